Source: an optimization exercise on an open RTL-to-GDS flow (aim: small area, a short achievable clock period and few clock cycles per item). Production flows keep margins and buffers that such runs may drop.
Only simulation tests tie the RTL to the original design; equivalence was not proved.
The runs stand in the order in which they began. Some may have run side by side, so a run need not build on the results above it, and the first need not be the original design.
The series may have gaps, and a smaller design here may also do less where the tests do not look.
Power and IR drop assume default switching activity.

<file path="design/flow/config.mk">
export PLATFORM = sky130hd
export DESIGN_NAME = sparse_batch_accum
export DESIGN_NICKNAME = sparse_batch_accum
export VERILOG_FILES = /design/flow/design.v
export SDC_FILE = /design/flow/constraint.sdc
export NUM_CORES = 4
export LEC_CHECK = 0
export CAP_MARGIN = 20
export CORE_MARGIN = 2
export CORE_UTILIZATION = 40
export SLEW_MARGIN = 20
</file>
<file path="design/flow/constraint.sdc">
create_clock -name core_clock -period 8.0 [get_ports {clk}]
set_input_delay 1.6000 -clock core_clock [delete_from_list [all_inputs] [get_ports {clk}]]
set_output_delay 1.6000 -clock core_clock [all_outputs]
set_load 0.01 [all_outputs]
</file>
<file path="design/flow/design.v">
package sparse_batch_accum_pkg;
  localparam int DATA_W = 8;
  localparam int RES_W  = 32;
  localparam int IDX_W  = 4;
  localparam int BATCH  = 32;
  function automatic int bw(input int v);
    if (v <= 2) begin
      bw = 1;
    end else begin
      bw = $clog2(v);
    end
  endfunction
  typedef enum logic [1:0] {
    ACCUM = 2'd0,
    FLUSH = 2'd1,
    DRAIN = 2'd2
  } state_t;
endpackage
module sparse_mac_stage #(
  parameter int DATA_W = sparse_batch_accum_pkg::DATA_W,
  parameter int RES_W  = sparse_batch_accum_pkg::RES_W,
  parameter int IDX_W  = sparse_batch_accum_pkg::IDX_W
) (
  input  logic              clk,
  input  logic              rst,
  input  logic              accept,
  input  logic [DATA_W-1:0] in_data,
  input  logic [DATA_W-1:0] in_weight,
  input  logic [IDX_W-1:0]  in_idx,
  input  logic [RES_W-1:0]  acc_cur,
  output logic              s1_valid,
  output logic [IDX_W-1:0]  s1_idx,
  output logic [RES_W-1:0]  acc_new
  , output logic            sat
);
  logic signed [2*DATA_W-1:0] prod;
  logic signed [RES_W-1:0]    prod_ext;
  always_ff @(posedge clk or posedge rst) begin
    if (rst) begin
      s1_valid <= 1'b0;
      s1_idx   <= '0;
      prod     <= '0;
    end else begin
      s1_valid <= accept;
      if (accept) begin
        prod   <= $signed(in_data) * $signed(in_weight);
        s1_idx <= in_idx;
      end
    end
  end
  assign prod_ext = RES_W'(prod);
  logic [RES_W:0] wide;
  logic           ovf;
  assign wide = {acc_cur[RES_W-1], acc_cur} + {prod_ext[RES_W-1], prod_ext};
  assign ovf  = (wide[RES_W] != wide[RES_W-1]);
  assign sat  = s1_valid & ovf;
  always_comb begin
    if (ovf) begin
      acc_new = wide[RES_W] ? {1'b1, {(RES_W-1){1'b0}}} : {1'b0, {(RES_W-1){1'b1}}};
    end else begin
      acc_new = wide[RES_W-1:0];
    end
  end
endmodule
module sparse_batch_accum #(
  parameter int DATA_W = sparse_batch_accum_pkg::DATA_W,
  parameter int RES_W  = sparse_batch_accum_pkg::RES_W,
  parameter int IDX_W  = sparse_batch_accum_pkg::IDX_W,
  parameter int BATCH  = sparse_batch_accum_pkg::BATCH
) (
  input  logic              clk,
  input  logic              rst,
  input  logic              in_valid,
  output logic              in_ready,
  input  logic [DATA_W-1:0] in_data,
  input  logic [DATA_W-1:0] in_weight,
  input  logic [IDX_W-1:0]  in_idx,
  input  logic              in_last,
  output logic              out_valid,
  input  logic              out_ready,
  output logic [RES_W-1:0]  out_data,
  output logic [IDX_W-1:0]  out_idx,
  output logic              out_last,
  output logic [sparse_batch_accum_pkg::bw(BATCH+1)-1:0] sample_cnt
  , output logic            sat_flag
);
  localparam int NACC  = 2**IDX_W;
  localparam int CNT_W = sparse_batch_accum_pkg::bw(BATCH+1);
  sparse_batch_accum_pkg::state_t state, state_nxt;
  logic [IDX_W-1:0]   ptr, ptr_nxt;
  logic [CNT_W-1:0]   cnt_nxt;
  logic               in_ready_nxt;
  logic               accept, handshake;
  logic               s1_valid;
  logic [IDX_W-1:0]   s1_idx;
  logic [RES_W-1:0]   acc_new;
  logic [RES_W-1:0]   acc [NACC];
  assign accept    = in_valid & in_ready;
  assign handshake = out_valid & out_ready;
  assign out_valid = (state == sparse_batch_accum_pkg::DRAIN);
  assign out_data  = out_valid ? acc[ptr] : '0;
  assign out_idx   = out_valid ? ptr : '0;
  assign out_last  = out_valid & (&ptr);
  logic sat;
  sparse_mac_stage #(.DATA_W(DATA_W), .RES_W(RES_W), .IDX_W(IDX_W)) u_mac (
    .clk(clk), .rst(rst), .accept(accept),
    .in_data(in_data), .in_weight(in_weight), .in_idx(in_idx),
    .acc_cur(acc[s1_idx]), .s1_valid(s1_valid), .s1_idx(s1_idx),
    .acc_new(acc_new), .sat(sat)
  );
  always_ff @(posedge clk or posedge rst) begin
    if (rst) begin
      sat_flag <= 1'b0;
    end else if (handshake && out_last) begin
      sat_flag <= 1'b0;
    end else begin
      sat_flag <= sat_flag | sat;
    end
  end
  always_comb begin
    state_nxt = state;
    ptr_nxt   = ptr;
    cnt_nxt   = sample_cnt;
    case (state)
      sparse_batch_accum_pkg::ACCUM: begin
        if (accept && in_last) begin
          cnt_nxt = sample_cnt + 1'b1;
          if (cnt_nxt == CNT_W'(BATCH)) begin
            state_nxt = sparse_batch_accum_pkg::FLUSH;
          end
        end
      end
      sparse_batch_accum_pkg::FLUSH: begin
        if (!s1_valid) begin
          state_nxt = sparse_batch_accum_pkg::DRAIN;
          ptr_nxt   = '0;
        end
      end
      sparse_batch_accum_pkg::DRAIN: begin
        if (out_ready) begin
          ptr_nxt = ptr + 1'b1;
          if (&ptr) begin
            state_nxt = sparse_batch_accum_pkg::ACCUM;
            cnt_nxt   = '0;
          end
        end
      end
      default: begin
        state_nxt = sparse_batch_accum_pkg::ACCUM;
      end
    endcase
    in_ready_nxt = (state_nxt == sparse_batch_accum_pkg::ACCUM);
  end
  always_ff @(posedge clk or posedge rst) begin
    if (rst) begin
      state      <= sparse_batch_accum_pkg::ACCUM;
      ptr        <= '0;
      sample_cnt <= '0;
      in_ready   <= 1'b0;
    end else begin
      state      <= state_nxt;
      ptr        <= ptr_nxt;
      sample_cnt <= cnt_nxt;
      in_ready   <= in_ready_nxt;
    end
  end
  always_ff @(posedge clk or posedge rst) begin
    if (rst) begin
      for (int i = 0; i < NACC; i++) begin
        acc[i] <= '0;
      end
    end else begin
      if (s1_valid) begin
        acc[s1_idx] <= acc_new;
      end
      if (handshake) begin
        acc[ptr] <= '0;
      end
    end
  end
endmodule
</file>
<file path="design/flow/run.sh">
#!/bin/bash
# synth_recipe.tcl (not shown) runs the flow's synth.tcl, then flattens the netlist and writes it again
# the make line also repeats each setting of config.mk as NAME=value (left out here)
make -C /OpenROAD-flow-scripts/flow DESIGN_CONFIG=/design/flow/config.mk WORK_HOME=/design/flow/orfs CLKGATE_MAP_FILE= SYNTH_SCRIPT=/design/flow/synth_recipe.tcl finish
</file>
==> impl_metrics.json, run 1 <==
{
  "synth-simple-area-share_pct": 8.65,
  "fin_crit_ps": 6450,
  "layout.nets": 3313,
  "grt_pass1_wl_um": 211000,
  "crit_chain": "nand2_1 > nor2_4 > a22oi_1 > nand4_1 > o22a_1 > ha_1 > inv_1 > fa_1 > nand2b_1 > a21oi_1 > o21ai_1 > o21ai_1 > a211oi_2 > a21oi_2 > buf_4 > and3_1 > a22o_1",
  "wl_met1_um": 53100,
  "yosys-top-cells-count": "dfrtp_1 (547), a21oi_1 (421), o21ai_0 (365), a22oi_1 (334), clkbuf_1 (280)",
  "syn_area_um2": 31000,
  "p_total_mw": 17.9,
  "power.leakage_nw": 14.1,
  "synth_warnings": 4,
  "antenna_left": 0,
  "grt_pass1_vias": 29721,
  "synthAdderAreaFrac_pct": 6.43,
  "clock_skew_ps": 32.0,
  "dp.cells": 4141,
  "die_h_um": 283,
  "end_kind": "register",
  "dieArea_um2": 79800,
  "insertion_delay_ps": 650,
  "maxCapViolCount": 0,
  "synth_flop_cell": "dfrtp_1",
  "cp.required_ps": 8570,
  "yosysMostFrequentCell": "dfrtp_1",
  "antenna_found_initial": 8,
  "cts_resized": 0,
  "stdcell_count": 4253,
  "cts.sinks": 547,
  "dp_hpwl_um": 82800,
  "min_period_over_period_pct": 80.6,
  "path_common_cell": "o21ai_1",
  "ir_drop_uv": 533,
  "syn_nets": 3411,
  "avgSynthCellArea_um2": 9.52,
  "drv_slew": 0,
  "layout-drive-gt1-share_pct": 10.0,
  "track_usage_pct": 36.5,
  "drt_iter0_drc": 5180,
  "synth.distinct_cells": 58,
  "grt_start_max_net_pins": 179,
  "num_rows": 102,
  "wirelength_um": 146000,
  "critPathMaxStageDelay_ps": 1010,
  "dr_wl_met3_um": 23700,
  "fillers": 7284,
  "holdWs_ps": 536,
  "p_per_area_nw_per_um2": 513,
  "drt-pass1-iter-count": 8,
  "gp_congestion": 0.962,
  "die_w_um": 283,
  "synth_top_cell_by_area": "dfrtp_1",
  "crit_slowest_cell": "nor2_4",
  "clockRootBuffer": "clkbuf_16",
  "crit_family": "simple AND/OR/NAND/NOR gates",
  "synth-async-reset-ratio_pct": 100,
  "start_kind": "register",
  "cts_tree": "built",
  "synth_mux_area_share_pct": 0.319,
  "numCtsBuffers": 59,
  "fmaxAchievable_mhz": 155,
  "synth_xor_area_share_pct": 1.02,
  "post_cts_buffers": 0,
  "io_buffers": 70,
  "avgViaCountPerCell": 7.27,
  "worstPathMaxFanout": 17,
  "synth-edff-count": 0,
  "ys_seq_area_share_pct": 44.1,
  "crit_buf_inv": 2,
  "pin_count": 71,
  "area_growth_pct": 12.3,
  "top_layer": "met5",
  "core_um2": 77100,
  "worstPathArrival_ps": 7020,
  "fin_setup_tns_ps": 0,
  "synth_compound_area_share_pct": 34.1,
  "cts.clk_slew.worst_paths_ps": 60,
  "wl_per_cell_um": 34.4,
  "tightestPinTransition_ps": 1230,
  "yosys_register_bits": 547,
  "relSlewSlack_pct": 17.8,
  "grt_remaining_overflow": 0,
  "grt_setup_unrepaired": "false",
  "clk_path_buf_depth": 3,
  "drc_errors": 0,
  "outcome": "finished clean",
  "setup_violations": 0,
  "vias": 30915,
  "synth_comb_area_leader": "compound AO/OA/AOI/OAI gates",
  "wl_met2_um": 58200,
  "start_util_pct": 40.3,
  "syn_inst": 3260,
  "synth_top_area_share_pct": 44.1,
  "synth_area_leaders": "dfrtp_1 (44%), a22oi_1 (8.1%), a21oi_1 (6.8%)",
  "htree_levels": 2,
  "cts_hold_buf": 0,
  "report.final.hold_viol_count": 0,
  "hold_class": "reg -> reg",
  "worst-setup-path-type": "reg -> reg"
}
[kinds of logic (layout without fill, tap and decap cells)]
kind of cell,after synthesis,after routing
adder cells (fa/ha/maj),126,126
AND/OR/NAND/NOR,512,512
other,0,5
flip-flops,547,547
AO/OA/AOI/OAI,1604,1604
XOR/XNOR,36,36
buffers and inverters,426,374
multiplexers,9,9
[flip-flops by register name, summed over array words and instances, names as in the netlist]
register	cells
acc	512
u_mac.prod	16
sample_cnt	6
in_ready	1
u_mac.s1_idx	4
sat_flag	1
state	2
ptr	4
u_mac.s1_valid	1
[cell type report]
| cell class | instances | area, µm² | area share (%) |
|---|---|---|---|
| multi-input cells | 2287 | 15900 | 45.6 |
| repair buffers | 177 | 1630 | 4.67 |
| clock buffers | 88 | 1760 | 5.04 |
| clock inverters | 19 | 235 | 0.675 |
| inverters | 90 | 342 | 0.980 |
| flip-flops and latches | 547 | 13700 | 39.3 |
| diodes | 5 | 12.5 | 0.0359 |
| well taps | 1040 | 1300 | 3.73 |
[where the power goes]
part | switching (mW) | internal (mW) | leakage (nW)
Sequential | 1.28 | 4.14 | 6.48
Combinational | 6.56 | 3.03 | 6.60
Clock | 1.20 | 1.67 | 0.976
[per-stage QoR]
step / setup slack, ps / cell area, µm² / util (%)
2_1_floorplan: -1040 / 31000 / -
3_3_place_gp: 1810 / 32800 / 42.6
3_5_place_dp: 1750 / 32800 / 42.6
4_1_cts: 2070 / 34800 / 45.2
5_1_grt: 1510 / 34900 / 45.2
6_report: 1550 / 34900 / 45.2
[metal layers]
metal	global-route usage [%]	vias up
met5	0.427	-
met4	22.6	2
met3	16.5	844
met2	49.8	2925
met1	46.6	14960
li1	-	12184
[path summary, 6_finish.rpt]
check | slack [ps] | depth (start not counted) | from | to
setup / recovery | 1550 | 17 | u_mac.s1_idx[3] | acc[1][4]
hold / removal | 540 | 1 | acc[5][17] | acc[5][17]
setup reg to reg | 1550 | 17 | u_mac.s1_idx[3] | acc[1][4]
hold reg to reg | 540 | 1 | acc[5][17] | acc[5][17]
max in group asynchronous | 5020 | 3 | rst | acc[7][26]
min in group asynchronous | 1480 | 2 | rst | acc[0][30]
[cell usage in the layout (no fill, tap or decap), types with 26 or more instances in the layout]
master,count
inv_1,89
a21oi_1,419
clkbuf_16,61
o22a_1,32
a31oi_1,27
clkdlybuf4s50_1,70
buf_4,97
and3_1,36
fa_1,56
nor2_1,49
ha_1,69
nand3_1,58
a211oi_1,26
o21ai_0,364
nand4_1,85
a22o_1,235
and2_1,52
and2_2,28
a22oi_1,334
nand2_1,102
o221a_2,29
a221oi_1,58
dfrtp_1,547
Testbench counts, summed over its fixed seeds: cycles 5,226, items 4,650.
==> run 2, diff against run 1 <==
==> design/flow/design.v (replaced) <==
package sparse_batch_accum_pkg;
  localparam int DATA_W = 8;
  localparam int RES_W  = 32;
  localparam int IDX_W  = 4;
  localparam int BATCH  = 32;
  function automatic int bw(input int v);
    if (v <= 2) begin
      bw = 1;
    end else begin
      bw = $clog2(v);
    end
  endfunction
  typedef enum logic [1:0] {
    ACCUM = 2'd0,
    FLUSH = 2'd1,
    DRAIN = 2'd2
  } state_t;
endpackage
module sparse_mac_stage #(
  parameter int DATA_W = sparse_batch_accum_pkg::DATA_W,
  parameter int RES_W  = sparse_batch_accum_pkg::RES_W
) (
  input  logic [RES_W-1:0]    acc_cur,
  input  logic [2*DATA_W-1:0] prod,
  output logic [RES_W-1:0]    acc_new,
  output logic                ovf
);
  localparam int PW = 2*DATA_W;
  localparam int HW = RES_W - PW;
  logic [PW:0]   lo;
  logic [HW-1:0] hi, hi_inc, hi_dec, hi_new;
  logic          c, s, up, dn, ovf_p, ovf_n;
  assign lo     = {1'b0, acc_cur[PW-1:0]} + {1'b0, prod};
  assign hi     = acc_cur[RES_W-1:PW];
  assign hi_inc = hi + 1'b1;
  assign hi_dec = hi - 1'b1;
  assign c      = lo[PW];
  assign s      = prod[PW-1];
  assign up     = c & ~s;
  assign dn     = s & ~c;
  assign ovf_p  = up & (hi == {1'b0, {(HW-1){1'b1}}});
  assign ovf_n  = dn & (hi == {1'b1, {(HW-1){1'b0}}});
  assign ovf    = ovf_p | ovf_n;
  assign hi_new = up ? hi_inc : (dn ? hi_dec : hi);
  always_comb begin
    if (ovf_p) begin
      acc_new = {1'b0, {(RES_W-1){1'b1}}};
    end else if (ovf_n) begin
      acc_new = {1'b1, {(RES_W-1){1'b0}}};
    end else begin
      acc_new = {hi_new, lo[PW-1:0]};
    end
  end
endmodule
module sparse_batch_accum #(
  parameter int DATA_W = sparse_batch_accum_pkg::DATA_W,
  parameter int RES_W  = sparse_batch_accum_pkg::RES_W,
  parameter int IDX_W  = sparse_batch_accum_pkg::IDX_W,
  parameter int BATCH  = sparse_batch_accum_pkg::BATCH
) (
  input  logic              clk,
  input  logic              rst,
  input  logic              in_valid,
  output logic              in_ready,
  input  logic [DATA_W-1:0] in_data,
  input  logic [DATA_W-1:0] in_weight,
  input  logic [IDX_W-1:0]  in_idx,
  input  logic              in_last,
  output logic              out_valid,
  input  logic              out_ready,
  output logic [RES_W-1:0]  out_data,
  output logic [IDX_W-1:0]  out_idx,
  output logic              out_last,
  output logic [sparse_batch_accum_pkg::bw(BATCH+1)-1:0] sample_cnt
  , output logic            sat_flag
);
  localparam int NACC  = 2**IDX_W;
  localparam int CNT_W = sparse_batch_accum_pkg::bw(BATCH+1);
  localparam int PW    = 2*DATA_W;
  typedef enum logic [2:0] {
    ACCUM = 3'd0,
    WAIT1 = 3'd1,
    WAIT2 = 3'd2,
    LOAD  = 3'd3,
    DRAIN = 3'd4
  } st_t;
  st_t                state, state_nxt;
  logic               accept, handshake, done;
  logic               last_sample;
  logic               s0_valid;
  logic [DATA_W-1:0]  s0_data, s0_weight;
  logic [IDX_W-1:0]   s0_idx, s0_idx_nxt;
  logic               s1_valid;
  logic [IDX_W-1:0]   s1_idx;
  logic [PW-1:0]      s1_prod;
  logic [RES_W-1:0]   s1_acc;
  logic               s1_fwd;
  logic               s1_load;
  logic               s2_valid;
  logic [IDX_W-1:0]   s2_idx;
  logic [RES_W-1:0]   s2_res;
  logic [RES_W-1:0]   acc [NACC];
  logic [NACC-1:0]    acc_vld;
  logic [RES_W-1:0]   rd_val;
  logic [RES_W-1:0]   add_in, add_out;
  logic               add_ovf;
  assign accept    = in_valid & in_ready;
  assign handshake = out_valid & out_ready;
  assign done      = handshake & out_last;
  assign last_sample = (sample_cnt == CNT_W'(BATCH - 1));
  always_comb begin
    state_nxt  = state;
    s0_idx_nxt = in_idx;
    case (state)
      ACCUM: begin
        if (accept && in_last && last_sample) state_nxt = WAIT1;
      end
      WAIT1: begin
        state_nxt  = WAIT2;
        s0_idx_nxt = '0;
      end
      WAIT2: begin
        state_nxt  = LOAD;
        s0_idx_nxt = '0;
      end
      LOAD: begin
        state_nxt  = DRAIN;
        s0_idx_nxt = IDX_W'(1);
      end
      DRAIN: begin
        s0_idx_nxt = handshake ? s0_idx + 1'b1 : s0_idx;
        if (done) state_nxt = ACCUM;
      end
      default: begin
        state_nxt = ACCUM;
      end
    endcase
  end
  always_ff @(posedge clk or posedge rst) begin
    if (rst) begin
      state      <= ACCUM;
      in_ready   <= 1'b0;
      out_valid  <= 1'b0;
      out_last   <= 1'b0;
      out_idx    <= '0;
      sample_cnt <= '0;
      s0_valid   <= 1'b0;
      s1_valid   <= 1'b0;
      s2_valid   <= 1'b0;
      acc_vld    <= '0;
    end else begin
      state     <= state_nxt;
      in_ready  <= (state_nxt == ACCUM);
      out_valid <= (state_nxt == DRAIN);
      if (state == LOAD) begin
        out_idx  <= '0;
        out_last <= 1'b0;
      end else if (handshake) begin
        out_idx  <= out_idx + 1'b1;
        out_last <= (out_idx == IDX_W'(NACC - 2));
      end
      if (done) begin
        sample_cnt <= '0;
      end else if (accept && in_last) begin
        sample_cnt <= sample_cnt + 1'b1;
      end
      s0_valid <= accept;
      s1_valid <= s0_valid;
      s2_valid <= s1_valid;
      if (done) begin
        acc_vld <= '0;
      end else if (s2_valid) begin
        acc_vld[s2_idx] <= 1'b1;
      end
    end
  end
  always_ff @(posedge clk or posedge rst) begin
    if (rst) begin
      sat_flag <= 1'b0;
    end else if (done) begin
      sat_flag <= 1'b0;
    end else if (s1_valid && add_ovf) begin
      sat_flag <= 1'b1;
    end
  end
  always_ff @(posedge clk) begin
    s0_data   <= in_data;
    s0_weight <= in_weight;
    s0_idx    <= s0_idx_nxt;
  end
  always_comb begin
    if (s2_valid && (s2_idx == s0_idx)) begin
      rd_val = s2_res;
    end else if (acc_vld[s0_idx]) begin
      rd_val = acc[s0_idx];
    end else begin
      rd_val = '0;
    end
  end
  assign s1_load = (state != DRAIN) | out_ready;
  always_ff @(posedge clk) begin
    s1_idx  <= s0_idx;
    s1_prod <= $signed(s0_data) * $signed(s0_weight);
    s1_fwd  <= s1_valid & (s1_idx == s0_idx);
    if (s1_load) begin
      s1_acc <= rd_val;
    end
  end
  assign out_data = s1_acc;
  assign add_in = s1_fwd ? s2_res : s1_acc;
  sparse_mac_stage #(.DATA_W(DATA_W), .RES_W(RES_W)) u_mac (
    .acc_cur(add_in), .prod(s1_prod), .acc_new(add_out), .ovf(add_ovf)
  );
  always_ff @(posedge clk) begin
    s2_idx <= s1_idx;
    s2_res <= add_out;
  end
  always_ff @(posedge clk) begin
    if (s2_valid) begin
      acc[s2_idx] <= s2_res;
    end
  end
endmodule
==> run 2 against run 1 <==
Compared with the run above:
- wire length is 55% lower
- worst setup slack better by 2100 ps
- global-route usage down 18 points
- clock-buffer cell count up 4
- non-clock buffer count shrank 81
- area after synthesis decreased by 6.5%
- critical endpoint is now s1_prod[14]
- fmax up 48%
- highest routed layer is now met4
==> impl_metrics.json, run 2 <==
{
  "outcome": "finished clean",
  "cts_hold_buf": 0,
  "fin_crit_ps": 4340,
  "dieArea_um2": 74700,
  "area_growth_pct": 14.5,
  "dr_wl_met3_um": 3440,
  "syn_inst": 1730,
  "cts.sinks": 661,
  "synth_flop_cell": "edfxtp_1",
  "r2r-start": "s0_data[7]",
  "yosys_register_bits": 661,
  "yosysMostFrequentCell": "edfxtp_1",
  "fin_setup_tns_ps": 0,
  "die_w_um": 273,
  "grt_setup_unrepaired": "false",
  "wirelength_um": 66500,
  "yosys-top-cells-count": "edfxtp_1 (548), mux4_2 (164), inv_1 (96), nand2_1 (96), dfxtp_1 (77)",
  "layout-drive-gt1-share_pct": 19.5,
  "vias": 15259,
  "htree_levels": 3,
  "wl_per_cell_um": 23.5,
  "layout.nets": 1966,
  "report.final.hold_viol_count": 0,
  "diodes": 0,
  "die_h_um": 273,
  "worstPathArrival_ps": 4820,
  "grt_pass1_wl_um": 100000,
  "hold_end": "s1_valid",
  "wl_met1_um": 29800,
  "min-delay-start": "s0_valid",
  "top_layer": "met4",
  "fmaxAchievable_mhz": 230,
  "grt_start_max_net_pins": 96,
  "cts_tree": "built",
  "final_cell_mix": "edfxtp_1 (548), mux4_2 (164), nand2_1 (96), inv_1 (96), clkbuf_16 (75)",
  "reg2reg_slack_ps": 3660,
  "synth_area_leaders": "edfxtp_1 (57%), mux4_2 (13%), dfxtp_1 (5.3%)",
  "synth_top_cell_by_area": "edfxtp_1",
  "synth_top_area_share_pct": 56.7,
  "synth_warnings": 2,
  "r2r-end": "s1_prod[14]",
  "grt_remaining_overflow": 0,
  "reg.largest.list": "acc: 512 flops, s1_acc: 32 flops, s2_res: 32 flops",
  "cp.required_ps": 8480,
  "ff_latch_area_um2": 18900,
  "grt_pass1_vias": 15948,
  "tightestPinTransition_ps": 1060,
  "hold_class": "reg -> reg",
  "insertion_delay_ps": 620,
  "drt_iter0_drc": 1495,
  "setup_violations": 0,
  "antenna_found_initial": 2,
  "syn_nets": 1867,
  "end_kind": "register",
  "ys_seq_area_share_pct": 65.1,
  "cts_resized": 0,
  "drc_errors": 0,
  "final_common_cell": "edfxtp_1",
  "holdPathStages": 0,
  "worst-setup-path-type": "reg -> reg",
  "io_buffers": 70,
  "clk_path_buf_depth": 3,
  "core_um2": 71600,
  "dp.cells": 2705,
  "relSlewSlack_pct": 29.4,
  "cts.clk_slew.worst_paths_ps": 70,
  "synth-async-reset-ratio_pct": 5.45,
  "avgViaCountPerCell": 5.38,
  "maxCapViolCount": 0,
  "syn_area_um2": 29000,
  "synth-edff-count": 548,
  "largest_register_ffs": 512,
  "worstPathMaxFanout": 8,
  "power.leakage_nw": 11.5,
  "fillers": 6128,
  "gp_congestion": 0.822,
  "reg2reg_depth": 17,
  "stdcell_count": 2837,
  "drt-pass1-iter-count": 5,
  "synth.distinct_cells": 67,
  "ir_drop_uv": 304,
  "p_per_area_nw_per_um2": 396,
  "track_usage_pct": 18.1,
  "avgSynthCellArea_um2": 16.8,
  "antenna_left": 0,
  "dp_hpwl_um": 36800,
  "start_util_pct": 40.5,
  "finalCoreUtilization_pct": 46.4,
  "largest_register": "acc",
  "wl_met2_um": 31900,
  "clock_skew_ps": 26.3,
  "numCtsBuffers": 72,
  "post_cts_buffers": 0,
  "clockRootBuffer": "clkbuf_16",
  "min_period_over_period_pct": 54.3,
  "multiInputGateArea_um2": 9470,
  "pin_count": 71,
  "num_rows": 98,
  "drv_slew": 0,
  "start_kind": "register"
}
-- run 2: cell types whose count changed in the layout (fill, tap and decap cells not counted), sizes merged, moves of 81 or more --
cell,previous run,this run
mux4,0,164
a22o,235,0
a22oi,334,1
o21ai,371,70
dfrtp,547,36
edfxtp,0,548
a21oi,435,46
buf,107,26
-- run 2: worst max path at each step --
stage / depth (start not counted) / slack [ps] / startpoint / endpoint
2_1_floorplan: 17 / 3980 / s0_weight[2] / s1_prod[14]
3_3_place_gp: 11 / 3710 / s1_fwd / sat_flag
3_5_place_dp: 12 / 3620 / s1_fwd / s2_res[25]
4_1_cts: 11 / 3600 / s1_fwd / sat_flag
5_1_grt: 11 / 3270 / s1_fwd / sat_flag
6_report: 17 / 3660 / s0_data[7] / s1_prod[14]
-- run 2: cells by family after synthesis --
logic type / count (synthesis) / share of synthesized area [%]
flops: 661 / 65.1
simple gates: 346 / 6.15
mux: 217 / 14.7
buf+inv: 167 / 2.45
compound gates: 166 / 3.44
fa+ha+maj: 113 / 6.31
xor+xnor: 60 / 1.81
-- run 2: layout make-up --
| cell class | count | area share, % |
|---|---|---|
| Clock inverter | 40 | 1.18 |
| Tap cell | 950 | 3.58 |
| Inverter | 96 | 1.08 |
| Multi-Input combinational cell | 902 | 28.5 |
| Timing Repair Buffer | 96 | 2.73 |
| Clock buffer | 92 | 5.99 |
| Sequential cell | 661 | 56.9 |
-- run 2: critical path: stages (launching register included) --
cell and delay, ps:
dfxtp_1 380, and2_1 230, fa_1 500, inv_1 60, fa_1 490, inv_1 50
fa_1 520, inv_1 50, fa_1 470, inv_1 40, ha_1 300, o21ai_0 110
a21boi_0 160, o21ai_0 230, a21oi_1 120, o21ai_0 220, mux2i_1 210, nand2_1 70
-- run 2: per-stage QoR --
stage               hold slack, ps  total power [mW]  area [µm²]  worst slack (ps)
detailed placement             336              9.93       30800              3620
CTS                            348              13.3       33200              3600
global placement               340              9.83       30800              3710
finish                         345              13.1       33200              3660
floorplan                      331              8.46       29000              3980
global route                   353              13.9       33200              3270
-- run 2: metal layers --
| metal | track usage, % | vias up |
|---|---|---|
| li1 | - | 6776 |
| met5 | 0 | - |
| met2 | 29.1 | 398 |
| met1 | 25.4 | 7990 |
| met4 | 4.89 | 0 |
| met3 | 3.39 | 95 |
-- run 2: where the power goes --
part | internal [mW] | total, mW | switching [mW]
combinational | 2.11 | 4.25 | 2.15
clock | 1.94 | 3.31 | 1.37
sequential | 4.72 | 5.58 | 0.860
Testbench counts for the RTL of run 2, summed over its fixed seeds: cycles 5,258, items 4,650.
==> run 3, diff against run 2 <==
--- a/design/flow/design.v
+++ b/design/flow/design.v
@@ -54,2 +54,209 @@
 endmodule
+module sparse_mul_csa (
+  input  logic [7:0]  a,
+  input  logic [7:0]  b,
+  output logic [15:0] row0,
+  output logic [15:0] row1
+);
+  logic s1;
+  logic c2;
+  logic s3;
+  logic c4;
+  logic s5;
+  logic c6;
+  logic s7;
+  logic c8;
+  logic s9;
+  logic c10;
+  logic s11;
+  logic c12;
+  logic s13;
+  logic c14;
+  logic s15;
+  logic c16;
+  logic s17;
+  logic c18;
+  logic s19;
+  logic c20;
+  logic s21;
+  logic c22;
+  logic s23;
+  logic c24;
+  logic s25;
+  logic c26;
+  logic s27;
+  logic c28;
+  logic s29;
+  logic c30;
+  logic s31;
+  logic c32;
+  logic s33;
+  logic c34;
+  logic s35;
+  logic c36;
+  logic s37;
+  logic c38;
+  logic s39;
+  logic c40;
+  logic s41;
+  logic c42;
+  logic s43;
+  logic c44;
+  logic s45;
+  logic c46;
+  logic s47;
+  logic c48;
+  logic s49;
+  logic c50;
+  logic s51;
+  logic c52;
+  logic s53;
+  logic c54;
+  logic s55;
+  logic c56;
+  logic s57;
+  logic c58;
+  logic s59;
+  logic c60;
+  logic s61;
+  logic c62;
+  logic s63;
+  logic c64;
+  logic s65;
+  logic c66;
+  logic s67;
+  logic c68;
+  logic s69;
+  logic c70;
+  logic s71;
+  logic c72;
+  logic s73;
+  logic c74;
+  logic s75;
+  logic c76;
+  logic s77;
+  logic c78;
+  logic s79;
+  logic c80;
+  logic s81;
+  logic c82;
+  logic s83;
+  logic c84;
+  assign s1 = (a[0] & b[6]) ^ (a[1] & b[5]);
+  assign c2 = (a[0] & b[6]) & (a[1] & b[5]);
+  assign s3 = (~(a[0] & b[7])) ^ (a[1] & b[6]) ^ (a[2] & b[5]);
+  assign c4 = ((~(a[0] & b[7])) & (a[1] & b[6])) | ((~(a[0] & b[7])) & (a[2] & b[5])) | ((a[1] & b[6]) & (a[2] & b[5]));
+  assign s5 = (a[3] & b[4]) ^ (a[4] & b[3]);
+  assign c6 = (a[3] & b[4]) & (a[4] & b[3]);
+  assign s7 = (~(a[1] & b[7])) ^ (a[2] & b[6]) ^ (a[3] & b[5]);
+  assign c8 = ((~(a[1] & b[7])) & (a[2] & b[6])) | ((~(a[1] & b[7])) & (a[3] & b[5])) | ((a[2] & b[6]) & (a[3] & b[5]));
+  assign s9 = (a[4] & b[4]) ^ (a[5] & b[3]) ^ (a[6] & b[2]);
+  assign c10 = ((a[4] & b[4]) & (a[5] & b[3])) | ((a[4] & b[4]) & (a[6] & b[2])) | ((a[5] & b[3]) & (a[6] & b[2]));
+  assign s11 = (~(a[2] & b[7])) ^ (a[3] & b[6]) ^ (a[4] & b[5]);
+  assign c12 = ((~(a[2] & b[7])) & (a[3] & b[6])) | ((~(a[2] & b[7])) & (a[4] & b[5])) | ((a[3] & b[6]) & (a[4] & b[5]));
+  assign s13 = (a[0] & b[4]) ^ (a[1] & b[3]);
+  assign c14 = (a[0] & b[4]) & (a[1] & b[3]);
+  assign s15 = (a[0] & b[5]) ^ (a[1] & b[4]) ^ (a[2] & b[3]);
+  assign c16 = ((a[0] & b[5]) & (a[1] & b[4])) | ((a[0] & b[5]) & (a[2] & b[3])) | ((a[1] & b[4]) & (a[2] & b[3]));
+  assign s17 = (a[3] & b[2]) ^ (a[4] & b[1]);
+  assign c18 = (a[3] & b[2]) & (a[4] & b[1]);
+  assign s19 = (a[2] & b[4]) ^ (a[3] & b[3]) ^ (a[4] & b[2]);
+  assign c20 = ((a[2] & b[4]) & (a[3] & b[3])) | ((a[2] & b[4]) & (a[4] & b[2])) | ((a[3] & b[3]) & (a[4] & b[2]));
+  assign s21 = (a[5] & b[1]) ^ (a[6] & b[0]) ^ s1;
+  assign c22 = ((a[5] & b[1]) & (a[6] & b[0])) | ((a[5] & b[1]) & s1) | ((a[6] & b[0]) & s1);
+  assign s23 = (a[5] & b[2]) ^ (a[6] & b[1]) ^ (~(a[7] & b[0]));
+  assign c24 = ((a[5] & b[2]) & (a[6] & b[1])) | ((a[5] & b[2]) & (~(a[7] & b[0]))) | ((a[6] & b[1]) & (~(a[7] & b[0])));
+  assign s25 = s3 ^ s5 ^ c2;
+  assign c26 = (s3 & s5) | (s3 & c2) | (s5 & c2);
+  assign s27 = (~(a[7] & b[1])) ^ 1'b1 ^ s7;
+  assign c28 = ((~(a[7] & b[1])) & 1'b1) | ((~(a[7] & b[1])) & s7) | (1'b1 & s7);
+  assign s29 = s9 ^ c4 ^ c6;
+  assign c30 = (s9 & c4) | (s9 & c6) | (c4 & c6);
+  assign s31 = (a[5] & b[4]) ^ (a[6] & b[3]) ^ (~(a[7] & b[2]));
+  assign c32 = ((a[5] & b[4]) & (a[6] & b[3])) | ((a[5] & b[4]) & (~(a[7] & b[2]))) | ((a[6] & b[3]) & (~(a[7] & b[2])));
+  assign s33 = s11 ^ c8 ^ c10;
+  assign c34 = (s11 & c8) | (s11 & c10) | (c8 & c10);
+  assign s35 = (~(a[3] & b[7])) ^ (a[4] & b[6]) ^ (a[5] & b[5]);
+  assign c36 = ((~(a[3] & b[7])) & (a[4] & b[6])) | ((~(a[3] & b[7])) & (a[5] & b[5])) | ((a[4] & b[6]) & (a[5] & b[5]));
+  assign s37 = (a[6] & b[4]) ^ (~(a[7] & b[3])) ^ c12;
+  assign c38 = ((a[6] & b[4]) & (~(a[7] & b[3]))) | ((a[6] & b[4]) & c12) | ((~(a[7] & b[3])) & c12);
+  assign s39 = (~(a[4] & b[7])) ^ (a[5] & b[6]) ^ (a[6] & b[5]);
+  assign c40 = ((~(a[4] & b[7])) & (a[5] & b[6])) | ((~(a[4] & b[7])) & (a[6] & b[5])) | ((a[5] & b[6]) & (a[6] & b[5]));
+  assign s41 = (a[0] & b[3]) ^ (a[1] & b[2]);
+  assign c42 = (a[0] & b[3]) & (a[1] & b[2]);
+  assign s43 = (a[2] & b[2]) ^ (a[3] & b[1]) ^ (a[4] & b[0]);
+  assign c44 = ((a[2] & b[2]) & (a[3] & b[1])) | ((a[2] & b[2]) & (a[4] & b[0])) | ((a[3] & b[1]) & (a[4] & b[0]));
+  assign s45 = (a[5] & b[0]) ^ s15 ^ s17;
+  assign c46 = ((a[5] & b[0]) & s15) | ((a[5] & b[0]) & s17) | (s15 & s17);
+  assign s47 = s19 ^ s21 ^ c16;
+  assign c48 = (s19 & s21) | (s19 & c16) | (s21 & c16);
+  assign s49 = s23 ^ s25 ^ c20;
+  assign c50 = (s23 & s25) | (s23 & c20) | (s25 & c20);
+  assign s51 = s27 ^ s29 ^ c24;
+  assign c52 = (s27 & s29) | (s27 & c24) | (s29 & c24);
+  assign s53 = s31 ^ s33 ^ c28;
+  assign c54 = (s31 & s33) | (s31 & c28) | (s33 & c28);
+  assign s55 = s35 ^ s37 ^ c32;
+  assign c56 = (s35 & s37) | (s35 & c32) | (s37 & c32);
+  assign s57 = (~(a[7] & b[4])) ^ s39 ^ c36;
+  assign c58 = ((~(a[7] & b[4])) & s39) | ((~(a[7] & b[4])) & c36) | (s39 & c36);
+  assign s59 = (~(a[5] & b[7])) ^ (a[6] & b[6]) ^ (~(a[7] & b[5]));
+  assign c60 = ((~(a[5] & b[7])) & (a[6] & b[6])) | ((~(a[5] & b[7])) & (~(a[7] & b[5]))) | ((a[6] & b[6]) & (~(a[7] & b[5])));
+  assign s61 = (a[0] & b[2]) ^ (a[1] & b[1]);
+  assign c62 = (a[0] & b[2]) & (a[1] & b[1]);
+  assign s63 = (a[2] & b[1]) ^ (a[3] & b[0]) ^ s41;
+  assign c64 = ((a[2] & b[1]) & (a[3] & b[0])) | ((a[2] & b[1]) & s41) | ((a[3] & b[0]) & s41);
+  assign s65 = s13 ^ s43 ^ c42;
+  assign c66 = (s13 & s43) | (s13 & c42) | (s43 & c42);
+  assign s67 = c14 ^ s45 ^ c44;
+  assign c68 = (c14 & s45) | (c14 & c44) | (s45 & c44);
+  assign s69 = c18 ^ s47 ^ c46;
+  assign c70 = (c18 & s47) | (c18 & c46) | (s47 & c46);
+  assign s71 = c22 ^ s49 ^ c48;
+  assign c72 = (c22 & s49) | (c22 & c48) | (s49 & c48);
+  assign s73 = c26 ^ s51 ^ c50;
+  assign c74 = (c26 & s51) | (c26 & c50) | (s51 & c50);
+  assign s75 = c30 ^ s53 ^ c52;
+  assign c76 = (c30 & s53) | (c30 & c52) | (s53 & c52);
+  assign s77 = c34 ^ s55 ^ c54;
+  assign c78 = (c34 & s55) | (c34 & c54) | (s55 & c54);
+  assign s79 = c38 ^ s57 ^ c56;
+  assign c80 = (c38 & s57) | (c38 & c56) | (s57 & c56);
+  assign s81 = c40 ^ s59 ^ c58;
+  assign c82 = (c40 & s59) | (c40 & c58) | (s59 & c58);
+  assign s83 = (~(a[6] & b[7])) ^ (~(a[7] & b[6])) ^ c60;
+  assign c84 = ((~(a[6] & b[7])) & (~(a[7] & b[6]))) | ((~(a[6] & b[7])) & c60) | ((~(a[7] & b[6])) & c60);
+  assign row0[0] = (a[0] & b[0]);
+  assign row1[0] = 1'b0;
+  assign row0[1] = (a[0] & b[1]);
+  assign row1[1] = (a[1] & b[0]);
+  assign row0[2] = (a[2] & b[0]);
+  assign row1[2] = s61;
+  assign row0[3] = s63;
+  assign row1[3] = c62;
+  assign row0[4] = s65;
+  assign row1[4] = c64;
+  assign row0[5] = s67;
+  assign row1[5] = c66;
+  assign row0[6] = s69;
+  assign row1[6] = c68;
+  assign row0[7] = s71;
+  assign row1[7] = c70;
+  assign row0[8] = s73;
+  assign row1[8] = c72;
+  assign row0[9] = s75;
+  assign row1[9] = c74;
+  assign row0[10] = s77;
+  assign row1[10] = c76;
+  assign row0[11] = s79;
+  assign row1[11] = c78;
+  assign row0[12] = s81;
+  assign row1[12] = c80;
+  assign row0[13] = s83;
+  assign row1[13] = c82;
+  assign row0[14] = (a[7] & b[7]);
+  assign row1[14] = c84;
+  assign row0[15] = 1'b1;
+  assign row1[15] = 1'b0;
+endmodule
 module sparse_batch_accum #(
@@ -83,4 +290,5 @@
     WAIT2 = 3'd2,
-    LOAD  = 3'd3,
-    DRAIN = 3'd4
+    WAIT3 = 3'd3,
+    LOAD  = 3'd4,
+    DRAIN = 3'd5
   } st_t;
@@ -91,3 +299,6 @@
   logic [DATA_W-1:0]  s0_data, s0_weight;
-  logic [IDX_W-1:0]   s0_idx, s0_idx_nxt;
+  logic [IDX_W-1:0]   s0_idx;
+  logic               m_valid;
+  logic [IDX_W-1:0]   m_idx, m_idx_nxt;
+  logic [PW-1:0]      m_row0, m_row1, mul_row0, mul_row1;
   logic               s1_valid;
@@ -111,4 +322,4 @@
   always_comb begin
-    state_nxt  = state;
-    s0_idx_nxt = in_idx;
+    state_nxt = state;
+    m_idx_nxt = s0_idx;
     case (state)
@@ -118,15 +329,18 @@
       WAIT1: begin
-        state_nxt  = WAIT2;
-        s0_idx_nxt = '0;
+        state_nxt = WAIT2;
       end
       WAIT2: begin
-        state_nxt  = LOAD;
-        s0_idx_nxt = '0;
+        state_nxt = WAIT3;
+        m_idx_nxt = '0;
+      end
+      WAIT3: begin
+        state_nxt = LOAD;
+        m_idx_nxt = '0;
       end
       LOAD: begin
-        state_nxt  = DRAIN;
-        s0_idx_nxt = IDX_W'(1);
+        state_nxt = DRAIN;
+        m_idx_nxt = IDX_W'(1);
       end
       DRAIN: begin
-        s0_idx_nxt = handshake ? s0_idx + 1'b1 : s0_idx;
+        m_idx_nxt = handshake ? m_idx + 1'b1 : m_idx;
         if (done) state_nxt = ACCUM;
@@ -147,2 +361,3 @@
       s0_valid   <= 1'b0;
+      m_valid    <= 1'b0;
       s1_valid   <= 1'b0;
@@ -167,3 +382,4 @@
       s0_valid <= accept;
-      s1_valid <= s0_valid;
+      m_valid  <= s0_valid;
+      s1_valid <= m_valid;
       s2_valid <= s1_valid;
@@ -188,9 +404,15 @@
     s0_weight <= in_weight;
-    s0_idx    <= s0_idx_nxt;
+    s0_idx    <= in_idx;
+  end
+  sparse_mul_csa u_mul (.a(s0_data), .b(s0_weight), .row0(mul_row0), .row1(mul_row1));
+  always_ff @(posedge clk) begin
+    m_idx  <= m_idx_nxt;
+    m_row0 <= mul_row0;
+    m_row1 <= mul_row1;
   end
   always_comb begin
-    if (s2_valid && (s2_idx == s0_idx)) begin
+    if (s2_valid && (s2_idx == m_idx)) begin
       rd_val = s2_res;
-    end else if (acc_vld[s0_idx]) begin
-      rd_val = acc[s0_idx];
+    end else if (acc_vld[m_idx]) begin
+      rd_val = acc[m_idx];
     end else begin
@@ -201,5 +423,5 @@
   always_ff @(posedge clk) begin
-    s1_idx  <= s0_idx;
-    s1_prod <= $signed(s0_data) * $signed(s0_weight);
-    s1_fwd  <= s1_valid & (s1_idx == s0_idx);
+    s1_idx  <= m_idx;
+    s1_prod <= m_row0 + m_row1;
+    s1_fwd  <= s1_valid & (s1_idx == m_idx);
     if (s1_load) begin
--- a/design/flow/config.mk
+++ b/design/flow/config.mk
@@ -7,5 +7,7 @@
 export LEC_CHECK = 0
+export ABC_AREA = 1
 export CAP_MARGIN = 20
 export CORE_MARGIN = 2
-export CORE_UTILIZATION = 40
+export CORE_UTILIZATION = 55
+export SETUP_SLACK_MARGIN = 5
 export SLEW_MARGIN = 20
==> run 3 against run 2 <==
Compared with the run above:
- area after synthesis up 4.4%
- combinational power up 8.2%
- register-to-register slack better by 1500 ps
- fmax up 46%
- via count up 31%
- largest power group unchanged
==> impl_metrics.json, run 3 <==
{
  "fmaxAchievable_mhz": 337,
  "r2r-start": "s0_weight[7]",
  "critPathMaxStageDelay_ps": 490,
  "grt_setup_unrepaired": "false",
  "cp.required_ps": 6400,
  "io_buffers": 70,
  "crit_chain": "clkdlybuf4s15_2",
  "layout.nets": 2879,
  "yosysMostFrequentCell": "edfxtp_1",
  "crit_family": "flip-flops",
  "synth.distinct_cells": 48,
  "yosys-top-cells-count": "edfxtp_1 (548), nand2_1 (403), o21ai_0 (366), inv_1 (351), a21oi_1 (196)",
  "worst-setup-path-type": "reg -> out",
  "numCtsBuffers": 73,
  "final_common_cell": "edfxtp_1",
  "synth_top_area_share_pct": 54.3,
  "fillers": 4360,
  "synth_top_cell_by_area": "edfxtp_1",
  "synth_warnings": 2,
  "avgSynthCellArea_um2": 11.2,
  "core_um2": 54800,
  "p_per_area_nw_per_um2": 392,
  "relSlewSlack_pct": 33.8,
  "tightestPinTransition_ps": 983,
  "hold_class": "reg -> reg",
  "power.leakage_nw": 13.7,
  "yosys_register_bits": 695,
  "grt_pass1_vias": 19262,
  "avgViaCountPerCell": 5.65,
  "fin_crit_ps": 2970,
  "outcome": "finished clean",
  "clockRootBuffer": "clkbuf_16",
  "crit_slowest_cell": "edfxtp_1",
  "synth-edff-count": 548,
  "wl_per_cell_um": 21.6,
  "synth-async-reset-ratio_pct": 5.32,
  "dieArea_um2": 57000,
  "ys_seq_area_share_pct": 64.6,
  "syn_inst": 2706,
  "setup_violations": 0,
  "drv_slew": 0,
  "grt_start_max_net_pins": 112,
  "drt-pass1-iter-count": 6,
  "pin_count": 71,
  "reg.largest.list": "acc: 512 flops, s1_acc: 32 flops, s2_res: 32 flops",
  "cts.clk_slew.worst_paths_ps": 60,
  "gp_congestion": 0.892,
  "report.final.hold_viol_count": 0,
  "min-delay-start": "m_row0[0]",
  "min_period_over_period_pct": 37.1,
  "worstPathMaxFanout": 2,
  "clk_path_buf_depth": 3,
  "num_rows": 86,
  "die_h_um": 239,
  "syn_nets": 2817,
  "drt_iter0_drc": 1730,
  "synth_area_leaders": "edfxtp_1 (54%), dfxtp_1 (7.3%), o21ai_0 (6.0%)",
  "final_cell_mix": "edfxtp_1 (548), nand2_1 (399), o21ai_0 (363)",
  "layout-drive-gt1-share_pct": 7.55,
  "antenna_left": 0,
  "antenna_found_initial": 2,
  "largest_register": "acc",
  "cts.sinks": 695,
  "worstPathArrival_ps": 1370,
  "track_usage_pct": 26.9,
  "synth_flop_cell": "edfxtp_1",
  "dp_hpwl_um": 43200,
  "area_growth_pct": 12.9,
  "htree_levels": 3,
  "stdcell_count": 3529,
  "largest_register_ffs": 512,
  "start_util_pct": 55.3,
  "grt_remaining_overflow": 0,
  "ir_drop_uv": 221,
  "maxCapViolCount": 0,
  "dp.cells": 3382,
  "finalCoreUtilization_pct": 62.5,
  "insertion_delay_ps": 610,
  "fin_setup_tns_ps": 0,
  "crit_buf_inv": 1,
  "grt_pass1_wl_um": 114000,
  "syn_area_um2": 30300,
  "drc_errors": 0,
  "end_kind": "output pin",
  "die_w_um": 239,
  "clock_skew_ps": 25.1,
  "wirelength_um": 76100,
  "vias": 19930,
  "cts_tree": "built",
  "start_kind": "register",
  "cp-startpoint": "s1_acc[22]"
}
## run 3: cell count changes after synthesis, sizes merged, moves of 32 or more
cell and delta:
inv +261, dfxtp +33, a21oi +151, mux2i +91, and2 -56, mux4 -164
clkbuf +32, nand2b -37, o21ai +305, nand3 +123, nor2 +33, nand2 +311
## run 3: per-layer routing
| metal | track usage, % | vias up | routed length, µm |
|---|---|---|---|
| met5 | 0 | - | 0 |
| met4 | 7.01 | 0 | 1270 |
| met3 | 3.52 | 94 | 4390 |
| met2 | 42.9 | 576 | 35600 |
| met1 | 39.3 | 9831 | 34800 |
| li1 | - | 9429 | - |
## run 3: worst paths after layout
kind / to / slack [ps] / cells past startpoint
max in group asynchronous: acc_vld[5] / 6230 / 3
setup / recovery: out_data[22] / 5030 / 1
setup reg to reg: m_row0[7] / 5150 / 7
hold / removal: s1_prod[0] / 330 / 0
hold reg to reg: s1_prod[0] / 330 / 0
min in group asynchronous: out_valid / 1430 / 3
## run 3: area by class of cell
type | count | area (µm²) | share of cell area [%]
flip-flops and latches | 695 | 19600 | 57.4
well taps | 704 | 881 | 2.57
clock inverters | 27 | 219 | 0.640
repair buffers | 118 | 1130 | 3.30
clock buffers | 103 | 1990 | 5.82
multi-input cells | 1521 | 8990 | 26.3
inverters | 359 | 1380 | 4.03
diodes | 2 | 5.00 | 0.0146
## run 3: report_power, final
group	switching, mW	internal (mW)
Clock	1.35	1.83
Combinational	3.08	1.51
Sequential	0.761	4.88
Total	5.20	8.23
## run 3: cell families after synthesis
group,share of synthesized area [%]
flip-flops,64.6
AND/OR/NAND/NOR,9.15
AO/OA/AOI/OAI,10.7
buffers and inverters,6.33
multiplexers,3.77
adder cells (fa/ha/maj),4.47
XOR/XNOR,0.896
## run 3: what timing repair did
action / 4_1_cts / 5_1_grt
gates resized for setup: 80 / 46
pin swaps: 2 / 1
gates cloned: 0 / 1
hold buffers: 0 / 0
setup endpoints to repair: 106 / 51
setup buffers: 13 / 1
## run 3: through the flow
step	hold WS (ps)	cell area (µm²)	setup WS, ps	power, mW
CTS	336	34100	5000	13.4
detailed placement	325	31700	4310	10.2
global placement	311	31700	4340	10.1
floorplan	310	30300	5150	8.43
finish	329	34200	5030	13.4
global route	346	34200	5000	14.2
Testbench counts for the RTL of run 3, summed over its fixed seeds: cycles 5,290, items 4,650.
==> run 4, diff against run 3 <==
--- a/design/flow/config.mk
+++ b/design/flow/config.mk
@@ -7,3 +7,2 @@
 export LEC_CHECK = 0
-export ABC_AREA = 1
 export CAP_MARGIN = 20
==> run 4 against run 3 <==
Compared with the run above:
- via count shrank 22%
- non-clock buffer count is 45 higher
- sequential share of layout area rose by 0.48 points
- synthesized cell count is 38% lower
- clock power up 1%
- fmax decreased by 5.7%
- critical path type is now reg -> reg
- largest cell class unchanged
- highest routed layer unchanged
==> impl_metrics.json, run 4 <==
{
  "htree_levels": 3,
  "final_cell_mix": "edfxtp_1 (548), mux4_2 (164), nand2_1 (100)",
  "fin_setup_tns_ps": 0,
  "fmaxAchievable_mhz": 318,
  "finalCoreUtilization_pct": 64.7,
  "diodes": 0,
  "report.final.hold_viol_count": 0,
  "yosys-top-cells-count": "edfxtp_1 (548), mux4_2 (164), dfxtp_1 (110), nand2_1 (103), nor2_1 (60)",
  "drt-pass1-iter-count": 4,
  "grt_setup_unrepaired": "true",
  "synth_top_cell_by_area": "edfxtp_1",
  "synth_flop_cell": "edfxtp_1",
  "maxCapViolCount": 0,
  "wl_per_cell_um": 26.6,
  "cts_tree": "built",
  "clock_skew_ps": 27.7,
  "min_period_over_period_pct": 39.3,
  "grt_pass1_wl_um": 102000,
  "power.leakage_nw": 11.7,
  "largest_register": "acc",
  "start_kind": "register",
  "final_cell_area_um2": 33900,
  "end_kind": "register",
  "worstPathArrival_ps": 3690,
  "syn_nets": 1799,
  "met1_usage_pct": 36.9,
  "gp_congestion": 0.821,
  "clockRootBuffer": "clkbuf_16",
  "dp_slack_ps": 3630,
  "gr-usage-met3_pct": 4.41,
  "drc_errors": 0,
  "io_buffers": 70,
  "hold_class": "reg -> reg",
  "multiInputGateArea_um2": 9380,
  "fin_crit_ps": 3140,
  "final_common_cell": "edfxtp_1",
  "vias": 15637,
  "grt_pass1_vias": 16092,
  "grt.busiest_layer": "met2",
  "synth-edff-count": 548,
  "insertion_delay_ps": 610,
  "worst-setup-path-type": "reg -> reg",
  "synth_top_area_share_pct": 56.6,
  "ff_latch_area_um2": 19600,
  "grt_start_max_net_pins": 66,
  "numCtsBuffers": 73,
  "worstPathMaxFanout": 6,
  "largest_register_ffs": 512,
  "fillers": 3738,
  "core_um2": 52400,
  "cts.clk_slew.worst_paths_ps": 60,
  "drv_slew": 0,
  "cp.required_ps": 8540,
  "track_usage_pct": 25.9,
  "num_rows": 84,
  "cts_hold_buf": 0,
  "grt_remaining_overflow": 0,
  "synth-async-reset-ratio_pct": 5.32,
  "synth.distinct_cells": 73,
  "avgSynthCellArea_um2": 17.2,
  "yosysMostFrequentCell": "edfxtp_1",
  "start_util_pct": 55.4,
  "yosys_register_bits": 695,
  "relSlewSlack_pct": 31.6,
  "pin_count": 71,
  "ir_drop_uv": 197,
  "outcome": "finished clean",
  "antenna_left": 0,
  "synth_area_leaders": "edfxtp_1 (57%), mux4_2 (13%), dfxtp_1 (7.6%)",
  "syn_inst": 1688,
  "synth_warnings": 2,
  "setup_violations": 0,
  "setup_ws_ps": 4860,
  "die_w_um": 234,
  "antenna_found_initial": 0,
  "p_per_area_nw_per_um2": 393,
  "cts.sinks": 695,
  "dieArea_um2": 54700,
  "met2_usage_pct": 41.6,
  "area_growth_pct": 16.7,
  "layout.nets": 1962,
  "reg.largest.list": "acc: 512 flops, s1_acc: 32 flops, s2_res: 32 flops",
  "ys_seq_area_share_pct": 67.4,
  "wirelength_um": 68800,
  "p_total_mw": 13.3,
  "clk_path_buf_depth": 3,
  "die_h_um": 234,
  "dp_hpwl_um": 37400,
  "drt_iter0_drc": 1399,
  "tightestPinTransition_ps": 1030,
  "syn_area_um2": 29100,
  "place_area_um2": 30700,
  "avgViaCountPerCell": 6.03,
  "layout-drive-gt1-share_pct": 27.0
}
==> run 4: worst paths after layout <==
path                            startpoint     endpoint  slack, ps  depth (start not counted)
worst max-delay path                s1_fwd     sat_flag       4860                         15
worst min-delay path              s0_valid      m_valid        350                          0
worst max register to register      s1_fwd     sat_flag       4860                         15
worst min register to register    s0_valid      m_valid        350                          0
max in group asynchronous              rst  acc_vld[12]       6260                          3
min in group asynchronous              rst     sat_flag       1410                          3
==> run 4: logic make-up after synthesis <==
group / after synthesis / share of synthesized area [%]
AO/OA/AOI/OAI: 183 / 4.09
adder cells (fa/ha/maj): 86 / 4.66
flip-flops: 695 / 67.4
XOR/XNOR: 56 / 1.69
multiplexers: 201 / 14.1
AND/OR/NAND/NOR: 340 / 6.00
buffers and inverters: 127 / 2.09
==> run 4: where the power goes <==
part,leakage [nW],internal (mW),switching (mW)
clock network,1.11,1.86,1.36
logic,4.25,2.28,2.17
registers,6.34,4.89,0.791
==> run 4: timing repair <==
item / 4_1_cts / 5_1_grt
gates resized for setup: 109 / 31
setup buffers: 55 / 5
gates cloned: 6 / 1
pin swaps: 11 / 16
setup endpoints to repair: 103 / 62
==> run 4: critical path, stage by stage, from the launching register on <==
cell	delay [ps]
dfxtp_4	350
buf_12	130
buf_6	110
buf_6	110
mux2_4	300
ha_4	290
a21o_1	160
o21ai_2	90
a211oi_2	260
a211oi_4	80
buf_12	140
buf_12	120
or4_4	640
nand2_2	110
a21oi_2	70
nor2_1	90
==> run 4: final cells by class <==
type	instances	share of cell area (%)
inverters	50	0.553
flip-flops and latches	695	57.8
well taps	688	2.54
clock buffers	95	5.90
multi-input cells	868	27.7
repair buffers	163	4.78
clock inverters	33	0.734
==> run 4: routing by layer <==
layer	up-vias	share of wire, %
met5	-	0
met4	0	2.1
met3	102	5.5
met2	456	49
met1	8247	44
li1	6832	-
==> run 4: per-stage QoR <==
stage / cells / hold WS (ps)
final: 2592 / 348
after global routing: 2592 / 351
after CTS: 2586 / 351
after detailed placement: 2397 / 335
after global placement: 2397 / 334
after floorplan: 1688 / 310
==> run 5, diff against run 4 <==
--- a/design/flow/design.v
+++ b/design/flow/design.v
@@ -18,18 +18,18 @@
 endpackage
-module sparse_mac_stage #(
-  parameter int DATA_W = sparse_batch_accum_pkg::DATA_W,
-  parameter int RES_W  = sparse_batch_accum_pkg::RES_W
+module sparse_add_raw #(
+  parameter int PW    = 16,
+  parameter int RES_W = 32
 ) (
-  input  logic [RES_W-1:0]    acc_cur,
-  input  logic [2*DATA_W-1:0] prod,
-  output logic [RES_W-1:0]    acc_new,
-  output logic                ovf
+  input  logic [RES_W-1:0] acc,
+  input  logic [PW-1:0]    prod,
+  output logic [RES_W-1:0] sum,
+  output logic             ovf_p,
+  output logic             ovf_n
 );
-  localparam int PW = 2*DATA_W;
   localparam int HW = RES_W - PW;
   logic [PW:0]   lo;
-  logic [HW-1:0] hi, hi_inc, hi_dec, hi_new;
-  logic          c, s, up, dn, ovf_p, ovf_n;
-  assign lo     = {1'b0, acc_cur[PW-1:0]} + {1'b0, prod};
-  assign hi     = acc_cur[RES_W-1:PW];
+  logic [HW-1:0] hi, hi_inc, hi_dec;
+  logic          c, s, up, dn;
+  assign lo     = {1'b0, acc[PW-1:0]} + {1'b0, prod};
+  assign hi     = acc[RES_W-1:PW];
   assign hi_inc = hi + 1'b1;
@@ -42,12 +42,45 @@
   assign ovf_n  = dn & (hi == {1'b1, {(HW-1){1'b0}}});
-  assign ovf    = ovf_p | ovf_n;
-  assign hi_new = up ? hi_inc : (dn ? hi_dec : hi);
+  assign sum    = {(up ? hi_inc : (dn ? hi_dec : hi)), lo[PW-1:0]};
+endmodule
+module sparse_mac_stage #(
+  parameter int DATA_W = sparse_batch_accum_pkg::DATA_W,
+  parameter int RES_W  = sparse_batch_accum_pkg::RES_W
+) (
+  input  logic [RES_W-1:0]    acc_rd,
+  input  logic                fwd,
+  input  logic [RES_W-1:0]    prev_raw,
+  input  logic                prev_sat_p,
+  input  logic                prev_sat_n,
+  input  logic [2*DATA_W-1:0] prod,
+  output logic [RES_W-1:0]    res_raw,
+  output logic                res_sat_p,
+  output logic                res_sat_n,
+  output logic                ovf
+);
+  localparam int PW = 2*DATA_W;
+  localparam int HW = RES_W - PW;
+  logic [RES_W-1:0] sum_a, sum_b, sum_c;
+  logic             ovf_pa, ovf_na, ovf_pb, ovf_nb;
+  logic             sel_a, sel_b, sel_c;
+  logic             p_pos, p_neg, sat_pc, sat_nc, ovf_c;
+  sparse_add_raw #(.PW(PW), .RES_W(RES_W)) u_add_a (
+    .acc(acc_rd), .prod(prod), .sum(sum_a), .ovf_p(ovf_pa), .ovf_n(ovf_na)
+  );
+  sparse_add_raw #(.PW(PW), .RES_W(RES_W)) u_add_b (
+    .acc(prev_raw), .prod(prod), .sum(sum_b), .ovf_p(ovf_pb), .ovf_n(ovf_nb)
+  );
+  assign p_neg  = prod[PW-1];
+  assign p_pos  = ~prod[PW-1] & (|prod);
+  assign sat_pc = prev_sat_p & p_pos;
+  assign sat_nc = prev_sat_n & p_neg;
+  assign ovf_c  = sat_pc | sat_nc;
+  assign sum_c  = prev_sat_p ? {1'b0, {(HW-1){1'b1}}, prod - 1'b1} : {1'b1, {(HW-1){1'b0}}, prod};
+  assign sel_a = ~fwd;
+  assign sel_b = fwd & ~(prev_sat_p | prev_sat_n);
+  assign sel_c = fwd & (prev_sat_p | prev_sat_n);
   always_comb begin
-    if (ovf_p) begin
-      acc_new = {1'b0, {(RES_W-1){1'b1}}};
-    end else if (ovf_n) begin
-      acc_new = {1'b1, {(RES_W-1){1'b0}}};
-    end else begin
-      acc_new = {hi_new, lo[PW-1:0]};
-    end
+    res_raw   = ({RES_W{sel_a}} & sum_a) | ({RES_W{sel_b}} & sum_b) | ({RES_W{sel_c}} & sum_c);
+    res_sat_p = (sel_a & ovf_pa) | (sel_b & ovf_pb) | (sel_c & sat_pc);
+    res_sat_n = (sel_a & ovf_na) | (sel_b & ovf_nb) | (sel_c & sat_nc);
+    ovf       = (sel_a & (ovf_pa | ovf_na)) | (sel_b & (ovf_pb | ovf_nb)) | (sel_c & ovf_c);
   end
@@ -311,3 +344,4 @@
   logic [IDX_W-1:0]   s2_idx;
-  logic [RES_W-1:0]   s2_res;
+  logic [RES_W-1:0]   s2_raw, s2_res;
+  logic               s2_sat_p, s2_sat_n;
   logic [RES_W-1:0]   acc [NACC];
@@ -315,4 +349,4 @@
   logic [RES_W-1:0]   rd_val;
-  logic [RES_W-1:0]   add_in, add_out;
-  logic               add_ovf;
+  logic [RES_W-1:0]   add_raw;
+  logic               add_sat_p, add_sat_n, add_ovf;
   assign accept    = in_valid & in_ready;
@@ -431,9 +465,21 @@
   assign out_data = s1_acc;
-  assign add_in = s1_fwd ? s2_res : s1_acc;
   sparse_mac_stage #(.DATA_W(DATA_W), .RES_W(RES_W)) u_mac (
-    .acc_cur(add_in), .prod(s1_prod), .acc_new(add_out), .ovf(add_ovf)
+    .acc_rd(s1_acc), .fwd(s1_fwd), .prev_raw(s2_raw), .prev_sat_p(s2_sat_p),
+    .prev_sat_n(s2_sat_n), .prod(s1_prod), .res_raw(add_raw), .res_sat_p(add_sat_p),
+    .res_sat_n(add_sat_n), .ovf(add_ovf)
   );
   always_ff @(posedge clk) begin
-    s2_idx <= s1_idx;
-    s2_res <= add_out;
+    s2_idx   <= s1_idx;
+    s2_raw   <= add_raw;
+    s2_sat_p <= add_sat_p;
+    s2_sat_n <= add_sat_n;
+  end
+  always_comb begin
+    if (s2_sat_p) begin
+      s2_res = {1'b0, {(RES_W-1){1'b1}}};
+    end else if (s2_sat_n) begin
+      s2_res = {1'b1, {(RES_W-1){1'b0}}};
+    end else begin
+      s2_res = s2_raw;
+    end
   end
==> run 5 against run 4 <==
Compared with the run above:
- global-route usage is 0.50 points higher
- fmax is 5.5% higher
- first-iteration DRC count is 40% higher
- die area is 5.5% higher
- register-to-register slack better by 190 ps
- critical path depth is 14 lower
- combinational power is 24% higher
- sequential cell count is 2 higher
- synthesized cell count is 18% higher
- total power is 6.2% higher
- sequential power is 5.5% lower
==> impl_metrics.json, run 5 <==
{
  "critPathMaxStageDelay_ps": 450,
  "syn_inst": 1987,
  "crit_family": "flip-flops",
  "yosys_register_bits": 697,
  "num_rows": 86,
  "avgViaCountPerCell": 6.12,
  "die_w_um": 240,
  "layout-drive-gt1-share_pct": 19.5,
  "synth_warnings": 2,
  "hold_class": "reg -> reg",
  "maxCapViolCount": 0,
  "p_per_area_nw_per_um2": 402,
  "fin_crit_ps": 2980,
  "drc_errors": 0,
  "clockRootBuffer": "clkbuf_16",
  "grt_remaining_overflow": 0,
  "htree_levels": 3,
  "ir_drop_uv": 261,
  "cts.sinks": 697,
  "gp_congestion": 0.891,
  "min-delay-start": "m_row0[0]",
  "clock_skew_ps": 24.0,
  "finalCoreUtilization_pct": 64.0,
  "final_common_cell": "edfxtp_1",
  "dp_slack_ps": 4190,
  "syn_area_um2": 30700,
  "pin_count": 71,
  "final_cell_mix": "edfxtp_1 (548), mux4_2 (165), nor2_1 (105)",
  "numCtsBuffers": 74,
  "start_util_pct": 55.7,
  "largest_register": "acc",
  "syn_nets": 2119,
  "avgSynthCellArea_um2": 15.4,
  "cp-startpoint": "s1_acc[26]",
  "cts_tree": "built",
  "wl_per_cell_um": 25.3,
  "dieArea_um2": 57700,
  "vias": 17858,
  "clk_path_buf_depth": 3,
  "wirelength_um": 73900,
  "track_usage_pct": 26.4,
  "synth_flop_cell": "edfxtp_1",
  "yosysMostFrequentCell": "edfxtp_1",
  "cts_hold_buf": 0,
  "grt_pass1_vias": 17600,
  "antenna_left": 0,
  "synth-edff-count": 548,
  "report.final.hold_viol_count": 0,
  "r2r-start": "s1_acc[10]",
  "synth_area_leaders": "edfxtp_1 (54%), mux4_2 (12%), dfxtp_1 (7.3%)",
  "outcome": "finished clean",
  "drt-pass1-iter-count": 5,
  "fmaxAchievable_mhz": 335,
  "synth.distinct_cells": 72,
  "place_area_um2": 32400,
  "yosys-top-cells-count": "edfxtp_1 (548), mux4_2 (165), nor2_1 (119), dfxtp_1 (112), inv_1 (101)",
  "antenna_found_initial": 1,
  "grt_setup_unrepaired": "true",
  "min_period_over_period_pct": 37.3,
  "area_growth_pct": 15.0,
  "synth_top_area_share_pct": 53.6,
  "tightestPinTransition_ps": 1160,
  "worstPathArrival_ps": 1380,
  "setup_violations": 0,
  "diodes": 0,
  "relSlewSlack_pct": 22.2,
  "drt_iter0_drc": 1955,
  "final_cell_area_um2": 35300,
  "largest_register_ffs": 512,
  "die_h_um": 240,
  "drv_slew": 0,
  "reg.largest.list": "acc: 512 flops, s1_acc: 32 flops, s2_raw: 32 flops",
  "insertion_delay_ps": 630,
  "layout.nets": 2249,
  "synth-async-reset-ratio_pct": 5.31,
  "crit_chain": "clkdlybuf4s15_1",
  "setup_ws_ps": 5020,
  "crit_slowest_cell": "edfxtp_1",
  "start_kind": "register",
  "grt_pass1_wl_um": 111000,
  "cts.clk_slew.worst_paths_ps": 60,
  "worstPathMaxFanout": 2,
  "cp.required_ps": 6400,
  "fillers": 4050,
  "grt_start_max_net_pins": 65,
  "worst-setup-path-type": "reg -> out",
  "power.leakage_nw": 12.3,
  "io_buffers": 70,
  "synth_top_cell_by_area": "edfxtp_1",
  "ys_seq_area_share_pct": 63.9,
  "core_um2": 55100,
  "crit_buf_inv": 1,
  "fin_setup_tns_ps": 0,
  "dp_hpwl_um": 42800,
  "end_kind": "output pin"
}
-- run 5: cell types whose count changed after synthesis, sizes merged, moves of 23 or more --
| cell | before | now |
|---|---|---|
| nand2b | 43 | 13 |
| nor2 | 62 | 119 |
| inv | 50 | 101 |
| nand3 | 13 | 57 |
| a21oi | 44 | 67 |
| clkbuf | 40 | 64 |
-- run 5: final timing paths --
check                           endpoint  depth (start not counted)  slack, ps
setup / recovery            out_data[26]                          1       5020
hold / removal                s1_prod[0]                          0        330
setup reg to reg              s2_raw[24]                         10       5050
hold reg to reg               s1_prod[0]                          0        330
max in group asynchronous  sample_cnt[2]                          3       6240
min in group asynchronous  sample_cnt[4]                          3       1410
-- run 5: per-layer routing --
layer / share of wire, % / global-route usage, %
met3: 6.0 / 3.80
met2: 47 / 40.7
met5: 0 / 0
met4: 2.1 / 6.91
met1: 45 / 39.8
-- run 5: kinds of logic after synthesis --
kind of cell | count (synthesis) | synth area share (%)
flip-flops | 697 | 63.9
AO/OA/AOI/OAI | 265 | 5.59
adder cells (fa/ha/maj) | 107 | 5.29
buffers and inverters | 191 | 2.38
multiplexers | 201 | 13.3
XOR/XNOR | 76 | 2.17
AND/OR/NAND/NOR | 450 | 7.30
-- run 5: area by class of cell --
class	count	area [µm²]	area share (%)
clock buffer	92	1970	5.58
clock inverter	38	364	1.03
inverter	101	379	1.07
multi-input combinational	1103	10700	30.4
sequential	697	19700	55.7
tap	748	936	2.65
timing repair buffer	140	1270	3.59
-- run 5: what timing repair did --
| item | in CTS | in global routing |
|---|---|---|
| endpoints found under the setup margin | 92 | 27 |
| setup buffers | 28 | 11 |
| hold endpoints to repair | 0 | 0 |
| pin swaps | 1 | 8 |
| cloned | 4 | 2 |
| gates resized for setup | 90 | 32 |
-- run 5: report_power, final --
| part | total, mW | switching [mW] | internal [mW] | leakage, nW |
|---|---|---|---|---|
| logic | 5.52 | 3.17 | 2.35 | 4.81 |
| clock network | 3.28 | 1.42 | 1.86 | 1.13 |
| registers | 5.37 | 0.478 | 4.90 | 6.36 |
| total | 14.2 | 5.07 | 9.11 | 12.3 |
-- run 5: through the flow --
| step | cells | hold slack (ps) | total power [mW] |
|---|---|---|---|
| floorplan | 1987 | 310 | 8.91 |
| global placement | 2744 | 324 | 10.5 |
| detailed placement | 2744 | 318 | 10.6 |
| CTS | 2906 | 335 | 14.1 |
| global route | 2919 | 339 | 14.9 |
| finish | 2919 | 333 | 14.2 |
Testbench counts for the RTL of run 5, summed over its fixed seeds: cycles 5,290, items 4,650.
==> run 6, diff against run 5 <==
--- a/design/flow/config.mk
+++ b/design/flow/config.mk
@@ -10,2 +10,4 @@
 export CORE_UTILIZATION = 55
+export CTS_CLUSTER_DIAMETER = 80
+export CTS_CLUSTER_SIZE = 30
 export SETUP_SLACK_MARGIN = 5
==> run 6 against run 5 <==
Compared with the run above:
- largest power group unchanged
- clock skew increased by 21 ps
- area after synthesis unchanged
- worst setup slack better by 16 ps
- global-route usage decreased by 0.46 points
- final cell count fell by 2.3%
==> impl_metrics.json, run 6 <==
{
  "final_cell_area_um2": 34200,
  "syn_nets": 2119,
  "worst-setup-path-type": "reg -> out",
  "reg2reg_slack_ps": 5040,
  "power.leakage_nw": 11.8,
  "clock_skew_ps": 44.8,
  "final_cell_mix": "edfxtp_1 (548), mux4_2 (165), nor2_1 (105)",
  "worstPathMaxFanout": 2,
  "cts_tree": "built",
  "drt-pass1-iter-count": 5,
  "start_util_pct": 55.7,
  "wirelength_um": 73000,
  "min-delay-start": "m_row0[0]",
  "worstPathArrival_ps": 1370,
  "layout-drive-gt1-share_pct": 18.1,
  "p_total_mw": 13.1,
  "min_period_over_period_pct": 37.1,
  "crit_chain": "dlygate4sd2_1",
  "io_buffers": 70,
  "fin_setup_tns_ps": 0,
  "area_growth_pct": 11.5,
  "cts.clk_slew.worst_paths_ps": 100,
  "fin_crit_ps": 2970,
  "pin_count": 71,
  "yosys_register_bits": 697,
  "start_kind": "register",
  "insertion_delay_ps": 610,
  "critPathMaxStageDelay_ps": 430,
  "grt_remaining_overflow": 0,
  "crit_family": "flip-flops",
  "reg2reg_depth": 11,
  "cts.sinks": 697,
  "setup_ws_ps": 5030,
  "setup_violations": 0,
  "wl_per_cell_um": 25.6,
  "r2r-start": "s1_acc[10]",
  "clk_path_buf_depth": 3,
  "fillers": 4136,
  "crit_cells": 1,
  "synth_area_leaders": "edfxtp_1 (54%), mux4_2 (12%), dfxtp_1 (7.3%)",
  "p_per_area_nw_per_um2": 384,
  "synth_top_cell_by_area": "edfxtp_1",
  "num_rows": 86,
  "synth.distinct_cells": 72,
  "antenna_found_initial": 3,
  "holdPathStages": 0,
  "grt_pass1_wl_um": 110000,
  "cts_hold_buf": 0,
  "vias": 17556,
  "yosys-top-cells-count": "edfxtp_1 (548), mux4_2 (165), nor2_1 (119), dfxtp_1 (112), inv_1 (101)",
  "finalCoreUtilization_pct": 62.1,
  "outcome": "finished clean",
  "track_usage_pct": 25.9,
  "grt_setup_unrepaired": "true",
  "r2r-end": "s2_raw[29]",
  "layout.nets": 2214,
  "gp_congestion": 0.891,
  "die_h_um": 240,
  "avgSynthCellArea_um2": 15.4,
  "grt_start_max_net_pins": 65,
  "relSlewSlack_pct": 25.6,
  "dp_hpwl_um": 42800,
  "drv_slew": 0,
  "drc_errors": 0,
  "dp_slack_ps": 4190,
  "ir_drop_uv": 287,
  "report.final.hold_viol_count": 0,
  "syn_area_um2": 30700,
  "synth_top_area_share_pct": 53.6,
  "avgViaCountPerCell": 6.16,
  "diodes": 0,
  "hold_class": "reg -> reg",
  "dieArea_um2": 57700,
  "maxCapViolCount": 0,
  "reg.largest.list": "acc: 512 flops, s1_acc: 32 flops, s2_raw: 32 flops",
  "die_w_um": 240,
  "yosysMostFrequentCell": "edfxtp_1",
  "synth_warnings": 2,
  "largest_register": "acc",
  "synth-edff-count": 548,
  "place_area_um2": 32400,
  "hold_end": "s1_prod[0]",
  "crit_buf_inv": 1,
  "core_um2": 55100,
  "htree_levels": 2,
  "synth_flop_cell": "edfxtp_1",
  "antenna_left": 0,
  "drt_iter0_drc": 2001,
  "final_common_cell": "edfxtp_1",
  "clockRootBuffer": "clkbuf_16",
  "synth-async-reset-ratio_pct": 5.31,
  "syn_inst": 1987,
  "largest_register_ffs": 512,
  "fmaxAchievable_mhz": 337,
  "ys_seq_area_share_pct": 63.9,
  "crit_slowest_cell": "edfxtp_1",
  "end_kind": "output pin",
  "tightestPinTransition_ps": 1110,
  "grt_pass1_vias": 17146,
  "numCtsBuffers": 36,
  "cp.required_ps": 6400
}
==> run 6: through the flow <==
stage               hold slack [ps]  cells
floorplan                       310   1987
global placement                324   2744
detailed placement              318   2744
CTS                             340   2840
global route                    344   2852
finish                          338   2852
==> run 6: worst max path at each step <==
stage / startpoint / endpoint / slack [ps]
final: s1_acc[24] / out_data[24] / 5030
after global routing: s1_prod[0] / s2_raw[17] / 4970
after CTS: s1_prod[0] / s2_raw[28] / 4980
after detailed placement: s1_prod[0] / s2_raw[17] / 4190
after global placement: s1_prod[0] / s2_raw[20] / 4270
after floorplan: s1_prod[0] / s2_raw[20] / 5030
==> run 6: cell type report <==
| class | count | area [µm²] | area share, % |
|---|---|---|---|
| repair buffers | 143 | 1300 | 3.79 |
| clock inverters | 20 | 278 | 0.812 |
| flip-flops and latches | 697 | 19700 | 57.4 |
| inverters | 101 | 379 | 1.11 |
| clock buffers | 40 | 937 | 2.74 |
| well taps | 748 | 936 | 2.74 |
| multi-input cells | 1103 | 10700 | 31.4 |
==> run 6: per-layer routing <==
metal,up-vias,routed length [µm],track usage (%)
met4,0,1320,5.50
met5,-,0,0
met3,95,4430,2.88
met2,572,34100,40.6
met1,9091,33100,39.8
li1,7798,-,-
==> run 6: repair_timing <==
action | in CTS | in global routing
pin swaps | 2 | 13
setup endpoints to repair | 93 | 28
setup buffers | 32 | 10
cloned | 4 | 2
resized for setup | 84 | 36
==> run 6: where the power goes <==
group / switching, mW / leakage (nW) / total (mW) / internal, mW
Combinational: 3.19 / 4.87 / 5.57 / 2.38
Clock: 1.21 / 0.591 / 2.20 / 0.992
Sequential: 0.467 / 6.36 / 5.36 / 4.89
Total: 4.87 / 11.8 / 13.1 / 8.26
==> run 6: cell families (layout without fill, tap and decap cells) <==
group           Yosys count  count (layout)  share of synthesized area [%]
flops                   697             697                           63.9
simple gates            450             453                           7.30
compound gates          265             266                           5.59
mux                     201             201                           13.3
buf+inv                 191             304                           2.38
fa+ha+maj               107             107                           5.29
xor+xnor                 76              76                           2.17
==> run 7, diff against run 6 <==
--- a/design/flow/config.mk
+++ b/design/flow/config.mk
@@ -7,2 +7,3 @@
 export LEC_CHECK = 0
+export ABC_AREA = 1
 export CAP_MARGIN = 20
@@ -11,3 +12,3 @@
 export CTS_CLUSTER_DIAMETER = 80
-export CTS_CLUSTER_SIZE = 30
+export CTS_CLUSTER_SIZE = 25
 export SETUP_SLACK_MARGIN = 5
==> run 7 against run 6 <==
Compared with the run above:
- synthesized cell count increased by 56%
- sequential share of layout area decreased by 2.4 points
- first-iteration DRC count decreased by 6.4%
- global-route usage increased by 1.3 points
- highest routed layer unchanged
- still clean on timing, DRC and antenna
- sequential cell count unchanged
- sequential power increased by 3%
- clock-buffer cell count increased by 9
- worst setup slack got worse by 53 ps
==> impl_metrics.json, run 7 <==
{
  "largest_register": "acc",
  "p_per_area_nw_per_um2": 380,
  "wl_met1_um": 36200,
  "start_util_pct": 55.6,
  "tightestPinTransition_ps": 988,
  "yosys-top-cells-count": "edfxtp_1 (548), nand2_1 (519), inv_1 (361), o21ai_0 (291), a21oi_1 (219)",
  "grt_pass1_vias": 21731,
  "reg.largest.list": "acc: 512 flops, s1_acc: 32 flops, s2_raw: 32 flops",
  "antenna_found_initial": 0,
  "worst-setup-path-type": "reg -> out",
  "worstPathMaxFanout": 2,
  "finalCoreUtilization_pct": 60.5,
  "syn_inst": 3095,
  "grt_start_max_net_pins": 213,
  "place_area_um2": 34200,
  "htree_levels": 2,
  "io_buffers": 70,
  "core_um2": 59000,
  "num_rows": 89,
  "antenna_left": 0,
  "worstPathArrival_ps": 1420,
  "synth-edff-count": 548,
  "synth_warnings": 2,
  "start_kind": "register",
  "pin_count": 71,
  "largest_register_ffs": 512,
  "area_growth_pct": 8.94,
  "syn_nets": 3227,
  "numCtsBuffers": 38,
  "cts.sinks": 697,
  "grt_pass1_wl_um": 126000,
  "dp_hpwl_um": 49800,
  "dr_wl_met3_um": 4650,
  "clock_skew_ps": 22.5,
  "synth_top_area_share_pct": 50.2,
  "ir_drop_uv": 260,
  "drt-pass1-iter-count": 7,
  "avgSynthCellArea_um2": 10.6,
  "ys_seq_area_share_pct": 59.8,
  "power.leakage_nw": 14.3,
  "setup_violations": 0,
  "synth_flop_cell": "edfxtp_1",
  "cts_hold_buf": 0,
  "final_cell_area_um2": 35700,
  "grt_remaining_overflow": 0,
  "report.final.hold_viol_count": 0,
  "insertion_delay_ps": 600,
  "yosysMostFrequentCell": "edfxtp_1",
  "fin_crit_ps": 3020,
  "track_usage_pct": 27.2,
  "die_h_um": 248,
  "layout.nets": 3279,
  "hold_class": "reg -> reg",
  "top_layer": "met4",
  "clockRootBuffer": "clkbuf_16",
  "die_w_um": 248,
  "synth-async-reset-ratio_pct": 5.31,
  "drt_iter0_drc": 1872,
  "synth.distinct_cells": 63,
  "dieArea_um2": 61600,
  "end_kind": "output pin",
  "grt_setup_unrepaired": "true",
  "layout-drive-gt1-share_pct": 7.51,
  "synth_top_cell_by_area": "edfxtp_1",
  "cts.clk_slew.worst_paths_ps": 100,
  "maxCapViolCount": 0,
  "wl_per_cell_um": 21.4,
  "final_cell_mix": "edfxtp_1 (548), nand2_1 (518), inv_1 (360)",
  "diodes": 0,
  "yosys_register_bits": 697,
  "clk_path_buf_depth": 3,
  "vias": 22638,
  "gp_congestion": 0.897,
  "fin_setup_tns_ps": 0,
  "cts_tree": "built",
  "reg2reg_slack_ps": 5120,
  "cp.required_ps": 6400,
  "relSlewSlack_pct": 34.1,
  "avgViaCountPerCell": 5.74,
  "synth_area_leaders": "edfxtp_1 (50%), dfxtp_1 (6.8%), nand2_1 (5.9%)",
  "wirelength_um": 84400,
  "drv_slew": 0,
  "syn_area_um2": 32800,
  "final_common_cell": "edfxtp_1",
  "drc_errors": 0,
  "fmaxAchievable_mhz": 331,
  "outcome": "finished clean",
  "min_period_over_period_pct": 37.7,
  "wl_met2_um": 40200
}
-- run 7: routing by layer --
layer / global-route usage [%] / vias to the layer above
li1: - / 10767
met1: 36.1 / 11053
met2: 45.9 / 673
met3: 3.67 / 145
met4: 10.4 / 0
met5: 0 / -
-- run 7: repair_timing --
action	in CTS	in global routing
gates resized for setup	122	27
setup buffers	31	6
hold endpoints to repair	0	0
endpoints found under the setup margin	78	53
gates cloned	0	3
-- run 7: stage by stage --
step	std cells	worst slack (ps)	power (mW)	hold WS, ps
floorplan	3095	5150	9.48	310
global placement	3840	4400	11.2	332
detailed placement	3840	4320	11.3	336
CTS	3934	4850	13.5	357
global route	3943	4930	14.5	366
finish	3943	4980	13.6	359
-- run 7: worst paths after layout --
check / from / end / cells past startpoint
max: s1_acc[0] / out_data[0] / 2
min reg2reg: m_valid / s1_valid / 0
min: m_valid / s1_valid / 0
max in group asynchronous: rst / out_idx[2] / 3
max reg2reg: s0_weight[3] / m_row0[8] / 8
min in group asynchronous: rst / m_valid / 3
-- run 7: power breakdown --
group / internal (mW) / switching, mW / total [mW]
clock network: 0.960 / 1.20 / 2.16
logic: 1.97 / 3.93 / 5.90
registers: 4.90 / 0.613 / 5.51
total: 7.83 / 5.74 / 13.6
-- run 7: critical path: stages (launching register included) --
cell and delay [ps]:
edfxtp_1 440, buf_4 170, clkdlybuf4s15_1 220
-- run 7: logic make-up after synthesis --
family / share of synthesized area, %
AO/OA/AOI/OAI: 11.5
XOR/XNOR: 1.42
adder cells (fa/ha/maj): 4.95
buffers and inverters: 6.57
flip-flops: 59.8
multiplexers: 3.91
AND/OR/NAND/NOR: 11.8
-- run 7: layout make-up --
| class | instances | area (µm²) |
|---|---|---|
| inverter | 371 | 1420 |
| tap | 773 | 967 |
| sequential | 697 | 19600 |
| timing repair inverter | 1 | 5.00 |
| multi-input combinational | 1884 | 11200 |
| fill | 4922 | 23300 |
| clock buffer | 49 | 1030 |
| timing repair buffer | 154 | 1280 |
| clock inverter | 14 | 174 |
==> run 8, diff against run 7 <==
==> design/flow/flow/run.sh (new file) <==
#!/bin/bash
set -euo pipefail
bash standard.sh SETUP_SLACK_MARGIN=5.5 finish > flow_standard.log 2>&1
==> design/flow/standard.sh (new file) <==
#!/bin/bash
# synth_recipe.tcl (not shown) runs the flow's synth.tcl, then flattens the netlist and writes it again
# the make line also repeats each setting of config.mk as NAME=value (left out here)
make -C /OpenROAD-flow-scripts/flow DESIGN_CONFIG=/design/flow/config.mk WORK_HOME=/design/flow/orfs CLKGATE_MAP_FILE= SYNTH_SCRIPT=/design/flow/synth_recipe.tcl "${@:-finish}"
removed: design/flow/run.sh
==> run 8 against run 7 <==
Compared with the run above:
- area after synthesis unchanged
- synthesized cell count unchanged
- clock skew up 19 ps
- global-route usage up 0.83 points
- fmax up 2.7%
- core utilization up 2.2 points
- worst setup slack better by 80 ps
- largest cell class unchanged
- sequential cell count unchanged
- non-clock buffer count up 71
- still clean
==> impl_metrics.json, run 8 <==
{
  "grt.busiest_layer": "met2",
  "synth_warnings": 2,
  "maxCapViolCount": 0,
  "antenna_left": 0,
  "area_growth_pct": 12.9,
  "drt_iter0_drc": 1852,
  "die_h_um": 248,
  "crit_chain": "buf_2",
  "worst-setup-path-type": "reg -> out",
  "track_usage_pct": 28.1,
  "avgSynthCellArea_um2": 10.6,
  "num_rows": 89,
  "cts.sinks": 697,
  "min_period_over_period_pct": 36.7,
  "synth.distinct_cells": 63,
  "ir_drop_uv": 235,
  "htree_levels": 2,
  "grt_start_max_net_pins": 87,
  "core_um2": 59000,
  "synth_mux_area_share_pct": 3.91,
  "grt_setup_unrepaired": "true",
  "start_kind": "register",
  "grt_pass1_vias": 22117,
  "drc_errors": 0,
  "pin_count": 71,
  "synthAdderAreaFrac_pct": 4.95,
  "cts_tree": "built",
  "end_kind": "output pin",
  "met1_usage_pct": 38.5,
  "syn_nets": 3227,
  "synth_flop_cell": "edfxtp_1",
  "wl_per_cell_um": 21.8,
  "largest_register_ffs": 512,
  "crit_buf_inv": 1,
  "final_cell_mix": "edfxtp_1 (548), nand2_1 (488), inv_1 (345)",
  "drt-pass1-iter-count": 5,
  "synth-simple-area-share_pct": 11.8,
  "clock_skew_ps": 41.1,
  "dieArea_um2": 61600,
  "start_util_pct": 55.6,
  "vias": 23160,
  "worstPathMaxFanout": 2,
  "yosys-top-cells-count": "edfxtp_1 (548), nand2_1 (519), inv_1 (361), o21ai_0 (291), a21oi_1 (219)",
  "io_buffers": 70,
  "synth_xor_area_share_pct": 1.42,
  "critPathMaxStageDelay_ps": 540,
  "p_total_mw": 14.4,
  "largest_register": "acc",
  "relSlewSlack_pct": 23.5,
  "yosys_register_bits": 697,
  "synth_area_leaders": "edfxtp_1 (50%), dfxtp_1 (6.8%), nand2_1 (5.9%)",
  "layout-drive-gt1-share_pct": 13.9,
  "holdWs_ps": 342,
  "tightestPinTransition_ps": 1140,
  "worstPathArrival_ps": 1340,
  "avgViaCountPerCell": 5.77,
  "cts_hold_buf": 0,
  "setup_ws_ps": 5060,
  "min-delay-start": "m_row0[0]",
  "synth_comb_area_leader": "simple AND/OR/NAND/NOR gates",
  "insertion_delay_ps": 600,
  "hold_end": "s1_prod[0]",
  "hold_class": "reg -> reg",
  "dp_hpwl_um": 50300,
  "fin_crit_ps": 2940,
  "report.final.hold_viol_count": 0,
  "clockRootBuffer": "clkbuf_16",
  "synth-async-reset-ratio_pct": 5.31,
  "reg2reg_slack_ps": 5270,
  "crit_family": "flip-flops",
  "gr-usage-met3_pct": 2.24,
  "antenna_found_initial": 0,
  "dp_slack_ps": 4230,
  "die_w_um": 248,
  "clk_path_buf_depth": 3,
  "final_common_cell": "edfxtp_1",
  "grt_pass1_wl_um": 130000,
  "met2_usage_pct": 47.5,
  "diodes": 0,
  "fmaxAchievable_mhz": 340,
  "fillers": 4781,
  "holdPathStages": 0,
  "cts.clk_slew.worst_paths_ps": 100,
  "wirelength_um": 87700,
  "cp.required_ps": 6400,
  "outcome": "finished clean",
  "p_per_area_nw_per_um2": 389,
  "layout.nets": 3355,
  "crit_slowest_cell": "edfxtp_1",
  "synth-edff-count": 548,
  "drv_slew": 0,
  "ys_seq_area_share_pct": 59.8,
  "finalCoreUtilization_pct": 62.7,
  "reg2reg_depth": 11,
  "synth_top_area_share_pct": 50.2,
  "syn_inst": 3095,
  "gp_congestion": 0.887,
  "yosysMostFrequentCell": "edfxtp_1",
  "r2r-start": "s1_fwd",
  "setup_violations": 0,
  "reg.largest.list": "acc: 512 flops, s1_acc: 32 flops, s2_raw: 32 flops",
  "fin_setup_tns_ps": 0,
  "power.leakage_nw": 14.9,
  "syn_area_um2": 32800,
  "r2r-end": "sat_flag",
  "synth_compound_area_share_pct": 11.5,
  "grt_remaining_overflow": 0,
  "numCtsBuffers": 37,
  "synth_top_cell_by_area": "edfxtp_1",
  "cp-startpoint": "s1_acc[13]"
}
[run 8: final cells by class]
cell class | count | area (µm²) | area share (%)
Sequential cell | 697 | 19700 | 53.2
Multi-Input combinational cell | 1884 | 11700 | 31.5
Timing Repair Buffer | 225 | 1990 | 5.37
Inverter | 371 | 1450 | 3.91
Clock buffer | 46 | 981 | 2.65
Tap cell | 773 | 967 | 2.61
Clock inverter | 13 | 221 | 0.598
Timing Repair inverter | 7 | 62.6 | 0.169
[run 8: worst max path at each step]
stage / to / slack [ps] / cells past startpoint
6_report: out_data[13] / 5060 / 1
5_1_grt: out_data[13] / 5040 / 1
4_1_cts: out_data[8] / 5030 / 1
3_5_place_dp: in_ready / 4230 / 9
3_3_place_gp: in_ready / 4300 / 9
2_1_floorplan: m_row0[8] / 5400 / 9
[run 8: power breakdown]
group	total [mW]	leakage (nW)	internal [mW]	switching, mW
Combinational	6.76	7.92	2.43	4.33
Clock	2.19	0.579	1.00	1.18
Sequential	5.46	6.44	4.90	0.564
Total	14.4	14.9	8.33	6.08
[run 8: timing repair]
action / CTS / global route
setup buffers: 71 / 39
cloned: 6 / 4
setup endpoints to repair: 170 / 123
pin swaps: 13 / 50
resized for setup: 288 / 131
[run 8: cell families after synthesis]
kind of cell	Yosys count
compound gates	686
xor+xnor	53
fa+ha+maj	107
buf+inv	515
flops	697
mux	128
simple gates	909
[run 8: routing by layer]
layer	part of all wire (%)	routed length [µm]	vias to the layer above
li1	-	-	10914
met2	49	43000	751
met1	43	37400	11360
met4	3.2	2810	0
met5	0	0	-
met3	5.1	4520	135
[run 8: through the flow]
step / cell area (µm²) / cells
after floorplan: 32900 / 3095
after global placement: 34200 / 3837
after detailed placement: 34200 / 3837
after CTS: 36200 / 3973
after global routing: 37000 / 4016
final: 37000 / 4016
==> run 9, diff against run 8 <==
==> design/flow/design.v (replaced) <==
package sparse_batch_accum_pkg;
  localparam int DATA_W = 8;
  localparam int RES_W  = 32;
  localparam int IDX_W  = 4;
  localparam int BATCH  = 32;
  function automatic int bw(input int v);
    if (v <= 2) begin
      bw = 1;
    end else begin
      bw = $clog2(v);
    end
  endfunction
  typedef enum logic [1:0] {
    ACCUM = 2'd0,
    FLUSH = 2'd1,
    DRAIN = 2'd2
  } state_t;
endpackage
module sparse_add_raw #(
  parameter int PW    = 16,
  parameter int RES_W = 32
) (
  input  logic [RES_W-1:0] acc,
  input  logic [PW-1:0]    prod,
  output logic [RES_W-1:0] sum,
  output logic             ovf_p,
  output logic             ovf_n
);
  localparam int HW = RES_W - PW;
  logic [PW:0]   lo;
  logic [HW-1:0] hi, hi_inc, hi_dec;
  logic          c, s, up, dn;
  assign lo     = {1'b0, acc[PW-1:0]} + {1'b0, prod};
  assign hi     = acc[RES_W-1:PW];
  assign hi_inc = hi + 1'b1;
  assign hi_dec = hi - 1'b1;
  assign c      = lo[PW];
  assign s      = prod[PW-1];
  assign up     = c & ~s;
  assign dn     = s & ~c;
  assign ovf_p  = up & (hi == {1'b0, {(HW-1){1'b1}}});
  assign ovf_n  = dn & (hi == {1'b1, {(HW-1){1'b0}}});
  assign sum    = {(up ? hi_inc : (dn ? hi_dec : hi)), lo[PW-1:0]};
endmodule
module sparse_mac_stage #(
  parameter int DATA_W = sparse_batch_accum_pkg::DATA_W,
  parameter int RES_W  = sparse_batch_accum_pkg::RES_W
) (
  input  logic [RES_W-1:0]    acc_rd,
  input  logic                fwd,
  input  logic [RES_W-1:0]    prev_raw,
  input  logic                prev_sat_p,
  input  logic                prev_sat_n,
  input  logic [2*DATA_W-1:0] prod,
  output logic [RES_W-1:0]    res_raw,
  output logic                res_sat_p,
  output logic                res_sat_n,
  output logic                ovf
);
  localparam int PW = 2*DATA_W;
  localparam int HW = RES_W - PW;
  logic [RES_W-1:0] sum_a, sum_b, sum_c;
  logic             ovf_pa, ovf_na, ovf_pb, ovf_nb;
  logic             sel_a, sel_b, sel_c;
  logic             p_pos, p_neg, sat_pc, sat_nc, ovf_c;
  sparse_add_raw #(.PW(PW), .RES_W(RES_W)) u_add_a (
    .acc(acc_rd), .prod(prod), .sum(sum_a), .ovf_p(ovf_pa), .ovf_n(ovf_na)
  );
  sparse_add_raw #(.PW(PW), .RES_W(RES_W)) u_add_b (
    .acc(prev_raw), .prod(prod), .sum(sum_b), .ovf_p(ovf_pb), .ovf_n(ovf_nb)
  );
  assign p_neg  = prod[PW-1];
  assign p_pos  = ~prod[PW-1] & (|prod);
  assign sat_pc = prev_sat_p & p_pos;
  assign sat_nc = prev_sat_n & p_neg;
  assign ovf_c  = sat_pc | sat_nc;
  assign sum_c  = prev_sat_p ? {1'b0, {(HW-1){1'b1}}, prod - 1'b1} : {1'b1, {(HW-1){1'b0}}, prod};
  assign sel_a = ~fwd;
  assign sel_b = fwd & ~(prev_sat_p | prev_sat_n);
  assign sel_c = fwd & (prev_sat_p | prev_sat_n);
  always_comb begin
    res_raw   = ({RES_W{sel_a}} & sum_a) | ({RES_W{sel_b}} & sum_b) | ({RES_W{sel_c}} & sum_c);
    res_sat_p = (sel_a & ovf_pa) | (sel_b & ovf_pb) | (sel_c & sat_pc);
    res_sat_n = (sel_a & ovf_na) | (sel_b & ovf_nb) | (sel_c & sat_nc);
    ovf       = (sel_a & (ovf_pa | ovf_na)) | (sel_b & (ovf_pb | ovf_nb)) | (sel_c & ovf_c);
  end
endmodule
module sparse_mul_pp (
  input  logic [7:0]  a,
  input  logic [7:0]  b,
  output logic [15:0] r0,
  output logic [15:0] r1,
  output logic [15:0] r2,
  output logic [15:0] r3
);
  logic ps1;
  logic pc2;
  logic ps3;
  logic pc4;
  logic ps5;
  logic pc6;
  logic ps7;
  logic pc8;
  logic ps9;
  logic pc10;
  logic ps11;
  logic pc12;
  logic ps13;
  logic pc14;
  logic ps15;
  logic pc16;
  logic ps17;
  logic pc18;
  logic ps19;
  logic pc20;
  logic ps21;
  logic pc22;
  logic ps23;
  logic pc24;
  logic ps25;
  logic pc26;
  logic ps27;
  logic pc28;
  logic ps29;
  logic pc30;
  logic ps31;
  logic pc32;
  logic ps33;
  logic pc34;
  logic ps35;
  logic pc36;
  logic ps37;
  logic pc38;
  logic ps39;
  logic pc40;
  assign ps1 = (a[0] & b[6]) ^ (a[1] & b[5]);
  assign pc2 = (a[0] & b[6]) & (a[1] & b[5]);
  assign ps3 = (~(a[0] & b[7])) ^ (a[1] & b[6]) ^ (a[2] & b[5]);
  assign pc4 = ((~(a[0] & b[7])) & (a[1] & b[6])) | ((~(a[0] & b[7])) & (a[2] & b[5])) | ((a[1] & b[6]) & (a[2] & b[5]));
  assign ps5 = (a[3] & b[4]) ^ (a[4] & b[3]);
  assign pc6 = (a[3] & b[4]) & (a[4] & b[3]);
  assign ps7 = (~(a[1] & b[7])) ^ (a[2] & b[6]) ^ (a[3] & b[5]);
  assign pc8 = ((~(a[1] & b[7])) & (a[2] & b[6])) | ((~(a[1] & b[7])) & (a[3] & b[5])) | ((a[2] & b[6]) & (a[3] & b[5]));
  assign ps9 = (a[4] & b[4]) ^ (a[5] & b[3]) ^ (a[6] & b[2]);
  assign pc10 = ((a[4] & b[4]) & (a[5] & b[3])) | ((a[4] & b[4]) & (a[6] & b[2])) | ((a[5] & b[3]) & (a[6] & b[2]));
  assign ps11 = (~(a[2] & b[7])) ^ (a[3] & b[6]) ^ (a[4] & b[5]);
  assign pc12 = ((~(a[2] & b[7])) & (a[3] & b[6])) | ((~(a[2] & b[7])) & (a[4] & b[5])) | ((a[3] & b[6]) & (a[4] & b[5]));
  assign ps13 = (a[0] & b[4]) ^ (a[1] & b[3]);
  assign pc14 = (a[0] & b[4]) & (a[1] & b[3]);
  assign ps15 = (a[0] & b[5]) ^ (a[1] & b[4]) ^ (a[2] & b[3]);
  assign pc16 = ((a[0] & b[5]) & (a[1] & b[4])) | ((a[0] & b[5]) & (a[2] & b[3])) | ((a[1] & b[4]) & (a[2] & b[3]));
  assign ps17 = (a[3] & b[2]) ^ (a[4] & b[1]);
  assign pc18 = (a[3] & b[2]) & (a[4] & b[1]);
  assign ps19 = (a[2] & b[4]) ^ (a[3] & b[3]) ^ (a[4] & b[2]);
  assign pc20 = ((a[2] & b[4]) & (a[3] & b[3])) | ((a[2] & b[4]) & (a[4] & b[2])) | ((a[3] & b[3]) & (a[4] & b[2]));
  assign ps21 = (a[5] & b[1]) ^ (a[6] & b[0]) ^ ps1;
  assign pc22 = ((a[5] & b[1]) & (a[6] & b[0])) | ((a[5] & b[1]) & ps1) | ((a[6] & b[0]) & ps1);
  assign ps23 = (a[5] & b[2]) ^ (a[6] & b[1]) ^ (~(a[7] & b[0]));
  assign pc24 = ((a[5] & b[2]) & (a[6] & b[1])) | ((a[5] & b[2]) & (~(a[7] & b[0]))) | ((a[6] & b[1]) & (~(a[7] & b[0])));
  assign ps25 = ps3 ^ ps5 ^ pc2;
  assign pc26 = (ps3 & ps5) | (ps3 & pc2) | (ps5 & pc2);
  assign ps27 = (~(a[7] & b[1])) ^ 1'b1 ^ ps7;
  assign pc28 = ((~(a[7] & b[1])) & 1'b1) | ((~(a[7] & b[1])) & ps7) | (1'b1 & ps7);
  assign ps29 = ps9 ^ pc4 ^ pc6;
  assign pc30 = (ps9 & pc4) | (ps9 & pc6) | (pc4 & pc6);
  assign ps31 = (a[5] & b[4]) ^ (a[6] & b[3]) ^ (~(a[7] & b[2]));
  assign pc32 = ((a[5] & b[4]) & (a[6] & b[3])) | ((a[5] & b[4]) & (~(a[7] & b[2]))) | ((a[6] & b[3]) & (~(a[7] & b[2])));
  assign ps33 = ps11 ^ pc8 ^ pc10;
  assign pc34 = (ps11 & pc8) | (ps11 & pc10) | (pc8 & pc10);
  assign ps35 = (~(a[3] & b[7])) ^ (a[4] & b[6]) ^ (a[5] & b[5]);
  assign pc36 = ((~(a[3] & b[7])) & (a[4] & b[6])) | ((~(a[3] & b[7])) & (a[5] & b[5])) | ((a[4] & b[6]) & (a[5] & b[5]));
  assign ps37 = (a[6] & b[4]) ^ (~(a[7] & b[3])) ^ pc12;
  assign pc38 = ((a[6] & b[4]) & (~(a[7] & b[3]))) | ((a[6] & b[4]) & pc12) | ((~(a[7] & b[3])) & pc12);
  assign ps39 = (~(a[4] & b[7])) ^ (a[5] & b[6]) ^ (a[6] & b[5]);
  assign pc40 = ((~(a[4] & b[7])) & (a[5] & b[6])) | ((~(a[4] & b[7])) & (a[6] & b[5])) | ((a[5] & b[6]) & (a[6] & b[5]));
  assign r0[0] = (a[0] & b[0]);
  assign r0[1] = (a[0] & b[1]);
  assign r0[2] = (a[0] & b[2]);
  assign r0[3] = (a[0] & b[3]);
  assign r0[4] = (a[2] & b[2]);
  assign r0[5] = (a[5] & b[0]);
  assign r0[6] = ps19;
  assign r0[7] = ps23;
  assign r0[8] = ps27;
  assign r0[9] = ps31;
  assign r0[10] = ps35;
  assign r0[11] = (~(a[7] & b[4]));
  assign r0[12] = (~(a[5] & b[7]));
  assign r0[13] = (~(a[6] & b[7]));
  assign r0[14] = (a[7] & b[7]);
  assign r0[15] = 1'b1;
  assign r1[0] = 1'b0;
  assign r1[1] = (a[1] & b[0]);
  assign r1[2] = (a[1] & b[1]);
  assign r1[3] = (a[1] & b[2]);
  assign r1[4] = (a[3] & b[1]);
  assign r1[5] = ps15;
  assign r1[6] = ps21;
  assign r1[7] = ps25;
  assign r1[8] = ps29;
  assign r1[9] = ps33;
  assign r1[10] = ps37;
  assign r1[11] = ps39;
  assign r1[12] = (a[6] & b[6]);
  assign r1[13] = (~(a[7] & b[6]));
  assign r1[14] = 1'b0;
  assign r1[15] = 1'b0;
  assign r2[0] = 1'b0;
  assign r2[1] = 1'b0;
  assign r2[2] = (a[2] & b[0]);
  assign r2[3] = (a[2] & b[1]);
  assign r2[4] = (a[4] & b[0]);
  assign r2[5] = ps17;
  assign r2[6] = pc16;
  assign r2[7] = pc20;
  assign r2[8] = pc24;
  assign r2[9] = pc28;
  assign r2[10] = pc32;
  assign r2[11] = pc36;
  assign r2[12] = (~(a[7] & b[5]));
  assign r2[13] = 1'b0;
  assign r2[14] = 1'b0;
  assign r2[15] = 1'b0;
  assign r3[0] = 1'b0;
  assign r3[1] = 1'b0;
  assign r3[2] = 1'b0;
  assign r3[3] = (a[3] & b[0]);
  assign r3[4] = ps13;
  assign r3[5] = pc14;
  assign r3[6] = pc18;
  assign r3[7] = pc22;
  assign r3[8] = pc26;
  assign r3[9] = pc30;
  assign r3[10] = pc34;
  assign r3[11] = pc38;
  assign r3[12] = pc40;
  assign r3[13] = 1'b0;
  assign r3[14] = 1'b0;
  assign r3[15] = 1'b0;
endmodule
module sparse_mul_fin (
  input  logic [15:0] r0,
  input  logic [15:0] r1,
  input  logic [15:0] r2,
  input  logic [15:0] r3,
  output logic [15:0] prod
);
  logic [15:0] x0, x1;
  logic fs1;
  logic fc2;
  logic fs3;
  logic fc4;
  logic fs5;
  logic fc6;
  logic fs7;
  logic fc8;
  logic fs9;
  logic fc10;
  logic fs11;
  logic fc12;
  logic fs13;
  logic fc14;
  logic fs15;
  logic fc16;
  logic fs17;
  logic fc18;
  logic fs19;
  logic fc20;
  logic fs21;
  logic fc22;
  logic fs23;
  logic fc24;
  logic fs25;
  logic fc26;
  logic fs27;
  logic fc28;
  logic fs29;
  logic fc30;
  logic fs31;
  logic fc32;
  logic fs33;
  logic fc34;
  logic fs35;
  logic fc36;
  logic fs37;
  logic fc38;
  logic fs39;
  logic fc40;
  logic fs41;
  logic fc42;
  logic fs43;
  logic fc44;
  assign fs1 = r0[3] ^ r1[3];
  assign fc2 = r0[3] & r1[3];
  assign fs3 = r0[4] ^ r1[4] ^ r2[4];
  assign fc4 = (r0[4] & r1[4]) | (r0[4] & r2[4]) | (r1[4] & r2[4]);
  assign fs5 = r0[5] ^ r1[5] ^ r2[5];
  assign fc6 = (r0[5] & r1[5]) | (r0[5] & r2[5]) | (r1[5] & r2[5]);
  assign fs7 = r0[6] ^ r1[6] ^ r2[6];
  assign fc8 = (r0[6] & r1[6]) | (r0[6] & r2[6]) | (r1[6] & r2[6]);
  assign fs9 = r0[7] ^ r1[7] ^ r2[7];
  assign fc10 = (r0[7] & r1[7]) | (r0[7] & r2[7]) | (r1[7] & r2[7]);
  assign fs11 = r0[8] ^ r1[8] ^ r2[8];
  assign fc12 = (r0[8] & r1[8]) | (r0[8] & r2[8]) | (r1[8] & r2[8]);
  assign fs13 = r0[9] ^ r1[9] ^ r2[9];
  assign fc14 = (r0[9] & r1[9]) | (r0[9] & r2[9]) | (r1[9] & r2[9]);
  assign fs15 = r0[10] ^ r1[10] ^ r2[10];
  assign fc16 = (r0[10] & r1[10]) | (r0[10] & r2[10]) | (r1[10] & r2[10]);
  assign fs17 = r0[11] ^ r1[11] ^ r2[11];
  assign fc18 = (r0[11] & r1[11]) | (r0[11] & r2[11]) | (r1[11] & r2[11]);
  assign fs19 = r0[12] ^ r1[12] ^ r2[12];
  assign fc20 = (r0[12] & r1[12]) | (r0[12] & r2[12]) | (r1[12] & r2[12]);
  assign fs21 = r0[2] ^ r1[2];
  assign fc22 = r0[2] & r1[2];
  assign fs23 = r2[3] ^ r3[3] ^ fs1;
  assign fc24 = (r2[3] & r3[3]) | (r2[3] & fs1) | (r3[3] & fs1);
  assign fs25 = r3[4] ^ fs3 ^ fc2;
  assign fc26 = (r3[4] & fs3) | (r3[4] & fc2) | (fs3 & fc2);
  assign fs27 = r3[5] ^ fs5 ^ fc4;
  assign fc28 = (r3[5] & fs5) | (r3[5] & fc4) | (fs5 & fc4);
  assign fs29 = r3[6] ^ fs7 ^ fc6;
  assign fc30 = (r3[6] & fs7) | (r3[6] & fc6) | (fs7 & fc6);
  assign fs31 = r3[7] ^ fs9 ^ fc8;
  assign fc32 = (r3[7] & fs9) | (r3[7] & fc8) | (fs9 & fc8);
  assign fs33 = r3[8] ^ fs11 ^ fc10;
  assign fc34 = (r3[8] & fs11) | (r3[8] & fc10) | (fs11 & fc10);
  assign fs35 = r3[9] ^ fs13 ^ fc12;
  assign fc36 = (r3[9] & fs13) | (r3[9] & fc12) | (fs13 & fc12);
  assign fs37 = r3[10] ^ fs15 ^ fc14;
  assign fc38 = (r3[10] & fs15) | (r3[10] & fc14) | (fs15 & fc14);
  assign fs39 = r3[11] ^ fs17 ^ fc16;
  assign fc40 = (r3[11] & fs17) | (r3[11] & fc16) | (fs17 & fc16);
  assign fs41 = r3[12] ^ fs19 ^ fc18;
  assign fc42 = (r3[12] & fs19) | (r3[12] & fc18) | (fs19 & fc18);
  assign fs43 = r0[13] ^ r1[13] ^ fc20;
  assign fc44 = (r0[13] & r1[13]) | (r0[13] & fc20) | (r1[13] & fc20);
  assign x0[0] = r0[0];
  assign x1[0] = 1'b0;
  assign x0[1] = r0[1];
  assign x1[1] = r1[1];
  assign x0[2] = r2[2];
  assign x1[2] = fs21;
  assign x0[3] = fs23;
  assign x1[3] = fc22;
  assign x0[4] = fs25;
  assign x1[4] = fc24;
  assign x0[5] = fs27;
  assign x1[5] = fc26;
  assign x0[6] = fs29;
  assign x1[6] = fc28;
  assign x0[7] = fs31;
  assign x1[7] = fc30;
  assign x0[8] = fs33;
  assign x1[8] = fc32;
  assign x0[9] = fs35;
  assign x1[9] = fc34;
  assign x0[10] = fs37;
  assign x1[10] = fc36;
  assign x0[11] = fs39;
  assign x1[11] = fc38;
  assign x0[12] = fs41;
  assign x1[12] = fc40;
  assign x0[13] = fs43;
  assign x1[13] = fc42;
  assign x0[14] = r0[14];
  assign x1[14] = fc44;
  assign x0[15] = r0[15];
  assign x1[15] = 1'b0;
  assign prod = x0 + x1;
endmodule
module sparse_batch_accum #(
  parameter int DATA_W = sparse_batch_accum_pkg::DATA_W,
  parameter int RES_W  = sparse_batch_accum_pkg::RES_W,
  parameter int IDX_W  = sparse_batch_accum_pkg::IDX_W,
  parameter int BATCH  = sparse_batch_accum_pkg::BATCH
) (
  input  logic              clk,
  input  logic              rst,
  input  logic              in_valid,
  output logic              in_ready,
  input  logic [DATA_W-1:0] in_data,
  input  logic [DATA_W-1:0] in_weight,
  input  logic [IDX_W-1:0]  in_idx,
  input  logic              in_last,
  output logic              out_valid,
  input  logic              out_ready,
  output logic [RES_W-1:0]  out_data,
  output logic [IDX_W-1:0]  out_idx,
  output logic              out_last,
  output logic [sparse_batch_accum_pkg::bw(BATCH+1)-1:0] sample_cnt
  , output logic            sat_flag
);
  localparam int NACC  = 2**IDX_W;
  localparam int CNT_W = sparse_batch_accum_pkg::bw(BATCH+1);
  localparam int PW    = 2*DATA_W;
  typedef enum logic [2:0] {
    ACCUM = 3'd0,
    WAIT1 = 3'd1,
    WAIT2 = 3'd2,
    LOAD  = 3'd3,
    DRAIN = 3'd4
  } st_t;
  st_t                state, state_nxt;
  logic               accept, handshake, done;
  logic               last_sample;
  logic               i_valid;
  logic [IDX_W-1:0]   i_idx, i_idx_nxt;
  logic [PW-1:0]      i_r0, i_r1, i_r2, i_r3, pp_r0, pp_r1, pp_r2, pp_r3;
  logic [PW-1:0]      prod;
  logic               s1_valid;
  logic [IDX_W-1:0]   s1_idx;
  logic [PW-1:0]      s1_prod;
  logic [RES_W-1:0]   s1_acc;
  logic               s1_fwd;
  logic               s1_load;
  logic               s2_valid;
  logic [IDX_W-1:0]   s2_idx;
  logic [RES_W-1:0]   s2_raw, s2_res;
  logic               s2_sat_p, s2_sat_n;
  logic [RES_W-1:0]   acc [NACC];
  logic [NACC-1:0]    acc_vld;
  logic [RES_W-1:0]   rd_val;
  logic [RES_W-1:0]   add_raw;
  logic               add_sat_p, add_sat_n, add_ovf;
  assign accept    = in_valid & in_ready;
  assign handshake = out_valid & out_ready;
  assign done      = handshake & out_last;
  assign last_sample = (sample_cnt == CNT_W'(BATCH - 1));
  always_comb begin
    state_nxt = state;
    i_idx_nxt = in_idx;
    case (state)
      ACCUM: begin
        if (accept && in_last && last_sample) state_nxt = WAIT1;
      end
      WAIT1: begin
        state_nxt = WAIT2;
        i_idx_nxt = '0;
      end
      WAIT2: begin
        state_nxt = LOAD;
        i_idx_nxt = '0;
      end
      LOAD: begin
        state_nxt = DRAIN;
        i_idx_nxt = IDX_W'(1);
      end
      DRAIN: begin
        i_idx_nxt = handshake ? i_idx + 1'b1 : i_idx;
        if (done) state_nxt = ACCUM;
      end
      default: begin
        state_nxt = ACCUM;
      end
    endcase
  end
  always_ff @(posedge clk or posedge rst) begin
    if (rst) begin
      state      <= ACCUM;
      in_ready   <= 1'b0;
      out_valid  <= 1'b0;
      out_last   <= 1'b0;
      out_idx    <= '0;
      sample_cnt <= '0;
      i_valid    <= 1'b0;
      s1_valid   <= 1'b0;
      s2_valid   <= 1'b0;
      acc_vld    <= '0;
    end else begin
      state     <= state_nxt;
      in_ready  <= (state_nxt == ACCUM);
      out_valid <= (state_nxt == DRAIN);
      if (state == LOAD) begin
        out_idx  <= '0;
        out_last <= 1'b0;
      end else if (handshake) begin
        out_idx  <= out_idx + 1'b1;
        out_last <= (out_idx == IDX_W'(NACC - 2));
      end
      if (done) begin
        sample_cnt <= '0;
      end else if (accept && in_last) begin
        sample_cnt <= sample_cnt + 1'b1;
      end
      i_valid  <= accept;
      s1_valid <= i_valid;
      s2_valid <= s1_valid;
      if (done) begin
        acc_vld <= '0;
      end else if (s2_valid) begin
        acc_vld[s2_idx] <= 1'b1;
      end
    end
  end
  always_ff @(posedge clk or posedge rst) begin
    if (rst) begin
      sat_flag <= 1'b0;
    end else if (done) begin
      sat_flag <= 1'b0;
    end else if (s1_valid && add_ovf) begin
      sat_flag <= 1'b1;
    end
  end
  sparse_mul_pp u_pp (
    .a(in_data), .b(in_weight), .r0(pp_r0), .r1(pp_r1), .r2(pp_r2), .r3(pp_r3)
  );
  always_ff @(posedge clk) begin
    i_idx <= i_idx_nxt;
    i_r0  <= pp_r0;
    i_r1  <= pp_r1;
    i_r2  <= pp_r2;
    i_r3  <= pp_r3;
  end
  sparse_mul_fin u_fin (.r0(i_r0), .r1(i_r1), .r2(i_r2), .r3(i_r3), .prod(prod));
  always_comb begin
    if (s2_valid && (s2_idx == i_idx)) begin
      rd_val = s2_res;
    end else if (acc_vld[i_idx]) begin
      rd_val = acc[i_idx];
    end else begin
      rd_val = '0;
    end
  end
  assign s1_load = (state != DRAIN) | out_ready;
  always_ff @(posedge clk) begin
    s1_idx  <= i_idx;
    s1_prod <= prod;
    s1_fwd  <= s1_valid & (s1_idx == i_idx);
    if (s1_load) begin
      s1_acc <= rd_val;
    end
  end
  assign out_data = s1_acc;
  sparse_mac_stage #(.DATA_W(DATA_W), .RES_W(RES_W)) u_mac (
    .acc_rd(s1_acc), .fwd(s1_fwd), .prev_raw(s2_raw), .prev_sat_p(s2_sat_p),
    .prev_sat_n(s2_sat_n), .prod(s1_prod), .res_raw(add_raw), .res_sat_p(add_sat_p),
    .res_sat_n(add_sat_n), .ovf(add_ovf)
  );
  always_ff @(posedge clk) begin
    s2_idx   <= s1_idx;
    s2_raw   <= add_raw;
    s2_sat_p <= add_sat_p;
    s2_sat_n <= add_sat_n;
  end
  always_comb begin
    if (s2_sat_p) begin
      s2_res = {1'b0, {(RES_W-1){1'b1}}};
    end else if (s2_sat_n) begin
      s2_res = {1'b1, {(RES_W-1){1'b0}}};
    end else begin
      s2_res = s2_raw;
    end
  end
  always_ff @(posedge clk) begin
    if (s2_valid) begin
      acc[s2_idx] <= s2_res;
    end
  end
endmodule
--- a/design/flow/config.mk
+++ b/design/flow/config.mk
@@ -7,3 +7,2 @@
 export LEC_CHECK = 0
-export ABC_AREA = 1
 export CAP_MARGIN = 20
==> run 9 against run 8 <==
Compared with the run above:
- via count shrank 24%
- worst hold slack better by 20 ps
- design area down 4.4%
- largest cell class unchanged
- final cell count shrank 28%
- total power decreased by 3.3%
- worst setup slack worse by 310 ps
- clock skew shrank 11 ps
- critical endpoint is now s1_prod[13]
==> impl_metrics.json, run 9 <==
{
  "outcome": "finished clean",
  "fillers": 3971,
  "ir_drop_uv": 246,
  "avgSynthCellArea_um2": 15.6,
  "synth-edff-count": 548,
  "synth-simple-area-share_pct": 6.48,
  "largest_register": "acc",
  "holdWs_ps": 361,
  "report.final.hold_viol_count": 0,
  "grt_remaining_overflow": 0,
  "wirelength_um": 78400,
  "fin_setup_tns_ps": 0,
  "syn_area_um2": 30500,
  "crit_slowest_cell": "fa_1",
  "drt_iter0_drc": 1720,
  "power.leakage_nw": 12.5,
  "syn_inst": 1956,
  "synthAdderAreaFrac_pct": 5.32,
  "drt-pass1-iter-count": 5,
  "final_cell_mix": "edfxtp_1 (548), mux4_2 (165), buf_4 (112)",
  "p_per_area_nw_per_um2": 394,
  "yosys-top-cells-count": "edfxtp_1 (548), mux4_2 (165), dfxtp_1 (112), inv_1 (111), a21oi_1 (100)",
  "final_cell_area_um2": 35400,
  "fmaxAchievable_mhz": 307,
  "fin_crit_ps": 3250,
  "diodes": 0,
  "largest_register_ffs": 512,
  "grt_pass1_vias": 18098,
  "cts.sinks": 696,
  "num_rows": 86,
  "dp_hpwl_um": 44500,
  "clk_path_buf_depth": 3,
  "synth.distinct_cells": 77,
  "layout-drive-gt1-share_pct": 29.2,
  "synth_flop_cell": "edfxtp_1",
  "dp.cells": 2721,
  "tightestPinTransition_ps": 925,
  "place_area_um2": 32400,
  "cts.clk_slew.worst_paths_ps": 100,
  "synth_mux_area_share_pct": 13.0,
  "ys_seq_area_share_pct": 64.3,
  "io_buffers": 70,
  "wl_per_cell_um": 27.0,
  "core_um2": 55000,
  "setup_ws_ps": 4750,
  "dieArea_um2": 57400,
  "vias": 17643,
  "maxCapViolCount": 0,
  "crit_chain": "inv_2 > fa_1 > fa_1 > inv_2 > ha_4 > a21oi_4 > nor2_2 > o21a_1 > o311a_1 > o21a_1 > o21ai_2 > a21oi_2 > xor2_2",
  "syn_nets": 2088,
  "cts_tree": "built",
  "antenna_found_initial": 2,
  "htree_levels": 2,
  "die_h_um": 239,
  "worst-setup-path-type": "reg -> reg",
  "synth_top_cell_by_area": "edfxtp_1",
  "cts_hold_buf": 0,
  "start_kind": "register",
  "worstPathMaxFanout": 3,
  "stdcell_count": 2899,
  "track_usage_pct": 27.7,
  "yosysMostFrequentCell": "edfxtp_1",
  "start_util_pct": 55.5,
  "grt_start_max_net_pins": 66,
  "cp.required_ps": 8480,
  "layout.nets": 2259,
  "min_period_over_period_pct": 40.7,
  "hold_class": "reg -> reg",
  "drv_slew": 0,
  "pin_count": 71,
  "grt_setup_unrepaired": "true",
  "gp_congestion": 0.905,
  "grt_pass1_wl_um": 115000,
  "clockRootBuffer": "clkbuf_16",
  "avgViaCountPerCell": 6.09,
  "critPathMaxStageDelay_ps": 530,
  "insertion_delay_ps": 610,
  "clock_skew_ps": 30.5,
  "dp_slack_ps": 4440,
  "synth-async-reset-ratio_pct": 5.17,
  "p_total_mw": 13.9,
  "synth_xor_area_share_pct": 2.73,
  "setup_violations": 0,
  "end_kind": "register",
  "reg.largest.list": "acc: 512 flops, s1_acc: 32 flops, s2_raw: 32 flops",
  "synth_warnings": 2,
  "yosys_register_bits": 696,
  "worstPathArrival_ps": 3740,
  "antenna_left": 0,
  "synth_area_leaders": "edfxtp_1 (54%), mux4_2 (12%), dfxtp_1 (7.4%)",
  "finalCoreUtilization_pct": 64.3,
  "synth_compound_area_share_pct": 5.74,
  "synth_comb_area_leader": "multiplexers",
  "drc_errors": 0,
  "relSlewSlack_pct": 38.3,
  "final_common_cell": "edfxtp_1",
  "numCtsBuffers": 37,
  "synth_top_area_share_pct": 54.0,
  "die_w_um": 239,
  "area_growth_pct": 16.0
}
run 9: changes by cell type in the layout (fill, tap and decap cells not counted), moves of 67 or more:
cell      previous run  this run
mux2i_1            128        17
a21oi_1            212        80
nand3_1            131        34
o21ai_0            280        29
inv_1              345       106
mux4_2               0       165
nand2_1            488        89
o211ai_1            73         6
run 9: logic make-up after synthesis:
group	count (synthesis)
multiplexers	189
XOR/XNOR	95
AO/OA/AOI/OAI	273
AND/OR/NAND/NOR	398
buffers and inverters	198
flip-flops	696
adder cells (fa/ha/maj)	107
run 9: routing by layer:
metal  vias to the layer above  wire (µm)  global-route usage (%)
met3                       114       4620                    3.88
met5                         -          0                       0
met2                       536      37300                    44.6
met4                         0       2460                    8.37
met1                      9207      34000                    39.7
li1                       7786          -                       -
run 9: report_power, final:
| part | switching [mW] | total, mW | internal (mW) | leakage, nW |
|---|---|---|---|---|
| logic | 3.46 | 6.49 | 3.02 | 5.65 |
| registers | 0.418 | 5.32 | 4.90 | 6.34 |
| clock network | 1.19 | 2.13 | 0.945 | 0.559 |
run 9: final cells by class:
type / count / area [µm²] / area share (%)
clock buffers: 49 / 992 / 2.80
clock inverters: 14 / 169 / 0.477
inverters: 112 / 420 / 1.19
multi-input cells: 1063 / 11300 / 31.9
flip-flops and latches: 696 / 19600 / 55.5
well taps: 748 / 936 / 2.65
repair buffers: 217 / 1940 / 5.50
run 9: worst max-delay path: cells and delay by family (launching register included):
family	cells	cell delay, ps
compound gates	6	1140
xor+xnor	1	270
fa+ha+maj	3	1270
buf+inv	2	90
flops	1	340
simple gates	1	40
run 9: path summary, 6_finish.rpt:
check / startpoint / end / slack [ps] / depth (start not counted)
hold / removal: i_valid / s1_valid / 360 / 0
hold reg to reg: i_valid / s1_valid / 360 / 0
setup / recovery: i_r0[4] / s1_prod[13] / 4750 / 13
setup reg to reg: i_r0[4] / s1_prod[13] / 4750 / 13
max in group asynchronous: rst / sat_flag / 6170 / 3
min in group asynchronous: rst / out_idx[1] / 1440 / 3
run 9: what timing repair did:
action,CTS,global route
setup buffers,84,25
cloned,2,4
resized for setup,373,133
endpoints found under the setup margin,240,168
pin swaps,55,44
Testbench counts for the RTL of run 9, summed over its fixed seeds: cycles 5,258, items 4,650.
==> run 10, diff against run 9 <==
--- a/design/flow/design.v
+++ b/design/flow/design.v
@@ -18,2 +18,29 @@
 endpackage
+module sparse_ks_add #(
+  parameter int W = 16
+) (
+  input  logic [W-1:0] a,
+  input  logic [W-1:0] b,
+  output logic [W-1:0] sum,
+  output logic         cout
+);
+  localparam int L = $clog2(W);
+  logic [W-1:0] g [L+1];
+  logic [W-1:0] p [L+1];
+  assign g[0] = a & b;
+  assign p[0] = a ^ b;
+  for (genvar l = 0; l < L; l++) begin : g_lvl
+    for (genvar i = 0; i < W; i++) begin : g_bit
+      if (i >= (1 << l)) begin : g_op
+        assign g[l+1][i] = g[l][i] | (p[l][i] & g[l][i-(1<<l)]);
+        assign p[l+1][i] = p[l][i] & p[l][i-(1<<l)];
+      end else begin : g_pass
+        assign g[l+1][i] = g[l][i];
+        assign p[l+1][i] = p[l][i];
+      end
+    end
+  end
+  assign sum  = p[0] ^ {g[L][W-2:0], 1'b0};
+  assign cout = g[L][W-1];
+endmodule
 module sparse_add_raw #(
@@ -30,15 +57,15 @@
   logic [PW:0]   lo;
-  logic [HW-1:0] hi, hi_inc, hi_dec;
-  logic          c, s, up, dn;
-  assign lo     = {1'b0, acc[PW-1:0]} + {1'b0, prod};
+  logic [HW-1:0] hi, hi_c1, hi_c0;
+  logic          c, s, top_p, bot_n;
+  sparse_ks_add #(.W(PW)) u_lo (.a(acc[PW-1:0]), .b(prod), .sum(lo[PW-1:0]), .cout(lo[PW]));
   assign hi     = acc[RES_W-1:PW];
-  assign hi_inc = hi + 1'b1;
-  assign hi_dec = hi - 1'b1;
   assign c      = lo[PW];
   assign s      = prod[PW-1];
-  assign up     = c & ~s;
-  assign dn     = s & ~c;
-  assign ovf_p  = up & (hi == {1'b0, {(HW-1){1'b1}}});
-  assign ovf_n  = dn & (hi == {1'b1, {(HW-1){1'b0}}});
-  assign sum    = {(up ? hi_inc : (dn ? hi_dec : hi)), lo[PW-1:0]};
+  assign hi_c1  = s ? hi : hi + 1'b1;
+  assign hi_c0  = s ? hi - 1'b1 : hi;
+  assign top_p  = ~s & (hi == {1'b0, {(HW-1){1'b1}}});
+  assign bot_n  = s & (hi == {1'b1, {(HW-1){1'b0}}});
+  assign ovf_p  = c & top_p;
+  assign ovf_n  = ~c & bot_n;
+  assign sum    = {(c ? hi_c1 : hi_c0), lo[PW-1:0]};
 endmodule
@@ -368,3 +395,4 @@
   assign x1[15] = 1'b0;
-  assign prod = x0 + x1;
+  logic        unused_cout;
+  sparse_ks_add #(.W(16)) u_cpa (.a(x0), .b(x1), .sum(prod), .cout(unused_cout));
 endmodule
@@ -395,8 +423,7 @@
   localparam int PW    = 2*DATA_W;
-  typedef enum logic [2:0] {
-    ACCUM = 3'd0,
-    WAIT1 = 3'd1,
-    WAIT2 = 3'd2,
-    LOAD  = 3'd3,
-    DRAIN = 3'd4
+  typedef enum logic [1:0] {
+    ACCUM = 2'd0,
+    WAIT  = 2'd1,
+    LOAD  = 2'd2,
+    DRAIN = 2'd3
   } st_t;
@@ -433,9 +460,5 @@
       ACCUM: begin
-        if (accept && in_last && last_sample) state_nxt = WAIT1;
-      end
-      WAIT1: begin
-        state_nxt = WAIT2;
-        i_idx_nxt = '0;
+        if (accept && in_last && last_sample) state_nxt = WAIT;
       end
-      WAIT2: begin
+      WAIT: begin
         state_nxt = LOAD;
@@ -444,4 +467,8 @@
       LOAD: begin
-        state_nxt = DRAIN;
-        i_idx_nxt = IDX_W'(1);
+        if (s1_valid && (s1_idx == '0)) begin
+          i_idx_nxt = '0;
+        end else begin
+          state_nxt = DRAIN;
+          i_idx_nxt = IDX_W'(1);
+        end
       end
@@ -472,3 +499,3 @@
       out_valid <= (state_nxt == DRAIN);
-      if (state == LOAD) begin
+      if (state != DRAIN) begin
         out_idx  <= '0;
==> run 10 against run 9 <==
Compared with the run above:
- register-to-register slack improved by 320 ps
- synthesized cell count fell by 0.26%
- die area barely moved
- sequential share of layout area fell by 0.16 points
- via count rose by 2.7%
- clock skew rose by 23 ps
- clock-buffer cell count fell by 8
- critical endpoint is now out_data[22]
- highest routed layer unchanged
==> impl_metrics.json, run 10 <==
{
  "outcome": "finished clean",
  "setup_violations": 0,
  "final_common_cell": "edfxtp_1",
  "synth_flop_cell": "edfxtp_1",
  "drt_iter0_drc": 2003,
  "tightestPinTransition_ps": 1030,
  "holdWs_ps": 362,
  "yosysMostFrequentCell": "edfxtp_1",
  "area_growth_pct": 16.2,
  "final_cell_area_um2": 35500,
  "core_um2": 55000,
  "yosys_register_bits": 695,
  "drv_slew": 0,
  "drt-pass1-iter-count": 6,
  "fmaxAchievable_mhz": 334,
  "layout.nets": 2286,
  "vias": 18118,
  "avgSynthCellArea_um2": 15.6,
  "io_buffers": 70,
  "htree_levels": 2,
  "synth_top_cell_by_area": "edfxtp_1",
  "wirelength_um": 80000,
  "start_kind": "register",
  "grt_pass1_wl_um": 118000,
  "syn_inst": 1951,
  "synth_warnings": 5,
  "maxCapViolCount": 0,
  "clock_skew_ps": 53.9,
  "syn_area_um2": 30500,
  "power.leakage_nw": 12.6,
  "min_period_over_period_pct": 37.5,
  "layout-drive-gt1-share_pct": 28.9,
  "cts_tree": "built",
  "grt_pass1_vias": 17947,
  "end_kind": "output pin",
  "dp_hpwl_um": 43100,
  "fin_crit_ps": 3000,
  "hold_class": "reg -> reg",
  "reg.largest.list": "acc: 512 flops, s1_acc: 32 flops, s2_raw: 32 flops",
  "cts_hold_buf": 0,
  "dieArea_um2": 57400,
  "wl_per_cell_um": 27.4,
  "synth_area_leaders": "edfxtp_1 (54%), mux4_2 (12%), dfxtp_1 (7.3%)",
  "pin_count": 71,
  "largest_register_ffs": 512,
  "numCtsBuffers": 39,
  "synth-async-reset-ratio_pct": 5.04,
  "place_area_um2": 32400,
  "worstPathArrival_ps": 1400,
  "ys_seq_area_share_pct": 64.1,
  "die_h_um": 240,
  "fin_setup_tns_ps": 0,
  "clockRootBuffer": "clkbuf_16",
  "p_total_mw": 14.2,
  "syn_nets": 2084,
  "yosys-top-cells-count": "edfxtp_1 (548), mux4_2 (165), dfxtp_1 (112), nor2_1 (100), inv_1 (88)",
  "worst-setup-path-type": "reg -> out",
  "ff_latch_area_um2": 19600,
  "cp.required_ps": 6400,
  "cts.sinks": 695,
  "die_w_um": 240,
  "relSlewSlack_pct": 30.8,
  "antenna_left": 0,
  "grt_remaining_overflow": 0,
  "antenna_found_initial": 1,
  "synth.distinct_cells": 76,
  "grt_start_max_net_pins": 68,
  "insertion_delay_ps": 620,
  "ir_drop_uv": 226,
  "p_per_area_nw_per_um2": 399,
  "multiInputGateArea_um2": 11300,
  "final_cell_mix": "edfxtp_1 (548), mux4_2 (166), buf_4 (136)",
  "synth_top_area_share_pct": 53.9,
  "num_rows": 86,
  "grt_setup_unrepaired": "true",
  "worstPathMaxFanout": 2,
  "cts.clk_slew.worst_paths_ps": 90,
  "largest_register": "acc",
  "track_usage_pct": 28.3,
  "drc_errors": 0,
  "synth-edff-count": 548,
  "fillers": 3987,
  "avgViaCountPerCell": 6.21,
  "start_util_pct": 55.5,
  "report.final.hold_viol_count": 0,
  "clk_path_buf_depth": 3,
  "gp_congestion": 0.889
}
## run 10: cell type report
cell class | instances | share of cell area [%]
Sequential cell | 695 | 55.3
Antenna cell | 2 | 0.0141
Tap cell | 748 | 2.64
Inverter | 89 | 0.952
Clock inverter | 13 | 0.515
Clock buffer | 41 | 2.80
Multi-Input combinational cell | 1086 | 31.7
Timing Repair Buffer | 242 | 6.02
## run 10: metal layers
metal / wire, µm / global-route usage [%] / vias to the layer above
met3: 5680 / 4.11 / 101
met2: 38400 / 44.5 / 685
li1: - / - / 7904
met4: 1650 / 6.50 / 0
met1: 34300 / 42.3 / 9428
met5: 0 / 0 / -
## run 10: report_power, final
group / leakage (nW) / switching (mW) / total, mW / internal [mW]
logic: 5.65 / 3.64 / 6.75 / 3.11
clock network: 0.576 / 1.19 / 2.18 / 0.984
registers: 6.34 / 0.474 / 5.24 / 4.76
## run 10: cell families (layout without fill, tap and decap cells)
group                      Yosys count  count (layout)  synth area share, %
AOI/OAI and AO/OA                  257             257                 5.43
xor gates and xnor gates            86              86                 2.47
adders and majority gates          108             108                 5.36
buffers and inverters              176             385                 2.19
DFF                                695             695                 64.1
muxes                              195             197                 13.2
other                                0               2                    0
and+or+nand+nor                    434             438                 7.22
## run 10: timing repair
item / 4_1_cts / 5_1_grt
gates resized for setup: 323 / 103
cloned: 7 / 4
setup buffers: 110 / 29
pin swaps: 30 / 17
setup endpoints to repair: 312 / 136
hold endpoints to repair: 0 / 0
## run 10: worst paths after layout
kind                       depth (start not counted)        from  slack, ps            end
min in group asynchronous                          3         rst       1430  sample_cnt[3]
hold / removal                                     0     i_valid        360       s1_valid
hold reg to reg                                    0     i_valid        360       s1_valid
setup reg to reg                                  12   s1_acc[5]       5070     s2_raw[17]
setup / recovery                                   2  s1_acc[22]       5000   out_data[22]
max in group asynchronous                          3         rst       6200      out_valid
## run 10: per-stage QoR
step                      cells  setup WS, ps  utilization [%]
after CTS                  2881          5010             63.4
after global routing       2914          4960             64.5
after floorplan            1951          5180                -
after global placement     2710          4320             59.0
final                      2916          5000             64.5
after detailed placement   2710          4250             59.0
## run 10: worst max-delay path, cell delays in order, from the launching register on
cell      delay (ps)
edfxtp_1         500
buf_6            170
buf_6            120
Testbench counts for the RTL of run 10, summed over its fixed seeds: cycles 5,226, items 4,650.
==> run 11, diff against run 10 <==
==> design/flow/flow/run.sh (replaced) <==
#!/bin/bash
set -euo pipefail
bash standard.sh SETUP_SLACK_MARGIN=5.8 finish > flow_standard.log 2>&1
==> run 11 against run 10 <==
Compared with the run above:
- clock-buffer cell count rose by 1
- global-route usage is 0.73 points higher
- critical path depth increased by 10
- worst setup slack worse by 71 ps
- sequential cell count did not move
- total power increased by 9.5%
- synthesized cell count did not move
- critical path type is now reg -> reg
- final cell count is 1.2% higher
- first-iteration DRC count is 5.4% lower
- sequential power up 0.8%
- area after synthesis unchanged
==> impl_metrics.json, run 11 <==
{
  "io_buffers": 70,
  "stdcell_count": 2951,
  "cts.clk_slew.worst_paths_ps": 100,
  "syn_inst": 1951,
  "final_cell_mix": "edfxtp_1 (548), mux4_2 (165), buf_4 (119)",
  "reg2reg_slack_ps": 4930,
  "synth-async-reset-ratio_pct": 5.04,
  "numCtsBuffers": 39,
  "die_w_um": 240,
  "clockRootBuffer": "clkbuf_16",
  "reg.largest.list": "acc: 512 flops, s1_acc: 32 flops, s2_raw: 32 flops",
  "wl_per_cell_um": 27.9,
  "cp.required_ps": 8480,
  "crit_slowest_cell": "fa_1",
  "layout.nets": 2318,
  "setup_ws_ps": 4930,
  "holdPathStages": 0,
  "worstPathMaxFanout": 3,
  "largest_register_ffs": 512,
  "grt_remaining_overflow": 0,
  "dp_slack_ps": 4290,
  "grt_start_max_net_pins": 65,
  "cts_hold_buf": 0,
  "maxCapViolCount": 0,
  "yosys_register_bits": 695,
  "area_growth_pct": 22.0,
  "reg2reg_depth": 12,
  "final_cell_area_um2": 37200,
  "start_kind": "register",
  "synth_comb_area_leader": "multiplexers",
  "place_area_um2": 32700,
  "report.final.hold_viol_count": 0,
  "htree_levels": 2,
  "synth.distinct_cells": 76,
  "diodes": 0,
  "avgSynthCellArea_um2": 15.6,
  "grt_pass1_vias": 18257,
  "grt_pass1_wl_um": 121000,
  "track_usage_pct": 29.0,
  "antenna_left": 0,
  "syn_area_um2": 30500,
  "final_common_cell": "edfxtp_1",
  "largest_register": "acc",
  "synthAdderAreaFrac_pct": 5.36,
  "synth_warnings": 5,
  "fin_crit_ps": 3070,
  "dp.cells": 2707,
  "insertion_delay_ps": 630,
  "yosysMostFrequentCell": "edfxtp_1",
  "fin_setup_tns_ps": 0,
  "dp_hpwl_um": 43200,
  "yosys-top-cells-count": "edfxtp_1 (548), mux4_2 (165), dfxtp_1 (112), nor2_1 (100), inv_1 (88)",
  "fillers": 3735,
  "synth_mux_area_share_pct": 13.2,
  "die_h_um": 240,
  "relSlewSlack_pct": 21.6,
  "cts.sinks": 695,
  "drc_errors": 0,
  "synth_area_leaders": "edfxtp_1 (54%), mux4_2 (12%), dfxtp_1 (7.3%)",
  "p_per_area_nw_per_um2": 416,
  "grt_setup_unrepaired": "true",
  "synth-simple-area-share_pct": 7.22,
  "worstPathArrival_ps": 3550,
  "wirelength_um": 82300,
  "gp_congestion": 0.871,
  "avgViaCountPerCell": 6.26,
  "critPathMaxStageDelay_ps": 530,
  "drt_iter0_drc": 1895,
  "synth_top_area_share_pct": 53.9,
  "pin_count": 71,
  "synth_top_cell_by_area": "edfxtp_1",
  "ir_drop_uv": 347,
  "antenna_found_initial": 2,
  "clock_skew_ps": 34.8,
  "synth_flop_cell": "edfxtp_1",
  "setup_violations": 0,
  "min_period_over_period_pct": 38.4,
  "synth-edff-count": 548,
  "crit_chain": "inv_2 > fa_1 > fa_1 > inv_2 > ha_4 > a21oi_4 > nor2b_2 > o21a_1 > o311a_1 > nor3_2 > nor3_2 > a31oi_2",
  "clk_path_buf_depth": 3,
  "start_util_pct": 55.5,
  "hold_end": "s1_valid",
  "core_um2": 55000,
  "r2r-start": "i_r2[4]",
  "tightestPinTransition_ps": 1170,
  "synth_xor_area_share_pct": 2.47,
  "drt-pass1-iter-count": 6,
  "min-delay-start": "i_valid",
  "hold_class": "reg -> reg",
  "syn_nets": 2084,
  "vias": 18465,
  "layout-drive-gt1-share_pct": 36.0,
  "outcome": "finished clean",
  "synth_compound_area_share_pct": 5.43,
  "end_kind": "register",
  "r2r-end": "s1_prod[15]",
  "drv_slew": 0,
  "fmaxAchievable_mhz": 326,
  "power.leakage_nw": 13.1,
  "ys_seq_area_share_pct": 64.1,
  "cts_tree": "built",
  "num_rows": 86,
  "worst-setup-path-type": "reg -> reg",
  "dieArea_um2": 57400
}
[run 11: cell count changes in the layout (fill, tap and decap cells not counted), sizes merged, moves of 2 or more]
cell           before  now
clkdlybuf4s50      10    5
mux4              167  165
buf               224  263
dlygate4sd2         0    2
diode               2    0
clkdlybuf4s15       2    4
[run 11: worst max-delay path by stage]
stage | slack [ps] | endpoint | startpoint
6_report | 4930 | s1_prod[15] | i_r2[4]
2_1_floorplan | 5150 | s2_raw[31] | s2_raw[21]
3_5_place_dp | 4290 | s1_acc[5] | register
5_1_grt | 4830 | s1_prod[15] | i_r2[4]
3_3_place_gp | 4260 | s1_acc[5] | register
4_1_cts | 4940 | s1_prod[15] | i_r2[4]
[run 11: final cells by class]
| cell class | count | area [µm²] | share of cell area [%] |
|---|---|---|---|
| clock inverter | 17 | 303 | 0.813 |
| clock buffer | 42 | 987 | 2.65 |
| sequential | 695 | 19600 | 52.7 |
| timing repair buffer | 277 | 2970 | 7.99 |
| multi-input combinational | 1083 | 12100 | 32.4 |
| tap | 748 | 936 | 2.51 |
| inverter | 89 | 339 | 0.911 |
[run 11: logic make-up after synthesis]
group / count (synthesis)
flops: 695
simple gates: 434
compound gates: 257
mux: 195
buf+inv: 176
fa+ha+maj: 108
xor+xnor: 86
[run 11: worst max-delay path: cells and delay by family (launching register included)]
kind,cells,cell delay [ps]
buffers and inverters,2,80
adder cells (fa/ha/maj),3,1270
flip-flops,1,330
AO/OA/AOI/OAI,4,980
AND/OR/NAND/NOR,3,280
[run 11: what timing repair did]
| item | 4_1_cts | 5_1_grt |
|---|---|---|
| setup buffers | 121 | 48 |
| gates resized for setup | 528 | 173 |
| pin swaps | 62 | 55 |
| gates cloned | 14 | 2 |
| endpoints found under the setup margin | 946 | 471 |
[run 11: through the flow]
step	hold WS [ps]	utilization, %	total power, mW
after floorplan	309	-	9.13
after global placement	344	59.4	10.7
after detailed placement	343	59.4	10.7
after CTS	358	65.6	14.7
after global routing	378	67.7	16.2
final	354	67.7	15.5
[run 11: power by group]
group	switching, mW	internal [mW]
registers	0.515	4.77
logic	4.07	3.86
clock network	1.27	1.03
total	5.85	9.65
[run 11: routing by layer]
| layer | part of all wire [%] | global-route usage (%) | up-vias |
|---|---|---|---|
| li1 | - | - | 7982 |
| met1 | 42 | 43.1 | 9638 |
| met2 | 49 | 47.0 | 744 |
| met3 | 7.0 | 3.48 | 101 |
| met4 | 2.0 | 6.04 | 0 |
| met5 | 0 | 0 | - |
==> run 12, diff against run 11 <==
--- a/design/flow/design.v
+++ b/design/flow/design.v
@@ -439,3 +439,3 @@
   logic [PW-1:0]      s1_prod;
-  logic [RES_W-1:0]   s1_acc;
+  logic [RES_W-1:0]   s1_acc, s1_out;
   logic               s1_fwd;
@@ -488,4 +488,2 @@
       out_valid  <= 1'b0;
-      out_last   <= 1'b0;
-      out_idx    <= '0;
       sample_cnt <= '0;
@@ -499,9 +497,2 @@
       out_valid <= (state_nxt == DRAIN);
-      if (state != DRAIN) begin
-        out_idx  <= '0;
-        out_last <= 1'b0;
-      end else if (handshake) begin
-        out_idx  <= out_idx + 1'b1;
-        out_last <= (out_idx == IDX_W'(NACC - 2));
-      end
       if (done) begin
@@ -530,2 +521,11 @@
   end
+  always_ff @(posedge clk) begin
+    if (state != DRAIN) begin
+      out_idx  <= '0;
+      out_last <= 1'b0;
+    end else if (handshake) begin
+      out_idx  <= out_idx + 1'b1;
+      out_last <= (out_idx == IDX_W'(NACC - 2));
+    end
+  end
   sparse_mul_pp u_pp (
@@ -555,7 +555,8 @@
     s1_fwd  <= s1_valid & (s1_idx == i_idx);
+    s1_acc  <= rd_val;
     if (s1_load) begin
-      s1_acc <= rd_val;
+      s1_out <= rd_val;
     end
   end
-  assign out_data = s1_acc;
+  assign out_data = s1_out;
   sparse_mac_stage #(.DATA_W(DATA_W), .RES_W(RES_W)) u_mac (
==> design/flow/flow/run.sh (replaced) <==
#!/bin/bash
set -euo pipefail
bash standard.sh SETUP_SLACK_MARGIN=5.5 finish > flow_standard.log 2>&1
==> run 12 against run 11 <==
Compared with the run above:
- still clean
- sequential share of layout area up 4.2 points
- synthesized cell count up 0.62%
- total power down 9.0%
- sequential cell count up 32
- worst setup slack worse by 14 ps
- largest cell class unchanged
- largest power group unchanged
==> impl_metrics.json, run 12 <==
{
  "wl_per_cell_um": 27.6,
  "fin_crit_ps": 3080,
  "report.final.hold_viol_count": 0,
  "largest_register": "acc",
  "ys_seq_area_share_pct": 65.4,
  "cts.clk_slew.worst_paths_ps": 90,
  "start_util_pct": 55.9,
  "final_cell_mix": "edfxtp_1 (548), mux4_2 (165), dfxtp_1 (125)",
  "synth_warnings": 5,
  "cts.sinks": 727,
  "clockRootBuffer": "clkbuf_16",
  "pin_count": 71,
  "setup_ws_ps": 4920,
  "antenna_found_initial": 3,
  "syn_nets": 2096,
  "maxCapViolCount": 0,
  "crit_chain": "inv_2 > fa_1 > fa_1 > inv_2 > ha_4 > a21oi_4 > nor2b_1 > o21a_1 > o311a_1 > o21a_1 > o21ai_2 > a21oi_2 > xor2_1",
  "crit_family": "adder cells",
  "dp.cells": 2725,
  "track_usage_pct": 27.9,
  "synth_flop_cell": "edfxtp_1",
  "fin_setup_tns_ps": 0,
  "dieArea_um2": 58100,
  "cts_tree": "built",
  "start_kind": "register",
  "worstPathMaxFanout": 2,
  "fillers": 4048,
  "synth_area_leaders": "edfxtp_1 (53%), mux4_2 (12%), dfxtp_1 (9.7%)",
  "hold_class": "reg -> reg",
  "yosys-top-cells-count": "edfxtp_1 (548), mux4_2 (165), dfxtp_1 (149), nor2_1 (100), a21oi_1 (94)",
  "grt_start_max_net_pins": 38,
  "io_buffers": 70,
  "p_total_mw": 14.1,
  "min_period_over_period_pct": 38.5,
  "ir_drop_uv": 315,
  "power.leakage_nw": 12.5,
  "clock_skew_ps": 25.9,
  "cp-startpoint": "i_r2[4]",
  "dp_slack_ps": 4260,
  "num_rows": 86,
  "syn_inst": 1963,
  "clk_path_buf_depth": 3,
  "setup_violations": 0,
  "outcome": "finished clean",
  "crit_slowest_cell": "fa_1",
  "cp.required_ps": 8460,
  "htree_levels": 2,
  "drt_iter0_drc": 1721,
  "yosys_register_bits": 727,
  "layout.nets": 2245,
  "worst-setup-path-type": "reg -> reg",
  "grt_pass1_vias": 17828,
  "layout-drive-gt1-share_pct": 27.0,
  "grt_setup_unrepaired": "true",
  "synth_top_cell_by_area": "edfxtp_1",
  "final_common_cell": "edfxtp_1",
  "end_kind": "register",
  "grt_pass1_wl_um": 116000,
  "avgSynthCellArea_um2": 15.7,
  "vias": 17752,
  "grt_remaining_overflow": 0,
  "stdcell_count": 2892,
  "yosysMostFrequentCell": "edfxtp_1",
  "synth-edff-count": 548,
  "antenna_left": 0,
  "numCtsBuffers": 38,
  "p_per_area_nw_per_um2": 397,
  "tightestPinTransition_ps": 1170,
  "die_h_um": 241,
  "wirelength_um": 79900,
  "dp_hpwl_um": 45000,
  "critPathMaxStageDelay_ps": 510,
  "synth.distinct_cells": 75,
  "r2r-start": "i_r2[4]",
  "drc_errors": 0,
  "fmaxAchievable_mhz": 324,
  "relSlewSlack_pct": 21.1,
  "syn_area_um2": 30900,
  "cts_hold_buf": 0,
  "worstPathArrival_ps": 3550,
  "multiInputGateArea_um2": 10900,
  "drt-pass1-iter-count": 5,
  "synth-async-reset-ratio_pct": 4.13,
  "min-delay-start": "i_r0[0]",
  "core_um2": 55300,
  "avgViaCountPerCell": 6.14,
  "area_growth_pct": 15.0,
  "largest_register_ffs": 512,
  "die_w_um": 241,
  "ff_latch_area_um2": 20200,
  "drv_slew": 0,
  "synth_top_area_share_pct": 53.3,
  "gp_congestion": 0.871,
  "crit_buf_inv": 2,
  "insertion_delay_ps": 600
}
[run 12: path summary, 6_finish.rpt]
check | cells after the start | end | slack, ps
worst min register to register | 0 | s1_prod[0] | 340
worst max register to register | 13 | s1_prod[13] | 4920
worst min-delay path | 0 | s1_prod[0] | 340
min in group asynchronous | 2 | sat_flag | 1390
worst max-delay path | 13 | s1_prod[13] | 4920
max in group asynchronous | 2 | s2_valid | 6160
[run 12: timing repair]
item | 4_1_cts | 5_1_grt
cloned | 7 | 4
setup buffers | 50 | 34
pin swaps | 30 | 55
endpoints found under the setup margin | 234 | 115
resized for setup | 356 | 103
[run 12: cell type report]
cell class,count,area share [%]
sequential,727,56.9
multi-input combinational,1061,30.7
timing repair buffer,195,5.43
clock buffer,56,2.93
tap,748,2.63
inverter,89,0.947
clock inverter,13,0.422
antenna,3,0.0211
[run 12: through the flow]
step | area [µm²] | hold WS [ps] | util (%)
final | 35500 | 336 | 64.3
after global routing | 35500 | 343 | 64.2
after CTS | 34800 | 337 | 63.0
after detailed placement | 32800 | 321 | 59.3
after global placement | 32800 | 315 | 59.3
after floorplan | 31200 | 309 | -
[run 12: worst register-to-register path: stages, from the launching register on]
cell,delay (ps)
dfxtp_2,330
inv_2,40
fa_1,490
fa_1,510
inv_2,50
ha_4,240
a21oi_4,140
nor2b_1,60
o21a_1,180
o311a_1,310
o21a_1,210
o21ai_2,160
a21oi_2,90
xor2_1,160
[run 12: logic make-up (layout without fill, tap and decap cells)]
kind of cell               after synthesis  count (layout)  synth area share (%)
AOI/OAI and AO/OA                      277             277                  5.56
adders and majority gates              108             108                  5.30
xor gates and xnor gates                97              97                  2.75
buffers and inverters                  177             353                  2.19
muxes                                  176             176                  12.4
other                                    0               3                     0
and+or+nand+nor                        401             403                  6.44
DFF                                    727             727                  65.4
[run 12: report_power, final]
part	total [mW]	switching [mW]	leakage [nW]	internal (mW)
combinational	6.36	3.45	5.34	2.91
sequential	5.55	0.540	6.60	5.02
clock	2.20	1.22	0.572	0.976
[run 12: routing by layer]
metal	up-vias	track usage (%)	share of wire (%)
met5	-	0	0
met4	0	7.01	1.9
met3	89	5.22	6.8
met2	572	44.5	48
met1	9288	40.1	43
li1	7803	-	-
Testbench counts for the RTL of run 12, summed over its fixed seeds: cycles 5,226, items 4,650.
==> run 13, diff against run 12 <==
--- a/design/flow/design.v
+++ b/design/flow/design.v
@@ -439,3 +439,3 @@
   logic [PW-1:0]      s1_prod;
-  logic [RES_W-1:0]   s1_acc, s1_out;
+  logic [RES_W-1:0]   s1_acc;
   logic               s1_fwd;
@@ -488,2 +488,4 @@
       out_valid  <= 1'b0;
+      out_last   <= 1'b0;
+      out_idx    <= '0;
       sample_cnt <= '0;
@@ -497,2 +499,9 @@
       out_valid <= (state_nxt == DRAIN);
+      if (state != DRAIN) begin
+        out_idx  <= '0;
+        out_last <= 1'b0;
+      end else if (handshake) begin
+        out_idx  <= out_idx + 1'b1;
+        out_last <= (out_idx == IDX_W'(NACC - 2));
+      end
       if (done) begin
@@ -521,11 +530,2 @@
   end
-  always_ff @(posedge clk) begin
-    if (state != DRAIN) begin
-      out_idx  <= '0;
-      out_last <= 1'b0;
-    end else if (handshake) begin
-      out_idx  <= out_idx + 1'b1;
-      out_last <= (out_idx == IDX_W'(NACC - 2));
-    end
-  end
   sparse_mul_pp u_pp (
@@ -555,8 +555,7 @@
     s1_fwd  <= s1_valid & (s1_idx == i_idx);
-    s1_acc  <= rd_val;
     if (s1_load) begin
-      s1_out <= rd_val;
+      s1_acc <= rd_val;
     end
   end
-  assign out_data = s1_out;
+  assign out_data = s1_acc;
   sparse_mac_stage #(.DATA_W(DATA_W), .RES_W(RES_W)) u_mac (
==> design/flow/run.sh (new file) <==
#!/bin/bash
# synth_recipe.tcl (not shown) runs the flow's synth.tcl, then flattens the netlist and writes it again
# the make line also repeats each setting of config.mk as NAME=value (left out here)
make -C /OpenROAD-flow-scripts/flow DESIGN_CONFIG=/design/flow/config.mk WORK_HOME=/design/flow/orfs CLKGATE_MAP_FILE= SYNTH_SCRIPT=/design/flow/synth_recipe.tcl finish
--- a/design/flow/config.mk
+++ b/design/flow/config.mk
@@ -7,2 +7,3 @@
 export LEC_CHECK = 0
+export ABC_AREA = 1
 export CAP_MARGIN = 20
removed: design/flow/flow/run.sh
removed: design/flow/standard.sh
==> run 13 against run 12 <==
Compared with the run above:
- wire length grew 11%
- global-route usage grew 0.39 points
- final cell count grew 40%
- register-to-register slack gained 270 ps
- clock power shrank 3%
- highest routed layer unchanged
==> impl_metrics.json, run 13 <==
{
  "outcome": "finished clean",
  "crit_chain": "clkdlybuf4s15_1",
  "drc_errors": 0,
  "drt-pass1-iter-count": 7,
  "yosys_register_bits": 695,
  "p_sw_mw": 5.96,
  "sw_frac_of_total_pct": 43.1,
  "yosys-top-cells-count": "nand2_1 (591), edfxtp_1 (548), o21ai_0 (353), inv_1 (329), a21oi_1 (221)",
  "fmaxAchievable_mhz": 337,
  "p_total_mw": 13.8,
  "clk_path_buf_depth": 3,
  "final_cell_mix": "nand2_1 (588), edfxtp_1 (548), o21ai_0 (344)",
  "synth_top_cell_by_area": "edfxtp_1",
  "antenna_left": 0,
  "place_area_um2": 34400,
  "num_rows": 89,
  "ir_drop_uv": 260,
  "combPwrFrac_pct": 46.4,
  "crit_buf_inv": 1,
  "grt_setup_unrepaired": "true",
  "largest_register_ffs": 512,
  "setup_violations": 0,
  "clock_skew_ps": 31.3,
  "wirelength_um": 88400,
  "start_kind": "register",
  "synth-edff-count": 548,
  "dieArea_um2": 62100,
  "io_buffers": 70,
  "die_w_um": 249,
  "ys_seq_area_share_pct": 59.2,
  "fillers": 4927,
  "synth_warnings": 5,
  "grt_pass1_vias": 22555,
  "final_cell_area_um2": 36000,
  "dp_hpwl_um": 53300,
  "grt_start_max_net_pins": 89,
  "power.leakage_nw": 14.4,
  "synth_area_leaders": "edfxtp_1 (50%), dfxtp_1 (6.8%), nand2_1 (6.7%)",
  "core_um2": 59200,
  "area_growth_pct": 8.72,
  "reg.largest.list": "acc: 512 flops, s1_acc: 32 flops, s2_raw: 32 flops",
  "cts_tree": "built",
  "cp.required_ps": 6400,
  "multiInputGateArea_um2": 11500,
  "wl_per_cell_um": 21.9,
  "insertion_delay_ps": 600,
  "worst-setup-path-type": "reg -> out",
  "end_kind": "output pin",
  "vias": 23340,
  "start_util_pct": 55.8,
  "critPathMaxStageDelay_ps": 500,
  "htree_levels": 2,
  "p_per_area_nw_per_um2": 385,
  "min_period_over_period_pct": 37.0,
  "crit_family": "flip-flops",
  "worstPathMaxFanout": 2,
  "final_common_cell": "nand2_1",
  "syn_inst": 3206,
  "pin_count": 71,
  "avgViaCountPerCell": 5.78,
  "pwr-share-seq_pct": 38.2,
  "syn_nets": 3339,
  "diodes": 0,
  "fin_crit_ps": 2960,
  "maxCapViolCount": 0,
  "antenna_found_initial": 0,
  "track_usage_pct": 28.3,
  "synth_top_area_share_pct": 49.8,
  "synth-async-reset-ratio_pct": 5.04,
  "drt_iter0_drc": 2127,
  "report.final.hold_viol_count": 0,
  "grt_pass1_wl_um": 135000,
  "synth_flop_cell": "edfxtp_1",
  "yosysMostFrequentCell": "nand2_1",
  "numCtsBuffers": 37,
  "crit_slowest_cell": "edfxtp_1",
  "avgSynthCellArea_um2": 10.3,
  "die_h_um": 249,
  "clockRootBuffer": "clkbuf_16",
  "largest_register": "acc",
  "relSlewSlack_pct": 31.0,
  "syn_area_um2": 33100,
  "holdWs_ps": 346,
  "hold_class": "reg -> reg",
  "layout.nets": 3379,
  "ff_latch_area_um2": 19600,
  "intPower_mw": 7.87,
  "pwr-share-clk_pct": 15.4,
  "gp_congestion": 0.879,
  "tightestPinTransition_ps": 1030,
  "drv_slew": 0,
  "fin_setup_tns_ps": 0,
  "cts.clk_slew.worst_paths_ps": 100,
  "layout-drive-gt1-share_pct": 6.67,
  "cts.sinks": 695,
  "synth.distinct_cells": 51,
  "grt_remaining_overflow": 0,
  "worstPathArrival_ps": 1360
}
run 13: metrics by stage:
stage               setup WS [ps]  utilization, %  instances
CTS                          4690            60.5       4030
global placement             4420            58.1       3932
global route                 5000            60.7       4040
detailed placement           4380            58.1       3932
floorplan                    5000               -       3206
finish                       5040            60.7       4040
run 13: layer usage:
layer | wire, µm | vias to the layer above | GRT usage, % | part of all wire [%]
met5 | 0 | - | 0 | 0
met4 | 2160 | 0 | 7.50 | 2.4
met3 | 4620 | 102 | 3.13 | 5.2
met2 | 43400 | 703 | 48.0 | 49
met1 | 38300 | 11468 | 39.0 | 43
li1 | - | 11067 | - | -
run 13: final cells by class:
type	instances	share of cell area (%)
sequential	695	54.5
inverter	339	3.56
multi-input combinational	2007	32.1
clock inverter	11	0.449
tap	773	2.69
timing repair buffer	166	3.94
clock buffer	49	2.79
run 13: power by group through the flow:
| stage | logic [mW] | clock network, mW | registers (mW) |
|---|---|---|---|
| after floorplan | 4.44 | 0 | 5.08 |
| after global placement | 5.78 | 0 | 5.59 |
| after detailed placement | 5.88 | 0 | 5.59 |
| after CTS | 6.27 | 2.17 | 5.30 |
| after global routing | 7.13 | 2.31 | 5.33 |
| final | 6.41 | 2.14 | 5.28 |
run 13: cell families (layout without fill, tap and decap cells):
group	count (synthesis)	in the layout	share of synthesized area, %
multiplexers	128	128	3.87
buffers and inverters	504	565	6.39
AND/OR/NAND/NOR	997	997	12.4
XOR/XNOR	58	58	1.54
flip-flops	695	695	59.2
adder cells (fa/ha/maj)	108	108	4.95
AO/OA/AOI/OAI	716	716	11.6
run 13: final timing paths:
kind	start	endpoint	slack, ps	cells past startpoint
hold reg to reg	i_r0[0]	s1_prod[0]	350	0
setup / recovery	s1_acc[25]	out_data[25]	5040	1
min in group asynchronous	rst	sample_cnt[1]	1410	3
setup reg to reg	i_r0[4]	s1_prod[15]	5190	12
max in group asynchronous	rst	acc_vld[8]	6260	3
hold / removal	i_r0[0]	s1_prod[0]	350	0
run 13: timing repair:
| action | CTS | global route |
|---|---|---|
| gates resized for setup | 111 | 19 |
| pin swaps | 0 | 2 |
| setup buffers | 38 | 9 |
| setup endpoints to repair | 86 | 52 |
| cloned | 0 | 0 |
| endpoints found under the hold margin | 0 | 0 |
| hold buffers | 0 | 0 |
Testbench counts for the RTL of run 13, summed over its fixed seeds: cycles 5,226, items 4,650.
==> run 14, diff against run 13 <==
==> design/flow/flow/run.sh (new file) <==
#!/bin/bash
set -euo pipefail
bash standard.sh SETUP_SLACK_MARGIN=5.5 finish > flow_standard.log 2>&1
==> design/flow/standard.sh (new file) <==
#!/bin/bash
# synth_recipe.tcl (not shown) runs the flow's synth.tcl, then flattens the netlist and writes it again
# the make line also repeats each setting of config.mk as NAME=value (left out here)
make -C /OpenROAD-flow-scripts/flow DESIGN_CONFIG=/design/flow/config.mk WORK_HOME=/design/flow/orfs CLKGATE_MAP_FILE= SYNTH_SCRIPT=/design/flow/synth_recipe.tcl "${@:-finish}"
removed: design/flow/run.sh
==> run 14 against run 13 <==
Compared with the run above:
- total power is 4.4% higher
- largest cell class unchanged
- worst setup slack better by 23 ps
- via count is 1.3% higher
- wire length is 0.39% higher
- critical endpoint is now out_data[13]
==> impl_metrics.json, run 14 <==
{
  "synth_area_leaders": "edfxtp_1 (50%), dfxtp_1 (6.8%), nand2_1 (6.7%)",
  "critPathMaxStageDelay_ps": 530,
  "power.leakage_nw": 14.7,
  "fillers": 4867,
  "synth_top_area_share_pct": 49.8,
  "worstPathArrival_ps": 1340,
  "syn_inst": 3206,
  "layout-drive-gt1-share_pct": 12.1,
  "core_um2": 59200,
  "drc_errors": 0,
  "largest_register_ffs": 512,
  "num_rows": 89,
  "wirelength_um": 88800,
  "grt_pass1_wl_um": 134000,
  "vias": 23646,
  "place_area_um2": 34400,
  "dp_hpwl_um": 53100,
  "die_h_um": 249,
  "crit_buf_inv": 1,
  "avgSynthCellArea_um2": 10.3,
  "synth_xor_area_share_pct": 1.54,
  "synth-edff-count": 548,
  "io_buffers": 70,
  "numCtsBuffers": 36,
  "cts_tree": "built",
  "p_per_area_nw_per_um2": 392,
  "htree_levels": 2,
  "hold_class": "reg -> reg",
  "synth_compound_area_share_pct": 11.6,
  "pin_count": 71,
  "synth_comb_area_leader": "simple AND/OR/NAND/NOR gates",
  "pwr-share-clk_pct": 14.2,
  "clockRootBuffer": "clkbuf_16",
  "cts.clk_slew.worst_paths_ps": 100,
  "synthAdderAreaFrac_pct": 4.95,
  "track_usage_pct": 28.1,
  "yosysMostFrequentCell": "nand2_1",
  "maxCapViolCount": 0,
  "start_util_pct": 55.8,
  "grt_pass1_vias": 22796,
  "worst-setup-path-type": "reg -> out",
  "setup_violations": 0,
  "cp.required_ps": 6400,
  "largest_register": "acc",
  "final_cell_area_um2": 36800,
  "fin_crit_ps": 2940,
  "grt_setup_unrepaired": "true",
  "drv_slew": 0,
  "diodes": 0,
  "crit_chain": "buf_2",
  "crit_slowest_cell": "edfxtp_1",
  "clk_path_buf_depth": 3,
  "synth_flop_cell": "edfxtp_1",
  "combPwrFrac_pct": 49.6,
  "dieArea_um2": 62100,
  "final_cell_mix": "nand2_1 (559), edfxtp_1 (548), o21ai_0 (340)",
  "drt_iter0_drc": 2222,
  "synth.distinct_cells": 51,
  "ys_seq_area_share_pct": 59.2,
  "intPower_mw": 8.16,
  "grt_start_max_net_pins": 88,
  "end_kind": "output pin",
  "gp_congestion": 0.907,
  "grt_remaining_overflow": 0,
  "final_common_cell": "nand2_1",
  "reg.largest.list": "acc: 512 flops, s1_acc: 32 flops, s2_raw: 32 flops",
  "yosys-top-cells-count": "nand2_1 (591), edfxtp_1 (548), o21ai_0 (353), inv_1 (329), a21oi_1 (221)",
  "tightestPinTransition_ps": 980,
  "synth-simple-area-share_pct": 12.4,
  "clock_skew_ps": 32.7,
  "synth_mux_area_share_pct": 3.87,
  "yosys_register_bits": 695,
  "synth_top_cell_by_area": "edfxtp_1",
  "sw_frac_of_total_pct": 43.5,
  "syn_nets": 3339,
  "fmaxAchievable_mhz": 340,
  "synth_warnings": 5,
  "antenna_left": 0,
  "start_kind": "register",
  "avgViaCountPerCell": 5.80,
  "drt-pass1-iter-count": 5,
  "wl_per_cell_um": 21.8,
  "p_sw_mw": 6.28,
  "fin_setup_tns_ps": 0,
  "cts_hold_buf": 0,
  "cts.sinks": 695,
  "synth-async-reset-ratio_pct": 5.04,
  "die_w_um": 249,
  "pwr-share-seq_pct": 36.2,
  "antenna_found_initial": 0,
  "crit_family": "flip-flops",
  "worstPathMaxFanout": 2,
  "ir_drop_uv": 268,
  "syn_area_um2": 33100,
  "outcome": "finished clean",
  "insertion_delay_ps": 610,
  "layout.nets": 3418,
  "min_period_over_period_pct": 36.8,
  "report.final.hold_viol_count": 0,
  "relSlewSlack_pct": 33.0,
  "area_growth_pct": 11.2
}
==> run 14: cell count changes in the layout (fill, tap and decap cells not counted), moves of 9 or more <==
cell and change:
nand3_1 -28, nand2_4 +10, nand2_1 -29, buf_2 +40, ha_4 +9, nand2_2 +19
buf_4 +23, dlygate4sd2_1 -16, a21oi_1 -10, clkdlybuf4s50_1 -11, nand3_2 +25, ha_1 -9
inv_1 -11
==> run 14: layer usage <==
metal,global-route usage [%],up-vias,wire [µm]
li1,-,11161,-
met2,48.0,803,43400
met1,38.1,11538,37600
met3,2.50,144,5090
met4,9.12,0,2740
met5,0,-,0
==> run 14: timing repair <==
| item | 4_1_cts | 5_1_grt |
|---|---|---|
| gates resized for setup | 310 | 132 |
| endpoints found under the setup margin | 157 | 132 |
| pin swaps | 26 | 46 |
| setup buffers | 51 | 32 |
| gates cloned | 3 | 2 |
==> run 14: layout make-up <==
type                    instances  area, µm²  area share [%]
clock buffers                  48        946            2.57
clock inverters                10        125           0.340
inverters                     339       1310            3.55
multi-input cells            2007      12100            32.9
flip-flops and latches        695      19600            53.3
well taps                     773        967            2.63
repair buffers                205       1730            4.69
repair inverters                1       7.51          0.0204
==> run 14: path summary, 6_finish.rpt <==
check | from | end | slack [ps] | cells past startpoint
worst min-delay path | i_r0[0] | s1_prod[0] | 330 | 0
worst max-delay path | s1_acc[13] | out_data[13] | 5060 | 1
worst min register to register | i_r0[0] | s1_prod[0] | 330 | 0
min in group asynchronous | rst | s2_valid | 1390 | 3
max in group asynchronous | rst | out_valid | 6270 | 3
worst max register to register | i_r2[5] | s1_prod[10] | 5420 | 8
==> run 14: through the flow <==
step           cells  setup WS [ps]  util [%]  power, mW  hold WS (ps)
2_1_floorplan   3206           5110         -       9.53           310
3_3_place_gp    3932           4510      58.1       11.4           316
3_5_place_dp    3932           4440      58.1       11.5           318
4_1_cts         4044           5010      60.9       14.0           340
5_1_grt         4078           5040      62.1       15.4           339
6_report        4078           5060      62.1       14.4           330
==> run 14: logic make-up after synthesis <==
kind of cell / count (synthesis)
xor gates and xnor gates: 58
adders and majority gates: 108
buffers and inverters: 504
and+or+nand+nor: 997
DFF: 695
muxes: 128
AOI/OAI and AO/OA: 716
==> run 14: power by group through the flow <==
stage | Clock [mW] | Sequential (mW) | Combinational (mW)
2_1_floorplan | 0 | 5.08 | 4.45
3_3_place_gp | 0 | 5.48 | 5.95
3_5_place_dp | 0 | 5.48 | 6.04
4_1_cts | 2.09 | 5.24 | 6.65
5_1_grt | 2.21 | 5.26 | 7.89
6_report | 2.05 | 5.22 | 7.16
==> run 15, diff against run 14 <==
--- a/design/flow/design.v
+++ b/design/flow/design.v
@@ -45,28 +45,2 @@
 endmodule
-module sparse_add_raw #(
-  parameter int PW    = 16,
-  parameter int RES_W = 32
-) (
-  input  logic [RES_W-1:0] acc,
-  input  logic [PW-1:0]    prod,
-  output logic [RES_W-1:0] sum,
-  output logic             ovf_p,
-  output logic             ovf_n
-);
-  localparam int HW = RES_W - PW;
-  logic [PW:0]   lo;
-  logic [HW-1:0] hi, hi_c1, hi_c0;
-  logic          c, s, top_p, bot_n;
-  sparse_ks_add #(.W(PW)) u_lo (.a(acc[PW-1:0]), .b(prod), .sum(lo[PW-1:0]), .cout(lo[PW]));
-  assign hi     = acc[RES_W-1:PW];
-  assign c      = lo[PW];
-  assign s      = prod[PW-1];
-  assign hi_c1  = s ? hi : hi + 1'b1;
-  assign hi_c0  = s ? hi - 1'b1 : hi;
-  assign top_p  = ~s & (hi == {1'b0, {(HW-1){1'b1}}});
-  assign bot_n  = s & (hi == {1'b1, {(HW-1){1'b0}}});
-  assign ovf_p  = c & top_p;
-  assign ovf_n  = ~c & bot_n;
-  assign sum    = {(c ? hi_c1 : hi_c0), lo[PW-1:0]};
-endmodule
 module sparse_mac_stage #(
@@ -75,12 +49,15 @@
 ) (
-  input  logic [RES_W-1:0]    acc_rd,
-  input  logic                fwd,
-  input  logic [RES_W-1:0]    prev_raw,
-  input  logic                prev_sat_p,
-  input  logic                prev_sat_n,
-  input  logic [2*DATA_W-1:0] prod,
-  output logic [RES_W-1:0]    res_raw,
-  output logic                res_sat_p,
-  output logic                res_sat_n,
-  output logic                ovf
+  input  logic [RES_W-1:0]          acc_rd,
+  input  logic                      fwd,
+  input  logic [RES_W-2*DATA_W-1:0] prev_top,
+  input  logic [2*DATA_W-1:0]       prev_lo,
+  input  logic                      prev_sat_p,
+  input  logic                      prev_sat_n,
+  input  logic [2*DATA_W-1:0]       prod,
+  output logic [RES_W-2*DATA_W-1:0] res_hi,
+  output logic [2*DATA_W-1:0]       res_lo,
+  output logic                      res_k,
+  output logic                      res_sat_p,
+  output logic                      res_sat_n,
+  output logic                      ovf
 );
@@ -88,18 +65,20 @@
   localparam int HW = RES_W - PW;
-  logic [RES_W-1:0] sum_a, sum_b, sum_c;
-  logic             ovf_pa, ovf_na, ovf_pb, ovf_nb;
-  logic             sel_a, sel_b, sel_c;
-  logic             p_pos, p_neg, sat_pc, sat_nc, ovf_c;
-  sparse_add_raw #(.PW(PW), .RES_W(RES_W)) u_add_a (
-    .acc(acc_rd), .prod(prod), .sum(sum_a), .ovf_p(ovf_pa), .ovf_n(ovf_na)
-  );
-  sparse_add_raw #(.PW(PW), .RES_W(RES_W)) u_add_b (
-    .acc(prev_raw), .prod(prod), .sum(sum_b), .ovf_p(ovf_pb), .ovf_n(ovf_nb)
-  );
-  assign p_neg  = prod[PW-1];
-  assign p_pos  = ~prod[PW-1] & (|prod);
-  assign sat_pc = prev_sat_p & p_pos;
-  assign sat_nc = prev_sat_n & p_neg;
-  assign ovf_c  = sat_pc | sat_nc;
-  assign sum_c  = prev_sat_p ? {1'b0, {(HW-1){1'b1}}, prod - 1'b1} : {1'b1, {(HW-1){1'b0}}, prod};
+  localparam logic [HW-1:0] HI_MAX = {1'b0, {(HW-1){1'b1}}};
+  localparam logic [HW-1:0] HI_MIN = {1'b1, {(HW-1){1'b0}}};
+  logic [PW:0]   u_a, u_b, u_c;
+  logic [HW-1:0] hi_a, hi_c;
+  logic          ps, sel_a, sel_b, sel_c;
+  logic          ovf_pa, ovf_na, ovf_pb, ovf_nb, ovf_pc, ovf_nc;
+  assign ps = prod[PW-1];
+  sparse_ks_add #(.W(PW)) u_add_a (.a(acc_rd[PW-1:0]), .b(prod), .sum(u_a[PW-1:0]), .cout(u_a[PW]));
+  assign hi_a   = acc_rd[RES_W-1:PW];
+  assign ovf_pa = (hi_a == HI_MAX) & u_a[PW] & ~ps;
+  assign ovf_na = (hi_a == HI_MIN) & ~u_a[PW] & ps;
+  sparse_ks_add #(.W(PW)) u_add_b (.a(prev_lo), .b(prod), .sum(u_b[PW-1:0]), .cout(u_b[PW]));
+  assign ovf_pb = (prev_top == HI_MAX) & u_b[PW] & ~ps;
+  assign ovf_nb = (prev_top == HI_MIN) & ~u_b[PW] & ps;
+  assign u_c    = prev_sat_p ? ({1'b0, {PW{1'b1}}} + {1'b0, prod}) : {1'b0, prod};
+  assign hi_c   = prev_sat_p ? HI_MAX : HI_MIN;
+  assign ovf_pc = prev_sat_p & u_c[PW] & ~ps;
+  assign ovf_nc = prev_sat_n & ~u_c[PW] & ps;
   assign sel_a = ~fwd;
@@ -108,6 +87,8 @@
   always_comb begin
-    res_raw   = ({RES_W{sel_a}} & sum_a) | ({RES_W{sel_b}} & sum_b) | ({RES_W{sel_c}} & sum_c);
-    res_sat_p = (sel_a & ovf_pa) | (sel_b & ovf_pb) | (sel_c & sat_pc);
-    res_sat_n = (sel_a & ovf_na) | (sel_b & ovf_nb) | (sel_c & sat_nc);
-    ovf       = (sel_a & (ovf_pa | ovf_na)) | (sel_b & (ovf_pb | ovf_nb)) | (sel_c & ovf_c);
+    res_hi    = ({HW{sel_a}} & hi_a) | ({HW{sel_b}} & prev_top) | ({HW{sel_c}} & hi_c);
+    res_lo    = ({PW{sel_a}} & u_a[PW-1:0]) | ({PW{sel_b}} & u_b[PW-1:0]) | ({PW{sel_c}} & u_c[PW-1:0]);
+    res_k     = (sel_a & u_a[PW]) | (sel_b & u_b[PW]) | (sel_c & u_c[PW]);
+    res_sat_p = (sel_a & ovf_pa) | (sel_b & ovf_pb) | (sel_c & ovf_pc);
+    res_sat_n = (sel_a & ovf_na) | (sel_b & ovf_nb) | (sel_c & ovf_nc);
+    ovf       = res_sat_p | res_sat_n;
   end
@@ -442,5 +423,9 @@
   logic               s1_load;
+  localparam int HW = RES_W - PW;
   logic               s2_valid;
   logic [IDX_W-1:0]   s2_idx;
-  logic [RES_W-1:0]   s2_raw, s2_res;
+  logic [HW-1:0]      s2_hi, s2_top;
+  logic [PW-1:0]      s2_lo;
+  logic               s2_k, s2_s;
+  logic [RES_W-1:0]   s2_res;
   logic               s2_sat_p, s2_sat_n;
@@ -449,4 +434,5 @@
   logic [RES_W-1:0]   rd_val;
-  logic [RES_W-1:0]   add_raw;
-  logic               add_sat_p, add_sat_n, add_ovf;
+  logic [HW-1:0]      add_hi;
+  logic [PW-1:0]      add_lo;
+  logic               add_k, add_sat_p, add_sat_n, add_ovf;
   assign accept    = in_valid & in_ready;
@@ -561,5 +547,6 @@
   sparse_mac_stage #(.DATA_W(DATA_W), .RES_W(RES_W)) u_mac (
-    .acc_rd(s1_acc), .fwd(s1_fwd), .prev_raw(s2_raw), .prev_sat_p(s2_sat_p),
-    .prev_sat_n(s2_sat_n), .prod(s1_prod), .res_raw(add_raw), .res_sat_p(add_sat_p),
-    .res_sat_n(add_sat_n), .ovf(add_ovf)
+    .acc_rd(s1_acc), .fwd(s1_fwd), .prev_top(s2_top), .prev_lo(s2_lo),
+    .prev_sat_p(s2_sat_p), .prev_sat_n(s2_sat_n), .prod(s1_prod), .res_hi(add_hi),
+    .res_lo(add_lo), .res_k(add_k), .res_sat_p(add_sat_p), .res_sat_n(add_sat_n),
+    .ovf(add_ovf)
   );
@@ -567,3 +554,6 @@
     s2_idx   <= s1_idx;
-    s2_raw   <= add_raw;
+    s2_hi    <= add_hi;
+    s2_lo    <= add_lo;
+    s2_k     <= add_k;
+    s2_s     <= s1_prod[PW-1];
     s2_sat_p <= add_sat_p;
@@ -572,2 +562,11 @@
   always_comb begin
+    if (s2_k && !s2_s) begin
+      s2_top = s2_hi + 1'b1;
+    end else if (s2_s && !s2_k) begin
+      s2_top = s2_hi - 1'b1;
+    end else begin
+      s2_top = s2_hi;
+    end
+  end
+  always_comb begin
     if (s2_sat_p) begin
@@ -577,3 +576,3 @@
     end else begin
-      s2_res = s2_raw;
+      s2_res = {s2_top, s2_lo};
     end
==> design/flow/run.sh (new file) <==
#!/bin/bash
# synth_recipe.tcl (not shown) runs the flow's synth.tcl, then flattens the netlist and writes it again
# the make line also repeats each setting of config.mk as NAME=value (left out here)
make -C /OpenROAD-flow-scripts/flow DESIGN_CONFIG=/design/flow/config.mk WORK_HOME=/design/flow/orfs CLKGATE_MAP_FILE= SYNTH_SCRIPT=/design/flow/synth_recipe.tcl finish
--- a/design/flow/config.mk
+++ b/design/flow/config.mk
@@ -7,3 +7,2 @@
 export LEC_CHECK = 0
-export ABC_AREA = 1
 export CAP_MARGIN = 20
removed: design/flow/flow/run.sh
removed: design/flow/standard.sh
==> run 15 against run 14 <==
Compared with the run above:
- first-iteration DRC count is 25% lower
- critical endpoint is now s1_prod[13]
- critical path depth is 12 higher
- die area is 9.1% lower
- design area is 9.1% lower
- area after synthesis is 9.3% lower
- critical path type is now reg -> reg
- total power is 12% lower
- register-to-register slack worse by 480 ps
- highest routed layer is now met5
- largest power group is now sequential cells
- combinational power is 27% lower
==> impl_metrics.json, run 15 <==
{
  "outcome": "finished clean",
  "pwr-share-clk_pct": 16.8,
  "grt_setup_unrepaired": "true",
  "cts_tree": "built",
  "sw_frac_of_total_pct": 36.5,
  "clock_skew_ps": 25.2,
  "io_buffers": 70,
  "drv_slew": 0,
  "p_sw_mw": 4.65,
  "avgSynthCellArea_um2": 15.9,
  "die_h_um": 238,
  "grt_pass1_vias": 16861,
  "dp.cells": 2595,
  "avgViaCountPerCell": 6.22,
  "num_rows": 85,
  "start_util_pct": 55.7,
  "core_um2": 53900,
  "fillers": 4012,
  "crit_family": "adder cells",
  "grt_start_max_net_pins": 65,
  "clk_path_buf_depth": 3,
  "antenna_left": 0,
  "dp_hpwl_um": 42200,
  "grt_pass1_wl_um": 109000,
  "numCtsBuffers": 38,
  "synth_area_leaders": "edfxtp_1 (55%), mux4_2 (12%), dfxtp_1 (7.6%)",
  "final_cell_mix": "edfxtp_1 (548), mux4_2 (165), nor2_1 (111)",
  "path_common_cell": "fa_1",
  "yosys_register_bits": 697,
  "hold_class": "reg -> reg",
  "fmaxAchievable_mhz": 327,
  "track_usage_pct": 26.5,
  "synth.distinct_cells": 78,
  "critPathMaxStageDelay_ps": 530,
  "reg2reg_depth": 13,
  "wl_per_cell_um": 27.0,
  "synth_top_area_share_pct": 54.8,
  "drt-pass1-iter-count": 5,
  "fin_crit_ps": 3060,
  "cts.clk_slew.worst_paths_ps": 80,
  "area_growth_pct": 11.4,
  "min-delay-start": "i_r0[0]",
  "pwr-share-seq_pct": 42.3,
  "min_period_over_period_pct": 38.2,
  "place_area_um2": 31600,
  "insertion_delay_ps": 600,
  "final_common_cell": "edfxtp_1",
  "vias": 16827,
  "worstPathMaxFanout": 3,
  "antenna_found_initial": 1,
  "layout-drive-gt1-share_pct": 20.5,
  "synth_top_cell_by_area": "edfxtp_1",
  "pin_count": 71,
  "final_cell_area_um2": 33400,
  "synth_flop_cell": "edfxtp_1",
  "r2r-end": "s1_prod[13]",
  "drc_errors": 0,
  "htree_levels": 2,
  "fin_setup_tns_ps": 0,
  "synth_warnings": 5,
  "synth-edff-count": 548,
  "worst-setup-path-type": "reg -> reg",
  "worstPathArrival_ps": 3550,
  "holdWs_ps": 339,
  "gp_congestion": 0.879,
  "syn_nets": 2010,
  "crit_buf_inv": 2,
  "clockRootBuffer": "clkbuf_16",
  "largest_register": "acc",
  "drt_iter0_drc": 1674,
  "yosysMostFrequentCell": "edfxtp_1",
  "crit_chain": "fa_1 > inv_1 > fa_1 > inv_2 > ha_4 > a21oi_4 > o21bai_1 > a21oi_2 > nor2b_2 > o2111ai_2 > nand3_2 > o41ai_4 > xnor2_1",
  "maxCapViolCount": 0,
  "synth-async-reset-ratio_pct": 5.02,
  "reg.largest.list": "acc: 512 flops, s1_acc: 32 flops",
  "hold_end": "s1_prod[0]",
  "intPower_mw": 8.09,
  "start_kind": "register",
  "combPwrFrac_pct": 40.9,
  "cp-startpoint": "i_r0[4]",
  "cp.required_ps": 8500,
  "yosys-top-cells-count": "edfxtp_1 (548), mux4_2 (165), nor2_1 (130), dfxtp_1 (114), nand2_1 (86)",
  "syn_inst": 1882,
  "r2r-start": "i_r0[4]",
  "dieArea_um2": 56500,
  "setup_violations": 0,
  "largest_register_ffs": 512,
  "stdcell_count": 2707,
  "ir_drop_uv": 313,
  "cts.sinks": 697,
  "tightestPinTransition_ps": 991,
  "end_kind": "register",
  "power.leakage_nw": 11.7,
  "report.final.hold_viol_count": 0,
  "layout.nets": 2121,
  "reg2reg_slack_ps": 4940,
  "holdPathStages": 0,
  "p_per_area_nw_per_um2": 381,
  "wirelength_um": 73200,
  "die_w_um": 238,
  "syn_area_um2": 30000,
  "crit_slowest_cell": "fa_1",
  "grt_remaining_overflow": 0,
  "ys_seq_area_share_pct": 65.4,
  "relSlewSlack_pct": 33.2
}
==> run 15: cell type report <==
cell class / count / area, µm² / share of cell area, %
tap: 696 / 871 / 2.61
clock buffer: 41 / 983 / 2.94
antenna: 1 / 2.50 / 0.00749
sequential: 697 / 19600 / 58.8
inverter: 80 / 313 / 0.936
multi-input combinational: 1025 / 10100 / 30.2
clock inverter: 16 / 170 / 0.509
timing repair buffer: 151 / 1330 / 3.98
==> run 15: how the worst max path moves through the flow <==
stage	to	slack (ps)	depth (start not counted)
finish	s1_prod[13]	4940	13
global route	s1_prod[13]	4820	13
CTS	s1_prod[13]	4890	13
detailed placement	sat_flag	4300	11
global placement	sat_flag	4260	11
floorplan	s1_prod[13]	5010	13
==> run 15: logic make-up (layout without fill, tap and decap cells) <==
logic type,count (synthesis),in the layout,synth area share (%)
AOI/OAI and AO/OA,224,224,4.67
xor gates and xnor gates,86,86,2.51
adders and majority gates,103,103,5.24
buffers and inverters,160,288,2.18
DFF,697,697,65.4
muxes,178,178,12.8
other,0,1,0
and+or+nand+nor,434,434,7.19
==> run 15: per-layer routing <==
metal / up-vias / wire length [µm] / part of all wire [%] / GRT usage (%)
li1: 7427 / - / - / -
met1: 8816 / 33100 / 45 / 40.5
met2: 511 / 34800 / 48 / 42.1
met3: 71 / 4080 / 5.6 / 2.79
met4: 2 / 1200 / 1.6 / 5.36
met5: - / 12 / 0.016 / 0
==> run 15: power groups by stage <==
stage	sequential, mW	clock (mW)	combinational (mW)
after floorplan	5.16	0	3.58
after global placement	5.57	0	4.71
after global routing	5.43	2.30	5.69
final	5.38	2.14	5.21
after CTS	5.40	2.18	5.11
after detailed placement	5.56	0	4.78
==> run 15: repair_timing <==
item                                    in CTS  in global routing
endpoints found under the setup margin     245                186
gates cloned                                 1                  0
resized for setup                          130                 31
pin swaps                                   17                 17
hold buffers                                 0                  0
setup buffers                               47                  6
==> run 15: stage by stage <==
step	power [mW]	utilization (%)	setup WS [ps]
global placement	10.3	58.6	4260
floorplan	8.74	-	5010
CTS	12.7	61.7	4890
detailed placement	10.3	58.6	4300
finish	12.7	62.0	4940
global route	13.4	62.0	4820
Testbench counts for the RTL of run 15, summed over its fixed seeds: cycles 5,226, items 4,650.
==> run 16, diff against run 15 <==
==> design/flow/flow/run.sh (new file) <==
#!/bin/bash
set -euo pipefail
bash standard.sh SETUP_SLACK_MARGIN=5.5 finish > flow_standard.log 2>&1
==> design/flow/standard.sh (new file) <==
#!/bin/bash
# synth_recipe.tcl (not shown) runs the flow's synth.tcl, then flattens the netlist and writes it again
# the make line also repeats each setting of config.mk as NAME=value (left out here)
make -C /OpenROAD-flow-scripts/flow DESIGN_CONFIG=/design/flow/config.mk WORK_HOME=/design/flow/orfs CLKGATE_MAP_FILE= SYNTH_SCRIPT=/design/flow/synth_recipe.tcl "${@:-finish}"
removed: design/flow/run.sh
==> run 16 against run 15 <==
Compared with the run above:
- core utilization up 3.8 points
- synthesized cell count stayed put
- sequential cell count unchanged
- wire length up 4.6%
- clock power barely moved
- combinational power rose by 29%
- critical path depth decreased by 10
- die area unchanged
- sequential share of layout area is 3.3 points lower
- worst setup slack better by 16 ps
- critical endpoint is now out_data[0]
==> impl_metrics.json, run 16 <==
{
  "fmaxAchievable_mhz": 329,
  "r2r-end": "s1_prod[14]",
  "area_growth_pct": 18.1,
  "synth_flop_cell": "edfxtp_1",
  "io_buffers": 70,
  "yosys_register_bits": 697,
  "syn_nets": 2010,
  "ir_drop_uv": 233,
  "hold_class": "reg -> reg",
  "grt_start_max_net_pins": 66,
  "fin_setup_tns_ps": 0,
  "reg2reg_depth": 13,
  "yosys-top-cells-count": "edfxtp_1 (548), mux4_2 (165), nor2_1 (130), dfxtp_1 (114), nand2_1 (86)",
  "holdPathStages": 0,
  "dieArea_um2": 56500,
  "hold_end": "s1_prod[0]",
  "layout-drive-gt1-share_pct": 33.3,
  "start_kind": "register",
  "largest_register": "acc",
  "dp_slack_ps": 4240,
  "min-delay-start": "i_r0[0]",
  "grt_setup_unrepaired": "true",
  "track_usage_pct": 27.4,
  "worstPathArrival_ps": 1440,
  "numCtsBuffers": 38,
  "r2r-start": "i_r0[4]",
  "cp.required_ps": 6400,
  "clock_skew_ps": 34.5,
  "die_h_um": 238,
  "maxCapViolCount": 0,
  "insertion_delay_ps": 600,
  "tightestPinTransition_ps": 1090,
  "synth.distinct_cells": 78,
  "synth-async-reset-ratio_pct": 5.02,
  "ys_seq_area_share_pct": 65.4,
  "die_w_um": 238,
  "pin_count": 71,
  "gp_congestion": 0.855,
  "cts_hold_buf": 0,
  "report.final.hold_viol_count": 0,
  "synth_warnings": 5,
  "drt_iter0_drc": 1753,
  "clockRootBuffer": "clkbuf_16",
  "wl_per_cell_um": 27.2,
  "largest_register_ffs": 512,
  "final_cell_mix": "edfxtp_1 (548), mux4_2 (165), buf_4 (118)",
  "reg.largest.list": "acc: 512 flops, s1_acc: 32 flops",
  "synth_area_leaders": "edfxtp_1 (55%), mux4_2 (12%), dfxtp_1 (7.6%)",
  "reg2reg_slack_ps": 4980,
  "syn_area_um2": 30000,
  "p_per_area_nw_per_um2": 402,
  "dp.cells": 2596,
  "grt_pass1_vias": 17575,
  "antenna_found_initial": 2,
  "stdcell_count": 2816,
  "min_period_over_period_pct": 38.0,
  "final_common_cell": "edfxtp_1",
  "synth_top_cell_by_area": "edfxtp_1",
  "end_kind": "output pin",
  "vias": 17551,
  "start_util_pct": 55.7,
  "fin_crit_ps": 3040,
  "clk_path_buf_depth": 3,
  "syn_inst": 1882,
  "cts.clk_slew.worst_paths_ps": 90,
  "avgViaCountPerCell": 6.23,
  "drt-pass1-iter-count": 5,
  "worstPathMaxFanout": 2,
  "avgSynthCellArea_um2": 15.9,
  "cts_tree": "built",
  "layout.nets": 2225,
  "drc_errors": 0,
  "num_rows": 85,
  "wirelength_um": 76600,
  "core_um2": 53900,
  "drv_slew": 0,
  "grt_pass1_wl_um": 112000,
  "cts.sinks": 697,
  "power.leakage_nw": 12.4,
  "p_total_mw": 14.2,
  "setup_ws_ps": 4960,
  "antenna_left": 0,
  "yosysMostFrequentCell": "edfxtp_1",
  "holdWs_ps": 329,
  "outcome": "finished clean",
  "worst-setup-path-type": "reg -> out",
  "dp_hpwl_um": 43400,
  "relSlewSlack_pct": 26.6,
  "synth-edff-count": 548,
  "htree_levels": 2,
  "setup_violations": 0,
  "synth_top_area_share_pct": 54.8,
  "grt_remaining_overflow": 0
}
## run 16: area by class of cell
class / instances / area, µm²
Antenna cell: 2 / 5.00
Clock buffer: 49 / 1020
Clock inverter: 12 / 148
Fill cell: 3776 / 18500
Inverter: 80 / 345
Multi-Input combinational cell: 1028 / 11100
Sequential cell: 697 / 19700
Tap cell: 696 / 871
Timing Repair Buffer: 248 / 2290
Timing Repair inverter: 4 / 30.0
## run 16: how the worst max path moves through the flow
| stage | start | endpoint | slack (ps) | depth (start not counted) |
|---|---|---|---|---|
| CTS | i_r0[4] | s1_prod[14] | 4920 | 13 |
| global route | i_r0[4] | s1_prod[14] | 4840 | 13 |
| global placement | out_ready | acc_vld[8] | 4300 | 6 |
| detailed placement | out_ready | acc_vld[8] | 4240 | 6 |
| finish | s1_acc[0] | out_data[0] | 4960 | 3 |
| floorplan | i_r0[4] | s1_prod[13] | 5030 | 13 |
## run 16: metal layers
| layer | global-route usage (%) | share of wire, % |
|---|---|---|
| met1 | 39.6 | 42 |
| met2 | 43.3 | 48 |
| met3 | 5.07 | 7.6 |
| met4 | 7.87 | 2.4 |
| met5 | 0 | 0 |
## run 16: repair_timing
action | 4_1_cts | 5_1_grt
gates cloned | 8 | 3
pin swaps | 63 | 53
setup buffers | 115 | 31
setup endpoints to repair | 746 | 438
gates resized for setup | 422 | 162
## run 16: critical path, stage by stage, from the launching register on
cell      delay (ps)
edfxtp_1         470
buf_6            160
buf_6            110
buf_6            110
## run 16: cell families after synthesis
family          Yosys count  share of synthesized area [%]
compound gates          224                           4.67
xor+xnor                 86                           2.51
fa+ha+maj               103                           5.24
buf+inv                 160                           2.18
flops                   697                           65.4
mux                     178                           12.8
simple gates            434                           7.19
## run 16: through the flow
step / utilization (%) / area [µm²]
after floorplan: - / 30200
after global placement: 58.8 / 31700
after detailed placement: 58.8 / 31700
after CTS: 63.9 / 34400
after global routing: 65.7 / 35400
final: 65.7 / 35400
## run 16: power by group
| part | internal (mW) | leakage, nW | switching, mW | total (mW) |
|---|---|---|---|---|
| clock | 0.949 | 0.567 | 1.21 | 2.16 |
| combinational | 3.20 | 5.45 | 3.50 | 6.71 |
| sequential | 4.83 | 6.35 | 0.532 | 5.36 |
| total | 8.99 | 12.4 | 5.25 | 14.2 |
==> run 17, diff against run 16 <==
--- a/design/flow/design.v
+++ b/design/flow/design.v
@@ -52,2 +52,4 @@
   input  logic [RES_W-2*DATA_W-1:0] prev_top,
+  input  logic                      prev_top_max,
+  input  logic                      prev_top_min,
   input  logic [2*DATA_W-1:0]       prev_lo,
@@ -57,2 +59,6 @@
   output logic [RES_W-2*DATA_W-1:0] res_hi,
+  output logic                      res_h_max,
+  output logic                      res_h_maxm1,
+  output logic                      res_h_min,
+  output logic                      res_h_minp1,
   output logic [2*DATA_W-1:0]       res_lo,
@@ -70,2 +76,3 @@
   logic          ps, sel_a, sel_b, sel_c;
+  logic          a_max, a_maxm1, a_min, a_minp1, b_max, b_maxm1, b_min, b_minp1;
   logic          ovf_pa, ovf_na, ovf_pb, ovf_nb, ovf_pc, ovf_nc;
@@ -73,8 +80,16 @@
   sparse_ks_add #(.W(PW)) u_add_a (.a(acc_rd[PW-1:0]), .b(prod), .sum(u_a[PW-1:0]), .cout(u_a[PW]));
-  assign hi_a   = acc_rd[RES_W-1:PW];
-  assign ovf_pa = (hi_a == HI_MAX) & u_a[PW] & ~ps;
-  assign ovf_na = (hi_a == HI_MIN) & ~u_a[PW] & ps;
+  assign hi_a    = acc_rd[RES_W-1:PW];
+  assign a_max   = (hi_a == HI_MAX);
+  assign a_maxm1 = (hi_a == HI_MAX - 1'b1);
+  assign a_min   = (hi_a == HI_MIN);
+  assign a_minp1 = (hi_a == HI_MIN + 1'b1);
+  assign ovf_pa  = a_max & u_a[PW] & ~ps;
+  assign ovf_na  = a_min & ~u_a[PW] & ps;
   sparse_ks_add #(.W(PW)) u_add_b (.a(prev_lo), .b(prod), .sum(u_b[PW-1:0]), .cout(u_b[PW]));
-  assign ovf_pb = (prev_top == HI_MAX) & u_b[PW] & ~ps;
-  assign ovf_nb = (prev_top == HI_MIN) & ~u_b[PW] & ps;
+  assign b_max   = (prev_top == HI_MAX);
+  assign b_maxm1 = (prev_top == HI_MAX - 1'b1);
+  assign b_min   = (prev_top == HI_MIN);
+  assign b_minp1 = (prev_top == HI_MIN + 1'b1);
+  assign ovf_pb  = prev_top_max & u_b[PW] & ~ps;
+  assign ovf_nb  = prev_top_min & ~u_b[PW] & ps;
   assign u_c    = prev_sat_p ? ({1'b0, {PW{1'b1}}} + {1'b0, prod}) : {1'b0, prod};
@@ -87,8 +102,12 @@
   always_comb begin
-    res_hi    = ({HW{sel_a}} & hi_a) | ({HW{sel_b}} & prev_top) | ({HW{sel_c}} & hi_c);
-    res_lo    = ({PW{sel_a}} & u_a[PW-1:0]) | ({PW{sel_b}} & u_b[PW-1:0]) | ({PW{sel_c}} & u_c[PW-1:0]);
-    res_k     = (sel_a & u_a[PW]) | (sel_b & u_b[PW]) | (sel_c & u_c[PW]);
-    res_sat_p = (sel_a & ovf_pa) | (sel_b & ovf_pb) | (sel_c & ovf_pc);
-    res_sat_n = (sel_a & ovf_na) | (sel_b & ovf_nb) | (sel_c & ovf_nc);
-    ovf       = res_sat_p | res_sat_n;
+    res_hi      = ({HW{sel_a}} & hi_a) | ({HW{sel_b}} & prev_top) | ({HW{sel_c}} & hi_c);
+    res_h_max   = (sel_a & a_max) | (sel_b & b_max) | (sel_c & prev_sat_p);
+    res_h_maxm1 = (sel_a & a_maxm1) | (sel_b & b_maxm1);
+    res_h_min   = (sel_a & a_min) | (sel_b & b_min) | (sel_c & prev_sat_n);
+    res_h_minp1 = (sel_a & a_minp1) | (sel_b & b_minp1);
+    res_lo      = ({PW{sel_a}} & u_a[PW-1:0]) | ({PW{sel_b}} & u_b[PW-1:0]) | ({PW{sel_c}} & u_c[PW-1:0]);
+    res_k       = (sel_a & u_a[PW]) | (sel_b & u_b[PW]) | (sel_c & u_c[PW]);
+    res_sat_p   = (sel_a & ovf_pa) | (sel_b & ovf_pb) | (sel_c & ovf_pc);
+    res_sat_n   = (sel_a & ovf_na) | (sel_b & ovf_nb) | (sel_c & ovf_nc);
+    ovf         = res_sat_p | res_sat_n;
   end
@@ -253,5 +272,5 @@
   input  logic [15:0] r3,
-  output logic [15:0] prod
+  output logic [15:0] x0,
+  output logic [15:0] x1
 );
-  logic [15:0] x0, x1;
   logic fs1;
@@ -376,4 +395,2 @@
   assign x1[15] = 1'b0;
-  logic        unused_cout;
-  sparse_ks_add #(.W(16)) u_cpa (.a(x0), .b(x1), .sum(prod), .cout(unused_cout));
 endmodule
@@ -404,7 +421,9 @@
   localparam int PW    = 2*DATA_W;
-  typedef enum logic [1:0] {
-    ACCUM = 2'd0,
-    WAIT  = 2'd1,
-    LOAD  = 2'd2,
-    DRAIN = 2'd3
+  localparam int HW    = RES_W - PW;
+  typedef enum logic [2:0] {
+    ACCUM = 3'd0,
+    WAIT1 = 3'd1,
+    WAIT2 = 3'd2,
+    LOAD  = 3'd3,
+    DRAIN = 3'd4
   } st_t;
@@ -414,5 +433,9 @@
   logic               i_valid;
-  logic [IDX_W-1:0]   i_idx, i_idx_nxt;
+  logic [IDX_W-1:0]   i_idx;
   logic [PW-1:0]      i_r0, i_r1, i_r2, i_r3, pp_r0, pp_r1, pp_r2, pp_r3;
+  logic               m_valid;
+  logic [IDX_W-1:0]   m_idx, m_idx_nxt;
+  logic [PW-1:0]      m_x0, m_x1, fin_x0, fin_x1;
   logic [PW-1:0]      prod;
+  logic               prod_cout;
   logic               s1_valid;
@@ -420,6 +443,5 @@
   logic [PW-1:0]      s1_prod;
-  logic [RES_W-1:0]   s1_acc;
+  logic [RES_W-1:0]   s1_acc, s1_out;
   logic               s1_fwd;
   logic               s1_load;
-  localparam int HW = RES_W - PW;
   logic               s2_valid;
@@ -429,2 +451,4 @@
   logic               s2_k, s2_s;
+  logic               s2_h_max, s2_h_maxm1, s2_h_min, s2_h_minp1;
+  logic               s2_top_max, s2_top_min;
   logic [RES_W-1:0]   s2_res;
@@ -436,2 +460,3 @@
   logic [PW-1:0]      add_lo;
+  logic               add_h_max, add_h_maxm1, add_h_min, add_h_minp1;
   logic               add_k, add_sat_p, add_sat_n, add_ovf;
@@ -443,10 +468,13 @@
     state_nxt = state;
-    i_idx_nxt = in_idx;
+    m_idx_nxt = i_idx;
     case (state)
       ACCUM: begin
-        if (accept && in_last && last_sample) state_nxt = WAIT;
+        if (accept && in_last && last_sample) state_nxt = WAIT1;
+      end
+      WAIT1: begin
+        state_nxt = WAIT2;
       end
-      WAIT: begin
+      WAIT2: begin
         state_nxt = LOAD;
-        i_idx_nxt = '0;
+        m_idx_nxt = '0;
       end
@@ -454,6 +482,6 @@
         if (s1_valid && (s1_idx == '0)) begin
-          i_idx_nxt = '0;
+          m_idx_nxt = '0;
         end else begin
           state_nxt = DRAIN;
-          i_idx_nxt = IDX_W'(1);
+          m_idx_nxt = IDX_W'(1);
         end
@@ -461,3 +489,3 @@
       DRAIN: begin
-        i_idx_nxt = handshake ? i_idx + 1'b1 : i_idx;
+        m_idx_nxt = handshake ? m_idx + 1'b1 : m_idx;
         if (done) state_nxt = ACCUM;
@@ -474,6 +502,5 @@
       out_valid  <= 1'b0;
-      out_last   <= 1'b0;
-      out_idx    <= '0;
       sample_cnt <= '0;
       i_valid    <= 1'b0;
+      m_valid    <= 1'b0;
       s1_valid   <= 1'b0;
@@ -485,9 +512,2 @@
       out_valid <= (state_nxt == DRAIN);
-      if (state != DRAIN) begin
-        out_idx  <= '0;
-        out_last <= 1'b0;
-      end else if (handshake) begin
-        out_idx  <= out_idx + 1'b1;
-        out_last <= (out_idx == IDX_W'(NACC - 2));
-      end
       if (done) begin
@@ -498,3 +518,4 @@
       i_valid  <= accept;
-      s1_valid <= i_valid;
+      m_valid  <= i_valid;
+      s1_valid <= m_valid;
       s2_valid <= s1_valid;
@@ -507,2 +528,11 @@
   end
+  always_ff @(posedge clk) begin
+    if (state != DRAIN) begin
+      out_idx  <= '0;
+      out_last <= 1'b0;
+    end else if (handshake) begin
+      out_idx  <= out_idx + 1'b1;
+      out_last <= (out_idx == IDX_W'(NACC - 2));
+    end
+  end
   always_ff @(posedge clk or posedge rst) begin
@@ -520,3 +550,3 @@
   always_ff @(posedge clk) begin
-    i_idx <= i_idx_nxt;
+    i_idx <= in_idx;
     i_r0  <= pp_r0;
@@ -526,8 +556,14 @@
   end
-  sparse_mul_fin u_fin (.r0(i_r0), .r1(i_r1), .r2(i_r2), .r3(i_r3), .prod(prod));
+  sparse_mul_fin u_fin (.r0(i_r0), .r1(i_r1), .r2(i_r2), .r3(i_r3), .x0(fin_x0), .x1(fin_x1));
+  always_ff @(posedge clk) begin
+    m_idx <= m_idx_nxt;
+    m_x0  <= fin_x0;
+    m_x1  <= fin_x1;
+  end
+  sparse_ks_add #(.W(PW)) u_cpa (.a(m_x0), .b(m_x1), .sum(prod), .cout(prod_cout));
   always_comb begin
-    if (s2_valid && (s2_idx == i_idx)) begin
+    if (s2_valid && (s2_idx == m_idx)) begin
       rd_val = s2_res;
-    end else if (acc_vld[i_idx]) begin
-      rd_val = acc[i_idx];
+    end else if (acc_vld[m_idx]) begin
+      rd_val = acc[m_idx];
     end else begin
@@ -538,24 +574,32 @@
   always_ff @(posedge clk) begin
-    s1_idx  <= i_idx;
+    s1_idx  <= m_idx;
     s1_prod <= prod;
-    s1_fwd  <= s1_valid & (s1_idx == i_idx);
+    s1_fwd  <= s1_valid & (s1_idx == m_idx);
+    s1_acc  <= rd_val;
     if (s1_load) begin
-      s1_acc <= rd_val;
+      s1_out <= rd_val;
     end
   end
-  assign out_data = s1_acc;
+  assign out_data = s1_out;
+  assign s2_top_max = (s2_h_max & (s2_k == s2_s)) | (s2_h_maxm1 & s2_k & ~s2_s);
+  assign s2_top_min = (s2_h_min & (s2_k == s2_s)) | (s2_h_minp1 & s2_s & ~s2_k);
   sparse_mac_stage #(.DATA_W(DATA_W), .RES_W(RES_W)) u_mac (
-    .acc_rd(s1_acc), .fwd(s1_fwd), .prev_top(s2_top), .prev_lo(s2_lo),
-    .prev_sat_p(s2_sat_p), .prev_sat_n(s2_sat_n), .prod(s1_prod), .res_hi(add_hi),
-    .res_lo(add_lo), .res_k(add_k), .res_sat_p(add_sat_p), .res_sat_n(add_sat_n),
-    .ovf(add_ovf)
+    .acc_rd(s1_acc), .fwd(s1_fwd), .prev_top(s2_top), .prev_top_max(s2_top_max),
+    .prev_top_min(s2_top_min), .prev_lo(s2_lo), .prev_sat_p(s2_sat_p), .prev_sat_n(s2_sat_n),
+    .prod(s1_prod), .res_hi(add_hi), .res_h_max(add_h_max), .res_h_maxm1(add_h_maxm1),
+    .res_h_min(add_h_min), .res_h_minp1(add_h_minp1), .res_lo(add_lo), .res_k(add_k),
+    .res_sat_p(add_sat_p), .res_sat_n(add_sat_n), .ovf(add_ovf)
   );
   always_ff @(posedge clk) begin
-    s2_idx   <= s1_idx;
-    s2_hi    <= add_hi;
-    s2_lo    <= add_lo;
-    s2_k     <= add_k;
-    s2_s     <= s1_prod[PW-1];
-    s2_sat_p <= add_sat_p;
-    s2_sat_n <= add_sat_n;
+    s2_idx     <= s1_idx;
+    s2_hi      <= add_hi;
+    s2_h_max   <= add_h_max;
+    s2_h_maxm1 <= add_h_maxm1;
+    s2_h_min   <= add_h_min;
+    s2_h_minp1 <= add_h_minp1;
+    s2_lo      <= add_lo;
+    s2_k       <= add_k;
+    s2_s       <= s1_prod[PW-1];
+    s2_sat_p   <= add_sat_p;
+    s2_sat_n   <= add_sat_n;
   end
==> design/flow/run.sh (new file) <==
#!/bin/bash
# synth_recipe.tcl (not shown) runs the flow's synth.tcl, then flattens the netlist and writes it again
# the make line also repeats each setting of config.mk as NAME=value (left out here)
make -C /OpenROAD-flow-scripts/flow DESIGN_CONFIG=/design/flow/config.mk WORK_HOME=/design/flow/orfs CLKGATE_MAP_FILE= SYNTH_SCRIPT=/design/flow/synth_recipe.tcl finish
removed: design/flow/flow/run.sh
removed: design/flow/standard.sh
==> run 17 against run 16 <==
Compared with the run above:
- sequential share of layout area rose by 5.4 points
- synthesized cell count rose by 4.1%
- via count is 2.9% lower
- clock power up 4%
- clock-buffer cell count increased by 9
- highest routed layer unchanged
==> impl_metrics.json, run 17 <==
{
  "dp.cells": 2735,
  "htree_levels": 2,
  "dp_slack_ps": 4150,
  "cp.required_ps": 6400,
  "start_util_pct": 55.7,
  "cts.clk_slew.worst_paths_ps": 100,
  "area_growth_pct": 10.1,
  "clk_path_buf_depth": 3,
  "synth.distinct_cells": 71,
  "avgViaCountPerCell": 6.04,
  "cts_hold_buf": 0,
  "finalCoreUtilization_pct": 61.3,
  "pwr-share-clk_pct": 16.8,
  "largest_register": "acc",
  "drv_slew": 0,
  "wl_per_cell_um": 26.5,
  "die_w_um": 243,
  "yosysMostFrequentCell": "edfxtp_1",
  "worstPathArrival_ps": 1370,
  "tightestPinTransition_ps": 993,
  "setup_ws_ps": 5030,
  "io_buffers": 70,
  "synth_top_cell_by_area": "edfxtp_1",
  "clockRootBuffer": "clkbuf_16",
  "synth-edff-count": 548,
  "worst-setup-path-type": "reg -> out",
  "start_kind": "register",
  "hold_class": "reg -> reg",
  "largest_register_ffs": 512,
  "drt-pass1-iter-count": 5,
  "sw_frac_of_total_pct": 35.8,
  "fin_setup_tns_ps": 0,
  "cts_tree": "built",
  "synth_area_leaders": "edfxtp_1 (52%), dfxtp_1 (12%), mux4_2 (12%)",
  "intPower_mw": 8.61,
  "pin_count": 71,
  "syn_inst": 1960,
  "final_common_cell": "edfxtp_1",
  "layout.nets": 2171,
  "setup_violations": 0,
  "fin_crit_ps": 2970,
  "syn_area_um2": 31400,
  "holdWs_ps": 335,
  "critPathMaxStageDelay_ps": 490,
  "drt_iter0_drc": 1398,
  "pwr-share-seq_pct": 44.9,
  "report.final.hold_viol_count": 0,
  "dieArea_um2": 59000,
  "clock_skew_ps": 16.1,
  "reg.largest.list": "acc: 512 flops, s1_acc: 32 flops, s1_out: 32 flops",
  "insertion_delay_ps": 600,
  "numCtsBuffers": 39,
  "yosys-top-cells-count": "edfxtp_1 (548), dfxtp_1 (188), mux4_2 (165), nor2_1 (108), inv_1 (85)",
  "avgSynthCellArea_um2": 16.0,
  "stdcell_count": 2823,
  "dp_hpwl_um": 44300,
  "worstPathMaxFanout": 1,
  "power.leakage_nw": 12.0,
  "antenna_left": 0,
  "crit_slowest_cell": "edfxtp_1",
  "diodes": 0,
  "syn_nets": 2090,
  "drc_errors": 0,
  "grt_start_max_net_pins": 72,
  "fmaxAchievable_mhz": 337,
  "p_sw_mw": 4.80,
  "yosys_register_bits": 768,
  "core_um2": 56400,
  "synth_flop_cell": "edfxtp_1",
  "wirelength_um": 74800,
  "crit_chain": "clkdlybuf4s15_1",
  "outcome": "finished clean",
  "antenna_found_initial": 0,
  "vias": 17045,
  "min_period_over_period_pct": 37.1,
  "die_h_um": 243,
  "layout-drive-gt1-share_pct": 16.7,
  "synth_warnings": 5,
  "crit_buf_inv": 1,
  "combPwrFrac_pct": 38.3,
  "final_cell_mix": "edfxtp_1 (548), dfxtp_1 (180), mux4_2 (165)",
  "gp_congestion": 0.823,
  "synth_top_area_share_pct": 52.4,
  "grt_pass1_vias": 17220,
  "track_usage_pct": 25.8,
  "cts.sinks": 768,
  "synth-async-reset-ratio_pct": 4.17,
  "crit_family": "flip-flops",
  "num_rows": 87,
  "maxCapViolCount": 0,
  "p_per_area_nw_per_um2": 388,
  "relSlewSlack_pct": 33.8,
  "grt_pass1_wl_um": 112000,
  "grt_setup_unrepaired": "false",
  "ys_seq_area_share_pct": 66.9,
  "grt_remaining_overflow": 0,
  "end_kind": "output pin",
  "ir_drop_uv": 264
}
[run 17: cell types whose count changed in the layout (fill, tap and decap cells not counted), moves of 38 or more]
cell / change
buf_4: -74
buf_6: -46
dfxtp_1: +83
nand3_1: +44
o21ai_0: +46
buf_2: -38
[run 17: cell type report]
type / count / area [µm²]
Inverter: 86 / 327
Clock inverter: 9 / 97.6
Sequential cell: 768 / 21000
Clock buffer: 58 / 1110
Timing Repair Buffer: 120 / 1080
Fill cell: 4317 / 21800
Tap cell: 756 / 946
Multi-Input combinational cell: 1026 / 9970
[run 17: cell families (layout without fill, tap and decap cells)]
| group | count (synthesis) | after routing | synth area share, % |
|---|---|---|---|
| AO/OA/AOI/OAI | 256 | 256 | 4.95 |
| buffers and inverters | 166 | 273 | 2.00 |
| adder cells (fa/ha/maj) | 105 | 105 | 5.09 |
| multiplexers | 179 | 179 | 12.3 |
| XOR/XNOR | 77 | 77 | 2.17 |
| flip-flops | 768 | 768 | 66.9 |
| AND/OR/NAND/NOR | 409 | 409 | 6.53 |
[run 17: power groups by stage]
stage	registers, mW	clock network, mW	logic (mW)
global route	6.09	2.43	5.62
floorplan	5.79	0	3.61
finish	6.03	2.25	5.13
detailed placement	6.20	0	4.98
CTS	6.06	2.30	5.06
global placement	6.19	0	4.89
[run 17: path summary, 6_finish.rpt]
| check | from | endpoint | slack (ps) | cells past startpoint |
|---|---|---|---|---|
| setup / recovery | s1_out[3] | out_data[3] | 5030 | 1 |
| hold / removal | fin_x1[1] | m_x1[1] | 330 | 0 |
| setup reg to reg | s1_prod[2] | sat_flag | 5150 | 9 |
| hold reg to reg | fin_x1[1] | m_x1[1] | 330 | 0 |
| max in group asynchronous | rst | m_valid | 6290 | 3 |
| min in group asynchronous | rst | acc_vld[8] | 1400 | 3 |
[run 17: what timing repair did]
action | 4_1_cts | 5_1_grt
setup buffers | 6 | 15
pin swaps | 0 | 3
setup endpoints to repair | 201 | 151
resized for setup | 106 | 15
[run 17: metal layers]
layer	routed length, µm	part of all wire, %	global-route usage (%)
met1	31100	42	34.5
met2	38300	51	45.1
met3	3290	4.4	2.69
met4	2130	2.8	7.70
met5	0	0	0
[run 17: through the flow]
step	cell area (µm²)	total power [mW]
2_1_floorplan	31400	9.40
5_1_grt	34600	14.1
3_5_place_dp	33100	11.2
4_1_cts	34400	13.4
6_report	34600	13.4
3_3_place_gp	33100	11.1
Testbench counts for the RTL of run 17, summed over its fixed seeds: cycles 5,258, items 4,650.
==> run 18, diff against run 17 <==
==> design/flow/flow/run.sh (new file) <==
#!/bin/bash
set -euo pipefail
bash standard.sh SETUP_SLACK_MARGIN=5.5 finish > flow_standard.log 2>&1
==> design/flow/standard.sh (new file) <==
#!/bin/bash
# synth_recipe.tcl (not shown) runs the flow's synth.tcl, then flattens the netlist and writes it again
# the make line also repeats each setting of config.mk as NAME=value (left out here)
make -C /OpenROAD-flow-scripts/flow DESIGN_CONFIG=/design/flow/config.mk WORK_HOME=/design/flow/orfs CLKGATE_MAP_FILE= SYNTH_SCRIPT=/design/flow/synth_recipe.tcl "${@:-finish}"
removed: design/flow/run.sh
==> run 18 against run 17 <==
Compared with the run above:
- still clean on timing, DRC and antenna
- via count up 1.9%
- design area is 2.4% higher
- register-to-register slack gained 250 ps
- wire length is 1.6% higher
- sequential share of layout area down 1.4 points
- clock power hardly changed
- worst setup slack gained 110 ps
- non-clock buffer count increased by 39
- total power up 3.9%
- die area stayed put
- critical path depth is the same
- critical path type unchanged
- critical endpoint is now out_data[14]
- largest cell class unchanged
==> impl_metrics.json, run 18 <==
{
  "yosys_register_bits": 768,
  "end_kind": "output pin",
  "syn_inst": 1960,
  "vias": 17372,
  "grt_setup_unrepaired": "true",
  "htree_levels": 2,
  "gp_congestion": 0.846,
  "final_cell_mix": "edfxtp_1 (548), mux4_2 (165), dfxtp_1 (161)",
  "drv_slew": 0,
  "wirelength_um": 76000,
  "outcome": "finished clean",
  "die_w_um": 243,
  "cts_tree": "built",
  "crit_buf_inv": 1,
  "worstPathMaxFanout": 1,
  "die_h_um": 243,
  "diodes": 0,
  "antenna_left": 0,
  "layout.nets": 2211,
  "fmaxAchievable_mhz": 350,
  "num_rows": 87,
  "top_layer": "met5",
  "largest_register_ffs": 512,
  "grt_pass1_wl_um": 112000,
  "synth-edff-count": 548,
  "wl_per_cell_um": 26.5,
  "cp.required_ps": 6400,
  "reg.largest.list": "acc: 512 flops, s1_acc: 32 flops, s1_out: 32 flops",
  "yosys-top-cells-count": "edfxtp_1 (548), dfxtp_1 (188), mux4_2 (165), nor2_1 (108), inv_1 (85)",
  "grt_remaining_overflow": 0,
  "area_growth_pct": 12.8,
  "maxCapViolCount": 0,
  "clock_skew_ps": 22.9,
  "syn_area_um2": 31400,
  "avgViaCountPerCell": 6.06,
  "worst-setup-path-type": "reg -> out",
  "drt-pass1-iter-count": 5,
  "p_per_area_nw_per_um2": 394,
  "critPathMaxStageDelay_ps": 490,
  "wl_met2_um": 37800,
  "start_util_pct": 55.7,
  "numCtsBuffers": 40,
  "clk_path_buf_depth": 3,
  "final_common_cell": "edfxtp_1",
  "cts.sinks": 768,
  "fin_setup_tns_ps": 0,
  "syn_nets": 2090,
  "synth_warnings": 5,
  "start_kind": "register",
  "core_um2": 56400,
  "grt_start_max_net_pins": 63,
  "synth_flop_cell": "edfxtp_1",
  "drt_iter0_drc": 1384,
  "crit_slowest_cell": "edfxtp_1",
  "pin_count": 71,
  "relSlewSlack_pct": 37.1,
  "power.leakage_nw": 12.4,
  "report.final.hold_viol_count": 0,
  "dr_wl_met3_um": 3850,
  "hold_class": "reg -> reg",
  "tightestPinTransition_ps": 944,
  "setup_violations": 0,
  "dp_hpwl_um": 42600,
  "layout-drive-gt1-share_pct": 24.4,
  "drc_errors": 0,
  "dieArea_um2": 59000,
  "synth.distinct_cells": 71,
  "worstPathArrival_ps": 1260,
  "antenna_found_initial": 1,
  "synth_top_cell_by_area": "edfxtp_1",
  "yosysMostFrequentCell": "edfxtp_1",
  "wl_met1_um": 32300,
  "largest_register": "acc",
  "insertion_delay_ps": 590,
  "cts.clk_slew.worst_paths_ps": 100,
  "place_area_um2": 33200,
  "fin_crit_ps": 2860,
  "avgSynthCellArea_um2": 16.0,
  "synth_area_leaders": "edfxtp_1 (52%), dfxtp_1 (12%), mux4_2 (12%)",
  "clockRootBuffer": "clkbuf_16",
  "track_usage_pct": 25.8,
  "crit_family": "flip-flops",
  "final_cell_area_um2": 35400,
  "ys_seq_area_share_pct": 66.9,
  "min_period_over_period_pct": 35.8,
  "synth-async-reset-ratio_pct": 4.17,
  "ir_drop_uv": 269,
  "crit_chain": "buf_2",
  "synth_top_area_share_pct": 52.4,
  "io_buffers": 70,
  "grt_pass1_vias": 17439
}
[run 18: area by class of cell]
| type | instances | area, µm² |
|---|---|---|
| inverters | 86 | 329 |
| multi-input cells | 1026 | 10400 |
| clock inverters | 12 | 125 |
| well taps | 756 | 946 |
| fillers | 4226 | 21000 |
| repair buffers | 159 | 1450 |
| clock buffers | 60 | 1110 |
| flip-flops and latches | 768 | 21100 |
[run 18: final timing paths]
path	from	end	depth (start not counted)	slack (ps)
setup / recovery	s1_out[14]	out_data[14]	1	5140
hold reg to reg	m_x0[0]	s1_prod[0]	0	330
setup reg to reg	s2_hi[7]	s2_h_max	9	5400
hold / removal	m_x0[0]	s1_prod[0]	0	330
min in group asynchronous	rst	acc_vld[9]	3	1410
max in group asynchronous	rst	sample_cnt[4]	3	6290
[run 18: logic make-up after synthesis]
group,Yosys count,share of synthesized area [%]
compound gates,256,4.95
fa+ha+maj,105,5.09
mux,179,12.3
buf+inv,166,2.00
simple gates,409,6.53
flops,768,66.9
xor+xnor,77,2.17
[run 18: through the flow]
step	power (mW)	std cells	hold WS, ps	setup WS, ps	utilization, %
after floorplan	9.43	1960	310	5200	-
after global placement	11.1	2736	314	4530	58.8
after detailed placement	11.1	2736	314	4480	58.8
after CTS	13.8	2850	331	5110	62.1
after global routing	14.7	2867	345	5110	62.8
final	13.9	2867	329	5140	62.8
[run 18: repair_timing]
action | in CTS | in global routing
pin swaps | 20 | 39
endpoints found under the setup margin | 437 | 227
gates resized for setup | 330 | 84
gates cloned | 4 | 3
setup buffers | 38 | 14
hold buffers | 0 | 0
[run 18: where the power goes]
group	leakage, nW	switching, mW	internal (mW)	total, mW
Sequential	6.92	0.543	5.42	5.97
Combinational	4.85	3.19	2.51	5.70
Clock	0.596	1.27	1.00	2.27
[run 18: per-layer routing]
layer	global-route usage [%]	vias up
li1	-	7732
met1	35.9	9056
met2	43.5	485
met3	3.11	97
met4	7.07	2
met5	0	-
==> run 19, diff against run 18 <==
--- a/design/flow/config.mk
+++ b/design/flow/config.mk
@@ -9,3 +9,3 @@
 export CORE_MARGIN = 2
-export CORE_UTILIZATION = 55
+export CORE_UTILIZATION = 70
 export CTS_CLUSTER_DIAMETER = 80
==> run 19 against run 18 <==
Compared with the run above:
- total power increased by 6.5%
- combinational power rose by 16%
- sequential power is 1% higher
- design area increased by 1.4%
- fmax is 1.2% lower
- largest cell class unchanged
- largest power group is now combinational logic
==> impl_metrics.json, run 19 <==
{
  "p_sw_mw": 5.54,
  "clockRootBuffer": "clkbuf_16",
  "min-delay-start": "i_r0[14]",
  "gp_congestion": 0.915,
  "cts.sinks": 768,
  "report.final.hold_viol_count": 0,
  "stdcell_count": 2710,
  "dp.cells": 2568,
  "cp-startpoint": "s1_out[15]",
  "syn_nets": 2090,
  "synth_top_cell_by_area": "edfxtp_1",
  "pin_count": 71,
  "final_cell_area_um2": 35900,
  "synth-edff-count": 548,
  "largest_register_ffs": 512,
  "final_common_cell": "edfxtp_1",
  "power.leakage_nw": 12.5,
  "grt_setup_unrepaired": "true",
  "fin_setup_tns_ps": 0,
  "ir_drop_uv": 449,
  "num_rows": 77,
  "combPwrFrac_pct": 44.4,
  "r2r-start": "m_idx[0]",
  "dieArea_um2": 46600,
  "intPower_mw": 9.30,
  "die_h_um": 216,
  "relSlewSlack_pct": 26.1,
  "synth.distinct_cells": 71,
  "antenna_left": 0,
  "ys_seq_area_share_pct": 66.9,
  "grt_pass1_wl_um": 118000,
  "dp_slack_ps": 4480,
  "synth_warnings": 5,
  "cts.clk_slew.worst_paths_ps": 100,
  "drv_slew": 0,
  "avgViaCountPerCell": 6.84,
  "htree_levels": 2,
  "min_period_over_period_pct": 36.2,
  "synth-async-reset-ratio_pct": 4.17,
  "setup_ws_ps": 5110,
  "io_buffers": 70,
  "worstPathMaxFanout": 1,
  "clock_skew_ps": 24.3,
  "layout-drive-gt1-share_pct": 28.2,
  "reg.largest.list": "acc: 512 flops, s1_acc: 32 flops, s1_out: 32 flops",
  "crit_buf_inv": 1,
  "p_per_area_nw_per_um2": 413,
  "worstPathArrival_ps": 1290,
  "grt_start_max_net_pins": 80,
  "clk_path_buf_depth": 3,
  "wirelength_um": 83000,
  "maxCapViolCount": 0,
  "crit_family": "flip-flops",
  "insertion_delay_ps": 600,
  "crit_slowest_cell": "edfxtp_1",
  "hold_class": "reg -> reg",
  "p_total_mw": 14.8,
  "synth_top_area_share_pct": 52.4,
  "sw_frac_of_total_pct": 37.3,
  "pwr-share-clk_pct": 14.8,
  "final_cell_mix": "edfxtp_1 (548), mux4_2 (165), dfxtp_1 (163)",
  "place_area_um2": 32900,
  "grt_remaining_overflow": 0,
  "syn_area_um2": 31400,
  "area_growth_pct": 14.4,
  "vias": 18540,
  "die_w_um": 216,
  "cp.required_ps": 6400,
  "critPathMaxStageDelay_ps": 500,
  "largest_register": "acc",
  "fmaxAchievable_mhz": 345,
  "worst-setup-path-type": "reg -> out",
  "synth_flop_cell": "edfxtp_1",
  "dp_hpwl_um": 42700,
  "drc_errors": 0,
  "setup_violations": 0,
  "synth_area_leaders": "edfxtp_1 (52%), dfxtp_1 (12%), mux4_2 (12%)",
  "antenna_found_initial": 1,
  "numCtsBuffers": 38,
  "layout.nets": 2220,
  "yosys-top-cells-count": "edfxtp_1 (548), dfxtp_1 (188), mux4_2 (165), nor2_1 (108), inv_1 (85)",
  "track_usage_pct": 35.3,
  "end_kind": "output pin",
  "pwr-share-seq_pct": 40.8,
  "grt_pass1_vias": 18621,
  "finalCoreUtilization_pct": 81.2,
  "fin_crit_ps": 2890,
  "tightestPinTransition_ps": 1110,
  "wl_per_cell_um": 30.6,
  "crit_chain": "buf_2",
  "start_util_pct": 71.0,
  "holdWs_ps": 338,
  "avgSynthCellArea_um2": 16.0,
  "cts_tree": "built",
  "drt_iter0_drc": 2389,
  "yosysMostFrequentCell": "edfxtp_1",
  "yosys_register_bits": 768,
  "core_um2": 44200,
  "syn_inst": 1960,
  "outcome": "finished clean",
  "start_kind": "register",
  "cts_hold_buf": 0,
  "drt-pass1-iter-count": 5
}
[run 19: worst paths after layout]
check	end	slack, ps	cells after the start
setup reg to reg	s1_out[21]	5300	7
min in group asynchronous	state[0]	1380	3
hold reg to reg	m_x0[14]	340	0
setup / recovery	out_data[15]	5110	1
max in group asynchronous	s2_valid	6310	3
hold / removal	m_x0[14]	340	0
[run 19: layer usage]
metal | GRT usage [%] | wire length [µm]
met1 | 44.4 | 28300
met2 | 59.2 | 42100
met3 | 6.55 | 8010
met4 | 18.3 | 4580
met5 | 0 | 0
[run 19: power by group through the flow]
stage          registers [mW]  clock network, mW  logic (mW)
2_1_floorplan            5.79                  0        3.64
3_3_place_gp             6.10                  0        4.80
3_5_place_dp             6.12                  0        4.95
4_1_cts                  6.00               2.20        5.80
5_1_grt                  6.08               2.32        6.98
6_report                 6.05               2.20        6.59
[run 19: cell families (layout without fill, tap and decap cells)]
| logic type | count (synthesis) | count (layout) | synth area share [%] |
|---|---|---|---|
| flip-flops | 768 | 768 | 66.9 |
| AND/OR/NAND/NOR | 409 | 409 | 6.53 |
| AO/OA/AOI/OAI | 256 | 256 | 4.95 |
| multiplexers | 179 | 180 | 12.3 |
| buffers and inverters | 166 | 322 | 2.00 |
| adder cells (fa/ha/maj) | 105 | 105 | 5.09 |
| XOR/XNOR | 77 | 77 | 2.17 |
| other | 0 | 1 | 0 |
[run 19: what timing repair did]
item                       4_1_cts  5_1_grt
pin swaps                       26       36
setup buffers                   53       16
cloned                           5        0
setup endpoints to repair      490      384
resized for setup              399      171
[run 19: area by class of cell]
| class | count | area, µm² |
|---|---|---|
| Fill cell | 2211 | 8310 |
| Clock inverter | 6 | 72.6 |
| Multi-Input combinational cell | 1027 | 11000 |
| Timing Repair Buffer | 169 | 1570 |
| Tap cell | 592 | 741 |
| Sequential cell | 768 | 21100 |
| Inverter | 86 | 345 |
| Antenna cell | 1 | 2.50 |
| Clock buffer | 61 | 1080 |
==> run 20, diff against run 19 <==
--- a/design/flow/design.v
+++ b/design/flow/design.v
@@ -426,4 +426,5 @@
     WAIT2 = 3'd2,
-    LOAD  = 3'd3,
-    DRAIN = 3'd4
+    LOAD1 = 3'd3,
+    LOAD2 = 3'd4,
+    DRAIN = 3'd5
   } st_t;
@@ -443,5 +444,6 @@
   logic [PW-1:0]      s1_prod;
-  logic [RES_W-1:0]   s1_acc, s1_out;
+  logic [RES_W-1:0]   s1_acc;
   logic               s1_fwd;
   logic               s1_load;
+  logic               draining, mac_fwd;
   logic               s2_valid;
@@ -477,6 +479,6 @@
       WAIT2: begin
-        state_nxt = LOAD;
+        state_nxt = LOAD1;
         m_idx_nxt = '0;
       end
-      LOAD: begin
+      LOAD1: begin
         if (s1_valid && (s1_idx == '0)) begin
@@ -484,3 +486,3 @@
         end else begin
-          state_nxt = DRAIN;
+          state_nxt = LOAD2;
           m_idx_nxt = IDX_W'(1);
@@ -488,2 +490,6 @@
       end
+      LOAD2: begin
+        state_nxt = DRAIN;
+        m_idx_nxt = IDX_W'(2);
+      end
       DRAIN: begin
@@ -575,10 +581,11 @@
     s1_idx  <= m_idx;
-    s1_prod <= prod;
+    s1_prod <= m_valid ? prod : '0;
     s1_fwd  <= s1_valid & (s1_idx == m_idx);
-    s1_acc  <= rd_val;
     if (s1_load) begin
-      s1_out <= rd_val;
+      s1_acc <= rd_val;
     end
   end
-  assign out_data = s1_out;
+  assign draining = (state == DRAIN);
+  assign mac_fwd  = draining ? ~out_ready : s1_fwd;
+  assign out_data = {s2_hi, s2_lo};
   assign s2_top_max = (s2_h_max & (s2_k == s2_s)) | (s2_h_maxm1 & s2_k & ~s2_s);
@@ -586,3 +593,3 @@
   sparse_mac_stage #(.DATA_W(DATA_W), .RES_W(RES_W)) u_mac (
-    .acc_rd(s1_acc), .fwd(s1_fwd), .prev_top(s2_top), .prev_top_max(s2_top_max),
+    .acc_rd(s1_acc), .fwd(mac_fwd), .prev_top(s2_top), .prev_top_max(s2_top_max),
     .prev_top_min(s2_top_min), .prev_lo(s2_lo), .prev_sat_p(s2_sat_p), .prev_sat_n(s2_sat_n),
--- a/design/flow/config.mk
+++ b/design/flow/config.mk
@@ -9,3 +9,3 @@
 export CORE_MARGIN = 2
-export CORE_UTILIZATION = 70
+export CORE_UTILIZATION = 55
 export CTS_CLUSTER_DIAMETER = 80
==> run 20 against run 19 <==
Compared with the run above:
- register-to-register slack better by 40 ps
- clock-buffer cell count down 18
- sequential cell count down 32
- non-clock buffer count up 38
- highest routed layer is now met5
==> impl_metrics.json, run 20 <==
{
  "outcome": "finished clean",
  "drc_errors": 0,
  "layout-drive-gt1-share_pct": 29.0,
  "fmaxAchievable_mhz": 363,
  "clockRootBuffer": "clkbuf_16",
  "synth_top_area_share_pct": 53.4,
  "crit_buf_inv": 1,
  "min-delay-start": "fin_x1[1]",
  "fillers": 4031,
  "wl_per_cell_um": 26.4,
  "numCtsBuffers": 38,
  "report.final.hold_viol_count": 0,
  "synth_flop_cell": "edfxtp_1",
  "ir_drop_uv": 337,
  "area_growth_pct": 15.7,
  "yosys-top-cells-count": "edfxtp_1 (548), mux4_2 (165), dfxtp_1 (156), nor2_1 (110), nand2_1 (89)",
  "crit_chain": "buf_6",
  "worstPathMaxFanout": 2,
  "start_kind": "register",
  "reg2reg_depth": 10,
  "synth_top_cell_by_area": "edfxtp_1",
  "cp.required_ps": 6400,
  "setup_ws_ps": 5240,
  "fin_setup_tns_ps": 0,
  "num_rows": 86,
  "gp_congestion": 0.866,
  "drv_slew": 0,
  "grt_remaining_overflow": 0,
  "crit_slowest_cell": "dfrtp_1",
  "synth_area_leaders": "edfxtp_1 (53%), mux4_2 (12%), dfxtp_1 (10%)",
  "maxCapViolCount": 0,
  "drt-pass1-iter-count": 5,
  "track_usage_pct": 26.3,
  "synth.distinct_cells": 71,
  "final_common_cell": "edfxtp_1",
  "avgSynthCellArea_um2": 15.8,
  "drt_iter0_drc": 1494,
  "dieArea_um2": 57900,
  "wirelength_um": 76300,
  "syn_nets": 2077,
  "cts_tree": "built",
  "largest_register_ffs": 512,
  "ys_seq_area_share_pct": 66.2,
  "htree_levels": 2,
  "reg2reg_slack_ps": 5340,
  "synth-edff-count": 548,
  "yosysMostFrequentCell": "edfxtp_1",
  "cts.clk_slew.worst_paths_ps": 100,
  "fin_crit_ps": 2760,
  "holdPathStages": 0,
  "start_util_pct": 55.8,
  "final_cell_mix": "edfxtp_1 (548), mux4_2 (166), buf_4 (112)",
  "min_period_over_period_pct": 34.5,
  "grt_pass1_wl_um": 110000,
  "finalCoreUtilization_pct": 64.5,
  "crit_family": "flip-flops",
  "largest_register": "acc",
  "synth-async-reset-ratio_pct": 4.35,
  "clk_path_buf_depth": 3,
  "cts.sinks": 736,
  "die_w_um": 241,
  "grt_pass1_vias": 17435,
  "dp_hpwl_um": 42200,
  "grt_setup_unrepaired": "true",
  "antenna_left": 0,
  "worstPathArrival_ps": 1160,
  "grt_start_max_net_pins": 65,
  "p_total_mw": 13.2,
  "tightestPinTransition_ps": 885,
  "critPathMaxStageDelay_ps": 430,
  "holdWs_ps": 334,
  "reg.largest.list": "acc: 512 flops, s1_acc: 32 flops",
  "synth_warnings": 5,
  "core_um2": 55200,
  "power.leakage_nw": 12.4,
  "insertion_delay_ps": 590,
  "dp_slack_ps": 3390,
  "r2r-end": "s2_h_minp1",
  "die_h_um": 241,
  "relSlewSlack_pct": 41.0,
  "cts_hold_buf": 0,
  "syn_inst": 1947,
  "r2r-start": "s2_s",
  "yosys_register_bits": 736,
  "antenna_found_initial": 3,
  "worst-setup-path-type": "reg -> out",
  "avgViaCountPerCell": 6.11,
  "hold_end": "m_x1[1]",
  "pin_count": 71,
  "layout.nets": 2249,
  "crit_cells": 1,
  "p_per_area_nw_per_um2": 371,
  "syn_area_um2": 30800,
  "vias": 17621,
  "setup_violations": 0,
  "io_buffers": 70,
  "hold_class": "reg -> reg",
  "clock_skew_ps": 18.3,
  "end_kind": "output pin"
}
run 20: cell count changes in the layout (fill, tap and decap cells not counted), moves of 24 or more:
| cell | previous run | this run |
|---|---|---|
| o21ai_0 | 26 | 66 |
| buf_6 | 26 | 52 |
| nand3_1 | 27 | 52 |
| dfxtp_1 | 163 | 106 |
| buf_2 | 40 | 16 |
| dfxtp_4 | 8 | 38 |
| buf_4 | 72 | 112 |
run 20: layout make-up:
class                   count  area, µm²  area share, %
diodes                      4       10.0         0.0281
clock buffers              43        991           2.78
clock inverters            12        124          0.348
inverters                  89        360           1.01
multi-input cells        1045      10700           30.0
flip-flops and latches    736      20500           57.7
well taps                 748        936           2.63
repair buffers            207       1970           5.53
repair inverters            2       13.8         0.0386
run 20: routing by layer:
metal  vias to the layer above  wire, µm  GRT usage (%)
met3                       124      4730           3.49
met5                         -        10              0
met2                       559     37900           44.4
met4                         2      2220           7.94
met1                      9147     31400           36.1
li1                       7789         -              -
run 20: kinds of logic after synthesis:
group | count (synthesis) | share of synthesized area, %
DFF | 736 | 66.2
and+or+nand+nor | 425 | 6.90
AOI/OAI and AO/OA | 262 | 5.13
muxes | 173 | 12.3
buffers and inverters | 171 | 2.11
adders and majority gates | 105 | 5.19
xor gates and xnor gates | 75 | 2.13
run 20: timing repair:
action                                  4_1_cts  5_1_grt
resized for setup                           454      110
endpoints found under the setup margin      461      410
gates cloned                                  7        4
setup buffers                                74       36
pin swaps                                    32       44
run 20: power by group:
group,internal (mW),switching [mW]
Clock,0.918,1.21
Sequential,5.21,0.484
Combinational,2.37,3.02
run 20: how the worst max path moves through the flow:
stage	startpoint	end	slack, ps
finish	sat_flag	sat_flag	5240
global route	s2_s	s2_h_minp1	5190
CTS	sat_flag	sat_flag	5210
detailed placement	out_ready	sat_flag	3390
global placement	out_ready	sat_flag	3540
floorplan	out_ready	s2_h_min	4670
run 20: metrics by stage:
| stage | std cells | area (µm²) |
|---|---|---|
| global route | 2882 | 35600 |
| global placement | 2706 | 32500 |
| finish | 2886 | 35600 |
| detailed placement | 2706 | 32500 |
| CTS | 2842 | 34800 |
| floorplan | 1947 | 31000 |
Testbench counts for the RTL of run 20, summed over its fixed seeds: cycles 5,290, items 4,650.
==> run 21, diff against run 20 <==
--- a/design/flow/design.v
+++ b/design/flow/design.v
@@ -51,2 +51,3 @@
   input  logic                      fwd,
+  input  logic                      fwd_flags,
   input  logic [RES_W-2*DATA_W-1:0] prev_top,
@@ -75,3 +76,3 @@
   logic [HW-1:0] hi_a, hi_c;
-  logic          ps, sel_a, sel_b, sel_c;
+  logic          ps, sel_a, sel_b, sel_c, fsel_a, fsel_b, fsel_c;
   logic          a_max, a_maxm1, a_min, a_minp1, b_max, b_maxm1, b_min, b_minp1;
@@ -101,12 +102,15 @@
   assign sel_c = fwd & (prev_sat_p | prev_sat_n);
+  assign fsel_a = ~fwd_flags;
+  assign fsel_b = fwd_flags & ~(prev_sat_p | prev_sat_n);
+  assign fsel_c = fwd_flags & (prev_sat_p | prev_sat_n);
   always_comb begin
     res_hi      = ({HW{sel_a}} & hi_a) | ({HW{sel_b}} & prev_top) | ({HW{sel_c}} & hi_c);
-    res_h_max   = (sel_a & a_max) | (sel_b & b_max) | (sel_c & prev_sat_p);
-    res_h_maxm1 = (sel_a & a_maxm1) | (sel_b & b_maxm1);
-    res_h_min   = (sel_a & a_min) | (sel_b & b_min) | (sel_c & prev_sat_n);
-    res_h_minp1 = (sel_a & a_minp1) | (sel_b & b_minp1);
+    res_h_max   = (fsel_a & a_max) | (fsel_b & b_max) | (fsel_c & prev_sat_p);
+    res_h_maxm1 = (fsel_a & a_maxm1) | (fsel_b & b_maxm1);
+    res_h_min   = (fsel_a & a_min) | (fsel_b & b_min) | (fsel_c & prev_sat_n);
+    res_h_minp1 = (fsel_a & a_minp1) | (fsel_b & b_minp1);
     res_lo      = ({PW{sel_a}} & u_a[PW-1:0]) | ({PW{sel_b}} & u_b[PW-1:0]) | ({PW{sel_c}} & u_c[PW-1:0]);
     res_k       = (sel_a & u_a[PW]) | (sel_b & u_b[PW]) | (sel_c & u_c[PW]);
-    res_sat_p   = (sel_a & ovf_pa) | (sel_b & ovf_pb) | (sel_c & ovf_pc);
-    res_sat_n   = (sel_a & ovf_na) | (sel_b & ovf_nb) | (sel_c & ovf_nc);
+    res_sat_p   = (fsel_a & ovf_pa) | (fsel_b & ovf_pb) | (fsel_c & ovf_pc);
+    res_sat_n   = (fsel_a & ovf_na) | (fsel_b & ovf_nb) | (fsel_c & ovf_nc);
     ovf         = res_sat_p | res_sat_n;
@@ -593,3 +597,3 @@
   sparse_mac_stage #(.DATA_W(DATA_W), .RES_W(RES_W)) u_mac (
-    .acc_rd(s1_acc), .fwd(mac_fwd), .prev_top(s2_top), .prev_top_max(s2_top_max),
+    .acc_rd(s1_acc), .fwd(mac_fwd), .fwd_flags(s1_fwd), .prev_top(s2_top), .prev_top_max(s2_top_max),
     .prev_top_min(s2_top_min), .prev_lo(s2_lo), .prev_sat_p(s2_sat_p), .prev_sat_n(s2_sat_n),
==> run 21 against run 20 <==
Compared with the run above:
- still clean
- die area increased by 0.67%
- combinational power is 8.0% higher
- non-clock buffer count rose by 5
- synthesized cell count is 1.5% higher
- worst setup slack improved by 33 ps
- sequential share of layout area decreased by 0.84 points
- register-to-register slack got worse by 30 ps
- critical endpoint is now out_valid
- highest routed layer is now met4
==> impl_metrics.json, run 21 <==
{
  "worstPathArrival_ps": 1120,
  "setup_ws_ps": 5280,
  "drc_errors": 0,
  "setup_violations": 0,
  "track_usage_pct": 26.3,
  "crit_slowest_cell": "dfrtp_1",
  "finalCoreUtilization_pct": 64.4,
  "area_growth_pct": 16.4,
  "sw_frac_of_total_pct": 35.6,
  "grt_start_max_net_pins": 65,
  "dp_slack_ps": 3870,
  "fmaxAchievable_mhz": 367,
  "start_kind": "register",
  "final_cell_mix": "edfxtp_1 (548), mux4_2 (165), buf_4 (110)",
  "fin_crit_ps": 2720,
  "min_period_over_period_pct": 34.0,
  "synth_top_cell_by_area": "edfxtp_1",
  "pwr-share-clk_pct": 15.4,
  "pwr-share-seq_pct": 41.6,
  "pin_count": 71,
  "p_sw_mw": 4.83,
  "hold_end": "m_x1[1]",
  "ys_seq_area_share_pct": 65.7,
  "drt_iter0_drc": 1433,
  "cts.clk_slew.worst_paths_ps": 90,
  "r2r-start": "s2_hi[5]",
  "synth-edff-count": 548,
  "vias": 17770,
  "synth_area_leaders": "edfxtp_1 (53%), mux4_2 (12%), dfxtp_1 (10%)",
  "numCtsBuffers": 36,
  "dieArea_um2": 58300,
  "die_w_um": 241,
  "power.leakage_nw": 12.5,
  "yosys-top-cells-count": "edfxtp_1 (548), mux4_2 (165), dfxtp_1 (156), nor2_1 (116), nand2_1 (91)",
  "relSlewSlack_pct": 42.9,
  "min-delay-start": "fin_x1[1]",
  "avgViaCountPerCell": 6.08,
  "wirelength_um": 76400,
  "reg2reg_slack_ps": 5310,
  "hold_class": "reg -> reg",
  "dp_hpwl_um": 41600,
  "crit_chain": "buf_2",
  "outcome": "finished clean",
  "start_util_pct": 55.3,
  "gp_congestion": 0.856,
  "antenna_left": 0,
  "report.final.hold_viol_count": 0,
  "layout-drive-gt1-share_pct": 30.2,
  "cts_tree": "built",
  "grt_setup_unrepaired": "true",
  "synth-async-reset-ratio_pct": 4.35,
  "critPathMaxStageDelay_ps": 410,
  "crit_buf_inv": 1,
  "num_rows": 87,
  "p_per_area_nw_per_um2": 375,
  "combPwrFrac_pct": 42.9,
  "avgSynthCellArea_um2": 15.7,
  "die_h_um": 241,
  "yosys_register_bits": 736,
  "crit_family": "flip-flops",
  "clock_skew_ps": 26.1,
  "grt_pass1_wl_um": 111000,
  "fin_setup_tns_ps": 0,
  "intPower_mw": 8.72,
  "insertion_delay_ps": 590,
  "core_um2": 56100,
  "ir_drop_uv": 239,
  "io_buffers": 70,
  "yosysMostFrequentCell": "edfxtp_1",
  "final_common_cell": "edfxtp_1",
  "layout.nets": 2275,
  "fillers": 4083,
  "synth_top_area_share_pct": 53.1,
  "grt_pass1_vias": 17824,
  "syn_nets": 2106,
  "htree_levels": 2,
  "grt_remaining_overflow": 0,
  "synth_warnings": 5,
  "holdPathStages": 0,
  "worstPathMaxFanout": 2,
  "reg2reg_depth": 7,
  "end_kind": "output pin",
  "largest_register": "acc",
  "reg.largest.list": "acc: 512 flops, s1_acc: 32 flops",
  "synth_flop_cell": "edfxtp_1",
  "clockRootBuffer": "clkbuf_16",
  "drt-pass1-iter-count": 5,
  "drv_slew": 0,
  "cts_hold_buf": 0,
  "wl_per_cell_um": 26.1,
  "clk_path_buf_depth": 3,
  "tightestPinTransition_ps": 857,
  "cp.required_ps": 6400,
  "synth.distinct_cells": 71,
  "maxCapViolCount": 0,
  "worst-setup-path-type": "reg -> out",
  "syn_inst": 1976,
  "cts.sinks": 736,
  "largest_register_ffs": 512,
  "syn_area_um2": 31000,
  "antenna_found_initial": 1,
  "r2r-end": "acc[11][31]"
}
run 21: worst max-delay path by stage:
stage | start | end | slack [ps] | depth (start not counted)
after floorplan | in_weight[5] | i_r1[7] | 5170 | 3
after global placement | out_ready | s2_lo[15] | 3970 | 5
after detailed placement | out_ready | s2_lo[15] | 3870 | 5
after CTS | out_valid | out_valid | 5250 | 1
after global routing | s2_hi[5] | acc[9][31] | 5230 | 7
final | out_valid | out_valid | 5280 | 1
run 21: through the flow:
step	instance area, µm²	instances	hold slack [ps]	total power [mW]
final	36100	2924	330	13.6
after global routing	36100	2922	343	14.2
after floorplan	31200	1976	310	8.71
after detailed placement	32800	2741	312	10.3
after CTS	35300	2892	335	13.1
after global placement	32800	2741	315	10.2
run 21: what timing repair did:
item,in CTS,in global routing
gates resized for setup,464,143
setup buffers,84,25
endpoints found under the setup margin,579,238
gates cloned,8,5
pin swaps,28,48
run 21: area by class of cell:
type,count,area (µm²),share of cell area (%)
Timing Repair Buffer,212,2030,5.63
Clock inverter,6,71.3,0.198
Multi-Input combinational cell,1066,11100,30.9
Inverter,90,360,0.998
Antenna cell,2,5.00,0.0139
Sequential cell,736,20500,56.8
Clock buffer,53,996,2.76
Timing Repair inverter,3,22.5,0.0624
Tap cell,756,946,2.62
run 21: cell families (layout without fill, tap and decap cells):
logic type,count (synthesis),count (layout),synth area share (%)
flops,736,736,65.7
fa+ha+maj,105,105,5.16
simple gates,434,436,6.97
other cells,0,2,0
mux,179,180,12.5
compound gates,274,274,5.47
xor+xnor,71,71,2.03
buf+inv,177,364,2.18
run 21: per-layer routing:
layer	part of all wire [%]	vias up	GRT usage, %
met2	52	481	45.8
met3	4.5	101	2.59
met4	2.9	0	7.80
met5	0	-	0
li1	-	7878	-
met1	41	9310	35.3
run 21: power groups by stage:
stage	logic [mW]	clock network (mW)	registers, mW
floorplan	3.21	0	5.49
global placement	4.43	0	5.76
detailed placement	4.50	0	5.77
CTS	5.32	2.13	5.63
global route	6.25	2.27	5.69
finish	5.82	2.09	5.64
Testbench counts for the RTL of run 21, summed over its fixed seeds: cycles 5,290, items 4,650.
==> run 22, diff against run 21 <==
--- a/design/flow/config.mk
+++ b/design/flow/config.mk
@@ -10,4 +10,4 @@
 export CORE_UTILIZATION = 55
-export CTS_CLUSTER_DIAMETER = 80
-export CTS_CLUSTER_SIZE = 25
+export CTS_CLUSTER_DIAMETER = 60
+export CTS_CLUSTER_SIZE = 40
 export SETUP_SLACK_MARGIN = 5
==> run 22 against run 21 <==
Compared with the run above:
- still clean on timing, DRC and antenna
- global-route usage is 0.34 points higher
- die area stayed put
- sequential share of layout area is 1.6 points lower
- synthesized cell count stayed put
- wire length is 0.57% higher
- critical endpoint unchanged
- largest power group unchanged
==> impl_metrics.json, run 22 <==
{
  "vias": 17968,
  "grt_remaining_overflow": 0,
  "synth_top_cell_by_area": "edfxtp_1",
  "dp_slack_ps": 3870,
  "die_w_um": 241,
  "largest_register_ffs": 512,
  "yosys_register_bits": 736,
  "worst-setup-path-type": "reg -> out",
  "drv_slew": 0,
  "setup_violations": 0,
  "holdWs_ps": 331,
  "syn_area_um2": 31000,
  "ir_drop_uv": 238,
  "clock_skew_ps": 49.6,
  "synth_area_leaders": "edfxtp_1 (53%), mux4_2 (12%), dfxtp_1 (10%)",
  "clk_path_buf_depth": 3,
  "drt_iter0_drc": 1296,
  "cts.clk_slew.worst_paths_ps": 90,
  "stdcell_count": 2965,
  "outcome": "finished clean",
  "grt_setup_unrepaired": "true",
  "wl_per_cell_um": 25.9,
  "drt-pass1-iter-count": 5,
  "die_h_um": 241,
  "dr_wl_met3_um": 4440,
  "synth_comb_area_leader": "multiplexers",
  "synthAdderAreaFrac_pct": 5.16,
  "insertion_delay_ps": 630,
  "grt_start_max_net_pins": 65,
  "drc_errors": 0,
  "power.leakage_nw": 13.0,
  "synth_xor_area_share_pct": 2.03,
  "crit_buf_inv": 1,
  "hold_class": "reg -> reg",
  "top_layer": "met4",
  "yosys-top-cells-count": "edfxtp_1 (548), mux4_2 (165), dfxtp_1 (156), nor2_1 (116), nand2_1 (91)",
  "crit_chain": "buf_2",
  "synth_flop_cell": "edfxtp_1",
  "synth_warnings": 5,
  "synth_top_area_share_pct": 53.1,
  "final_cell_mix": "edfxtp_1 (548), mux4_2 (165), dfxtp_1 (106)",
  "cp.required_ps": 6400,
  "core_um2": 56100,
  "wl_met1_um": 30200,
  "clockRootBuffer": "clkbuf_16",
  "synth_compound_area_share_pct": 5.47,
  "wl_met2_um": 39300,
  "start_kind": "register",
  "yosysMostFrequentCell": "edfxtp_1",
  "grt_pass1_vias": 18025,
  "crit_family": "flip-flops",
  "worstPathArrival_ps": 1190,
  "p_per_area_nw_per_um2": 389,
  "cts_tree": "built",
  "avgViaCountPerCell": 6.06,
  "track_usage_pct": 26.6,
  "synth-async-reset-ratio_pct": 4.35,
  "antenna_found_initial": 2,
  "tightestPinTransition_ps": 898,
  "grt_pass1_wl_um": 112000,
  "synth-simple-area-share_pct": 6.97,
  "reg.largest.list": "acc: 512 flops, s1_acc: 32 flops",
  "fin_crit_ps": 2790,
  "ys_seq_area_share_pct": 65.7,
  "report.final.hold_viol_count": 0,
  "fmaxAchievable_mhz": 359,
  "finalCoreUtilization_pct": 66.3,
  "final_common_cell": "edfxtp_1",
  "layout.nets": 2297,
  "end_kind": "output pin",
  "pin_count": 71,
  "start_util_pct": 55.3,
  "relSlewSlack_pct": 40.1,
  "htree_levels": 2,
  "largest_register": "acc",
  "layout-drive-gt1-share_pct": 32.7,
  "syn_nets": 2106,
  "num_rows": 87,
  "antenna_left": 0,
  "critPathMaxStageDelay_ps": 410,
  "worstPathMaxFanout": 2,
  "fillers": 3928,
  "gp_congestion": 0.856,
  "fin_setup_tns_ps": 0,
  "io_buffers": 70,
  "dp.cells": 2741,
  "synth-edff-count": 548,
  "syn_inst": 1976,
  "dieArea_um2": 58300,
  "synth_mux_area_share_pct": 12.5,
  "wirelength_um": 76900,
  "maxCapViolCount": 0,
  "numCtsBuffers": 48,
  "synth.distinct_cells": 71,
  "min_period_over_period_pct": 34.8,
  "cts.sinks": 736,
  "area_growth_pct": 19.8,
  "dp_hpwl_um": 41600,
  "avgSynthCellArea_um2": 15.7,
  "setup_ws_ps": 5210,
  "crit_slowest_cell": "dfrtp_1"
}
==> run 22: final cells by class <==
type / count / area [µm²] / share of cell area (%)
diodes: 2 / 5.00 / 0.0135
clock buffers: 51 / 1250 / 3.38
clock inverters: 39 / 526 / 1.41
inverters: 90 / 360 / 0.970
multi-input cells: 1066 / 11300 / 30.4
flip-flops and latches: 736 / 20500 / 55.2
well taps: 756 / 946 / 2.55
repair buffers: 223 / 2240 / 6.03
repair inverters: 2 / 15.0 / 0.0404
==> run 22: final timing paths <==
kind,slack [ps],startpoint,cells after the start,endpoint
max,5210,out_valid,1,out_valid
min,330,i_r0[14],0,m_x0[14]
max reg2reg,5220,s2_hi[5],9,acc[13][25]
min reg2reg,330,i_r0[14],0,m_x0[14]
max in group asynchronous,6220,rst,3,s1_valid
min in group asynchronous,1400,rst,3,sample_cnt[5]
==> run 22: worst register-to-register path: cells and delay by family, from the launching register on <==
| kind | cells | cell delay [ps] |
|---|---|---|
| AND/OR/NAND/NOR | 4 | 1410 |
| XOR/XNOR | 1 | 170 |
| AO/OA/AOI/OAI | 1 | 100 |
| buffers and inverters | 3 | 500 |
| flip-flops | 1 | 360 |
==> run 22: through the flow <==
step | cell area (µm²) | total power [mW]
after CTS | 36300 | 14.0
after detailed placement | 32800 | 10.3
after floorplan | 31200 | 8.71
after global placement | 32800 | 10.2
final | 37100 | 14.4
after global routing | 37100 | 15.1
==> run 22: where the power goes <==
group | total (mW) | switching, mW | internal [mW] | leakage [nW]
clock network | 2.76 | 1.50 | 1.26 | 0.852
logic | 6.04 | 3.28 | 2.77 | 5.52
registers | 5.63 | 0.450 | 5.18 | 6.67
==> run 22: repair_timing <==
action,4_1_cts,5_1_grt
pin swaps,31,42
hold buffers,0,0
resized for setup,511,135
hold endpoints to repair,0,0
endpoints found under the setup margin,575,343
setup buffers,94,26
gates cloned,11,1
==> run 22: cell families (layout without fill, tap and decap cells) <==
kind of cell,after synthesis,count (layout)
xor+xnor,71,71
compound gates,274,274
fa+ha+maj,105,105
simple gates,434,436
buf+inv,177,405
other cells,0,2
flops,736,736
mux,179,180
==> run 22: metal layers <==
metal,up-vias,track usage [%]
li1,7952,-
met1,9331,34.7
met2,561,45.6
met3,124,4.05
met4,0,9.86
met5,-,0
==> run 23, diff against run 22 <==
--- a/design/flow/design.v
+++ b/design/flow/design.v
@@ -118,283 +118,208 @@
 endmodule
-module sparse_mul_pp (
+module sparse_mul_csa (
   input  logic [7:0]  a,
   input  logic [7:0]  b,
-  output logic [15:0] r0,
-  output logic [15:0] r1,
-  output logic [15:0] r2,
-  output logic [15:0] r3
+  output logic [15:0] row0,
+  output logic [15:0] row1
 );
-  logic ps1;
-  logic pc2;
-  logic ps3;
-  logic pc4;
-  logic ps5;
-  logic pc6;
-  logic ps7;
-  logic pc8;
-  logic ps9;
-  logic pc10;
-  logic ps11;
-  logic pc12;
-  logic ps13;
-  logic pc14;
-  logic ps15;
-  logic pc16;
-  logic ps17;
-  logic pc18;
-  logic ps19;
-  logic pc20;
-  logic ps21;
-  logic pc22;
-  logic ps23;
-  logic pc24;
-  logic ps25;
-  logic pc26;
-  logic ps27;
-  logic pc28;
-  logic ps29;
-  logic pc30;
-  logic ps31;
-  logic pc32;
-  logic ps33;
-  logic pc34;
-  logic ps35;
-  logic pc36;
-  logic ps37;
-  logic pc38;
-  logic ps39;
-  logic pc40;
-  assign ps1 = (a[0] & b[6]) ^ (a[1] & b[5]);
-  assign pc2 = (a[0] & b[6]) & (a[1] & b[5]);
-  assign ps3 = (~(a[0] & b[7])) ^ (a[1] & b[6]) ^ (a[2] & b[5]);
-  assign pc4 = ((~(a[0] & b[7])) & (a[1] & b[6])) | ((~(a[0] & b[7])) & (a[2] & b[5])) | ((a[1] & b[6]) & (a[2] & b[5]));
-  assign ps5 = (a[3] & b[4]) ^ (a[4] & b[3]);
-  assign pc6 = (a[3] & b[4]) & (a[4] & b[3]);
-  assign ps7 = (~(a[1] & b[7])) ^ (a[2] & b[6]) ^ (a[3] & b[5]);
-  assign pc8 = ((~(a[1] & b[7])) & (a[2] & b[6])) | ((~(a[1] & b[7])) & (a[3] & b[5])) | ((a[2] & b[6]) & (a[3] & b[5]));
-  assign ps9 = (a[4] & b[4]) ^ (a[5] & b[3]) ^ (a[6] & b[2]);
-  assign pc10 = ((a[4] & b[4]) & (a[5] & b[3])) | ((a[4] & b[4]) & (a[6] & b[2])) | ((a[5] & b[3]) & (a[6] & b[2]));
-  assign ps11 = (~(a[2] & b[7])) ^ (a[3] & b[6]) ^ (a[4] & b[5]);
-  assign pc12 = ((~(a[2] & b[7])) & (a[3] & b[6])) | ((~(a[2] & b[7])) & (a[4] & b[5])) | ((a[3] & b[6]) & (a[4] & b[5]));
-  assign ps13 = (a[0] & b[4]) ^ (a[1] & b[3]);
-  assign pc14 = (a[0] & b[4]) & (a[1] & b[3]);
-  assign ps15 = (a[0] & b[5]) ^ (a[1] & b[4]) ^ (a[2] & b[3]);
-  assign pc16 = ((a[0] & b[5]) & (a[1] & b[4])) | ((a[0] & b[5]) & (a[2] & b[3])) | ((a[1] & b[4]) & (a[2] & b[3]));
-  assign ps17 = (a[3] & b[2]) ^ (a[4] & b[1]);
-  assign pc18 = (a[3] & b[2]) & (a[4] & b[1]);
-  assign ps19 = (a[2] & b[4]) ^ (a[3] & b[3]) ^ (a[4] & b[2]);
-  assign pc20 = ((a[2] & b[4]) & (a[3] & b[3])) | ((a[2] & b[4]) & (a[4] & b[2])) | ((a[3] & b[3]) & (a[4] & b[2]));
-  assign ps21 = (a[5] & b[1]) ^ (a[6] & b[0]) ^ ps1;
-  assign pc22 = ((a[5] & b[1]) & (a[6] & b[0])) | ((a[5] & b[1]) & ps1) | ((a[6] & b[0]) & ps1);
-  assign ps23 = (a[5] & b[2]) ^ (a[6] & b[1]) ^ (~(a[7] & b[0]));
-  assign pc24 = ((a[5] & b[2]) & (a[6] & b[1])) | ((a[5] & b[2]) & (~(a[7] & b[0]))) | ((a[6] & b[1]) & (~(a[7] & b[0])));
-  assign ps25 = ps3 ^ ps5 ^ pc2;
-  assign pc26 = (ps3 & ps5) | (ps3 & pc2) | (ps5 & pc2);
-  assign ps27 = (~(a[7] & b[1])) ^ 1'b1 ^ ps7;
-  assign pc28 = ((~(a[7] & b[1])) & 1'b1) | ((~(a[7] & b[1])) & ps7) | (1'b1 & ps7);
-  assign ps29 = ps9 ^ pc4 ^ pc6;
-  assign pc30 = (ps9 & pc4) | (ps9 & pc6) | (pc4 & pc6);
-  assign ps31 = (a[5] & b[4]) ^ (a[6] & b[3]) ^ (~(a[7] & b[2]));
-  assign pc32 = ((a[5] & b[4]) & (a[6] & b[3])) | ((a[5] & b[4]) & (~(a[7] & b[2]))) | ((a[6] & b[3]) & (~(a[7] & b[2])));
-  assign ps33 = ps11 ^ pc8 ^ pc10;
-  assign pc34 = (ps11 & pc8) | (ps11 & pc10) | (pc8 & pc10);
-  assign ps35 = (~(a[3] & b[7])) ^ (a[4] & b[6]) ^ (a[5] & b[5]);
-  assign pc36 = ((~(a[3] & b[7])) & (a[4] & b[6])) | ((~(a[3] & b[7])) & (a[5] & b[5])) | ((a[4] & b[6]) & (a[5] & b[5]));
-  assign ps37 = (a[6] & b[4]) ^ (~(a[7] & b[3])) ^ pc12;
-  assign pc38 = ((a[6] & b[4]) & (~(a[7] & b[3]))) | ((a[6] & b[4]) & pc12) | ((~(a[7] & b[3])) & pc12);
-  assign ps39 = (~(a[4] & b[7])) ^ (a[5] & b[6]) ^ (a[6] & b[5]);
-  assign pc40 = ((~(a[4] & b[7])) & (a[5] & b[6])) | ((~(a[4] & b[7])) & (a[6] & b[5])) | ((a[5] & b[6]) & (a[6] & b[5]));
-  assign r0[0] = (a[0] & b[0]);
-  assign r0[1] = (a[0] & b[1]);
-  assign r0[2] = (a[0] & b[2]);
-  assign r0[3] = (a[0] & b[3]);
-  assign r0[4] = (a[2] & b[2]);
-  assign r0[5] = (a[5] & b[0]);
-  assign r0[6] = ps19;
-  assign r0[7] = ps23;
-  assign r0[8] = ps27;
-  assign r0[9] = ps31;
-  assign r0[10] = ps35;
-  assign r0[11] = (~(a[7] & b[4]));
-  assign r0[12] = (~(a[5] & b[7]));
-  assign r0[13] = (~(a[6] & b[7]));
-  assign r0[14] = (a[7] & b[7]);
-  assign r0[15] = 1'b1;
-  assign r1[0] = 1'b0;
-  assign r1[1] = (a[1] & b[0]);
-  assign r1[2] = (a[1] & b[1]);
-  assign r1[3] = (a[1] & b[2]);
-  assign r1[4] = (a[3] & b[1]);
-  assign r1[5] = ps15;
-  assign r1[6] = ps21;
-  assign r1[7] = ps25;
-  assign r1[8] = ps29;
-  assign r1[9] = ps33;
-  assign r1[10] = ps37;
-  assign r1[11] = ps39;
-  assign r1[12] = (a[6] & b[6]);
-  assign r1[13] = (~(a[7] & b[6]));
-  assign r1[14] = 1'b0;
-  assign r1[15] = 1'b0;
-  assign r2[0] = 1'b0;
-  assign r2[1] = 1'b0;
-  assign r2[2] = (a[2] & b[0]);
-  assign r2[3] = (a[2] & b[1]);
-  assign r2[4] = (a[4] & b[0]);
-  assign r2[5] = ps17;
-  assign r2[6] = pc16;
-  assign r2[7] = pc20;
-  assign r2[8] = pc24;
-  assign r2[9] = pc28;
-  assign r2[10] = pc32;
-  assign r2[11] = pc36;
-  assign r2[12] = (~(a[7] & b[5]));
-  assign r2[13] = 1'b0;
-  assign r2[14] = 1'b0;
-  assign r2[15] = 1'b0;
-  assign r3[0] = 1'b0;
-  assign r3[1] = 1'b0;
-  assign r3[2] = 1'b0;
-  assign r3[3] = (a[3] & b[0]);
-  assign r3[4] = ps13;
-  assign r3[5] = pc14;
-  assign r3[6] = pc18;
-  assign r3[7] = pc22;
-  assign r3[8] = pc26;
-  assign r3[9] = pc30;
-  assign r3[10] = pc34;
-  assign r3[11] = pc38;
-  assign r3[12] = pc40;
-  assign r3[13] = 1'b0;
-  assign r3[14] = 1'b0;
-  assign r3[15] = 1'b0;
-endmodule
-module sparse_mul_fin (
-  input  logic [15:0] r0,
-  input  logic [15:0] r1,
-  input  logic [15:0] r2,
-  input  logic [15:0] r3,
-  output logic [15:0] x0,
-  output logic [15:0] x1
-);
-  logic fs1;
-  logic fc2;
-  logic fs3;
-  logic fc4;
-  logic fs5;
-  logic fc6;
-  logic fs7;
-  logic fc8;
-  logic fs9;
-  logic fc10;
-  logic fs11;
-  logic fc12;
-  logic fs13;
-  logic fc14;
-  logic fs15;
-  logic fc16;
-  logic fs17;
-  logic fc18;
-  logic fs19;
-  logic fc20;
-  logic fs21;
-  logic fc22;
-  logic fs23;
-  logic fc24;
-  logic fs25;
-  logic fc26;
-  logic fs27;
-  logic fc28;
-  logic fs29;
-  logic fc30;
-  logic fs31;
-  logic fc32;
-  logic fs33;
-  logic fc34;
-  logic fs35;
-  logic fc36;
-  logic fs37;
-  logic fc38;
-  logic fs39;
-  logic fc40;
-  logic fs41;
-  logic fc42;
-  logic fs43;
-  logic fc44;
-  assign fs1 = r0[3] ^ r1[3];
-  assign fc2 = r0[3] & r1[3];
-  assign fs3 = r0[4] ^ r1[4] ^ r2[4];
-  assign fc4 = (r0[4] & r1[4]) | (r0[4] & r2[4]) | (r1[4] & r2[4]);
-  assign fs5 = r0[5] ^ r1[5] ^ r2[5];
-  assign fc6 = (r0[5] & r1[5]) | (r0[5] & r2[5]) | (r1[5] & r2[5]);
-  assign fs7 = r0[6] ^ r1[6] ^ r2[6];
-  assign fc8 = (r0[6] & r1[6]) | (r0[6] & r2[6]) | (r1[6] & r2[6]);
-  assign fs9 = r0[7] ^ r1[7] ^ r2[7];
-  assign fc10 = (r0[7] & r1[7]) | (r0[7] & r2[7]) | (r1[7] & r2[7]);
-  assign fs11 = r0[8] ^ r1[8] ^ r2[8];
-  assign fc12 = (r0[8] & r1[8]) | (r0[8] & r2[8]) | (r1[8] & r2[8]);
-  assign fs13 = r0[9] ^ r1[9] ^ r2[9];
-  assign fc14 = (r0[9] & r1[9]) | (r0[9] & r2[9]) | (r1[9] & r2[9]);
-  assign fs15 = r0[10] ^ r1[10] ^ r2[10];
-  assign fc16 = (r0[10] & r1[10]) | (r0[10] & r2[10]) | (r1[10] & r2[10]);
-  assign fs17 = r0[11] ^ r1[11] ^ r2[11];
-  assign fc18 = (r0[11] & r1[11]) | (r0[11] & r2[11]) | (r1[11] & r2[11]);
-  assign fs19 = r0[12] ^ r1[12] ^ r2[12];
-  assign fc20 = (r0[12] & r1[12]) | (r0[12] & r2[12]) | (r1[12] & r2[12]);
-  assign fs21 = r0[2] ^ r1[2];
-  assign fc22 = r0[2] & r1[2];
-  assign fs23 = r2[3] ^ r3[3] ^ fs1;
-  assign fc24 = (r2[3] & r3[3]) | (r2[3] & fs1) | (r3[3] & fs1);
-  assign fs25 = r3[4] ^ fs3 ^ fc2;
-  assign fc26 = (r3[4] & fs3) | (r3[4] & fc2) | (fs3 & fc2);
-  assign fs27 = r3[5] ^ fs5 ^ fc4;
-  assign fc28 = (r3[5] & fs5) | (r3[5] & fc4) | (fs5 & fc4);
-  assign fs29 = r3[6] ^ fs7 ^ fc6;
-  assign fc30 = (r3[6] & fs7) | (r3[6] & fc6) | (fs7 & fc6);
-  assign fs31 = r3[7] ^ fs9 ^ fc8;
-  assign fc32 = (r3[7] & fs9) | (r3[7] & fc8) | (fs9 & fc8);
-  assign fs33 = r3[8] ^ fs11 ^ fc10;
-  assign fc34 = (r3[8] & fs11) | (r3[8] & fc10) | (fs11 & fc10);
-  assign fs35 = r3[9] ^ fs13 ^ fc12;
-  assign fc36 = (r3[9] & fs13) | (r3[9] & fc12) | (fs13 & fc12);
-  assign fs37 = r3[10] ^ fs15 ^ fc14;
-  assign fc38 = (r3[10] & fs15) | (r3[10] & fc14) | (fs15 & fc14);
-  assign fs39 = r3[11] ^ fs17 ^ fc16;
-  assign fc40 = (r3[11] & fs17) | (r3[11] & fc16) | (fs17 & fc16);
-  assign fs41 = r3[12] ^ fs19 ^ fc18;
-  assign fc42 = (r3[12] & fs19) | (r3[12] & fc18) | (fs19 & fc18);
-  assign fs43 = r0[13] ^ r1[13] ^ fc20;
-  assign fc44 = (r0[13] & r1[13]) | (r0[13] & fc20) | (r1[13] & fc20);
-  assign x0[0] = r0[0];
-  assign x1[0] = 1'b0;
-  assign x0[1] = r0[1];
-  assign x1[1] = r1[1];
-  assign x0[2] = r2[2];
-  assign x1[2] = fs21;
-  assign x0[3] = fs23;
-  assign x1[3] = fc22;
-  assign x0[4] = fs25;
-  assign x1[4] = fc24;
-  assign x0[5] = fs27;
-  assign x1[5] = fc26;
-  assign x0[6] = fs29;
-  assign x1[6] = fc28;
-  assign x0[7] = fs31;
-  assign x1[7] = fc30;
-  assign x0[8] = fs33;
-  assign x1[8] = fc32;
-  assign x0[9] = fs35;
-  assign x1[9] = fc34;
-  assign x0[10] = fs37;
-  assign x1[10] = fc36;
-  assign x0[11] = fs39;
-  assign x1[11] = fc38;
-  assign x0[12] = fs41;
-  assign x1[12] = fc40;
-  assign x0[13] = fs43;
-  assign x1[13] = fc42;
-  assign x0[14] = r0[14];
-  assign x1[14] = fc44;
-  assign x0[15] = r0[15];
-  assign x1[15] = 1'b0;
+  logic s1;
+  logic c2;
+  logic s3;
+  logic c4;
+  logic s5;
+  logic c6;
+  logic s7;
+  logic c8;
+  logic s9;
+  logic c10;
+  logic s11;
+  logic c12;
+  logic s13;
+  logic c14;
+  logic s15;
+  logic c16;
+  logic s17;
+  logic c18;
+  logic s19;
+  logic c20;
+  logic s21;
+  logic c22;
+  logic s23;
+  logic c24;
+  logic s25;
+  logic c26;
+  logic s27;
+  logic c28;
+  logic s29;
+  logic c30;
+  logic s31;
+  logic c32;
+  logic s33;
+  logic c34;
+  logic s35;
+  logic c36;
+  logic s37;
+  logic c38;
+  logic s39;
+  logic c40;
+  logic s41;
+  logic c42;
+  logic s43;
+  logic c44;
+  logic s45;
+  logic c46;
+  logic s47;
+  logic c48;
+  logic s49;
+  logic c50;
+  logic s51;
+  logic c52;
+  logic s53;
+  logic c54;
+  logic s55;
+  logic c56;
+  logic s57;
+  logic c58;
+  logic s59;
+  logic c60;
+  logic s61;
+  logic c62;
+  logic s63;
+  logic c64;
+  logic s65;
+  logic c66;
+  logic s67;
+  logic c68;
+  logic s69;
+  logic c70;
+  logic s71;
+  logic c72;
+  logic s73;
+  logic c74;
+  logic s75;
+  logic c76;
+  logic s77;
+  logic c78;
+  logic s79;
+  logic c80;
+  logic s81;
+  logic c82;
+  logic s83;
+  logic c84;
+  assign s1 = (a[0] & b[6]) ^ (a[1] & b[5]);
+  assign c2 = (a[0] & b[6]) & (a[1] & b[5]);
+  assign s3 = (~(a[0] & b[7])) ^ (a[1] & b[6]) ^ (a[2] & b[5]);
+  assign c4 = ((~(a[0] & b[7])) & (a[1] & b[6])) | ((~(a[0] & b[7])) & (a[2] & b[5])) | ((a[1] & b[6]) & (a[2] & b[5]));
+  assign s5 = (a[3] & b[4]) ^ (a[4] & b[3]);
+  assign c6 = (a[3] & b[4]) & (a[4] & b[3]);
+  assign s7 = (~(a[1] & b[7])) ^ (a[2] & b[6]) ^ (a[3] & b[5]);
+  assign c8 = ((~(a[1] & b[7])) & (a[2] & b[6])) | ((~(a[1] & b[7])) & (a[3] & b[5])) | ((a[2] & b[6]) & (a[3] & b[5]));
+  assign s9 = (a[4] & b[4]) ^ (a[5] & b[3]) ^ (a[6] & b[2]);
+  assign c10 = ((a[4] & b[4]) & (a[5] & b[3])) | ((a[4] & b[4]) & (a[6] & b[2])) | ((a[5] & b[3]) & (a[6] & b[2]));
+  assign s11 = (~(a[2] & b[7])) ^ (a[3] & b[6]) ^ (a[4] & b[5]);
+  assign c12 = ((~(a[2] & b[7])) & (a[3] & b[6])) | ((~(a[2] & b[7])) & (a[4] & b[5])) | ((a[3] & b[6]) & (a[4] & b[5]));
+  assign s13 = (a[0] & b[4]) ^ (a[1] & b[3]);
+  assign c14 = (a[0] & b[4]) & (a[1] & b[3]);
+  assign s15 = (a[0] & b[5]) ^ (a[1] & b[4]) ^ (a[2] & b[3]);
+  assign c16 = ((a[0] & b[5]) & (a[1] & b[4])) | ((a[0] & b[5]) & (a[2] & b[3])) | ((a[1] & b[4]) & (a[2] & b[3]));
+  assign s17 = (a[3] & b[2]) ^ (a[4] & b[1]);
+  assign c18 = (a[3] & b[2]) & (a[4] & b[1]);
+  assign s19 = (a[2] & b[4]) ^ (a[3] & b[3]) ^ (a[4] & b[2]);
+  assign c20 = ((a[2] & b[4]) & (a[3] & b[3])) | ((a[2] & b[4]) & (a[4] & b[2])) | ((a[3] & b[3]) & (a[4] & b[2]));
+  assign s21 = (a[5] & b[1]) ^ (a[6] & b[0]) ^ s1;
+  assign c22 = ((a[5] & b[1]) & (a[6] & b[0])) | ((a[5] & b[1]) & s1) | ((a[6] & b[0]) & s1);
+  assign s23 = (a[5] & b[2]) ^ (a[6] & b[1]) ^ (~(a[7] & b[0]));
+  assign c24 = ((a[5] & b[2]) & (a[6] & b[1])) | ((a[5] & b[2]) & (~(a[7] & b[0]))) | ((a[6] & b[1]) & (~(a[7] & b[0])));
+  assign s25 = s3 ^ s5 ^ c2;
+  assign c26 = (s3 & s5) | (s3 & c2) | (s5 & c2);
+  assign s27 = (~(a[7] & b[1])) ^ 1'b1 ^ s7;
+  assign c28 = ((~(a[7] & b[1])) & 1'b1) | ((~(a[7] & b[1])) & s7) | (1'b1 & s7);
+  assign s29 = s9 ^ c4 ^ c6;
+  assign c30 = (s9 & c4) | (s9 & c6) | (c4 & c6);
+  assign s31 = (a[5] & b[4]) ^ (a[6] & b[3]) ^ (~(a[7] & b[2]));
+  assign c32 = ((a[5] & b[4]) & (a[6] & b[3])) | ((a[5] & b[4]) & (~(a[7] & b[2]))) | ((a[6] & b[3]) & (~(a[7] & b[2])));
+  assign s33 = s11 ^ c8 ^ c10;
+  assign c34 = (s11 & c8) | (s11 & c10) | (c8 & c10);
+  assign s35 = (~(a[3] & b[7])) ^ (a[4] & b[6]) ^ (a[5] & b[5]);
+  assign c36 = ((~(a[3] & b[7])) & (a[4] & b[6])) | ((~(a[3] & b[7])) & (a[5] & b[5])) | ((a[4] & b[6]) & (a[5] & b[5]));
+  assign s37 = (a[6] & b[4]) ^ (~(a[7] & b[3])) ^ c12;
+  assign c38 = ((a[6] & b[4]) & (~(a[7] & b[3]))) | ((a[6] & b[4]) & c12) | ((~(a[7] & b[3])) & c12);
+  assign s39 = (~(a[4] & b[7])) ^ (a[5] & b[6]) ^ (a[6] & b[5]);
+  assign c40 = ((~(a[4] & b[7])) & (a[5] & b[6])) | ((~(a[4] & b[7])) & (a[6] & b[5])) | ((a[5] & b[6]) & (a[6] & b[5]));
+  assign s41 = (a[0] & b[3]) ^ (a[1] & b[2]);
+  assign c42 = (a[0] & b[3]) & (a[1] & b[2]);
+  assign s43 = (a[2] & b[2]) ^ (a[3] & b[1]) ^ (a[4] & b[0]);
+  assign c44 = ((a[2] & b[2]) & (a[3] & b[1])) | ((a[2] & b[2]) & (a[4] & b[0])) | ((a[3] & b[1]) & (a[4] & b[0]));
+  assign s45 = (a[5] & b[0]) ^ s15 ^ s17;
+  assign c46 = ((a[5] & b[0]) & s15) | ((a[5] & b[0]) & s17) | (s15 & s17);
+  assign s47 = s19 ^ s21 ^ c16;
+  assign c48 = (s19 & s21) | (s19 & c16) | (s21 & c16);
+  assign s49 = s23 ^ s25 ^ c20;
+  assign c50 = (s23 & s25) | (s23 & c20) | (s25 & c20);
+  assign s51 = s27 ^ s29 ^ c24;
+  assign c52 = (s27 & s29) | (s27 & c24) | (s29 & c24);
+  assign s53 = s31 ^ s33 ^ c28;
+  assign c54 = (s31 & s33) | (s31 & c28) | (s33 & c28);
+  assign s55 = s35 ^ s37 ^ c32;
+  assign c56 = (s35 & s37) | (s35 & c32) | (s37 & c32);
+  assign s57 = (~(a[7] & b[4])) ^ s39 ^ c36;
+  assign c58 = ((~(a[7] & b[4])) & s39) | ((~(a[7] & b[4])) & c36) | (s39 & c36);
+  assign s59 = (~(a[5] & b[7])) ^ (a[6] & b[6]) ^ (~(a[7] & b[5]));
+  assign c60 = ((~(a[5] & b[7])) & (a[6] & b[6])) | ((~(a[5] & b[7])) & (~(a[7] & b[5]))) | ((a[6] & b[6]) & (~(a[7] & b[5])));
+  assign s61 = (a[0] & b[2]) ^ (a[1] & b[1]);
+  assign c62 = (a[0] & b[2]) & (a[1] & b[1]);
+  assign s63 = (a[2] & b[1]) ^ (a[3] & b[0]) ^ s41;
+  assign c64 = ((a[2] & b[1]) & (a[3] & b[0])) | ((a[2] & b[1]) & s41) | ((a[3] & b[0]) & s41);
+  assign s65 = s13 ^ s43 ^ c42;
+  assign c66 = (s13 & s43) | (s13 & c42) | (s43 & c42);
+  assign s67 = c14 ^ s45 ^ c44;
+  assign c68 = (c14 & s45) | (c14 & c44) | (s45 & c44);
+  assign s69 = c18 ^ s47 ^ c46;
+  assign c70 = (c18 & s47) | (c18 & c46) | (s47 & c46);
+  assign s71 = c22 ^ s49 ^ c48;
+  assign c72 = (c22 & s49) | (c22 & c48) | (s49 & c48);
+  assign s73 = c26 ^ s51 ^ c50;
+  assign c74 = (c26 & s51) | (c26 & c50) | (s51 & c50);
+  assign s75 = c30 ^ s53 ^ c52;
+  assign c76 = (c30 & s53) | (c30 & c52) | (s53 & c52);
+  assign s77 = c34 ^ s55 ^ c54;
+  assign c78 = (c34 & s55) | (c34 & c54) | (s55 & c54);
+  assign s79 = c38 ^ s57 ^ c56;
+  assign c80 = (c38 & s57) | (c38 & c56) | (s57 & c56);
+  assign s81 = c40 ^ s59 ^ c58;
+  assign c82 = (c40 & s59) | (c40 & c58) | (s59 & c58);
+  assign s83 = (~(a[6] & b[7])) ^ (~(a[7] & b[6])) ^ c60;
+  assign c84 = ((~(a[6] & b[7])) & (~(a[7] & b[6]))) | ((~(a[6] & b[7])) & c60) | ((~(a[7] & b[6])) & c60);
+  assign row0[0] = (a[0] & b[0]);
+  assign row1[0] = 1'b0;
+  assign row0[1] = (a[0] & b[1]);
+  assign row1[1] = (a[1] & b[0]);
+  assign row0[2] = (a[2] & b[0]);
+  assign row1[2] = s61;
+  assign row0[3] = s63;
+  assign row1[3] = c62;
+  assign row0[4] = s65;
+  assign row1[4] = c64;
+  assign row0[5] = s67;
+  assign row1[5] = c66;
+  assign row0[6] = s69;
+  assign row1[6] = c68;
+  assign row0[7] = s71;
+  assign row1[7] = c70;
+  assign row0[8] = s73;
+  assign row1[8] = c72;
+  assign row0[9] = s75;
+  assign row1[9] = c74;
+  assign row0[10] = s77;
+  assign row1[10] = c76;
+  assign row0[11] = s79;
+  assign row1[11] = c78;
+  assign row0[12] = s81;
+  assign row1[12] = c80;
+  assign row0[13] = s83;
+  assign row1[13] = c82;
+  assign row0[14] = (a[7] & b[7]);
+  assign row1[14] = c84;
+  assign row0[15] = 1'b1;
+  assign row1[15] = 1'b0;
 endmodule
@@ -439,3 +364,3 @@
   logic [IDX_W-1:0]   i_idx;
-  logic [PW-1:0]      i_r0, i_r1, i_r2, i_r3, pp_r0, pp_r1, pp_r2, pp_r3;
+  logic [DATA_W-1:0]  i_data, i_weight;
   logic               m_valid;
@@ -556,13 +481,8 @@
   end
-  sparse_mul_pp u_pp (
-    .a(in_data), .b(in_weight), .r0(pp_r0), .r1(pp_r1), .r2(pp_r2), .r3(pp_r3)
-  );
   always_ff @(posedge clk) begin
-    i_idx <= in_idx;
-    i_r0  <= pp_r0;
-    i_r1  <= pp_r1;
-    i_r2  <= pp_r2;
-    i_r3  <= pp_r3;
+    i_idx    <= in_idx;
+    i_data   <= in_data;
+    i_weight <= in_weight;
   end
-  sparse_mul_fin u_fin (.r0(i_r0), .r1(i_r1), .r2(i_r2), .r3(i_r3), .x0(fin_x0), .x1(fin_x1));
+  sparse_mul_csa u_mul (.a(i_data), .b(i_weight), .row0(fin_x0), .row1(fin_x1));
   always_ff @(posedge clk) begin
==> design/flow/flow/run.sh (replaced) <==
#!/bin/bash
set -euo pipefail
bash standard.sh SETUP_SLACK_MARGIN=5.3 finish > flow_standard.log 2>&1
--- a/design/flow/config.mk
+++ b/design/flow/config.mk
@@ -10,4 +10,4 @@
 export CORE_UTILIZATION = 55
-export CTS_CLUSTER_DIAMETER = 60
-export CTS_CLUSTER_SIZE = 40
+export CTS_CLUSTER_DIAMETER = 80
+export CTS_CLUSTER_SIZE = 25
 export SETUP_SLACK_MARGIN = 5
==> run 23 against run 22 <==
Compared with the run above:
- combinational power is about 20% lower
- clock power decreased by 23%
- area after synthesis decreased by 2.2%
- wire length decreased by 1.5%
- worst setup slack worse by 1.6 ps
- final cell count fell by 5.2%
- clock-buffer cell count down 7
- largest cell class unchanged
- highest routed layer unchanged
==> impl_metrics.json, run 23 <==
{
  "report.final.hold_viol_count": 0,
  "track_usage_pct": 26.6,
  "yosys_register_bits": 703,
  "ys_seq_area_share_pct": 65.1,
  "fin_setup_tns_ps": 0,
  "clockRootBuffer": "clkbuf_16",
  "synth-simple-area-share_pct": 7.06,
  "place_area_um2": 31900,
  "final_cell_area_um2": 34600,
  "synth_flop_cell": "edfxtp_1",
  "worstPathMaxFanout": 2,
  "gp_congestion": 0.867,
  "min_period_over_period_pct": 34.9,
  "cts_hold_buf": 0,
  "insertion_delay_ps": 600,
  "drv_slew": 0,
  "clock_skew_ps": 21.4,
  "antenna_left": 0,
  "drc_errors": 0,
  "dieArea_um2": 57000,
  "numCtsBuffers": 37,
  "drt_iter0_drc": 1789,
  "stdcell_count": 2811,
  "clk_path_buf_depth": 3,
  "worstPathArrival_ps": 1190,
  "avgSynthCellArea_um2": 15.6,
  "syn_inst": 1941,
  "core_um2": 54800,
  "area_growth_pct": 14.0,
  "critPathMaxStageDelay_ps": 430,
  "grt_pass1_wl_um": 111000,
  "fmaxAchievable_mhz": 359,
  "hold_class": "reg -> reg",
  "die_h_um": 239,
  "layout-drive-gt1-share_pct": 26.5,
  "synth_top_area_share_pct": 54.3,
  "avgViaCountPerCell": 6.15,
  "fin_crit_ps": 2790,
  "pin_count": 71,
  "dp.cells": 2653,
  "worst-setup-path-type": "reg -> out",
  "synth-edff-count": 548,
  "grt_setup_unrepaired": "true",
  "antenna_found_initial": 1,
  "synthAdderAreaFrac_pct": 5.28,
  "io_buffers": 70,
  "p_per_area_nw_per_um2": 361,
  "setup_violations": 0,
  "cts.clk_slew.worst_paths_ps": 100,
  "die_w_um": 239,
  "num_rows": 86,
  "multiInputGateArea_um2": 10500,
  "final_cell_mix": "edfxtp_1 (548), mux4_2 (165), nor2_1 (111)",
  "tightestPinTransition_ps": 1040,
  "relSlewSlack_pct": 30.6,
  "synth_compound_area_share_pct": 5.42,
  "crit_chain": "buf_2",
  "synth_comb_area_leader": "multiplexers",
  "largest_register_ffs": 512,
  "fillers": 4016,
  "htree_levels": 2,
  "yosys-top-cells-count": "edfxtp_1 (548), mux4_2 (165), nor2_1 (126), dfxtp_1 (123), inv_1 (95)",
  "power.leakage_nw": 12.1,
  "grt_start_max_net_pins": 69,
  "crit_buf_inv": 1,
  "setup_ws_ps": 5210,
  "ff_latch_area_um2": 19900,
  "synth_mux_area_share_pct": 12.6,
  "final_common_cell": "edfxtp_1",
  "wl_per_cell_um": 26.9,
  "cts.sinks": 703,
  "crit_family": "flip-flops",
  "reg.largest.list": "acc: 512 flops, s1_acc: 32 flops",
  "largest_register": "acc",
  "start_kind": "register",
  "cts_tree": "built",
  "outcome": "finished clean",
  "synth_top_cell_by_area": "edfxtp_1",
  "syn_nets": 2071,
  "crit_slowest_cell": "dfrtp_1",
  "ir_drop_uv": 277,
  "cp.required_ps": 6400,
  "end_kind": "output pin",
  "yosysMostFrequentCell": "edfxtp_1",
  "drt-pass1-iter-count": 7,
  "maxCapViolCount": 0,
  "synth_warnings": 5,
  "wirelength_um": 75700,
  "synth_area_leaders": "edfxtp_1 (54%), mux4_2 (12%), dfxtp_1 (8.1%)",
  "holdWs_ps": 366,
  "vias": 17288,
  "synth_xor_area_share_pct": 2.22,
  "layout.nets": 2219,
  "synth-async-reset-ratio_pct": 4.55,
  "synth.distinct_cells": 68,
  "grt_remaining_overflow": 0,
  "dp_slack_ps": 4230,
  "start_util_pct": 55.3,
  "dp_hpwl_um": 41900,
  "syn_area_um2": 30300,
  "grt_pass1_vias": 17327
}
-- run 23: cell types whose count changed after synthesis, sizes merged, moves of 5 or more --
cell   previous run  this run
o21ai            82        74
nor2            116       127
and3              5        14
nor3             26        19
a21oi            82        90
xor2             33        38
nand2            92        76
inv              90        95
dfxtp           156       123
-- run 23: report_power, final --
part	switching (mW)	internal (mW)
Sequential	0.506	4.98
Clock	1.19	0.941
Combinational	2.69	2.16
-- run 23: final cells by class --
class	count	share of cell area (%)
antenna	2	0.0145
timing repair inverter	1	0.0145
clock inverter	11	0.366
multi-input combinational	1059	30.3
sequential	703	57.6
timing repair buffer	192	5.10
clock buffer	44	2.94
tap	704	2.55
inverter	95	1.06
-- run 23: worst paths after layout --
check / startpoint / endpoint / slack [ps] / cells past startpoint
worst max-delay path: sat_flag / sat_flag / 5210 / 1
worst min-delay path: i_valid / m_valid / 370 / 0
worst max register to register: s2_hi[3] / s2_h_min / 5250 / 8
worst min register to register: i_valid / m_valid / 370 / 0
max in group asynchronous: rst / acc_vld[0] / 6300 / 3
min in group asynchronous: rst / sat_flag / 1390 / 3
-- run 23: cell families (layout without fill, tap and decap cells) --
logic type | after synthesis | in the layout
other | 0 | 2
muxes | 175 | 176
xor gates and xnor gates | 77 | 77
adders and majority gates | 105 | 105
DFF | 703 | 703
and+or+nand+nor | 427 | 429
AOI/OAI and AO/OA | 272 | 272
buffers and inverters | 182 | 343
-- run 23: timing repair --
action	in CTS	in global routing
pin swaps	23	48
resized for setup	382	65
setup buffers	69	26
endpoints found under the setup margin	402	126
cloned	5	1
-- run 23: stage by stage --
stage | utilization, % | power [mW]
2_1_floorplan | - | 8.33
3_3_place_gp | 58.2 | 9.74
3_5_place_dp | 58.2 | 9.81
4_1_cts | 62.2 | 12.3
5_1_grt | 63.1 | 13.1
6_report | 63.1 | 12.5
-- run 23: routing by layer --
| layer | vias up | global-route usage [%] | wire [µm] |
|---|---|---|---|
| met1 | 8950 | 36.6 | 30900 |
| met2 | 549 | 46.2 | 38800 |
| li1 | 7688 | - | - |
| met5 | - | 0 | 0 |
| met3 | 101 | 2.36 | 4100 |
| met4 | 0 | 6.67 | 1900 |
Testbench counts for the RTL of run 23, summed over its fixed seeds: cycles 5,290, items 4,650.
==> run 24, diff against run 23 <==
==> design/flow/design.v: back to that of run 21 <==
==> run 24 against run 23 <==
Compared with the run above:
- sequential cell count is 33 higher
- highest routed layer unchanged
- synthesized cell count is 1.8% higher
- fmax is 1.0% higher
- global-route usage is 0.71 points lower
- combinational power is 4% higher
- total power is 2.7% higher
- worst setup slack better by 28 ps
- area after synthesis is 2.3% higher
==> impl_metrics.json, run 24 <==
{
  "dp.cells": 2741,
  "avgViaCountPerCell": 6.07,
  "worstPathArrival_ps": 1160,
  "yosys-top-cells-count": "edfxtp_1 (548), mux4_2 (165), dfxtp_1 (156), nor2_1 (116), nand2_1 (91)",
  "die_h_um": 241,
  "report.final.hold_viol_count": 0,
  "yosys_register_bits": 736,
  "synth_area_leaders": "edfxtp_1 (53%), mux4_2 (12%), dfxtp_1 (10%)",
  "holdWs_ps": 336,
  "worst-setup-path-type": "reg -> out",
  "syn_nets": 2106,
  "synth-async-reset-ratio_pct": 4.35,
  "final_common_cell": "edfxtp_1",
  "synth_top_cell_by_area": "edfxtp_1",
  "track_usage_pct": 25.9,
  "io_buffers": 70,
  "crit_buf_inv": 1,
  "grt_start_max_net_pins": 65,
  "largest_register_ffs": 512,
  "syn_inst": 1976,
  "fin_setup_tns_ps": 0,
  "reg.largest.list": "acc: 512 flops, s1_acc: 32 flops",
  "avgSynthCellArea_um2": 15.7,
  "grt_pass1_vias": 17398,
  "clockRootBuffer": "clkbuf_16",
  "synth_top_area_share_pct": 53.1,
  "fin_crit_ps": 2760,
  "fmaxAchievable_mhz": 362,
  "insertion_delay_ps": 600,
  "crit_chain": "buf_2",
  "drt-pass1-iter-count": 7,
  "ir_drop_uv": 237,
  "crit_slowest_cell": "dfrtp_1",
  "ys_seq_area_share_pct": 65.7,
  "hold_class": "reg -> reg",
  "drt_iter0_drc": 1460,
  "p_per_area_nw_per_um2": 366,
  "outcome": "finished clean",
  "antenna_found_initial": 1,
  "cts_tree": "built",
  "synth.distinct_cells": 71,
  "dieArea_um2": 58300,
  "crit_family": "flip-flops",
  "setup_violations": 0,
  "power.leakage_nw": 12.1,
  "pin_count": 71,
  "dp_hpwl_um": 42600,
  "numCtsBuffers": 37,
  "grt_setup_unrepaired": "true",
  "drc_errors": 0,
  "critPathMaxStageDelay_ps": 430,
  "synth_warnings": 5,
  "worstPathMaxFanout": 4,
  "area_growth_pct": 12.7,
  "tightestPinTransition_ps": 915,
  "clock_skew_ps": 30.0,
  "yosysMostFrequentCell": "edfxtp_1",
  "largest_register": "acc",
  "cts.clk_slew.worst_paths_ps": 100,
  "finalCoreUtilization_pct": 62.3,
  "layout-drive-gt1-share_pct": 24.0,
  "fillers": 4192,
  "clk_path_buf_depth": 3,
  "die_w_um": 241,
  "stdcell_count": 2873,
  "relSlewSlack_pct": 38.9,
  "layout.nets": 2234,
  "syn_area_um2": 31000,
  "wl_per_cell_um": 26.1,
  "grt_remaining_overflow": 0,
  "synth-edff-count": 548,
  "end_kind": "output pin",
  "start_kind": "register",
  "vias": 17429,
  "antenna_left": 0,
  "gp_congestion": 0.881,
  "num_rows": 87,
  "cts_hold_buf": 0,
  "drv_slew": 0,
  "maxCapViolCount": 0,
  "start_util_pct": 55.3,
  "core_um2": 56100,
  "htree_levels": 2,
  "grt_pass1_wl_um": 110000,
  "final_cell_mix": "edfxtp_1 (548), mux4_2 (166), dfxtp_1 (110)",
  "wirelength_um": 75000,
  "min_period_over_period_pct": 34.5,
  "synth_flop_cell": "edfxtp_1",
  "cp.required_ps": 6400,
  "cts.sinks": 736
}
==> run 24: repair_timing <==
| item | in CTS | in global routing |
|---|---|---|
| setup endpoints to repair | 344 | 433 |
| pin swaps | 9 | 12 |
| hold endpoints to repair | 0 | 0 |
| cloned | 3 | 1 |
| setup buffers | 59 | 17 |
| resized for setup | 349 | 52 |
==> run 24: final cells by class <==
cell class	count	area, µm²	area share [%]
flip-flops and latches	736	20500	58.7
multi-input cells	1065	10500	30.0
repair buffers	173	1570	4.50
clock buffers	44	973	2.79
well taps	756	946	2.71
inverters	90	349	0.999
clock inverters	7	93.8	0.268
repair inverters	1	7.51	0.0215
diodes	1	2.50	0.00716
==> run 24: path summary, 6_finish.rpt <==
check	start	end	slack, ps	depth (start not counted)
min reg2reg	i_r0[14]	m_x0[14]	340	0
max in group asynchronous	rst	sample_cnt[3]	6290	3
max	sample_cnt[3]	sample_cnt[3]	5240	1
min in group asynchronous	rst	in_ready	1420	3
max reg2reg	s2_hi[5]	acc[14][31]	5280	7
min	i_r0[14]	m_x0[14]	340	0
==> run 24: power by group <==
group / switching, mW / internal [mW]
registers: 0.503 / 5.19
clock network: 1.18 / 0.891
logic: 2.83 / 2.22
==> run 24: cells by family after synthesis <==
kind of cell             share of synthesized area (%)
adder cells (fa/ha/maj)                           5.16
AND/OR/NAND/NOR                                   6.97
multiplexers                                      12.5
buffers and inverters                             2.18
XOR/XNOR                                          2.03
flip-flops                                        65.7
AO/OA/AOI/OAI                                     5.47
==> run 24: per-layer routing <==
metal / track usage [%] / share of wire, % / wire length, µm / vias to the layer above
li1: - / - / - / 7771
met1: 34.4 / 41 / 30500 / 9047
met2: 45.3 / 51 / 38200 / 488
met3: 3.10 / 5.3 / 4000 / 123
met4: 7.24 / 3.0 / 2280 / 0
met5: 0 / 0 / 0 / -
==> run 24: stage by stage <==
step / worst slack (ps) / total power [mW] / area (µm²)
after floorplan: 5180 / 8.67 / 31100
after global placement: 4380 / 10.1 / 32700
after detailed placement: 4330 / 10.2 / 32700
after CTS: 5100 / 12.7 / 34500
after global routing: 5200 / 13.5 / 34900
final: 5240 / 12.8 / 35000
Testbench counts for the RTL of run 24, summed over its fixed seeds: cycles 5,290, items 4,650.
==> run 25, diff against run 24 <==
==> design/flow/design.v: back to that of run 23 <==
==> design/flow/run.sh (new file) <==
#!/bin/bash
# synth_recipe.tcl (not shown) runs the flow's synth.tcl, then flattens the netlist and writes it again
# the make line also repeats each setting of config.mk as NAME=value (left out here)
make -C /OpenROAD-flow-scripts/flow DESIGN_CONFIG=/design/flow/config.mk WORK_HOME=/design/flow/orfs CLKGATE_MAP_FILE= SYNTH_SCRIPT=/design/flow/synth_recipe.tcl finish
removed: design/flow/flow/run.sh
removed: design/flow/standard.sh
==> run 25 against run 24 <==
Compared with the run above:
- still clean
- total power is 7.2% lower
- combinational power fell by 14%
- clock-buffer cell count grew 3
- wire length fell by 4.4%
- critical path depth unchanged
- via count shrank 3.8%
- non-clock buffer count fell by 63
- sequential cell count down 33
- first-iteration DRC count decreased by 1.4%
- fmax down 11%
- area after synthesis fell by 2.2%
- critical path type unchanged
- critical endpoint is now out_data[19]
- highest routed layer is now met5
==> impl_metrics.json, run 25 <==
{
  "outcome": "finished clean",
  "end_kind": "output pin",
  "synth_compound_area_share_pct": 5.42,
  "crit_slowest_cell": "clkdlybuf4s50_1",
  "worst-setup-path-type": "reg -> out",
  "p_per_area_nw_per_um2": 357,
  "clockRootBuffer": "clkbuf_16",
  "drc_errors": 0,
  "yosysMostFrequentCell": "edfxtp_1",
  "multiInputGateArea_um2": 10100,
  "cts.sinks": 703,
  "gp_congestion": 0.839,
  "setup_ws_ps": 4880,
  "crit_chain": "clkdlybuf4s50_1",
  "critPathMaxStageDelay_ps": 540,
  "synth_comb_area_leader": "multiplexers",
  "reg.largest.list": "acc: 512 flops, s1_acc: 32 flops",
  "htree_levels": 2,
  "syn_area_um2": 30300,
  "largest_register": "acc",
  "power.leakage_nw": 11.5,
  "crit_family": "buffers and inverters",
  "area_growth_pct": 9.75,
  "yosys_register_bits": 703,
  "synth_mux_area_share_pct": 12.6,
  "layout-drive-gt1-share_pct": 17.2,
  "avgViaCountPerCell": 6.15,
  "synth.distinct_cells": 68,
  "yosys-top-cells-count": "edfxtp_1 (548), mux4_2 (165), nor2_1 (126), dfxtp_1 (123), inv_1 (95)",
  "dp_hpwl_um": 41700,
  "synth_warnings": 5,
  "synth_top_area_share_pct": 54.3,
  "fmaxAchievable_mhz": 321,
  "start_util_pct": 55.3,
  "io_buffers": 70,
  "drv_slew": 0,
  "p_total_mw": 11.9,
  "p_sw_mw": 4.18,
  "fin_setup_tns_ps": 0,
  "numCtsBuffers": 36,
  "cts.clk_slew.worst_paths_ps": 100,
  "grt_remaining_overflow": 0,
  "dieArea_um2": 57000,
  "wl_per_cell_um": 26.3,
  "largest_register_ffs": 512,
  "pin_count": 71,
  "synth_xor_area_share_pct": 2.22,
  "pwr-share-clk_pct": 17.2,
  "final_common_cell": "edfxtp_1",
  "ir_drop_uv": 224,
  "grt_pass1_vias": 16728,
  "relSlewSlack_pct": 35.3,
  "synth-async-reset-ratio_pct": 4.55,
  "synth_top_cell_by_area": "edfxtp_1",
  "hold_class": "reg -> reg",
  "diodes": 0,
  "tightestPinTransition_ps": 967,
  "intPower_mw": 7.70,
  "synthAdderAreaFrac_pct": 5.28,
  "worstPathMaxFanout": 3,
  "report.final.hold_viol_count": 0,
  "grt_setup_unrepaired": "true",
  "syn_inst": 1941,
  "ys_seq_area_share_pct": 65.1,
  "crit_buf_inv": 1,
  "ff_latch_area_um2": 19800,
  "final_cell_mix": "edfxtp_1 (548), mux4_2 (165), nor2_1 (114)",
  "sw_frac_of_total_pct": 35.2,
  "num_rows": 86,
  "fillers": 4157,
  "synth_flop_cell": "edfxtp_1",
  "stdcell_count": 2729,
  "cp.required_ps": 6400,
  "insertion_delay_ps": 590,
  "grt_start_max_net_pins": 65,
  "dp_slack_ps": 4050,
  "drt_iter0_drc": 1440,
  "core_um2": 54800,
  "start_kind": "register",
  "maxCapViolCount": 0,
  "pwr-share-seq_pct": 46.3,
  "synth-simple-area-share_pct": 7.06,
  "combPwrFrac_pct": 36.5,
  "antenna_left": 0,
  "clk_path_buf_depth": 3,
  "antenna_found_initial": 1,
  "dp.cells": 2653,
  "worstPathArrival_ps": 1520,
  "drt-pass1-iter-count": 5,
  "die_h_um": 239,
  "cts_tree": "built",
  "track_usage_pct": 25.5,
  "synth-edff-count": 548,
  "avgSynthCellArea_um2": 15.6,
  "setup_violations": 0,
  "min_period_over_period_pct": 39.0,
  "cts_hold_buf": 0,
  "fin_crit_ps": 3120,
  "vias": 16770,
  "grt_pass1_wl_um": 106000,
  "clock_skew_ps": 20.9,
  "synth_area_leaders": "edfxtp_1 (54%), mux4_2 (12%), dfxtp_1 (8.1%)",
  "layout.nets": 2134,
  "die_w_um": 239,
  "wirelength_um": 71700,
  "syn_nets": 2071
}
run 25: changes by cell type after synthesis, moves of 10 or more:
| cell | change |
|---|---|
| o21ai_0 | -11 |
| nor2_1 | +10 |
| dfxtp_1 | -33 |
| nand2_1 | -15 |
run 25: power by group through the flow:
stage,combinational [mW],clock [mW],sequential [mW]
floorplan,3.06,0,5.27
global placement,4.15,0,5.62
detailed placement,4.22,0,5.63
CTS,4.29,2.09,5.54
global route,4.73,2.21,5.56
finish,4.33,2.05,5.50
run 25: logic make-up after synthesis:
| logic type | count (synthesis) |
|---|---|
| compound gates | 272 |
| xor+xnor | 77 |
| fa+ha+maj | 105 |
| buf+inv | 182 |
| flops | 703 |
| mux | 175 |
| simple gates | 427 |
run 25: layer usage:
layer | up-vias | global-route usage, % | wire length, µm
met5 | - | 0 | 9
li1 | 7525 | - | -
met1 | 8763 | 35.2 | 30800
met4 | 2 | 7.65 | 2100
met2 | 371 | 43.5 | 36200
met3 | 109 | 2.45 | 2620
run 25: per-stage QoR:
step / area, µm² / hold slack [ps] / util [%]
2_1_floorplan: 30300 / 331 / -
3_3_place_gp: 31900 / 340 / 58.2
3_5_place_dp: 31900 / 337 / 58.2
4_1_cts: 33100 / 359 / 60.5
5_1_grt: 33300 / 369 / 60.7
6_report: 33300 / 357 / 60.7
run 25: worst paths after layout:
path                            startpoint           end  slack, ps  depth (start not counted)
worst max-delay path              s2_hi[3]  out_data[19]       4880                          1
max in group asynchronous              rst    acc_vld[0]       6280                          3
worst min register to register     i_valid       m_valid        360                          0
worst min-delay path               i_valid       m_valid        360                          0
min in group asynchronous              rst      state[0]       1400                          3
worst max register to register    s2_lo[1]     s2_lo[15]       5090                          9
run 25: layout make-up:
type / count / share of cell area [%]
repair inverters: 1 / 0.0150
inverters: 95 / 1.08
clock inverters: 12 / 0.308
repair buffers: 110 / 3.11
multi-input cells: 1057 / 30.4
flip-flops and latches: 703 / 59.5
clock buffers: 47 / 2.90
well taps: 704 / 2.65
run 25: timing repair:
action,CTS,global route
setup buffers,7,7
cloned,1,2
resized for setup,102,21
setup endpoints to repair,124,218
pin swaps,1,3
Testbench counts for the RTL of run 25, summed over its fixed seeds: cycles 5,290, items 4,650.
==> run 26, diff against run 25 <==
==> design/flow/flow/run.sh (new file) <==
#!/bin/bash
set -euo pipefail
bash standard.sh SETUP_SLACK_MARGIN=5.15 finish > flow_standard.log 2>&1
==> design/flow/standard.sh (new file) <==
#!/bin/bash
# synth_recipe.tcl (not shown) runs the flow's synth.tcl, then flattens the netlist and writes it again
# the make line also repeats each setting of config.mk as NAME=value (left out here)
make -C /OpenROAD-flow-scripts/flow DESIGN_CONFIG=/design/flow/config.mk WORK_HOME=/design/flow/orfs CLKGATE_MAP_FILE= SYNTH_SCRIPT=/design/flow/synth_recipe.tcl "${@:-finish}"
removed: design/flow/run.sh
==> run 26 against run 25 <==
Compared with the run above:
- final cell count grew 1.2%
- clock power hardly changed
- sequential power about the same
- sequential share of layout area decreased by 0.52 points
- sequential cell count unchanged
- critical endpoint is now out_data[4]
- largest cell class unchanged
==> impl_metrics.json, run 26 <==
{
  "insertion_delay_ps": 600,
  "start_util_pct": 55.3,
  "syn_inst": 1941,
  "yosys-top-cells-count": "edfxtp_1 (548), mux4_2 (165), nor2_1 (126), dfxtp_1 (123), inv_1 (95)",
  "clock_skew_ps": 23.7,
  "maxCapViolCount": 0,
  "yosys_register_bits": 703,
  "worstPathMaxFanout": 3,
  "wl_per_cell_um": 26.7,
  "vias": 16957,
  "fin_crit_ps": 2820,
  "drt_iter0_drc": 1481,
  "cts.clk_slew.worst_paths_ps": 90,
  "num_rows": 86,
  "diodes": 0,
  "wirelength_um": 73700,
  "avgViaCountPerCell": 6.14,
  "crit_cells": 1,
  "grt_setup_unrepaired": "true",
  "synth_warnings": 5,
  "hold_class": "reg -> reg",
  "synth_flop_cell": "edfxtp_1",
  "start_kind": "register",
  "p_per_area_nw_per_um2": 359,
  "avgSynthCellArea_um2": 15.6,
  "end_kind": "output pin",
  "finalCoreUtilization_pct": 61.5,
  "fmaxAchievable_mhz": 355,
  "fillers": 4080,
  "antenna_found_initial": 1,
  "relSlewSlack_pct": 35.9,
  "antenna_left": 0,
  "power.leakage_nw": 11.7,
  "largest_register": "acc",
  "synth_area_leaders": "edfxtp_1 (54%), mux4_2 (12%), dfxtp_1 (8.1%)",
  "critPathMaxStageDelay_ps": 390,
  "p_total_mw": 12.1,
  "grt_pass1_vias": 16903,
  "drt-pass1-iter-count": 5,
  "layout.nets": 2172,
  "ir_drop_uv": 276,
  "min_period_over_period_pct": 35.3,
  "grt_start_max_net_pins": 65,
  "syn_area_um2": 30300,
  "dieArea_um2": 57000,
  "dp_hpwl_um": 42400,
  "cp.required_ps": 6400,
  "syn_nets": 2071,
  "core_um2": 54800,
  "drv_slew": 0,
  "worstPathArrival_ps": 1220,
  "crit_buf_inv": 1,
  "io_buffers": 70,
  "die_w_um": 239,
  "report.final.hold_viol_count": 0,
  "die_h_um": 239,
  "synth_top_cell_by_area": "edfxtp_1",
  "setup_ws_ps": 5180,
  "clockRootBuffer": "clkbuf_16",
  "layout-drive-gt1-share_pct": 22.1,
  "pin_count": 71,
  "dp_slack_ps": 4180,
  "setup_violations": 0,
  "synth-async-reset-ratio_pct": 4.55,
  "holdPathStages": 0,
  "tightestPinTransition_ps": 958,
  "fin_setup_tns_ps": 0,
  "area_growth_pct": 11.2,
  "crit_slowest_cell": "dfxtp_2",
  "ff_latch_area_um2": 19900,
  "clk_path_buf_depth": 3,
  "reg.largest.list": "acc: 512 flops, s1_acc: 32 flops",
  "outcome": "finished clean",
  "gp_congestion": 0.849,
  "worst-setup-path-type": "reg -> out",
  "reg2reg_depth": 9,
  "track_usage_pct": 26.1,
  "ys_seq_area_share_pct": 65.1,
  "cts_hold_buf": 0,
  "largest_register_ffs": 512,
  "cts_tree": "built",
  "yosysMostFrequentCell": "edfxtp_1",
  "cts.sinks": 703,
  "htree_levels": 2,
  "final_cell_mix": "edfxtp_1 (548), mux4_2 (164), nor2_1 (113)",
  "multiInputGateArea_um2": 10200,
  "synth_top_area_share_pct": 54.3,
  "numCtsBuffers": 37,
  "synth-edff-count": 548,
  "final_common_cell": "edfxtp_1",
  "synth.distinct_cells": 68,
  "crit_family": "flip-flops",
  "crit_chain": "clkdlybuf4s15_2",
  "drc_errors": 0,
  "grt_pass1_wl_um": 109000,
  "grt_remaining_overflow": 0
}
## run 26: worst paths after layout
kind	startpoint	end	slack, ps
worst min-delay path	i_valid	m_valid	350
min in group asynchronous	rst	state[2]	1390
worst max register to register	s2_lo[1]	s2_lo[15]	5190
worst min register to register	i_valid	m_valid	350
max in group asynchronous	rst	acc_vld[6]	6310
worst max-delay path	s2_lo[4]	out_data[4]	5180
## run 26: layout make-up
cell class | count | area share (%)
clock buffer | 42 | 2.80
clock inverter | 14 | 0.479
inverter | 95 | 1.06
multi-input combinational | 1058 | 30.3
sequential | 703 | 59.0
tap | 704 | 2.61
timing repair buffer | 147 | 3.75
## run 26: repair_timing
| action | in CTS | in global routing |
|---|---|---|
| gates resized for setup | 253 | 39 |
| setup buffers | 37 | 12 |
| cloned | 1 | 2 |
| pin swaps | 3 | 13 |
| endpoints found under the setup margin | 153 | 130 |
## run 26: power by group
part / switching (mW) / internal (mW) / leakage [nW]
logic: 2.58 / 1.96 / 4.77
registers: 0.505 / 4.98 / 6.40
clock network: 1.19 / 0.885 / 0.534
total: 4.27 / 7.82 / 11.7
## run 26: logic make-up after synthesis
family	synth area share, %
flops	65.1
mux	12.6
xor+xnor	2.22
buf+inv	2.36
compound gates	5.42
simple gates	7.06
fa+ha+maj	5.28
## run 26: stage by stage
step / hold WS, ps / instances / area (µm²)
2_1_floorplan: 331 / 1941 / 30300
3_3_place_gp: 336 / 2655 / 31900
3_5_place_dp: 336 / 2655 / 31900
4_1_cts: 355 / 2749 / 33500
5_1_grt: 364 / 2763 / 33700
6_report: 355 / 2763 / 33700
## run 26: metal layers
| layer | track usage, % | vias to the layer above | wire (µm) |
|---|---|---|---|
| met5 | 0 | - | 0 |
| met4 | 6.33 | 0 | 1870 |
| met3 | 2.94 | 108 | 3110 |
| met2 | 46.1 | 420 | 37900 |
| met1 | 35.0 | 8832 | 30800 |
| li1 | - | 7597 | - |
==> run 27, diff against run 26 <==
--- a/design/flow/design.v
+++ b/design/flow/design.v
@@ -387,4 +387,5 @@
   logic [RES_W-1:0]   acc [NACC];
-  logic [NACC-1:0]    acc_vld;
   logic [RES_W-1:0]   rd_val;
+  logic               clear;
+  logic [RES_W-1:0]   wr_data;
   logic [HW-1:0]      add_hi;
@@ -442,3 +443,2 @@
       s2_valid   <= 1'b0;
-      acc_vld    <= '0;
     end else begin
@@ -456,7 +456,2 @@
       s2_valid <= s1_valid;
-      if (done) begin
-        acc_vld <= '0;
-      end else if (s2_valid) begin
-        acc_vld[s2_idx] <= 1'b1;
-      end
     end
@@ -496,6 +491,4 @@
       rd_val = s2_res;
-    end else if (acc_vld[m_idx]) begin
-      rd_val = acc[m_idx];
     end else begin
-      rd_val = '0;
+      rd_val = acc[m_idx];
     end
@@ -554,5 +547,9 @@
   end
+  assign clear   = rst | done;
+  assign wr_data = clear ? '0 : s2_res;
   always_ff @(posedge clk) begin
-    if (s2_valid) begin
-      acc[s2_idx] <= s2_res;
+    for (int i = 0; i < NACC; i++) begin
+      if (clear || (s2_valid && (s2_idx == IDX_W'(i)))) begin
+        acc[i] <= wr_data;
+      end
     end
==> design/flow/flow/run.sh (replaced) <==
#!/bin/bash
set -euo pipefail
bash standard.sh SETUP_SLACK_MARGIN=5.3 finish > flow_standard.log 2>&1
==> run 27 against run 26 <==
Compared with the run above:
- largest cell class unchanged
- fmax up 1.1%
- sequential share of layout area shrank 2.9 points
- synthesized cell count is 8.4% higher
- worst setup slack improved by 30 ps
- wire length grew 15%
- critical endpoint is now out_data[17]
- total power increased by 0.90%
- clock skew is 3.2 ps higher
- still clean on timing, DRC and antenna
==> impl_metrics.json, run 27 <==
{
  "synth-edff-count": 548,
  "synth_area_leaders": "edfxtp_1 (58%), dfxtp_1 (8.3%), a22oi_1 (3.1%)",
  "met1_usage_pct": 43.2,
  "reg2reg_slack_ps": 5220,
  "outcome": "finished clean",
  "end_kind": "output pin",
  "yosys-top-cells-count": "edfxtp_1 (548), nor2_1 (171), a22oi_1 (119), dfxtp_1 (119), a21oi_1 (108)",
  "grt.busiest_layer": "met2",
  "layout.nets": 2441,
  "dieArea_um2": 53800,
  "gp_congestion": 0.849,
  "clockRootBuffer": "clkbuf_16",
  "antenna_found_initial": 1,
  "fin_crit_ps": 2790,
  "ff_latch_area_um2": 19400,
  "p_total_mw": 12.2,
  "core_um2": 51300,
  "synth.distinct_cells": 74,
  "track_usage_pct": 30.9,
  "grt_pass1_vias": 18642,
  "drt_iter0_drc": 2427,
  "antenna_left": 0,
  "diodes": 0,
  "start_util_pct": 55.7,
  "vias": 19230,
  "min_period_over_period_pct": 34.9,
  "grt_setup_unrepaired": "true",
  "drv_slew": 0,
  "stdcell_count": 3014,
  "grt_pass1_wl_um": 121000,
  "syn_inst": 2104,
  "io_buffers": 70,
  "multiInputGateArea_um2": 9900,
  "htree_levels": 2,
  "p_per_area_nw_per_um2": 352,
  "cts_tree": "built",
  "insertion_delay_ps": 600,
  "setup_violations": 0,
  "reg.largest.list": "acc: 512 flops, s1_acc: 32 flops",
  "drc_errors": 0,
  "maxCapViolCount": 0,
  "fin_setup_tns_ps": 0,
  "hold_class": "reg -> reg",
  "cts_hold_buf": 0,
  "final_common_cell": "edfxtp_1",
  "largest_register_ffs": 512,
  "worst-setup-path-type": "reg -> out",
  "met2_usage_pct": 50.6,
  "worstPathArrival_ps": 1190,
  "grt_remaining_overflow": 0,
  "synth_flop_cell": "edfxtp_1",
  "clock_skew_ps": 26.9,
  "syn_nets": 2232,
  "gr-usage-met3_pct": 4.53,
  "area_growth_pct": 21.2,
  "yosys_register_bits": 683,
  "largest_register": "acc",
  "die_h_um": 232,
  "fmaxAchievable_mhz": 358,
  "report.final.hold_viol_count": 0,
  "cp.required_ps": 6400,
  "ir_drop_uv": 397,
  "num_rows": 83,
  "cts.sinks": 683,
  "ys_seq_area_share_pct": 67.3,
  "wl_per_cell_um": 28.1,
  "synth_top_cell_by_area": "edfxtp_1",
  "yosysMostFrequentCell": "edfxtp_1",
  "synth_top_area_share_pct": 57.6,
  "start_kind": "register",
  "clk_path_buf_depth": 3,
  "drt-pass1-iter-count": 7,
  "avgViaCountPerCell": 6.38,
  "numCtsBuffers": 36,
  "dp.cells": 2791,
  "final_cell_area_um2": 34600,
  "power.leakage_nw": 12.7,
  "avgSynthCellArea_um2": 13.6,
  "holdWs_ps": 357,
  "dp_hpwl_um": 44900,
  "pin_count": 71,
  "tightestPinTransition_ps": 986,
  "worstPathMaxFanout": 2,
  "relSlewSlack_pct": 34.0,
  "die_w_um": 232,
  "synth-async-reset-ratio_pct": 2.34,
  "place_area_um2": 30500,
  "final_cell_mix": "edfxtp_1 (548), nor2_1 (122), buf_4 (121)",
  "wirelength_um": 84800,
  "grt_start_max_net_pins": 65,
  "layout-drive-gt1-share_pct": 23.2,
  "synth_warnings": 6,
  "fillers": 3632,
  "cts.clk_slew.worst_paths_ps": 100,
  "syn_area_um2": 28600
}
run 27: cell count changes after synthesis, moves of 17 or more:
cell / delta
mux2i_1: +17
nand4_1: +29
a22oi_1: +119
a221oi_1: +43
a21oi_1: +18
nor2_1: +45
a22o_1: +46
mux4_2: -165
clkbuf_1: +18
nand2_1: +28
inv_1: -32
run 27: repair_timing:
| item | 4_1_cts | 5_1_grt |
|---|---|---|
| resized for setup | 460 | 130 |
| gates cloned | 9 | 10 |
| setup buffers | 108 | 37 |
| pin swaps | 33 | 85 |
| setup endpoints to repair | 979 | 507 |
run 27: stage by stage:
stage | util [%] | setup WS, ps
final | 67.5 | 5210
after global routing | 67.5 | 5050
after CTS | 65.3 | 5170
after detailed placement | 59.4 | 3730
after global placement | 59.4 | 3780
after floorplan | - | 4950
run 27: kinds of logic after synthesis:
family,after synthesis,synth area share [%]
buffers and inverters,166,2.18
adders and majority gates,103,5.51
DFF,683,67.3
muxes,22,0.770
AOI/OAI and AO/OA,505,12.3
xor gates and xnor gates,71,2.18
and+or+nand+nor,554,9.71
run 27: cell type report:
type | count | area share [%]
repair inverters | 1 | 0.0144
multi-input cells | 1259 | 28.6
well taps | 680 | 2.46
flip-flops and latches | 683 | 56.1
repair buffers | 267 | 8.94
clock inverters | 10 | 0.426
clock buffers | 49 | 2.80
inverters | 65 | 0.726
run 27: critical path, cell delays in order, from the launching register on:
cell and delay [ps]:
dfxtp_4 370, buf_6 110, buf_6 110
run 27: final timing paths:
check,endpoint,depth (start not counted),startpoint
max,out_data[17],2,s2_hi[1]
min,m_valid,0,i_valid
max reg2reg,s2_h_minp1,12,s2_s
min reg2reg,m_valid,0,i_valid
max in group asynchronous,sample_cnt[0],2,rst
min in group asynchronous,s1_valid,2,rst
run 27: where the power goes:
group / internal [mW] / leakage [nW] / switching, mW
Combinational: 1.83 / 5.28 / 2.81
Sequential: 5.01 / 6.86 / 0.448
Clock: 0.926 / 0.542 / 1.17
Total: 7.77 / 12.7 / 4.43
run 27: routing by layer:
metal | vias up | wire length (µm)
met5 | - | 11
met4 | 2 | 2530
met3 | 131 | 6650
met2 | 832 | 40700
met1 | 9789 | 34900
li1 | 8476 | -
Testbench counts for the RTL of run 27, summed over its fixed seeds: cycles 5,290, items 4,650.
==> run 28, diff against run 27 <==
==> design/flow/flow/run.sh (replaced) <==
#!/bin/bash
set -euo pipefail
bash standard.sh SETUP_SLACK_MARGIN=5.4 finish > flow_standard.log 2>&1
==> run 28 against run 27 <==
Compared with the run above:
- critical path type is now reg -> reg
- wire length grew 0.68%
- critical endpoint is now s1_acc[18]
- global-route usage grew 0.53 points
- sequential share of layout area fell by 0.73 points
==> impl_metrics.json, run 28 <==
{
  "outcome": "finished clean",
  "num_rows": 83,
  "top_layer": "met4",
  "avgSynthCellArea_um2": 13.6,
  "setup_violations": 0,
  "gp_congestion": 0.879,
  "avgViaCountPerCell": 6.37,
  "intPower_mw": 7.86,
  "track_usage_pct": 31.4,
  "clockRootBuffer": "clkbuf_16",
  "vias": 19271,
  "io_buffers": 70,
  "p_per_area_nw_per_um2": 352,
  "reg2reg_depth": 10,
  "diodes": 0,
  "yosysMostFrequentCell": "edfxtp_1",
  "start_kind": "register",
  "layout.nets": 2453,
  "syn_area_um2": 28600,
  "final_cell_mix": "edfxtp_1 (548), buf_4 (128), nor2_1 (115)",
  "reg.largest.list": "acc: 512 flops, s1_acc: 32 flops",
  "synth_top_area_share_pct": 57.6,
  "synth-async-reset-ratio_pct": 2.34,
  "cp.required_ps": 8300,
  "cts.sinks": 683,
  "min_period_over_period_pct": 34.8,
  "worst-setup-path-type": "reg -> reg",
  "power.leakage_nw": 12.8,
  "layout-drive-gt1-share_pct": 25.3,
  "p_total_mw": 12.4,
  "cts.clk_slew.worst_paths_ps": 100,
  "wl_met1_um": 34200,
  "final_common_cell": "edfxtp_1",
  "wirelength_um": 85400,
  "numCtsBuffers": 36,
  "fin_crit_ps": 2780,
  "fmaxAchievable_mhz": 359,
  "grt_remaining_overflow": 0,
  "crit_buf_inv": 1,
  "die_w_um": 232,
  "hold_class": "reg -> reg",
  "holdPathStages": 0,
  "crit_family": "compound AO/OA/AOI/OAI gates",
  "dp_hpwl_um": 44400,
  "wl_met2_um": 40400,
  "start_util_pct": 55.7,
  "synth.distinct_cells": 74,
  "yosys-top-cells-count": "edfxtp_1 (548), nor2_1 (171), a22oi_1 (119), dfxtp_1 (119), a21oi_1 (108)",
  "path_common_cell": "a21oi_2",
  "grt_start_max_net_pins": 65,
  "reg2reg_slack_ps": 5220,
  "cts_hold_buf": 0,
  "largest_register": "acc",
  "core_um2": 51300,
  "relSlewSlack_pct": 35.6,
  "hold_end": "m_valid",
  "grt_pass1_wl_um": 122000,
  "r2r-start": "m_idx[0]",
  "grt_pass1_vias": 18910,
  "synth_flop_cell": "edfxtp_1",
  "drt-pass1-iter-count": 8,
  "worstPathArrival_ps": 3080,
  "ys_seq_area_share_pct": 67.3,
  "syn_inst": 2104,
  "synth-edff-count": 548,
  "die_h_um": 232,
  "maxCapViolCount": 0,
  "ir_drop_uv": 328,
  "yosys_register_bits": 683,
  "area_growth_pct": 22.9,
  "wl_per_cell_um": 28.2,
  "fillers": 3583,
  "synth_top_cell_by_area": "edfxtp_1",
  "r2r-end": "s1_acc[18]",
  "report.final.hold_viol_count": 0,
  "drv_slew": 0,
  "worstPathMaxFanout": 32,
  "fin_setup_tns_ps": 0,
  "synth_area_leaders": "edfxtp_1 (58%), dfxtp_1 (8.3%), a22oi_1 (3.1%)",
  "insertion_delay_ps": 600,
  "htree_levels": 2,
  "p_sw_mw": 4.50,
  "dieArea_um2": 53800,
  "drc_errors": 0,
  "pwr-share-seq_pct": 44.4,
  "tightestPinTransition_ps": 962,
  "sw_frac_of_total_pct": 36.4,
  "holdWs_ps": 364,
  "crit_chain": "ha_4 > and3b_1 > buf_8 > a22o_1 > a221oi_1 > nand3_1 > a211oi_2 > a21oi_2 > nor2_2 > a21oi_2",
  "syn_nets": 2232,
  "crit_slowest_cell": "edfxtp_1",
  "synth_warnings": 6,
  "combPwrFrac_pct": 39.0,
  "dr_wl_met3_um": 7600,
  "clk_path_buf_depth": 3,
  "cts_tree": "built",
  "antenna_left": 0,
  "pwr-share-clk_pct": 16.6,
  "largest_register_ffs": 512,
  "min-delay-start": "i_valid",
  "antenna_found_initial": 2,
  "grt_setup_unrepaired": "true",
  "clock_skew_ps": 33.2,
  "drt_iter0_drc": 2187,
  "critPathMaxStageDelay_ps": 530,
  "end_kind": "register",
  "pin_count": 71
}
## run 28: how the worst max path moves through the flow
stage | from | to | slack, ps | depth (start not counted)
after floorplan | out_ready | s2_lo[13] | 4950 | 6
after global placement | out_ready | acc[10][16] | 3820 | 5
after detailed placement | out_ready | acc[10][14] | 3790 | 5
after CTS | sample_cnt[5] | sample_cnt[5] | 5220 | 1
after global routing | m_idx[1] | s1_acc[18] | 5150 | 11
final | m_idx[0] | s1_acc[18] | 5220 | 10
## run 28: kinds of logic (layout without fill, tap and decap cells)
family,Yosys count,count (layout),synth area share (%)
AND/OR/NAND/NOR,554,556,9.71
adder cells (fa/ha/maj),103,103,5.51
flip-flops,683,683,67.3
XOR/XNOR,71,71,2.18
buffers and inverters,166,407,2.18
multiplexers,22,22,0.770
AO/OA/AOI/OAI,505,505,12.3
## run 28: power by group through the flow
| stage | Clock [mW] | Combinational, mW | Sequential (mW) |
|---|---|---|---|
| final | 2.06 | 4.82 | 5.49 |
| after floorplan | 0 | 2.38 | 5.38 |
| after global routing | 2.21 | 5.14 | 5.56 |
| after CTS | 2.08 | 4.49 | 5.47 |
| after detailed placement | 0 | 3.71 | 5.56 |
| after global placement | 0 | 3.65 | 5.54 |
## run 28: per-layer routing
| metal | track usage [%] | vias up |
|---|---|---|
| li1 | - | 8482 |
| met1 | 42.8 | 9682 |
| met2 | 50.1 | 960 |
| met3 | 5.77 | 147 |
| met4 | 13.1 | 0 |
| met5 | 0 | - |
## run 28: layout make-up
type                            instances  area [µm²]  share of cell area (%)
Multi-Input combinational cell       1257       10100                    28.9
Timing Repair Buffer                  281        3340                    9.52
Sequential cell                       683       19400                    55.3
Clock inverter                         10         128                   0.363
Timing Repair inverter                  1        7.51                  0.0214
Inverter                               65         249                   0.709
Clock buffer                           50         975                    2.77
Tap cell                              680         851                    2.42
## run 28: repair_timing
| item | 4_1_cts | 5_1_grt |
|---|---|---|
| pin swaps | 76 | 91 |
| setup buffers | 111 | 45 |
| setup endpoints to repair | 1134 | 357 |
| gates cloned | 12 | 6 |
| resized for setup | 546 | 117 |
## run 28: through the flow
stage | utilization, % | instance area (µm²) | setup WS [ps] | instances
global placement | 59.5 | 30500 | 3820 | 2793
detailed placement | 59.5 | 30500 | 3790 | 2793
global route | 68.5 | 35100 | 5150 | 3027
floorplan | - | 29200 | 4950 | 2104
finish | 68.5 | 35100 | 5220 | 3027
CTS | 66.5 | 34100 | 5220 | 2976
==> run 29, diff against run 28 <==
==> design/flow/design.v: back to that of run 21 <==
==> design/flow/flow/run.sh (replaced) <==
#!/bin/bash
set -euo pipefail
bash standard.sh SETUP_SLACK_MARGIN=5.3 finish > flow_standard.log 2>&1
--- a/design/flow/config.mk
+++ b/design/flow/config.mk
@@ -10,4 +10,4 @@
 export CORE_UTILIZATION = 55
-export CTS_CLUSTER_DIAMETER = 80
-export CTS_CLUSTER_SIZE = 25
+export CTS_CLUSTER_DIAMETER = 100
+export CTS_CLUSTER_SIZE = 30
 export SETUP_SLACK_MARGIN = 5
==> run 29 against run 28 <==
Compared with the run above:
- worst hold slack lost 26 ps
- register-to-register slack gained 70 ps
- area after synthesis grew 8.5%
- sequential share of layout area grew 3.7 points
- die area grew 8.3%
- synthesized cell count shrank 6.1%
- wire length shrank 12%
- design area shrank 0.94%
- clock power shrank about 10%
==> impl_metrics.json, run 29 <==
{
  "synth.distinct_cells": 71,
  "drv_slew": 0,
  "cts_tree": "built",
  "r2r-start": "s2_hi[5]",
  "vias": 17450,
  "dp_hpwl_um": 42600,
  "insertion_delay_ps": 660,
  "p_per_area_nw_per_um2": 362,
  "clk_path_buf_depth": 3,
  "synth_flop_cell": "edfxtp_1",
  "p_total_mw": 12.6,
  "synth_top_area_share_pct": 53.1,
  "tightestPinTransition_ps": 869,
  "htree_levels": 1,
  "place_area_um2": 32700,
  "grt_pass1_wl_um": 109000,
  "crit_buf_inv": 1,
  "die_h_um": 241,
  "crit_slowest_cell": "dfrtp_1",
  "wl_per_cell_um": 26.1,
  "io_buffers": 70,
  "syn_area_um2": 31000,
  "report.final.hold_viol_count": 0,
  "grt_remaining_overflow": 0,
  "core_um2": 56100,
  "yosys-top-cells-count": "edfxtp_1 (548), mux4_2 (165), dfxtp_1 (156), nor2_1 (116), nand2_1 (91)",
  "synth-async-reset-ratio_pct": 4.35,
  "largest_register_ffs": 512,
  "reg2reg_depth": 7,
  "holdWs_ps": 338,
  "avgViaCountPerCell": 6.09,
  "grt_pass1_vias": 17315,
  "start_kind": "register",
  "grt_setup_unrepaired": "true",
  "syn_nets": 2106,
  "avgSynthCellArea_um2": 15.7,
  "power.leakage_nw": 12.1,
  "antenna_left": 0,
  "numCtsBuffers": 29,
  "ys_seq_area_share_pct": 65.7,
  "critPathMaxStageDelay_ps": 440,
  "cts.clk_slew.worst_paths_ps": 110,
  "crit_chain": "buf_2",
  "clockRootBuffer": "clkbuf_16",
  "synth_warnings": 5,
  "worst-setup-path-type": "reg -> out",
  "cp.required_ps": 6400,
  "wirelength_um": 74900,
  "reg2reg_slack_ps": 5290,
  "hold_class": "reg -> reg",
  "yosys_register_bits": 736,
  "setup_violations": 0,
  "drt_iter0_drc": 1601,
  "die_w_um": 241,
  "drt-pass1-iter-count": 5,
  "min-delay-start": "i_r0[14]",
  "yosysMostFrequentCell": "edfxtp_1",
  "finalCoreUtilization_pct": 62.1,
  "layout-drive-gt1-share_pct": 24.0,
  "outcome": "finished clean",
  "worstPathMaxFanout": 4,
  "maxCapViolCount": 0,
  "final_cell_area_um2": 34800,
  "track_usage_pct": 25.7,
  "start_util_pct": 55.3,
  "min_period_over_period_pct": 35.4,
  "worstPathArrival_ps": 1230,
  "gp_congestion": 0.881,
  "area_growth_pct": 12.2,
  "cts_hold_buf": 0,
  "crit_family": "flip-flops",
  "final_cell_mix": "edfxtp_1 (548), mux4_2 (166), dfxtp_1 (110)",
  "holdPathStages": 0,
  "dieArea_um2": 58300,
  "drc_errors": 0,
  "r2r-end": "acc[1][31]",
  "num_rows": 87,
  "synth_top_cell_by_area": "edfxtp_1",
  "fin_crit_ps": 2830,
  "syn_inst": 1976,
  "layout.nets": 2230,
  "end_kind": "output pin",
  "largest_register": "acc",
  "ir_drop_uv": 220,
  "hold_end": "m_x0[14]",
  "cts.sinks": 736,
  "pin_count": 71,
  "fmaxAchievable_mhz": 353,
  "clock_skew_ps": 41.0,
  "synth_area_leaders": "edfxtp_1 (53%), mux4_2 (12%), dfxtp_1 (10%)",
  "fin_setup_tns_ps": 0,
  "reg.largest.list": "acc: 512 flops, s1_acc: 32 flops",
  "final_common_cell": "edfxtp_1",
  "antenna_found_initial": 2,
  "grt_start_max_net_pins": 65,
  "relSlewSlack_pct": 42.0,
  "synth-edff-count": 548
}
==> run 29: cell types whose count changed in the layout (fill, tap and decap cells not counted), sizes merged, moves of 43 or more <==
cell    delta
buf       -97
a22oi    -117
a22o      -45
mux4     +166
a221oi    -43
nor2      -56
==> run 29: final cells by class <==
cell class                 count  area [µm²]
antenna                        2        5.00
clock buffer                  33         741
clock inverter                 7         101
fill                        4197       21300
inverter                      90         357
multi-input combinational   1065       10500
sequential                   736       20500
tap                          756         946
timing repair buffer         176        1600
timing repair inverter         2        12.5
==> run 29: kinds of logic after synthesis <==
family,count (synthesis),synth area share (%)
simple gates,434,6.97
compound gates,274,5.47
buf+inv,177,2.18
mux,179,12.5
xor+xnor,71,2.03
fa+ha+maj,105,5.16
flops,736,65.7
==> run 29: worst max-delay path by stage <==
stage | from | endpoint | slack (ps) | cells after the start
after floorplan | in_weight[7] | i_r1[7] | 5180 | 4
after global placement | out_ready | s2_lo[15] | 4380 | 6
after detailed placement | out_ready | s2_lo[15] | 4330 | 6
after CTS | s2_k | s1_acc[24] | 5090 | 9
after global routing | sample_cnt[3] | sample_cnt[3] | 5130 | 1
final | sample_cnt[3] | sample_cnt[3] | 5170 | 1
==> run 29: metrics by stage <==
step           std cells  worst slack [ps]
6_report            2867              5170
5_1_grt             2865              5130
4_1_cts             2844              5090
3_5_place_dp        2741              4330
3_3_place_gp        2741              4380
2_1_floorplan       1976              5180
==> run 29: timing repair <==
| action | 4_1_cts | 5_1_grt |
|---|---|---|
| setup buffers | 59 | 20 |
| gates cloned | 4 | 1 |
| gates resized for setup | 358 | 55 |
| pin swaps | 8 | 21 |
| setup endpoints to repair | 358 | 194 |
==> run 29: power by group <==
| part | switching [mW] | leakage [nW] | internal [mW] |
|---|---|---|---|
| Combinational | 2.84 | 4.96 | 2.22 |
| Sequential | 0.505 | 6.67 | 5.19 |
| Clock | 1.14 | 0.414 | 0.715 |
| Total | 4.48 | 12.1 | 8.12 |
==> run 29: layer usage <==
layer	vias up	share of wire, %	GRT usage [%]
li1	7766	-	-
met1	9094	41	34.6
met2	484	52	45.5
met3	104	4.8	2.19
met4	2	2.4	6.49
met5	-	0.016	0
Testbench counts for the RTL of run 29, summed over its fixed seeds: cycles 5,290, items 4,650.
==> run 30, diff against run 29 <==
==> design/flow/design.v: back to that of run 23 <==
==> run 30 against run 29 <==
Compared with the run above:
- combinational power shrank 4%
- clock skew down 12 ps
- area after synthesis down 2.2%
- global-route usage up 0.59 points
- core utilization increased by 0.53 points
- clock-buffer cell count fell by 1
- die area fell by 2.2%
- fmax decreased by 0.13%
- sequential share of layout area down 0.92 points
- critical path type unchanged
==> impl_metrics.json, run 30 <==
{
  "outcome": "finished clean",
  "fmaxAchievable_mhz": 353,
  "synth_comb_area_leader": "multiplexers",
  "cp-startpoint": "sat_flag",
  "synth-simple-area-share_pct": 7.06,
  "synth_mux_area_share_pct": 12.6,
  "setup_ws_ps": 5170,
  "start_util_pct": 55.3,
  "fin_crit_ps": 2830,
  "hold_class": "reg -> reg",
  "drv_slew": 0,
  "core_um2": 54800,
  "final_common_cell": "edfxtp_1",
  "reg.largest.list": "acc: 512 flops, s1_acc: 32 flops",
  "antenna_left": 0,
  "worst-setup-path-type": "reg -> out",
  "synth_compound_area_share_pct": 5.42,
  "start_kind": "register",
  "dieArea_um2": 57000,
  "die_w_um": 239,
  "clockRootBuffer": "clkbuf_16",
  "area_growth_pct": 13.1,
  "io_buffers": 70,
  "avgViaCountPerCell": 6.17,
  "maxCapViolCount": 0,
  "tightestPinTransition_ps": 1030,
  "cp.required_ps": 6400,
  "crit_chain": "buf_2",
  "drc_errors": 0,
  "worstPathArrival_ps": 1230,
  "reg2reg_slack_ps": 5240,
  "numCtsBuffers": 28,
  "cts.sinks": 703,
  "crit_cells": 1,
  "clk_path_buf_depth": 3,
  "sw_frac_of_total_pct": 35.3,
  "antenna_found_initial": 1,
  "htree_levels": 1,
  "avgSynthCellArea_um2": 15.6,
  "drt-pass1-iter-count": 7,
  "synth_area_leaders": "edfxtp_1 (54%), mux4_2 (12%), dfxtp_1 (8.1%)",
  "p_sw_mw": 4.29,
  "synth_top_area_share_pct": 54.3,
  "grt_setup_unrepaired": "true",
  "setup_violations": 0,
  "ir_drop_uv": 309,
  "synth_warnings": 5,
  "synth_xor_area_share_pct": 2.22,
  "relSlewSlack_pct": 30.9,
  "vias": 17257,
  "reg2reg_depth": 9,
  "syn_inst": 1941,
  "clock_skew_ps": 29.3,
  "holdWs_ps": 367,
  "yosys-top-cells-count": "edfxtp_1 (548), mux4_2 (165), nor2_1 (126), dfxtp_1 (123), inv_1 (95)",
  "layout-drive-gt1-share_pct": 26.0,
  "synth_flop_cell": "edfxtp_1",
  "ys_seq_area_share_pct": 65.1,
  "layout.nets": 2212,
  "power.leakage_nw": 11.9,
  "pwr-share-clk_pct": 14.6,
  "grt_pass1_wl_um": 110000,
  "num_rows": 86,
  "grt_remaining_overflow": 0,
  "gp_congestion": 0.867,
  "synth.distinct_cells": 68,
  "track_usage_pct": 26.3,
  "wl_per_cell_um": 26.8,
  "cts.clk_slew.worst_paths_ps": 110,
  "fillers": 4061,
  "yosys_register_bits": 703,
  "die_h_um": 239,
  "end_kind": "output pin",
  "largest_register": "acc",
  "cts_tree": "built",
  "insertion_delay_ps": 640,
  "drt_iter0_drc": 1572,
  "report.final.hold_viol_count": 0,
  "syn_area_um2": 30300,
  "dp_hpwl_um": 41900,
  "cp-endpoint": "sat_flag",
  "intPower_mw": 7.84,
  "crit_slowest_cell": "dfrtp_1",
  "r2r-start": "s2_s",
  "cts_hold_buf": 0,
  "crit_buf_inv": 1,
  "finalCoreUtilization_pct": 62.6,
  "min_period_over_period_pct": 35.4,
  "final_cell_mix": "edfxtp_1 (548), mux4_2 (165), nor2_1 (111)",
  "p_per_area_nw_per_um2": 354,
  "multiInputGateArea_um2": 10500,
  "pin_count": 71,
  "fin_setup_tns_ps": 0,
  "yosysMostFrequentCell": "edfxtp_1",
  "critPathMaxStageDelay_ps": 440,
  "synth-async-reset-ratio_pct": 4.55,
  "ff_latch_area_um2": 19900,
  "r2r-end": "s2_h_min",
  "crit_family": "flip-flops",
  "worstPathMaxFanout": 2,
  "largest_register_ffs": 512,
  "pwr-share-seq_pct": 45.2,
  "wirelength_um": 75100,
  "dp_slack_ps": 4230,
  "syn_nets": 2071,
  "grt_pass1_vias": 17195,
  "synth-edff-count": 548,
  "grt_start_max_net_pins": 69,
  "synthAdderAreaFrac_pct": 5.28,
  "synth_top_cell_by_area": "edfxtp_1",
  "combPwrFrac_pct": 40.2
}
==> run 30: cell count changes after synthesis, moves of 8 or more <==
cell	change
o21ai_0	-11
dfxtp_1	-33
nor2_1	+10
and3_1	+8
nand2_1	-15
nor3_1	-8
a21oi_1	+8
==> run 30: power groups by stage <==
stage	Sequential [mW]	Clock, mW	Combinational (mW)
finish	5.48	1.77	4.87
global route	5.52	1.94	5.28
CTS	5.49	1.82	4.65
detailed placement	5.62	0	4.20
global placement	5.61	0	4.13
floorplan	5.27	0	3.06
==> run 30: final cells by class <==
cell class / count / share of cell area, %
sequential: 703 / 58.1
multi-input combinational: 1058 / 30.6
timing repair buffer: 195 / 5.27
tap: 704 / 2.57
clock buffer: 32 / 2.09
inverter: 95 / 1.08
clock inverter: 9 / 0.339
timing repair inverter: 1 / 0.0146
antenna: 1 / 0.00730
==> run 30: timing repair <==
item / 4_1_cts / 5_1_grt
cloned: 4 / 1
pin swaps: 23 / 34
resized for setup: 385 / 70
setup buffers: 70 / 28
setup endpoints to repair: 402 / 176
==> run 30: layer usage <==
metal  wire, µm  vias to the layer above  GRT usage, %  share of wire [%]
li1           -                     7664             -                  -
met3       3690                       96          2.27                4.9
met4       1780                        0          5.55                2.4
met2      38500                      477          46.1                 51
met1      31100                     9020          36.3                 41
met5          0                        -             0                  0
==> run 30: cells by family after synthesis <==
family,after synthesis
AOI/OAI and AO/OA,272
xor gates and xnor gates,77
adders and majority gates,105
buffers and inverters,182
DFF,703
muxes,175
and+or+nand+nor,427
==> run 30: worst min path at each step <==
| stage | from | endpoint | cells past startpoint |
|---|---|---|---|
| finish | i_valid | m_valid | 0 |
| global route | i_valid | m_valid | 0 |
| CTS | i_valid | m_valid | 0 |
| detailed placement | i_valid | m_valid | 0 |
| global placement | i_valid | m_valid | 0 |
| floorplan | i_valid | m_valid | 0 |
==> run 30: through the flow <==
stage                     cell area [µm²]  power, mW  instances
after floorplan                     30400       8.33       1941
after global placement              31900       9.74       2652
after detailed placement            31900       9.81       2653
after CTS                           33800       12.0       2768
after global routing                34300       12.7       2798
final                               34300       12.1       2798
Testbench counts for the RTL of run 30, summed over its fixed seeds: cycles 5,290, items 4,650.
==> run 31, diff against run 30 <==
--- a/design/flow/design.v
+++ b/design/flow/design.v
@@ -52,5 +52,6 @@
   input  logic                      fwd_flags,
+  input  logic [RES_W-2*DATA_W-1:0] prev_hi,
+  input  logic                      prev_k,
+  input  logic                      prev_s,
   input  logic [RES_W-2*DATA_W-1:0] prev_top,
-  input  logic                      prev_top_max,
-  input  logic                      prev_top_min,
   input  logic [2*DATA_W-1:0]       prev_lo,
@@ -60,6 +61,2 @@
   output logic [RES_W-2*DATA_W-1:0] res_hi,
-  output logic                      res_h_max,
-  output logic                      res_h_maxm1,
-  output logic                      res_h_min,
-  output logic                      res_h_minp1,
   output logic [2*DATA_W-1:0]       res_lo,
@@ -77,3 +74,3 @@
   logic          ps, sel_a, sel_b, sel_c, fsel_a, fsel_b, fsel_c;
-  logic          a_max, a_maxm1, a_min, a_minp1, b_max, b_maxm1, b_min, b_minp1;
+  logic          pend_up, pend_dn, pend_0, top_max, top_min;
   logic          ovf_pa, ovf_na, ovf_pb, ovf_nb, ovf_pc, ovf_nc;
@@ -81,16 +78,13 @@
   sparse_ks_add #(.W(PW)) u_add_a (.a(acc_rd[PW-1:0]), .b(prod), .sum(u_a[PW-1:0]), .cout(u_a[PW]));
-  assign hi_a    = acc_rd[RES_W-1:PW];
-  assign a_max   = (hi_a == HI_MAX);
-  assign a_maxm1 = (hi_a == HI_MAX - 1'b1);
-  assign a_min   = (hi_a == HI_MIN);
-  assign a_minp1 = (hi_a == HI_MIN + 1'b1);
-  assign ovf_pa  = a_max & u_a[PW] & ~ps;
-  assign ovf_na  = a_min & ~u_a[PW] & ps;
+  assign hi_a   = acc_rd[RES_W-1:PW];
+  assign ovf_pa = (hi_a == HI_MAX) & u_a[PW] & ~ps;
+  assign ovf_na = (hi_a == HI_MIN) & ~u_a[PW] & ps;
   sparse_ks_add #(.W(PW)) u_add_b (.a(prev_lo), .b(prod), .sum(u_b[PW-1:0]), .cout(u_b[PW]));
-  assign b_max   = (prev_top == HI_MAX);
-  assign b_maxm1 = (prev_top == HI_MAX - 1'b1);
-  assign b_min   = (prev_top == HI_MIN);
-  assign b_minp1 = (prev_top == HI_MIN + 1'b1);
-  assign ovf_pb  = prev_top_max & u_b[PW] & ~ps;
-  assign ovf_nb  = prev_top_min & ~u_b[PW] & ps;
+  assign pend_up = prev_k & ~prev_s;
+  assign pend_dn = prev_s & ~prev_k;
+  assign pend_0  = ~(pend_up | pend_dn);
+  assign top_max = ((prev_hi == HI_MAX) & pend_0) | ((prev_hi == HI_MAX - 1'b1) & pend_up);
+  assign top_min = ((prev_hi == HI_MIN) & pend_0) | ((prev_hi == HI_MIN + 1'b1) & pend_dn);
+  assign ovf_pb  = top_max & u_b[PW] & ~ps;
+  assign ovf_nb  = top_min & ~u_b[PW] & ps;
   assign u_c    = prev_sat_p ? ({1'b0, {PW{1'b1}}} + {1'b0, prod}) : {1'b0, prod};
@@ -106,12 +100,8 @@
   always_comb begin
-    res_hi      = ({HW{sel_a}} & hi_a) | ({HW{sel_b}} & prev_top) | ({HW{sel_c}} & hi_c);
-    res_h_max   = (fsel_a & a_max) | (fsel_b & b_max) | (fsel_c & prev_sat_p);
-    res_h_maxm1 = (fsel_a & a_maxm1) | (fsel_b & b_maxm1);
-    res_h_min   = (fsel_a & a_min) | (fsel_b & b_min) | (fsel_c & prev_sat_n);
-    res_h_minp1 = (fsel_a & a_minp1) | (fsel_b & b_minp1);
-    res_lo      = ({PW{sel_a}} & u_a[PW-1:0]) | ({PW{sel_b}} & u_b[PW-1:0]) | ({PW{sel_c}} & u_c[PW-1:0]);
-    res_k       = (sel_a & u_a[PW]) | (sel_b & u_b[PW]) | (sel_c & u_c[PW]);
-    res_sat_p   = (fsel_a & ovf_pa) | (fsel_b & ovf_pb) | (fsel_c & ovf_pc);
-    res_sat_n   = (fsel_a & ovf_na) | (fsel_b & ovf_nb) | (fsel_c & ovf_nc);
-    ovf         = res_sat_p | res_sat_n;
+    res_hi    = ({HW{sel_a}} & hi_a) | ({HW{sel_b}} & prev_top) | ({HW{sel_c}} & hi_c);
+    res_lo    = ({PW{sel_a}} & u_a[PW-1:0]) | ({PW{sel_b}} & u_b[PW-1:0]) | ({PW{sel_c}} & u_c[PW-1:0]);
+    res_k     = (sel_a & u_a[PW]) | (sel_b & u_b[PW]) | (sel_c & u_c[PW]);
+    res_sat_p = (fsel_a & ovf_pa) | (fsel_b & ovf_pb) | (fsel_c & ovf_pc);
+    res_sat_n = (fsel_a & ovf_na) | (fsel_b & ovf_nb) | (fsel_c & ovf_nc);
+    ovf       = res_sat_p | res_sat_n;
   end
@@ -382,4 +372,2 @@
   logic               s2_k, s2_s;
-  logic               s2_h_max, s2_h_maxm1, s2_h_min, s2_h_minp1;
-  logic               s2_top_max, s2_top_min;
   logic [RES_W-1:0]   s2_res;
@@ -391,3 +379,2 @@
   logic [PW-1:0]      add_lo;
-  logic               add_h_max, add_h_maxm1, add_h_min, add_h_minp1;
   logic               add_k, add_sat_p, add_sat_n, add_ovf;
@@ -514,9 +501,6 @@
   assign out_data = {s2_hi, s2_lo};
-  assign s2_top_max = (s2_h_max & (s2_k == s2_s)) | (s2_h_maxm1 & s2_k & ~s2_s);
-  assign s2_top_min = (s2_h_min & (s2_k == s2_s)) | (s2_h_minp1 & s2_s & ~s2_k);
   sparse_mac_stage #(.DATA_W(DATA_W), .RES_W(RES_W)) u_mac (
-    .acc_rd(s1_acc), .fwd(mac_fwd), .fwd_flags(s1_fwd), .prev_top(s2_top), .prev_top_max(s2_top_max),
-    .prev_top_min(s2_top_min), .prev_lo(s2_lo), .prev_sat_p(s2_sat_p), .prev_sat_n(s2_sat_n),
-    .prod(s1_prod), .res_hi(add_hi), .res_h_max(add_h_max), .res_h_maxm1(add_h_maxm1),
-    .res_h_min(add_h_min), .res_h_minp1(add_h_minp1), .res_lo(add_lo), .res_k(add_k),
+    .acc_rd(s1_acc), .fwd(mac_fwd), .fwd_flags(s1_fwd), .prev_hi(s2_hi), .prev_k(s2_k),
+    .prev_s(s2_s), .prev_top(s2_top), .prev_lo(s2_lo), .prev_sat_p(s2_sat_p),
+    .prev_sat_n(s2_sat_n), .prod(s1_prod), .res_hi(add_hi), .res_lo(add_lo), .res_k(add_k),
     .res_sat_p(add_sat_p), .res_sat_n(add_sat_n), .ovf(add_ovf)
@@ -526,6 +510,2 @@
     s2_hi      <= add_hi;
-    s2_h_max   <= add_h_max;
-    s2_h_maxm1 <= add_h_maxm1;
-    s2_h_min   <= add_h_min;
-    s2_h_minp1 <= add_h_minp1;
     s2_lo      <= add_lo;
--- a/design/flow/config.mk
+++ b/design/flow/config.mk
@@ -10,4 +10,4 @@
 export CORE_UTILIZATION = 55
-export CTS_CLUSTER_DIAMETER = 100
-export CTS_CLUSTER_SIZE = 30
+export CTS_CLUSTER_DIAMETER = 80
+export CTS_CLUSTER_SIZE = 25
 export SETUP_SLACK_MARGIN = 5
==> run 31 against run 30 <==
Compared with the run above:
- highest routed layer is now met5
- largest power group unchanged
- sequential cell count is 4 lower
- still clean on timing, DRC and antenna
- worst hold slack got worse by 10 ps
- register-to-register slack worse by 130 ps
- wire length rose by 1.4%
==> impl_metrics.json, run 31 <==
{
  "outcome": "finished clean",
  "reg2reg_depth": 11,
  "grt_start_max_net_pins": 69,
  "holdPathStages": 0,
  "wl_per_cell_um": 27.6,
  "yosys_register_bits": 699,
  "die_h_um": 238,
  "cts.clk_slew.worst_paths_ps": 100,
  "clk_path_buf_depth": 3,
  "min_period_over_period_pct": 36.1,
  "setup_ws_ps": 5110,
  "syn_area_um2": 30200,
  "avgViaCountPerCell": 6.24,
  "hold_class": "reg -> reg",
  "relSlewSlack_pct": 40.4,
  "final_cell_area_um2": 34000,
  "fin_crit_ps": 2890,
  "cp.required_ps": 8480,
  "synth_top_cell_by_area": "edfxtp_1",
  "synth-edff-count": 548,
  "crit_slowest_cell": "a2111o_1",
  "wirelength_um": 76100,
  "antenna_found_initial": 2,
  "place_area_um2": 31800,
  "multiInputGateArea_um2": 10400,
  "layout-drive-gt1-share_pct": 24.3,
  "power.leakage_nw": 11.9,
  "synth_comb_area_leader": "multiplexers",
  "area_growth_pct": 12.4,
  "grt_pass1_wl_um": 111000,
  "cts.sinks": 699,
  "worstPathArrival_ps": 3370,
  "die_w_um": 238,
  "synth.distinct_cells": 68,
  "num_rows": 85,
  "crit_family": "compound AO/OA/AOI/OAI gates",
  "ir_drop_uv": 197,
  "drc_errors": 0,
  "synth-simple-area-share_pct": 7.66,
  "drt_iter0_drc": 1746,
  "synth_mux_area_share_pct": 12.7,
  "avgSynthCellArea_um2": 15.8,
  "setup_violations": 0,
  "worst-setup-path-type": "reg -> reg",
  "crit_chain": "ha_2 > inv_1 > fa_2 > nor2b_2 > o31a_1 > o2111ai_4 > o22ai_2 > o21a_1 > nor2_2 > a2111o_1 > o21a_1",
  "fin_setup_tns_ps": 0,
  "diodes": 0,
  "core_um2": 54100,
  "min-delay-start": "i_valid",
  "crit_buf_inv": 1,
  "path_common_cell": "o21a_1",
  "syn_nets": 2043,
  "synth_xor_area_share_pct": 1.97,
  "clock_skew_ps": 18.8,
  "vias": 17192,
  "critPathMaxStageDelay_ps": 550,
  "final_common_cell": "edfxtp_1",
  "synth_warnings": 5,
  "synth_area_leaders": "edfxtp_1 (54%), mux4_2 (12%), dfxtp_1 (7.9%)",
  "synth-async-reset-ratio_pct": 4.58,
  "final_cell_mix": "edfxtp_1 (548), mux4_2 (165), nor2_1 (131)",
  "cts_tree": "built",
  "grt_setup_unrepaired": "true",
  "gp_congestion": 0.856,
  "io_buffers": 70,
  "dp_hpwl_um": 41500,
  "start_kind": "register",
  "hold_end": "m_valid",
  "largest_register": "acc",
  "numCtsBuffers": 37,
  "reg.largest.list": "acc: 512 flops, s1_acc: 32 flops",
  "reg2reg_slack_ps": 5110,
  "ff_latch_area_um2": 19800,
  "yosys-top-cells-count": "edfxtp_1 (548), mux4_2 (165), nor2_1 (144), dfxtp_1 (119), nand2_1 (104)",
  "end_kind": "register",
  "cts_hold_buf": 0,
  "r2r-end": "sat_flag",
  "clockRootBuffer": "clkbuf_16",
  "synth_compound_area_share_pct": 5.17,
  "fmaxAchievable_mhz": 346,
  "p_per_area_nw_per_um2": 362,
  "largest_register_ffs": 512,
  "tightestPinTransition_ps": 894,
  "synth_top_area_share_pct": 54.4,
  "dp_slack_ps": 4080,
  "pin_count": 71,
  "antenna_left": 0,
  "dieArea_um2": 56900,
  "drv_slew": 0,
  "start_util_pct": 55.9,
  "synthAdderAreaFrac_pct": 5.41,
  "holdWs_ps": 357,
  "drt-pass1-iter-count": 5,
  "r2r-start": "s1_acc[0]",
  "synth_flop_cell": "edfxtp_1",
  "grt_pass1_vias": 17315,
  "ys_seq_area_share_pct": 65.0,
  "layout.nets": 2171,
  "maxCapViolCount": 0,
  "report.final.hold_viol_count": 0,
  "insertion_delay_ps": 600,
  "htree_levels": 2,
  "worstPathMaxFanout": 4,
  "yosysMostFrequentCell": "edfxtp_1",
  "p_total_mw": 12.3,
  "track_usage_pct": 26.8,
  "fillers": 3968,
  "syn_inst": 1910,
  "grt_remaining_overflow": 0
}
==> run 31: changes by cell type in the layout (fill, tap and decap cells not counted), sizes merged, moves of 19 or more <==
cell / change
o21ai: -35
buf: -22
clkbuf: +19
nand2: +30
a21o: +38
a21oi: -50
inv: -25
==> run 31: through the flow <==
| step | instances | utilization, % |
|---|---|---|
| 5_1_grt | 2755 | 62.8 |
| 4_1_cts | 2736 | 62.2 |
| 6_report | 2755 | 62.8 |
| 3_5_place_dp | 2618 | 58.7 |
| 3_3_place_gp | 2618 | 58.7 |
| 2_1_floorplan | 1910 | - |
==> run 31: worst max-delay path by stage <==
stage	depth (start not counted)	end	slack, ps	start
finish	11	sat_flag	5110	s1_acc[0]
global route	11	sat_flag	5050	s1_acc[0]
CTS	11	sat_flag	5100	s1_acc[0]
detailed placement	4	s2_lo[14]	4080	out_ready
global placement	4	s2_lo[14]	4160	out_ready
floorplan	5	acc[12][0]	5130	s2_idx[0]
==> run 31: worst reg2reg max path, cell delays in order, from the launching register on <==
cell and delay, ps:
edfxtp_1 450, ha_2 220, inv_1 50, fa_2 350
nor2b_2 150, o31a_1 240, o2111ai_4 170, o22ai_2 150
o21a_1 150, nor2_2 70, a2111o_1 550, o21a_1 230
==> run 31: repair_timing <==
action / CTS / global route
pin swaps: 12 / 8
gates cloned: 4 / 2
gates resized for setup: 327 / 33
setup buffers: 54 / 16
setup endpoints to repair: 205 / 135
==> run 31: layer usage <==
metal	up-vias	part of all wire (%)	wire, µm	global-route usage [%]
li1	7561	-	-	-
met1	8985	42	31600	37.3
met4	2	2.6	1950	7.50
met3	93	5.9	4460	2.76
met5	-	0.014	11	0
met2	551	50	38100	45.6
==> run 31: cells by family (layout without fill, tap and decap cells) <==
| logic type | after synthesis | after routing |
|---|---|---|
| adder cells (fa/ha/maj) | 108 | 108 |
| buffers and inverters | 148 | 293 |
| AO/OA/AOI/OAI | 232 | 232 |
| multiplexers | 176 | 177 |
| AND/OR/NAND/NOR | 479 | 482 |
| XOR/XNOR | 68 | 68 |
| flip-flops | 699 | 699 |
==> run 31: cell type report <==
| type | count | area share [%] |
|---|---|---|
| inverters | 62 | 0.685 |
| clock buffers | 51 | 3.07 |
| clock inverters | 9 | 0.353 |
| multi-input cells | 1067 | 30.5 |
| repair buffers | 171 | 4.48 |
| flip-flops and latches | 699 | 58.3 |
| well taps | 696 | 2.56 |
==> run 31: power breakdown <==
group	internal [mW]	switching [mW]
registers	4.95	0.495
logic	2.13	2.58
clock network	0.955	1.18
Testbench counts for the RTL of run 31, summed over its fixed seeds: cycles 5,290, items 4,650.
==> run 32, diff against run 31 <==
==> design/flow/flow/run.sh (replaced) <==
#!/bin/bash
set -euo pipefail
bash standard.sh SETUP_SLACK_MARGIN=5.4 finish > flow_standard.log 2>&1
==> run 32 against run 31 <==
Compared with the run above:
- still clean on timing, DRC and antenna
- sequential share of layout area decreased by 0.75 points
- combinational power is 5.1% higher
- wire length increased by 0.48%
- area after synthesis unchanged
- critical path type unchanged
==> impl_metrics.json, run 32 <==
{
  "worst-setup-path-type": "reg -> reg",
  "met2_usage_pct": 45.6,
  "finalCoreUtilization_pct": 63.7,
  "antenna_found_initial": 4,
  "start_kind": "register",
  "met1_usage_pct": 38.5,
  "syn_inst": 1910,
  "holdWs_ps": 360,
  "synth-async-reset-ratio_pct": 4.58,
  "setup_ws_ps": 5170,
  "grt.busiest_layer": "met2",
  "relSlewSlack_pct": 39.2,
  "drt-pass1-iter-count": 5,
  "dp_hpwl_um": 41700,
  "synth-edff-count": 548,
  "report.final.hold_viol_count": 0,
  "fillers": 3934,
  "layout.nets": 2194,
  "pwr-share-clk_pct": 16.5,
  "final_common_cell": "edfxtp_1",
  "drc_errors": 0,
  "pin_count": 71,
  "synth.distinct_cells": 68,
  "syn_nets": 2043,
  "grt_setup_unrepaired": "true",
  "worstPathMaxFanout": 2,
  "synth_flop_cell": "edfxtp_1",
  "grt_start_max_net_pins": 67,
  "final_cell_area_um2": 34500,
  "gr-usage-met3_pct": 2.94,
  "fin_crit_ps": 2830,
  "avgViaCountPerCell": 6.23,
  "die_w_um": 238,
  "num_rows": 85,
  "largest_register": "acc",
  "clk_path_buf_depth": 3,
  "cts_tree": "built",
  "gp_congestion": 0.874,
  "final_cell_mix": "edfxtp_1 (548), mux4_2 (165), nor2_1 (131)",
  "yosys-top-cells-count": "edfxtp_1 (548), mux4_2 (165), nor2_1 (144), dfxtp_1 (119), nand2_1 (104)",
  "tightestPinTransition_ps": 912,
  "cts.clk_slew.worst_paths_ps": 100,
  "worstPathArrival_ps": 3300,
  "clock_skew_ps": 32.2,
  "grt_pass1_wl_um": 112000,
  "cp.required_ps": 8470,
  "fmaxAchievable_mhz": 354,
  "core_um2": 54100,
  "critPathMaxStageDelay_ps": 510,
  "ys_seq_area_share_pct": 65.0,
  "maxCapViolCount": 0,
  "io_buffers": 70,
  "wirelength_um": 76500,
  "pwr-share-seq_pct": 43.7,
  "syn_area_um2": 30200,
  "vias": 17307,
  "die_h_um": 238,
  "grt_remaining_overflow": 0,
  "cts.sinks": 699,
  "track_usage_pct": 27.3,
  "synth_area_leaders": "edfxtp_1 (54%), mux4_2 (12%), dfxtp_1 (7.9%)",
  "layout-drive-gt1-share_pct": 27.0,
  "path_common_cell": "o21a_1",
  "grt_pass1_vias": 17410,
  "drv_slew": 0,
  "antenna_left": 0,
  "insertion_delay_ps": 590,
  "synth_top_area_share_pct": 54.4,
  "p_sw_mw": 4.32,
  "clockRootBuffer": "clkbuf_16",
  "wl_per_cell_um": 27.5,
  "start_util_pct": 55.9,
  "place_area_um2": 31800,
  "p_per_area_nw_per_um2": 361,
  "crit_slowest_cell": "a2111o_1",
  "combPwrFrac_pct": 39.8,
  "numCtsBuffers": 36,
  "area_growth_pct": 14.0,
  "crit_family": "compound AO/OA/AOI/OAI gates",
  "end_kind": "register",
  "synth_warnings": 5,
  "largest_register_ffs": 512,
  "htree_levels": 2,
  "crit_buf_inv": 1,
  "diodes": 0,
  "power.leakage_nw": 12.1,
  "yosysMostFrequentCell": "edfxtp_1",
  "ir_drop_uv": 209,
  "setup_violations": 0,
  "fin_setup_tns_ps": 0,
  "avgSynthCellArea_um2": 15.8,
  "hold_class": "reg -> reg",
  "dp_slack_ps": 4060,
  "outcome": "finished clean",
  "synth_top_cell_by_area": "edfxtp_1",
  "sw_frac_of_total_pct": 34.7,
  "min_period_over_period_pct": 35.3,
  "dieArea_um2": 56900,
  "drt_iter0_drc": 1579,
  "yosys_register_bits": 699,
  "cts_hold_buf": 0,
  "crit_chain": "ha_2 > inv_2 > fa_2 > nor2b_4 > o31a_1 > o2111ai_4 > o22ai_2 > o21a_1 > nor2_4 > a2111o_1 > o21a_1",
  "reg.largest.list": "acc: 512 flops, s1_acc: 32 flops",
  "intPower_mw": 8.11
}
-- run 32: cell counts after synthesis --
Identical to the previous run, type by type.
-- run 32: path summary, 6_finish.rpt --
| kind | start | to | slack [ps] | cells past startpoint |
|---|---|---|---|---|
| min in group asynchronous | rst | sample_cnt[5] | 1400 | 3 |
| worst min-delay path | i_valid | m_valid | 360 | 0 |
| worst max-delay path | s1_acc[0] | sat_flag | 5170 | 11 |
| worst min register to register | i_valid | m_valid | 360 | 0 |
| worst max register to register | s1_acc[0] | sat_flag | 5170 | 11 |
| max in group asynchronous | rst | sat_flag | 6260 | 3 |
-- run 32: worst reg2reg max path, delay by kind of cell, from the launching register on --
family,cells,cell delay (ps)
AO/OA/AOI/OAI,6,1440
adder cells (fa/ha/maj),2,610
flip-flops,1,460
AND/OR/NAND/NOR,2,180
buffers and inverters,1,40
-- run 32: power groups by stage --
stage / Clock, mW / Sequential [mW] / Combinational [mW]
6_report: 2.05 / 5.43 / 4.95
5_1_grt: 2.21 / 5.48 / 5.35
4_1_cts: 2.09 / 5.43 / 4.86
3_5_place_dp: 0 / 5.60 / 4.23
3_3_place_gp: 0 / 5.59 / 4.15
2_1_floorplan: 0 / 5.24 / 3.13
-- run 32: repair_timing --
item	4_1_cts	5_1_grt
pin swaps	31	21
resized for setup	363	57
cloned	5	1
setup buffers	83	13
endpoints found under the setup margin	280	128
-- run 32: cell type report --
| type | count | area [µm²] | share of cell area, % |
|---|---|---|---|
| Inverter | 62 | 233 | 0.675 |
| Clock buffer | 50 | 985 | 2.86 |
| Tap cell | 696 | 871 | 2.53 |
| Timing Repair Buffer | 195 | 1830 | 5.30 |
| Sequential cell | 699 | 19800 | 57.6 |
| Clock inverter | 8 | 87.6 | 0.254 |
| Multi-Input combinational cell | 1067 | 10600 | 30.8 |
-- run 32: routing by layer --
metal  vias to the layer above  wire [µm]  part of all wire [%]
met1                      8946      31400                    41
met2                       648      38000                    50
li1                       7611          -                     -
met3                       102       4830                   6.3
met5                         -          0                     0
met4                         0       2230                   2.9
-- run 32: cell families after synthesis --
kind of cell / count (synthesis) / synth area share (%)
AO/OA/AOI/OAI: 232 / 5.17
multiplexers: 176 / 12.7
XOR/XNOR: 68 / 1.97
adder cells (fa/ha/maj): 108 / 5.41
buffers and inverters: 148 / 2.16
AND/OR/NAND/NOR: 479 / 7.66
flip-flops: 699 / 65.0
-- run 32: per-stage QoR --
step	total power, mW	std cells
global route	13.0	2777
detailed placement	9.82	2617
global placement	9.74	2617
finish	12.4	2777
floorplan	8.37	1910
CTS	12.4	2763
==> run 33, diff against run 32 <==
--- a/design/flow/design.v
+++ b/design/flow/design.v
@@ -464,3 +464,3 @@
       sat_flag <= 1'b0;
-    end else if (s1_valid && add_ovf) begin
+    end else if (s2_valid && (s2_sat_p || s2_sat_n)) begin
       sat_flag <= 1'b1;
==> design/flow/flow/run.sh (replaced) <==
#!/bin/bash
set -euo pipefail
bash standard.sh SETUP_SLACK_MARGIN=5.3 finish > flow_standard.log 2>&1
==> run 33 against run 32 <==
Compared with the run above:
- clock skew is 9.8 ps lower
- total power is 1.9% higher
- area after synthesis is 0.21% higher
- clock-buffer cell count is 3 lower
- largest power group unchanged
- worst hold slack worse by 2.3 ps
- fmax is 3.5% higher
- design area is 0.65% lower
- synthesized cell count is 0.73% higher
- critical path depth is 10 lower
- core utilization is 1.1 points lower
==> impl_metrics.json, run 33 <==
{
  "outcome": "finished clean",
  "yosys-top-cells-count": "edfxtp_1 (548), mux4_2 (165), dfxtp_1 (119), nor2_1 (109), inv_1 (88)",
  "antenna_found_initial": 1,
  "insertion_delay_ps": 590,
  "critPathMaxStageDelay_ps": 410,
  "fin_crit_ps": 2730,
  "worstPathMaxFanout": 3,
  "final_common_cell": "edfxtp_1",
  "worst-setup-path-type": "reg -> out",
  "grt_pass1_wl_um": 111000,
  "synth_area_leaders": "edfxtp_1 (54%), mux4_2 (12%), dfxtp_1 (7.9%)",
  "hold_class": "reg -> reg",
  "ys_seq_area_share_pct": 64.8,
  "clock_skew_ps": 22.4,
  "track_usage_pct": 26.9,
  "dieArea_um2": 57000,
  "end_kind": "output pin",
  "area_growth_pct": 13.0,
  "grt_start_max_net_pins": 63,
  "syn_inst": 1924,
  "grt_setup_unrepaired": "true",
  "power.leakage_nw": 11.9,
  "wl_met2_um": 37500,
  "core_um2": 54800,
  "p_total_mw": 12.7,
  "maxCapViolCount": 0,
  "io_buffers": 70,
  "relSlewSlack_pct": 34.5,
  "largest_register": "acc",
  "synth_top_area_share_pct": 54.3,
  "vias": 17325,
  "start_kind": "register",
  "drt_iter0_drc": 1649,
  "gp_congestion": 0.889,
  "reg.largest.list": "acc: 512 flops, s1_acc: 32 flops",
  "r2r-start": "s1_acc[0]",
  "min-delay-start": "i_valid",
  "setup_violations": 0,
  "htree_levels": 2,
  "tightestPinTransition_ps": 981,
  "top_layer": "met5",
  "yosysMostFrequentCell": "edfxtp_1",
  "pin_count": 71,
  "crit_cells": 1,
  "num_rows": 86,
  "die_h_um": 239,
  "grt_pass1_vias": 17246,
  "wl_per_cell_um": 27.2,
  "wirelength_um": 76200,
  "dr_wl_met3_um": 4110,
  "crit_buf_inv": 1,
  "drc_errors": 0,
  "reg2reg_depth": 9,
  "synth-edff-count": 548,
  "crit_slowest_cell": "dfrtp_1",
  "synth-async-reset-ratio_pct": 4.58,
  "layout-drive-gt1-share_pct": 25.1,
  "synth_warnings": 5,
  "cts.clk_slew.worst_paths_ps": 80,
  "grt_remaining_overflow": 0,
  "cp.required_ps": 6400,
  "synth_top_cell_by_area": "edfxtp_1",
  "cp-startpoint": "sample_cnt[0]",
  "yosys_register_bits": 699,
  "antenna_left": 0,
  "fmaxAchievable_mhz": 366,
  "crit_chain": "buf_2",
  "avgViaCountPerCell": 6.18,
  "syn_area_um2": 30300,
  "report.final.hold_viol_count": 0,
  "holdPathStages": 0,
  "dp_hpwl_um": 41700,
  "syn_nets": 2057,
  "final_cell_mix": "edfxtp_1 (548), mux4_2 (165), buf_4 (113)",
  "avgSynthCellArea_um2": 15.7,
  "min_period_over_period_pct": 34.1,
  "clk_path_buf_depth": 3,
  "wl_met1_um": 32100,
  "synth.distinct_cells": 73,
  "cts_hold_buf": 0,
  "diodes": 0,
  "drv_slew": 0,
  "fin_setup_tns_ps": 0,
  "start_util_pct": 55.3,
  "numCtsBuffers": 37,
  "cts_tree": "built",
  "synth_flop_cell": "edfxtp_1",
  "p_per_area_nw_per_um2": 370,
  "clockRootBuffer": "clkbuf_16",
  "ir_drop_uv": 262,
  "drt-pass1-iter-count": 5,
  "holdWs_ps": 358,
  "layout.nets": 2210,
  "worstPathArrival_ps": 1130,
  "crit_family": "flip-flops",
  "die_w_um": 239,
  "largest_register_ffs": 512,
  "cts.sinks": 699
}
run 33: area by class of cell:
type                            count  area [µm²]
Clock inverter                     14         133
Fill cell                        4020       20500
Inverter                           88         334
Sequential cell                   699       19800
Clock buffer                       47         973
Timing Repair Buffer              197        1700
Tap cell                          704         881
Multi-Input combinational cell   1054       10400
run 33: cells by family after synthesis:
| logic type | synth area share, % |
|---|---|
| AND/OR/NAND/NOR | 6.84 |
| flip-flops | 64.8 |
| adder cells (fa/ha/maj) | 5.40 |
| buffers and inverters | 2.23 |
| multiplexers | 12.9 |
| AO/OA/AOI/OAI | 5.77 |
| XOR/XNOR | 2.08 |
run 33: worst paths after layout:
path	endpoint	slack, ps
hold / removal	m_valid	360
min in group asynchronous	in_ready	1400
max in group asynchronous	s2_valid	6280
hold reg to reg	m_valid	360
setup reg to reg	s2_sat_p	5340
setup / recovery	sample_cnt[0]	5270
run 33: report_power, final:
group,switching (mW),internal (mW)
logic,2.84,2.24
clock network,1.16,0.919
registers,0.513,5.00
run 33: what timing repair did:
action                     in CTS  in global routing
cloned                          2                  2
setup endpoints to repair     278                 96
setup buffers                  72                 22
resized for setup             335                 23
pin swaps                       8                 13
run 33: metal layers:
layer | up-vias | GRT usage [%]
met2 | 542 | 44.9
met1 | 8961 | 37.5
li1 | 7697 | -
met4 | 2 | 7.84
met5 | - | 0
met3 | 123 | 3.28
run 33: stage by stage:
stage	util [%]	cells	area (µm²)	setup WS, ps
2_1_floorplan	-	1924	30500	4920
3_3_place_gp	58.4	2644	32000	3690
3_5_place_dp	58.4	2644	32000	3660
4_1_cts	62.0	2779	33900	5220
5_1_grt	62.5	2803	34200	5210
6_report	62.5	2803	34200	5270
Testbench counts for the RTL of run 33, summed over its fixed seeds: cycles 5,290, items 4,650.
==> run 34, diff against run 33 <==
==> design/flow/flow/run.sh (replaced) <==
#!/bin/bash
set -euo pipefail
bash standard.sh SETUP_SLACK_MARGIN=5.4 finish > flow_standard.log 2>&1
==> run 34 against run 33 <==
Compared with the run above:
- via count up 1.5%
- worst hold slack improved by 5.8 ps
- worst setup slack worse by 18 ps
- clock skew rose by 7.6 ps
- register-to-register slack got worse by 40 ps
- still clean on timing, DRC and antenna
==> impl_metrics.json, run 34 <==
{
  "core_um2": 54800,
  "multiInputGateArea_um2": 10500,
  "synth_comb_area_leader": "multiplexers",
  "ir_drop_uv": 326,
  "cts.clk_slew.worst_paths_ps": 90,
  "worst-setup-path-type": "reg -> out",
  "layout-drive-gt1-share_pct": 26.3,
  "synth_area_leaders": "edfxtp_1 (54%), mux4_2 (12%), dfxtp_1 (7.9%)",
  "track_usage_pct": 27.7,
  "final_cell_mix": "edfxtp_1 (548), mux4_2 (166), buf_4 (111)",
  "r2r-start": "i_weight[7]",
  "power.leakage_nw": 12.0,
  "num_rows": 86,
  "drc_errors": 0,
  "wirelength_um": 78500,
  "crit_family": "flip-flops",
  "crit_chain": "buf_2",
  "grt_pass1_vias": 17388,
  "synth_xor_area_share_pct": 2.08,
  "clockRootBuffer": "clkbuf_16",
  "clk_path_buf_depth": 3,
  "maxCapViolCount": 0,
  "final_common_cell": "edfxtp_1",
  "area_growth_pct": 14.3,
  "die_h_um": 239,
  "end_kind": "output pin",
  "synth_top_cell_by_area": "edfxtp_1",
  "wl_per_cell_um": 28.0,
  "worstPathArrival_ps": 1150,
  "hold_class": "reg -> reg",
  "die_w_um": 239,
  "fmaxAchievable_mhz": 364,
  "insertion_delay_ps": 600,
  "synth_top_area_share_pct": 54.3,
  "synth_warnings": 5,
  "syn_area_um2": 30300,
  "diodes": 0,
  "yosysMostFrequentCell": "edfxtp_1",
  "start_kind": "register",
  "min-delay-start": "i_valid",
  "critPathMaxStageDelay_ps": 410,
  "largest_register": "acc",
  "synth-async-reset-ratio_pct": 4.58,
  "avgViaCountPerCell": 6.26,
  "dp_hpwl_um": 42300,
  "syn_inst": 1924,
  "dieArea_um2": 57000,
  "cp.required_ps": 6400,
  "antenna_left": 0,
  "reg2reg_slack_ps": 5300,
  "ff_latch_area_um2": 19800,
  "tightestPinTransition_ps": 904,
  "gp_congestion": 0.897,
  "synth-simple-area-share_pct": 6.84,
  "synth_mux_area_share_pct": 12.9,
  "avgSynthCellArea_um2": 15.7,
  "fin_crit_ps": 2750,
  "setup_violations": 0,
  "cts.sinks": 699,
  "synth.distinct_cells": 73,
  "yosys_register_bits": 699,
  "drt-pass1-iter-count": 6,
  "cp-startpoint": "sample_cnt[1]",
  "worstPathMaxFanout": 2,
  "yosys-top-cells-count": "edfxtp_1 (548), mux4_2 (165), dfxtp_1 (119), nor2_1 (109), inv_1 (88)",
  "cts_tree": "built",
  "synth-edff-count": 548,
  "crit_buf_inv": 1,
  "largest_register_ffs": 512,
  "holdPathStages": 0,
  "finalCoreUtilization_pct": 63.2,
  "ys_seq_area_share_pct": 64.8,
  "layout.nets": 2215,
  "grt_setup_unrepaired": "true",
  "relSlewSlack_pct": 39.7,
  "r2r-end": "m_x0[7]",
  "synth_compound_area_share_pct": 5.77,
  "crit_slowest_cell": "dfrtp_1",
  "fillers": 4012,
  "drv_slew": 0,
  "reg.largest.list": "acc: 512 flops, s1_acc: 32 flops",
  "min_period_over_period_pct": 34.4,
  "syn_nets": 2057,
  "fin_setup_tns_ps": 0,
  "synth_flop_cell": "edfxtp_1",
  "htree_levels": 2,
  "vias": 17589,
  "p_per_area_nw_per_um2": 374,
  "antenna_found_initial": 2,
  "drt_iter0_drc": 1668,
  "grt_remaining_overflow": 0,
  "cts_hold_buf": 0,
  "grt_start_max_net_pins": 63,
  "io_buffers": 70,
  "hold_end": "m_valid",
  "reg2reg_depth": 8,
  "start_util_pct": 55.3,
  "grt_pass1_wl_um": 114000,
  "outcome": "finished clean",
  "synthAdderAreaFrac_pct": 5.40,
  "clock_skew_ps": 30.0,
  "pin_count": 71,
  "report.final.hold_viol_count": 0,
  "numCtsBuffers": 37
}
run 34: power breakdown:
part	switching [mW]	internal [mW]
clock	1.18	0.956
sequential	0.518	5.00
combinational	2.96	2.36
total	4.65	8.31
run 34: cell families after synthesis:
kind of cell    after synthesis
compound gates              278
simple gates                412
fa+ha+maj                   108
flops                       699
buf+inv                     173
mux                         182
xor+xnor                     72
run 34: worst reg2reg max path, delay by kind of cell, from the launching register on:
| family | cells | cell delay (ps) |
|---|---|---|
| simple gates | 1 | 160 |
| buf+inv | 3 | 140 |
| fa+ha+maj | 4 | 1990 |
| flops | 1 | 360 |
run 34: per-stage QoR:
stage | total power, mW | cells | area [µm²] | hold slack (ps) | setup WS, ps
finish | 13.0 | 2808 | 34600 | 363 | 5250
global route | 13.6 | 2808 | 34600 | 375 | 5210
CTS | 12.8 | 2791 | 34300 | 369 | 5240
detailed placement | 10.1 | 2643 | 32000 | 350 | 3800
global placement | 10.1 | 2643 | 32000 | 337 | 3840
floorplan | 8.58 | 1924 | 30500 | 331 | 4920
run 34: worst max-delay path by stage:
stage / slack [ps] / end / cells after the start
final: 5250 / sample_cnt[1] / 1
after global routing: 5210 / sample_cnt[1] / 1
after detailed placement: 3800 / s2_lo[13] / 8
after global placement: 3840 / s2_lo[13] / 8
after CTS: 5240 / sample_cnt[1] / 1
after floorplan: 4920 / s2_lo[11] / 5
run 34: what timing repair did:
action,in CTS,in global routing
pin swaps,11,21
setup buffers,82,14
endpoints found under the setup margin,505,257
cloned,5,3
resized for setup,355,43
run 34: layout make-up:
class	instances	area share [%]
Sequential cell	699	57.3
Multi-Input combinational cell	1054	30.3
Timing Repair Buffer	200	5.50
Clock buffer	48	2.91
Timing Repair inverter	2	0.0433
Tap cell	704	2.54
Inverter	88	0.975
Clock inverter	13	0.441
run 34: metal layers:
metal / part of all wire (%) / GRT usage (%) / vias to the layer above / wire (µm)
met5: 0 / 0 / - / 0
met4: 3.5 / 9.77 / 0 / 2750
met3: 5.8 / 3.19 / 132 / 4520
met2: 49 / 46.1 / 555 / 38700
met1: 41 / 38.2 / 9181 / 32500
li1: - / - / 7721 / -
==> run 35, diff against run 34 <==
--- a/design/flow/design.v
+++ b/design/flow/design.v
@@ -422,5 +422,2 @@
       state      <= ACCUM;
-      in_ready   <= 1'b0;
-      out_valid  <= 1'b0;
-      sample_cnt <= '0;
       i_valid    <= 1'b0;
@@ -432,9 +429,2 @@
       state     <= state_nxt;
-      in_ready  <= (state_nxt == ACCUM);
-      out_valid <= (state_nxt == DRAIN);
-      if (done) begin
-        sample_cnt <= '0;
-      end else if (accept && in_last) begin
-        sample_cnt <= sample_cnt + 1'b1;
-      end
       i_valid  <= accept;
@@ -451,2 +441,17 @@
   always_ff @(posedge clk) begin
+    if (rst) begin
+      in_ready   <= 1'b0;
+      out_valid  <= 1'b0;
+      sample_cnt <= '0;
+    end else begin
+      in_ready  <= (state_nxt == ACCUM);
+      out_valid <= (state_nxt == DRAIN);
+      if (done) begin
+        sample_cnt <= '0;
+      end else if (accept && in_last) begin
+        sample_cnt <= sample_cnt + 1'b1;
+      end
+    end
+  end
+  always_ff @(posedge clk) begin
     if (state != DRAIN) begin
@@ -459,3 +464,3 @@
   end
-  always_ff @(posedge clk or posedge rst) begin
+  always_ff @(posedge clk) begin
     if (rst) begin
==> design/flow/flow/run.sh (replaced) <==
#!/bin/bash
set -euo pipefail
bash standard.sh SETUP_SLACK_MARGIN=5.3 finish > flow_standard.log 2>&1
==> run 35 against run 34 <==
Compared with the run above:
- synthesized cell count shrank 0.52%
- core utilization shrank 0.086 points
- largest cell class unchanged
- still clean on timing, DRC and antenna
- critical endpoint is now acc[2][1]
- first-iteration DRC count shrank 0.42%
==> impl_metrics.json, run 35 <==
{
  "outcome": "finished clean",
  "gp_congestion": 0.871,
  "drv_slew": 0,
  "fmaxAchievable_mhz": 365,
  "synth_top_area_share_pct": 54.6,
  "start_kind": "register",
  "dp_slack_ps": 3960,
  "antenna_found_initial": 1,
  "tightestPinTransition_ps": 877,
  "setup_ws_ps": 5260,
  "final_cell_mix": "edfxtp_1 (548), mux4_2 (166), buf_4 (118)",
  "drt-pass1-iter-count": 5,
  "area_growth_pct": 13.2,
  "clock_skew_ps": 20.3,
  "clk_path_buf_depth": 3,
  "synth.distinct_cells": 70,
  "cts.sinks": 699,
  "synth_area_leaders": "edfxtp_1 (55%), mux4_2 (12%), dfxtp_1 (8.5%)",
  "wl_per_cell_um": 26.2,
  "cp-startpoint": "s2_sat_n",
  "min-delay-start": "i_valid",
  "num_rows": 85,
  "clockRootBuffer": "clkbuf_16",
  "r2r-end": "acc[2][1]",
  "grt_start_max_net_pins": 63,
  "report.final.hold_viol_count": 0,
  "syn_inst": 1914,
  "pin_count": 71,
  "power.leakage_nw": 12.1,
  "fin_setup_tns_ps": 0,
  "largest_register": "acc",
  "synth_warnings": 5,
  "vias": 17077,
  "final_common_cell": "edfxtp_1",
  "grt_pass1_wl_um": 109000,
  "avgViaCountPerCell": 6.12,
  "synth-edff-count": 548,
  "cts_tree": "built",
  "fin_crit_ps": 2740,
  "grt_setup_unrepaired": "true",
  "final_cell_area_um2": 34100,
  "worst-setup-path-type": "reg -> reg",
  "worstPathMaxFanout": 18,
  "synth-async-reset-ratio_pct": 3.29,
  "wirelength_um": 72900,
  "die_h_um": 238,
  "p_per_area_nw_per_um2": 246,
  "cp.required_ps": 8240,
  "dieArea_um2": 56700,
  "grt_pass1_vias": 17148,
  "layout.nets": 2204,
  "drc_errors": 0,
  "drt_iter0_drc": 1661,
  "largest_register_ffs": 512,
  "setup_violations": 0,
  "yosysMostFrequentCell": "edfxtp_1",
  "dp_hpwl_um": 41600,
  "end_kind": "register",
  "reg2reg_slack_ps": 5260,
  "htree_levels": 2,
  "avgSynthCellArea_um2": 15.7,
  "numCtsBuffers": 36,
  "yosys-top-cells-count": "edfxtp_1 (548), mux4_2 (165), dfxtp_1 (128), nor2_1 (105), a21oi_1 (97)",
  "antenna_left": 0,
  "grt_remaining_overflow": 0,
  "io_buffers": 70,
  "layout-drive-gt1-share_pct": 25.8,
  "start_util_pct": 55.8,
  "ys_seq_area_share_pct": 65.0,
  "core_um2": 54000,
  "reg.largest.list": "acc: 512 flops, s1_acc: 32 flops",
  "syn_area_um2": 30100,
  "insertion_delay_ps": 590,
  "synth_flop_cell": "edfxtp_1",
  "cts.clk_slew.worst_paths_ps": 100,
  "die_w_um": 238,
  "fillers": 4078,
  "track_usage_pct": 26.0,
  "r2r-start": "s2_sat_n",
  "hold_end": "m_valid",
  "holdPathStages": 0,
  "yosys_register_bits": 699,
  "ir_drop_uv": 205,
  "worstPathArrival_ps": 2980,
  "synth_top_cell_by_area": "edfxtp_1",
  "relSlewSlack_pct": 41.5,
  "maxCapViolCount": 0,
  "min_period_over_period_pct": 34.3,
  "place_area_um2": 31800,
  "reg2reg_depth": 4,
  "hold_class": "reg -> reg",
  "syn_nets": 2047
}
run 35: changes by cell type in the layout (fill, tap and decap cells not counted), sizes merged, moves of 7 or more:
| cell | previous run | this run |
|---|---|---|
| nor3 | 22 | 34 |
| dfrtp | 32 | 23 |
| dfxtp | 119 | 128 |
| o21ai | 84 | 71 |
| nand2b | 19 | 7 |
| xnor2 | 45 | 38 |
| nor4 | 20 | 12 |
| a21oi | 70 | 97 |
run 35: area by class of cell:
class	count	area [µm²]	area share (%)
clock buffer	50	996	2.92
timing repair buffer	197	1720	5.04
tap	696	871	2.55
antenna	1	2.50	0.00733
inverter	90	345	1.01
clock inverter	9	83.8	0.246
multi-input combinational	1047	10300	30.2
sequential	699	19800	58.0
run 35: worst max path at each step:
stage	end	slack (ps)	cells past startpoint
after floorplan	s2_lo[13]	5230	5
after detailed placement	s2_lo[15]	3960	5
after global routing	m_x0[7]	5230	8
after CTS	out_data[24]	5100	1
after global placement	s2_lo[15]	3990	5
final	acc[2][1]	5260	4
run 35: logic make-up after synthesis:
group / share of synthesized area (%)
buf+inv: 2.20
simple gates: 6.88
compound gates: 5.73
xor+xnor: 2.01
fa+ha+maj: 5.43
mux: 12.7
flops: 65.0
run 35: critical path: stages, from the launching register on:
cell,delay [ps]
dfxtp_1,640
inv_1,470
buf_4,370
a21oi_1,520
inv_1,380
run 35: stage by stage:
step                      hold slack (ps)  total power [mW]  utilization, %  std cells
after floorplan                       331              5.65               -       1914
after global placement                339              6.21            58.8       2623
after detailed placement              346              6.25            58.8       2623
after CTS                             356              8.37            62.3       2761
after global routing                  357              8.77            63.2       2788
final                                 353              8.40            63.2       2789
run 35: routing by layer:
metal | global-route usage, % | up-vias | part of all wire, %
li1 | - | 7656 | -
met5 | 0 | - | 0.018
met3 | 3.30 | 81 | 4.9
met4 | 6.02 | 2 | 2.5
met1 | 35.5 | 8892 | 42
met2 | 45.2 | 446 | 51
run 35: timing repair:
action / 4_1_cts / 5_1_grt
endpoints found under the hold margin: 0 / 0
endpoints found under the setup margin: 326 / 175
hold buffers: 0 / 0
setup buffers: 74 / 27
resized for setup: 311 / 77
cloned: 5 / 0
pin swaps: 12 / 12
run 35: power by group:
part / internal (mW) / switching, mW
Combinational: 0.745 / 1.08
Clock: 0.900 / 1.14
Sequential: 4.36 / 0.165
Total: 6.01 / 2.39
Testbench counts for the RTL of run 35, summed over its fixed seeds: cycles 5,290, items 4,650.
==> run 36, diff against run 35 <==
==> design/flow/flow/run.sh (replaced) <==
#!/bin/bash
set -euo pipefail
bash standard.sh SETUP_SLACK_MARGIN=5.4 finish > flow_standard.log 2>&1
==> run 36 against run 35 <==
Compared with the run above:
- still clean on timing, DRC and antenna
- via count rose by 0.80%
- clock skew rose by 4.5 ps
- clock power down 2%
==> impl_metrics.json, run 36 <==
{
  "drt-pass1-iter-count": 5,
  "report.final.hold_viol_count": 0,
  "final_cell_mix": "edfxtp_1 (548), mux4_2 (165), buf_4 (122)",
  "end_kind": "register",
  "worst-setup-path-type": "reg -> reg",
  "ys_seq_area_share_pct": 65.0,
  "synth_warnings": 5,
  "start_kind": "register",
  "crit_slowest_cell": "mux4_4",
  "syn_inst": 1914,
  "avgViaCountPerCell": 6.15,
  "htree_levels": 2,
  "maxCapViolCount": 0,
  "yosysMostFrequentCell": "edfxtp_1",
  "yosys_register_bits": 699,
  "path_common_cell": "buf_12",
  "p_per_area_nw_per_um2": 244,
  "yosys-top-cells-count": "edfxtp_1 (548), mux4_2 (165), dfxtp_1 (128), nor2_1 (105), a21oi_1 (97)",
  "holdWs_ps": 359,
  "gp_congestion": 0.886,
  "cp.required_ps": 8340,
  "synth.distinct_cells": 70,
  "num_rows": 85,
  "grt_pass1_vias": 17368,
  "hold_class": "reg -> reg",
  "critPathMaxStageDelay_ps": 730,
  "die_w_um": 238,
  "synth_top_cell_by_area": "edfxtp_1",
  "drt_iter0_drc": 1795,
  "cts.clk_slew.worst_paths_ps": 100,
  "pin_count": 71,
  "dieArea_um2": 56700,
  "largest_register_ffs": 512,
  "crit_chain": "buf_12 > mux4_2 > mux4_4 > buf_12 > and3_4 > a41o_1",
  "cts_hold_buf": 0,
  "area_growth_pct": 14.9,
  "syn_nets": 2047,
  "avgSynthCellArea_um2": 15.7,
  "drv_slew": 0,
  "die_h_um": 238,
  "worstPathMaxFanout": 8,
  "finalCoreUtilization_pct": 64.1,
  "synth_area_leaders": "edfxtp_1 (55%), mux4_2 (12%), dfxtp_1 (8.5%)",
  "setup_violations": 0,
  "power.leakage_nw": 12.2,
  "reg2reg_depth": 6,
  "core_um2": 54000,
  "dp_slack_ps": 3910,
  "grt_pass1_wl_um": 110000,
  "clock_skew_ps": 24.8,
  "synth_flop_cell": "edfxtp_1",
  "layout.nets": 2217,
  "clockRootBuffer": "clkbuf_16",
  "ir_drop_uv": 175,
  "relSlewSlack_pct": 40.3,
  "start_util_pct": 55.8,
  "synth-edff-count": 548,
  "grt_start_max_net_pins": 64,
  "fmaxAchievable_mhz": 367,
  "vias": 17214,
  "fin_setup_tns_ps": 0,
  "layout-drive-gt1-share_pct": 28.6,
  "track_usage_pct": 26.5,
  "wirelength_um": 74000,
  "cts.sinks": 699,
  "diodes": 0,
  "worstPathArrival_ps": 3060,
  "outcome": "finished clean",
  "cts_tree": "built",
  "dp_hpwl_um": 42500,
  "setup_ws_ps": 5280,
  "holdPathStages": 0,
  "synth_top_area_share_pct": 54.6,
  "tightestPinTransition_ps": 894,
  "final_cell_area_um2": 34600,
  "insertion_delay_ps": 590,
  "drc_errors": 0,
  "clk_path_buf_depth": 3,
  "wl_per_cell_um": 26.4,
  "grt_remaining_overflow": 0,
  "antenna_left": 0,
  "final_common_cell": "edfxtp_1",
  "min_period_over_period_pct": 34.0,
  "io_buffers": 70,
  "syn_area_um2": 30100,
  "largest_register": "acc",
  "synth-async-reset-ratio_pct": 3.29,
  "fin_crit_ps": 2720,
  "antenna_found_initial": 0,
  "place_area_um2": 31800,
  "reg.largest.list": "acc: 512 flops, s1_acc: 32 flops",
  "numCtsBuffers": 35,
  "grt_setup_unrepaired": "true"
}
-- run 36: final cells by class --
class	count	area (µm²)
timing repair buffer	212	2070
multi-input combinational	1046	10500
clock buffer	48	935
fill	3972	19400
tap	696	871
clock inverter	9	86.3
sequential	699	19800
inverter	90	344
-- run 36: worst max-delay path, delay by kind of cell (launching register included) --
family | cells | cell delay, ps
compound gates | 1 | 250
buf+inv | 2 | 350
flops | 1 | 460
mux | 2 | 1260
simple gates | 1 | 170
-- run 36: layer usage --
metal	vias to the layer above	routed length (µm)	GRT usage (%)
met2	479	37500	45.9
met5	-	0	0
met4	0	2140	6.69
met3	94	3710	3.29
li1	7676	-	-
met1	8965	30700	36.0
-- run 36: worst paths after layout --
kind,from,endpoint,slack [ps]
worst max-delay path,m_idx[0],s1_acc[31],5280
worst min-delay path,i_valid,m_valid,360
worst max register to register,m_idx[0],s1_acc[31],5280
worst min register to register,i_valid,m_valid,360
max in group asynchronous,rst,acc_vld[15],5890
min in group asynchronous,rst,state[0],1570
-- run 36: cell families after synthesis --
logic type,synth area share (%)
flip-flops,65.0
AND/OR/NAND/NOR,6.88
multiplexers,12.7
AO/OA/AOI/OAI,5.73
XOR/XNOR,2.01
adder cells (fa/ha/maj),5.43
buffers and inverters,2.20
-- run 36: through the flow --
step,instances,power [mW]
finish,2800,8.46
global route,2800,8.84
CTS,2777,8.43
detailed placement,2624,6.25
global placement,2624,6.21
floorplan,1914,5.65
-- run 36: what timing repair did --
action / 4_1_cts / 5_1_grt
gates cloned: 3 / 2
setup endpoints to repair: 404 / 195
gates resized for setup: 411 / 78
pin swaps: 15 / 17
setup buffers: 93 / 21
-- run 36: report_power, final --
group	internal [mW]	leakage (nW)	switching (mW)	total (mW)
clock network	0.849	0.499	1.15	1.99
registers	4.37	6.41	0.171	4.54
logic	0.809	5.33	1.12	1.93
==> run 37, diff against run 36 <==
--- a/design/flow/design.v
+++ b/design/flow/design.v
@@ -422,2 +422,5 @@
       state      <= ACCUM;
+      in_ready   <= 1'b0;
+      out_valid  <= 1'b0;
+      sample_cnt <= '0;
       i_valid    <= 1'b0;
@@ -429,2 +432,9 @@
       state     <= state_nxt;
+      in_ready  <= (state_nxt == ACCUM);
+      out_valid <= (state_nxt == DRAIN);
+      if (done) begin
+        sample_cnt <= '0;
+      end else if (accept && in_last) begin
+        sample_cnt <= sample_cnt + 1'b1;
+      end
       i_valid  <= accept;
@@ -441,17 +451,2 @@
   always_ff @(posedge clk) begin
-    if (rst) begin
-      in_ready   <= 1'b0;
-      out_valid  <= 1'b0;
-      sample_cnt <= '0;
-    end else begin
-      in_ready  <= (state_nxt == ACCUM);
-      out_valid <= (state_nxt == DRAIN);
-      if (done) begin
-        sample_cnt <= '0;
-      end else if (accept && in_last) begin
-        sample_cnt <= sample_cnt + 1'b1;
-      end
-    end
-  end
-  always_ff @(posedge clk) begin
     if (state != DRAIN) begin
@@ -464,3 +459,3 @@
   end
-  always_ff @(posedge clk) begin
+  always_ff @(posedge clk or posedge rst) begin
     if (rst) begin
==> design/flow/flow/run.sh (replaced) <==
#!/bin/bash
set -euo pipefail
bash standard.sh SETUP_SLACK_MARGIN=5.3 finish > flow_standard.log 2>&1
--- a/design/flow/config.mk
+++ b/design/flow/config.mk
@@ -9,3 +9,3 @@
 export CORE_MARGIN = 2
-export CORE_UTILIZATION = 55
+export CORE_UTILIZATION = 50
 export CTS_CLUSTER_DIAMETER = 80
==> run 37 against run 36 <==
Compared with the run above:
- sequential cell count did not move
- still clean on timing, DRC and antenna
- register-to-register slack better by 40 ps
- first-iteration DRC count is 7.6% lower
- critical path depth decreased by 5
- combinational power rose to 2.6 times the previous value
- synthesized cell count grew 0.52%
- area after synthesis increased by 0.54%
==> impl_metrics.json, run 37 <==
{
  "outcome": "finished clean",
  "reg.largest.list": "acc: 512 flops, s1_acc: 32 flops",
  "grt_pass1_wl_um": 117000,
  "cts.sinks": 699,
  "syn_area_um2": 30300,
  "synth.distinct_cells": 73,
  "synth-edff-count": 548,
  "fin_setup_tns_ps": 0,
  "synth_xor_area_share_pct": 2.08,
  "crit_family": "flip-flops",
  "avgViaCountPerCell": 6.10,
  "cts_tree": "built",
  "maxCapViolCount": 0,
  "drv_slew": 0,
  "dieArea_um2": 62600,
  "critPathMaxStageDelay_ps": 410,
  "numCtsBuffers": 38,
  "min_period_over_period_pct": 34.2,
  "clock_skew_ps": 32.7,
  "die_w_um": 250,
  "report.final.hold_viol_count": 0,
  "vias": 17563,
  "largest_register_ffs": 512,
  "htree_levels": 2,
  "core_um2": 60100,
  "syn_inst": 1924,
  "tightestPinTransition_ps": 958,
  "diodes": 0,
  "synth_warnings": 5,
  "clockRootBuffer": "clkbuf_16",
  "reg2reg_slack_ps": 5320,
  "final_cell_mix": "edfxtp_1 (548), mux4_2 (165), buf_4 (113)",
  "synth_top_cell_by_area": "edfxtp_1",
  "holdWs_ps": 385,
  "clk_path_buf_depth": 3,
  "grt_setup_unrepaired": "true",
  "crit_slowest_cell": "dfxtp_4",
  "cp-startpoint": "s2_lo[0]",
  "drt-pass1-iter-count": 5,
  "min-delay-start": "i_valid",
  "cts_hold_buf": 0,
  "start_util_pct": 50.4,
  "end_kind": "output pin",
  "synth-async-reset-ratio_pct": 4.58,
  "synth_area_leaders": "edfxtp_1 (54%), mux4_2 (12%), dfxtp_1 (7.9%)",
  "crit_chain": "buf_6",
  "io_buffers": 70,
  "fillers": 4745,
  "antenna_left": 0,
  "hold_class": "reg -> reg",
  "wl_per_cell_um": 27.5,
  "p_per_area_nw_per_um2": 373,
  "wirelength_um": 79100,
  "final_common_cell": "edfxtp_1",
  "grt_start_max_net_pins": 63,
  "die_h_um": 250,
  "worstPathMaxFanout": 3,
  "cts.clk_slew.worst_paths_ps": 100,
  "gp_congestion": 0.873,
  "drc_errors": 0,
  "fin_crit_ps": 2730,
  "crit_buf_inv": 1,
  "grt_remaining_overflow": 0,
  "synth_mux_area_share_pct": 12.9,
  "relSlewSlack_pct": 36.1,
  "syn_nets": 2057,
  "num_rows": 90,
  "worstPathArrival_ps": 1130,
  "synth_compound_area_share_pct": 5.77,
  "synth-simple-area-share_pct": 6.84,
  "pin_count": 71,
  "r2r-start": "i_weight[7]",
  "synth_comb_area_leader": "multiplexers",
  "setup_violations": 0,
  "layout-drive-gt1-share_pct": 25.5,
  "worst-setup-path-type": "reg -> out",
  "layout.nets": 2209,
  "largest_register": "acc",
  "dp_hpwl_um": 42700,
  "area_growth_pct": 13.9,
  "grt_pass1_vias": 17651,
  "yosys-top-cells-count": "edfxtp_1 (548), mux4_2 (165), dfxtp_1 (119), nor2_1 (109), inv_1 (88)",
  "synthAdderAreaFrac_pct": 5.40,
  "drt_iter0_drc": 1659,
  "ir_drop_uv": 151,
  "start_kind": "register",
  "synth_top_area_share_pct": 54.3,
  "yosys_register_bits": 699,
  "cp.required_ps": 6400,
  "synth_flop_cell": "edfxtp_1",
  "fmaxAchievable_mhz": 366,
  "avgSynthCellArea_um2": 15.7,
  "power.leakage_nw": 11.9,
  "antenna_found_initial": 1,
  "ys_seq_area_share_pct": 64.8,
  "yosysMostFrequentCell": "edfxtp_1",
  "insertion_delay_ps": 610,
  "track_usage_pct": 25.5
}
==> run 37: cell type report <==
type	count	area [µm²]	share of cell area [%]
clock buffers	47	1020	2.94
clock inverters	15	225	0.652
inverters	88	342	0.989
multi-input cells	1054	10400	30.2
flip-flops and latches	699	19800	57.4
well taps	782	978	2.83
repair buffers	194	1710	4.95
repair inverters	1	5.00	0.0145
==> run 37: path summary, 6_finish.rpt <==
path	end	cells after the start
setup / recovery	out_data[0]	1
hold / removal	m_valid	0
setup reg to reg	m_x0[7]	8
hold reg to reg	m_valid	0
max in group asynchronous	acc_vld[13]	3
min in group asynchronous	out_valid	3
==> run 37: power breakdown <==
part | internal, mW | leakage (nW) | switching [mW] | total [mW]
clock network | 1.04 | 0.603 | 1.22 | 2.25
registers | 5.00 | 6.40 | 0.555 | 5.56
logic | 2.26 | 4.95 | 2.80 | 5.06
==> run 37: cells by family (layout without fill, tap and decap cells) <==
kind of cell / Yosys count / after routing
xor gates and xnor gates: 72 / 72
muxes: 182 / 183
AOI/OAI and AO/OA: 278 / 278
DFF: 699 / 699
buffers and inverters: 173 / 345
and+or+nand+nor: 412 / 413
adders and majority gates: 108 / 108
==> run 37: metal layers <==
metal	vias up	track usage, %	wire (µm)
li1	7694	-	-
met1	9117	35.8	33500
met2	599	41.4	37900
met3	151	3.45	4970
met4	2	8.81	2740
met5	-	0	9
==> run 37: what timing repair did <==
| action | 4_1_cts | 5_1_grt |
|---|---|---|
| endpoints found under the setup margin | 366 | 141 |
| pin swaps | 10 | 9 |
| resized for setup | 349 | 33 |
| setup buffers | 65 | 26 |
| cloned | 3 | 0 |
==> run 37: per-stage QoR <==
stage / cell area [µm²] / power [mW] / setup slack, ps / util [%] / cells
5_1_grt: 34500 / 13.5 / 5230 / 57.4 / 2880
3_3_place_gp: 32100 / 10.0 / 3710 / 53.4 / 2723
2_1_floorplan: 30500 / 8.58 / 4920 / - / 1924
3_5_place_dp: 32100 / 10.1 / 3690 / 53.4 / 2723
6_report: 34500 / 12.9 / 5270 / 57.4 / 2880
4_1_cts: 34200 / 12.8 / 5200 / 56.9 / 2853
Testbench counts for the RTL of run 37, summed over its fixed seeds: cycles 5,290, items 4,650.
==> run 38, diff against run 37 <==
--- a/design/flow/config.mk
+++ b/design/flow/config.mk
@@ -9,3 +9,3 @@
 export CORE_MARGIN = 2
-export CORE_UTILIZATION = 50
+export CORE_UTILIZATION = 60
 export CTS_CLUSTER_DIAMETER = 80
==> run 38 against run 37 <==
Compared with the run above:
- total power down 1.9%
- sequential power hardly changed
- sequential cell count did not move
- sequential share of layout area grew 0.45 points
- non-clock buffer count down 1
- largest power group unchanged
- fmax is 0.24% lower
- critical path type unchanged
==> impl_metrics.json, run 38 <==
{
  "final_common_cell": "edfxtp_1",
  "setup_violations": 0,
  "holdPathStages": 0,
  "pin_count": 71,
  "crit_slowest_cell": "dfrtp_1",
  "tightestPinTransition_ps": 885,
  "largest_register_ffs": 512,
  "dp.cells": 2611,
  "reg2reg_slack_ps": 5320,
  "synth_area_leaders": "edfxtp_1 (54%), mux4_2 (12%), dfxtp_1 (7.9%)",
  "dp_hpwl_um": 41300,
  "place_area_um2": 32000,
  "die_w_um": 229,
  "syn_nets": 2057,
  "track_usage_pct": 29.1,
  "met2_usage_pct": 48.6,
  "largest_register": "acc",
  "synth-async-reset-ratio_pct": 4.58,
  "yosys_register_bits": 699,
  "fmaxAchievable_mhz": 365,
  "gp_congestion": 0.900,
  "die_h_um": 229,
  "cp.required_ps": 6400,
  "ir_drop_uv": 187,
  "relSlewSlack_pct": 41.0,
  "diodes": 0,
  "pwr-share-clk_pct": 16.0,
  "crit_family": "flip-flops",
  "fin_crit_ps": 2740,
  "cts.sinks": 699,
  "yosysMostFrequentCell": "edfxtp_1",
  "drt_iter0_drc": 1727,
  "finalCoreUtilization_pct": 68.5,
  "cts.clk_slew.worst_paths_ps": 90,
  "reg2reg_depth": 8,
  "met1_usage_pct": 40.5,
  "vias": 17545,
  "dp_slack_ps": 3730,
  "cts_tree": "built",
  "avgSynthCellArea_um2": 15.7,
  "combPwrFrac_pct": 40.1,
  "drc_errors": 0,
  "io_buffers": 70,
  "synth.distinct_cells": 73,
  "layout-drive-gt1-share_pct": 25.6,
  "numCtsBuffers": 36,
  "crit_buf_inv": 1,
  "holdWs_ps": 363,
  "report.final.hold_viol_count": 0,
  "synth_top_cell_by_area": "edfxtp_1",
  "intPower_mw": 8.14,
  "synth_flop_cell": "edfxtp_1",
  "drv_slew": 0,
  "cts_hold_buf": 0,
  "setup_ws_ps": 5260,
  "layout.nets": 2207,
  "ff_latch_area_um2": 19800,
  "avgViaCountPerCell": 6.35,
  "grt_start_max_net_pins": 65,
  "htree_levels": 2,
  "drt-pass1-iter-count": 9,
  "grt_remaining_overflow": 0,
  "worstPathArrival_ps": 1140,
  "worst-setup-path-type": "reg -> out",
  "clk_path_buf_depth": 3,
  "yosys-top-cells-count": "edfxtp_1 (548), mux4_2 (165), dfxtp_1 (119), nor2_1 (109), inv_1 (88)",
  "syn_inst": 1924,
  "wl_per_cell_um": 26.9,
  "grt.busiest_layer": "met2",
  "synth_warnings": 5,
  "p_sw_mw": 4.48,
  "area_growth_pct": 13.0,
  "wirelength_um": 74400,
  "min_period_over_period_pct": 34.3,
  "synth-edff-count": 548,
  "stdcell_count": 2765,
  "antenna_found_initial": 0,
  "fin_setup_tns_ps": 0,
  "end_kind": "output pin",
  "maxCapViolCount": 0,
  "critPathMaxStageDelay_ps": 410,
  "multiInputGateArea_um2": 10400,
  "p_total_mw": 12.6,
  "dieArea_um2": 52300,
  "outcome": "finished clean",
  "syn_area_um2": 30300,
  "core_um2": 50000,
  "start_util_pct": 60.6,
  "worstPathMaxFanout": 2,
  "antenna_left": 0,
  "sw_frac_of_total_pct": 35.5,
  "crit_cells": 1,
  "fillers": 3433,
  "num_rows": 82,
  "gr-usage-met3_pct": 4.68,
  "reg.largest.list": "acc: 512 flops, s1_acc: 32 flops",
  "clockRootBuffer": "clkbuf_16",
  "synth_top_area_share_pct": 54.3,
  "grt_pass1_wl_um": 112000,
  "power.leakage_nw": 11.8,
  "pwr-share-seq_pct": 43.9,
  "grt_setup_unrepaired": "true",
  "ys_seq_area_share_pct": 64.8,
  "hold_class": "reg -> reg",
  "final_cell_area_um2": 34200,
  "crit_chain": "buf_2",
  "grt_pass1_vias": 17445,
  "final_cell_mix": "edfxtp_1 (548), mux4_2 (166), buf_4 (111)",
  "clock_skew_ps": 27.3,
  "p_per_area_nw_per_um2": 369,
  "insertion_delay_ps": 600,
  "start_kind": "register"
}
[run 38: final timing paths]
path,startpoint,end
worst min register to register,i_valid,m_valid
max in group asynchronous,rst,acc_vld[13]
worst max-delay path,sample_cnt[0],sample_cnt[0]
worst min-delay path,i_valid,m_valid
worst max register to register,i_weight[7],m_x0[7]
min in group asynchronous,rst,state[0]
[run 38: power by group through the flow]
stage          Combinational (mW)  Sequential, mW  Clock [mW]
2_1_floorplan                3.26            5.31           0
3_3_place_gp                 4.35            5.67           0
3_5_place_dp                 4.42            5.68           0
4_1_cts                      4.96            5.54        2.07
5_1_grt                      5.49            5.59        2.19
6_report                     5.07            5.54        2.02
[run 38: cell families (layout without fill, tap and decap cells)]
logic type | count (synthesis) | count (layout) | synth area share [%]
DFF | 699 | 699 | 64.8
and+or+nand+nor | 412 | 413 | 6.84
AOI/OAI and AO/OA | 278 | 278 | 5.77
muxes | 182 | 183 | 12.9
buffers and inverters | 173 | 340 | 2.23
adders and majority gates | 108 | 108 | 5.40
xor gates and xnor gates | 72 | 72 | 2.08
[run 38: timing repair]
action,CTS,global route
endpoints found under the setup margin,378,225
resized for setup,338,51
cloned,5,1
pin swaps,10,22
setup buffers,72,19
endpoints found under the hold margin,0,0
[run 38: layout make-up]
cell class                 count  share of cell area [%]
clock buffer                  48                    2.76
clock inverter                 9                   0.376
inverter                      88                   0.997
multi-input combinational   1054                    30.4
sequential                   699                    57.9
tap                          672                    2.46
timing repair buffer         193                    5.05
timing repair inverter         2                  0.0438
[run 38: metal layers]
layer  vias to the layer above  routed length [µm]
li1                       7687                   -
met1                      9080               29700
met2                       678               37400
met3                       100                5420
met4                         0                1830
met5                         -                   0
==> run 39, diff against run 38 <==
==> design/flow/flow/run.sh (replaced) <==
#!/bin/bash
set -euo pipefail
bash standard.sh SETUP_SLACK_MARGIN=5.35 finish > flow_standard.log 2>&1
--- a/design/flow/config.mk
+++ b/design/flow/config.mk
@@ -9,3 +9,3 @@
 export CORE_MARGIN = 2
-export CORE_UTILIZATION = 60
+export CORE_UTILIZATION = 55
 export CTS_CLUSTER_DIAMETER = 80
==> run 39 against run 38 <==
Compared with the run above:
- critical path depth is the same
- register-to-register slack worse by 60 ps
- non-clock buffer count is 7 higher
- area after synthesis unchanged
- die area grew 8.9%
- wire length rose by 3.9%
- total power up 1.4%
- design area is 0.79% higher
- synthesized cell count unchanged
==> impl_metrics.json, run 39 <==
{
  "outcome": "finished clean",
  "holdWs_ps": 379,
  "yosys_register_bits": 699,
  "drt_iter0_drc": 1538,
  "wirelength_um": 77300,
  "synth_top_area_share_pct": 54.3,
  "drt-pass1-iter-count": 5,
  "r2r-end": "m_x0[7]",
  "fin_crit_ps": 2750,
  "die_w_um": 239,
  "r2r-start": "i_weight[7]",
  "clk_path_buf_depth": 3,
  "synth.distinct_cells": 73,
  "synth_top_cell_by_area": "edfxtp_1",
  "min-delay-start": "i_valid",
  "hold_end": "m_valid",
  "end_kind": "output pin",
  "holdPathStages": 0,
  "cp-startpoint": "sample_cnt[2]",
  "avgViaCountPerCell": 6.24,
  "grt_remaining_overflow": 0,
  "synth_area_leaders": "edfxtp_1 (54%), mux4_2 (12%), dfxtp_1 (7.9%)",
  "grt_start_max_net_pins": 63,
  "worstPathArrival_ps": 1150,
  "gp_congestion": 0.863,
  "final_common_cell": "edfxtp_1",
  "start_kind": "register",
  "synth-async-reset-ratio_pct": 4.58,
  "layout-drive-gt1-share_pct": 26.0,
  "track_usage_pct": 27.6,
  "ir_drop_uv": 268,
  "cts_hold_buf": 0,
  "wl_per_cell_um": 27.5,
  "dp_hpwl_um": 43000,
  "cts.sinks": 699,
  "reg2reg_depth": 8,
  "start_util_pct": 55.3,
  "crit_slowest_cell": "dfrtp_1",
  "hold_class": "reg -> reg",
  "maxCapViolCount": 0,
  "largest_register_ffs": 512,
  "tightestPinTransition_ps": 1020,
  "crit_buf_inv": 1,
  "critPathMaxStageDelay_ps": 400,
  "antenna_left": 0,
  "numCtsBuffers": 37,
  "cts.clk_slew.worst_paths_ps": 90,
  "antenna_found_initial": 2,
  "fin_setup_tns_ps": 0,
  "htree_levels": 2,
  "ys_seq_area_share_pct": 64.8,
  "worst-setup-path-type": "reg -> out",
  "setup_violations": 0,
  "synth-edff-count": 548,
  "largest_register": "acc",
  "fmaxAchievable_mhz": 364,
  "synth_warnings": 5,
  "cp.required_ps": 6400,
  "report.final.hold_viol_count": 0,
  "grt_pass1_vias": 17673,
  "grt_setup_unrepaired": "true",
  "cts_tree": "built",
  "area_growth_pct": 13.9,
  "final_cell_mix": "edfxtp_1 (548), mux4_2 (166), buf_4 (111)",
  "syn_inst": 1924,
  "p_per_area_nw_per_um2": 371,
  "layout.nets": 2214,
  "vias": 17529,
  "synth_flop_cell": "edfxtp_1",
  "yosys-top-cells-count": "edfxtp_1 (548), mux4_2 (165), dfxtp_1 (119), nor2_1 (109), inv_1 (88)",
  "dieArea_um2": 57000,
  "yosysMostFrequentCell": "edfxtp_1",
  "min_period_over_period_pct": 34.4,
  "core_um2": 54800,
  "clock_skew_ps": 35.8,
  "die_h_um": 239,
  "pin_count": 71,
  "avgSynthCellArea_um2": 15.7,
  "drc_errors": 0,
  "grt_pass1_wl_um": 114000,
  "clockRootBuffer": "clkbuf_16",
  "reg2reg_slack_ps": 5260,
  "syn_nets": 2057,
  "reg.largest.list": "acc: 512 flops, s1_acc: 32 flops",
  "crit_chain": "buf_2",
  "insertion_delay_ps": 610,
  "power.leakage_nw": 12.0,
  "num_rows": 86,
  "crit_family": "flip-flops",
  "syn_area_um2": 30300,
  "io_buffers": 70,
  "drv_slew": 0,
  "relSlewSlack_pct": 32.0,
  "worstPathMaxFanout": 2
}
## run 39: where the power goes
| part | internal, mW | leakage, nW | switching, mW |
|---|---|---|---|
| combinational | 2.28 | 5.01 | 2.86 |
| sequential | 5.00 | 6.39 | 0.532 |
| clock | 0.923 | 0.552 | 1.20 |
| total | 8.20 | 12.0 | 4.60 |
## run 39: through the flow
stage	util (%)	total power, mW	setup slack [ps]	cell area, µm²	cells
after global placement	58.5	10.0	3730	32000	2644
final	63.0	12.8	5250	34500	2808
after detailed placement	58.5	10.1	3650	32000	2644
after CTS	62.5	12.8	5230	34200	2784
after floorplan	-	8.58	4920	30500	1924
after global routing	63.0	13.4	5220	34500	2806
## run 39: kinds of logic (layout without fill, tap and decap cells)
| family | Yosys count | in the layout | synth area share, % |
|---|---|---|---|
| compound gates | 278 | 279 | 5.77 |
| xor+xnor | 72 | 72 | 2.08 |
| fa+ha+maj | 108 | 108 | 5.40 |
| buf+inv | 173 | 348 | 2.23 |
| flops | 699 | 699 | 64.8 |
| mux | 182 | 183 | 12.9 |
| other cells | 0 | 2 | 0 |
| simple gates | 412 | 413 | 6.84 |
## run 39: worst max-delay path by stage
stage / endpoint / cells past startpoint / slack (ps)
floorplan: s2_lo[11] / 5 / 4920
global placement: s2_hi[15] / 5 / 3730
detailed placement: s2_hi[15] / 5 / 3650
CTS: sample_cnt[0] / 1 / 5230
global route: sample_cnt[0] / 1 / 5220
finish: sample_cnt[2] / 1 / 5250
## run 39: final cells by class
cell class | count | area, µm²
diodes | 2 | 5.00
repair buffers | 200 | 1880
clock buffers | 44 | 952
flip-flops and latches | 699 | 19800
well taps | 704 | 881
fillers | 4020 | 20300
multi-input cells | 1055 | 10400
clock inverters | 16 | 190
inverters | 88 | 342
## run 39: routing by layer
layer,vias to the layer above,track usage [%],wire [µm]
li1,7726,-,-
met3,123,3.79,4490
met2,565,46.8,38500
met4,0,8.43,2590
met1,9115,37.3,31700
met5,-,0,0
## run 39: what timing repair did
item | 4_1_cts | 5_1_grt
setup buffers | 76 | 22
gates resized for setup | 347 | 40
endpoints found under the setup margin | 384 | 183
pin swaps | 15 | 19
gates cloned | 4 | 0
==> run 40, diff against run 39 <==
==> design/flow/flow/run.sh (replaced) <==
#!/bin/bash
set -euo pipefail
bash standard.sh SETUP_SLACK_MARGIN=5.3 finish > flow_standard.log 2>&1
--- a/design/flow/config.mk
+++ b/design/flow/config.mk
@@ -10,4 +10,4 @@
 export CORE_UTILIZATION = 55
-export CTS_CLUSTER_DIAMETER = 80
-export CTS_CLUSTER_SIZE = 25
+export CTS_CLUSTER_DIAMETER = 70
+export CTS_CLUSTER_SIZE = 20
 export SETUP_SLACK_MARGIN = 5
==> run 40 against run 39 <==
Compared with the run above:
- non-clock buffer count grew 3
- largest cell class unchanged
- synthesized cell count is the same
- critical path depth is the same
- clock-buffer cell count grew 15
- still clean on timing, DRC and antenna
- die area is the same
==> impl_metrics.json, run 40 <==
{
  "power.leakage_nw": 12.0,
  "wirelength_um": 76300,
  "clk_path_buf_depth": 3,
  "cp.required_ps": 6400,
  "drc_errors": 0,
  "crit_buf_inv": 1,
  "grt_setup_unrepaired": "true",
  "grt_remaining_overflow": 0,
  "largest_register_ffs": 512,
  "crit_slowest_cell": "dfrtp_1",
  "setup_violations": 0,
  "synth-async-reset-ratio_pct": 4.58,
  "clock_skew_ps": 22.6,
  "worst-setup-path-type": "reg -> out",
  "drt-pass1-iter-count": 5,
  "ys_seq_area_share_pct": 64.8,
  "outcome": "finished clean",
  "dp_hpwl_um": 41700,
  "layout-drive-gt1-share_pct": 25.9,
  "num_rows": 86,
  "cts_tree": "built",
  "fin_setup_tns_ps": 0,
  "maxCapViolCount": 0,
  "synth_top_cell_by_area": "edfxtp_1",
  "core_um2": 54800,
  "clockRootBuffer": "clkbuf_16",
  "final_cell_mix": "edfxtp_1 (548), mux4_2 (166), buf_4 (118)",
  "start_kind": "register",
  "grt_pass1_wl_um": 111000,
  "drt_iter0_drc": 1565,
  "yosys-top-cells-count": "edfxtp_1 (548), mux4_2 (165), dfxtp_1 (119), nor2_1 (109), inv_1 (88)",
  "p_per_area_nw_per_um2": 375,
  "synth-edff-count": 548,
  "avgSynthCellArea_um2": 15.7,
  "worstPathArrival_ps": 1130,
  "final_common_cell": "edfxtp_1",
  "start_util_pct": 55.3,
  "avgViaCountPerCell": 6.18,
  "antenna_found_initial": 0,
  "cts.clk_slew.worst_paths_ps": 70,
  "fmaxAchievable_mhz": 366,
  "grt_start_max_net_pins": 63,
  "reg2reg_depth": 9,
  "end_kind": "output pin",
  "synth_mux_area_share_pct": 12.9,
  "crit_chain": "buf_2",
  "io_buffers": 70,
  "track_usage_pct": 26.9,
  "numCtsBuffers": 45,
  "final_cell_area_um2": 34600,
  "critPathMaxStageDelay_ps": 400,
  "synth_comb_area_leader": "multiplexers",
  "fin_crit_ps": 2730,
  "synth_compound_area_share_pct": 5.77,
  "synth.distinct_cells": 73,
  "layout.nets": 2225,
  "cts.sinks": 699,
  "dieArea_um2": 57000,
  "crit_cells": 1,
  "finalCoreUtilization_pct": 63.2,
  "largest_register": "acc",
  "hold_class": "reg -> reg",
  "die_w_um": 239,
  "min_period_over_period_pct": 34.2,
  "cp-startpoint": "sample_cnt[0]",
  "vias": 17444,
  "synth_area_leaders": "edfxtp_1 (54%), mux4_2 (12%), dfxtp_1 (7.9%)",
  "htree_levels": 2,
  "wl_per_cell_um": 27.0,
  "yosys_register_bits": 699,
  "die_h_um": 239,
  "syn_inst": 1924,
  "synthAdderAreaFrac_pct": 5.40,
  "synth-simple-area-share_pct": 6.84,
  "relSlewSlack_pct": 35.8,
  "area_growth_pct": 14.2,
  "synth_warnings": 5,
  "pin_count": 71,
  "place_area_um2": 32000,
  "ir_drop_uv": 243,
  "synth_xor_area_share_pct": 2.08,
  "reg.largest.list": "acc: 512 flops, s1_acc: 32 flops",
  "cts_hold_buf": 0,
  "r2r-end": "s2_sat_p",
  "drv_slew": 0,
  "insertion_delay_ps": 600,
  "grt_pass1_vias": 17295,
  "r2r-start": "s1_acc[0]",
  "syn_area_um2": 30300,
  "antenna_left": 0,
  "crit_family": "flip-flops",
  "synth_flop_cell": "edfxtp_1",
  "report.final.hold_viol_count": 0,
  "cp-endpoint": "sample_cnt[0]",
  "tightestPinTransition_ps": 962,
  "diodes": 0,
  "syn_nets": 2057,
  "yosysMostFrequentCell": "edfxtp_1",
  "holdWs_ps": 356,
  "worstPathMaxFanout": 3,
  "synth_top_area_share_pct": 54.3,
  "reg2reg_slack_ps": 5310,
  "gp_congestion": 0.889
}
-- run 40: cell types whose count changed in the layout (fill, tap and decap cells not counted), sizes merged --
cell	change
buf	+2
bufinv	-1
clkbuf	+15
clkdlybuf4s15	+1
clkinv	+1
clkinvlp	-2
diode	-2
inv	+1
-- run 40: through the flow --
step / power (mW) / worst slack, ps / std cells
floorplan: 8.58 / 4920 / 1924
global placement: 10.0 / 3690 / 2644
detailed placement: 10.1 / 3660 / 2644
CTS: 12.8 / 5210 / 2793
global route: 13.6 / 5220 / 2823
finish: 13.0 / 5270 / 2823
-- run 40: power breakdown --
group          leakage (nW)  internal (mW)  switching [mW]
clock                 0.654           1.10            1.21
sequential             6.39           5.00           0.515
combinational          4.99           2.28            2.87
total                  12.0           8.38            4.59
-- run 40: layout make-up --
cell class              instances  area, µm²
flip-flops and latches        699      19800
repair buffers                203       1790
fillers                      3984      20200
clock buffers                  59       1220
clock inverters                15        121
well taps                     704        881
multi-input cells            1055      10400
inverters                      88        338
-- run 40: cell families (layout without fill, tap and decap cells) --
kind of cell | Yosys count | after routing
compound gates | 278 | 279
xor+xnor | 72 | 72
fa+ha+maj | 108 | 108
buf+inv | 173 | 365
flops | 699 | 699
mux | 182 | 183
simple gates | 412 | 413
-- run 40: worst min path at each step --
stage / startpoint / end / slack, ps / depth (start not counted)
final: i_valid / m_valid / 360 / 0
after global routing: i_valid / m_valid / 370 / 0
after CTS: i_valid / m_valid / 360 / 0
after detailed placement: i_valid / m_valid / 340 / 0
after global placement: i_valid / m_valid / 340 / 0
after floorplan: i_valid / m_valid / 330 / 0
-- run 40: repair_timing --
item / 4_1_cts / 5_1_grt
setup buffers: 73 / 28
pin swaps: 9 / 18
cloned: 2 / 2
resized for setup: 342 / 30
setup endpoints to repair: 278 / 136
-- run 40: routing by layer --
metal  vias up  track usage (%)  share of wire [%]
met5         -                0                  0
met4         0             8.83                3.4
met3       128             3.38                5.1
met2       532             44.8                 50
met1      9048             37.1                 42
li1       7736                -                  -

## what the ideal ports hide
The results above use ideal ports. As a check the final layouts listed here were re-extracted and re-timed, cells and wires unchanged.
Step 1: set_driving_cell puts a clkbuf_16 on clk and a buf_2 on each other input, an assumption about the parent block.
Step 2 also shifts input and output timing later by t, the mid clock arrival at the registers, as if the neighbouring blocks saw the same clock.
Three values: ideal ports, drivers, drivers and shift; two values: the first two.
run	t, ns	setup slack, ns	worst setup path after step 2	latest minus earliest clock arrival (ns)	worst slew at a driven data input, ns
run 1	0.700	1.553 / 1.553 / 1.553	register to register	0.032 / 0.032	0.05
run 2	0.665	3.657 / 3.657 / 3.657	register to register	0.027 / 0.027	0.04
run 3	0.659	5.033 / 4.971 / 4.585	input to register	0.028 / 0.027	0.03
run 4	0.657	4.856 / 4.856 / 4.599	input to register	0.028 / 0.029	0.04
run 5	0.676	5.018 / 4.957 / 4.643	input to register	0.029 / 0.029	0.04
run 6	0.647	5.034 / 4.972 / 4.668	input to register	0.054 / 0.054	0.04
run 7	0.651	4.982 / 4.918 / 4.643	input to register	0.023 / 0.023	0.03
run 8	0.641	5.061 / 4.996 / 4.916	input to register	0.042 / 0.041	0.04
run 9	0.651	4.747 / 4.747 / 4.747	register to register	0.033 / 0.033	0.06
run 10	0.656	5.003 / 4.941 / 4.904	input to register	0.054 / 0.054	0.04
run 11	0.677	4.932 / 4.908 / 4.932	register to register	0.036 / 0.036	0.07
run 12	0.647	4.918 / 4.918 / 4.832	input to register	0.033 / 0.033	0.04
run 13	0.648	5.037 / 4.976 / 4.465	input to register	0.034 / 0.034	0.04
run 14	0.653	5.060 / 4.998 / 4.914	input to register	0.038 / 0.038	0.03
run 15	0.645	4.944 / 4.944 / 4.418	input to register	0.029 / 0.029	0.03
run 16	0.644	4.960 / 4.901 / 4.923	input to register	0.035 / 0.034	0.03
run 17	0.655	5.035 / 4.973 / 4.450	input to register	0.017 / 0.017	0.03
run 18	0.642	5.140 / 5.077 / 4.910	input to register	0.024 / 0.024	0.05
run 19	0.649	5.105 / 5.046 / 4.911	input to register	0.031 / 0.031	0.04
run 20	0.640	5.244 / 5.182 / 4.629	input to register	0.032 / 0.032	0.06
run 21	0.640	5.277 / 5.213 / 4.877	input to register	0.027 / 0.028	0.03
run 22	0.671	5.213 / 5.152 / 4.857	input to register	0.051 / 0.051	0.03
run 23	0.647	5.212 / 5.149 / 4.726	input to register	0.026 / 0.025	0.03
run 24	0.647	5.240 / 5.177 / 4.710	input to register	0.031 / 0.031	0.04
run 25	0.641	4.884 / 4.824 / 4.300	input to register	0.026 / 0.027	0.04
run 26	0.655	5.180 / 5.117 / 4.732	input to register	0.033 / 0.033	0.03
run 27	0.649	5.210 / 5.145 / 4.743	input to register	0.035 / 0.035	0.05
run 28	0.647	5.216 / 5.175 / 4.783	input to register	0.034 / 0.033	0.04
run 29	0.703	5.169 / 5.105 / 4.710	input to register	0.044 / 0.044	0.04
run 30	0.688	5.165 / 5.103 / 4.627	input to register	0.033 / 0.033	0.03
run 31	0.652	5.113 / 5.107 / 4.742	input to register	0.024 / 0.024	0.04
run 32	0.641	5.173 / 5.125 / 4.890	input to register	0.034 / 0.034	0.05
run 33	0.632	5.270 / 5.213 / 4.740	input to register	0.031 / 0.030	0.04
run 34	0.645	5.251 / 5.191 / 4.895	input to register	0.031 / 0.031	0.03
run 35	0.641	5.260 / 5.260 / 4.734	input to register	0.023 / 0.023	0.04
run 36	0.641	5.277 / 5.265 / 4.837	input to register	0.025 / 0.025	0.04
run 37	0.650	5.265 / 5.205 / 4.832	input to register	0.034 / 0.034	0.05
run 38	0.647	5.259 / 5.196 / 4.774	input to register	0.027 / 0.027	0.04
run 39	0.655	5.249 / 5.183 / 4.833	input to register	0.045 / 0.045	0.04
run 40	0.650	5.267 / 5.205 / 4.737	input to register	0.026 / 0.026	0.04
After both steps setup and hold are still met in every run listed. The setup slack of run 20, which loses most, moves by -0.062 ns with the drivers and by -0.615 ns with both steps.
